What follows belongs to an exercise in optimizing a design on an open flow for small area, a short achievable clock period and few clock cycles per item; a production flow would make more cautious choices.
Where RTL was checked, it was by simulation tests only, not by an equivalence proof against the original.
Order is by start time. A run may have started before the one above it ended, and the first run may already hold edits.
The series may have gaps, and a smaller design here may also do less where the tests do not look.
No functional check of the RTL was part of runs 4 to 11 and 14 to 20.
Power and IR drop assume default switching activity.

==> design.v <==
package axi_lite_pkg;
    localparam int DATA_W = 32;
    localparam int STRB_W = 4;
    localparam logic [1:0] RESP_OKAY   = 2'b00;
    localparam logic [1:0] RESP_SLVERR = 2'b10;
    typedef enum logic [1:0] {
        W_IDLE      = 2'b00,
        W_WAIT_DATA = 2'b01,
        W_WAIT_ADDR = 2'b10,
        W_RESP      = 2'b11
    } w_state_e;
    typedef enum logic {
        R_IDLE = 1'b0,
        R_DATA = 1'b1
    } r_state_e;
    function automatic logic [DATA_W-1:0] apply_strobe(
        input logic [DATA_W-1:0] i_old,
        input logic [DATA_W-1:0] i_new,
        input logic [STRB_W-1:0] i_strb
    );
        logic [DATA_W-1:0] res;
        for (int n = 0; n < STRB_W; n++) begin
            if (i_strb[n]) begin
                res[8*n +: 8] = i_new[8*n +: 8];
            end else begin
                res[8*n +: 8] = i_old[8*n +: 8];
            end
        end
        apply_strobe = res;
    endfunction
endpackage
module axi_lite_regfile #(
    parameter int DEPTH = 32,
    parameter int IDX_W = 5
) (
    input  logic              i_clk,
    input  logic              i_srst,
    input  logic              i_we,
    input  logic [IDX_W-1:0]  i_waddr,
    input  logic [axi_lite_pkg::DATA_W-1:0] i_wdata,
    input  logic [axi_lite_pkg::STRB_W-1:0] i_wstrb,
    input  logic              i_re,
    input  logic              i_rzero,
    input  logic [IDX_W-1:0]  i_raddr,
    output logic [axi_lite_pkg::DATA_W-1:0] o_rdata
);
    logic [axi_lite_pkg::DATA_W-1:0] r_mem [DEPTH];
    logic [axi_lite_pkg::DATA_W-1:0] r_rdata;
    always_ff @(posedge i_clk) begin
        if (i_srst) begin
            for (int k = 0; k < DEPTH; k++) begin
                r_mem[k] <= {axi_lite_pkg::DATA_W{1'b0}};
            end
        end else if (i_we) begin
            r_mem[i_waddr] <= axi_lite_pkg::apply_strobe(r_mem[i_waddr], i_wdata, i_wstrb);
        end
    end
    always_ff @(posedge i_clk) begin
        if (i_srst) begin
            r_rdata <= {axi_lite_pkg::DATA_W{1'b0}};
        end else if (i_re) begin
            r_rdata <= i_rzero ? {axi_lite_pkg::DATA_W{1'b0}} : r_mem[i_raddr];
        end
    end
    assign o_rdata = r_rdata;
endmodule
module axi_lite_slave_mem #(
    parameter int ADDR_WIDTH = 32,
    parameter int DATA_WIDTH = 32,
    parameter int DEPTH      = 32
) (
    input  logic                  s_axi_aclk,
    input  logic                  s_axi_areset,
    input  logic [ADDR_WIDTH-1:0] s_axi_awaddr,
    input  logic [2:0]            s_axi_awprot,
    input  logic                  s_axi_awvalid,
    output logic                  s_axi_awready,
    input  logic [DATA_WIDTH-1:0] s_axi_wdata,
    input  logic [3:0]            s_axi_wstrb,
    input  logic                  s_axi_wvalid,
    output logic                  s_axi_wready,
    output logic [1:0]            s_axi_bresp,
    output logic                  s_axi_bvalid,
    input  logic                  s_axi_bready,
    input  logic [ADDR_WIDTH-1:0] s_axi_araddr,
    input  logic [2:0]            s_axi_arprot,
    input  logic                  s_axi_arvalid,
    output logic                  s_axi_arready,
    output logic [DATA_WIDTH-1:0] s_axi_rdata,
    output logic [1:0]            s_axi_rresp,
    output logic                  s_axi_rvalid,
    input  logic                  s_axi_rready
);
    localparam int IDX_W = (DEPTH > 1) ? $clog2(DEPTH) : 1;
    localparam logic [ADDR_WIDTH-3:0] DEPTH_W = (ADDR_WIDTH-2)'(DEPTH);
    axi_lite_pkg::w_state_e          r_wstate, w_wstate_nxt;
    axi_lite_pkg::r_state_e          r_rstate, w_rstate_nxt;
    logic              r_awready, r_wready, r_bvalid, r_arready, r_rvalid;
    logic [1:0]        r_bresp, r_rresp;
    logic [ADDR_WIDTH-1:0] r_aw_addr;
    logic [axi_lite_pkg::DATA_W-1:0] r_wdata;
    logic [axi_lite_pkg::STRB_W-1:0] r_wstrb;
    logic              w_aw_hs, w_w_hs, w_ar_hs;
    logic              w_wr_done, w_wr_in_range, w_we, w_rd_in_range;
    logic [ADDR_WIDTH-1:0] w_wr_addr;
    logic [axi_lite_pkg::DATA_W-1:0] w_wr_data;
    logic [axi_lite_pkg::STRB_W-1:0] w_wr_strb;
    logic [axi_lite_pkg::DATA_W-1:0] w_rf_rdata;
    logic w_unused;
    assign w_unused = ^{s_axi_awprot, s_axi_arprot, s_axi_awaddr[1:0], s_axi_araddr[1:0]};
    assign w_aw_hs = s_axi_awvalid & r_awready;
    assign w_w_hs  = s_axi_wvalid  & r_wready;
    assign w_ar_hs = s_axi_arvalid & r_arready;
    always_comb begin
        w_wstate_nxt = r_wstate;
        w_wr_done    = 1'b0;
        w_wr_addr    = s_axi_awaddr;
        w_wr_data    = s_axi_wdata;
        w_wr_strb    = s_axi_wstrb;
        case (r_wstate)
            axi_lite_pkg::W_IDLE: begin
                if (w_aw_hs && w_w_hs) begin
                    w_wstate_nxt = axi_lite_pkg::W_RESP;
                    w_wr_done    = 1'b1;
                end else if (w_aw_hs) begin
                    w_wstate_nxt = axi_lite_pkg::W_WAIT_DATA;
                end else if (w_w_hs) begin
                    w_wstate_nxt = axi_lite_pkg::W_WAIT_ADDR;
                end else begin
                    w_wstate_nxt = axi_lite_pkg::W_IDLE;
                end
            end
            axi_lite_pkg::W_WAIT_DATA: begin
                w_wr_addr = r_aw_addr;
                if (w_w_hs) begin
                    w_wstate_nxt = axi_lite_pkg::W_RESP;
                    w_wr_done    = 1'b1;
                end else begin
                    w_wstate_nxt = axi_lite_pkg::W_WAIT_DATA;
                end
            end
            axi_lite_pkg::W_WAIT_ADDR: begin
                w_wr_data = r_wdata;
                w_wr_strb = r_wstrb;
                if (w_aw_hs) begin
                    w_wstate_nxt = axi_lite_pkg::W_RESP;
                    w_wr_done    = 1'b1;
                end else begin
                    w_wstate_nxt = axi_lite_pkg::W_WAIT_ADDR;
                end
            end
            axi_lite_pkg::W_RESP: begin
                if (s_axi_bready) begin
                    w_wstate_nxt = axi_lite_pkg::W_IDLE;
                end else begin
                    w_wstate_nxt = axi_lite_pkg::W_RESP;
                end
            end
            default: begin
                w_wstate_nxt = axi_lite_pkg::W_IDLE;
            end
        endcase
    end
    assign w_wr_in_range = (w_wr_addr[ADDR_WIDTH-1:2] < DEPTH_W);
    assign w_we          = w_wr_done & w_wr_in_range;
    always_ff @(posedge s_axi_aclk) begin
        if (s_axi_areset) begin
            r_wstate  <= axi_lite_pkg::W_IDLE;
            r_awready <= 1'b0;
            r_wready  <= 1'b0;
            r_bvalid  <= 1'b0;
            r_bresp   <= axi_lite_pkg::RESP_OKAY;
            r_aw_addr <= {ADDR_WIDTH{1'b0}};
            r_wdata   <= {axi_lite_pkg::DATA_W{1'b0}};
            r_wstrb   <= {axi_lite_pkg::STRB_W{1'b0}};
        end else begin
            r_wstate  <= w_wstate_nxt;
            r_awready <= (w_wstate_nxt == axi_lite_pkg::W_IDLE) || (w_wstate_nxt == axi_lite_pkg::W_WAIT_ADDR);
            r_wready  <= (w_wstate_nxt == axi_lite_pkg::W_IDLE) || (w_wstate_nxt == axi_lite_pkg::W_WAIT_DATA);
            r_bvalid  <= (w_wstate_nxt == axi_lite_pkg::W_RESP);
            if (w_wr_done) begin
                r_bresp <= w_wr_in_range ? axi_lite_pkg::RESP_OKAY : axi_lite_pkg::RESP_SLVERR;
            end
            if (w_aw_hs) begin
                r_aw_addr <= s_axi_awaddr;
            end
            if (w_w_hs) begin
                r_wdata <= s_axi_wdata;
                r_wstrb <= s_axi_wstrb;
            end
        end
    end
    always_comb begin
        w_rstate_nxt = r_rstate;
        case (r_rstate)
            axi_lite_pkg::R_IDLE: begin
                if (w_ar_hs) begin
                    w_rstate_nxt = axi_lite_pkg::R_DATA;
                end else begin
                    w_rstate_nxt = axi_lite_pkg::R_IDLE;
                end
            end
            axi_lite_pkg::R_DATA: begin
                if (s_axi_rready) begin
                    w_rstate_nxt = axi_lite_pkg::R_IDLE;
                end else begin
                    w_rstate_nxt = axi_lite_pkg::R_DATA;
                end
            end
            default: begin
                w_rstate_nxt = axi_lite_pkg::R_IDLE;
            end
        endcase
    end
    assign w_rd_in_range = (s_axi_araddr[ADDR_WIDTH-1:2] < DEPTH_W);
    always_ff @(posedge s_axi_aclk) begin
        if (s_axi_areset) begin
            r_rstate  <= axi_lite_pkg::R_IDLE;
            r_arready <= 1'b0;
            r_rvalid  <= 1'b0;
            r_rresp   <= axi_lite_pkg::RESP_OKAY;
        end else begin
            r_rstate  <= w_rstate_nxt;
            r_arready <= (w_rstate_nxt == axi_lite_pkg::R_IDLE);
            r_rvalid  <= (w_rstate_nxt == axi_lite_pkg::R_DATA);
            if (w_ar_hs) begin
                r_rresp <= w_rd_in_range ? axi_lite_pkg::RESP_OKAY : axi_lite_pkg::RESP_SLVERR;
            end
        end
    end
    axi_lite_regfile #(
        .DEPTH (DEPTH),
        .IDX_W (IDX_W)
    ) u_regfile (
        .i_clk   (s_axi_aclk),
        .i_srst  (s_axi_areset),
        .i_we    (w_we),
        .i_waddr (w_wr_addr[IDX_W+1:2]),
        .i_wdata (w_wr_data),
        .i_wstrb (w_wr_strb),
        .i_re    (w_ar_hs),
        .i_rzero (~w_rd_in_range),
        .i_raddr (s_axi_araddr[IDX_W+1:2]),
        .o_rdata (w_rf_rdata)
    );
    assign s_axi_awready = r_awready;
    assign s_axi_wready  = r_wready;
    assign s_axi_bvalid  = r_bvalid;
    assign s_axi_bresp   = r_bresp;
    assign s_axi_arready = r_arready;
    assign s_axi_rvalid  = r_rvalid;
    assign s_axi_rresp   = r_rresp;
    assign s_axi_rdata   = w_rf_rdata;
endmodule
==> run.sh <==
#!/bin/bash
# synth_recipe.tcl (not shown) runs the flow's synth.tcl, then flattens the netlist and writes it again
# the make line also repeats each setting of config.mk as NAME=value (left out here)
make -C /OpenROAD-flow-scripts/flow DESIGN_CONFIG=/design/flow/config.mk WORK_HOME=/design/flow/orfs CLKGATE_MAP_FILE= SYNTH_SCRIPT=/design/flow/synth_recipe.tcl finish
==> config.mk <==
export PLATFORM = sky130hd
export DESIGN_NAME = axi_lite_slave_mem
export DESIGN_NICKNAME = axi_lite_slave_mem
export VERILOG_FILES = /design/flow/design.v
export SDC_FILE = /design/flow/constraint.sdc
export NUM_CORES = 4
export LEC_CHECK = 0
export CAP_MARGIN = 20
export CORE_MARGIN = 2
export CORE_UTILIZATION = 40
export SLEW_MARGIN = 20
==> constraint.sdc <==
create_clock -name core_clock -period 4.0 [get_ports {s_axi_aclk}]
set_input_delay 0.8000 -clock core_clock [delete_from_list [all_inputs] [get_ports {s_axi_aclk}]]
set_output_delay 0.8000 -clock core_clock [all_outputs]
set_load 0.01 [all_outputs]
==> impl_metrics.csv, run 1 <==
group,metric,value,unit
power_and_ir_drop,power.leakage,19.3,nW
route,ant_nets,0,
floorplan,dieArea,132000,um^2
floorplan,fp.dieH,363,um
timing,rsz0062_at_grt,"no",
timing,finalSetupViolCount,0,
cts,clock_path_buffers,3,
worst_setup_path,cp-end-kind,"flop",
worst_setup_path,r2r-end,"u_regfile.r_mem[18][26]",
outcome,status,"complete, no violations",
worst_setup_path,crit_path_start,"r_wstate[1]",
cts,path_clk_slew,60,ps
grt,grt_max_degree,190,
worst_setup_path,worstRegToRegCells,7,
cts,cts_hold_buf,0,
synth,yosysUniqueCellTypes,44,
worst_setup_path,cp.required,4410,ps
placed_design,dp_hpwl,100000,um
power_and_ir_drop,total_power,0.0266,W
floorplan,io-pin-count,154,
cells_and_area,fin_util,47.5,%
synth,synth_area_per_cell,13.4,um^2
flow_run,drv_cap,0,
grt,overflow,0,
grt,grt_pass1_wl,238000,um
timing,setup_tns,0,ps
grt,antenna_found_initial,1,
cells_and_area,mostFrequentLayoutCells,"nor4_1, edfxtp_1, buf_4",
timing,max_slew.worst_pin.slew,1060,ps
floorplan,coreArea,128000,um^2
placed_design,dp.cells,5453,
synth,synth-edff-count,1024,
synth,ys_seq_elements,1131,
floorplan,fp-row-count,131,
hold_path,worstHoldStart,"r_aw_addr[23]",
cells_and_area,syn_to_final_growth,17.5,%
cells_and_area,fillers,11100,
power_and_ir_drop,vdd.ir_drop.worst,0.000382,V
cts,htreeDepth,3,
cts,cts_made_buffers,118,
worst_setup_path,arrival,3930,ps
cts,ctsResizeCount,0,
worst_setup_path,path_class,"flop to flop",
floorplan,start_util,40.4,%
worst_setup_path,regToRegSetupSlack,490,ps
cells_and_area,drive_gt1_share,20.5,%
hold_path,hold_class,"flop to flop",
cells_and_area,final_common_cell,"nor4_1",
grt,grt.total_usage,24.2,%
power_and_ir_drop,power_density,438,nW/um^2
route,via_per_inst,6.46,
route,drt_iter0_drc,4524,
timing,hold_viol_final,0,
timing,max_slew_margin,29.1,%
synth,postSynthCellCount,3834,
cells_and_area,fin_nets,4026,
timing,slew_viol_final,0,
placed_design,post_dp_cell_area,56800,um^2
route,vias,36700,
placed_design,gp_congestion,0.823,
cts,post_cts_buffers,0,
route,dr.pass1.iters,5,
cts,cts_tree,"built",
synth,ys_seq_area_share,63.8,%
synth,synth_area,51600,um^2
worst_setup_path,cp_max_fo,17,
timing,fin_crit_sh,87.9,%
worst_setup_path,r2r-start,"r_wstate[1]",
timing,post-route-min-period,3510,ps
grt,grt_pass1_vias,36300,
worst_setup_path,cp-endpoint,"u_regfile.r_mem[18][26]",
cts,cts.sinks,1131,
route,wl,163000,um
synth,async_flop_share,0,%
cells_and_area,postLayoutCellArea,60600,um^2
worst_setup_path,worstSetupStartpointType,"flop",
synth,ys_warn_count,2,
cts,cts_root_buffer,"clkbuf_16",
cells_and_area,fin_cells,5679,
synth,synth-main-ff-cell,"edfxtp_1",
placed_design,port_buffers,141,
route,drc,0,
cts,clk_latency,720,ps
timing,clock_skew,29.2,ps
floorplan,fp.dieW,363,um
timing,max_freq,285,MHz
route,wl_per_cell,28.7,um
cell usage after synthesis, types with 41 or more instances:
master / number / share of area, %
nor4_1: 1037 / 13
edfxtp_1: 1024 / 60
clkbuf_1: 483 / 3.5
mux4_2: 190 / 8.3
nand2_1: 180 / 1.3
mux2i_1: 169 / 3.3
o21ai_0: 128 / 1.2
o22ai_1: 125 / 1.5
dfxtp_1: 107 / 4.2
a21oi_1: 70 / 0.68
buf_1: 48 / 0.35
nor3_1: 45 / 0.44
buf_2: 41 / 0.40
cell type report:
cell class | count | area (um^2) | share of cell area, %
flip-flops and latches | 1131 | 32900 | 54.3
multi-input cells | 2128 | 17000 | 28.0
repair buffers | 533 | 4880 | 8.06
clock buffers | 185 | 3440 | 5.68
well taps | 1662 | 2080 | 3.43
clock inverters | 38 | 307 | 0.506
inverters | 1 | 6.26 | 0.0103
diodes | 1 | 2.50 | 0.00413
power breakdown:
group / internal (W) / leakage, nW / switching (W)
combinational: 0.000852 / 6.07 / 0.00161
clock: 0.00613 / 1.82 / 0.00462
sequential: 0.0132 / 11.4 / 0.000127
metal layers:
layer / up-vias / wire [um] / track usage (%)
li1: 16000 / - / -
met1: 18500 / 64700 / 32.7
met2: 1862 / 77200 / 38.6
met4: 0 / 6620 / 10.1
met5: - / 0 / 0
met3: 317 / 14300 / 4.23
critical path, cell delays in order (launching register included):
cell and delay (ps):
dfxtp_1 440, nand2b_1 210, buf_4 260, mux2_2 430, nor3_1 610, nand2_2 610
o21ai_0 440, buf_4 220
state kept, by name, summed over array words and instances, names as in the netlist:
register           count
r_bvalid               1
r_rresp                1
r_wdata               32
r_bresp                1
r_wstrb                4
r_awready              1
r_wready               1
r_aw_addr             30
u_regfile.r_mem     1024
r_arready              1
u_regfile.r_rdata     32
r_wstate               2
r_rvalid               1
cell families after synthesis:
| group | count (synthesis) | share of synthesized area (%) |
|---|---|---|
| and+or+nand+nor | 1337 | 15.1 |
| DFF | 1131 | 63.8 |
| buffers and inverters | 576 | 4.32 |
| AOI/OAI and AO/OA | 423 | 5.02 |
| muxes | 366 | 11.7 |
| other | 1 | 0.00727 |
through the flow:
stage / setup slack [ps] / hold slack (ps)
5_1_grt: 336 / 469
3_5_place_dp: 199 / 442
3_3_place_gp: 157 / 434
4_1_cts: 522 / 457
2_1_floorplan: 973 / 431
6_report: 486 / 453
worst min path at each step:
stage	to	depth (start not counted)
floorplan	r_aw_addr[14]	2
global route	u_regfile.r_rdata[20]	1
detailed placement	u_regfile.r_rdata[17]	1
global placement	u_regfile.r_rdata[0]	1
CTS	r_wstrb[3]	2
finish	r_aw_addr[23]	2
Testbench counts, summed over its fixed seeds: cycles 16,008, items 16,000.
==> run 2: changes to the inputs <==
==> design.v (replaced) <==
package axi_lite_pkg;
    localparam int DATA_W = 32;
    localparam int STRB_W = 4;
    localparam logic [1:0] RESP_OKAY   = 2'b00;
    localparam logic [1:0] RESP_SLVERR = 2'b10;
endpackage
module axi_lite_regfile #(
    parameter int DEPTH = 32,
    parameter int IDX_W = 5
) (
    input  logic              i_clk,
    input  logic              i_srst,
    input  logic              i_we,
    input  logic [IDX_W-1:0]  i_waddr,
    input  logic [axi_lite_pkg::DATA_W-1:0] i_wdata,    
    input  logic [axi_lite_pkg::STRB_W-1:0] i_wstrb,
    input  logic              i_re,
    input  logic              i_rzero,
    input  logic [IDX_W-1:0]  i_raddr,
    output logic [axi_lite_pkg::DATA_W-1:0] o_rdata
);
    logic [axi_lite_pkg::DATA_W-1:0] r_mem [DEPTH];
    logic [DEPTH-1:0]                r_written;
    logic [axi_lite_pkg::DATA_W-1:0] r_rdata;
    always_ff @(posedge i_clk) begin
        if (i_srst) begin
            r_written <= '0;
        end else if (i_we) begin
            r_written[i_waddr] <= 1'b1;
        end
    end
    always_ff @(posedge i_clk) begin
        for (int k = 0; k < DEPTH; k++) begin
            for (int n = 0; n < axi_lite_pkg::STRB_W; n++) begin
                if (i_we && i_waddr == IDX_W'(k) && (i_wstrb[n] || !r_written[k])) begin
                    r_mem[k][8*n +: 8] <= i_wdata[8*n +: 8];
                end
            end
        end
    end
    always_ff @(posedge i_clk) begin
        if (i_re) begin
            r_rdata <= (i_rzero || !r_written[i_raddr]) ? {axi_lite_pkg::DATA_W{1'b0}} : r_mem[i_raddr];
        end
    end
    assign o_rdata = r_rdata;
endmodule
module axi_lite_slave_mem #(
    parameter int ADDR_WIDTH = 32,
    parameter int DATA_WIDTH = 32,
    parameter int DEPTH      = 32
) (
    input  logic                  s_axi_aclk,
    input  logic                  s_axi_areset,
    input  logic [ADDR_WIDTH-1:0] s_axi_awaddr,
    input  logic [2:0]            s_axi_awprot,
    input  logic                  s_axi_awvalid,
    output logic                  s_axi_awready,
    input  logic [DATA_WIDTH-1:0] s_axi_wdata,
    input  logic [3:0]            s_axi_wstrb,
    input  logic                  s_axi_wvalid,
    output logic                  s_axi_wready,
    output logic [1:0]            s_axi_bresp,
    output logic                  s_axi_bvalid,
    input  logic                  s_axi_bready,
    input  logic [ADDR_WIDTH-1:0] s_axi_araddr,
    input  logic [2:0]            s_axi_arprot,
    input  logic                  s_axi_arvalid,
    output logic                  s_axi_arready,
    output logic [DATA_WIDTH-1:0] s_axi_rdata,
    output logic [1:0]            s_axi_rresp,
    output logic                  s_axi_rvalid,
    input  logic                  s_axi_rready
);
    localparam int IDX_W = (DEPTH > 1) ? $clog2(DEPTH) : 1;
    localparam logic [ADDR_WIDTH-3:0] DEPTH_W = (ADDR_WIDTH-2)'(DEPTH);
    logic w_unused;
    assign w_unused = ^{s_axi_awprot, s_axi_arprot, s_axi_awaddr[1:0], s_axi_araddr[1:0]};
    logic                              r_awready, r_wready, r_arready;
    logic                              r_aw_v, r_aw_ok;
    logic [IDX_W-1:0]                  r_aw_idx;
    logic                              r_w_v;
    logic [axi_lite_pkg::DATA_W-1:0]   r_w_data;      
    logic [axi_lite_pkg::STRB_W-1:0]   r_w_strb;
    logic                              r_bvalid, r_berr, r_bsk_v, r_bsk_err;
    logic [1:0]                        r_blk;         
    logic                              r_ar0_v, r_ar0_ok, r_ar1_v, r_ar1_ok;
    logic [IDX_W-1:0]                  r_ar0_idx, r_ar1_idx;
    logic                              r_rvalid, r_rerr;
    logic [axi_lite_pkg::DATA_W-1:0]   w_rf_rdata;
    logic w_aw_hs, w_w_hs, w_ar_hs, w_b_take, w_commit, w_issue;
    assign w_aw_hs  = s_axi_awvalid & r_awready;
    assign w_w_hs   = s_axi_wvalid  & r_wready;
    assign w_ar_hs  = s_axi_arvalid & r_arready;
    assign w_b_take = r_bvalid & s_axi_bready;
    assign w_commit = r_aw_v & r_w_v & ~r_bsk_v & (r_blk == 2'd0);
    assign w_issue  = r_ar0_v & (~r_rvalid | s_axi_rready);
    logic w_aw_in_ok, w_ar_in_ok;
    assign w_aw_in_ok = (s_axi_awaddr[ADDR_WIDTH-1:2] < DEPTH_W);
    assign w_ar_in_ok = (s_axi_araddr[ADDR_WIDTH-1:2] < DEPTH_W);
    logic [axi_lite_pkg::DATA_W-1:0] w_in_data;
    always_comb begin
        for (int n = 0; n < axi_lite_pkg::STRB_W; n++) begin
            w_in_data[8*n +: 8] = s_axi_wdata[8*n +: 8] & {8{s_axi_wstrb[n]}};
        end
    end
    logic w_aw_v_nxt, w_w_v_nxt, w_bsk_v_nxt, w_pair_old;
    logic w_ar0_v_nxt, w_ar1_v_nxt;
    logic [1:0] w_blk_nxt, w_ar_left;
    assign w_aw_v_nxt = r_awready ? s_axi_awvalid : (r_aw_v & ~w_commit);
    assign w_w_v_nxt  = r_wready  ? s_axi_wvalid  : (r_w_v  & ~w_commit);
    assign w_bsk_v_nxt = r_bsk_v ? ~w_b_take : (w_commit & r_bvalid & ~s_axi_bready);
    assign w_ar_left = 2'(r_ar0_v) + 2'(r_ar1_v) - 2'(w_issue);
    assign w_pair_old = r_aw_v & r_w_v & ~w_commit;
    always_comb begin
        if (w_pair_old) begin
            w_blk_nxt = (r_blk != 2'd0 && w_issue) ? r_blk - 2'd1 : r_blk;
        end else if (w_aw_v_nxt & w_w_v_nxt) begin
            w_blk_nxt = w_ar_left;
        end else begin
            w_blk_nxt = 2'd0;
        end
    end
    assign w_ar0_v_nxt = (~r_ar0_v | w_issue) ? (r_ar1_v | w_ar_hs) : 1'b1;
    assign w_ar1_v_nxt = (~r_ar0_v | w_issue) ? (r_ar1_v & w_ar_hs) : (r_ar1_v | w_ar_hs);
    always_ff @(posedge s_axi_aclk) begin
        if (r_awready) begin
            r_aw_ok  <= w_aw_in_ok;
            r_aw_idx <= s_axi_awaddr[IDX_W+1:2];
        end
        if (r_wready) begin
            r_w_data <= w_in_data;
            r_w_strb <= s_axi_wstrb;
        end
        if (w_commit & (~r_bvalid | s_axi_bready)) begin
            r_berr <= ~r_aw_ok;
        end else if (r_bsk_v & s_axi_bready) begin
            r_berr <= r_bsk_err;
        end
        if (w_commit) begin
            r_bsk_err <= ~r_aw_ok;
        end
    end
    always_ff @(posedge s_axi_aclk) begin
        if (s_axi_areset) begin
            r_aw_v    <= 1'b0;
            r_w_v     <= 1'b0;
            r_awready <= 1'b1;
            r_wready  <= 1'b1;
            r_bvalid  <= 1'b0;
            r_bsk_v   <= 1'b0;
            r_blk     <= 2'd0;
        end else begin
            r_aw_v    <= w_aw_v_nxt;
            r_w_v     <= w_w_v_nxt;
            r_awready <= ~w_aw_v_nxt | (w_w_v_nxt & ~w_bsk_v_nxt & (w_blk_nxt == 2'd0));
            r_wready  <= ~w_w_v_nxt  | (w_aw_v_nxt & ~w_bsk_v_nxt & (w_blk_nxt == 2'd0));
            r_bvalid  <= r_bsk_v | w_commit | (r_bvalid & ~s_axi_bready);
            r_bsk_v   <= w_bsk_v_nxt;
            r_blk     <= w_blk_nxt;
        end
    end
    always_ff @(posedge s_axi_aclk) begin
        if (~r_ar0_v | w_issue) begin
            if (r_ar1_v) begin
                r_ar0_ok  <= r_ar1_ok;
                r_ar0_idx <= r_ar1_idx;
            end else begin
                r_ar0_ok  <= w_ar_in_ok;
                r_ar0_idx <= s_axi_araddr[IDX_W+1:2];
            end
        end
        if (w_ar_hs) begin
            r_ar1_ok  <= w_ar_in_ok;
            r_ar1_idx <= s_axi_araddr[IDX_W+1:2];
        end
        if (w_issue) begin
            r_rerr <= ~r_ar0_ok;
        end
    end
    always_ff @(posedge s_axi_aclk) begin
        if (s_axi_areset) begin
            r_ar0_v   <= 1'b0;
            r_ar1_v   <= 1'b0;
            r_arready <= 1'b1;
            r_rvalid  <= 1'b0;
        end else begin
            r_ar0_v   <= w_ar0_v_nxt;
            r_ar1_v   <= w_ar1_v_nxt;
            r_arready <= ~(w_ar0_v_nxt & w_ar1_v_nxt);
            r_rvalid  <= w_issue | (r_rvalid & ~s_axi_rready);
        end
    end
    axi_lite_regfile #(
        .DEPTH (DEPTH),
        .IDX_W (IDX_W)
    ) u_regfile (
        .i_clk   (s_axi_aclk),
        .i_srst  (s_axi_areset),
        .i_we    (w_commit & r_aw_ok),
        .i_waddr (r_aw_idx),
        .i_wdata (r_w_data),
        .i_wstrb (r_w_strb),
        .i_re    (w_issue),
        .i_rzero (~r_ar0_ok),
        .i_raddr (r_ar0_idx),
        .o_rdata (w_rf_rdata)
    );
    assign s_axi_awready = r_awready;
    assign s_axi_wready  = r_wready;
    assign s_axi_bvalid  = r_bvalid;
    assign s_axi_bresp   = r_berr ? axi_lite_pkg::RESP_SLVERR : axi_lite_pkg::RESP_OKAY;
    assign s_axi_arready = r_arready;
    assign s_axi_rvalid  = r_rvalid;
    assign s_axi_rresp   = r_rerr ? axi_lite_pkg::RESP_SLVERR : axi_lite_pkg::RESP_OKAY;
    assign s_axi_rdata   = w_rf_rdata;
endmodule
--- a/config.mk
+++ b/config.mk
@@ -5,7 +5,9 @@
 export SDC_FILE = /design/flow/constraint.sdc
 export NUM_CORES = 4
 export LEC_CHECK = 0
+export ABC_CLOCK_PERIOD_IN_PS = 1800
 export CAP_MARGIN = 20
 export CORE_MARGIN = 2
-export CORE_UTILIZATION = 40
+export CORE_UTILIZATION = 65
+export SETUP_SLACK_MARGIN = 2.2
 export SLEW_MARGIN = 20
==> impl_metrics.csv, run 2 <==
group,metric,value,unit
outcome,status,"did not finish",
outcome,lastStage,"5_1_grt",
outcome,error_line,"[ERROR GRT-0232] Routing congestion too high. Check the congestion heatmap in the GUI.",
synth,synth-main-ff-cell,"edfxtp_1",
timing,endpoint_type,"register data pin",
timing,worst_endpoint,"u_regfile.r_rdata[9]$_SDFFCE_PP0P_/D",
floorplan,io-pin-count,154,
floorplan,fp.dieH,268,um
grt,grt.total_usage,83.1,%
grt,antenna_found_initial,33,
placed_design,port_buffers,141,
floorplan,fp-row-count,96,
synth,synth.most_common_cell,"edfxtp_1",
synth,synth-edff-count,1113,
cts,cts_made_buffers,111,
synth,async_flop_share,0,%
synth,ys_seq_area_share,75.6,%
placed_design,gp_congestion,1.13,
synth,yosysTopAreaCell,"edfxtp_1",
cts,cts_root_buffer,"clkbuf_16",
placed_design,dp_hpwl,104000,um
placed_design,post_dp_cell_area,50400,um^2
synth,ys_seq_elements,1157,
synth,yosysUniqueCellTypes,77,
grt,grt_max_degree,43,
synth,synth_area,45400,um^2
grt,overflow,26,
floorplan,fp.dieW,268,um
placed_design,post-place-ws,534,ps
synth,synth_commonest_cells,"edfxtp_1, a21oi_1, a22oi_1, nor2_1, mux2i_1",
cts,cts.sinks,1157,
synth,synth_area_per_cell,16.2,um^2
cts,htreeDepth,3,
synth,ys_top_cells_by_area,"edfxtp_1, a22oi_1, mux2i_1, a21oi_1, dfxtp_1",
cts,clock_path_buffers,3,
floorplan,start_util,66.0,%
synth,ys_warn_count,3,
synth,synth_top_area_share,73.6,%
synth,postSynthCellCount,2800,
==> run 2: cell count changes after synthesis, sizes merged, moves of 43 or more <==
cell,previous run,this run
nor4,1037,30
clkbuf,483,46
mux4,190,6
a22oi,32,199
a21oi,70,206
nor2,22,156
nand2,180,77
o22ai,125,27
o21ai,132,39
edfxtp,1024,1113
dfxtp,107,44
and3,0,54
nand4,2,55
mux2i,169,126
==> run 2: cells by family after synthesis <==
logic type,after synthesis,synth area share [%]
other,1,0.00826
AND/OR/NAND/NOR,624,7.89
buffers and inverters,187,2.36
XOR/XNOR,2,0.0386
adder cells (fa/ha/maj),9,0.248
multiplexers,154,3.62
flip-flops,1157,75.6
AO/OA/AOI/OAI,666,10.3
==> run 2: through the flow <==
stage                     hold WS, ps  instances
after floorplan                   496       2801
after global placement            517       3850
after detailed placement          530       3850
after CTS                         523       4414
==> run 2: power groups by stage <==
| stage | Clock (W) | Combinational, W | Sequential, W |
|---|---|---|---|
| 2_1_floorplan | 0 | 0.000787 | 0.0139 |
| 3_3_place_gp | 0 | 0.00130 | 0.0141 |
| 4_1_cts | 0.0105 | 0.00178 | 0.0138 |
| 3_5_place_dp | 0 | 0.00133 | 0.0141 |
==> run 2: what timing repair did <==
item | CTS
pin swaps | 127
gates resized for setup | 545
gates cloned | 17
hold buffers | 0
endpoints found under the setup margin | 1164
setup buffers | 338
==> run 2: worst max path at each step <==
| stage | end | slack, ps | depth (start not counted) |
|---|---|---|---|
| 2_1_floorplan | r_awready | 1430 | 9 |
| 3_5_place_dp | u_regfile.r_rdata[13] | 530 | 9 |
| 3_3_place_gp | u_regfile.r_rdata[13] | 570 | 9 |
| 4_1_cts | u_regfile.r_rdata[25] | 1410 | 9 |
==> run 2: metal layers <==
metal  track usage (%)  GRT overflow
met5              67.3             1
met4              78.7            10
met3              76.9             2
met2              92.7             8
met1              81.9             5
==> run 3: changes to the inputs <==
--- a/config.mk
+++ b/config.mk
@@ -5,9 +5,8 @@
 export SDC_FILE = /design/flow/constraint.sdc
 export NUM_CORES = 4
 export LEC_CHECK = 0
-export ABC_CLOCK_PERIOD_IN_PS = 1800
 export CAP_MARGIN = 20
 export CORE_MARGIN = 2
-export CORE_UTILIZATION = 65
+export CORE_UTILIZATION = 40
 export SETUP_SLACK_MARGIN = 2.2
 export SLEW_MARGIN = 20
==> impl_metrics.csv, run 3 <==
group,metric,value,unit
cells_and_area,fillers,8459,
route,drt_iter0_drc,5098,
synth,synth.area.mux_share,3.62,%
flow_run,drv_cap,0,
grt,overflow,0,
outcome,status,"complete, no violations",
cts,cts_hold_buf,0,
power_and_ir_drop,pwr-share-clk,39.6,%
cells_and_area,drive_gt1_share,35.6,%
timing,slew_viol_final,0,
synth,ys_seq_elements,1157,
worst_setup_path,r2r-end,"u_regfile.r_rdata[11]",
synth,synth-compound-area-share,10.3,%
worst_setup_path,worstSetupStartpointType,"flop",
cts,clk_latency,720,ps
power_and_ir_drop,power.leakage,20.8,nW
floorplan,dieArea,116000,um^2
cells_and_area,final_common_cell,"edfxtp_1",
floorplan,coreArea,112000,um^2
worst_setup_path,path_class,"flop to flop",
grt,grt.total_usage,30.6,%
hold_path,worstHoldEndpoint,"r_rvalid",
timing,setup_tns,0,ps
floorplan,start_util,40.3,%
timing,hold_viol_final,0,
synth,synthSimpleGateAreaFrac,7.89,%
synth,yosysUniqueCellTypes,77,
cts,path_clk_slew,60,ps
synth,synth-main-ff-cell,"edfxtp_1",
cells_and_area,register_area,34300,um^2
synth,async_flop_share,0,%
grt,grt_pass1_wl,245000,um
route,wl_per_cell,36.0,um
cts,cts_root_buffer,"clkbuf_16",
route,via_per_inst,6.29,
worst_setup_path,cp_max_fo,7,
timing,max_slew.worst_pin.slew,1150,ps
timing,clock_skew,39.7,ps
synth,ys_top_cells_by_area,"edfxtp_1, a22oi_1, mux2i_1, a21oi_1, dfxtp_1",
timing,rsz0062_at_grt,"yes",
synth,synth_top_area_share,73.6,%
synth,postSynthCellCount,2800,
power_and_ir_drop,pwr-share-seq,52.3,%
cells_and_area,mostFrequentLayoutCells,"edfxtp_1, buf_4, buf_12",
route,drc,0,
floorplan,fp.dieH,341,um
timing,max_freq,381,MHz
worst_setup_path,regToRegSetupSlack,1380,ps
synth,ys_seq_area_share,75.6,%
cells_and_area,largest_register_ffs,1024,
worst_setup_path,cp.required,4440,ps
synth,synth.most_common_cell,"edfxtp_1",
synth,synth_commonest_cells,"edfxtp_1, a21oi_1, a22oi_1, nor2_1, mux2i_1",
placed_design,dp_hpwl,111000,um
power_and_ir_drop,power_density,420,nW/um^2
synth,synthAdderAreaFrac,0.248,%
synth,synth_area_per_cell,16.2,um^2
cells_and_area,postLayoutCellArea,62400,um^2
placed_design,gp_congestion,1.05,
route,wl,180000,um
hold_path,worstHoldStart,"r_ar0_v",
cts,clock_path_buffers,3,
grt,grt_pass1_vias,30700,
floorplan,io-pin-count,154,
power_and_ir_drop,vdd.ir_drop.worst,0.000388,V
grt,grt_max_degree,40,
cells_and_area,fin_nets,3534,
route,vias,31500,
synth,synth-edff-count,1113,
timing,finalSetupViolCount,0,
hold_path,hold_class,"flop to flop",
cells_and_area,multiInputGateArea,14100,um^2
timing,post-route-min-period,2620,ps
timing,fin_crit_sh,65.6,%
power_and_ir_drop,p_comb_share,8.1,%
placed_design,port_buffers,141,
timing,max_slew_margin,23.3,%
cts,cts_tree,"built",
placed_design,post_dp_cell_area,51200,um^2
cells_and_area,largest-register,"u_regfile.r_mem",
floorplan,fp.dieW,341,um
route,dr.pass1.iters,7,
worst_setup_path,worstRegToRegCells,10,
synth,synth_area,45400,um^2
worst_setup_path,arrival,3060,ps
route,ant_nets,0,
floorplan,fp-row-count,123,
cts,cts.sinks,1157,
worst_setup_path,cp-end-kind,"flop",
power_and_ir_drop,p_int,0.0202,W
synth,synth_comb_area_leader,"compound AO/OA/AOI/OAI gates",
power_and_ir_drop,p_switching,0.00603,W
synth,ys_warn_count,3,
synth,yosysTopAreaCell,"edfxtp_1",
grt,antenna_found_initial,11,
power_and_ir_drop,swShare,23.0,%
cts,htreeDepth,3,
hold_path,min_delay_path_depth,2,
cells_and_area,syn_to_final_growth,37.5,%
synth,synthXorXnorAreaFrac,0.0386,%
worst_setup_path,r2r-start,"r_ar0_idx[2]",
cts,cts_made_buffers,113,
-- run 3: per-stage QoR --
step                      instances  hold slack [ps]  setup WS, ps  total power, W  utilization (%)
after floorplan                2801              496          1430          0.0147                -
after detailed placement       4427              531           533          0.0155             45.5
after global routing           5007              584          1310          0.0268             55.5
after CTS                      4962              558          1400          0.0260             54.5
final                          5008              548          1380          0.0262             55.5
after global placement         4425              516           596          0.0154             45.5
-- run 3: worst max path at each step --
| stage | from | end | cells past startpoint |
|---|---|---|---|
| floorplan | s_axi_rready | r_awready | 9 |
| global placement | r_ar0_idx[3] | u_regfile.r_rdata[25] | 8 |
| detailed placement | r_ar0_idx[3] | u_regfile.r_rdata[25] | 8 |
| CTS | r_ar0_idx[1] | u_regfile.r_rdata[6] | 12 |
| global route | r_ar0_idx[3] | u_regfile.r_rdata[5] | 11 |
| finish | r_ar0_idx[2] | u_regfile.r_rdata[11] | 10 |
-- run 3: area by class of cell --
type                            instances  area share, %
Clock inverter                         66          0.846
Multi-Input combinational cell       1458           22.5
Inverter                               23          0.188
Clock buffer                          144           4.85
Timing Repair Buffer                  659           13.6
Antenna cell                            1        0.00401
Sequential cell                      1157           55.0
Tap cell                             1500           3.01
-- run 3: kinds of logic after synthesis --
family / count (synthesis)
fa+ha+maj: 9
xor+xnor: 2
simple gates: 624
other cells: 1
buf+inv: 187
mux: 154
flops: 1157
compound gates: 666
-- run 3: layer usage --
layer	up-vias	share of wire, %	GRT usage, %
li1	12500	-	-
met1	15900	36	39.2
met2	2407	44	45.9
met3	607	13	8.58
met4	12	7.5	19.4
met5	-	0.047	0
-- run 3: what timing repair did --
item	in CTS	in global routing
pin swaps	147	86
gates resized for setup	572	110
cloned	13	2
endpoints found under the hold margin	0	0
endpoints found under the setup margin	1164	1130
setup buffers	312	29
-- run 3: worst max-delay path, stage by stage, from the launching register on --
cell and delay, ps:
edfxtp_1 380, buf_12 170, buf_4 160, buf_6 130, or4b_4 230, buf_8 160
nor2_1 80, a2111oi_4 410, nand3_1 200, o32ai_4 350, nor2_4 60
-- run 3: power by group through the flow --
stage | logic, W | registers, W | clock network (W)
after global routing | 0.00219 | 0.0137 | 0.0109
after floorplan | 0.000787 | 0.0139 | 0
final | 0.00213 | 0.0137 | 0.0104
after CTS | 0.00184 | 0.0138 | 0.0104
after global placement | 0.00136 | 0.0141 | 0
after detailed placement | 0.00139 | 0.0141 | 0
==> run 4: changes to the inputs <==
--- a/design.v
+++ b/design.v
@@ -15,13 +15,14 @@
     input  logic [axi_lite_pkg::DATA_W-1:0] i_wdata,    
     input  logic [axi_lite_pkg::STRB_W-1:0] i_wstrb,
     input  logic              i_re,
-    input  logic              i_rzero,
-    input  logic [IDX_W-1:0]  i_raddr,
+    input  logic [DEPTH-1:0]  i_rsel,                   
+    output logic [DEPTH-1:0]  o_written,
     output logic [axi_lite_pkg::DATA_W-1:0] o_rdata
 );
     logic [axi_lite_pkg::DATA_W-1:0] r_mem [DEPTH];
     logic [DEPTH-1:0]                r_written;
     logic [axi_lite_pkg::DATA_W-1:0] r_rdata;
+    logic [axi_lite_pkg::DATA_W-1:0] w_rd;
     always_ff @(posedge i_clk) begin
         if (i_srst) begin
             r_written <= '0;
@@ -38,12 +39,19 @@
             end
         end
     end
+    always_comb begin
+        w_rd = '0;
+        for (int k = 0; k < DEPTH; k++) begin
+            w_rd = w_rd | (r_mem[k] & {axi_lite_pkg::DATA_W{i_rsel[k]}});
+        end
+    end
     always_ff @(posedge i_clk) begin
         if (i_re) begin
-            r_rdata <= (i_rzero || !r_written[i_raddr]) ? {axi_lite_pkg::DATA_W{1'b0}} : r_mem[i_raddr];
-        end
-    end
-    assign o_rdata = r_rdata;
+            r_rdata <= w_rd;
+        end
+    end
+    assign o_written = r_written;
+    assign o_rdata   = r_rdata;
 endmodule
 module axi_lite_slave_mem #(
     parameter int ADDR_WIDTH = 32,
@@ -85,7 +93,9 @@
     logic                              r_bvalid, r_berr, r_bsk_v, r_bsk_err;
     logic [1:0]                        r_blk;         
     logic                              r_ar0_v, r_ar0_ok, r_ar1_v, r_ar1_ok;
-    logic [IDX_W-1:0]                  r_ar0_idx, r_ar1_idx;
+    logic [DEPTH-1:0]                  r_ar0_sel;     
+    logic [IDX_W-1:0]                  r_ar1_idx;
+    logic [DEPTH-1:0]                  w_written;
     logic                              r_rvalid, r_rerr;
     logic [axi_lite_pkg::DATA_W-1:0]   w_rf_rdata;
     logic w_aw_hs, w_w_hs, w_ar_hs, w_b_take, w_commit, w_issue;
@@ -160,14 +170,21 @@
             r_blk     <= w_blk_nxt;
         end
     end
+    logic [DEPTH-1:0] w_ar_in_sel, w_ar1_sel;
+    always_comb begin
+        for (int k = 0; k < DEPTH; k++) begin
+            w_ar_in_sel[k] = w_ar_in_ok && s_axi_araddr[IDX_W+1:2] == IDX_W'(k) && w_written[k];
+            w_ar1_sel[k]   = r_ar1_ok && r_ar1_idx == IDX_W'(k) && w_written[k];
+        end
+    end
     always_ff @(posedge s_axi_aclk) begin
         if (~r_ar0_v | w_issue) begin
             if (r_ar1_v) begin
                 r_ar0_ok  <= r_ar1_ok;
-                r_ar0_idx <= r_ar1_idx;
+                r_ar0_sel <= w_ar1_sel;
             end else begin
                 r_ar0_ok  <= w_ar_in_ok;
-                r_ar0_idx <= s_axi_araddr[IDX_W+1:2];
+                r_ar0_sel <= w_ar_in_sel;
             end
         end
         if (w_ar_hs) begin
@@ -201,10 +218,10 @@
         .i_waddr (r_aw_idx),
         .i_wdata (r_w_data),
         .i_wstrb (r_w_strb),
-        .i_re    (w_issue),
-        .i_rzero (~r_ar0_ok),
-        .i_raddr (r_ar0_idx),
-        .o_rdata (w_rf_rdata)
+        .i_re    (~r_rvalid | s_axi_rready),
+        .i_rsel    (r_ar0_sel),
+        .o_written (w_written),
+        .o_rdata   (w_rf_rdata)
     );
     assign s_axi_awready = r_awready;
     assign s_axi_wready  = r_wready;
--- a/config.mk
+++ b/config.mk
@@ -8,5 +8,4 @@
 export CAP_MARGIN = 20
 export CORE_MARGIN = 2
 export CORE_UTILIZATION = 40
-export SETUP_SLACK_MARGIN = 2.2
 export SLEW_MARGIN = 20
==> impl_metrics.csv, run 4 <==
group,metric,value,unit
outcome,status,"complete, no violations",
power_and_ir_drop,vdd.ir_drop.worst,0.000479,V
power_and_ir_drop,pwr-share-seq,54.6,%
synth,ys_seq_area_share,81.2,%
timing,slew_viol_final,0,
cts,post_cts_buffers,0,
placed_design,dp_hpwl,87400,um
synth,synth-edff-count,1140,
cells_and_area,syn_to_final_growth,18.4,%
synth,synth_top_area_share,79.2,%
route,wl_per_cell,34.9,um
route,drc,0,
grt,overflow,0,
placed_design,gp_congestion,0.953,
worst_setup_path,path_class,"flop to flop",
cells_and_area,fin_nets,2905,
synth,synth_area_per_cell,17.5,um^2
synth,synth_area,43200,um^2
hold_path,hold_class,"flop to flop",
worst_setup_path,crit_path_start,"r_blk[0]",
power_and_ir_drop,pwr-share-clk,42.5,%
flow_run,drv_cap,0,
synth,postSynthCellCount,2474,
cts,path_clk_slew,70,ps
placed_design,post_dp_cell_area,47300,um^2
worst_setup_path,cp_max_fo,15,
worst_setup_path,regToRegSetupSlack,970,ps
power_and_ir_drop,power.leakage,16.6,nW
cts,cts_tree,"built",
synth,async_flop_share,0,%
cts,cts_made_buffers,113,
grt,grt_pass1_wl,203000,um
power_and_ir_drop,p_comb_share,2.9,%
worst_setup_path,cp.required,4390,ps
cts,ctsResizeCount,0,
synth,synth.most_common_cell,"edfxtp_1",
timing,finalHoldWorstSlack,522,ps
hold_path,min_delay_path_depth,1,
cells_and_area,drive_gt1_share,12.6,%
cts,cts.sinks,1184,
worst_setup_path,r2r-end,"u_regfile.r_mem[2][15]",
route,dr.pass1.iters,6,
cts,clock_path_buffers,3,
synth,synth_commonest_cells,"edfxtp_1, a22oi_1, a21oi_1, nand4_1, clkbuf_1",
worst_setup_path,r2r-start,"r_blk[0]",
timing,post-route-min-period,3030,ps
timing,hold_viol_final,0,
worst_setup_path,crit_chain,"inv_1, ha_1, nor2b_4, nand3_2, inv_2, nand2_2, nor2_4, nand3_1, a21oi_1, buf_4",
hold_path,worstHoldStart,"r_ar0_ok",
synth,ys_seq_elements,1184,
cells_and_area,largest_register_ffs,1024,
timing,max_slew_margin,17.4,%
synth,ys_warn_count,3,
route,via_per_inst,6.31,
worst_setup_path,slowest_stage,"nand3_1",
timing,max_slew.worst_pin.slew,1240,ps
power_and_ir_drop,swShare,20.9,%
floorplan,io-pin-count,154,
timing,max_freq,330,MHz
timing,setup_tns,0,ps
synth,ys_top_cells_by_area,"edfxtp_1, a22oi_1, dfxtp_1, nand4_1, a21oi_1",
synth,synth-main-ff-cell,"edfxtp_1",
grt,antenna_found_initial,2,
route,drt_iter0_drc,4345,
floorplan,dieArea,111000,um^2
worst_setup_path,critPathMaxStageDelay,500,ps
worst_setup_path,worstSetupStartpointType,"flop",
cts,cts_hold_buf,0,
power_and_ir_drop,p_int,0.0206,W
floorplan,start_util,40.4,%
timing,clock_skew,16.2,ps
cells_and_area,postLayoutCellArea,51200,um^2
power_and_ir_drop,power_density,508,nW/um^2
route,ant_nets,0,
cts,clk_latency,700,ps
floorplan,fp.dieH,333,um
timing,finalSetupViolCount,0,
grt,grt_max_degree,44,
worst_setup_path,arrival,3430,ps
synth,yosysUniqueCellTypes,52,
synth,yosysTopAreaCell,"edfxtp_1",
route,wl,149000,um
timing,rsz0062_at_grt,"no",
power_and_ir_drop,p_switching,0.00542,W
grt,grt.total_usage,26.4,%
grt,grt_pass1_vias,26400,
placed_design,port_buffers,141,
cells_and_area,fillers,8937,
route,vias,27000,
cells_and_area,mostFrequentLayoutCells,"edfxtp_1, a22oi_1, buf_4",
floorplan,fp-row-count,120,
cells_and_area,largest-register,"u_regfile.r_mem",
hold_path,worstHoldEndpoint,"r_rerr",
floorplan,fp.dieW,333,um
worst_setup_path,worstRegToRegCells,10,
floorplan,coreArea,107000,um^2
cts,htreeDepth,3,
worst_setup_path,cp-end-kind,"flop",
timing,fin_crit_sh,75.8,%
cts,cts_root_buffer,"clkbuf_16",
cells_and_area,final_common_cell,"edfxtp_1",
[run 4: how the worst max path moves through the flow]
stage	end	slack, ps
after global routing	u_regfile.r_mem[2][15]	820
after detailed placement	r_awready	980
after floorplan	r_arready	1550
after global placement	r_wready	990
final	u_regfile.r_mem[2][15]	970
after CTS	u_regfile.r_mem[2][15]	1050
[run 4: worst max-delay path, delay by kind of cell (launching register included)]
kind | cells | cell delay [ps]
simple gates | 5 | 1400
flops | 1 | 320
fa+ha+maj | 1 | 190
buf+inv | 3 | 500
compound gates | 1 | 300
[run 4: routing by layer]
| layer | vias up | wire length (um) | GRT usage (%) |
|---|---|---|---|
| li1 | 10900 | - | - |
| met1 | 13900 | 58400 | 35.7 |
| met2 | 1857 | 70500 | 42.6 |
| met3 | 325 | 14700 | 4.68 |
| met4 | 0 | 5860 | 10.0 |
| met5 | - | 0 | 0 |
[run 4: area by class of cell]
class | instances | area (um^2) | share of cell area, %
Tap cell | 1403 | 1760 | 3.43
Sequential cell | 1184 | 35100 | 68.6
Multi-Input combinational cell | 1141 | 7520 | 14.7
Clock inverter | 75 | 917 | 1.79
Antenna cell | 2 | 5.00 | 0.00978
Inverter | 19 | 71.3 | 0.139
Timing Repair Buffer | 324 | 2870 | 5.61
Clock buffer | 134 | 2910 | 5.68
[run 4: cells by family after synthesis]
kind of cell / Yosys count / synth area share, %
AOI/OAI and AO/OA: 728 / 11.6
buffers and inverters: 150 / 1.36
and+or+nand+nor: 399 / 5.42
xor gates and xnor gates: 2 / 0.0405
other: 1 / 0.00868
adders and majority gates: 10 / 0.284
DFF: 1184 / 81.2
[run 4: power by group through the flow]
stage	Clock [W]	Sequential [W]	Combinational, W
final	0.0111	0.0142	0.000754
after global routing	0.0116	0.0142	0.000795
after CTS	0.0111	0.0142	0.000736
after detailed placement	0	0.0145	0.000731
after global placement	0	0.0144	0.000723
after floorplan	0	0.0143	0.000271
[run 4: per-stage QoR]
stage / std cells / power [W] / utilization (%) / setup WS (ps)
after floorplan: 2475 / 0.0146 / - / 1550
after global placement: 4063 / 0.0152 / 44.1 / 989
after CTS: 4278 / 0.0261 / 47.8 / 1050
after global routing: 4280 / 0.0266 / 47.8 / 819
final: 4282 / 0.0260 / 47.8 / 967
after detailed placement: 4069 / 0.0152 / 44.2 / 979
==> run 5: changes to the inputs <==
--- a/config.mk
+++ b/config.mk
@@ -8,4 +8,5 @@
 export CAP_MARGIN = 20
 export CORE_MARGIN = 2
 export CORE_UTILIZATION = 40
+export SETUP_SLACK_MARGIN = 1.6
 export SLEW_MARGIN = 20
==> impl_metrics.csv, run 5 <==
group,metric,value,unit
outcome,status,"complete, no violations",
timing,clock_skew,19.3,ps
synth,yosysTopAreaCell,"edfxtp_1",
route,dr.pass1.iters,6,
timing,slew_viol_final,0,
timing,max_freq,420,MHz
grt,grt_pass1_vias,26500,
worst_setup_path,worstRegToRegCells,11,
floorplan,fp-row-count,120,
cts,htreeDepth,3,
cells_and_area,syn_to_final_growth,20.7,%
synth,ys_seq_elements,1184,
worst_setup_path,arrival,2750,ps
route,vias,27200,
grt,grt_pass1_wl,203000,um
route,ant_nets,0,
power_and_ir_drop,total_power,0.0253,W
cts,cts.sinks,1184,
timing,hold_viol_final,0,
cts,clock_path_buffers,3,
cells_and_area,postLayoutCellArea,52200,um^2
cts,clk_latency,690,ps
timing,fin_crit_sh,59.6,%
synth,synth_commonest_cells,"edfxtp_1, a22oi_1, a21oi_1, nand4_1, clkbuf_1",
cts,cts_root_buffer,"clkbuf_16",
route,wl,148000,um
synth,ys_seq_area_share,81.2,%
floorplan,io-pin-count,154,
worst_setup_path,cp-end-kind,"flop",
floorplan,fp.dieH,333,um
synth,synth.most_common_cell,"edfxtp_1",
timing,max_slew_margin,16.2,%
cts,cts_tree,"built",
synth,ys_top_cells_by_area,"edfxtp_1, a22oi_1, dfxtp_1, nand4_1, a21oi_1",
cells_and_area,drive_gt1_share,17.3,%
cts,cts_made_buffers,111,
floorplan,fp.dieW,333,um
cts,cts_hold_buf,0,
grt,grt_max_degree,36,
grt,overflow,0,
route,via_per_inst,6.30,
floorplan,start_util,40.4,%
placed_design,dp_hpwl,87300,um
synth,synth_area,43200,um^2
cells_and_area,fin_nets,2940,
floorplan,coreArea,107000,um^2
synth,synth-main-ff-cell,"edfxtp_1",
synth,yosysUniqueCellTypes,52,
synth,ys_warn_count,3,
timing,setup_tns,0,ps
cells_and_area,largest-register,"u_regfile.r_mem",
placed_design,post_dp_cell_area,47300,um^2
route,wl_per_cell,34.3,um
floorplan,dieArea,111000,um^2
worst_setup_path,cp.required,4370,ps
timing,post-route-min-period,2380,ps
route,drc,0,
synth,async_flop_share,0,%
grt,antenna_found_initial,3,
cells_and_area,final_common_cell,"edfxtp_1",
worst_setup_path,path_class,"flop to flop",
synth,synth_area_per_cell,17.5,um^2
worst_setup_path,cp_max_fo,8,
cells_and_area,diodes,0,
flow_run,drv_cap,0,
synth,synth_top_area_share,79.2,%
placed_design,port_buffers,141,
cts,path_clk_slew,60,ps
power_and_ir_drop,vdd.ir_drop.worst,0.000384,V
cells_and_area,mostFrequentLayoutCells,"edfxtp_1, a22oi_1, nand4_1",
route,drt_iter0_drc,4227,
timing,rsz0062_at_grt,"yes",
timing,finalSetupViolCount,0,
placed_design,gp_congestion,0.956,
worst_setup_path,worstSetupStartpointType,"flop",
hold_path,hold_class,"flop to flop",
timing,max_slew.worst_pin.slew,1260,ps
grt,grt.total_usage,26.3,%
synth,synth-edff-count,1140,
power_and_ir_drop,power_density,485,nW/um^2
cells_and_area,largest_register_ffs,1024,
synth,postSynthCellCount,2474,
power_and_ir_drop,power.leakage,16.9,nW
hold_path,min_delay_path_depth,1,
run 5: cell counts after synthesis:
Identical to the previous run, type by type.
run 5: timing repair:
item | CTS | global route
gates resized for setup | 169 | 88
gates cloned | 1 | 1
setup buffers | 36 | 5
pin swaps | 3 | 4
setup endpoints to repair | 1083 | 964
hold endpoints to repair | 0 | 0
run 5: worst paths after layout:
kind | from | to | slack (ps)
max reg2reg | r_blk[0] | u_regfile.r_mem[12][6] | 1620
min reg2reg | r_ar0_ok | r_rerr | 520
min | r_ar0_ok | r_rerr | 520
max | r_blk[0] | u_regfile.r_mem[12][6] | 1620
run 5: critical path: stages, from the launching register on:
cell and delay, ps:
dfxtp_2 330, inv_2 60, ha_4 130, nor2b_4 170
nand3_4 110, inv_6 110, nand2_8 80, nor2_4 200
clkbuf_16 210, nand3_2 230, a21oi_2 200, buf_6 240
run 5: report_power, final:
group	internal [W]	switching [W]
registers	0.0139	0.000316
clock network	0.00581	0.00456
logic	0.000311	0.000463
total	0.0200	0.00534
run 5: logic make-up (layout without fill, tap and decap cells):
kind of cell | Yosys count | after routing | share of synthesized area, %
flops | 1184 | 1184 | 81.2
compound gates | 728 | 728 | 11.6
simple gates | 399 | 399 | 5.42
buf+inv | 150 | 590 | 1.36
fa+ha+maj | 10 | 10 | 0.284
xor+xnor | 2 | 2 | 0.0405
other cells | 1 | 2 | 0.00868
run 5: per-stage QoR:
| step | utilization, % | hold slack [ps] | std cells | setup slack (ps) |
|---|---|---|---|---|
| 2_1_floorplan | - | 487 | 2475 | 1630 |
| 3_3_place_gp | 44.1 | 508 | 4061 | 907 |
| 3_5_place_dp | 44.1 | 519 | 4064 | 924 |
| 4_1_cts | 48.4 | 529 | 4311 | 1540 |
| 5_1_grt | 48.7 | 539 | 4318 | 1550 |
| 6_report | 48.7 | 522 | 4318 | 1620 |
run 5: final cells by class:
class,count,area [um^2]
sequential,1184,35100
tap,1403,1760
multi-input combinational,1141,8060
clock inverter,74,684
clock buffer,136,2890
timing repair buffer,361,3590
fill,8916,54900
inverter,19,76.3
run 5: layer usage:
metal | vias up | global-route usage (%) | share of wire (%)
li1 | 11000 | - | -
met1 | 14000 | 35.4 | 38
met2 | 1863 | 42.6 | 47
met3 | 315 | 5.06 | 10
met4 | 0 | 9.38 | 4.0
met5 | - | 0 | 0
==> run 6: changes to the inputs <==
--- a/design.v
+++ b/design.v
@@ -12,29 +12,21 @@
     input  logic              i_srst,
     input  logic              i_we,
     input  logic [IDX_W-1:0]  i_waddr,
-    input  logic [axi_lite_pkg::DATA_W-1:0] i_wdata,    
+    input  logic [axi_lite_pkg::DATA_W-1:0] i_wdata,
     input  logic [axi_lite_pkg::STRB_W-1:0] i_wstrb,
     input  logic              i_re,
     input  logic [DEPTH-1:0]  i_rsel,                   
-    output logic [DEPTH-1:0]  o_written,
     output logic [axi_lite_pkg::DATA_W-1:0] o_rdata
 );
     logic [axi_lite_pkg::DATA_W-1:0] r_mem [DEPTH];
-    logic [DEPTH-1:0]                r_written;
     logic [axi_lite_pkg::DATA_W-1:0] r_rdata;
-    logic [axi_lite_pkg::DATA_W-1:0] w_rd;
-    always_ff @(posedge i_clk) begin
-        if (i_srst) begin
-            r_written <= '0;
-        end else if (i_we) begin
-            r_written[i_waddr] <= 1'b1;
-        end
-    end
+    logic [axi_lite_pkg::DATA_W-1:0] w_rd, w_wd;
+    assign w_wd = i_srst ? {axi_lite_pkg::DATA_W{1'b0}} : i_wdata;
     always_ff @(posedge i_clk) begin
         for (int k = 0; k < DEPTH; k++) begin
             for (int n = 0; n < axi_lite_pkg::STRB_W; n++) begin
-                if (i_we && i_waddr == IDX_W'(k) && (i_wstrb[n] || !r_written[k])) begin
-                    r_mem[k][8*n +: 8] <= i_wdata[8*n +: 8];
+                if (i_srst || (i_we && i_waddr == IDX_W'(k) && i_wstrb[n])) begin
+                    r_mem[k][8*n +: 8] <= w_wd[8*n +: 8];
                 end
             end
         end
@@ -50,8 +42,7 @@
             r_rdata <= w_rd;
         end
     end
-    assign o_written = r_written;
-    assign o_rdata   = r_rdata;
+    assign o_rdata = r_rdata;
 endmodule
 module axi_lite_slave_mem #(
     parameter int ADDR_WIDTH = 32,
@@ -88,14 +79,13 @@
     logic                              r_aw_v, r_aw_ok;
     logic [IDX_W-1:0]                  r_aw_idx;
     logic                              r_w_v;
-    logic [axi_lite_pkg::DATA_W-1:0]   r_w_data;      
+    logic [axi_lite_pkg::DATA_W-1:0]   r_w_data;
     logic [axi_lite_pkg::STRB_W-1:0]   r_w_strb;
     logic                              r_bvalid, r_berr, r_bsk_v, r_bsk_err;
     logic [1:0]                        r_blk;         
     logic                              r_ar0_v, r_ar0_ok, r_ar1_v, r_ar1_ok;
     logic [DEPTH-1:0]                  r_ar0_sel;     
     logic [IDX_W-1:0]                  r_ar1_idx;
-    logic [DEPTH-1:0]                  w_written;
     logic                              r_rvalid, r_rerr;
     logic [axi_lite_pkg::DATA_W-1:0]   w_rf_rdata;
     logic w_aw_hs, w_w_hs, w_ar_hs, w_b_take, w_commit, w_issue;
@@ -111,7 +101,7 @@
     logic [axi_lite_pkg::DATA_W-1:0] w_in_data;
     always_comb begin
         for (int n = 0; n < axi_lite_pkg::STRB_W; n++) begin
-            w_in_data[8*n +: 8] = s_axi_wdata[8*n +: 8] & {8{s_axi_wstrb[n]}};
+            w_in_data[8*n +: 8] = s_axi_wdata[8*n +: 8];
         end
     end
     logic w_aw_v_nxt, w_w_v_nxt, w_bsk_v_nxt, w_pair_old;
@@ -173,8 +163,8 @@
     logic [DEPTH-1:0] w_ar_in_sel, w_ar1_sel;
     always_comb begin
         for (int k = 0; k < DEPTH; k++) begin
-            w_ar_in_sel[k] = w_ar_in_ok && s_axi_araddr[IDX_W+1:2] == IDX_W'(k) && w_written[k];
-            w_ar1_sel[k]   = r_ar1_ok && r_ar1_idx == IDX_W'(k) && w_written[k];
+            w_ar_in_sel[k] = w_ar_in_ok && s_axi_araddr[IDX_W+1:2] == IDX_W'(k);
+            w_ar1_sel[k]   = r_ar1_ok && r_ar1_idx == IDX_W'(k);
         end
     end
     always_ff @(posedge s_axi_aclk) begin
@@ -220,7 +210,6 @@
         .i_wstrb (r_w_strb),
         .i_re    (~r_rvalid | s_axi_rready),
         .i_rsel    (r_ar0_sel),
-        .o_written (w_written),
         .o_rdata   (w_rf_rdata)
     );
     assign s_axi_awready = r_awready;
==> flow/run.sh (new file) <==
#!/bin/bash
# Own layout flow: the standard flow (standard.sh, unchanged synthesis, floorplan,
# power grid and tap cells), with plain buffers for the port buffers instead of the
# delay cells buffer_ports picks on its own.
set -euo pipefail
export BUFFER_PORTS_ARGS="-buffer_cell sky130_fd_sc_hd__buf_2"
bash standard.sh finish > flow_standard.log 2>&1
==> standard.sh (new file) <==
#!/bin/bash
# synth_recipe.tcl (not shown) runs the flow's synth.tcl, then flattens the netlist and writes it again
# the make line also repeats each setting of config.mk as NAME=value (left out here)
make -C /OpenROAD-flow-scripts/flow DESIGN_CONFIG=/design/flow/config.mk WORK_HOME=/design/flow/orfs CLKGATE_MAP_FILE= SYNTH_SCRIPT=/design/flow/synth_recipe.tcl "${@:-finish}"
--- a/config.mk
+++ b/config.mk
@@ -8,5 +8,7 @@
 export CAP_MARGIN = 20
 export CORE_MARGIN = 2
 export CORE_UTILIZATION = 40
-export SETUP_SLACK_MARGIN = 1.6
+export CTS_CLUSTER_DIAMETER = 120
+export CTS_CLUSTER_SIZE = 24
+export SETUP_SLACK_MARGIN = 1.8
 export SLEW_MARGIN = 20
removed: run.sh
==> impl_metrics.csv, run 6 <==
group,metric,value,unit
timing,hold_viol_final,0,
route,vias,24900,
worst_setup_path,crit_path_start,"r_aw_idx[1]",
floorplan,io-pin-count,154,
placed_design,dp_hpwl,75600,um
worst_setup_path,cp.depth,4,
cts,cts.sinks,1152,
cts,clk_latency,660,ps
timing,finalSetupViolCount,0,
synth,synth-main-ff-cell,"edfxtp_1",
timing,clock_skew,26.3,ps
grt,grt_max_degree,61,
placed_design,gp_congestion,0.867,
timing,fin_crit_sh,55.2,%
hold_path,min_delay_path_depth,1,
route,dr.pass1.iters,6,
worst_setup_path,r2r-start,"r_aw_idx[1]",
cells_and_area,syn_to_final_growth,14.0,%
worst_setup_path,regToRegSetupSlack,1790,ps
hold_path,worstHoldStart,"s_axi_wdata[16]",
worst_setup_path,r2r-end,"u_regfile.r_mem[14][24]",
grt,grt_pass1_wl,181000,um
worst_setup_path,crit_chain,"nor2b_1, nand2_2, nor2_4, a21o_4",
timing,slew_viol_final,0,
synth,synth-edff-count,1140,
hold_path,worstHoldEndpoint,"r_w_data[16]",
route,wl_per_cell,33.3,um
worst_setup_path,cp_num_buf_inv,0,
floorplan,fp-row-count,119,
cells_and_area,largest-register,"u_regfile.r_mem",
floorplan,fp.dieW,330,um
timing,max_slew.worst_pin.slew,1020,ps
hold_path,hold_class,"input port to flop",
grt,grt_pass1_vias,24200,
cells_and_area,fin_cells,3933,
cts,clock_path_buffers,3,
route,drc,0,
cells_and_area,diodes,0,
synth,ys_warn_count,3,
floorplan,coreArea,105000,um^2
cts,path_clk_slew,100,ps
synth,synth_area,42400,um^2
worst_setup_path,cp.required,4350,ps
synth,synth_area_per_cell,18.2,um^2
floorplan,dieArea,109000,um^2
cells_and_area,fin_nets,2634,
timing,post-route-min-period,2210,ps
worst_setup_path,critPathMaxStageDelay,630,ps
power_and_ir_drop,power.leakage,16.4,nW
worst_setup_path,path_class,"flop to flop",
worst_setup_path,worstRegToRegCells,4,
cells_and_area,drive_gt1_share,22.5,%
grt,antenna_found_initial,2,
power_and_ir_drop,vdd.ir_drop.worst,0.000345,V
cells_and_area,fillers,8777,
timing,max_freq,453,MHz
grt,grt.total_usage,23.7,%
flow_run,drv_cap,0,
grt,overflow,0,
worst_setup_path,arrival,2560,ps
cells_and_area,mostFrequentLayoutCells,"edfxtp_1, a22oi_1, buf_2",
synth,ys_seq_area_share,81.3,%
cells_and_area,largest_register_ffs,1024,
route,wl,131000,um
cts,cts_made_buffers,54,
synth,synth_top_area_share,80.7,%
placed_design,dp.cells,3808,
floorplan,fp.dieH,330,um
outcome,status,"complete, no violations",
timing,fin_ws,1790,ps
synth,ys_seq_elements,1152,
synth,yosysUniqueCellTypes,47,
worst_setup_path,cp_max_fo,8,
worst_setup_path,cpLargestDelayFamily,"simple AND/OR/NAND/NOR gates",
synth,async_flop_share,0,%
timing,setup_tns,0,ps
cells_and_area,final_common_cell,"edfxtp_1",
timing,rsz0062_at_grt,"no",
worst_setup_path,cp-end-kind,"flop",
synth,synth.most_common_cell,"edfxtp_1",
worst_setup_path,worstSetupStartpointType,"flop",
route,via_per_inst,6.32,
worst_setup_path,slowest_stage,"edfxtp_1",
cts,htreeDepth,2,
power_and_ir_drop,power_density,458,nW/um^2
timing,max_slew_margin,32.1,%
placed_design,post-place-ws,927,ps
synth,postSynthCellCount,2330,
placed_design,port_buffers,141,
cts,cts_root_buffer,"clkbuf_16",
synth,yosysTopAreaCell,"edfxtp_1",
cts,cts_tree,"built",
synth,synth_commonest_cells,"edfxtp_1, a22oi_1, nand4_1, a21o_1, clkbuf_1",
route,ant_nets,0,
floorplan,start_util,40.3,%
synth,ys_top_cells_by_area,"edfxtp_1, a22oi_1, a21o_1, nand4_1, clkbuf_1",
route,drt_iter0_drc,3840,
run 6: area by class of cell:
class | instances | area (um^2) | share of cell area [%]
flip-flops and latches | 1152 | 34500 | 71.3
multi-input cells | 1030 | 8620 | 17.8
repair buffers | 266 | 1950 | 4.03
well taps | 1391 | 1740 | 3.60
clock buffers | 75 | 1430 | 2.96
clock inverters | 5 | 83.8 | 0.173
inverters | 14 | 52.6 | 0.109
run 6: layer usage:
metal / global-route usage [%] / vias up / share of wire [%] / wire length [um]
met2: 37.2 / 1677 / 46 / 60400
met4: 6.49 / 0 / 3.0 / 3880
met1: 34.0 / 12900 / 40 / 52000
li1: - / 10100 / - / -
met3: 4.51 / 234 / 11 / 14600
met5: 0 / - / 0 / 0
run 6: power by group:
part           switching, W  internal, W  total, W
Clock               0.00366      0.00259   0.00625
Sequential         0.000273       0.0142    0.0145
Combinational       0.00101     0.000384   0.00140
run 6: worst max path at each step:
stage	slack [ps]	endpoint
after floorplan	1630	u_regfile.r_mem[0][0]
after global placement	1050	u_regfile.r_mem[7][5]
after detailed placement	930	u_regfile.r_mem[7][0]
after CTS	1590	u_regfile.r_mem[10][11]
after global routing	1750	u_regfile.r_mem[18][1]
final	1790	u_regfile.r_mem[14][24]
run 6: per-stage QoR:
stage	instance area, um^2	total power (W)	hold WS, ps	utilization, %
after floorplan	42400	0.0153	487	-
after global placement	45100	0.0160	523	42.8
after detailed placement	45100	0.0160	525	42.8
after CTS	47700	0.0221	275	45.3
after global routing	48400	0.0227	284	45.9
final	48400	0.0221	310	45.9
run 6: timing repair:
item | in CTS | in global routing
setup buffers | 26 | 15
setup endpoints to repair | 1060 | 1044
pin swaps | 5 | 23
hold buffers | 0 | 0
gates resized for setup | 258 | 89
run 6: kinds of logic after synthesis:
| kind of cell | Yosys count | synth area share, % |
|---|---|---|
| adders and majority gates | 4 | 0.112 |
| AOI/OAI and AO/OA | 693 | 12.1 |
| xor gates and xnor gates | 1 | 0.0207 |
| and+or+nand+nor | 329 | 5.02 |
| buffers and inverters | 149 | 1.39 |
| muxes | 1 | 0.0236 |
| DFF | 1152 | 81.3 |
| other | 1 | 0.00884 |
run 6: worst reg2reg max path, delay by kind of cell, from the launching register on:
kind,cells,cell delay (ps)
and+or+nand+nor,3,980
DFF,1,630
AOI/OAI and AO/OA,1,290
==> run 7: changes to the inputs <==
--- a/design.v
+++ b/design.v
@@ -5,17 +5,16 @@
     localparam logic [1:0] RESP_SLVERR = 2'b10;
 endpackage
 module axi_lite_regfile #(
-    parameter int DEPTH = 32,
-    parameter int IDX_W = 5
+    parameter int DEPTH = 32
 ) (
     input  logic              i_clk,
     input  logic              i_srst,
-    input  logic              i_we,
-    input  logic [IDX_W-1:0]  i_waddr,
+    input  logic [axi_lite_pkg::STRB_W-1:0] i_wen,       
+    input  logic [3:0]        i_wsel_lo,                 
+    input  logic [DEPTH/4-1:0] i_wsel_hi,                
     input  logic [axi_lite_pkg::DATA_W-1:0] i_wdata,
-    input  logic [axi_lite_pkg::STRB_W-1:0] i_wstrb,
     input  logic              i_re,
-    input  logic [DEPTH-1:0]  i_rsel,                   
+    input  logic [DEPTH-1:0]  i_rsel,                    
     output logic [axi_lite_pkg::DATA_W-1:0] o_rdata
 );
     logic [axi_lite_pkg::DATA_W-1:0] r_mem [DEPTH];
@@ -25,7 +24,7 @@
     always_ff @(posedge i_clk) begin
         for (int k = 0; k < DEPTH; k++) begin
             for (int n = 0; n < axi_lite_pkg::STRB_W; n++) begin
-                if (i_srst || (i_we && i_waddr == IDX_W'(k) && i_wstrb[n])) begin
+                if (i_srst || (i_wen[n] && i_wsel_lo[k % 4] && i_wsel_hi[k / 4])) begin
                     r_mem[k][8*n +: 8] <= w_wd[8*n +: 8];
                 end
             end
@@ -72,15 +71,18 @@
     input  logic                  s_axi_rready
 );
     localparam int IDX_W = (DEPTH > 1) ? $clog2(DEPTH) : 1;
+    localparam int HI_N  = DEPTH / 4;
     localparam logic [ADDR_WIDTH-3:0] DEPTH_W = (ADDR_WIDTH-2)'(DEPTH);
     logic w_unused;
     assign w_unused = ^{s_axi_awprot, s_axi_arprot, s_axi_awaddr[1:0], s_axi_araddr[1:0]};
     logic                              r_awready, r_wready, r_arready;
     logic                              r_aw_v, r_aw_ok;
-    logic [IDX_W-1:0]                  r_aw_idx;
+    logic [3:0]                        r_aw_lo;       
+    logic [HI_N-1:0]                   r_aw_hi;       
     logic                              r_w_v;
     logic [axi_lite_pkg::DATA_W-1:0]   r_w_data;
     logic [axi_lite_pkg::STRB_W-1:0]   r_w_strb;
+    logic [axi_lite_pkg::STRB_W-1:0]   r_wen;         
     logic                              r_bvalid, r_berr, r_bsk_v, r_bsk_err;
     logic [1:0]                        r_blk;         
     logic                              r_ar0_v, r_ar0_ok, r_ar1_v, r_ar1_ok;
@@ -88,28 +90,21 @@
     logic [IDX_W-1:0]                  r_ar1_idx;
     logic                              r_rvalid, r_rerr;
     logic [axi_lite_pkg::DATA_W-1:0]   w_rf_rdata;
-    logic w_aw_hs, w_w_hs, w_ar_hs, w_b_take, w_commit, w_issue;
+    logic w_aw_hs, w_ar_hs, w_commit, w_issue;
     assign w_aw_hs  = s_axi_awvalid & r_awready;
-    assign w_w_hs   = s_axi_wvalid  & r_wready;
     assign w_ar_hs  = s_axi_arvalid & r_arready;
-    assign w_b_take = r_bvalid & s_axi_bready;
     assign w_commit = r_aw_v & r_w_v & ~r_bsk_v & (r_blk == 2'd0);
     assign w_issue  = r_ar0_v & (~r_rvalid | s_axi_rready);
     logic w_aw_in_ok, w_ar_in_ok;
     assign w_aw_in_ok = (s_axi_awaddr[ADDR_WIDTH-1:2] < DEPTH_W);
     assign w_ar_in_ok = (s_axi_araddr[ADDR_WIDTH-1:2] < DEPTH_W);
-    logic [axi_lite_pkg::DATA_W-1:0] w_in_data;
-    always_comb begin
-        for (int n = 0; n < axi_lite_pkg::STRB_W; n++) begin
-            w_in_data[8*n +: 8] = s_axi_wdata[8*n +: 8];
-        end
-    end
-    logic w_aw_v_nxt, w_w_v_nxt, w_bsk_v_nxt, w_pair_old;
+    logic w_aw_v_nxt, w_w_v_nxt, w_bsk_v_nxt, w_pair_old, w_commit_nxt, w_aw_ok_nxt;
     logic w_ar0_v_nxt, w_ar1_v_nxt;
     logic [1:0] w_blk_nxt, w_ar_left;
+    logic [axi_lite_pkg::STRB_W-1:0] w_w_strb_nxt;
     assign w_aw_v_nxt = r_awready ? s_axi_awvalid : (r_aw_v & ~w_commit);
     assign w_w_v_nxt  = r_wready  ? s_axi_wvalid  : (r_w_v  & ~w_commit);
-    assign w_bsk_v_nxt = r_bsk_v ? ~w_b_take : (w_commit & r_bvalid & ~s_axi_bready);
+    assign w_bsk_v_nxt = r_bsk_v ? ~(r_bvalid & s_axi_bready) : (w_commit & r_bvalid & ~s_axi_bready);
     assign w_ar_left = 2'(r_ar0_v) + 2'(r_ar1_v) - 2'(w_issue);
     assign w_pair_old = r_aw_v & r_w_v & ~w_commit;
     always_comb begin
@@ -121,15 +116,23 @@
             w_blk_nxt = 2'd0;
         end
     end
+    assign w_commit_nxt = w_aw_v_nxt & w_w_v_nxt & ~w_bsk_v_nxt & (w_blk_nxt == 2'd0);
+    assign w_aw_ok_nxt  = r_awready ? w_aw_in_ok : r_aw_ok;
+    assign w_w_strb_nxt = r_wready ? s_axi_wstrb : r_w_strb;
     assign w_ar0_v_nxt = (~r_ar0_v | w_issue) ? (r_ar1_v | w_ar_hs) : 1'b1;
     assign w_ar1_v_nxt = (~r_ar0_v | w_issue) ? (r_ar1_v & w_ar_hs) : (r_ar1_v | w_ar_hs);
     always_ff @(posedge s_axi_aclk) begin
         if (r_awready) begin
-            r_aw_ok  <= w_aw_in_ok;
-            r_aw_idx <= s_axi_awaddr[IDX_W+1:2];
+            r_aw_ok <= w_aw_in_ok;
+            for (int i = 0; i < 4; i++) begin
+                r_aw_lo[i] <= s_axi_awaddr[3:2] == 2'(i);
+            end
+            for (int i = 0; i < HI_N; i++) begin
+                r_aw_hi[i] <= w_aw_in_ok && s_axi_awaddr[IDX_W+1:4] == (IDX_W-2)'(i);
+            end
         end
         if (r_wready) begin
-            r_w_data <= w_in_data;
+            r_w_data <= s_axi_wdata;
             r_w_strb <= s_axi_wstrb;
         end
         if (w_commit & (~r_bvalid | s_axi_bready)) begin
@@ -147,6 +150,7 @@
             r_w_v     <= 1'b0;
             r_awready <= 1'b1;
             r_wready  <= 1'b1;
+            r_wen     <= '0;
             r_bvalid  <= 1'b0;
             r_bsk_v   <= 1'b0;
             r_blk     <= 2'd0;
@@ -155,6 +159,7 @@
             r_w_v     <= w_w_v_nxt;
             r_awready <= ~w_aw_v_nxt | (w_w_v_nxt & ~w_bsk_v_nxt & (w_blk_nxt == 2'd0));
             r_wready  <= ~w_w_v_nxt  | (w_aw_v_nxt & ~w_bsk_v_nxt & (w_blk_nxt == 2'd0));
+            r_wen     <= w_w_strb_nxt & {axi_lite_pkg::STRB_W{w_commit_nxt & w_aw_ok_nxt}};
             r_bvalid  <= r_bsk_v | w_commit | (r_bvalid & ~s_axi_bready);
             r_bsk_v   <= w_bsk_v_nxt;
             r_blk     <= w_blk_nxt;
@@ -199,16 +204,15 @@
         end
     end
     axi_lite_regfile #(
-        .DEPTH (DEPTH),
-        .IDX_W (IDX_W)
+        .DEPTH (DEPTH)
     ) u_regfile (
-        .i_clk   (s_axi_aclk),
-        .i_srst  (s_axi_areset),
-        .i_we    (w_commit & r_aw_ok),
-        .i_waddr (r_aw_idx),
-        .i_wdata (r_w_data),
-        .i_wstrb (r_w_strb),
-        .i_re    (~r_rvalid | s_axi_rready),
+        .i_clk     (s_axi_aclk),
+        .i_srst    (s_axi_areset),
+        .i_wen     (r_wen),
+        .i_wsel_lo (r_aw_lo),
+        .i_wsel_hi (r_aw_hi),
+        .i_wdata   (r_w_data),
+        .i_re      (~r_rvalid | s_axi_rready),
         .i_rsel    (r_ar0_sel),
         .o_rdata   (w_rf_rdata)
     );
==> impl_metrics.csv, run 7 <==
group,metric,value,unit
grt,grt.total_usage,23.3,%
cells_and_area,fin_nets,2626,
route,wl_per_cell,34.0,um
cells_and_area,fin_util,45.3,%
grt,grt_max_degree,99,
timing,max_slew_margin,28.7,%
floorplan,io-pin-count,154,
grt,grt_pass1_wl,180000,um
placed_design,post_dp_cell_area,45200,um^2
cts,cts_tree,"built",
synth,ys_warn_count,3,
worst_setup_path,regToRegSetupSlack,1730,ps
route,via_per_inst,6.35,
cells_and_area,mostFrequentLayoutCells,"edfxtp_1, a22oi_1, buf_2",
placed_design,dp_hpwl,73900,um
cells_and_area,largest-register,"u_regfile.r_mem",
timing,clock_skew,17.8,ps
worst_setup_path,path_class,"flop to flop",
cts,cts.sinks,1163,
route,ant_nets,0,
cells_and_area,largest_register_ffs,1024,
synth,ys_seq_area_share,81.3,%
route,dr.pass1.iters,6,
worst_setup_path,crit_path_start,"r_ar0_sel[23]",
cts,clk_latency,650,ps
outcome,status,"complete, no violations",
timing,finalSetupViolCount,0,
worst_setup_path,critPathMaxStageDelay,600,ps
worst_setup_path,cp.required,4370,ps
route,highest_layer,"met5",
floorplan,fp.dieH,331,um
cells_and_area,register_area,34700,um^2
timing,rsz0062_at_grt,"yes",
placed_design,gp_congestion,0.846,
route,route.met3.wl,15300,um
timing,max_slew.worst_pin.slew,1060,ps
cts,htreeDepth,2,
route,wl,134000,um
route,drc,0,
hold_path,min_delay_path_depth,1,
worst_setup_path,slowest_stage,"or4_1",
grt,grt_pass1_vias,24000,
worst_setup_path,r2r-end,"u_regfile.r_rdata[29]",
timing,setup_tns,0,ps
worst_setup_path,cp_max_fo,9,
grt,antenna_found_initial,5,
synth,yosysTopAreaCell,"edfxtp_1",
synth,synth_top_area_share,80.3,%
synth,synth_area_per_cell,18.2,um^2
cells_and_area,fillers,8889,
flow_run,drv_cap,0,
route,wl_met1,50000,um
worst_setup_path,cp-endpoint,"u_regfile.r_rdata[29]",
worst_setup_path,worstRegToRegCells,6,
synth,synth_commonest_cells,"edfxtp_1, a22oi_1, a21o_1, clkbuf_1, nand4_1",
power_and_ir_drop,power.leakage,16.9,nW
synth,synth-edff-count,1142,
synth,ys_top_cells_by_area,"edfxtp_1, a22oi_1, a21o_1, a22o_1, a221oi_1",
power_and_ir_drop,vdd.ir_drop.worst,0.000307,V
timing,max_freq,440,MHz
route,wl_met2,63500,um
synth,synth-main-ff-cell,"edfxtp_1",
worst_setup_path,arrival,2640,ps
power_and_ir_drop,power_density,464,nW/um^2
cells_and_area,postLayoutCellArea,47800,um^2
worst_setup_path,worstSetupStartpointType,"flop",
placed_design,port_buffers,141,
floorplan,start_util,40.5,%
cells_and_area,syn_to_final_growth,12.0,%
timing,slew_viol_final,0,
synth,postSynthCellCount,2349,
worst_setup_path,r2r-start,"r_ar0_sel[23]",
cells_and_area,final_common_cell,"edfxtp_1",
floorplan,coreArea,106000,um^2
worst_setup_path,crit_chain,"buf_4, buf_6, a22o_1, a221oi_1, nand3_1, or4_1",
cts,cts_made_buffers,54,
cts,clock_path_buffers,3,
hold_path,hold_class,"input port to flop",
synth,yosysUniqueCellTypes,47,
cells_and_area,drive_gt1_share,16.3,%
timing,fin_crit_sh,56.8,%
cts,path_clk_slew,100,ps
cts,cts_root_buffer,"clkbuf_16",
floorplan,dieArea,109000,um^2
cells_and_area,multiInputGateArea,7670,um^2
synth,synth.most_common_cell,"edfxtp_1",
worst_setup_path,cp-end-kind,"flop",
grt,overflow,0,
floorplan,fp.dieW,331,um
synth,ys_seq_elements,1163,
floorplan,fp-row-count,119,
route,drt_iter0_drc,3709,
timing,hold_viol_final,0,
route,vias,24900,
synth,synth_area,42700,um^2
synth,async_flop_share,0,%
timing,post-route-min-period,2270,ps
[run 7: layer usage]
| metal | vias to the layer above | global-route usage [%] |
|---|---|---|
| met2 | 1683 | 38.3 |
| li1 | 10100 | - |
| met4 | 8 | 7.47 |
| met5 | - | 0 |
| met3 | 264 | 4.64 |
| met1 | 12900 | 31.3 |
[run 7: worst min-delay path by stage]
stage	startpoint	endpoint
floorplan	r_aw_ok	r_bsk_err
global placement	r_w_strb[3]	r_w_strb[3]
detailed placement	r_aw_ok	r_bsk_err
CTS	s_axi_wdata[18]	r_w_data[18]
global route	s_axi_wdata[8]	r_w_data[8]
finish	s_axi_wdata[12]	r_w_data[12]
[run 7: power breakdown]
part	internal (W)	leakage, nW	switching [W]
clock network	0.00262	0.734	0.00360
logic	0.000333	4.29	0.000948
registers	0.0144	11.9	0.000308
total	0.0173	16.9	0.00486
[run 7: cell families (layout without fill, tap and decap cells)]
family / after synthesis / after routing / synth area share (%)
compound gates: 688 / 688 / 12.5
xor+xnor: 2 / 2 / 0.0410
fa+ha+maj: 4 / 4 / 0.111
buf+inv: 173 / 356 / 1.61
flops: 1163 / 1163 / 81.3
mux: 6 / 6 / 0.152
other cells: 1 / 4 / 0.00878
simple gates: 312 / 312 / 4.34
[run 7: what timing repair did]
action	CTS	global route
setup buffers	26	16
hold endpoints to repair	0	0
setup endpoints to repair	41	122
gates cloned	2	8
pin swaps	13	24
hold buffers	0	0
gates resized for setup	65	50
[run 7: metrics by stage]
stage | hold WS, ps | setup WS [ps] | power (W) | cells
floorplan | 441 | 1650 | 0.0154 | 2350
CTS | 291 | 1720 | 0.0222 | 3900
global placement | 466 | 1180 | 0.0161 | 3792
detailed placement | 463 | 1160 | 0.0161 | 3793
global route | 295 | 1660 | 0.0227 | 3924
finish | 321 | 1730 | 0.0222 | 3926
[run 7: critical path, delay by kind of cell (launching register included)]
family          cells  cell delay (ps)
simple gates        2              800
flops               1              380
buf+inv             2              360
compound gates      2              440
[run 7: final cells by class]
type	instances	area share (%)
Sequential cell	1163	72.6
Multi-Input combinational cell	1014	16.0
Timing Repair Buffer	262	4.39
Tap cell	1391	3.64
Clock buffer	78	3.15
Inverter	15	0.118
Clock inverter	1	0.0340
Antenna cell	2	0.0105
==> run 8: changes to the inputs <==
--- a/config.mk
+++ b/config.mk
@@ -5,10 +5,11 @@
 export SDC_FILE = /design/flow/constraint.sdc
 export NUM_CORES = 4
 export LEC_CHECK = 0
+export ABC_CLOCK_PERIOD_IN_PS = 1800
 export CAP_MARGIN = 20
 export CORE_MARGIN = 2
 export CORE_UTILIZATION = 40
 export CTS_CLUSTER_DIAMETER = 120
 export CTS_CLUSTER_SIZE = 24
-export SETUP_SLACK_MARGIN = 1.8
+export SETUP_SLACK_MARGIN = 2.0
 export SLEW_MARGIN = 20
==> impl_metrics.csv, run 8 <==
group,metric,value,unit
route,drt_iter0_drc,4673,
timing,finalHoldWorstSlack,308,ps
synth,synth_top_area_share,80.3,%
synth,synth-main-ff-cell,"edfxtp_1",
outcome,status,"complete, no violations",
placed_design,gp_congestion,0.860,
worst_setup_path,cpLargestDelayFamily,"simple AND/OR/NAND/NOR gates",
grt,grt.total_usage,24.7,%
timing,max_freq,447,MHz
synth,postSynthCellCount,2349,
synth,async_flop_share,0,%
timing,clock_skew,26.0,ps
synth,yosysTopAreaCell,"edfxtp_1",
route,wl_met1,51800,um
worst_setup_path,slowest_stage,"or4_4",
flow_run,drv_cap,0,
synth,ys_top_cells_by_area,"edfxtp_1, a22oi_1, a21o_1, a22o_1, a221oi_1",
floorplan,io-pin-count,154,
synth,synth_commonest_cells,"edfxtp_1, a22oi_1, a21o_1, clkbuf_1, nand4_1",
placed_design,port_buffers,141,
cells_and_area,mostFrequentLayoutCells,"edfxtp_1, a22oi_1, buf_2",
timing,max_slew.worst_pin.slew,1140,ps
grt,antenna_found_initial,6,
floorplan,start_util,40.5,%
worst_setup_path,path_class,"flop to flop",
route,wl_per_cell,34.7,um
floorplan,fp.dieH,331,um
timing,max_slew_margin,23.9,%
placed_design,dp_hpwl,74800,um
route,ant_nets,0,
worst_setup_path,cp-end-kind,"flop",
cells_and_area,fin_nets,2706,
timing,fin_crit_sh,55.9,%
cells_and_area,register_area,34700,um^2
worst_setup_path,cp_num_buf_inv,4,
cts,clk_latency,660,ps
route,route.met3.wl,18200,um
route,dr.pass1.iters,6,
cts,cts_made_buffers,54,
worst_setup_path,crit_chain,"buf_6, buf_12, buf_8, buf_4, a22oi_2, nand4_1, or4_4",
cells_and_area,largest-register,"u_regfile.r_mem",
power_and_ir_drop,power.leakage,17.7,nW
cells_and_area,multiInputGateArea,8340,um^2
route,via_per_inst,6.41,
floorplan,coreArea,106000,um^2
synth,synth.most_common_cell,"edfxtp_1",
synth,ys_warn_count,3,
cells_and_area,syn_to_final_growth,16.0,%
synth,synth-edff-count,1142,
cts,cts_tree,"built",
route,vias,25700,
timing,hold_viol_final,0,
synth,synth.area.mux_share,0.152,%
cts,cts_root_buffer,"clkbuf_16",
route,highest_layer,"met5",
power_and_ir_drop,power_density,449,nW/um^2
synth,synthSimpleGateAreaFrac,4.34,%
worst_setup_path,worstSetupStartpointType,"flop",
synth,synth-compound-area-share,12.5,%
synth,synthAdderAreaFrac,0.111,%
cts,path_clk_slew,100,ps
synth,synth_area_per_cell,18.2,um^2
worst_setup_path,cp.required,4380,ps
synth,synth_comb_area_leader,"compound AO/OA/AOI/OAI gates",
timing,finalSetupViolCount,0,
cts,cts_hold_buf,0,
floorplan,fp-row-count,119,
floorplan,fp.dieW,331,um
placed_design,dp.cells,3789,
synth,synthXorXnorAreaFrac,0.0410,%
grt,overflow,0,
route,wl,139000,um
cts,cts.sinks,1163,
cts,htreeDepth,2,
timing,slew_viol_final,0,
grt,grt_pass1_wl,188000,um
synth,ys_seq_elements,1163,
timing,setup_tns,0,ps
floorplan,dieArea,109000,um^2
cells_and_area,drive_gt1_share,23.3,%
route,wl_met2,63100,um
worst_setup_path,arrival,2620,ps
synth,ys_seq_area_share,81.3,%
cells_and_area,fin_cells,4003,
cells_and_area,final_common_cell,"edfxtp_1",
timing,post-route-min-period,2230,ps
hold_path,hold_class,"input port to flop",
synth,synth_area,42700,um^2
cts,clock_path_buffers,3,
grt,grt_pass1_vias,24500,
timing,rsz0062_at_grt,"yes",
cells_and_area,diodes,0,
grt,grt_max_degree,76,
synth,yosysUniqueCellTypes,47,
cells_and_area,largest_register_ffs,1024,
cells_and_area,fin_util,46.9,%
worst_setup_path,critPathMaxStageDelay,580,ps
cells_and_area,fillers,8664,
route,drc,0,
power_and_ir_drop,vdd.ir_drop.worst,0.000316,V
worst_setup_path,cp_max_fo,6,
-- run 8: final cells by class --
class	instances	share of cell area, %
clock buffer	76	2.94
multi-input combinational	1014	16.8
timing repair buffer	342	6.49
clock inverter	2	0.0505
tap	1391	3.51
inverter	15	0.114
sequential	1163	70.1
-- run 8: logic make-up (layout without fill, tap and decap cells) --
| group | Yosys count | in the layout |
|---|---|---|
| DFF | 1163 | 1163 |
| AOI/OAI and AO/OA | 688 | 688 |
| and+or+nand+nor | 312 | 312 |
| buffers and inverters | 173 | 435 |
| muxes | 6 | 6 |
| adders and majority gates | 4 | 4 |
| xor gates and xnor gates | 2 | 2 |
| other | 1 | 2 |
-- run 8: report_power, final --
part           leakage (nW)  internal, W  switching, W  total, W
logic                  5.06     0.000400      0.000993   0.00139
clock network         0.717      0.00255       0.00363   0.00618
registers              11.9       0.0144      0.000319    0.0147
total                  17.7       0.0173       0.00494    0.0223
-- run 8: what timing repair did --
| action | in CTS | in global routing |
|---|---|---|
| setup buffers | 101 | 20 |
| endpoints found under the setup margin | 237 | 226 |
| resized for setup | 236 | 71 |
| gates cloned | 12 | 3 |
| pin swaps | 78 | 38 |
-- run 8: path summary, 6_finish.rpt --
kind | from | to | slack, ps | cells past startpoint
max | r_ar0_sel[19] | u_regfile.r_rdata[4] | 1770 | 7
max reg2reg | r_ar0_sel[19] | u_regfile.r_rdata[4] | 1770 | 7
min | s_axi_wdata[31] | r_w_data[31] | 310 | 1
min reg2reg | r_w_strb[0] | r_w_strb[0] | 490 | 1
-- run 8: per-stage QoR --
| stage | setup slack [ps] | cell area, um^2 | power [W] |
|---|---|---|---|
| floorplan | 1650 | 42800 | 0.0154 |
| global placement | 1120 | 45200 | 0.0161 |
| detailed placement | 1070 | 45200 | 0.0161 |
| CTS | 1730 | 48900 | 0.0222 |
| global route | 1750 | 49600 | 0.0228 |
| finish | 1770 | 49600 | 0.0223 |
-- run 8: layer usage --
metal  vias to the layer above  global-route usage [%]
met1                     13100                    34.1
met2                      1992                    38.8
met5                         -                       0
met4                        12                    8.59
met3                       319                    5.63
li1                      10200                       -
==> run 9: changes to the inputs <==
--- a/config.mk
+++ b/config.mk
@@ -5,11 +5,10 @@
 export SDC_FILE = /design/flow/constraint.sdc
 export NUM_CORES = 4
 export LEC_CHECK = 0
-export ABC_CLOCK_PERIOD_IN_PS = 1800
 export CAP_MARGIN = 20
 export CORE_MARGIN = 2
 export CORE_UTILIZATION = 40
 export CTS_CLUSTER_DIAMETER = 120
 export CTS_CLUSTER_SIZE = 24
-export SETUP_SLACK_MARGIN = 2.0
+export SETUP_SLACK_MARGIN = 2.2
 export SLEW_MARGIN = 20
==> impl_metrics.csv, run 9 <==
group,metric,value,unit
timing,slew_viol_final,0,
placed_design,dp_hpwl,74000,um
grt,grt_pass1_wl,195000,um
route,wl,146000,um
floorplan,dieArea,109000,um^2
synth,synth_area,42700,um^2
grt,use_met2,40.4,%
grt,overflow,0,
grt,antenna_found_initial,7,
timing,max_slew.worst_pin.slew,1110,ps
timing,clock_skew,35.2,ps
floorplan,io-pin-count,154,
placed_design,port_buffers,141,
cells_and_area,fillers,8498,
route,via_per_inst,6.49,
cts,htreeDepth,2,
synth,synth_area_per_cell,18.2,um^2
synth,synth-main-ff-cell,"edfxtp_1",
cts,cts_root_buffer,"clkbuf_16",
floorplan,start_util,40.5,%
power_and_ir_drop,vdd.ir_drop.worst,0.000347,V
cts,clock_path_buffers,3,
cells_and_area,syn_to_final_growth,19.2,%
floorplan,fp.dieW,331,um
placed_design,gp_congestion,0.832,
timing,rsz0062_at_grt,"yes",
power_and_ir_drop,power_density,442,nW/um^2
hold_path,hold_class,"input port to flop",
timing,max_freq,464,MHz
cts,clk_latency,670,ps
synth,async_flop_share,0,%
route,dr.pass1.iters,8,
cells_and_area,fin_nets,2704,
route,vias,26000,
grt,grt_pass1_vias,24300,
route,drc,0,
cts,path_clk_slew,90,ps
cells_and_area,postLayoutCellArea,50900,um^2
route,wl_per_cell,36.3,um
floorplan,fp.dieH,331,um
synth,postSynthCellCount,2349,
timing,max_slew_margin,25.6,%
timing,hold_viol_final,0,
timing,finalSetupViolCount,0,
synth,synth_commonest_cells,"edfxtp_1, a22oi_1, a21o_1, clkbuf_1, nand4_1",
worst_setup_path,worstSetupStartpointType,"flop",
cells_and_area,largest_register_ffs,1024,
floorplan,coreArea,106000,um^2
grt,grt_max_degree,97,
worst_setup_path,cp_max_fo,10,
grt,use_met3,5.98,%
cts,cts.sinks,1163,
cells_and_area,mostFrequentLayoutCells,"edfxtp_1, a22oi_1, buf_2",
route,ant_nets,0,
worst_setup_path,regToRegSetupSlack,1840,ps
synth,synth-edff-count,1142,
timing,setup_tns,0,ps
flow_run,drv_cap,0,
cells_and_area,final_common_cell,"edfxtp_1",
synth,ys_top_cells_by_area,"edfxtp_1, a22oi_1, a21o_1, a22o_1, a221oi_1",
cells_and_area,drive_gt1_share,28.4,%
placed_design,post_dp_cell_area,46100,um^2
synth,synth.most_common_cell,"edfxtp_1",
synth,ys_warn_count,3,
grt,grt.total_usage,25.9,%
outcome,status,"complete, no violations",
grt,busiest_layer,"met2",
cts,cts_made_buffers,54,
floorplan,fp-row-count,119,
grt,use_met1,36.2,%
worst_setup_path,arrival,2540,ps
timing,post-route-min-period,2160,ps
cts,cts_tree,"built",
route,drt_iter0_drc,5033,
worst_setup_path,path_class,"flop to flop",
cells_and_area,largest-register,"u_regfile.r_mem",
synth,yosysTopAreaCell,"edfxtp_1",
timing,fin_crit_sh,53.9,%
worst_setup_path,cp.required,4380,ps
synth,yosysUniqueCellTypes,47,
power_and_ir_drop,power.leakage,17.8,nW
synth,ys_seq_elements,1163,
synth,ys_seq_area_share,81.3,%
synth,synth_top_area_share,80.3,%
worst_setup_path,cp-end-kind,"flop",
-- run 9: path summary, 6_finish.rpt --
| check | start | endpoint | cells past startpoint |
|---|---|---|---|
| worst max register to register | r_ar0_sel[2] | u_regfile.r_rdata[9] | 5 |
| worst min register to register | r_aw_ok | r_bsk_err | 1 |
| worst min-delay path | s_axi_wdata[25] | r_w_data[25] | 1 |
| worst max-delay path | r_ar0_sel[2] | u_regfile.r_rdata[9] | 5 |
-- run 9: stage by stage --
stage          total power (W)  setup WS [ps]  util (%)  hold slack, ps  std cells
2_1_floorplan           0.0155           1900         -             441       2350
3_3_place_gp            0.0162           1340      43.7             458       3775
3_5_place_dp            0.0162           1300      43.7             462       3775
4_1_cts                 0.0224           1880      47.5             282       3972
5_1_grt                 0.0230           1820      48.2             296       4002
6_report                0.0225           1840      48.2             309       4006
-- run 9: critical path: stages (launching register included) --
cell and delay [ps]:
edfxtp_1 540, buf_6 220, buf_8 170, a22oi_1 230, nand4_1 140, or4_4 570
-- run 9: power breakdown --
group / internal (W) / leakage (nW) / switching, W
sequential: 0.0144 / 11.9 / 0.000292
clock: 0.00255 / 0.715 / 0.00370
combinational: 0.000495 / 5.15 / 0.00110
-- run 9: cell type report --
type / count / area [um^2] / area share [%]
clock inverters: 2 / 25.0 / 0.0491
inverters: 15 / 58.8 / 0.115
well taps: 1391 / 1740 / 3.42
repair buffers: 336 / 3420 / 6.71
diodes: 4 / 10.0 / 0.0197
clock buffers: 77 / 1460 / 2.87
multi-input cells: 1018 / 9480 / 18.6
flip-flops and latches: 1163 / 34700 / 68.2
-- run 9: kinds of logic after synthesis --
group | synth area share (%)
AOI/OAI and AO/OA | 12.5
xor gates and xnor gates | 0.0410
adders and majority gates | 0.111
buffers and inverters | 1.61
DFF | 81.3
muxes | 0.152
other | 0.00878
and+or+nand+nor | 4.34
-- run 9: timing repair --
| item | in CTS | in global routing |
|---|---|---|
| resized for setup | 258 | 91 |
| setup buffers | 98 | 25 |
| endpoints found under the setup margin | 1005 | 236 |
| pin swaps | 90 | 74 |
| endpoints found under the hold margin | 0 | 0 |
| hold buffers | 0 | 0 |
| gates cloned | 20 | 5 |
-- run 9: routing by layer --
layer  share of wire, %  wire (um)
met5              0.027         39
met4                3.7       5360
met3                 13      19100
met2                 46      66400
met1                 38      54600
==> run 10: changes to the inputs <==
--- a/design.v
+++ b/design.v
@@ -75,7 +75,9 @@
     localparam logic [ADDR_WIDTH-3:0] DEPTH_W = (ADDR_WIDTH-2)'(DEPTH);
     logic w_unused;
     assign w_unused = ^{s_axi_awprot, s_axi_arprot, s_axi_awaddr[1:0], s_axi_araddr[1:0]};
-    logic                              r_awready, r_wready, r_arready;
+    logic                              r_awready, r_wready, r_arready, r_bvalid, r_rvalid;
+    logic                              r_awready_n, r_wready_n, r_arready_n, r_bvalid_n, r_rvalid_n;
+    logic                              w_awready, w_wready, w_arready, w_bvalid, w_rvalid;
     logic                              r_aw_v, r_aw_ok;
     logic [3:0]                        r_aw_lo;       
     logic [HI_N-1:0]                   r_aw_hi;       
@@ -83,18 +85,23 @@
     logic [axi_lite_pkg::DATA_W-1:0]   r_w_data;
     logic [axi_lite_pkg::STRB_W-1:0]   r_w_strb;
     logic [axi_lite_pkg::STRB_W-1:0]   r_wen;         
-    logic                              r_bvalid, r_berr, r_bsk_v, r_bsk_err;
+    logic                              r_berr, r_bsk_v, r_bsk_err;
     logic [1:0]                        r_blk;         
     logic                              r_ar0_v, r_ar0_ok, r_ar1_v, r_ar1_ok;
     logic [DEPTH-1:0]                  r_ar0_sel;     
     logic [IDX_W-1:0]                  r_ar1_idx;
-    logic                              r_rvalid, r_rerr;
+    logic                              r_rerr;
     logic [axi_lite_pkg::DATA_W-1:0]   w_rf_rdata;
+    assign w_awready = ~r_awready_n;
+    assign w_wready  = ~r_wready_n;
+    assign w_arready = ~r_arready_n;
+    assign w_bvalid  = ~r_bvalid_n;
+    assign w_rvalid  = ~r_rvalid_n;
     logic w_aw_hs, w_ar_hs, w_commit, w_issue;
-    assign w_aw_hs  = s_axi_awvalid & r_awready;
-    assign w_ar_hs  = s_axi_arvalid & r_arready;
+    assign w_aw_hs  = s_axi_awvalid & w_awready;
+    assign w_ar_hs  = s_axi_arvalid & w_arready;
     assign w_commit = r_aw_v & r_w_v & ~r_bsk_v & (r_blk == 2'd0);
-    assign w_issue  = r_ar0_v & (~r_rvalid | s_axi_rready);
+    assign w_issue  = r_ar0_v & (~w_rvalid | s_axi_rready);
     logic w_aw_in_ok, w_ar_in_ok;
     assign w_aw_in_ok = (s_axi_awaddr[ADDR_WIDTH-1:2] < DEPTH_W);
     assign w_ar_in_ok = (s_axi_araddr[ADDR_WIDTH-1:2] < DEPTH_W);
@@ -102,9 +109,9 @@
     logic w_ar0_v_nxt, w_ar1_v_nxt;
     logic [1:0] w_blk_nxt, w_ar_left;
     logic [axi_lite_pkg::STRB_W-1:0] w_w_strb_nxt;
-    assign w_aw_v_nxt = r_awready ? s_axi_awvalid : (r_aw_v & ~w_commit);
-    assign w_w_v_nxt  = r_wready  ? s_axi_wvalid  : (r_w_v  & ~w_commit);
-    assign w_bsk_v_nxt = r_bsk_v ? ~(r_bvalid & s_axi_bready) : (w_commit & r_bvalid & ~s_axi_bready);
+    assign w_aw_v_nxt = w_awready ? s_axi_awvalid : (r_aw_v & ~w_commit);
+    assign w_w_v_nxt  = w_wready  ? s_axi_wvalid  : (r_w_v  & ~w_commit);
+    assign w_bsk_v_nxt = r_bsk_v ? ~(w_bvalid & s_axi_bready) : (w_commit & w_bvalid & ~s_axi_bready);
     assign w_ar_left = 2'(r_ar0_v) + 2'(r_ar1_v) - 2'(w_issue);
     assign w_pair_old = r_aw_v & r_w_v & ~w_commit;
     always_comb begin
@@ -117,12 +124,12 @@
         end
     end
     assign w_commit_nxt = w_aw_v_nxt & w_w_v_nxt & ~w_bsk_v_nxt & (w_blk_nxt == 2'd0);
-    assign w_aw_ok_nxt  = r_awready ? w_aw_in_ok : r_aw_ok;
-    assign w_w_strb_nxt = r_wready ? s_axi_wstrb : r_w_strb;
+    assign w_aw_ok_nxt  = w_awready ? w_aw_in_ok : r_aw_ok;
+    assign w_w_strb_nxt = w_wready ? s_axi_wstrb : r_w_strb;
     assign w_ar0_v_nxt = (~r_ar0_v | w_issue) ? (r_ar1_v | w_ar_hs) : 1'b1;
     assign w_ar1_v_nxt = (~r_ar0_v | w_issue) ? (r_ar1_v & w_ar_hs) : (r_ar1_v | w_ar_hs);
     always_ff @(posedge s_axi_aclk) begin
-        if (r_awready) begin
+        if (w_awready) begin
             r_aw_ok <= w_aw_in_ok;
             for (int i = 0; i < 4; i++) begin
                 r_aw_lo[i] <= s_axi_awaddr[3:2] == 2'(i);
@@ -131,11 +138,11 @@
                 r_aw_hi[i] <= w_aw_in_ok && s_axi_awaddr[IDX_W+1:4] == (IDX_W-2)'(i);
             end
         end
-        if (r_wready) begin
+        if (w_wready) begin
             r_w_data <= s_axi_wdata;
             r_w_strb <= s_axi_wstrb;
         end
-        if (w_commit & (~r_bvalid | s_axi_bready)) begin
+        if (w_commit & (~w_bvalid | s_axi_bready)) begin
             r_berr <= ~r_aw_ok;
         end else if (r_bsk_v & s_axi_bready) begin
             r_berr <= r_bsk_err;
@@ -148,19 +155,25 @@
         if (s_axi_areset) begin
             r_aw_v    <= 1'b0;
             r_w_v     <= 1'b0;
-            r_awready <= 1'b1;
-            r_wready  <= 1'b1;
+            r_awready   <= 1'b1;
+            r_awready_n <= 1'b0;
+            r_wready    <= 1'b1;
+            r_wready_n  <= 1'b0;
             r_wen     <= '0;
-            r_bvalid  <= 1'b0;
+            r_bvalid    <= 1'b0;
+            r_bvalid_n  <= 1'b1;
             r_bsk_v   <= 1'b0;
             r_blk     <= 2'd0;
         end else begin
             r_aw_v    <= w_aw_v_nxt;
             r_w_v     <= w_w_v_nxt;
-            r_awready <= ~w_aw_v_nxt | (w_w_v_nxt & ~w_bsk_v_nxt & (w_blk_nxt == 2'd0));
-            r_wready  <= ~w_w_v_nxt  | (w_aw_v_nxt & ~w_bsk_v_nxt & (w_blk_nxt == 2'd0));
+            r_awready   <= ~w_aw_v_nxt | (w_w_v_nxt & ~w_bsk_v_nxt & (w_blk_nxt == 2'd0));
+            r_awready_n <= ~(~w_aw_v_nxt | (w_w_v_nxt & ~w_bsk_v_nxt & (w_blk_nxt == 2'd0)));
+            r_wready    <= ~w_w_v_nxt  | (w_aw_v_nxt & ~w_bsk_v_nxt & (w_blk_nxt == 2'd0));
+            r_wready_n  <= ~(~w_w_v_nxt  | (w_aw_v_nxt & ~w_bsk_v_nxt & (w_blk_nxt == 2'd0)));
             r_wen     <= w_w_strb_nxt & {axi_lite_pkg::STRB_W{w_commit_nxt & w_aw_ok_nxt}};
-            r_bvalid  <= r_bsk_v | w_commit | (r_bvalid & ~s_axi_bready);
+            r_bvalid    <= r_bsk_v | w_commit | (w_bvalid & ~s_axi_bready);
+            r_bvalid_n  <= ~(r_bsk_v | w_commit | (w_bvalid & ~s_axi_bready));
             r_bsk_v   <= w_bsk_v_nxt;
             r_blk     <= w_blk_nxt;
         end
@@ -194,13 +207,17 @@
         if (s_axi_areset) begin
             r_ar0_v   <= 1'b0;
             r_ar1_v   <= 1'b0;
-            r_arready <= 1'b1;
-            r_rvalid  <= 1'b0;
+            r_arready   <= 1'b1;
+            r_arready_n <= 1'b0;
+            r_rvalid    <= 1'b0;
+            r_rvalid_n  <= 1'b1;
         end else begin
             r_ar0_v   <= w_ar0_v_nxt;
             r_ar1_v   <= w_ar1_v_nxt;
-            r_arready <= ~(w_ar0_v_nxt & w_ar1_v_nxt);
-            r_rvalid  <= w_issue | (r_rvalid & ~s_axi_rready);
+            r_arready   <= ~(w_ar0_v_nxt & w_ar1_v_nxt);
+            r_arready_n <= w_ar0_v_nxt & w_ar1_v_nxt;
+            r_rvalid    <= w_issue | (w_rvalid & ~s_axi_rready);
+            r_rvalid_n  <= ~(w_issue | (w_rvalid & ~s_axi_rready));
         end
     end
     axi_lite_regfile #(
@@ -212,7 +229,7 @@
         .i_wsel_lo (r_aw_lo),
         .i_wsel_hi (r_aw_hi),
         .i_wdata   (r_w_data),
-        .i_re      (~r_rvalid | s_axi_rready),
+        .i_re      (~w_rvalid | s_axi_rready),
         .i_rsel    (r_ar0_sel),
         .o_rdata   (w_rf_rdata)
     );
--- a/config.mk
+++ b/config.mk
@@ -10,5 +10,5 @@
 export CORE_UTILIZATION = 40
 export CTS_CLUSTER_DIAMETER = 120
 export CTS_CLUSTER_SIZE = 24
-export SETUP_SLACK_MARGIN = 2.2
+export SETUP_SLACK_MARGIN = 2.0
 export SLEW_MARGIN = 20
==> impl_metrics.csv, run 10 <==
group,metric,value,unit
outcome,status,"complete, no violations",
timing,post-route-min-period,2220,ps
cts,htreeDepth,2,
cells_and_area,register_area,34800,um^2
worst_setup_path,arrival,2620,ps
worst_setup_path,cp-end-kind,"flop",
cells_and_area,syn_to_final_growth,16.5,%
power_and_ir_drop,power_density,451,nW/um^2
placed_design,gp_congestion,0.854,
worst_setup_path,slowest_stage,"or4_4",
worst_setup_path,r2r-end,"u_regfile.r_rdata[26]",
route,via_per_inst,6.36,
synth,synth.area.mux_share,0.178,%
power_and_ir_drop,total_power,0.0225,W
power_and_ir_drop,vdd.ir_drop.worst,0.000410,V
worst_setup_path,regToRegSetupSlack,1780,ps
cts,cts_root_buffer,"clkbuf_16",
synth,synth-main-ff-cell,"edfxtp_1",
synth,ys_seq_area_share,81.3,%
cts,cts_made_buffers,54,
route,wl_per_cell,34.7,um
timing,fin_crit_sh,55.4,%
synth,ys_seq_elements,1168,
grt,antenna_found_initial,1,
floorplan,fp-row-count,120,
worst_setup_path,cp.required,4400,ps
hold_path,hold_class,"input port to flop",
cells_and_area,multiInputGateArea,8390,um^2
worst_setup_path,worstSetupStartpointType,"flop",
grt,overflow,0,
synth,postSynthCellCount,2359,
route,dr.pass1.iters,6,
synth,synthAdderAreaFrac,0.0877,%
timing,setup_tns,0,ps
flow_run,drv_cap,0,
synth,synthXorXnorAreaFrac,0.0409,%
cells_and_area,final_common_cell,"edfxtp_1",
synth,synthSimpleGateAreaFrac,4.27,%
cts,path_clk_slew,100,ps
route,wl_met2,65200,um
timing,clock_skew,34.5,ps
synth,synth-compound-area-share,12.5,%
hold_path,worstHoldEndpoint,"r_w_data[11]",
timing,rsz0062_at_grt,"yes",
cells_and_area,largest_register_ffs,1024,
cells_and_area,drive_gt1_share,23.4,%
synth,synth-edff-count,1142,
grt,grt_pass1_wl,189000,um
timing,max_slew_margin,25.0,%
synth,synth_top_area_share,80.1,%
grt,grt.total_usage,24.8,%
hold_path,min_delay_path_depth,1,
route,route.met3.wl,16400,um
floorplan,io-pin-count,154,
cts,cts_hold_buf,0,
synth,yosysUniqueCellTypes,48,
placed_design,port_buffers,141,
cts,cts.sinks,1168,
hold_path,worstHoldStart,"s_axi_wdata[11]",
route,ant_nets,0,
timing,finalSetupViolCount,0,
timing,slew_viol_final,0,
synth,synth_area,42800,um^2
grt,grt_max_degree,100,
timing,max_slew.worst_pin.slew,1120,ps
synth,ys_top_cells_by_area,"edfxtp_1, a22oi_1, a21o_1, a22o_1, a221oi_1",
cells_and_area,largest-register,"u_regfile.r_mem",
route,highest_layer,"met4",
synth,synth_commonest_cells,"edfxtp_1, a22oi_1, a21o_1, clkbuf_1",
synth,synth_comb_area_leader,"compound AO/OA/AOI/OAI gates",
worst_setup_path,crit_chain,"buf_4, buf_6, buf_6, a22oi_1, nand4_1, or4_4",
cts,clock_path_buffers,3,
floorplan,fp.dieH,331,um
worst_setup_path,critPathMaxStageDelay,600,ps
worst_setup_path,path_class,"flop to flop",
worst_setup_path,path_common_cell,"buf_6",
route,drt_iter0_drc,4306,
floorplan,dieArea,110000,um^2
route,wl,140000,um
cells_and_area,mostFrequentLayoutCells,"edfxtp_1, a22oi_1, buf_2",
grt,grt_pass1_vias,24600,
route,vias,25700,
route,wl_met1,52100,um
cts,cts_tree,"built",
timing,hold_viol_final,0,
floorplan,start_util,40.2,%
worst_setup_path,cp_max_fo,8,
synth,yosysTopAreaCell,"edfxtp_1",
timing,max_freq,451,MHz
power_and_ir_drop,power.leakage,17.8,nW
worst_setup_path,worstRegToRegCells,6,
cells_and_area,fin_nets,2724,
cells_and_area,fillers,8859,
placed_design,dp_hpwl,74100,um
cts,clk_latency,670,ps
floorplan,fp.dieW,331,um
route,drc,0,
floorplan,coreArea,107000,um^2
synth,synth.most_common_cell,"edfxtp_1",
synth,async_flop_share,0,%
synth,ys_warn_count,3,
synth,synth_area_per_cell,18.2,um^2
worst_setup_path,r2r-start,"r_ar0_sel[2]",
run 10: area by class of cell:
| class | instances | share of cell area [%] |
|---|---|---|
| sequential | 1168 | 69.8 |
| multi-input combinational | 1021 | 16.8 |
| inverter | 14 | 0.105 |
| antenna | 1 | 0.00502 |
| timing repair buffer | 349 | 6.69 |
| clock inverter | 1 | 0.0176 |
| tap | 1403 | 3.52 |
| clock buffer | 79 | 3.03 |
run 10: routing by layer:
metal / up-vias / track usage (%)
met2: 1839 / 39.7
met5: - / 0
met1: 13300 / 33.0
met3: 284 / 5.79
met4: 0 / 9.19
li1: 10300 / -
run 10: worst max-delay path by stage:
stage,startpoint,depth (start not counted),end
after CTS,r_ar0_sel[25],6,u_regfile.r_rdata[17]
after detailed placement,s_axi_areset,3,u_regfile.r_mem[14][26]
after floorplan,s_axi_areset,3,u_regfile.r_mem[0][2]
after global placement,s_axi_areset,3,u_regfile.r_mem[14][26]
after global routing,r_ar0_sel[24],5,u_regfile.r_rdata[17]
final,r_ar0_sel[2],6,u_regfile.r_rdata[26]
run 10: cell families (layout without fill, tap and decap cells):
logic type	after synthesis	in the layout
flops	1168	1168
compound gates	693	693
simple gates	314	314
buf+inv	171	443
mux	7	7
fa+ha+maj	3	3
xor+xnor	2	2
other cells	1	3
run 10: where the power goes:
group | internal [W] | leakage [nW] | switching, W
Clock | 0.00262 | 0.733 | 0.00368
Combinational | 0.000415 | 5.08 | 0.00101
Sequential | 0.0144 | 12.0 | 0.000324
Total | 0.0175 | 17.8 | 0.00501
run 10: repair_timing:
item / 4_1_cts / 5_1_grt
setup buffers: 71 / 51
gates cloned: 16 / 5
resized for setup: 221 / 80
pin swaps: 76 / 62
endpoints found under the setup margin: 139 / 118
run 10: critical path: cells and delay by family (launching register included):
family,cells,cell delay (ps)
AND/OR/NAND/NOR,2,840
buffers and inverters,3,460
flip-flops,1,460
AO/OA/AOI/OAI,1,180
run 10: through the flow:
step	worst slack, ps	hold slack (ps)	std cells	cell area [um^2]	util [%]
global placement	1270	461	3812	45400	42.6
floorplan	1630	438	2360	43000	-
global route	1770	295	4035	49900	46.8
finish	1780	312	4036	49900	46.8
CTS	1870	282	3979	48900	45.8
detailed placement	1220	471	3812	45400	42.6
==> run 11: changes to the inputs <==
--- a/design.v
+++ b/design.v
@@ -13,12 +13,10 @@
     input  logic [3:0]        i_wsel_lo,                 
     input  logic [DEPTH/4-1:0] i_wsel_hi,                
     input  logic [axi_lite_pkg::DATA_W-1:0] i_wdata,
-    input  logic              i_re,
     input  logic [DEPTH-1:0]  i_rsel,                    
-    output logic [axi_lite_pkg::DATA_W-1:0] o_rdata
+    output logic [axi_lite_pkg::DATA_W-1:0] o_rdata    
 );
     logic [axi_lite_pkg::DATA_W-1:0] r_mem [DEPTH];
-    logic [axi_lite_pkg::DATA_W-1:0] r_rdata;
     logic [axi_lite_pkg::DATA_W-1:0] w_rd, w_wd;
     assign w_wd = i_srst ? {axi_lite_pkg::DATA_W{1'b0}} : i_wdata;
     always_ff @(posedge i_clk) begin
@@ -30,18 +28,45 @@
             end
         end
     end
-    always_comb begin
-        w_rd = '0;
-        for (int k = 0; k < DEPTH; k++) begin
-            w_rd = w_rd | (r_mem[k] & {axi_lite_pkg::DATA_W{i_rsel[k]}});
-        end
-    end
-    always_ff @(posedge i_clk) begin
-        if (i_re) begin
-            r_rdata <= w_rd;
-        end
-    end
-    assign o_rdata = r_rdata;
+    for (genvar b = 0; b < axi_lite_pkg::DATA_W; b++) begin : g_rd
+        logic [DEPTH/8-1:0] w_oct;         
+        logic [1:0]         w_half_n;
+        for (genvar g = 0; g < DEPTH/8; g++) begin : g_oct
+            logic [7:0] w_d;
+            for (genvar j = 0; j < 8; j++) begin : g_d
+                assign w_d[j] = r_mem[8*g+j][b];
+            end
+            axi_lite_rd_oct u_oct (.i_s(i_rsel[8*g +: 8]), .i_d(w_d), .o_y(w_oct[g]));
+        end
+        for (genvar h = 0; h < 2; h++) begin : g_half
+            axi_lite_rd_nor2 u_half (.i_a(w_oct[2*h +: 2]), .o_y(w_half_n[h]));
+        end
+        axi_lite_rd_nand2 u_bit (.i_a(w_half_n), .o_y(w_rd[b]));
+    end
+    assign o_rdata = w_rd;
+endmodule
+module axi_lite_rd_oct (
+    input  logic [7:0] i_s,
+    input  logic [7:0] i_d,
+    output logic       o_y
+);
+    logic [3:0] w_pair_n;
+    for (genvar p = 0; p < 4; p++) begin : g_pair
+        assign w_pair_n[p] = ~((i_s[2*p] & i_d[2*p]) | (i_s[2*p+1] & i_d[2*p+1]));
+    end
+    assign o_y = ~&w_pair_n;
+endmodule
+module axi_lite_rd_nor2 (
+    input  logic [1:0] i_a,
+    output logic       o_y
+);
+    assign o_y = ~|i_a;
+endmodule
+module axi_lite_rd_nand2 (
+    input  logic [1:0] i_a,
+    output logic       o_y
+);
+    assign o_y = ~&i_a;
 endmodule
 module axi_lite_slave_mem #(
     parameter int ADDR_WIDTH = 32,
@@ -91,6 +116,7 @@
     logic [DEPTH-1:0]                  r_ar0_sel;     
     logic [IDX_W-1:0]                  r_ar1_idx;
     logic                              r_rerr;
+    logic [axi_lite_pkg::DATA_W-1:0]   r_rdata;
     logic [axi_lite_pkg::DATA_W-1:0]   w_rf_rdata;
     assign w_awready = ~r_awready_n;
     assign w_wready  = ~r_wready_n;
@@ -202,6 +228,9 @@
         if (w_issue) begin
             r_rerr <= ~r_ar0_ok;
         end
+        if (~w_rvalid | s_axi_rready) begin
+            r_rdata <= w_rf_rdata;
+        end
     end
     always_ff @(posedge s_axi_aclk) begin
         if (s_axi_areset) begin
@@ -229,7 +258,6 @@
         .i_wsel_lo (r_aw_lo),
         .i_wsel_hi (r_aw_hi),
         .i_wdata   (r_w_data),
-        .i_re      (~w_rvalid | s_axi_rready),
         .i_rsel    (r_ar0_sel),
         .o_rdata   (w_rf_rdata)
     );
@@ -240,5 +268,5 @@
     assign s_axi_arready = r_arready;
     assign s_axi_rvalid  = r_rvalid;
     assign s_axi_rresp   = r_rerr ? axi_lite_pkg::RESP_SLVERR : axi_lite_pkg::RESP_OKAY;
-    assign s_axi_rdata   = w_rf_rdata;
-endmodule
+    assign s_axi_rdata   = r_rdata;
+endmodule
--- a/config.mk
+++ b/config.mk
@@ -12,3 +12,4 @@
 export CTS_CLUSTER_SIZE = 24
 export SETUP_SLACK_MARGIN = 2.0
 export SLEW_MARGIN = 20
+export SYNTH_HIERARCHICAL = 1
==> impl_metrics.csv, run 11 <==
group,metric,value,unit
outcome,status,"complete, no violations",
placed_design,dp_hpwl,66200,um
grt,overflow,0,
synth,yosysTopAreaCell,"edfxtp_1",
floorplan,coreArea,107000,um^2
power_and_ir_drop,pwr-share-seq,66.2,%
cells_and_area,multiInputGateArea,7810,um^2
timing,post-route-min-period,2000,ps
timing,max_freq,500,MHz
hold_path,hold_class,"input port to flop",
grt,grt_pass1_vias,23700,
grt,grt.total_usage,19.6,%
floorplan,fp-row-count,120,
worst_setup_path,slowest_stage,"edfxtp_1",
cells_and_area,fillers,9077,
cts,cts_tree,"built",
timing,max_slew.worst_pin.slew,1110,ps
route,vias,23900,
power_and_ir_drop,p_int,0.0173,W
placed_design,port_buffers,141,
synth,ys_top_cells_by_area,"edfxtp_1, a22oi_1, a31o_1, nand4_1, dfxtp_1",
synth,yosysUniqueCellTypes,49,
route,drc,0,
synth,synth.area.mux_share,0.201,%
grt,grt_pass1_wl,158000,um
timing,hold_viol_final,0,
cells_and_area,register_area,34800,um^2
flow_run,drv_cap,0,
worst_setup_path,cpLargestDelayFamily,"flip-flops",
synth,synth_commonest_cells,"edfxtp_1, a22oi_1, nand4_1, a31o_1, nor2_1",
route,wl_per_cell,27.5,um
synth,synth_area_per_cell,18.2,um^2
timing,rsz0062_at_grt,"yes",
synth,synth-compound-area-share,12.4,%
cells_and_area,drive_gt1_share,15.7,%
cts,clock_path_buffers,3,
cts,path_clk_slew,90,ps
cells_and_area,mostFrequentLayoutCells,"edfxtp_1, a22oi_1, buf_2",
synth,ys_seq_elements,1168,
route,wl,110000,um
placed_design,gp_congestion,0.830,
worst_setup_path,critPathMaxStageDelay,400,ps
synth,synth-edff-count,1142,
power_and_ir_drop,vdd.ir_drop.worst,0.000332,V
floorplan,dieArea,110000,um^2
worst_setup_path,cp.required,3200,ps
worst_setup_path,cp-end-kind,"primary output",
synth,synthAdderAreaFrac,0.0875,%
timing,max_slew_margin,26.1,%
cts,cts.sinks,1168,
worst_setup_path,path_class,"flop to primary output",
power_and_ir_drop,power.leakage,15.9,nW
synth,ys_seq_area_share,81.2,%
grt,antenna_found_initial,1,
route,via_per_inst,5.96,
worst_setup_path,cp_num_buf_inv,1,
worst_setup_path,r2r-start,"r_aw_hi[6]",
power_and_ir_drop,pwr-share-clk,27.9,%
timing,finalSetupViolCount,0,
synth,synth_top_area_share,80.0,%
cts,htreeDepth,2,
worst_setup_path,worstSetupStartpointType,"flop",
cells_and_area,largest-register,"u_regfile.r_mem",
worst_setup_path,crit_path_start,"r_rerr",
power_and_ir_drop,swShare,21.6,%
grt,grt_max_degree,66,
route,ant_nets,0,
timing,fin_crit_sh,50.0,%
worst_setup_path,arrival,1200,ps
cts,cts_made_buffers,54,
cts,cts_root_buffer,"clkbuf_16",
synth,synth.most_common_cell,"edfxtp_1",
synth,synthXorXnorAreaFrac,0.0408,%
floorplan,start_util,40.2,%
cts,clk_latency,660,ps
synth,synthSimpleGateAreaFrac,4.93,%
worst_setup_path,cp_max_fo,1,
floorplan,fp.dieH,331,um
timing,clock_skew,19.7,ps
cells_and_area,largest_register_ffs,1024,
cells_and_area,fin_nets,2699,
synth,synth_comb_area_leader,"compound AO/OA/AOI/OAI gates",
synth,synth_area,42900,um^2
route,dr.pass1.iters,6,
power_and_ir_drop,p_comb_share,5.9,%
synth,synth-main-ff-cell,"edfxtp_1",
cells_and_area,syn_to_final_growth,10.7,%
synth,ys_warn_count,9,
timing,setup_tns,0,ps
timing,finalHoldWorstSlack,317,ps
power_and_ir_drop,power_density,466,nW/um^2
cells_and_area,final_common_cell,"edfxtp_1",
floorplan,fp.dieW,331,um
timing,slew_viol_final,0,
synth,postSynthCellCount,2362,
worst_setup_path,crit_chain,"buf_2",
hold_path,worstHoldStart,"s_axi_wdata[14]",
floorplan,io-pin-count,154,
route,drt_iter0_drc,2943,
cts,cts_hold_buf,0,
synth,async_flop_share,0,%
power_and_ir_drop,p_switching,0.00478,W
-- run 11: power groups by stage --
stage	combinational [W]	clock [W]	sequential, W
3_3_place_gp	0.00120	0	0.0149
2_1_floorplan	0.000611	0	0.0149
4_1_cts	0.00131	0.00628	0.0146
5_1_grt	0.00140	0.00666	0.0147
6_report	0.00131	0.00618	0.0146
3_5_place_dp	0.00125	0	0.0150
-- run 11: per-stage QoR --
step	setup slack, ps	instances	util [%]	cell area [um^2]	power, W
final	2000	4011	44.5	47500	0.0221
after global routing	1950	4010	44.5	47500	0.0228
after CTS	1960	4006	44.4	47400	0.0222
after detailed placement	1290	3913	42.8	45700	0.0162
after global placement	1390	3913	42.8	45700	0.0161
after floorplan	1650	2363	-	43000	0.0155
-- run 11: area by class of cell --
type | instances | share of cell area [%]
multi-input combinational | 1110 | 16.4
clock buffer | 79 | 3.18
tap | 1403 | 3.70
antenna | 1 | 0.00527
clock inverter | 1 | 0.0184
inverter | 14 | 0.116
sequential | 1168 | 73.4
timing repair buffer | 235 | 3.19
-- run 11: final timing paths --
| kind | to | slack, ps | cells past startpoint |
|---|---|---|---|
| setup reg to reg | u_regfile.r_mem[24][5] | 2000 | 1 |
| hold / removal | r_w_data[14] | 320 | 1 |
| hold reg to reg | r_w_strb[0] | 480 | 1 |
| setup / recovery | s_axi_rresp[1] | 2000 | 1 |
-- run 11: logic make-up after synthesis --
kind of cell    count (synthesis)
other cells                     1
simple gates                  406
flops                        1168
mux                             8
fa+ha+maj                       3
compound gates                689
buf+inv                        85
xor+xnor                        2
-- run 11: per-module statistics from Yosys (local to each module, per instance), excerpt --
module | cells | cell area (um^2)
axi_lite_rd_nand2 | 1 | 3.75
axi_lite_slave_mem | 384 | 5440
axi_lite_rd_nor2 | 1 | 3.75
axi_lite_rd_oct | 5 | 36.3
-- run 11: timing repair --
action,in CTS,in global routing
resized for setup,13,14
setup endpoints to repair,516,78
setup buffers,13,4
pin swaps,1,2
-- run 11: layer usage --
layer | global-route usage, % | wire, um | vias up
met5 | 0 | 13 | -
met4 | 5.20 | 2890 | 2
met3 | 4.06 | 10800 | 138
met2 | 31.2 | 51400 | 1175
met1 | 27.4 | 45400 | 12200
li1 | - | - | 10300
==> run 12: changes to the inputs <==
--- a/design.v
+++ b/design.v
@@ -8,7 +8,7 @@
     parameter int DEPTH = 32
 ) (
     input  logic              i_clk,
-    input  logic              i_srst,
+    input  logic              i_clr,                    
     input  logic [axi_lite_pkg::STRB_W-1:0] i_wen,       
     input  logic [3:0]        i_wsel_lo,                 
     input  logic [DEPTH/4-1:0] i_wsel_hi,                
@@ -17,13 +17,12 @@
     output logic [axi_lite_pkg::DATA_W-1:0] o_rdata    
 );
     logic [axi_lite_pkg::DATA_W-1:0] r_mem [DEPTH];
-    logic [axi_lite_pkg::DATA_W-1:0] w_rd, w_wd;
-    assign w_wd = i_srst ? {axi_lite_pkg::DATA_W{1'b0}} : i_wdata;
+    logic [axi_lite_pkg::DATA_W-1:0] w_rd;
     always_ff @(posedge i_clk) begin
         for (int k = 0; k < DEPTH; k++) begin
             for (int n = 0; n < axi_lite_pkg::STRB_W; n++) begin
-                if (i_srst || (i_wen[n] && i_wsel_lo[k % 4] && i_wsel_hi[k / 4])) begin
-                    r_mem[k][8*n +: 8] <= w_wd[8*n +: 8];
+                if (i_clr || (i_wen[n] && i_wsel_lo[k % 4] && i_wsel_hi[k / 4])) begin
+                    r_mem[k][8*n +: 8] <= i_wdata[8*n +: 8];
                 end
             end
         end
@@ -107,11 +106,12 @@
     logic [3:0]                        r_aw_lo;       
     logic [HI_N-1:0]                   r_aw_hi;       
     logic                              r_w_v;
-    logic [axi_lite_pkg::DATA_W-1:0]   r_w_data;
+    logic [axi_lite_pkg::DATA_W-1:0]   r_w_data;      
+    logic                              r_clr;         
     logic [axi_lite_pkg::STRB_W-1:0]   r_w_strb;
     logic [axi_lite_pkg::STRB_W-1:0]   r_wen;         
     logic                              r_berr, r_bsk_v, r_bsk_err;
-    logic [1:0]                        r_blk;         
+    logic                              r_ar0_old, r_ar1_old;  
     logic                              r_ar0_v, r_ar0_ok, r_ar1_v, r_ar1_ok;
     logic [DEPTH-1:0]                  r_ar0_sel;     
     logic [IDX_W-1:0]                  r_ar1_idx;
@@ -126,34 +126,37 @@
     logic w_aw_hs, w_ar_hs, w_commit, w_issue;
     assign w_aw_hs  = s_axi_awvalid & w_awready;
     assign w_ar_hs  = s_axi_arvalid & w_arready;
-    assign w_commit = r_aw_v & r_w_v & ~r_bsk_v & (r_blk == 2'd0);
+    assign w_commit = r_aw_v & r_w_v & ~r_bsk_v & ~r_ar0_old;
     assign w_issue  = r_ar0_v & (~w_rvalid | s_axi_rready);
     logic w_aw_in_ok, w_ar_in_ok;
     assign w_aw_in_ok = (s_axi_awaddr[ADDR_WIDTH-1:2] < DEPTH_W);
     assign w_ar_in_ok = (s_axi_araddr[ADDR_WIDTH-1:2] < DEPTH_W);
-    logic w_aw_v_nxt, w_w_v_nxt, w_bsk_v_nxt, w_pair_old, w_commit_nxt, w_aw_ok_nxt;
-    logic w_ar0_v_nxt, w_ar1_v_nxt;
-    logic [1:0] w_blk_nxt, w_ar_left;
+    logic w_aw_v_nxt, w_w_v_nxt, w_bsk_v_nxt, w_pair_old, w_pair_new, w_commit_nxt, w_aw_ok_nxt;
+    logic w_ar0_v_nxt, w_ar1_v_nxt, w_ar_shift, w_ar0_old_nxt, w_ar1_old_nxt;
     logic [axi_lite_pkg::STRB_W-1:0] w_w_strb_nxt;
     assign w_aw_v_nxt = w_awready ? s_axi_awvalid : (r_aw_v & ~w_commit);
     assign w_w_v_nxt  = w_wready  ? s_axi_wvalid  : (r_w_v  & ~w_commit);
     assign w_bsk_v_nxt = r_bsk_v ? ~(w_bvalid & s_axi_bready) : (w_commit & w_bvalid & ~s_axi_bready);
-    assign w_ar_left = 2'(r_ar0_v) + 2'(r_ar1_v) - 2'(w_issue);
+    assign w_ar_shift = ~r_ar0_v | w_issue;
     assign w_pair_old = r_aw_v & r_w_v & ~w_commit;
+    assign w_pair_new = w_aw_v_nxt & w_w_v_nxt & ~w_pair_old;
     always_comb begin
-        if (w_pair_old) begin
-            w_blk_nxt = (r_blk != 2'd0 && w_issue) ? r_blk - 2'd1 : r_blk;
-        end else if (w_aw_v_nxt & w_w_v_nxt) begin
-            w_blk_nxt = w_ar_left;
+        if (w_pair_new) begin
+            w_ar0_old_nxt = w_ar_shift ? r_ar1_v : 1'b1;
+            w_ar1_old_nxt = w_ar_shift ? 1'b0 : r_ar1_v;
+        end else if (w_pair_old) begin
+            w_ar0_old_nxt = w_ar_shift ? r_ar1_old : r_ar0_old;
+            w_ar1_old_nxt = w_ar_shift ? 1'b0 : r_ar1_old;
         end else begin
-            w_blk_nxt = 2'd0;
-        end
-    end
-    assign w_commit_nxt = w_aw_v_nxt & w_w_v_nxt & ~w_bsk_v_nxt & (w_blk_nxt == 2'd0);
+            w_ar0_old_nxt = 1'b0;
+            w_ar1_old_nxt = 1'b0;
+        end
+    end
+    assign w_commit_nxt = w_aw_v_nxt & w_w_v_nxt & ~w_bsk_v_nxt & ~w_ar0_old_nxt;
     assign w_aw_ok_nxt  = w_awready ? w_aw_in_ok : r_aw_ok;
     assign w_w_strb_nxt = w_wready ? s_axi_wstrb : r_w_strb;
-    assign w_ar0_v_nxt = (~r_ar0_v | w_issue) ? (r_ar1_v | w_ar_hs) : 1'b1;
-    assign w_ar1_v_nxt = (~r_ar0_v | w_issue) ? (r_ar1_v & w_ar_hs) : (r_ar1_v | w_ar_hs);
+    assign w_ar0_v_nxt = w_ar_shift ? (r_ar1_v | w_ar_hs) : 1'b1;
+    assign w_ar1_v_nxt = w_ar_shift ? (r_ar1_v & w_ar_hs) : (r_ar1_v | w_ar_hs);
     always_ff @(posedge s_axi_aclk) begin
         if (w_awready) begin
             r_aw_ok <= w_aw_in_ok;
@@ -165,9 +168,9 @@
             end
         end
         if (w_wready) begin
-            r_w_data <= s_axi_wdata;
             r_w_strb <= s_axi_wstrb;
         end
+        r_clr <= s_axi_areset;
         if (w_commit & (~w_bvalid | s_axi_bready)) begin
             r_berr <= ~r_aw_ok;
         end else if (r_bsk_v & s_axi_bready) begin
@@ -181,6 +184,7 @@
         if (s_axi_areset) begin
             r_aw_v    <= 1'b0;
             r_w_v     <= 1'b0;
+            r_w_data  <= '0;
             r_awready   <= 1'b1;
             r_awready_n <= 1'b0;
             r_wready    <= 1'b1;
@@ -189,19 +193,24 @@
             r_bvalid    <= 1'b0;
             r_bvalid_n  <= 1'b1;
             r_bsk_v   <= 1'b0;
-            r_blk     <= 2'd0;
+            r_ar0_old <= 1'b0;
+            r_ar1_old <= 1'b0;
         end else begin
             r_aw_v    <= w_aw_v_nxt;
             r_w_v     <= w_w_v_nxt;
-            r_awready   <= ~w_aw_v_nxt | (w_w_v_nxt & ~w_bsk_v_nxt & (w_blk_nxt == 2'd0));
-            r_awready_n <= ~(~w_aw_v_nxt | (w_w_v_nxt & ~w_bsk_v_nxt & (w_blk_nxt == 2'd0)));
-            r_wready    <= ~w_w_v_nxt  | (w_aw_v_nxt & ~w_bsk_v_nxt & (w_blk_nxt == 2'd0));
-            r_wready_n  <= ~(~w_w_v_nxt  | (w_aw_v_nxt & ~w_bsk_v_nxt & (w_blk_nxt == 2'd0)));
+            if (w_wready) begin
+                r_w_data <= s_axi_wdata;
+            end
+            r_awready   <= ~w_aw_v_nxt | (w_w_v_nxt & ~w_bsk_v_nxt & ~w_ar0_old_nxt);
+            r_awready_n <= ~(~w_aw_v_nxt | (w_w_v_nxt & ~w_bsk_v_nxt & ~w_ar0_old_nxt));
+            r_wready    <= ~w_w_v_nxt  | (w_aw_v_nxt & ~w_bsk_v_nxt & ~w_ar0_old_nxt);
+            r_wready_n  <= ~(~w_w_v_nxt  | (w_aw_v_nxt & ~w_bsk_v_nxt & ~w_ar0_old_nxt));
             r_wen     <= w_w_strb_nxt & {axi_lite_pkg::STRB_W{w_commit_nxt & w_aw_ok_nxt}};
             r_bvalid    <= r_bsk_v | w_commit | (w_bvalid & ~s_axi_bready);
             r_bvalid_n  <= ~(r_bsk_v | w_commit | (w_bvalid & ~s_axi_bready));
             r_bsk_v   <= w_bsk_v_nxt;
-            r_blk     <= w_blk_nxt;
+            r_ar0_old <= w_ar0_old_nxt;
+            r_ar1_old <= w_ar1_old_nxt;
         end
     end
     logic [DEPTH-1:0] w_ar_in_sel, w_ar1_sel;
@@ -212,7 +221,7 @@
         end
     end
     always_ff @(posedge s_axi_aclk) begin
-        if (~r_ar0_v | w_issue) begin
+        if (w_ar_shift) begin
             if (r_ar1_v) begin
                 r_ar0_ok  <= r_ar1_ok;
                 r_ar0_sel <= w_ar1_sel;
@@ -253,7 +262,7 @@
         .DEPTH (DEPTH)
     ) u_regfile (
         .i_clk     (s_axi_aclk),
-        .i_srst    (s_axi_areset),
+        .i_clr     (r_clr),
         .i_wen     (r_wen),
         .i_wsel_lo (r_aw_lo),
         .i_wsel_hi (r_aw_hi),
--- a/config.mk
+++ b/config.mk
@@ -7,7 +7,7 @@
 export LEC_CHECK = 0
 export CAP_MARGIN = 20
 export CORE_MARGIN = 2
-export CORE_UTILIZATION = 40
+export CORE_UTILIZATION = 55
 export CTS_CLUSTER_DIAMETER = 120
 export CTS_CLUSTER_SIZE = 24
 export SETUP_SLACK_MARGIN = 2.0
==> impl_metrics.csv, run 12 <==
group,metric,value,unit
synth,synth_area,42800,um^2
worst_setup_path,cp.required,4380,ps
power_and_ir_drop,p_int,0.0173,W
placed_design,gp_congestion,0.832,
cts,clock_path_buffers,3,
cts,cts_tree,"built",
synth,yosysUniqueCellTypes,52,
timing,max_freq,503,MHz
cells_and_area,multiInputGateArea,7720,um^2
timing,slew_viol_final,0,
worst_setup_path,cp_max_fo,16,
timing,hold_viol_final,0,
route,dr.pass1.iters,6,
synth,postSynthCellCount,2377,
cells_and_area,syn_to_final_growth,9.00,%
outcome,status,"complete, no violations",
power_and_ir_drop,pwr-share-seq,66.8,%
timing,clock_skew,16.4,ps
timing,rsz0062_at_grt,"yes",
cells_and_area,postLayoutCellArea,46600,um^2
grt,grt_pass1_vias,23100,
cts,cts_made_buffers,54,
synth,synth_commonest_cells,"edfxtp_1, a22oi_1, nand4_1, nor2_1, a31o_1",
cells_and_area,register_area,34600,um^2
synth,yosysTopAreaCell,"edfxtp_1",
route,drt_iter0_drc,2621,
worst_setup_path,path_class,"flop to flop",
synth,synth_top_area_share,77.9,%
synth,ys_top_cells_by_area,"edfxtp_1, a22oi_1, dfxtp_1, a31o_1, nand4_1",
power_and_ir_drop,power_density,473,nW/um^2
timing,max_slew_margin,27.1,%
cells_and_area,drive_gt1_share,12.6,%
synth,synth.most_common_cell,"edfxtp_1",
power_and_ir_drop,swShare,21.5,%
floorplan,fp.dieH,283,um
grt,grt_pass1_wl,154000,um
floorplan,coreArea,77200,um^2
floorplan,fp.dieW,283,um
synth,ys_seq_area_share,80.7,%
power_and_ir_drop,pwr-share-clk,28.5,%
synth,synth-edff-count,1110,
cts,htreeDepth,2,
synth,ys_seq_elements,1169,
cells_and_area,mostFrequentLayoutCells,"edfxtp_1, a22oi_1, buf_2",
cells_and_area,fin_nets,2693,
worst_setup_path,arrival,2370,ps
route,via_per_inst,6.54,
placed_design,port_buffers,141,
placed_design,dp_hpwl,63800,um
synth,synth-main-ff-cell,"edfxtp_1",
grt,grt.total_usage,27.2,%
route,ant_nets,0,
timing,fin_ws,2010,ps
timing,post-route-min-period,1990,ps
placed_design,post_dp_cell_area,44700,um^2
cells_and_area,fillers,5646,
power_and_ir_drop,power.leakage,15.7,nW
placed_design,post-place-ws,1580,ps
floorplan,fp-row-count,102,
hold_path,hold_class,"input port to flop",
cts,cts.sinks,1169,
route,wl,109000,um
timing,setup_tns,0,ps
grt,antenna_found_initial,2,
floorplan,io-pin-count,154,
grt,grt_max_degree,71,
grt,overflow,0,
power_and_ir_drop,vdd.ir_drop.worst,0.000419,V
cts,clk_latency,650,ps
timing,max_slew.worst_pin.slew,1090,ps
route,vias,24000,
power_and_ir_drop,p_switching,0.00473,W
worst_setup_path,cp-end-kind,"flop",
floorplan,start_util,55.4,%
cells_and_area,largest_register_ffs,1024,
cells_and_area,largest-register,"u_regfile.r_mem",
timing,fin_crit_sh,49.8,%
floorplan,dieArea,80000,um^2
synth,ys_warn_count,9,
synth,synth_area_per_cell,18.0,um^2
route,drc,0,
cts,cts_root_buffer,"clkbuf_16",
timing,finalSetupViolCount,0,
route,wl_per_cell,29.7,um
synth,async_flop_share,0,%
power_and_ir_drop,p_comb_share,4.7,%
timing,finalHoldWorstSlack,372,ps
flow_run,drv_cap,0,
worst_setup_path,worstSetupStartpointType,"flop",
cts,path_clk_slew,90,ps
cells_and_area,final_common_cell,"edfxtp_1",
run 12: cell types whose count changed after synthesis, sizes merged, moves of 7 or more:
cell | before | now
nor2 | 90 | 120
mux2i | 3 | 33
o22ai | 0 | 7
edfxtp | 1142 | 1110
nor2b | 47 | 10
dfxtp | 26 | 59
nand2 | 89 | 66
run 12: stage by stage:
step	std cells	power (W)	utilization, %
finish	3667	0.0221	60.4
global route	3666	0.0227	60.4
CTS	3662	0.0221	60.2
detailed placement	3540	0.0160	57.9
global placement	3540	0.0159	57.9
floorplan	2378	0.0154	-
run 12: Yosys stat by module, one instance, submodules excluded, excerpt:
module,cell area (um^2),times used,flops+latches,cells inside
axi_lite_slave_mem,5470,1,145,435
axi_lite_rd_nand2,3.75,32,0,1
axi_lite_rd_nor2,3.75,64,0,1
axi_lite_rd_oct,36.3,128,0,5
run 12: cell type report:
cell class / count / share of cell area (%)
clock inverter: 1 / 0.0188
antenna: 1 / 0.00537
timing repair buffer: 218 / 3.00
clock buffer: 101 / 3.41
inverter: 11 / 0.0886
tap: 1040 / 2.79
multi-input combinational: 1126 / 16.6
sequential: 1169 / 74.1
run 12: power by group through the flow:
stage	Combinational [W]	Sequential (W)	Clock [W]
6_report	0.00103	0.0147	0.00629
5_1_grt	0.00110	0.0148	0.00679
4_1_cts	0.00101	0.0148	0.00638
3_5_place_dp	0.000951	0.0151	0
3_3_place_gp	0.000926	0.0150	0
2_1_floorplan	0.000493	0.0149	0
run 12: cells by family (layout without fill, tap and decap cells):
family          after synthesis  in the layout  synth area share [%]
compound gates              695            695                  12.4
buf+inv                      83            331                  1.27
flops                      1169           1169                  80.7
mux                          38             38                 0.904
simple gates                391            391                  4.69
other cells                   1              3               0.00877
run 12: worst paths after layout:
| path | slack [ps] | cells after the start | to | from |
|---|---|---|---|---|
| max | 2010 | 5 | r_rdata[14] | r_ar0_sel[16] |
| min | 370 | 1 | r_ar1_idx[3] | s_axi_araddr[5] |
| max reg2reg | 2010 | 5 | r_rdata[14] | r_ar0_sel[16] |
| min reg2reg | 490 | 1 | r_bsk_err | r_aw_ok |
run 12: layer usage:
layer	GRT usage (%)	vias up	share of wire (%)
li1	-	10400	-
met1	39.0	12200	41
met2	43.8	1179	47
met3	4.34	152	9.2
met4	7.16	4	2.5
met5	0	-	0.14
run 12: critical path, stage by stage, from the launching register on:
cell	delay, ps
edfxtp_1	500
buf_4	270
a22oi_1	280
nand4_1	220
nor2_1	280
nand2_1	160
run 12: what timing repair did:
item | in CTS | in global routing
hold buffers | 0 | 0
gates resized for setup | 5 | 3
setup buffers | 20 | 4
setup endpoints to repair | 679 | 128
Testbench counts for the RTL of run 12, summed over its fixed seeds: cycles 8,024, items 16,000.
==> run 13: changes to the inputs <==
--- a/config.mk
+++ b/config.mk
@@ -7,7 +7,7 @@
 export LEC_CHECK = 0
 export CAP_MARGIN = 20
 export CORE_MARGIN = 2
-export CORE_UTILIZATION = 55
+export CORE_UTILIZATION = 40
 export CTS_CLUSTER_DIAMETER = 120
 export CTS_CLUSTER_SIZE = 24
 export SETUP_SLACK_MARGIN = 2.0
==> impl_metrics.csv, run 13 <==
group,metric,value,unit
grt,overflow,0,
worst_setup_path,r2r-end,"r_rdata[23]",
cts,clock_path_buffers,3,
timing,clock_skew,26.0,ps
synth,yosysUniqueCellTypes,52,
placed_design,dp_hpwl,65500,um
placed_design,gp_congestion,0.850,
cells_and_area,drive_gt1_share,12.7,%
synth,ys_seq_elements,1169,
hold_path,worstHoldStart,"s_axi_araddr[5]",
route,drt_iter0_drc,3159,
route,dr.pass1.iters,6,
placed_design,post_dp_cell_area,45300,um^2
synth,synth-compound-area-share,12.4,%
hold_path,hold_class,"input port to flop",
grt,grt_pass1_vias,23500,
cells_and_area,fin_nets,2701,
synth,synth_area,42800,um^2
synth,ys_seq_area_share,80.7,%
synth,ys_top_cells_by_area,"edfxtp_1, a22oi_1, dfxtp_1, a31o_1, nand4_1",
synth,synth-edff-count,1110,
worst_setup_path,cpLargestDelayFamily,"flip-flops",
timing,post-route-min-period,2020,ps
synth,ys_warn_count,9,
route,drc,0,
floorplan,io-pin-count,154,
worst_setup_path,arrival,1220,ps
synth,synthSimpleGateAreaFrac,4.69,%
floorplan,dieArea,110000,um^2
cells_and_area,largest_register_ffs,1024,
cts,cts.sinks,1169,
cts,path_clk_slew,100,ps
timing,rsz0062_at_grt,"yes",
floorplan,fp-row-count,119,
cells_and_area,mostFrequentLayoutCells,"edfxtp_1, a22oi_1, buf_2",
flow_run,drv_cap,0,
cts,clk_latency,660,ps
worst_setup_path,worstSetupStartpointType,"flop",
floorplan,fp.dieW,331,um
synth,synthAdderAreaFrac,0,%
synth,yosysTopAreaCell,"edfxtp_1",
worst_setup_path,path_class,"flop to primary output",
cts,cts_root_buffer,"clkbuf_16",
worst_setup_path,slowest_stage,"edfxtp_1",
synth,synth_top_area_share,77.9,%
timing,fin_crit_sh,50.4,%
timing,finalSetupViolCount,0,
cts,cts_made_buffers,54,
synth,synthXorXnorAreaFrac,0,%
synth,postSynthCellCount,2377,
synth,synth_area_per_cell,18.0,um^2
timing,max_slew_margin,46.9,%
route,vias,24000,
route,wl,108000,um
floorplan,fp.dieH,331,um
timing,hold_viol_final,0,
route,via_per_inst,5.97,
worst_setup_path,worstRegToRegCells,5,
grt,antenna_found_initial,0,
placed_design,port_buffers,141,
worst_setup_path,regToRegSetupSlack,2010,ps
worst_setup_path,cp-end-kind,"primary output",
synth,synth_commonest_cells,"edfxtp_1, a22oi_1, nand4_1, nor2_1, a31o_1",
worst_setup_path,cp_max_fo,1,
worst_setup_path,r2r-start,"r_ar0_sel[11]",
cts,cts_hold_buf,0,
hold_path,min_delay_path_depth,1,
power_and_ir_drop,power_density,469,nW/um^2
cts,htreeDepth,2,
timing,setup_tns,0,ps
cells_and_area,postLayoutCellArea,47100,um^2
synth,async_flop_share,0,%
grt,grt_pass1_wl,155000,um
synth,synth-main-ff-cell,"edfxtp_1",
cells_and_area,final_common_cell,"edfxtp_1",
power_and_ir_drop,power.leakage,15.7,nW
synth,synth_comb_area_leader,"compound AO/OA/AOI/OAI gates",
worst_setup_path,cp_num_buf_inv,1,
floorplan,start_util,40.5,%
worst_setup_path,crit_chain,"buf_2",
route,wl_per_cell,26.9,um
hold_path,worstHoldEndpoint,"r_ar1_idx[3]",
power_and_ir_drop,vdd.ir_drop.worst,0.000344,V
cells_and_area,syn_to_final_growth,10.1,%
grt,grt.total_usage,19.5,%
synth,synth.area.mux_share,0.904,%
outcome,status,"complete, no violations",
timing,max_freq,496,MHz
worst_setup_path,critPathMaxStageDelay,410,ps
route,ant_nets,0,
synth,synth.most_common_cell,"edfxtp_1",
cells_and_area,largest-register,"u_regfile.r_mem",
timing,max_slew.worst_pin.slew,795,ps
floorplan,coreArea,106000,um^2
cts,cts_tree,"built",
worst_setup_path,cp.required,3200,ps
timing,slew_viol_final,0,
grt,grt_max_degree,35,
-- run 13: kinds of logic (layout without fill, tap and decap cells) --
kind of cell           count (synthesis)  in the layout
multiplexers                          38             38
flip-flops                          1169           1169
other                                  1              3
buffers and inverters                 83            338
AO/OA/AOI/OAI                        695            695
AND/OR/NAND/NOR                      391            391
-- run 13: what timing repair did --
action | in CTS | in global routing
endpoints found under the hold margin | 0 | 0
resized for setup | 5 | 16
setup endpoints to repair | 564 | 289
setup buffers | 6 | 6
-- run 13: final cells by class --
class	count	area [um^2]
Antenna cell	1	2.50
Clock buffer	100	1590
Clock inverter	1	8.76
Fill cell	9123	58600
Inverter	11	43.8
Multi-Input combinational cell	1126	7740
Sequential cell	1169	34500
Tap cell	1391	1740
Timing Repair Buffer	226	1430
-- run 13: worst max path at each step --
stage | start | endpoint | cells after the start
after floorplan | s_axi_awaddr[27] | r_aw_hi[5] | 4
after global placement | r_aw_lo[1] | u_regfile.r_mem[9][17] | 2
after detailed placement | s_axi_araddr[18] | r_ar0_sel[23] | 5
after CTS | r_rdata[15] | s_axi_rdata[15] | 1
after global routing | r_rerr | s_axi_rresp[1] | 1
final | r_rerr | s_axi_rresp[1] | 1
-- run 13: stage by stage --
stage | setup slack, ps | hold WS, ps | instances | util [%] | total power (W)
final | 1980 | 361 | 4025 | 44.5 | 0.0221
after global routing | 1940 | 342 | 4024 | 44.5 | 0.0227
after CTS | 1940 | 321 | 4018 | 44.4 | 0.0222
after detailed placement | 1610 | 467 | 3911 | 42.8 | 0.0161
after global placement | 1650 | 458 | 3910 | 42.8 | 0.0160
after floorplan | 2030 | 444 | 2378 | - | 0.0154
-- run 13: power breakdown --
part           total, W  internal [W]  switching [W]
registers        0.0146        0.0143       0.000293
logic           0.00117      0.000306       0.000865
clock network   0.00628       0.00270        0.00358
-- run 13: modules after synthesis (local to each module, per instance), excerpt --
module | cell area, um^2 | flops+latches | times used
axi_lite_rd_nor2 | 3.75 | 0 | 64
axi_lite_rd_nand2 | 3.75 | 0 | 32
axi_lite_slave_mem | 5470 | 145 | 1
axi_lite_rd_oct | 36.3 | 0 | 128
-- run 13: layer usage --
layer,global-route usage [%],part of all wire [%],vias up
li1,-,-,10400
met1,26.6,40,12300
met2,31.9,48,1196
met3,3.76,10,142
met4,5.42,2.6,0
met5,0,0,-
==> run 14: changes to the inputs <==
--- a/design.v
+++ b/design.v
@@ -157,25 +157,18 @@
     assign w_w_strb_nxt = w_wready ? s_axi_wstrb : r_w_strb;
     assign w_ar0_v_nxt = w_ar_shift ? (r_ar1_v | w_ar_hs) : 1'b1;
     assign w_ar1_v_nxt = w_ar_shift ? (r_ar1_v & w_ar_hs) : (r_ar1_v | w_ar_hs);
+    logic w_berr_new, w_berr_sk;
+    assign w_berr_new = w_commit & (~w_bvalid | s_axi_bready);
+    assign w_berr_sk  = r_bsk_v & s_axi_bready;
     always_ff @(posedge s_axi_aclk) begin
         if (w_awready) begin
             r_aw_ok <= w_aw_in_ok;
-            for (int i = 0; i < 4; i++) begin
-                r_aw_lo[i] <= s_axi_awaddr[3:2] == 2'(i);
-            end
-            for (int i = 0; i < HI_N; i++) begin
-                r_aw_hi[i] <= w_aw_in_ok && s_axi_awaddr[IDX_W+1:4] == (IDX_W-2)'(i);
-            end
         end
         if (w_wready) begin
             r_w_strb <= s_axi_wstrb;
         end
         r_clr <= s_axi_areset;
-        if (w_commit & (~w_bvalid | s_axi_bready)) begin
-            r_berr <= ~r_aw_ok;
-        end else if (r_bsk_v & s_axi_bready) begin
-            r_berr <= r_bsk_err;
-        end
+        r_berr <= (w_berr_new & ~r_aw_ok) | (w_berr_sk & r_bsk_err) | (~w_berr_new & ~w_berr_sk & r_berr);
         if (w_commit) begin
             r_bsk_err <= ~r_aw_ok;
         end
@@ -185,6 +178,8 @@
             r_aw_v    <= 1'b0;
             r_w_v     <= 1'b0;
             r_w_data  <= '0;
+            r_aw_lo   <= '0;      
+            r_aw_hi   <= '0;      
             r_awready   <= 1'b1;
             r_awready_n <= 1'b0;
             r_wready    <= 1'b1;
@@ -201,6 +196,14 @@
             if (w_wready) begin
                 r_w_data <= s_axi_wdata;
             end
+            if (w_awready) begin
+                for (int i = 0; i < 4; i++) begin
+                    r_aw_lo[i] <= s_axi_awaddr[3:2] == 2'(i);
+                end
+                for (int i = 0; i < HI_N; i++) begin
+                    r_aw_hi[i] <= w_aw_in_ok && s_axi_awaddr[IDX_W+1:4] == (IDX_W-2)'(i);
+                end
+            end
             r_awready   <= ~w_aw_v_nxt | (w_w_v_nxt & ~w_bsk_v_nxt & ~w_ar0_old_nxt);
             r_awready_n <= ~(~w_aw_v_nxt | (w_w_v_nxt & ~w_bsk_v_nxt & ~w_ar0_old_nxt));
             r_wready    <= ~w_w_v_nxt  | (w_aw_v_nxt & ~w_bsk_v_nxt & ~w_ar0_old_nxt);
@@ -220,25 +223,39 @@
             w_ar1_sel[k]   = r_ar1_ok && r_ar1_idx == IDX_W'(k);
         end
     end
-    always_ff @(posedge s_axi_aclk) begin
+    logic             w_ld_ar1, w_ld_in, w_rd_ld, w_rerr_ld;
+    logic [DEPTH-1:0] w_ar0_sel_nxt;
+    assign w_ld_ar1      = w_ar_shift & r_ar1_v;
+    assign w_ld_in       = w_ar_shift & ~r_ar1_v;
+    assign w_ar0_sel_nxt = ({DEPTH{w_ld_ar1}} & w_ar1_sel) | ({DEPTH{w_ld_in}} & w_ar_in_sel)
+                         | ({DEPTH{~w_ar_shift}} & r_ar0_sel);
+    assign w_rd_ld       = ~w_rvalid | s_axi_rready;
+    assign w_rerr_ld     = w_issue;
+    always_ff @(posedge s_axi_aclk) begin
+        r_ar0_sel <= w_ar0_sel_nxt;
         if (w_ar_shift) begin
             if (r_ar1_v) begin
                 r_ar0_ok  <= r_ar1_ok;
-                r_ar0_sel <= w_ar1_sel;
             end else begin
                 r_ar0_ok  <= w_ar_in_ok;
-                r_ar0_sel <= w_ar_in_sel;
             end
         end
         if (w_ar_hs) begin
             r_ar1_ok  <= w_ar_in_ok;
             r_ar1_idx <= s_axi_araddr[IDX_W+1:2];
         end
-        if (w_issue) begin
-            r_rerr <= ~r_ar0_ok;
-        end
-        if (~w_rvalid | s_axi_rready) begin
-            r_rdata <= w_rf_rdata;
+    end
+    always_ff @(posedge s_axi_aclk) begin
+        if (s_axi_areset) begin
+            r_rdata <= '0;
+            r_rerr  <= 1'b0;
+        end else begin
+            if (w_rd_ld) begin
+                r_rdata <= w_rf_rdata;
+            end
+            if (w_rerr_ld) begin
+                r_rerr <= ~r_ar0_ok;
+            end
         end
     end
     always_ff @(posedge s_axi_aclk) begin
==> impl_metrics.csv, run 14 <==
group,metric,value,unit
floorplan,fp.dieW,331,um
worst_setup_path,cp.required,4540,ps
power_and_ir_drop,power.leakage,15.6,nW
synth,synth.most_common_cell,"edfxtp_1",
synth,synth-edff-count,1032,
timing,post-route-min-period,1990,ps
grt,overflow,0,
worst_setup_path,cp_max_fo,9,
hold_path,min_delay_path_depth,1,
outcome,status,"complete, no violations",
worst_setup_path,arrival,2530,ps
route,via_per_inst,6.01,
placed_design,dp_hpwl,71600,um
worst_setup_path,cp-end-kind,"flop",
worst_setup_path,r2r-end,"r_wen[1]",
cts,htreeDepth,2,
timing,max_freq,501,MHz
synth,yosysUniqueCellTypes,48,
cells_and_area,mostFrequentLayoutCells,"edfxtp_1, a22oi_1, buf_2",
timing,fin_crit_sh,49.9,%
synth,async_flop_share,0,%
worst_setup_path,slowest_stage,"nor3b_4",
floorplan,fp.dieH,331,um
floorplan,fp-row-count,119,
worst_setup_path,regToRegSetupSlack,2010,ps
hold_path,worstHoldStart,"s_axi_araddr[2]",
synth,yosysTopAreaCell,"edfxtp_1",
timing,finalSetupViolCount,0,
placed_design,port_buffers,141,
worst_setup_path,worstSetupStartpointType,"flop",
worst_setup_path,critPathMaxStageDelay,440,ps
timing,max_slew_margin,31.4,%
placed_design,gp_congestion,0.849,
cells_and_area,largest-register,"u_regfile.r_mem",
timing,setup_tns,0,ps
route,dr.pass1.iters,6,
floorplan,io-pin-count,154,
floorplan,start_util,40.4,%
grt,grt_pass1_wl,161000,um
timing,hold_viol_final,0,
grt,grt.total_usage,20.1,%
worst_setup_path,cp_num_buf_inv,0,
route,wl_per_cell,27.3,um
cells_and_area,largest_register_ffs,1024,
cells_and_area,postLayoutCellArea,47100,um^2
worst_setup_path,cpLargestDelayFamily,"simple AND/OR/NAND/NOR gates",
worst_setup_path,crit_chain,"nor3b_4, mux2_2, a32o_2, nor4_1",
grt,grt_pass1_vias,24100,
route,wl,113000,um
timing,clock_skew,30.7,ps
placed_design,post_dp_cell_area,45300,um^2
synth,ys_seq_elements,1169,
hold_path,hold_class,"input port to flop",
cts,cts_tree,"built",
cts,cts_root_buffer,"clkbuf_16",
cts,clk_latency,670,ps
route,drt_iter0_drc,2924,
cts,path_clk_slew,100,ps
timing,slew_viol_final,0,
synth,synth_top_area_share,72.5,%
synth,ys_top_cells_by_area,"edfxtp_1, a22oi_1, dfxtp_1, a31o_1, nand4_1",
worst_setup_path,path_class,"flop to flop",
worst_setup_path,r2r-start,"r_ar0_v",
synth,synth-main-ff-cell,"edfxtp_1",
cells_and_area,fin_nets,2803,
synth,ys_seq_area_share,78.9,%
synth,synth_commonest_cells,"edfxtp_1, a22oi_1, dfxtp_1, nand4_1, a31o_1",
cells_and_area,syn_to_final_growth,10.1,%
synth,synth_area_per_cell,17.1,um^2
timing,rsz0062_at_grt,"yes",
cells_and_area,final_common_cell,"edfxtp_1",
power_and_ir_drop,power_density,455,nW/um^2
cells_and_area,drive_gt1_share,13.6,%
floorplan,dieArea,110000,um^2
cts,cts_made_buffers,54,
timing,max_slew.worst_pin.slew,1030,ps
synth,postSynthCellCount,2500,
route,vias,24800,
cts,cts.sinks,1169,
worst_setup_path,worstRegToRegCells,4,
power_and_ir_drop,vdd.ir_drop.worst,0.000350,V
floorplan,coreArea,106000,um^2
grt,antenna_found_initial,7,
synth,ys_warn_count,9,
route,ant_nets,0,
flow_run,drv_cap,0,
cts,clock_path_buffers,3,
route,drc,0,
hold_path,worstHoldEndpoint,"r_ar1_idx[0]",
synth,synth_area,42800,um^2
grt,grt_max_degree,65,
run 14: changes by cell type after synthesis, moves of 6 or more:
cell	previous run	this run
a21oi_1	4	40
a22o_1	0	6
a22oi_1	512	537
a32oi_1	0	8
buf_1	0	7
clkbuf_1	10	19
dfxtp_1	59	137
edfxtp_1	1110	1032
nand2_1	66	106
nor2_1	120	114
o21ai_0	28	4
o22ai_1	7	1
o31ai_1	1	33
run 14: power by group:
group | leakage (nW) | switching [W] | internal, W | total (W)
Clock | 0.739 | 0.00360 | 0.00263 | 0.00623
Sequential | 11.7 | 0.000298 | 0.0141 | 0.0144
Combinational | 3.23 | 0.000560 | 0.000178 | 0.000738
run 14: Yosys stat by module (local to each module, per instance), a selection:
module              flip-flops and latches  copies in the design  cells  cell area [um^2]
axi_lite_slave_mem                     145                     1    558              5470
axi_lite_rd_oct                          0                   128      5              36.3
axi_lite_rd_nand2                        0                    32      1              3.75
axi_lite_rd_nor2                         0                    64      1              3.75
run 14: what timing repair did:
action	CTS	global route
gates cloned	0	1
setup buffers	1	1
hold buffers	0	0
pin swaps	0	1
setup endpoints to repair	486	231
resized for setup	29	32
run 14: kinds of logic (layout without fill, tap and decap cells):
kind of cell | Yosys count | after routing | synth area share (%)
mux | 39 | 39 | 0.928
buf+inv | 102 | 335 | 1.50
flops | 1169 | 1169 | 78.9
compound gates | 772 | 772 | 13.7
other cells | 1 | 3 | 0.00877
simple gates | 417 | 418 | 4.93
run 14: metrics by stage:
step | util [%] | power, W | hold WS [ps] | worst slack (ps) | std cells
finish | 44.5 | 0.0214 | 360 | 2010 | 4127
global placement | 42.8 | 0.0153 | 441 | 1280 | 4022
CTS | 44.4 | 0.0215 | 324 | 1940 | 4124
detailed placement | 42.8 | 0.0154 | 444 | 1180 | 4022
global route | 44.5 | 0.0220 | 359 | 1950 | 4126
floorplan | - | 0.0150 | 424 | 1810 | 2501
run 14: worst max-delay path by stage:
| stage | startpoint | endpoint | slack (ps) | depth (start not counted) |
|---|---|---|---|---|
| after floorplan | s_axi_araddr[18] | r_ar0_sel[16] | 1810 | 6 |
| after global placement | s_axi_awaddr[31] | r_wen[0] | 1280 | 5 |
| after detailed placement | s_axi_awaddr[31] | r_wen[1] | 1180 | 5 |
| after CTS | r_ar0_v | r_wen[1] | 1940 | 4 |
| after global routing | r_ar0_sel[13] | r_rdata[10] | 1950 | 7 |
| final | r_ar0_v | r_wen[1] | 2010 | 4 |
run 14: area by class of cell:
type | instances | area (um^2)
multi-input cells | 1231 | 8540
clock inverters | 2 | 17.5
repair buffers | 225 | 1390
flip-flops and latches | 1169 | 33800
fillers | 9141 | 58700
diodes | 1 | 2.50
inverters | 9 | 33.8
clock buffers | 99 | 1540
well taps | 1391 | 1740
run 14: per-layer routing:
| layer | global-route usage, % | wire length [um] | share of wire (%) |
|---|---|---|---|
| met1 | 28.3 | 47200 | 42 |
| met2 | 32.5 | 52600 | 47 |
| met3 | 3.87 | 10500 | 9.4 |
| met4 | 4.50 | 2120 | 1.9 |
| met5 | 0 | 50 | 0.044 |
==> run 15: changes to the inputs <==
--- a/config.mk
+++ b/config.mk
@@ -10,6 +10,6 @@
 export CORE_UTILIZATION = 40
 export CTS_CLUSTER_DIAMETER = 120
 export CTS_CLUSTER_SIZE = 24
-export SETUP_SLACK_MARGIN = 2.0
+export SETUP_SLACK_MARGIN = 2.2
 export SLEW_MARGIN = 20
 export SYNTH_HIERARCHICAL = 1
==> impl_metrics.csv, run 15 <==
group,metric,value,unit
cells_and_area,fin_cells,4164,
route,via_per_inst,6.02,
timing,fin_crit_sh,49.2,%
worst_setup_path,slowest_stage,"dfxtp_4",
route,ant_nets,0,
cts,path_clk_slew,90,ps
worst_setup_path,cp-endpoint,"s_axi_bresp[1]",
cells_and_area,fillers,9025,
synth,synth_commonest_cells,"edfxtp_1, a22oi_1, dfxtp_1, nand4_1, a31o_1",
worst_setup_path,cp.depth,1,
synth,synth.most_common_cell,"edfxtp_1",
cts,clock_path_buffers,3,
grt,overflow,0,
synth,async_flop_share,0,%
cells_and_area,final_common_cell,"edfxtp_1",
timing,finalSetupViolCount,0,
synth,synth-edff-count,1032,
worst_setup_path,cp.required,3200,ps
grt,grt_pass1_vias,24200,
timing,max_slew.worst_pin.slew,918,ps
timing,clock_skew,30.1,ps
outcome,status,"complete, no violations",
floorplan,fp.dieH,331,um
flow_run,drv_cap,0,
route,drc,0,
worst_setup_path,r2r-end,"r_ar0_sel[5]",
worst_setup_path,cp_max_fo,2,
route,dr.pass1.iters,6,
power_and_ir_drop,vdd.ir_drop.worst,0.000322,V
synth,ys_warn_count,9,
synth,yosysUniqueCellTypes,48,
floorplan,coreArea,106000,um^2
placed_design,gp_congestion,0.839,
cts,cts_root_buffer,"clkbuf_16",
timing,max_freq,509,MHz
cts,cts_tree,"built",
floorplan,io-pin-count,154,
power_and_ir_drop,power_density,446,nW/um^2
cells_and_area,fin_util,45.6,%
worst_setup_path,crit_path_start,"r_berr",
grt,grt_max_degree,65,
placed_design,dp_hpwl,72900,um
cts,cts.sinks,1169,
synth,synth_area,42800,um^2
worst_setup_path,cp_num_buf_inv,1,
grt,grt_pass1_wl,163000,um
floorplan,fp.dieW,331,um
cells_and_area,syn_to_final_growth,12.8,%
placed_design,dp.cells,4022,
timing,hold_viol_final,0,
timing,max_slew_margin,38.7,%
route,vias,25000,
grt,antenna_found_initial,7,
cts,htreeDepth,2,
hold_path,hold_class,"input port to flop",
cells_and_area,drive_gt1_share,18.6,%
worst_setup_path,arrival,1170,ps
synth,postSynthCellCount,2500,
synth,synth-main-ff-cell,"edfxtp_1",
timing,post-route-min-period,1970,ps
synth,yosysTopAreaCell,"edfxtp_1",
cells_and_area,largest-register,"u_regfile.r_mem",
cts,cts_made_buffers,54,
worst_setup_path,worstRegToRegCells,4,
worst_setup_path,path_class,"flop to primary output",
power_and_ir_drop,total_power,0.0215,W
grt,grt.total_usage,20.4,%
synth,ys_top_cells_by_area,"edfxtp_1, a22oi_1, dfxtp_1, a31o_1, nand4_1",
route,wl,114000,um
cts,cts_hold_buf,0,
cells_and_area,fin_nets,2837,
floorplan,fp-row-count,119,
cells_and_area,largest_register_ffs,1024,
synth,ys_seq_area_share,78.9,%
floorplan,start_util,40.4,%
worst_setup_path,regToRegSetupSlack,2190,ps
timing,setup_tns,0,ps
worst_setup_path,worstSetupStartpointType,"flop",
route,drt_iter0_drc,2838,
cells_and_area,mostFrequentLayoutCells,"edfxtp_1, a22oi_1, nand4_1",
worst_setup_path,r2r-start,"r_ar1_idx[2]",
worst_setup_path,cpLargestDelayFamily,"flip-flops",
floorplan,dieArea,110000,um^2
synth,synth_area_per_cell,17.1,um^2
placed_design,port_buffers,141,
worst_setup_path,cp-end-kind,"primary output",
timing,slew_viol_final,0,
synth,synth_top_area_share,72.5,%
cts,clk_latency,670,ps
timing,rsz0062_at_grt,"yes",
worst_setup_path,crit_chain,"buf_6",
synth,ys_seq_elements,1169,
worst_setup_path,critPathMaxStageDelay,390,ps
route,wl_per_cell,27.5,um
power_and_ir_drop,power.leakage,16.0,nW
[run 15: cell type report]
class | instances | area, um^2 | share of cell area [%]
antenna | 3 | 7.51 | 0.0156
multi-input combinational | 1233 | 8920 | 18.5
inverter | 9 | 33.8 | 0.0701
sequential | 1169 | 33900 | 70.3
timing repair buffer | 257 | 2010 | 4.16
tap | 1391 | 1740 | 3.61
clock buffer | 101 | 1590 | 3.30
clock inverter | 1 | 8.76 | 0.0182
[run 15: modules after synthesis, one instance, submodules excluded, excerpt]
module	flops+latches	cells inside
axi_lite_slave_mem	145	558
axi_lite_rd_oct	0	5
axi_lite_rd_nor2	0	1
axi_lite_rd_nand2	0	1
[run 15: how the worst min path moves through the flow]
stage / from / end / slack, ps / depth (start not counted)
after detailed placement: r_rdata[26] / r_rdata[26] / 450 / 2
after floorplan: r_ar0_ok / r_rerr / 420 / 1
after global placement: r_rdata[20] / r_rdata[20] / 440 / 2
after global routing: s_axi_araddr[3] / r_ar1_idx[1] / 360 / 1
final: s_axi_wdata[26] / r_w_data[26] / 370 / 3
after CTS: s_axi_araddr[3] / r_ar1_idx[1] / 340 / 1
[run 15: cells by family after synthesis]
family          count (synthesis)  synth area share, %
compound gates                772                 13.7
buf+inv                       102                 1.50
flops                        1169                 78.9
mux                            39                0.928
other cells                     1              0.00877
simple gates                  417                 4.93
[run 15: per-stage QoR]
step | hold slack [ps] | setup slack [ps] | area (um^2)
finish | 369 | 2030 | 48200
global route | 355 | 1990 | 48200
CTS | 339 | 1980 | 47600
detailed placement | 447 | 1090 | 45300
global placement | 445 | 1150 | 45300
floorplan | 424 | 1810 | 42800
[run 15: repair_timing]
action,in CTS,in global routing
pin swaps,9,19
hold endpoints to repair,0,0
cloned,2,2
resized for setup,163,106
endpoints found under the setup margin,971,341
setup buffers,13,20
[run 15: layer usage]
metal  GRT usage [%]  vias to the layer above  routed length, um
met4            4.18                        8               2020
met3            3.71                      125              10400
met1            28.8                    12800              47500
met2            33.4                     1199              54400
li1                -                    10900                  -
met5               0                        -                 53
[run 15: worst min-delay path: stages]
cell	delay, ps
buf_2	80
mux2i_1	50
nor2_1	70
[run 15: power by group]
group	switching (W)	total [W]	internal (W)
clock	0.00359	0.00629	0.00270
combinational	0.000607	0.000808	0.000200
sequential	0.000271	0.0144	0.0141
==> run 16: changes to the inputs <==
--- a/config.mk
+++ b/config.mk
@@ -10,6 +10,6 @@
 export CORE_UTILIZATION = 40
 export CTS_CLUSTER_DIAMETER = 120
 export CTS_CLUSTER_SIZE = 24
-export SETUP_SLACK_MARGIN = 2.2
+export SETUP_SLACK_MARGIN = 2.4
 export SLEW_MARGIN = 20
 export SYNTH_HIERARCHICAL = 1
==> impl_metrics.csv, run 16 <==
group,metric,value,unit
timing,slew_viol_final,0,
worst_setup_path,worstRegToRegCells,4,
worst_setup_path,worstSetupStartpointType,"flop",
floorplan,fp.dieW,331,um
timing,max_slew.worst_pin.slew,870,ps
floorplan,fp.dieH,331,um
timing,fin_crit_sh,48.5,%
cells_and_area,postLayoutCellArea,50800,um^2
route,drt_iter0_drc,3053,
timing,finalHoldWorstSlack,357,ps
cts,cts_root_buffer,"clkbuf_16",
cells_and_area,drive_gt1_share,32.1,%
synth,async_flop_share,0,%
placed_design,post_dp_cell_area,45200,um^2
worst_setup_path,critPathMaxStageDelay,370,ps
route,ant_nets,0,
worst_setup_path,cp.required,3200,ps
cells_and_area,fin_nets,2911,
cts,path_clk_slew,100,ps
placed_design,dp_hpwl,71200,um
power_and_ir_drop,power.leakage,16.8,nW
cells_and_area,final_common_cell,"edfxtp_1",
grt,grt_pass1_wl,168000,um
placed_design,gp_congestion,0.868,
synth,yosysUniqueCellTypes,48,
hold_path,min_delay_path_depth,3,
worst_setup_path,path_class,"flop to primary output",
grt,grt.total_usage,21.1,%
synth,synth-main-ff-cell,"edfxtp_1",
hold_path,worstHoldStart,"s_axi_wdata[7]",
cells_and_area,fillers,8744,
floorplan,fp-row-count,119,
synth,ys_warn_count,9,
grt,grt_max_degree,60,
power_and_ir_drop,power_density,425,nW/um^2
worst_setup_path,cpLargestDelayFamily,"flip-flops",
floorplan,io-pin-count,154,
synth,synth_top_area_share,72.5,%
timing,max_freq,515,MHz
cells_and_area,largest_register_ffs,1024,
cts,clk_latency,680,ps
cts,cts_tree,"built",
synth,synth_area_per_cell,17.1,um^2
floorplan,start_util,40.4,%
worst_setup_path,arrival,1140,ps
hold_path,hold_class,"input port to flop",
cts,cts_hold_buf,0,
cts,clock_path_buffers,3,
timing,setup_tns,0,ps
floorplan,coreArea,106000,um^2
worst_setup_path,crit_path_start,"r_berr",
cells_and_area,multiInputGateArea,10200,um^2
power_and_ir_drop,vdd.ir_drop.worst,0.000370,V
worst_setup_path,cp_max_fo,2,
synth,synth_commonest_cells,"edfxtp_1, a22oi_1, dfxtp_1, nand4_1, a31o_1",
grt,grt_pass1_vias,24800,
synth,ys_seq_area_share,78.9,%
timing,clock_skew,26.7,ps
timing,max_slew_margin,41.8,%
grt,overflow,0,
synth,synth.most_common_cell,"edfxtp_1",
cells_and_area,diodes,0,
cells_and_area,register_area,34000,um^2
synth,ys_seq_elements,1169,
route,drc,0,
placed_design,port_buffers,141,
synth,synth_area,42800,um^2
timing,finalSetupViolCount,0,
flow_run,drv_cap,0,
synth,postSynthCellCount,2500,
cells_and_area,syn_to_final_growth,18.9,%
cts,cts_made_buffers,54,
floorplan,dieArea,110000,um^2
timing,post-route-min-period,1940,ps
outcome,status,"complete, no violations",
cts,cts.sinks,1169,
route,dr.pass1.iters,5,
worst_setup_path,cp-end-kind,"primary output",
worst_setup_path,cp.depth,1,
timing,rsz0062_at_grt,"yes",
synth,yosysTopAreaCell,"edfxtp_1",
grt,antenna_found_initial,4,
worst_setup_path,crit_chain,"buf_6",
cts,htreeDepth,2,
cells_and_area,largest-register,"u_regfile.r_mem",
worst_setup_path,cp_num_buf_inv,1,
route,wl,121000,um
route,via_per_inst,6.10,
synth,synth-edff-count,1032,
synth,ys_top_cells_by_area,"edfxtp_1, a22oi_1, dfxtp_1, a31o_1, nand4_1",
worst_setup_path,slowest_stage,"dfxtp_2",
route,wl_per_cell,28.7,um
cells_and_area,mostFrequentLayoutCells,"edfxtp_1, a22oi_1, a22oi_2",
timing,hold_viol_final,0,
worst_setup_path,r2r-start,"r_ar1_idx[2]",
route,vias,25900,
run 16: path summary, 6_finish.rpt:
kind | to | slack (ps)
max reg2reg | r_ar0_sel[7] | 2250
min | r_w_data[7] | 360
max | s_axi_bresp[1] | 2060
min reg2reg | r_rdata[12] | 470
run 16: per-layer routing:
| metal | wire length, um | track usage, % | vias up |
|---|---|---|---|
| li1 | - | - | 11000 |
| met1 | 50000 | 29.7 | 13300 |
| met2 | 56500 | 33.6 | 1291 |
| met3 | 11000 | 3.74 | 190 |
| met4 | 3820 | 6.60 | 8 |
| met5 | 56 | 0 | - |
run 16: area by class of cell:
cell class | instances | area share, %
sequential | 1169 | 66.8
multi-input combinational | 1235 | 20.0
timing repair buffer | 329 | 6.57
tap | 1391 | 3.42
clock buffer | 99 | 3.03
clock inverter | 3 | 0.0812
inverter | 9 | 0.0665
run 16: stage by stage:
stage,worst slack (ps),utilization (%),total power [W],std cells
6_report,2060,48.1,0.0216,4235
5_1_grt,2010,48.1,0.0222,4235
4_1_cts,2030,46.5,0.0216,4195
3_5_place_dp,1040,42.8,0.0154,4008
3_3_place_gp,1180,42.8,0.0153,4008
2_1_floorplan,1810,-,0.0150,2501
run 16: where the power goes:
group          internal, W  total, W  switching [W]
Combinational     0.000249  0.000851       0.000602
Sequential          0.0141    0.0145       0.000342
Clock              0.00264   0.00628        0.00364
run 16: repair_timing:
action	CTS	global route
endpoints found under the hold margin	0	0
setup buffers	73	36
cloned	12	4
pin swaps	75	198
gates resized for setup	432	269
endpoints found under the setup margin	1227	266
run 16: logic make-up after synthesis:
group                  Yosys count  synth area share [%]
other                            1               0.00877
AOI/OAI and AO/OA              772                  13.7
buffers and inverters          102                  1.50
DFF                           1169                  78.9
and+or+nand+nor                417                  4.93
muxes                           39                 0.928
run 16: worst reg2reg max path: stages, from the launching register on:
cell and delay [ps]:
edfxtp_1 560, nor2b_1 400, nor4b_4 420, a32oi_1 180
o31ai_2 90
run 16: per-module statistics from Yosys (local to each module, per instance), excerpt:
module | flip-flops and latches | cells | cell area [um^2] | copies in the design
axi_lite_rd_nand2 | 0 | 1 | 3.75 | 32
axi_lite_slave_mem | 145 | 558 | 5470 | 1
axi_lite_rd_oct | 0 | 5 | 36.3 | 128
axi_lite_rd_nor2 | 0 | 1 | 3.75 | 64
==> run 17: changes to the inputs <==
==> flow/run.sh (replaced) <==
#!/bin/bash
# Own layout flow: the standard flow (standard.sh: unchanged synthesis, floorplan,
# power grid and tap cells), with two changes to how the layout is made:
#  - plain buffers (buf_2) for the port buffers instead of the delay cells buffer_ports
#    picks on its own;
#  - clock tree synthesis with a non-default routing rule (wider, spaced wires) on the
#    clock nets, for a faster tree. Clustering is as in config.mk.
set -euo pipefail
export BUFFER_PORTS_ARGS="-buffer_cell sky130_fd_sc_hd__buf_2"
export CTS_ARGS="-sink_clustering_enable -repair_clock_nets -sink_clustering_size 24 -sink_clustering_max_diameter 120 -apply_ndr full"
bash standard.sh finish > flow_standard.log 2>&1
--- a/config.mk
+++ b/config.mk
@@ -10,6 +10,6 @@
 export CORE_UTILIZATION = 40
 export CTS_CLUSTER_DIAMETER = 120
 export CTS_CLUSTER_SIZE = 24
-export SETUP_SLACK_MARGIN = 2.4
+export SETUP_SLACK_MARGIN = 2.2
 export SLEW_MARGIN = 20
 export SYNTH_HIERARCHICAL = 1
==> impl_metrics.csv, run 17 <==
group,metric,value,unit
power_and_ir_drop,power.leakage,16.0,nW
timing,clock_skew,30.1,ps
timing,max_slew.worst_pin.slew,918,ps
synth,postSynthCellCount,2500,
cts,clock_path_buffers,3,
cells_and_area,fin_nets,2837,
route,wl,114000,um
cts,path_clk_slew,90,ps
cells_and_area,mostFrequentLayoutCells,"edfxtp_1, a22oi_1, nand4_1",
synth,synth-edff-count,1032,
synth,synth_commonest_cells,"edfxtp_1, a22oi_1, dfxtp_1, nand4_1, a31o_1",
worst_setup_path,worstSetupStartpointType,"flop",
cts,htreeDepth,2,
cts,cts.sinks,1169,
timing,slew_viol_final,0,
power_and_ir_drop,vdd.ir_drop.worst,0.000322,V
synth,synth_top_area_share,72.5,%
route,ant_nets,0,
timing,max_slew_margin,38.7,%
worst_setup_path,critPathMaxStageDelay,390,ps
floorplan,start_util,40.4,%
floorplan,fp.dieW,331,um
grt,grt_max_degree,65,
floorplan,fp-row-count,119,
power_and_ir_drop,total_power,0.0215,W
synth,ys_seq_elements,1169,
cells_and_area,largest-register,"u_regfile.r_mem",
worst_setup_path,arrival,1170,ps
synth,yosysTopAreaCell,"edfxtp_1",
route,via_per_inst,6.02,
hold_path,hold_class,"input port to flop",
grt,grt.total_usage,20.4,%
route,drc,0,
cells_and_area,drive_gt1_share,18.6,%
cts,clk_latency,670,ps
outcome,status,"complete, no violations",
timing,hold_viol_final,0,
floorplan,io-pin-count,154,
route,vias,25000,
worst_setup_path,cp_num_buf_inv,1,
grt,overflow,0,
worst_setup_path,cp_max_fo,2,
timing,finalSetupViolCount,0,
synth,async_flop_share,0,%
synth,ys_top_cells_by_area,"edfxtp_1, a22oi_1, dfxtp_1, a31o_1, nand4_1",
synth,ys_warn_count,9,
cells_and_area,final_common_cell,"edfxtp_1",
worst_setup_path,cp.required,3200,ps
route,drt_iter0_drc,2838,
power_and_ir_drop,power_density,446,nW/um^2
grt,grt_pass1_wl,163000,um
synth,ys_seq_area_share,78.9,%
synth,synth-main-ff-cell,"edfxtp_1",
timing,fin_crit_sh,49.2,%
worst_setup_path,slowest_stage,"dfxtp_4",
timing,setup_tns,0,ps
worst_setup_path,cp-end-kind,"primary output",
grt,antenna_found_initial,7,
synth,synth.most_common_cell,"edfxtp_1",
floorplan,fp.dieH,331,um
synth,synth_area,42800,um^2
synth,yosysUniqueCellTypes,48,
worst_setup_path,crit_chain,"buf_6",
floorplan,coreArea,106000,um^2
cts,cts_root_buffer,"clkbuf_16",
worst_setup_path,path_class,"flop to primary output",
cells_and_area,largest_register_ffs,1024,
floorplan,dieArea,110000,um^2
route,dr.pass1.iters,6,
route,wl_per_cell,27.5,um
cts,cts_tree,"built",
worst_setup_path,cpLargestDelayFamily,"flip-flops",
cells_and_area,syn_to_final_growth,12.8,%
timing,post-route-min-period,1970,ps
placed_design,dp_hpwl,72900,um
placed_design,port_buffers,141,
cts,cts_made_buffers,54,
grt,grt_pass1_vias,24200,
timing,rsz0062_at_grt,"yes",
flow_run,drv_cap,0,
timing,max_freq,509,MHz
placed_design,gp_congestion,0.839,
synth,synth_area_per_cell,17.1,um^2
## run 17: cell counts after synthesis
Identical to the previous run, type by type.
## run 17: through the flow
| step | util [%] | worst slack [ps] | instance area (um^2) | instances | hold slack [ps] |
|---|---|---|---|---|---|
| floorplan | - | 1810 | 42800 | 2501 | 424 |
| global placement | 42.8 | 1150 | 45300 | 4022 | 445 |
| detailed placement | 42.9 | 1090 | 45300 | 4022 | 447 |
| CTS | 45.0 | 1980 | 47600 | 4139 | 339 |
| global route | 45.6 | 1990 | 48200 | 4162 | 355 |
| finish | 45.6 | 2030 | 48200 | 4164 | 369 |
## run 17: area by class of cell
cell class | count | area, um^2
antenna | 3 | 7.51
clock buffer | 101 | 1590
clock inverter | 1 | 8.76
fill | 9025 | 57500
inverter | 9 | 33.8
multi-input combinational | 1233 | 8920
sequential | 1169 | 33900
tap | 1391 | 1740
timing repair buffer | 257 | 2010
## run 17: cells by family (layout without fill, tap and decap cells)
family / Yosys count / count (layout) / share of synthesized area (%)
AO/OA/AOI/OAI: 772 / 772 / 13.7
other: 1 / 5 / 0.00877
AND/OR/NAND/NOR: 417 / 420 / 4.93
flip-flops: 1169 / 1169 / 78.9
multiplexers: 39 / 39 / 0.928
buffers and inverters: 102 / 368 / 1.50
## run 17: worst paths after layout
path / from / endpoint / slack [ps] / cells after the start
max: r_berr / s_axi_bresp[1] / 2030 / 1
min: s_axi_wdata[26] / r_w_data[26] / 370 / 3
max reg2reg: r_ar1_idx[2] / r_ar0_sel[5] / 2190 / 4
min reg2reg: r_ar0_ok / r_rerr / 460 / 1
## run 17: modules after synthesis, one instance, submodules excluded, excerpt
module	copies in the design	cells inside	flip-flops and latches	cell area [um^2]
axi_lite_rd_nand2	32	1	0	3.75
axi_lite_rd_oct	128	5	0	36.3
axi_lite_slave_mem	1	558	145	5470
axi_lite_rd_nor2	64	1	0	3.75
## run 17: per-layer routing
metal / up-vias / wire length (um) / global-route usage, % / part of all wire [%]
met5: - / 53 / 0 / 0.046
met4: 8 / 2020 / 4.18 / 1.8
met3: 125 / 10400 / 3.71 / 9.1
met2: 1199 / 54400 / 33.4 / 48
met1: 12800 / 47500 / 28.8 / 42
li1: 10900 / - / - / -
## run 17: timing repair
item / in CTS / in global routing
hold buffers: 0 / 0
setup buffers: 13 / 20
gates resized for setup: 163 / 106
gates cloned: 2 / 2
setup endpoints to repair: 971 / 341
pin swaps: 9 / 19
## run 17: worst min-delay path: stages
cell,delay (ps)
buf_2,80
mux2i_1,50
nor2_1,70
## run 17: report_power, final
part | switching, W | total, W | internal, W
logic | 0.000607 | 0.000808 | 0.000200
registers | 0.000271 | 0.0144 | 0.0141
clock network | 0.00359 | 0.00629 | 0.00270
total | 0.00447 | 0.0215 | 0.0170
==> run 18: changes to the inputs <==
==> flow/run.sh (replaced) <==
#!/bin/bash
# Own layout flow: the standard flow (standard.sh, unchanged synthesis, floorplan,
# power grid and tap cells), with plain buffers for the port buffers instead of the
# delay cells buffer_ports picks on its own.
set -euo pipefail
export BUFFER_PORTS_ARGS="-buffer_cell sky130_fd_sc_hd__buf_2"
bash standard.sh finish > flow_standard.log 2>&1
--- a/config.mk
+++ b/config.mk
@@ -7,9 +7,10 @@
 export LEC_CHECK = 0
 export CAP_MARGIN = 20
 export CORE_MARGIN = 2
-export CORE_UTILIZATION = 40
+export CORE_UTILIZATION = 50
 export CTS_CLUSTER_DIAMETER = 120
 export CTS_CLUSTER_SIZE = 24
+export PLACE_DENSITY = 0.7
 export SETUP_SLACK_MARGIN = 2.2
 export SLEW_MARGIN = 20
 export SYNTH_HIERARCHICAL = 1
==> impl_metrics.csv, run 18 <==
group,metric,value,unit
outcome,status,"complete, no violations",
cells_and_area,drive_gt1_share,18.8,%
worst_setup_path,critPathMaxStageDelay,400,ps
synth,synth.most_common_cell,"edfxtp_1",
synth,async_flop_share,0,%
cts,cts_tree,"built",
cells_and_area,fin_nets,2828,
floorplan,start_util,50.3,%
timing,post-route-min-period,1970,ps
placed_design,port_buffers,141,
synth,ys_seq_elements,1169,
cts,clock_path_buffers,3,
cells_and_area,fillers,6407,
synth,synth_top_area_share,72.5,%
synth,synth-edff-count,1032,
grt,grt_pass1_wl,159000,um
cts,htreeDepth,2,
floorplan,coreArea,85000,um^2
floorplan,fp.dieW,296,um
cts,path_clk_slew,90,ps
synth,synth.area.mux_share,0.928,%
placed_design,gp_congestion,0.859,
route,dr.pass1.iters,8,
timing,slew_viol_final,0,
cts,clk_latency,650,ps
floorplan,fp-row-count,107,
synth,synth_comb_area_leader,"compound AO/OA/AOI/OAI gates",
timing,max_slew_margin,28.0,%
timing,setup_tns,0,ps
floorplan,dieArea,87900,um^2
synth,synthXorXnorAreaFrac,0,%
flow_run,drv_cap,0,
synth,synth-main-ff-cell,"edfxtp_1",
worst_setup_path,path_class,"flop to primary output",
cells_and_area,fin_util,56.2,%
synth,synthAdderAreaFrac,0,%
synth,synth_commonest_cells,"edfxtp_1, a22oi_1, dfxtp_1, nand4_1, a31o_1",
cells_and_area,syn_to_final_growth,11.8,%
grt,overflow,0,
synth,yosysUniqueCellTypes,48,
floorplan,fp.dieH,296,um
cells_and_area,mostFrequentLayoutCells,"edfxtp_1, a22oi_1, nand4_1",
route,wl,112000,um
worst_setup_path,arrival,1170,ps
cts,cts_made_buffers,54,
grt,grt_pass1_vias,24700,
power_and_ir_drop,total_power,0.0214,W
synth,ys_warn_count,9,
route,route.met3.wl,13200,um
route,via_per_inst,6.52,
grt,grt.total_usage,24.8,%
worst_setup_path,cpLargestDelayFamily,"flip-flops",
worst_setup_path,cp.required,3200,ps
power_and_ir_drop,power.leakage,15.9,nW
cells_and_area,final_common_cell,"edfxtp_1",
cells_and_area,largest-register,"u_regfile.r_mem",
synth,synth_area_per_cell,17.1,um^2
route,drc,0,
worst_setup_path,cp_max_fo,2,
synth,synth-compound-area-share,13.7,%
timing,hold_viol_final,0,
timing,fin_crit_sh,49.3,%
power_and_ir_drop,power_density,447,nW/um^2
route,wl_per_cell,28.8,um
route,wl_met2,52500,um
grt,grt_max_degree,86,
worst_setup_path,regToRegSetupSlack,2190,ps
worst_setup_path,crit_chain,"buf_6",
route,vias,25500,
worst_setup_path,cp-end-kind,"primary output",
worst_setup_path,worstSetupStartpointType,"flop",
synth,yosysTopAreaCell,"edfxtp_1",
route,wl_met1,43000,um
grt,antenna_found_initial,6,
timing,finalHoldWorstSlack,370,ps
synth,synth_area,42800,um^2
timing,max_slew.worst_pin.slew,1080,ps
placed_design,dp_hpwl,67900,um
cells_and_area,largest_register_ffs,1024,
route,drt_iter0_drc,3420,
timing,rsz0062_at_grt,"yes",
timing,max_freq,507,MHz
worst_setup_path,slowest_stage,"dfxtp_4",
synth,ys_top_cells_by_area,"edfxtp_1, a22oi_1, dfxtp_1, a31o_1, nand4_1",
route,ant_nets,0,
synth,postSynthCellCount,2500,
route,highest_layer,"met5",
timing,finalSetupViolCount,0,
cells_and_area,multiInputGateArea,8980,um^2
worst_setup_path,cp_num_buf_inv,1,
floorplan,io-pin-count,154,
cts,cts_hold_buf,0,
timing,clock_skew,37.0,ps
cts,cts_root_buffer,"clkbuf_16",
synth,ys_seq_area_share,78.9,%
cts,cts.sinks,1169,
cells_and_area,register_area,33900,um^2
power_and_ir_drop,vdd.ir_drop.worst,0.000386,V
synth,synthSimpleGateAreaFrac,4.93,%
hold_path,hold_class,"input port to flop",
-- run 18: per-module statistics from Yosys (local to each module, per instance), a selection --
module	flops+latches	cells	area (um^2)
axi_lite_rd_nor2	0	1	3.75
axi_lite_rd_oct	0	5	36.3
axi_lite_rd_nand2	0	1	3.75
axi_lite_slave_mem	145	558	5470
-- run 18: worst register-to-register path, stage by stage, from the launching register on --
cell and delay (ps):
dfxtp_2 530, nor3b_4 110, buf_4 180, or4_4 610
o31ai_1 270
-- run 18: through the flow --
step	std cells	area (um^2)	worst slack, ps
floorplan	2501	42800	1810
global placement	3766	44900	1090
detailed placement	3766	44900	999
CTS	3885	47200	2000
global route	3903	47800	2000
finish	3904	47800	2030
-- run 18: final cells by class --
class	count	area share (%)
sequential	1169	70.9
multi-input combinational	1234	18.8
timing repair buffer	247	3.93
clock buffer	98	3.22
tap	1144	3.00
inverter	9	0.0707
clock inverter	2	0.0367
antenna	1	0.00524
-- run 18: report_power, final --
group | leakage [nW] | total (W) | switching, W | internal, W
Clock | 0.738 | 0.00618 | 0.00355 | 0.00263
Sequential | 11.7 | 0.0144 | 0.000315 | 0.0141
Combinational | 3.50 | 0.000771 | 0.000575 | 0.000196
-- run 18: timing repair --
action,in CTS,in global routing
setup buffers,17,16
resized for setup,172,102
pin swaps,2,16
endpoints found under the setup margin,1147,162
cloned,2,2
-- run 18: logic make-up (layout without fill, tap and decap cells) --
logic type      Yosys count  in the layout
simple gates            417            421
flops                  1169           1169
compound gates          772            772
mux                      39             39
buf+inv                 102            356
other cells               1              3
-- run 18: worst paths after layout --
kind                        start             end  cells past startpoint
hold reg to reg       r_rdata[19]     r_rdata[19]                      2
setup / recovery           r_berr  s_axi_bresp[1]                      1
hold / removal    s_axi_wdata[30]    r_w_data[30]                      3
setup reg to reg       r_rvalid_n    r_ar0_sel[3]                      4
-- run 18: layer usage --
metal	track usage, %	vias up
met4	7.74	8
met5	0	-
met3	4.39	223
met1	35.1	12800
li1	-	10900
met2	39.6	1527
==> run 19: changes to the inputs <==
--- a/design.v
+++ b/design.v
@@ -8,7 +8,6 @@
     parameter int DEPTH = 32
 ) (
     input  logic              i_clk,
-    input  logic              i_clr,                    
     input  logic [axi_lite_pkg::STRB_W-1:0] i_wen,       
     input  logic [3:0]        i_wsel_lo,                 
     input  logic [DEPTH/4-1:0] i_wsel_hi,                
@@ -21,7 +20,7 @@
     always_ff @(posedge i_clk) begin
         for (int k = 0; k < DEPTH; k++) begin
             for (int n = 0; n < axi_lite_pkg::STRB_W; n++) begin
-                if (i_clr || (i_wen[n] && i_wsel_lo[k % 4] && i_wsel_hi[k / 4])) begin
+                if (i_wen[n] && i_wsel_lo[k % 4] && i_wsel_hi[k / 4]) begin
                     r_mem[k][8*n +: 8] <= i_wdata[8*n +: 8];
                 end
             end
@@ -107,7 +106,6 @@
     logic [HI_N-1:0]                   r_aw_hi;       
     logic                              r_w_v;
     logic [axi_lite_pkg::DATA_W-1:0]   r_w_data;      
-    logic                              r_clr;         
     logic [axi_lite_pkg::STRB_W-1:0]   r_w_strb;
     logic [axi_lite_pkg::STRB_W-1:0]   r_wen;         
     logic                              r_berr, r_bsk_v, r_bsk_err;
@@ -131,7 +129,7 @@
     logic w_aw_in_ok, w_ar_in_ok;
     assign w_aw_in_ok = (s_axi_awaddr[ADDR_WIDTH-1:2] < DEPTH_W);
     assign w_ar_in_ok = (s_axi_araddr[ADDR_WIDTH-1:2] < DEPTH_W);
-    logic w_aw_v_nxt, w_w_v_nxt, w_bsk_v_nxt, w_pair_old, w_pair_new, w_commit_nxt, w_aw_ok_nxt;
+    logic w_aw_v_nxt, w_w_v_nxt, w_bsk_v_nxt, w_pair_old, w_pair_new, w_commit_nxt;
     logic w_ar0_v_nxt, w_ar1_v_nxt, w_ar_shift, w_ar0_old_nxt, w_ar1_old_nxt;
     logic [axi_lite_pkg::STRB_W-1:0] w_w_strb_nxt;
     assign w_aw_v_nxt = w_awready ? s_axi_awvalid : (r_aw_v & ~w_commit);
@@ -153,7 +151,6 @@
         end
     end
     assign w_commit_nxt = w_aw_v_nxt & w_w_v_nxt & ~w_bsk_v_nxt & ~w_ar0_old_nxt;
-    assign w_aw_ok_nxt  = w_awready ? w_aw_in_ok : r_aw_ok;
     assign w_w_strb_nxt = w_wready ? s_axi_wstrb : r_w_strb;
     assign w_ar0_v_nxt = w_ar_shift ? (r_ar1_v | w_ar_hs) : 1'b1;
     assign w_ar1_v_nxt = w_ar_shift ? (r_ar1_v & w_ar_hs) : (r_ar1_v | w_ar_hs);
@@ -167,7 +164,6 @@
         if (w_wready) begin
             r_w_strb <= s_axi_wstrb;
         end
-        r_clr <= s_axi_areset;
         r_berr <= (w_berr_new & ~r_aw_ok) | (w_berr_sk & r_bsk_err) | (~w_berr_new & ~w_berr_sk & r_berr);
         if (w_commit) begin
             r_bsk_err <= ~r_aw_ok;
@@ -178,13 +174,13 @@
             r_aw_v    <= 1'b0;
             r_w_v     <= 1'b0;
             r_w_data  <= '0;
-            r_aw_lo   <= '0;      
-            r_aw_hi   <= '0;      
+            r_aw_lo   <= '1;
+            r_aw_hi   <= '1;
             r_awready   <= 1'b1;
             r_awready_n <= 1'b0;
             r_wready    <= 1'b1;
             r_wready_n  <= 1'b0;
-            r_wen     <= '0;
+            r_wen     <= '1;
             r_bvalid    <= 1'b0;
             r_bvalid_n  <= 1'b1;
             r_bsk_v   <= 1'b0;
@@ -208,7 +204,7 @@
             r_awready_n <= ~(~w_aw_v_nxt | (w_w_v_nxt & ~w_bsk_v_nxt & ~w_ar0_old_nxt));
             r_wready    <= ~w_w_v_nxt  | (w_aw_v_nxt & ~w_bsk_v_nxt & ~w_ar0_old_nxt);
             r_wready_n  <= ~(~w_w_v_nxt  | (w_aw_v_nxt & ~w_bsk_v_nxt & ~w_ar0_old_nxt));
-            r_wen     <= w_w_strb_nxt & {axi_lite_pkg::STRB_W{w_commit_nxt & w_aw_ok_nxt}};
+            r_wen     <= w_w_strb_nxt & {axi_lite_pkg::STRB_W{w_commit_nxt}};
             r_bvalid    <= r_bsk_v | w_commit | (w_bvalid & ~s_axi_bready);
             r_bvalid_n  <= ~(r_bsk_v | w_commit | (w_bvalid & ~s_axi_bready));
             r_bsk_v   <= w_bsk_v_nxt;
@@ -279,7 +275,6 @@
         .DEPTH (DEPTH)
     ) u_regfile (
         .i_clk     (s_axi_aclk),
-        .i_clr     (r_clr),
         .i_wen     (r_wen),
         .i_wsel_lo (r_aw_lo),
         .i_wsel_hi (r_aw_hi),
--- a/config.mk
+++ b/config.mk
@@ -7,10 +7,9 @@
 export LEC_CHECK = 0
 export CAP_MARGIN = 20
 export CORE_MARGIN = 2
-export CORE_UTILIZATION = 50
+export CORE_UTILIZATION = 40
 export CTS_CLUSTER_DIAMETER = 120
 export CTS_CLUSTER_SIZE = 24
-export PLACE_DENSITY = 0.7
 export SETUP_SLACK_MARGIN = 2.2
 export SLEW_MARGIN = 20
 export SYNTH_HIERARCHICAL = 1
==> impl_metrics.csv, run 19 <==
group,metric,value,unit
synth,synth-main-ff-cell,"edfxtp_1",
power_and_ir_drop,total_power,0.0214,W
worst_setup_path,cp-end-kind,"primary output",
cts,clk_latency,670,ps
worst_setup_path,crit_chain,"buf_6",
power_and_ir_drop,power.leakage,15.6,nW
worst_setup_path,cp.depth,1,
timing,fin_ws,2040,ps
power_and_ir_drop,vdd.ir_drop.worst,0.000326,V
cts,cts_made_buffers,54,
grt,busiest_layer,"met2",
synth,yosysTopAreaCell,"edfxtp_1",
worst_setup_path,slowest_stage,"dfxtp_2",
cells_and_area,fin_util,45.3,%
timing,max_freq,511,MHz
timing,slew_viol_final,0,
worst_setup_path,cpLargestDelayFamily,"flip-flops",
hold_path,hold_class,"input port to flop",
synth,synth-edff-count,1033,
floorplan,fp.dieH,329,um
placed_design,dp_hpwl,69300,um
floorplan,fp-row-count,119,
timing,hold_viol_final,0,
grt,antenna_found_initial,5,
route,drc,0,
power_and_ir_drop,p_int,0.0169,W
route,via_per_inst,5.92,
floorplan,io-pin-count,154,
synth,ys_warn_count,9,
cells_and_area,largest-register,"u_regfile.r_mem",
floorplan,fp.dieW,329,um
grt,overflow,0,
synth,ys_top_cells_by_area,"edfxtp_1, a22oi_1, dfxtp_1, nand4_1, and3_1",
route,vias,24600,
worst_setup_path,cp_max_fo,2,
cts,clock_path_buffers,3,
timing,post-route-min-period,1960,ps
timing,max_slew_margin,26.7,%
power_and_ir_drop,swShare,21.3,%
synth,postSynthCellCount,2500,
route,dr.pass1.iters,6,
cells_and_area,drive_gt1_share,18.1,%
synth,ys_seq_elements,1168,
placed_design,gp_congestion,0.858,
worst_setup_path,arrival,1160,ps
grt,grt.total_usage,19.8,%
route,drt_iter0_drc,3051,
floorplan,dieArea,108000,um^2
timing,finalSetupViolCount,0,
power_and_ir_drop,power_density,450,nW/um^2
synth,synth_area,42300,um^2
cts,htreeDepth,2,
grt,grt_max_degree,92,
timing,rsz0062_at_grt,"yes",
worst_setup_path,cp.required,3200,ps
worst_setup_path,cp_num_buf_inv,1,
route,wl,111000,um
placed_design,post-place-ws,1070,ps
synth,async_flop_share,0,%
cells_and_area,fillers,9133,
power_and_ir_drop,p_comb_share,3.7,%
cts,cts_tree,"built",
cts,cts.sinks,1168,
worst_setup_path,worstRegToRegCells,6,
cells_and_area,syn_to_final_growth,12.6,%
worst_setup_path,path_class,"flop to primary output",
timing,max_slew.worst_pin.slew,1100,ps
timing,setup_tns,0,ps
floorplan,start_util,40.2,%
cells_and_area,mostFrequentLayoutCells,"edfxtp_1, a22oi_1, nand4_1",
timing,clock_skew,31.2,ps
cells_and_area,fin_nets,2838,
outcome,status,"complete, no violations",
grt,grt_pass1_wl,158000,um
hold_path,min_delay_path_depth,2,
synth,ys_seq_area_share,79.8,%
synth,synth_commonest_cells,"edfxtp_1, a22oi_1, dfxtp_1, nand4_1",
worst_setup_path,worstSetupStartpointType,"flop",
power_and_ir_drop,p_switching,0.00457,W
synth,synth_top_area_share,73.4,%
synth,yosysUniqueCellTypes,51,
cts,cts_root_buffer,"clkbuf_16",
grt,use_met3,3.37,%
timing,finalHoldWorstSlack,349,ps
floorplan,coreArea,105000,um^2
cells_and_area,final_common_cell,"edfxtp_1",
placed_design,port_buffers,141,
grt,use_met2,31.2,%
power_and_ir_drop,pwr-share-seq,67.4,%
cts,path_clk_slew,100,ps
power_and_ir_drop,pwr-share-clk,28.9,%
synth,synth_area_per_cell,16.9,um^2
cells_and_area,largest_register_ffs,1024,
grt,grt_pass1_vias,23800,
timing,fin_crit_sh,49.0,%
flow_run,drv_cap,0,
worst_setup_path,critPathMaxStageDelay,380,ps
synth,synth.most_common_cell,"edfxtp_1",
route,ant_nets,0,
route,wl_per_cell,26.7,um
grt,use_met1,28.9,%
run 19: cell count changes after synthesis, sizes merged, moves of 5 or more:
cell and change:
and3 +128, clkbuf +12, a31o -128, o21ai +7, a22o -6, a21oi +10
buf -28, mux2 -5
run 19: final cells by class:
class | instances | area, um^2 | area share (%)
repair buffers | 243 | 1900 | 4.00
clock buffers | 99 | 1540 | 3.24
inverters | 12 | 45.0 | 0.0946
flip-flops and latches | 1168 | 33900 | 71.2
clock inverters | 2 | 17.5 | 0.0368
multi-input cells | 1246 | 8480 | 17.8
diodes | 2 | 5.00 | 0.0105
well taps | 1391 | 1740 | 3.65
run 19: power groups by stage:
stage | clock network, W | registers [W] | logic, W
6_report | 0.00620 | 0.0144 | 0.000797
5_1_grt | 0.00668 | 0.0145 | 0.000868
4_1_cts | 0.00630 | 0.0144 | 0.000794
3_5_place_dp | 0 | 0.0147 | 0.000782
3_3_place_gp | 0 | 0.0147 | 0.000737
2_1_floorplan | 0 | 0.0145 | 0.000451
run 19: per-module statistics from Yosys, one instance, submodules excluded, excerpt:
module / flops+latches / cells
axi_lite_rd_oct: 0 / 5
axi_lite_slave_mem: 144 / 580
axi_lite_rd_nand2: 0 / 1
axi_lite_rd_nor2: 0 / 1
run 19: cells by family after synthesis:
family                 share of synthesized area, %
AND/OR/NAND/NOR                                6.93
flip-flops                                     79.8
multiplexers                                  0.900
AO/OA/AOI/OAI                                  11.4
other                                       0.00887
buffers and inverters                          1.03
run 19: layer usage:
layer	part of all wire, %	up-vias
met5	0.043	-
met4	2.2	8
met3	10	144
met2	46	1270
met1	42	12400
li1	-	10800
run 19: path summary, 6_finish.rpt:
kind / to / slack [ps] / from
min reg2reg: r_rerr / 460 / r_ar0_ok
max reg2reg: r_ar0_sel[11] / 2120 / r_rvalid_n
min: r_aw_lo[0] / 350 / s_axi_awaddr[2]
max: s_axi_rdata[5] / 2040 / r_rdata[5]
run 19: timing repair:
item | 4_1_cts | 5_1_grt
endpoints found under the setup margin | 1122 | 106
pin swaps | 8 | 17
gates cloned | 0 | 2
setup buffers | 10 | 33
hold buffers | 0 | 0
gates resized for setup | 183 | 62
run 19: stage by stage:
step / cell area, um^2 / instances
detailed placement: 44800 / 4014
global placement: 44800 / 4014
global route: 47600 / 4161
floorplan: 42300 / 2501
finish: 47600 / 4163
CTS: 47000 / 4125
==> run 20: changes to the inputs <==
--- a/config.mk
+++ b/config.mk
@@ -10,6 +10,6 @@
 export CORE_UTILIZATION = 40
 export CTS_CLUSTER_DIAMETER = 120
 export CTS_CLUSTER_SIZE = 24
-export SETUP_SLACK_MARGIN = 2.2
+export SETUP_SLACK_MARGIN = 2.3
 export SLEW_MARGIN = 20
 export SYNTH_HIERARCHICAL = 1
==> impl_metrics.csv, run 20 <==
group,metric,value,unit
synth,ys_seq_area_share,79.8,%
worst_setup_path,r2r-start,"r_ar1_idx[1]",
floorplan,dieArea,108000,um^2
grt,grt_pass1_vias,25000,
worst_setup_path,cp_num_buf_inv,1,
synth,yosysTopAreaCell,"edfxtp_1",
timing,post-route-min-period,1970,ps
cells_and_area,syn_to_final_growth,19.8,%
worst_setup_path,cp_max_fo,2,
synth,ys_seq_elements,1168,
synth,ys_warn_count,9,
route,dr.pass1.iters,6,
worst_setup_path,cp.required,3200,ps
placed_design,port_buffers,141,
worst_setup_path,worstSetupStartpointType,"flop",
cts,cts_tree,"built",
timing,clock_skew,38.4,ps
cts,cts_made_buffers,54,
timing,setup_tns,0,ps
cts,path_clk_slew,100,ps
power_and_ir_drop,power.leakage,16.6,nW
synth,synth-main-ff-cell,"edfxtp_1",
synth,synth_area_per_cell,16.9,um^2
cts,cts_hold_buf,0,
route,wl,125000,um
worst_setup_path,crit_path_start,"r_rdata[6]",
synth,postSynthCellCount,2500,
worst_setup_path,slowest_stage,"dfxtp_4",
grt,overflow,0,
worst_setup_path,cpLargestDelayFamily,"flip-flops",
flow_run,drv_cap,0,
cells_and_area,largest-register,"u_regfile.r_mem",
worst_setup_path,crit_chain,"buf_6",
route,drt_iter0_drc,3835,
grt,grt_pass1_wl,169000,um
timing,hold_viol_final,0,
power_and_ir_drop,vdd.ir_drop.worst,0.000380,V
cts,cts_root_buffer,"clkbuf_16",
worst_setup_path,path_class,"flop to primary output",
cells_and_area,mostFrequentLayoutCells,"edfxtp_1, a22oi_1, a22oi_2",
timing,finalHoldWorstSlack,348,ps
cells_and_area,largest_register_ffs,1024,
placed_design,gp_congestion,0.821,
route,wl_per_cell,29.3,um
synth,synth_area,42300,um^2
cells_and_area,fin_nets,2939,
grt,antenna_found_initial,10,
floorplan,io-pin-count,154,
synth,async_flop_share,0,%
route,via_per_inst,6.12,
worst_setup_path,arrival,1170,ps
synth,synth-edff-count,1033,
cts,htreeDepth,2,
synth,yosysUniqueCellTypes,51,
cells_and_area,drive_gt1_share,29.3,%
cts,clk_latency,680,ps
placed_design,dp_hpwl,69300,um
worst_setup_path,critPathMaxStageDelay,380,ps
synth,synth.most_common_cell,"edfxtp_1",
floorplan,coreArea,105000,um^2
cts,cts.sinks,1168,
route,ant_nets,0,
timing,rsz0062_at_grt,"yes",
timing,max_slew.worst_pin.slew,1230,ps
synth,synth_commonest_cells,"edfxtp_1, a22oi_1, dfxtp_1, nand4_1",
placed_design,post_dp_cell_area,44900,um^2
timing,max_freq,507,MHz
floorplan,fp.dieW,329,um
route,drc,0,
hold_path,hold_class,"input port to flop",
floorplan,start_util,40.2,%
floorplan,fp.dieH,329,um
cells_and_area,final_common_cell,"edfxtp_1",
worst_setup_path,regToRegSetupSlack,2110,ps
timing,slew_viol_final,0,
route,vias,26100,
cts,clock_path_buffers,3,
floorplan,fp-row-count,119,
cells_and_area,postLayoutCellArea,50600,um^2
cells_and_area,fillers,8689,
worst_setup_path,cp-end-kind,"primary output",
timing,max_slew_margin,17.9,%
power_and_ir_drop,power_density,426,nW/um^2
timing,fin_crit_sh,49.3,%
outcome,status,"complete, no violations",
grt,grt.total_usage,21.4,%
grt,grt_max_degree,92,
hold_path,worstHoldStart,"s_axi_wdata[5]",
timing,finalSetupViolCount,0,
synth,ys_top_cells_by_area,"edfxtp_1, a22oi_1, dfxtp_1, nand4_1, and3_1",
synth,synth_top_area_share,73.4,%
[run 20: cell counts after synthesis]
No cell type changed its count.
[run 20: modules after synthesis (local to each module, per instance), a selection]
module | cells | flip-flops and latches
axi_lite_rd_nor2 | 1 | 0
axi_lite_slave_mem | 580 | 144
axi_lite_rd_oct | 5 | 0
axi_lite_rd_nand2 | 1 | 0
[run 20: final cells by class]
| cell class | instances | area (um^2) | area share (%) |
|---|---|---|---|
| inverters | 12 | 45.0 | 0.0890 |
| diodes | 4 | 10.0 | 0.0198 |
| multi-input cells | 1244 | 9770 | 19.3 |
| clock buffers | 99 | 1540 | 3.04 |
| repair buffers | 346 | 3580 | 7.07 |
| flip-flops and latches | 1168 | 33900 | 67.0 |
| clock inverters | 2 | 17.5 | 0.0346 |
| well taps | 1391 | 1740 | 3.44 |
[run 20: per-stage QoR]
step	cells	utilization [%]	worst slack, ps	power [W]
CTS	4187	45.9	2010	0.0216
detailed placement	4019	42.7	1230	0.0155
global placement	4019	42.7	1310	0.0154
finish	4266	48.2	2030	0.0216
global route	4263	48.2	2000	0.0222
floorplan	2501	-	1810	0.0150
[run 20: worst paths after layout]
check                                       to  depth (start not counted)
worst min-delay path               r_w_data[5]                          3
worst max register to register   r_ar0_sel[14]                          4
worst min register to register          r_rerr                          1
worst max-delay path            s_axi_rdata[6]                          1
[run 20: kinds of logic after synthesis]
group,synth area share [%]
flip-flops,79.8
other,0.00887
AO/OA/AOI/OAI,11.4
AND/OR/NAND/NOR,6.93
buffers and inverters,1.03
multiplexers,0.900
[run 20: where the power goes]
group	total, W	leakage (nW)	switching (W)	internal (W)
sequential	0.0145	11.1	0.000433	0.0140
combinational	0.000839	4.76	0.000624	0.000215
clock	0.00627	0.739	0.00364	0.00263
total	0.0216	16.6	0.00470	0.0169
[run 20: timing repair]
item,in CTS,in global routing
endpoints found under the setup margin,1138,202
cloned,4,9
gates resized for setup,260,311
setup buffers,63,66
pin swaps,59,191
[run 20: tightest hold or removal path, stage by stage]
cell     delay, ps
buf_2           70
mux2i_1         50
nor2_1          70
[run 20: per-layer routing]
metal	wire length [um]	up-vias	track usage, %
li1	-	11000	-
met1	50400	13500	30.6
met2	57500	1481	33.6
met3	12800	145	3.47
met4	4420	2	6.42
met5	7	-	0
==> run 21: changes to the inputs <==
--- a/design.v
+++ b/design.v
@@ -215,8 +215,8 @@
     logic [DEPTH-1:0] w_ar_in_sel, w_ar1_sel;
     always_comb begin
         for (int k = 0; k < DEPTH; k++) begin
-            w_ar_in_sel[k] = w_ar_in_ok && s_axi_araddr[IDX_W+1:2] == IDX_W'(k);
-            w_ar1_sel[k]   = r_ar1_ok && r_ar1_idx == IDX_W'(k);
+            w_ar_in_sel[k] = s_axi_araddr[IDX_W+1:2] == IDX_W'(k);
+            w_ar1_sel[k]   = r_ar1_idx == IDX_W'(k);
         end
     end
     logic             w_ld_ar1, w_ld_in, w_rd_ld, w_rerr_ld;
@@ -242,13 +242,14 @@
         end
     end
     always_ff @(posedge s_axi_aclk) begin
+        if (s_axi_areset || (w_rd_ld && !r_ar0_ok)) begin
+            r_rdata <= '0;
+        end else if (w_rd_ld) begin
+            r_rdata <= w_rf_rdata;
+        end
         if (s_axi_areset) begin
-            r_rdata <= '0;
             r_rerr  <= 1'b0;
         end else begin
-            if (w_rd_ld) begin
-                r_rdata <= w_rf_rdata;
-            end
             if (w_rerr_ld) begin
                 r_rerr <= ~r_ar0_ok;
             end
--- a/config.mk
+++ b/config.mk
@@ -10,6 +10,6 @@
 export CORE_UTILIZATION = 40
 export CTS_CLUSTER_DIAMETER = 120
 export CTS_CLUSTER_SIZE = 24
-export SETUP_SLACK_MARGIN = 2.3
+export SETUP_SLACK_MARGIN = 2.2
 export SLEW_MARGIN = 20
 export SYNTH_HIERARCHICAL = 1
==> impl_metrics.csv, run 21 <==
group,metric,value,unit
worst_setup_path,cp-end-kind,"primary output",
synth,async_flop_share,0,%
floorplan,io-pin-count,154,
grt,antenna_found_initial,7,
cells_and_area,final_common_cell,"edfxtp_1",
worst_setup_path,crit_path_start,"r_rerr",
power_and_ir_drop,power_density,465,nW/um^2
worst_setup_path,worstSetupStartpointType,"flop",
floorplan,coreArea,105000,um^2
cts,cts_hold_buf,0,
route,dr.pass1.iters,6,
timing,rsz0062_at_grt,"yes",
power_and_ir_drop,p_comb_share,5.3,%
cts,cts_tree,"built",
route,drc,0,
synth,yosysUniqueCellTypes,54,
synth,synth-edff-count,1033,
flow_run,drv_cap,0,
timing,clock_skew,15.5,ps
cts,cts.sinks,1168,
cts,clock_path_buffers,3,
floorplan,fp-row-count,119,
worst_setup_path,path_class,"flop to primary output",
synth,synth_area_per_cell,16.9,um^2
route,wl,110000,um
worst_setup_path,r2r-end,"r_rdata[7]",
cts,path_clk_slew,90,ps
synth,postSynthCellCount,2499,
cells_and_area,largest-register,"u_regfile.r_mem",
outcome,status,"complete, no violations",
worst_setup_path,crit_chain,"buf_6",
synth,synth_area,42200,um^2
worst_setup_path,cpLargestDelayFamily,"flip-flops",
power_and_ir_drop,power.leakage,15.6,nW
worst_setup_path,critPathMaxStageDelay,380,ps
synth,ys_top_cells_by_area,"edfxtp_1, a22oi_1, dfxtp_1, nand4_1, and3_1",
cts,cts_made_buffers,54,
grt,grt_pass1_vias,23700,
floorplan,dieArea,108000,um^2
route,via_per_inst,5.89,
synth,synth-main-ff-cell,"edfxtp_1",
worst_setup_path,cp-endpoint,"s_axi_rresp[1]",
cells_and_area,fin_nets,2813,
hold_path,hold_class,"input port to flop",
cells_and_area,fillers,9016,
cts,clk_latency,650,ps
power_and_ir_drop,vdd.ir_drop.worst,0.000299,V
grt,grt_pass1_wl,156000,um
synth,synth_commonest_cells,"edfxtp_1, a22oi_1, dfxtp_1, nand4_1, nand2_1",
cts,cts_root_buffer,"clkbuf_16",
power_and_ir_drop,pwr-share-clk,28.5,%
placed_design,dp_hpwl,69000,um
timing,fin_crit_sh,48.3,%
route,drt_iter0_drc,2755,
floorplan,start_util,40.2,%
grt,grt.total_usage,19.7,%
grt,grt_max_degree,60,
power_and_ir_drop,swShare,22.1,%
hold_path,min_delay_path_depth,2,
timing,post-route-min-period,1930,ps
route,ant_nets,0,
cells_and_area,multiInputGateArea,8290,um^2
cells_and_area,syn_to_final_growth,11.7,%
timing,slew_viol_final,0,
worst_setup_path,slowest_stage,"dfxtp_2",
worst_setup_path,worstRegToRegCells,7,
synth,ys_seq_area_share,79.8,%
worst_setup_path,arrival,1130,ps
worst_setup_path,cp_max_fo,2,
synth,synth.most_common_cell,"edfxtp_1",
worst_setup_path,cp_num_buf_inv,1,
power_and_ir_drop,p_int,0.0171,W
cells_and_area,largest_register_ffs,1024,
worst_setup_path,cp.required,3200,ps
floorplan,fp.dieW,329,um
grt,overflow,0,
synth,ys_warn_count,9,
worst_setup_path,cp.depth,1,
cells_and_area,fin_util,45.0,%
worst_setup_path,regToRegSetupSlack,2240,ps
cells_and_area,mostFrequentLayoutCells,"edfxtp_1, a22oi_1, nand4_1",
timing,max_freq,517,MHz
route,vias,24400,
timing,finalSetupViolCount,0,
placed_design,gp_congestion,0.830,
worst_setup_path,r2r-start,"r_ar0_sel[7]",
power_and_ir_drop,p_switching,0.00485,W
synth,synth_top_area_share,73.4,%
timing,hold_viol_final,0,
route,wl_per_cell,26.5,um
floorplan,fp.dieH,329,um
hold_path,worstHoldStart,"s_axi_awaddr[2]",
timing,max_slew_margin,45.2,%
cells_and_area,register_area,33900,um^2
timing,setup_tns,0,ps
placed_design,port_buffers,141,
power_and_ir_drop,pwr-share-seq,66.2,%
synth,yosysTopAreaCell,"edfxtp_1",
synth,ys_seq_elements,1168,
cts,htreeDepth,2,
timing,max_slew.worst_pin.slew,820,ps
cells_and_area,drive_gt1_share,16.1,%
==> run 21: cell families (layout without fill, tap and decap cells) <==
family                 Yosys count  count (layout)  share of synthesized area (%)
AO/OA/AOI/OAI                  656             656                           11.3
buffers and inverters           85             331                          0.966
flip-flops                    1168            1168                           79.8
multiplexers                    38              38                          0.900
other                            1               3                        0.00888
AND/OR/NAND/NOR                551             551                           7.00
==> run 21: final cells by class <==
class	instances	share of cell area, %
Clock buffer	101	3.37
Antenna cell	1	0.00530
Sequential cell	1168	71.8
Timing Repair Buffer	214	3.41
Multi-Input combinational cell	1247	17.6
Tap cell	1391	3.69
Inverter	15	0.125
Clock inverter	1	0.0186
==> run 21: worst min path at each step <==
stage | endpoint | slack, ps
global route | r_aw_lo[0] | 360
detailed placement | r_rdata[12] | 440
floorplan | r_w_strb[0] | 430
global placement | r_ar0_sel[31] | 440
finish | r_aw_lo[0] | 380
CTS | r_w_data[21] | 350
==> run 21: what timing repair did <==
item	in CTS	in global routing
setup endpoints to repair	1110	117
setup buffers	11	7
pin swaps	0	10
resized for setup	158	56
==> run 21: power by group through the flow <==
stage                     clock network, W  registers (W)  logic [W]
after floorplan                          0         0.0146   0.000635
final                              0.00626         0.0145    0.00116
after global placement                   0         0.0147    0.00109
after detailed placement                 0         0.0148    0.00113
after global routing               0.00678         0.0146    0.00126
after CTS                          0.00637         0.0145    0.00116
==> run 21: modules after synthesis (local to each module, per instance), a selection <==
module	area [um^2]	flops+latches	cells	times used
axi_lite_rd_oct	36.3	0	5	128
axi_lite_rd_nor2	3.75	0	1	64
axi_lite_rd_nand2	3.75	0	1	32
axi_lite_slave_mem	5490	144	579	1
==> run 21: worst register-to-register path, delay by kind of cell (launching register included) <==
kind | cells | cell delay [ps]
flops | 1 | 310
simple gates | 4 | 630
buf+inv | 1 | 290
compound gates | 2 | 400
==> run 21: layer usage <==
layer  vias up  wire, um  global-route usage [%]
met1     12400     44500                    26.9
met4        10      3010                    6.08
met5         -        64                       0
li1      10700         -                       -
met3       132     10900                    4.79
met2      1150     51200                    31.5
==> run 21: metrics by stage <==
stage	instance area, um^2	worst slack, ps	hold slack, ps	power (W)	instances
floorplan	42200	2180	429	0.0152	2500
global placement	44800	1430	437	0.0158	4017
detailed placement	44800	1300	443	0.0159	4017
CTS	46900	2040	347	0.0220	4130
global route	47200	2030	356	0.0226	4138
finish	47200	2070	380	0.0219	4138
Testbench counts for the RTL of run 21, summed over its fixed seeds: cycles 8,024, items 16,000.
==> run 22: changes to the inputs <==
--- a/config.mk
+++ b/config.mk
@@ -10,6 +10,6 @@
 export CORE_UTILIZATION = 40
 export CTS_CLUSTER_DIAMETER = 120
 export CTS_CLUSTER_SIZE = 24
-export SETUP_SLACK_MARGIN = 2.2
+export SETUP_SLACK_MARGIN = 2.1
 export SLEW_MARGIN = 20
 export SYNTH_HIERARCHICAL = 1
==> impl_metrics.csv, run 22 <==
group,metric,value,unit
floorplan,dieArea,108000,um^2
power_and_ir_drop,total_power,0.0219,W
route,drt_iter0_drc,3178,
cells_and_area,syn_to_final_growth,11.3,%
synth,ys_seq_area_share,79.8,%
timing,fin_crit_sh,48.3,%
timing,max_slew_margin,44.0,%
worst_setup_path,worstSetupStartpointType,"flop",
hold_path,worstHoldEndpoint,"r_aw_lo[0]",
route,wl_per_cell,26.6,um
power_and_ir_drop,power.leakage,15.6,nW
grt,antenna_found_initial,7,
route,wl,110000,um
timing,finalHoldWorstSlack,377,ps
hold_path,min_delay_path_depth,2,
worst_setup_path,critPathMaxStageDelay,370,ps
power_and_ir_drop,pwr-share-seq,66.1,%
worst_setup_path,r2r-end,"r_rdata[18]",
worst_setup_path,crit_chain,"buf_6",
grt,grt_max_degree,60,
route,vias,24400,
grt,overflow,0,
floorplan,start_util,40.2,%
cells_and_area,final_common_cell,"edfxtp_1",
synth,yosysUniqueCellTypes,54,
route,drc,0,
timing,max_freq,517,MHz
worst_setup_path,cp_num_buf_inv,1,
hold_path,worstHoldStart,"s_axi_awaddr[3]",
timing,max_slew.worst_pin.slew,839,ps
outcome,status,"complete, no violations",
synth,ys_warn_count,9,
synth,yosysTopAreaCell,"edfxtp_1",
cts,cts_root_buffer,"clkbuf_16",
synth,synth_top_area_share,73.4,%
placed_design,gp_congestion,0.845,
cells_and_area,fin_nets,2816,
power_and_ir_drop,power_density,467,nW/um^2
timing,finalSetupViolCount,0,
synth,synth-main-ff-cell,"edfxtp_1",
power_and_ir_drop,p_int,0.0171,W
power_and_ir_drop,swShare,22.1,%
route,dr.pass1.iters,5,
cells_and_area,postLayoutCellArea,47000,um^2
cts,cts.sinks,1168,
floorplan,fp.dieW,329,um
timing,rsz0062_at_grt,"yes",
grt,busiest_layer,"met2",
worst_setup_path,arrival,1130,ps
floorplan,io-pin-count,154,
cts,cts_made_buffers,54,
grt,grt_pass1_wl,159000,um
power_and_ir_drop,pwr-share-clk,28.6,%
worst_setup_path,cpLargestDelayFamily,"flip-flops",
cells_and_area,mostFrequentLayoutCells,"edfxtp_1, a22oi_1, nand4_1",
placed_design,dp_hpwl,70000,um
worst_setup_path,cp-end-kind,"primary output",
synth,async_flop_share,0,%
synth,ys_seq_elements,1168,
synth,synth.most_common_cell,"edfxtp_1",
grt,use_met3,3.61,%
worst_setup_path,r2r-start,"r_ar0_sel[10]",
floorplan,fp.dieH,329,um
timing,slew_viol_final,0,
timing,post-route-min-period,1930,ps
worst_setup_path,cp.depth,1,
worst_setup_path,slowest_stage,"dfxtp_4",
synth,synth_area,42200,um^2
route,ant_nets,0,
synth,synth_commonest_cells,"edfxtp_1, a22oi_1, dfxtp_1, nand4_1, nand2_1",
cts,path_clk_slew,100,ps
cts,htreeDepth,2,
worst_setup_path,cp_max_fo,2,
grt,use_met1,28.5,%
power_and_ir_drop,vdd.ir_drop.worst,0.000341,V
synth,synth-edff-count,1033,
synth,synth_area_per_cell,16.9,um^2
cells_and_area,largest_register_ffs,1024,
synth,ys_top_cells_by_area,"edfxtp_1, a22oi_1, dfxtp_1, nand4_1, and3_1",
power_and_ir_drop,p_comb_share,5.3,%
timing,clock_skew,23.2,ps
cts,cts_hold_buf,0,
hold_path,hold_class,"input port to flop",
cts,clock_path_buffers,3,
floorplan,fp-row-count,119,
power_and_ir_drop,p_switching,0.00486,W
cts,clk_latency,640,ps
floorplan,coreArea,105000,um^2
timing,hold_viol_final,0,
grt,use_met2,32.1,%
worst_setup_path,worstRegToRegCells,7,
timing,setup_tns,0,ps
cts,cts_tree,"built",
placed_design,port_buffers,141,
worst_setup_path,cp.required,3200,ps
grt,grt_pass1_vias,24000,
grt,grt.total_usage,19.9,%
worst_setup_path,path_class,"flop to primary output",
cells_and_area,largest-register,"u_regfile.r_mem",
synth,postSynthCellCount,2499,
cells_and_area,drive_gt1_share,15.2,%
worst_setup_path,regToRegSetupSlack,2150,ps
flow_run,drv_cap,0,
route,via_per_inst,5.89,
placed_design,post_dp_cell_area,44800,um^2
run 22: power groups by stage:
stage	Clock [W]	Sequential (W)	Combinational (W)
after floorplan	0	0.0146	0.000635
after global placement	0	0.0147	0.00110
after detailed placement	0	0.0148	0.00114
after CTS	0.00639	0.0145	0.00116
after global routing	0.00679	0.0146	0.00126
final	0.00628	0.0145	0.00116
run 22: cell type report:
cell class                 instances  area (um^2)
fill                            9025        57900
sequential                      1168        33900
multi-input combinational       1247         8200
tap                             1391         1740
clock buffer                     101         1590
timing repair buffer             217         1540
inverter                          15         56.3
clock inverter                     1         8.76
antenna                            3         7.51
run 22: layer usage:
layer / vias up / wire length [um]
li1: 10700 / -
met1: 12500 / 45800
met2: 1093 / 51600
met3: 122 / 10600
met4: 6 / 2010
met5: - / 42
run 22: per-stage QoR:
step / util, % / std cells / worst slack (ps)
finish: 44.8 / 4143 / 2070
global route: 44.8 / 4140 / 2030
CTS: 44.6 / 4135 / 2030
detailed placement: 42.7 / 4021 / 1400
global placement: 42.7 / 4021 / 1500
floorplan: - / 2500 / 2140
run 22: worst max path at each step:
stage	from	end	slack [ps]
floorplan	s_axi_rready	r_wready_n	2140
global placement	s_axi_rready	r_wen[2]	1500
detailed placement	s_axi_rready	r_wen[0]	1400
CTS	r_rdata[23]	s_axi_rdata[23]	2030
global route	r_rdata[23]	s_axi_rdata[23]	2030
finish	r_rdata[23]	s_axi_rdata[23]	2070
run 22: modules after synthesis, one instance, submodules excluded, a selection:
module,flops+latches,cells inside,copies in the design
axi_lite_slave_mem,144,579,1
axi_lite_rd_nand2,0,1,32
axi_lite_rd_nor2,0,1,64
axi_lite_rd_oct,0,5,128
run 22: kinds of logic (layout without fill, tap and decap cells):
logic type             Yosys count  in the layout  synth area share [%]
and+or+nand+nor                551            551                  7.00
AOI/OAI and AO/OA              656            656                  11.3
muxes                           38             38                 0.900
buffers and inverters           85            334                 0.966
other                            1              5               0.00888
DFF                           1168           1168                  79.8
run 22: timing repair:
action | in CTS | in global routing
gates resized for setup | 117 | 33
hold endpoints to repair | 0 | 0
endpoints found under the setup margin | 655 | 78
setup buffers | 12 | 5
==> run 23: changes to the inputs <==
--- a/config.mk
+++ b/config.mk
@@ -8,8 +8,8 @@
 export CAP_MARGIN = 20
 export CORE_MARGIN = 2
 export CORE_UTILIZATION = 40
-export CTS_CLUSTER_DIAMETER = 120
-export CTS_CLUSTER_SIZE = 24
+export CTS_CLUSTER_DIAMETER = 80
+export CTS_CLUSTER_SIZE = 16
 export SETUP_SLACK_MARGIN = 2.1
 export SLEW_MARGIN = 20
 export SYNTH_HIERARCHICAL = 1
==> impl_metrics.csv, run 23 <==
group,metric,value,unit
worst_setup_path,cp.depth,1,
worst_setup_path,cp_num_buf_inv,1,
placed_design,post-place-ws,1400,ps
worst_setup_path,slowest_stage,"dfxtp_4",
worst_setup_path,worstSetupStartpointType,"flop",
cells_and_area,final_common_cell,"edfxtp_1",
synth,ys_seq_area_share,79.8,%
cells_and_area,syn_to_final_growth,13.3,%
route,wl,111000,um
synth,synth_commonest_cells,"edfxtp_1, a22oi_1, dfxtp_1, nand4_1, nand2_1",
worst_setup_path,cp-end-kind,"primary output",
power_and_ir_drop,vdd.ir_drop.worst,0.000276,V
cells_and_area,fin_nets,2849,
timing,setup_tns,0,ps
power_and_ir_drop,total_power,0.0237,W
floorplan,coreArea,105000,um^2
cts,cts.sinks,1168,
synth,yosysUniqueCellTypes,54,
worst_setup_path,path_class,"flop to primary output",
cells_and_area,largest-register,"u_regfile.r_mem",
grt,grt.total_usage,20.2,%
cts,htreeDepth,3,
timing,finalHoldWorstSlack,380,ps
route,dr.pass1.iters,6,
cells_and_area,fillers,8965,
worst_setup_path,cpLargestDelayFamily,"flip-flops",
cts,cts_made_buffers,83,
worst_setup_path,cp.required,3200,ps
synth,synth.most_common_cell,"edfxtp_1",
floorplan,io-pin-count,154,
timing,max_slew_margin,42.1,%
floorplan,fp.dieH,329,um
route,drt_iter0_drc,3181,
grt,grt_max_degree,60,
cts,clk_latency,640,ps
timing,fin_crit_sh,48.1,%
flow_run,drv_cap,0,
outcome,status,"complete, no violations",
synth,yosysTopAreaCell,"edfxtp_1",
timing,fin_ws,2080,ps
cts,path_clk_slew,70,ps
timing,finalSetupViolCount,0,
synth,ys_seq_elements,1168,
floorplan,fp.dieW,329,um
synth,synth_area_per_cell,16.9,um^2
timing,clock_skew,15.9,ps
cells_and_area,postLayoutCellArea,47900,um^2
synth,synth_area,42200,um^2
cells_and_area,mostFrequentLayoutCells,"edfxtp_1, a22oi_1, nand4_1",
synth,postSynthCellCount,2499,
grt,overflow,0,
hold_path,min_delay_path_depth,2,
grt,grt_pass1_vias,24300,
timing,rsz0062_at_grt,"yes",
synth,ys_top_cells_by_area,"edfxtp_1, a22oi_1, dfxtp_1, nand4_1, and3_1",
cells_and_area,drive_gt1_share,16.2,%
placed_design,post_dp_cell_area,44800,um^2
timing,slew_viol_final,0,
placed_design,dp_hpwl,70000,um
cells_and_area,largest_register_ffs,1024,
worst_setup_path,crit_chain,"buf_6",
placed_design,port_buffers,141,
synth,ys_warn_count,9,
worst_setup_path,critPathMaxStageDelay,360,ps
route,via_per_inst,5.89,
timing,max_slew.worst_pin.slew,867,ps
route,wl_per_cell,26.6,um
worst_setup_path,cp_max_fo,2,
route,drc,0,
cts,cts_root_buffer,"clkbuf_16",
timing,max_freq,520,MHz
grt,grt_pass1_wl,161000,um
floorplan,dieArea,108000,um^2
synth,synth_top_area_share,73.4,%
floorplan,fp-row-count,119,
synth,synth-edff-count,1033,
synth,async_flop_share,0,%
floorplan,start_util,40.2,%
hold_path,hold_class,"input port to flop",
timing,hold_viol_final,0,
route,vias,24700,
cts,cts_tree,"built",
power_and_ir_drop,power_density,495,nW/um^2
worst_setup_path,arrival,1120,ps
synth,synth-main-ff-cell,"edfxtp_1",
grt,antenna_found_initial,7,
placed_design,gp_congestion,0.845,
cts,cts_hold_buf,0,
timing,post-route-min-period,1920,ps
route,ant_nets,0,
cts,clock_path_buffers,3,
power_and_ir_drop,power.leakage,16.0,nW
worst_setup_path,worstRegToRegCells,7,
-- run 23: cell counts after synthesis --
Identical to the previous run, type by type.
-- run 23: metal layers --
| layer | part of all wire, % | up-vias | track usage [%] | wire [um] |
|---|---|---|---|---|
| met5 | 0.049 | - | 0 | 55 |
| met4 | 2.0 | 8 | 4.90 | 2230 |
| met3 | 10 | 123 | 3.94 | 11100 |
| met2 | 46 | 1161 | 32.2 | 51700 |
| met1 | 42 | 12600 | 28.7 | 46300 |
| li1 | - | 10800 | - | - |
-- run 23: power by group --
part | internal [W] | switching (W) | leakage (nW) | total [W]
clock | 0.00409 | 0.00394 | 1.16 | 0.00803
combinational | 0.000323 | 0.000839 | 3.84 | 0.00116
sequential | 0.0141 | 0.000451 | 11.0 | 0.0145
total | 0.0185 | 0.00523 | 16.0 | 0.0237
-- run 23: per-stage QoR --
step	std cells	utilization [%]
2_1_floorplan	2500	-
3_3_place_gp	4021	42.7
3_5_place_dp	4021	42.7
4_1_cts	4177	45.4
5_1_grt	4186	45.6
6_report	4188	45.6
-- run 23: cell type report --
| type | count | area (um^2) | share of cell area, % |
|---|---|---|---|
| Sequential cell | 1168 | 33900 | 70.8 |
| Clock buffer | 141 | 2400 | 5.02 |
| Clock inverter | 3 | 25.0 | 0.0523 |
| Inverter | 15 | 56.3 | 0.118 |
| Timing Repair Buffer | 221 | 1570 | 3.28 |
| Multi-Input combinational cell | 1247 | 8200 | 17.1 |
| Antenna cell | 2 | 5.00 | 0.0105 |
| Tap cell | 1391 | 1740 | 3.64 |
-- run 23: path summary, 6_finish.rpt --
kind	start	to	slack, ps
max	r_rdata[23]	s_axi_rdata[23]	2080
max reg2reg	r_ar0_sel[30]	r_rdata[9]	2150
min	s_axi_awaddr[3]	r_aw_lo[0]	380
min reg2reg	r_rdata[21]	r_rdata[21]	460
-- run 23: timing repair --
action                     4_1_cts  5_1_grt
gates resized for setup        117       31
pin swaps                        0        0
setup endpoints to repair      648       68
setup buffers                   12        9
-- run 23: cells by family after synthesis --
kind of cell / synth area share (%)
DFF: 79.8
buffers and inverters: 0.966
muxes: 0.900
other: 0.00888
and+or+nand+nor: 7.00
AOI/OAI and AO/OA: 11.3
-- run 23: modules after synthesis (local to each module, per instance), excerpt --
module	area, um^2	cells inside	times used	flip-flops and latches
axi_lite_rd_nand2	3.75	1	32	0
axi_lite_rd_nor2	3.75	1	64	0
axi_lite_rd_oct	36.3	5	128	0
axi_lite_slave_mem	5490	579	1	144
==> run 24: changes to the inputs <==
--- a/config.mk
+++ b/config.mk
@@ -8,8 +8,8 @@
 export CAP_MARGIN = 20
 export CORE_MARGIN = 2
 export CORE_UTILIZATION = 40
-export CTS_CLUSTER_DIAMETER = 80
-export CTS_CLUSTER_SIZE = 16
-export SETUP_SLACK_MARGIN = 2.1
+export CTS_CLUSTER_DIAMETER = 120
+export CTS_CLUSTER_SIZE = 24
+export SETUP_SLACK_MARGIN = 2.0
 export SLEW_MARGIN = 20
 export SYNTH_HIERARCHICAL = 1
==> impl_metrics.csv, run 24 <==
group,metric,value,unit
synth,ys_seq_area_share,79.8,%
cells_and_area,fillers,9053,
cells_and_area,fin_nets,2799,
worst_setup_path,cp_num_buf_inv,0,
route,wl_per_cell,26.7,um
timing,finalSetupViolCount,0,
synth,synth_top_area_share,73.4,%
hold_path,min_delay_path_depth,2,
cells_and_area,final_common_cell,"edfxtp_1",
flow_run,drv_cap,0,
synth,ys_seq_elements,1168,
worst_setup_path,cpLargestDelayFamily,"flip-flops",
placed_design,dp_hpwl,70000,um
synth,ys_top_cells_by_area,"edfxtp_1, a22oi_1, dfxtp_1, nand4_1, and3_1",
route,wl,110000,um
power_and_ir_drop,vdd.ir_drop.worst,0.000340,V
cells_and_area,drive_gt1_share,12.8,%
synth,synth-edff-count,1033,
worst_setup_path,critPathMaxStageDelay,970,ps
synth,ys_warn_count,9,
worst_setup_path,regToRegSetupSlack,2030,ps
cells_and_area,fin_cells,4124,
hold_path,worstHoldStart,"s_axi_awaddr[3]",
timing,max_slew.worst_pin.slew,1050,ps
grt,overflow,0,
floorplan,fp.dieW,329,um
synth,synth_commonest_cells,"edfxtp_1, a22oi_1, dfxtp_1, nand4_1, nand2_1",
synth,synth-main-ff-cell,"edfxtp_1",
timing,clock_skew,20.4,ps
placed_design,dp.cells,4021,
synth,synth.most_common_cell,"edfxtp_1",
cells_and_area,largest_register_ffs,1024,
synth,async_flop_share,0,%
worst_setup_path,slowest_stage,"dfxtp_1",
power_and_ir_drop,power.leakage,15.5,nW
grt,grt.total_usage,19.9,%
worst_setup_path,crit_chain,"and3_1",
worst_setup_path,cp-end-kind,"flop",
worst_setup_path,r2r-end,"u_regfile.r_mem[28][21]",
floorplan,dieArea,108000,um^2
cts,cts.sinks,1168,
floorplan,fp.dieH,329,um
cts,post_cts_buffers,0,
route,via_per_inst,5.93,
cells_and_area,syn_to_final_growth,10.2,%
timing,rsz0062_at_grt,"no",
hold_path,hold_class,"input port to flop",
synth,yosysUniqueCellTypes,54,
cts,clk_latency,640,ps
synth,postSynthCellCount,2499,
timing,fin_crit_sh,49.3,%
synth,synth_area_per_cell,16.9,um^2
timing,slew_viol_final,0,
grt,grt_pass1_vias,23900,
floorplan,start_util,40.2,%
worst_setup_path,path_class,"flop to flop",
placed_design,gp_congestion,0.845,
floorplan,io-pin-count,154,
route,vias,24400,
timing,post-route-min-period,1970,ps
route,ant_nets,0,
worst_setup_path,arrival,2250,ps
worst_setup_path,cp_max_fo,17,
placed_design,port_buffers,141,
floorplan,coreArea,105000,um^2
cells_and_area,mostFrequentLayoutCells,"edfxtp_1, a22oi_1, buf_2",
power_and_ir_drop,power_density,471,nW/um^2
worst_setup_path,cp.required,4270,ps
timing,max_slew_margin,29.8,%
cts,htreeDepth,2,
grt,antenna_found_initial,6,
synth,synth_area,42200,um^2
cts,cts_made_buffers,54,
grt,grt_pass1_wl,159000,um
worst_setup_path,worstSetupStartpointType,"flop",
hold_path,worstHoldEndpoint,"r_aw_lo[0]",
cells_and_area,largest-register,"u_regfile.r_mem",
worst_setup_path,worstRegToRegCells,1,
cts,cts_root_buffer,"clkbuf_16",
route,drc,0,
cts,path_clk_slew,100,ps
timing,setup_tns,0,ps
floorplan,fp-row-count,119,
timing,hold_viol_final,0,
timing,max_freq,507,MHz
worst_setup_path,r2r-start,"r_aw_hi[7]",
cts,clock_path_buffers,3,
outcome,status,"complete, no violations",
synth,yosysTopAreaCell,"edfxtp_1",
grt,grt_max_degree,60,
route,dr.pass1.iters,5,
cts,cts_tree,"built",
route,drt_iter0_drc,2966,
==> run 24: cell counts after synthesis <==
No cell type changed its count.
==> run 24: area by class of cell <==
type / count / area (um^2) / share of cell area, %
clock buffers: 101 / 1590 / 3.42
clock inverters: 1 / 8.76 / 0.0188
well taps: 1391 / 1740 / 3.74
inverters: 15 / 56.3 / 0.121
repair buffers: 200 / 1170 / 2.52
flip-flops and latches: 1168 / 33800 / 72.6
multi-input cells: 1247 / 8160 / 17.5
diodes: 1 / 2.50 / 0.00538
==> run 24: where the power goes <==
part           switching (W)  internal (W)
Sequential          0.000445        0.0141
Combinational       0.000833      0.000303
Clock                0.00357       0.00271
Total                0.00485        0.0171
==> run 24: stage by stage <==
stage | area (um^2) | hold WS (ps) | setup WS [ps] | util (%) | power (W)
2_1_floorplan | 42200 | 429 | 2140 | - | 0.0152
3_3_place_gp | 44800 | 428 | 1500 | 42.7 | 0.0158
3_5_place_dp | 44800 | 438 | 1400 | 42.7 | 0.0159
4_1_cts | 46500 | 345 | 2000 | 44.3 | 0.0220
5_1_grt | 46500 | 362 | 2000 | 44.3 | 0.0226
6_report | 46500 | 376 | 2030 | 44.3 | 0.0219
==> run 24: cells by family after synthesis <==
logic type	after synthesis	share of synthesized area [%]
flops	1168	79.8
other cells	1	0.00888
simple gates	551	7.00
buf+inv	85	0.966
mux	38	0.900
compound gates	656	11.3
==> run 24: how the worst max path moves through the flow <==
stage | cells after the start | slack (ps) | from | end
floorplan | 5 | 2140 | s_axi_rready | r_wready_n
finish | 1 | 2030 | r_aw_hi[7] | u_regfile.r_mem[28][21]
detailed placement | 5 | 1400 | s_axi_rready | r_wen[0]
global placement | 6 | 1500 | s_axi_rready | r_wen[2]
global route | 1 | 2000 | r_aw_hi[0] | u_regfile.r_mem[0][26]
CTS | 1 | 2000 | r_rdata[23] | s_axi_rdata[23]
==> run 24: timing repair <==
| action | CTS | global route |
|---|---|---|
| endpoints found under the setup margin | 100 | 391 |
| hold buffers | 0 | 0 |
| resized for setup | 25 | 24 |
| hold endpoints to repair | 0 | 0 |
==> run 24: metal layers <==
metal | GRT usage, % | vias up | share of wire, %
li1 | - | 10600 | -
met1 | 28.4 | 12500 | 42
met2 | 32.0 | 1141 | 47
met3 | 3.69 | 113 | 9.4
met4 | 4.01 | 8 | 1.8
met5 | 0 | - | 0.051
==> run 24: per-module statistics from Yosys, one instance, submodules excluded, a selection <==
| module | area, um^2 | flops+latches | cells inside |
|---|---|---|---|
| axi_lite_slave_mem | 5490 | 144 | 579 |
| axi_lite_rd_nor2 | 3.75 | 0 | 1 |
| axi_lite_rd_oct | 36.3 | 0 | 5 |
| axi_lite_rd_nand2 | 3.75 | 0 | 1 |
==> run 25: changes to the inputs <==
--- a/config.mk
+++ b/config.mk
@@ -8,8 +8,8 @@
 export CAP_MARGIN = 20
 export CORE_MARGIN = 2
 export CORE_UTILIZATION = 40
-export CTS_CLUSTER_DIAMETER = 120
-export CTS_CLUSTER_SIZE = 24
-export SETUP_SLACK_MARGIN = 2.0
+export CTS_CLUSTER_DIAMETER = 80
+export CTS_CLUSTER_SIZE = 32
+export SETUP_SLACK_MARGIN = 2.1
 export SLEW_MARGIN = 20
 export SYNTH_HIERARCHICAL = 1
==> impl_metrics.csv, run 25 <==
group,metric,value,unit
outcome,status,"complete, no violations",
hold_path,hold_class,"input port to flop",
cts,htreeDepth,2,
worst_setup_path,arrival,1140,ps
synth,synth_commonest_cells,"edfxtp_1, a22oi_1, dfxtp_1, nand4_1, nand2_1",
worst_setup_path,path_class,"flop to primary output",
cells_and_area,diodes,0,
synth,ys_warn_count,9,
synth,synth.most_common_cell,"edfxtp_1",
timing,max_slew_margin,42.8,%
worst_setup_path,r2r-start,"r_ar0_sel[30]",
timing,finalSetupViolCount,0,
route,drc,0,
cts,cts_hold_buf,0,
grt,use_met3,3.47,%
worst_setup_path,worstRegToRegCells,7,
grt,grt_pass1_wl,159000,um
synth,synth_area_per_cell,16.9,um^2
worst_setup_path,cpLargestDelayFamily,"flip-flops",
timing,post-route-min-period,1940,ps
cells_and_area,register_area,33900,um^2
floorplan,fp.dieW,329,um
grt,grt_max_degree,60,
synth,ys_top_cells_by_area,"edfxtp_1, a22oi_1, dfxtp_1, nand4_1, and3_1",
grt,use_met1,28.5,%
cells_and_area,fin_nets,2808,
grt,antenna_found_initial,10,
worst_setup_path,cp_max_fo,2,
grt,overflow,0,
timing,slew_viol_final,0,
cells_and_area,multiInputGateArea,8210,um^2
cts,path_clk_slew,110,ps
synth,ys_seq_area_share,79.8,%
timing,clock_skew,35.8,ps
timing,hold_viol_final,0,
power_and_ir_drop,vdd.ir_drop.worst,0.000322,V
cells_and_area,largest-register,"u_regfile.r_mem",
synth,synth_area,42200,um^2
hold_path,worstHoldStart,"s_axi_awaddr[3]",
timing,fin_crit_sh,48.5,%
cts,cts_tree,"built",
power_and_ir_drop,power_density,466,nW/um^2
synth,async_flop_share,0,%
synth,postSynthCellCount,2499,
route,wl,110000,um
cells_and_area,fin_cells,4120,
power_and_ir_drop,power.leakage,15.6,nW
grt,busiest_layer,"met2",
cts,clock_path_buffers,3,
floorplan,io-pin-count,154,
timing,rsz0062_at_grt,"yes",
timing,setup_tns,0,ps
route,ant_nets,0,
cells_and_area,drive_gt1_share,15.8,%
hold_path,min_delay_path_depth,2,
route,via_per_inst,5.89,
route,drt_iter0_drc,2996,
floorplan,start_util,40.2,%
worst_setup_path,cp.required,3200,ps
worst_setup_path,regToRegSetupSlack,2110,ps
floorplan,fp.dieH,329,um
cells_and_area,final_common_cell,"edfxtp_1",
worst_setup_path,slowest_stage,"dfxtp_4",
route,vias,24300,
cts,cts_made_buffers,47,
synth,ys_seq_elements,1168,
worst_setup_path,crit_chain,"buf_6",
floorplan,dieArea,108000,um^2
synth,yosysUniqueCellTypes,54,
cts,cts.sinks,1168,
synth,synth-edff-count,1033,
route,wl_per_cell,26.7,um
worst_setup_path,r2r-end,"r_rdata[9]",
worst_setup_path,critPathMaxStageDelay,380,ps
placed_design,port_buffers,141,
floorplan,coreArea,105000,um^2
synth,yosysTopAreaCell,"edfxtp_1",
placed_design,dp_hpwl,70000,um
cells_and_area,fillers,9018,
worst_setup_path,worstSetupStartpointType,"flop",
route,dr.pass1.iters,6,
cells_and_area,largest_register_ffs,1024,
placed_design,gp_congestion,0.845,
hold_path,worstHoldEndpoint,"r_aw_lo[0]",
cts,clk_latency,650,ps
grt,use_met2,32.0,%
timing,max_slew.worst_pin.slew,857,ps
floorplan,fp-row-count,119,
synth,synth-main-ff-cell,"edfxtp_1",
grt,grt_pass1_vias,23900,
cells_and_area,syn_to_final_growth,11.2,%
worst_setup_path,cp_num_buf_inv,1,
flow_run,drv_cap,0,
timing,max_freq,515,MHz
synth,synth_top_area_share,73.4,%
placed_design,dp.cells,4021,
cts,cts_root_buffer,"clkbuf_16",
cells_and_area,fin_util,44.7,%
worst_setup_path,cp-end-kind,"primary output",
cells_and_area,mostFrequentLayoutCells,"edfxtp_1, a22oi_1, nand4_1",
grt,grt.total_usage,19.9,%
==> run 25: cell counts after synthesis <==
No cell type changed its count.
==> run 25: where the power goes <==
group          internal [W]  switching, W
logic              0.000322      0.000836
clock network       0.00251       0.00370
registers            0.0141      0.000449
==> run 25: worst reg2reg max path, cell delays in order, from the launching register on <==
cell,delay (ps)
dfxtp_2,480
buf_4,290
a22oi_1,280
nand4_1,130
nor2_1,270
nand2_1,140
nand2_1,90
a21oi_1,70
==> run 25: stage by stage <==
stage	power [W]	hold slack [ps]	setup WS [ps]	instance area (um^2)
6_report	0.0219	367	2060	47000
5_1_grt	0.0225	350	2020	47000
4_1_cts	0.0220	342	2030	46800
3_5_place_dp	0.0159	438	1400	44800
3_3_place_gp	0.0158	428	1500	44800
2_1_floorplan	0.0152	429	2140	42200
==> run 25: logic make-up after synthesis <==
family	Yosys count	synth area share [%]
flops	1168	79.8
compound gates	656	11.3
simple gates	551	7.00
buf+inv	85	0.966
mux	38	0.900
other cells	1	0.00888
==> run 25: modules after synthesis, one instance, submodules excluded, excerpt <==
module,flops+latches,cells inside,times used
axi_lite_rd_oct,0,5,128
axi_lite_rd_nand2,0,1,32
axi_lite_slave_mem,144,579,1
axi_lite_rd_nor2,0,1,64
==> run 25: how the worst max path moves through the flow <==
| stage | startpoint | to | slack [ps] | cells after the start |
|---|---|---|---|---|
| floorplan | s_axi_rready | r_wready_n | 2140 | 5 |
| global placement | s_axi_rready | r_wen[2] | 1500 | 6 |
| detailed placement | s_axi_rready | r_wen[0] | 1400 | 5 |
| CTS | r_rdata[23] | s_axi_rdata[23] | 2030 | 1 |
| global route | r_rdata[23] | s_axi_rdata[23] | 2020 | 1 |
| finish | r_rdata[23] | s_axi_rdata[23] | 2060 | 1 |
==> run 25: layout make-up <==
class	instances	area share, %
clock buffer	60	2.70
clock inverter	23	0.581
inverter	15	0.125
multi-input combinational	1247	17.5
sequential	1168	72.1
tap	1391	3.71
timing repair buffer	216	3.26
==> run 25: routing by layer <==
| metal | share of wire [%] | up-vias | wire, um |
|---|---|---|---|
| met4 | 1.8 | 10 | 1950 |
| met1 | 43 | 12400 | 47100 |
| met5 | 0.061 | - | 67 |
| li1 | - | 10700 | - |
| met3 | 8.6 | 116 | 9400 |
| met2 | 47 | 1096 | 51400 |
==> run 25: what timing repair did <==
item	in CTS	in global routing
setup buffers	12	4
gates resized for setup	121	33
cloned	0	0
setup endpoints to repair	777	257
==> run 26: changes to the inputs <==
--- a/config.mk
+++ b/config.mk
@@ -8,8 +8,8 @@
 export CAP_MARGIN = 20
 export CORE_MARGIN = 2
 export CORE_UTILIZATION = 40
-export CTS_CLUSTER_DIAMETER = 80
-export CTS_CLUSTER_SIZE = 32
-export SETUP_SLACK_MARGIN = 2.1
+export CTS_CLUSTER_DIAMETER = 100
+export CTS_CLUSTER_SIZE = 28
+export SETUP_SLACK_MARGIN = 2.15
 export SLEW_MARGIN = 20
 export SYNTH_HIERARCHICAL = 1
==> impl_metrics.csv, run 26 <==
group,metric,value,unit
route,wl,108000,um
floorplan,start_util,40.2,%
cts,clock_path_buffers,3,
synth,synth-main-ff-cell,"edfxtp_1",
worst_setup_path,cp.depth,1,
synth,yosysTopAreaCell,"edfxtp_1",
cells_and_area,largest-register,"u_regfile.r_mem",
worst_setup_path,path_class,"flop to primary output",
timing,fin_crit_sh,48.3,%
cells_and_area,fin_cells,4126,
placed_design,dp_hpwl,69700,um
route,wl_per_cell,26.2,um
route,drc,0,
cells_and_area,largest_register_ffs,1024,
worst_setup_path,cpLargestDelayFamily,"flip-flops",
cells_and_area,register_area,33900,um^2
synth,ys_seq_area_share,79.8,%
cts,clk_latency,630,ps
cts,cts_made_buffers,47,
synth,ys_warn_count,9,
synth,synth.most_common_cell,"edfxtp_1",
cts,cts.sinks,1168,
synth,synth_area,42200,um^2
worst_setup_path,cp_max_fo,2,
power_and_ir_drop,p_int,0.0167,W
timing,max_freq,517,MHz
power_and_ir_drop,p_switching,0.00473,W
synth,synth_top_area_share,73.4,%
worst_setup_path,arrival,1130,ps
timing,max_slew_margin,47.1,%
timing,max_slew.worst_pin.slew,794,ps
cells_and_area,fillers,8975,
outcome,status,"complete, no violations",
floorplan,fp.dieW,329,um
timing,slew_viol_final,0,
timing,clock_skew,24.7,ps
power_and_ir_drop,p_comb_share,5.5,%
worst_setup_path,worstSetupStartpointType,"flop",
power_and_ir_drop,power.leakage,15.5,nW
synth,async_flop_share,0,%
floorplan,fp-row-count,119,
timing,hold_viol_final,0,
timing,post-route-min-period,1930,ps
floorplan,io-pin-count,154,
synth,ys_seq_elements,1168,
timing,setup_tns,0,ps
timing,finalSetupViolCount,0,
synth,postSynthCellCount,2499,
worst_setup_path,worstRegToRegCells,7,
grt,overflow,0,
cells_and_area,syn_to_final_growth,11.0,%
cts,path_clk_slew,100,ps
cells_and_area,mostFrequentLayoutCells,"edfxtp_1, a22oi_1, nand4_1",
power_and_ir_drop,vdd.ir_drop.worst,0.000291,V
power_and_ir_drop,power_density,458,nW/um^2
synth,yosysUniqueCellTypes,54,
floorplan,fp.dieH,329,um
route,via_per_inst,5.86,
floorplan,coreArea,105000,um^2
power_and_ir_drop,swShare,22.0,%
hold_path,min_delay_path_depth,2,
cts,cts_hold_buf,0,
placed_design,port_buffers,141,
flow_run,drv_cap,0,
cts,htreeDepth,2,
cells_and_area,fin_nets,2808,
grt,grt.total_usage,19.6,%
hold_path,hold_class,"input port to flop",
grt,grt_max_degree,60,
synth,synth_area_per_cell,16.9,um^2
synth,synth-edff-count,1033,
grt,antenna_found_initial,8,
route,dr.pass1.iters,5,
cts,cts_root_buffer,"clkbuf_16",
synth,synth_commonest_cells,"edfxtp_1, a22oi_1, dfxtp_1, nand4_1, nand2_1",
grt,grt_pass1_vias,23900,
grt,grt_pass1_wl,157000,um
worst_setup_path,crit_chain,"buf_6",
worst_setup_path,critPathMaxStageDelay,380,ps
cells_and_area,final_common_cell,"edfxtp_1",
synth,ys_top_cells_by_area,"edfxtp_1, a22oi_1, dfxtp_1, nand4_1, and3_1",
power_and_ir_drop,pwr-share-seq,67.5,%
route,vias,24200,
cells_and_area,drive_gt1_share,15.2,%
placed_design,dp.cells,4023,
route,drt_iter0_drc,3098,
route,ant_nets,0,
floorplan,dieArea,108000,um^2
cells_and_area,multiInputGateArea,8220,um^2
power_and_ir_drop,pwr-share-clk,27.1,%
worst_setup_path,slowest_stage,"dfxtp_4",
worst_setup_path,cp-end-kind,"primary output",
placed_design,gp_congestion,0.815,
cts,cts_tree,"built",
worst_setup_path,cp_num_buf_inv,1,
worst_setup_path,cp.required,3200,ps
timing,rsz0062_at_grt,"yes",
[run 26: cell families (layout without fill, tap and decap cells)]
group           after synthesis  in the layout  share of synthesized area [%]
compound gates              656            656                           11.3
flops                      1168           1168                           79.8
buf+inv                      85            318                          0.966
mux                          38             38                          0.900
simple gates                551            551                           7.00
other cells                   1              4                        0.00888
[run 26: cell type report]
cell class	count	share of cell area (%)
tap	1391	3.71
timing repair buffer	216	3.38
inverter	15	0.125
clock buffer	86	2.93
antenna	2	0.0107
multi-input combinational	1247	17.5
sequential	1168	72.3
clock inverter	1	0.0187
[run 26: path summary, 6_finish.rpt]
check / from / endpoint / slack [ps]
worst max-delay path: r_rdata[23] / s_axi_rdata[23] / 2070
worst min-delay path: s_axi_awaddr[2] / r_aw_lo[0] / 380
worst max register to register: r_ar0_sel[6] / r_rdata[23] / 2160
worst min register to register: r_rdata[4] / r_rdata[4] / 460
[run 26: repair_timing]
| action | in CTS | in global routing |
|---|---|---|
| resized for setup | 137 | 37 |
| endpoints found under the setup margin | 1105 | 92 |
| pin swaps | 0 | 2 |
| setup buffers | 5 | 9 |
[run 26: power groups by stage]
stage                     Sequential (W)  Clock, W  Combinational (W)
final                             0.0145   0.00581            0.00117
after global routing              0.0146   0.00635            0.00127
after CTS                         0.0145   0.00593            0.00117
after detailed placement          0.0148         0            0.00115
after global placement            0.0147         0            0.00111
after floorplan                   0.0146         0           0.000635
[run 26: modules after synthesis (local to each module, per instance), a selection]
module | cells inside | flip-flops and latches | area [um^2] | copies in the design
axi_lite_rd_nand2 | 1 | 0 | 3.75 | 32
axi_lite_rd_oct | 5 | 0 | 36.3 | 128
axi_lite_rd_nor2 | 1 | 0 | 3.75 | 64
axi_lite_slave_mem | 579 | 144 | 5490 | 1
[run 26: through the flow]
stage	power (W)	cell area, um^2	util, %	setup WS [ps]	hold slack [ps]
after floorplan	0.0152	42200	-	2150	429
after global placement	0.0158	44800	42.7	1430	436
after detailed placement	0.0159	44800	42.7	1370	442
after CTS	0.0216	46700	44.4	2030	333
after global routing	0.0222	46900	44.7	2030	358
final	0.0215	46900	44.7	2070	376
[run 26: per-layer routing]
metal / track usage (%) / share of wire (%) / vias to the layer above
met1: 27.6 / 42 / 12300
met2: 32.0 / 47 / 1086
met4: 4.37 / 1.9 / 6
met5: 0 / 0.035 / -
li1: - / - / 10700
met3: 3.57 / 9.1 / 127
==> run 27: changes to the inputs <==
--- a/config.mk
+++ b/config.mk
@@ -10,6 +10,6 @@
 export CORE_UTILIZATION = 40
 export CTS_CLUSTER_DIAMETER = 100
 export CTS_CLUSTER_SIZE = 28
-export SETUP_SLACK_MARGIN = 2.15
+export SETUP_SLACK_MARGIN = 2.1
 export SLEW_MARGIN = 20
 export SYNTH_HIERARCHICAL = 1
==> impl_metrics.csv, run 27 <==
group,metric,value,unit
outcome,status,"complete, no violations",
cts,cts_tree,"built",
floorplan,fp.dieH,329,um
timing,hold_viol_final,0,
timing,max_slew.worst_pin.slew,805,ps
timing,max_freq,518,MHz
placed_design,dp_hpwl,70000,um
worst_setup_path,r2r-end,"r_rdata[22]",
worst_setup_path,cpLargestDelayFamily,"flip-flops",
placed_design,port_buffers,141,
cells_and_area,largest-register,"u_regfile.r_mem",
grt,grt_pass1_vias,23900,
grt,overflow,0,
route,drc,0,
worst_setup_path,critPathMaxStageDelay,370,ps
worst_setup_path,arrival,1130,ps
worst_setup_path,worstSetupStartpointType,"flop",
synth,ys_top_cells_by_area,"edfxtp_1, a22oi_1, dfxtp_1, nand4_1, and3_1",
grt,grt_pass1_wl,159000,um
hold_path,worstHoldStart,"s_axi_awaddr[3]",
worst_setup_path,cp-end-kind,"primary output",
flow_run,drv_cap,0,
timing,finalSetupViolCount,0,
worst_setup_path,cp.required,3200,ps
synth,ys_seq_area_share,79.8,%
synth,synth-main-ff-cell,"edfxtp_1",
cts,clk_latency,630,ps
cts,cts_hold_buf,0,
worst_setup_path,worstRegToRegCells,7,
hold_path,min_delay_path_depth,2,
synth,synth_commonest_cells,"edfxtp_1, a22oi_1, dfxtp_1, nand4_1, nand2_1",
synth,ys_warn_count,9,
placed_design,gp_congestion,0.845,
worst_setup_path,path_class,"flop to primary output",
cells_and_area,drive_gt1_share,15.0,%
grt,antenna_found_initial,7,
worst_setup_path,cp_max_fo,2,
cts,htreeDepth,2,
synth,ys_seq_elements,1168,
power_and_ir_drop,power_density,459,nW/um^2
route,wl,110000,um
timing,clock_skew,23.2,ps
synth,postSynthCellCount,2499,
synth,async_flop_share,0,%
worst_setup_path,crit_chain,"buf_6",
hold_path,worstHoldEndpoint,"r_aw_lo[0]",
synth,synth-edff-count,1033,
placed_design,dp.cells,4021,
cts,cts_made_buffers,47,
timing,rsz0062_at_grt,"yes",
cts,path_clk_slew,100,ps
floorplan,fp-row-count,119,
cells_and_area,final_common_cell,"edfxtp_1",
timing,fin_crit_sh,48.2,%
worst_setup_path,cp_num_buf_inv,1,
worst_setup_path,r2r-start,"r_ar0_sel[17]",
cells_and_area,largest_register_ffs,1024,
cells_and_area,fin_cells,4129,
route,wl_per_cell,26.6,um
floorplan,io-pin-count,154,
cells_and_area,fin_nets,2809,
floorplan,start_util,40.2,%
timing,setup_tns,0,ps
grt,grt_max_degree,60,
synth,yosysUniqueCellTypes,54,
power_and_ir_drop,vdd.ir_drop.worst,0.000329,V
route,drt_iter0_drc,2846,
synth,synth_area_per_cell,16.9,um^2
cts,cts_root_buffer,"clkbuf_16",
timing,max_slew_margin,46.3,%
worst_setup_path,regToRegSetupSlack,2150,ps
cts,cts.sinks,1168,
timing,slew_viol_final,0,
floorplan,fp.dieW,329,um
cts,clock_path_buffers,3,
cells_and_area,syn_to_final_growth,10.8,%
worst_setup_path,crit_path_start,"r_rerr",
route,vias,24400,
synth,synth.most_common_cell,"edfxtp_1",
synth,synth_area,42200,um^2
floorplan,coreArea,105000,um^2
timing,post-route-min-period,1930,ps
grt,grt.total_usage,19.9,%
hold_path,hold_class,"input port to flop",
cells_and_area,mostFrequentLayoutCells,"edfxtp_1, a22oi_1, nand4_1",
worst_setup_path,slowest_stage,"dfxtp_4",
synth,synth_top_area_share,73.4,%
route,dr.pass1.iters,6,
synth,yosysTopAreaCell,"edfxtp_1",
power_and_ir_drop,power.leakage,15.5,nW
route,via_per_inst,5.91,
route,ant_nets,0,
floorplan,dieArea,108000,um^2
[run 27: worst max-delay path by stage]
| stage | to | slack, ps | depth (start not counted) |
|---|---|---|---|
| finish | s_axi_rresp[1] | 2070 | 1 |
| global placement | r_wen[2] | 1500 | 6 |
| floorplan | r_wready_n | 2140 | 5 |
| global route | s_axi_rdata[23] | 2030 | 1 |
| detailed placement | r_wen[0] | 1400 | 5 |
| CTS | s_axi_rdata[23] | 2020 | 1 |
[run 27: layout make-up]
cell class	count	area, um^2
clock buffer	86	1370
antenna	4	10.0
clock inverter	1	8.76
tap	1391	1740
multi-input combinational	1247	8200
timing repair buffer	217	1540
fill	9057	58200
sequential	1168	33900
inverter	15	58.8
[run 27: timing repair]
action,4_1_cts,5_1_grt
setup endpoints to repair,825,79
gates resized for setup,119,31
setup buffers,12,5
[run 27: report_power, final]
part	switching [W]	internal, W	total, W
sequential	0.000449	0.0141	0.0145
clock	0.00348	0.00235	0.00583
combinational	0.000835	0.000322	0.00116
total	0.00476	0.0167	0.0215
[run 27: Yosys stat by module (local to each module, per instance), a selection]
module	times used	cell area, um^2	cells inside	flip-flops and latches
axi_lite_rd_oct	128	36.3	5	0
axi_lite_rd_nor2	64	3.75	1	0
axi_lite_slave_mem	1	5490	579	144
axi_lite_rd_nand2	32	3.75	1	0
[run 27: through the flow]
| stage | util (%) | hold slack (ps) | total power [W] | cell area (um^2) | setup slack (ps) |
|---|---|---|---|---|---|
| after CTS | 44.4 | 337 | 0.0216 | 46600 | 2020 |
| after floorplan | - | 429 | 0.0152 | 42200 | 2140 |
| final | 44.6 | 377 | 0.0215 | 46800 | 2070 |
| after detailed placement | 42.7 | 438 | 0.0159 | 44800 | 1400 |
| after global placement | 42.7 | 428 | 0.0158 | 44800 | 1500 |
| after global routing | 44.6 | 362 | 0.0221 | 46800 | 2030 |
[run 27: layer usage]
metal	GRT usage, %	part of all wire, %
met1	28.5	42
met2	32.1	47
met3	3.46	9.6
met4	4.01	1.8
met5	0	0.050
[run 27: cell families after synthesis]
group	synth area share, %
flip-flops	79.8
AO/OA/AOI/OAI	11.3
AND/OR/NAND/NOR	7.00
buffers and inverters	0.966
multiplexers	0.900
other	0.00888
==> run 28: changes to the inputs <==
--- a/config.mk
+++ b/config.mk
@@ -8,6 +8,7 @@
 export CAP_MARGIN = 20
 export CORE_MARGIN = 2
 export CORE_UTILIZATION = 40
+export CTS_BUF_LIST = sky130_fd_sc_hd__clkbuf_8 sky130_fd_sc_hd__clkbuf_16
 export CTS_CLUSTER_DIAMETER = 100
 export CTS_CLUSTER_SIZE = 28
 export SETUP_SLACK_MARGIN = 2.1
==> impl_metrics.csv, run 28 <==
group,metric,value,unit
outcome,status,"complete, no violations",
synth,synth-edff-count,1033,
route,ant_nets,0,
cells_and_area,fin_nets,2809,
placed_design,dp_hpwl,70000,um
route,wl,110000,um
floorplan,fp.dieH,329,um
worst_setup_path,cpLargestDelayFamily,"flip-flops",
route,drc,0,
cts,cts_hold_buf,0,
floorplan,fp.dieW,329,um
floorplan,start_util,40.2,%
synth,synth_commonest_cells,"edfxtp_1, a22oi_1, dfxtp_1, nand4_1, nand2_1",
route,dr.pass1.iters,6,
cts,cts_root_buffer,"clkbuf_16",
worst_setup_path,cp.required,3200,ps
worst_setup_path,crit_chain,"buf_6",
cells_and_area,drive_gt1_share,14.9,%
timing,max_slew_margin,46.8,%
timing,hold_viol_final,0,
placed_design,post-place-ws,1400,ps
synth,synth-main-ff-cell,"edfxtp_1",
timing,fin_ws,2070,ps
synth,postSynthCellCount,2499,
placed_design,gp_congestion,0.845,
grt,grt_pass1_vias,23900,
timing,slew_viol_final,0,
synth,synth.most_common_cell,"edfxtp_1",
power_and_ir_drop,total_power,0.0214,W
synth,synth_top_area_share,73.4,%
synth,synth_area,42200,um^2
worst_setup_path,arrival,1130,ps
synth,async_flop_share,0,%
placed_design,port_buffers,141,
floorplan,dieArea,108000,um^2
cts,cts_tree,"built",
cts,htreeDepth,2,
timing,max_slew.worst_pin.slew,797,ps
timing,fin_crit_sh,48.3,%
worst_setup_path,critPathMaxStageDelay,380,ps
timing,post-route-min-period,1930,ps
timing,finalSetupViolCount,0,
power_and_ir_drop,vdd.ir_drop.worst,0.000329,V
worst_setup_path,cp_num_buf_inv,1,
floorplan,coreArea,105000,um^2
power_and_ir_drop,p_switching,0.00476,W
flow_run,drv_cap,0,
route,via_per_inst,5.92,
timing,max_freq,518,MHz
synth,ys_warn_count,9,
cts,clk_latency,630,ps
power_and_ir_drop,p_int,0.0166,W
synth,ys_seq_elements,1168,
grt,grt_max_degree,60,
cells_and_area,mostFrequentLayoutCells,"edfxtp_1, a22oi_1, nand4_1",
cells_and_area,final_common_cell,"edfxtp_1",
cells_and_area,largest-register,"u_regfile.r_mem",
cts,path_clk_slew,110,ps
grt,overflow,0,
placed_design,post_dp_cell_area,44800,um^2
timing,rsz0062_at_grt,"yes",
power_and_ir_drop,swShare,22.2,%
cts,clock_path_buffers,3,
synth,ys_seq_area_share,79.8,%
cells_and_area,syn_to_final_growth,10.8,%
grt,antenna_found_initial,7,
hold_path,hold_class,"input port to flop",
cts,cts.sinks,1168,
power_and_ir_drop,power_density,457,nW/um^2
grt,grt_pass1_wl,159000,um
worst_setup_path,cp_max_fo,2,
synth,synth_area_per_cell,16.9,um^2
floorplan,fp-row-count,119,
cells_and_area,largest_register_ffs,1024,
worst_setup_path,cp-end-kind,"primary output",
worst_setup_path,slowest_stage,"dfxtp_4",
power_and_ir_drop,pwr-share-seq,67.8,%
floorplan,io-pin-count,154,
power_and_ir_drop,power.leakage,15.7,nW
synth,ys_top_cells_by_area,"edfxtp_1, a22oi_1, dfxtp_1, nand4_1, and3_1",
worst_setup_path,path_class,"flop to primary output",
cts,cts_made_buffers,47,
synth,yosysUniqueCellTypes,54,
cells_and_area,postLayoutCellArea,46800,um^2
route,drt_iter0_drc,2966,
grt,grt.total_usage,19.9,%
power_and_ir_drop,pwr-share-clk,26.8,%
worst_setup_path,worstSetupStartpointType,"flop",
timing,setup_tns,0,ps
route,wl_per_cell,26.6,um
timing,finalHoldWorstSlack,375,ps
timing,clock_skew,30.1,ps
route,vias,24500,
power_and_ir_drop,p_comb_share,5.4,%
synth,yosysTopAreaCell,"edfxtp_1",
## run 28: cell counts after synthesis
Identical to the previous run, type by type.
## run 28: metal layers
layer	vias up	wire (um)	global-route usage [%]
met2	1153	51300	32.1
met4	8	2180	4.01
met1	12500	45600	28.5
li1	10700	-	-
met3	139	10800	3.46
met5	-	55	0
## run 28: area by class of cell
cell class	count	area, um^2
fillers	9058	58200
flip-flops and latches	1168	33900
multi-input cells	1247	8200
well taps	1391	1740
repair buffers	217	1540
clock buffers	49	1230
clock inverters	38	148
inverters	15	58.8
diodes	2	5.00
## run 28: what timing repair did
action	in CTS	in global routing
gates resized for setup	119	31
endpoints found under the setup margin	824	79
setup buffers	12	5
## run 28: per-module statistics from Yosys (local to each module, per instance), a selection
module,area [um^2],copies in the design,cells
axi_lite_slave_mem,5490,1,579
axi_lite_rd_oct,36.3,128,5
axi_lite_rd_nand2,3.75,32,1
axi_lite_rd_nor2,3.75,64,1
## run 28: stage by stage
stage               utilization, %  std cells
global route                  44.6       4125
global placement              42.7       4021
floorplan                        -       2500
finish                        44.6       4127
detailed placement            42.7       4021
CTS                           44.4       4120
## run 28: final timing paths
path | start | to | slack [ps] | depth (start not counted)
worst max register to register | r_ar0_sel[4] | r_rdata[5] | 2140 | 7
worst min-delay path | s_axi_awaddr[3] | r_aw_lo[0] | 380 | 2
worst max-delay path | r_rerr | s_axi_rresp[1] | 2070 | 1
worst min register to register | r_ar0_sel[11] | r_ar0_sel[11] | 460 | 2
## run 28: cell families after synthesis
logic type / synth area share [%]
AOI/OAI and AO/OA: 11.3
buffers and inverters: 0.966
DFF: 79.8
muxes: 0.900
other: 0.00888
and+or+nand+nor: 7.00
## run 28: power groups by stage
stage                     registers (W)  clock network (W)  logic (W)
after CTS                        0.0145            0.00585    0.00116
after detailed placement         0.0148                  0    0.00114
final                            0.0145            0.00573    0.00116
after floorplan                  0.0146                  0   0.000635
after global placement           0.0147                  0    0.00110
after global routing             0.0146            0.00622    0.00126
==> run 29: changes to the inputs <==
--- a/config.mk
+++ b/config.mk
@@ -7,8 +7,7 @@
 export LEC_CHECK = 0
 export CAP_MARGIN = 20
 export CORE_MARGIN = 2
-export CORE_UTILIZATION = 40
-export CTS_BUF_LIST = sky130_fd_sc_hd__clkbuf_8 sky130_fd_sc_hd__clkbuf_16
+export CORE_UTILIZATION = 50
 export CTS_CLUSTER_DIAMETER = 100
 export CTS_CLUSTER_SIZE = 28
 export SETUP_SLACK_MARGIN = 2.1
==> impl_metrics.csv, run 29 <==
group,metric,value,unit
route,drc,0,
synth,async_flop_share,0,%
cells_and_area,drive_gt1_share,14.2,%
power_and_ir_drop,p_switching,0.00477,W
floorplan,start_util,50.5,%
synth,synth-edff-count,1033,
floorplan,coreArea,83700,um^2
cts,cts_hold_buf,0,
hold_path,hold_class,"input port to flop",
worst_setup_path,arrival,1140,ps
worst_setup_path,regToRegSetupSlack,2130,ps
power_and_ir_drop,swShare,22.2,%
timing,fin_crit_sh,48.4,%
placed_design,dp_hpwl,67900,um
power_and_ir_drop,pwr-share-seq,67.2,%
cells_and_area,largest_register_ffs,1024,
worst_setup_path,crit_chain,"buf_6",
worst_setup_path,r2r-start,"r_ar0_sel[15]",
timing,hold_viol_final,0,
power_and_ir_drop,pwr-share-clk,27.2,%
synth,ys_seq_area_share,79.8,%
synth,synth_area_per_cell,16.9,um^2
timing,rsz0062_at_grt,"yes",
cts,cts.sinks,1168,
route,wl,110000,um
grt,grt_pass1_vias,23900,
route,vias,24400,
worst_setup_path,worstRegToRegCells,7,
power_and_ir_drop,p_int,0.0167,W
worst_setup_path,cpLargestDelayFamily,"flip-flops",
cts,clk_latency,630,ps
synth,synth-main-ff-cell,"edfxtp_1",
grt,grt.total_usage,25.3,%
cells_and_area,final_common_cell,"edfxtp_1",
grt,antenna_found_initial,6,
cells_and_area,diodes,0,
timing,slew_viol_final,0,
synth,synth_area,42200,um^2
worst_setup_path,cp.depth,1,
power_and_ir_drop,power_density,463,nW/um^2
placed_design,port_buffers,141,
route,dr.pass1.iters,7,
worst_setup_path,path_class,"flop to primary output",
cells_and_area,mostFrequentLayoutCells,"edfxtp_1, a22oi_1, nand4_1",
cts,cts_tree,"built",
worst_setup_path,cp-endpoint,"s_axi_rdata[23]",
timing,max_slew.worst_pin.slew,889,ps
timing,finalSetupViolCount,0,
cells_and_area,fin_util,55.5,%
route,via_per_inst,6.29,
outcome,status,"complete, no violations",
cts,htreeDepth,2,
synth,ys_top_cells_by_area,"edfxtp_1, a22oi_1, dfxtp_1, nand4_1, and3_1",
power_and_ir_drop,vdd.ir_drop.worst,0.000320,V
worst_setup_path,cp_num_buf_inv,1,
cts,clock_path_buffers,3,
route,drt_iter0_drc,3163,
power_and_ir_drop,p_comb_share,5.6,%
timing,setup_tns,0,ps
synth,postSynthCellCount,2499,
floorplan,dieArea,86800,um^2
cts,cts_made_buffers,47,
synth,yosysTopAreaCell,"edfxtp_1",
floorplan,io-pin-count,154,
cells_and_area,largest-register,"u_regfile.r_mem",
worst_setup_path,r2r-end,"r_rdata[25]",
worst_setup_path,cp.required,3200,ps
grt,overflow,0,
placed_design,gp_congestion,0.875,
floorplan,fp.dieW,295,um
route,ant_nets,0,
worst_setup_path,worstSetupStartpointType,"flop",
power_and_ir_drop,power.leakage,15.5,nW
synth,synth.most_common_cell,"edfxtp_1",
synth,ys_seq_elements,1168,
floorplan,fp.dieH,295,um
synth,synth_commonest_cells,"edfxtp_1, a22oi_1, dfxtp_1, nand4_1, nand2_1",
cells_and_area,syn_to_final_growth,9.91,%
flow_run,drv_cap,0,
timing,max_slew_margin,40.6,%
cts,path_clk_slew,110,ps
worst_setup_path,crit_path_start,"r_rdata[23]",
worst_setup_path,slowest_stage,"dfxtp_4",
timing,clock_skew,24.2,ps
worst_setup_path,critPathMaxStageDelay,380,ps
cells_and_area,fin_nets,2812,
grt,grt_pass1_wl,158000,um
worst_setup_path,cp-end-kind,"primary output",
floorplan,fp-row-count,106,
timing,max_freq,517,MHz
synth,synth_top_area_share,73.4,%
worst_setup_path,cp_max_fo,2,
synth,yosysUniqueCellTypes,54,
route,wl_per_cell,28.5,um
timing,post-route-min-period,1940,ps
synth,ys_warn_count,9,
cts,cts_root_buffer,"clkbuf_16",
grt,grt_max_degree,56,
==> run 29: changes by cell type in the layout (fill, tap and decap cells not counted), moves of 8 or more <==
cell / delta
clkbuf_1: +36
dfxtp_2: -19
dfxtp_1: +17
inv_1: -37
buf_6: -8
==> run 29: cells by family (layout without fill, tap and decap cells) <==
group / Yosys count / in the layout / share of synthesized area, %
AO/OA/AOI/OAI: 656 / 656 / 11.3
multiplexers: 38 / 38 / 0.900
other: 1 / 2 / 0.00888
flip-flops: 1168 / 1168 / 79.8
buffers and inverters: 85 / 322 / 0.966
AND/OR/NAND/NOR: 551 / 551 / 7.00
==> run 29: power by group through the flow <==
stage	registers [W]	logic, W	clock network, W
global route	0.0145	0.00130	0.00636
finish	0.0145	0.00120	0.00585
detailed placement	0.0147	0.00119	0
CTS	0.0145	0.00120	0.00595
global placement	0.0147	0.00115	0
floorplan	0.0146	0.000635	0
==> run 29: final cells by class <==
type / instances / area (um^2)
Clock buffer: 86 / 1380
Clock inverter: 1 / 8.76
Fill cell: 6497 / 37300
Inverter: 15 / 56.3
Multi-Input combinational cell: 1247 / 8170
Sequential cell: 1168 / 33900
Tap cell: 1134 / 1420
Timing Repair Buffer: 220 / 1540
==> run 29: per-layer routing <==
metal  global-route usage, %  part of all wire (%)  up-vias  wire [um]
met3                    5.62                   9.2      141      10200
met2                    40.2                    47     1135      51500
li1                        -                     -    10700          -
met5                       0                 0.035        -         39
met1                    35.4                    41    12400      45700
met4                    6.97                   2.7        6       2950
==> run 29: worst min path at each step <==
stage / startpoint / to / slack, ps / cells past startpoint
global placement: r_ar0_sel[28] / r_ar0_sel[28] / 440 / 1
finish: s_axi_awaddr[2] / r_aw_lo[0] / 390 / 2
global route: s_axi_awaddr[2] / r_aw_lo[0] / 370 / 2
floorplan: r_w_strb[0] / r_w_strb[0] / 430 / 2
detailed placement: r_ar0_sel[19] / r_ar0_sel[19] / 440 / 1
CTS: s_axi_awaddr[2] / r_aw_lo[0] / 330 / 2
==> run 29: through the flow <==
step	instance area (um^2)	std cells	power, W	hold slack, ps	worst slack [ps]
CTS	46300	3867	0.0216	332	2020
global placement	44500	3771	0.0158	436	1270
finish	46400	3871	0.0215	385	2060
detailed placement	44500	3771	0.0159	441	1210
floorplan	42200	2500	0.0152	429	2140
global route	46400	3871	0.0222	372	2030
==> run 29: repair_timing <==
action,in CTS,in global routing
setup endpoints to repair,992,66
setup buffers,9,3
gates resized for setup,108,17
pin swaps,0,1
==> run 29: per-module statistics from Yosys, one instance, submodules excluded, excerpt <==
module / cell area [um^2] / cells
axi_lite_slave_mem: 5490 / 579
axi_lite_rd_oct: 36.3 / 5
axi_lite_rd_nand2: 3.75 / 1
axi_lite_rd_nor2: 3.75 / 1
==> run 30: changes to the inputs <==
--- a/config.mk
+++ b/config.mk
@@ -7,9 +7,9 @@
 export LEC_CHECK = 0
 export CAP_MARGIN = 20
 export CORE_MARGIN = 2
-export CORE_UTILIZATION = 50
+export CORE_UTILIZATION = 45
 export CTS_CLUSTER_DIAMETER = 100
 export CTS_CLUSTER_SIZE = 28
-export SETUP_SLACK_MARGIN = 2.1
+export SETUP_SLACK_MARGIN = 2.15
 export SLEW_MARGIN = 20
 export SYNTH_HIERARCHICAL = 1
==> impl_metrics.csv, run 30 <==
group,metric,value,unit
outcome,status,"complete, no violations",
placed_design,dp_hpwl,68300,um
synth,synth_commonest_cells,"edfxtp_1, a22oi_1, dfxtp_1, nand4_1, nand2_1",
worst_setup_path,cp.required,3200,ps
floorplan,fp-row-count,112,
grt,antenna_found_initial,7,
timing,finalSetupViolCount,0,
placed_design,port_buffers,141,
synth,yosysTopAreaCell,"edfxtp_1",
cells_and_area,mostFrequentLayoutCells,"edfxtp_1, a22oi_1, nand4_1",
cts,clock_path_buffers,3,
synth,synth-main-ff-cell,"edfxtp_1",
route,vias,24200,
timing,hold_viol_final,0,
worst_setup_path,cp-end-kind,"primary output",
cells_and_area,syn_to_final_growth,10.4,%
power_and_ir_drop,pwr-share-clk,27.4,%
worst_setup_path,cp_num_buf_inv,1,
worst_setup_path,slowest_stage,"dfxtp_4",
timing,finalHoldWorstSlack,383,ps
synth,ys_seq_elements,1168,
synth,ys_top_cells_by_area,"edfxtp_1, a22oi_1, dfxtp_1, nand4_1, and3_1",
route,ant_nets,0,
route,wl_per_cell,27.3,um
cts,clk_latency,630,ps
synth,yosysUniqueCellTypes,54,
route,dr.pass1.iters,5,
cells_and_area,postLayoutCellArea,46600,um^2
route,wl,109000,um
worst_setup_path,cp_max_fo,2,
grt,grt.total_usage,22.2,%
floorplan,io-pin-count,154,
timing,rsz0062_at_grt,"yes",
route,drt_iter0_drc,2856,
worst_setup_path,critPathMaxStageDelay,370,ps
synth,ys_warn_count,9,
timing,fin_ws,2080,ps
power_and_ir_drop,power_density,462,nW/um^2
route,drc,0,
synth,synth_top_area_share,73.4,%
power_and_ir_drop,p_int,0.0168,W
grt,grt_max_degree,60,
cells_and_area,register_area,33900,um^2
floorplan,coreArea,93200,um^2
placed_design,post_dp_cell_area,44600,um^2
timing,max_slew.worst_pin.slew,761,ps
cells_and_area,fin_nets,2802,
cells_and_area,fillers,7621,
worst_setup_path,arrival,1120,ps
placed_design,post-place-ws,1500,ps
timing,setup_tns,0,ps
power_and_ir_drop,pwr-share-seq,67.3,%
grt,overflow,0,
synth,synth-edff-count,1033,
synth,synth.most_common_cell,"edfxtp_1",
timing,max_slew_margin,49.3,%
power_and_ir_drop,power.leakage,15.5,nW
placed_design,gp_congestion,0.870,
synth,async_flop_share,0,%
synth,postSynthCellCount,2499,
cts,cts_made_buffers,47,
cts,cts.sinks,1168,
timing,fin_crit_sh,48.1,%
power_and_ir_drop,total_power,0.0215,W
grt,grt_pass1_vias,23600,
worst_setup_path,crit_chain,"buf_6",
worst_setup_path,worstSetupStartpointType,"flop",
cells_and_area,drive_gt1_share,15.1,%
hold_path,hold_class,"input port to flop",
timing,clock_skew,22.6,ps
cells_and_area,largest-register,"u_regfile.r_mem",
power_and_ir_drop,swShare,22.1,%
floorplan,fp.dieW,310,um
timing,slew_viol_final,0,
cts,cts_hold_buf,0,
floorplan,dieArea,96300,um^2
worst_setup_path,cpLargestDelayFamily,"flip-flops",
worst_setup_path,path_class,"flop to primary output",
route,via_per_inst,6.08,
power_and_ir_drop,p_comb_share,5.3,%
cells_and_area,multiInputGateArea,8220,um^2
grt,grt_pass1_wl,155000,um
cts,cts_root_buffer,"clkbuf_16",
floorplan,fp.dieH,310,um
cells_and_area,largest_register_ffs,1024,
cells_and_area,final_common_cell,"edfxtp_1",
cts,path_clk_slew,100,ps
flow_run,drv_cap,0,
power_and_ir_drop,p_switching,0.00476,W
synth,synth_area_per_cell,16.9,um^2
floorplan,start_util,45.3,%
synth,synth_area,42200,um^2
timing,max_freq,520,MHz
synth,ys_seq_area_share,79.8,%
timing,post-route-min-period,1920,ps
cts,cts_tree,"built",
power_and_ir_drop,vdd.ir_drop.worst,0.000325,V
cts,htreeDepth,2,
-- run 30: cell count changes in the layout (fill, tap and decap cells not counted), sizes merged --
cell    before  now
buf        219  210
bufinv       0    1
clkbuf      87   85
clkinv       1    0
diode        0    2
inv         15   16
-- run 30: final timing paths --
path                   start         endpoint  slack (ps)  cells after the start
max              r_rdata[23]  s_axi_rdata[23]        2080                      1
min          s_axi_awaddr[2]       r_aw_lo[0]         380                      2
max reg2reg     r_ar0_sel[8]      r_rdata[27]        2180                      7
min reg2reg      r_rdata[24]      r_rdata[24]         460                      2
-- run 30: routing by layer --
metal | wire [um] | share of wire, % | vias to the layer above | global-route usage [%]
met5 | 48 | 0.044 | - | 0
met4 | 2640 | 2.4 | 8 | 5.34
met3 | 10000 | 9.2 | 120 | 4.16
met2 | 50400 | 46 | 1090 | 35.5
met1 | 45600 | 42 | 12300 | 31.6
li1 | - | - | 10700 | -
-- run 30: worst reg2reg max path, delay by kind of cell, from the launching register on --
| kind | cells | cell delay (ps) |
|---|---|---|
| flops | 1 | 460 |
| buf+inv | 1 | 260 |
| simple gates | 4 | 560 |
| compound gates | 2 | 400 |
-- run 30: what timing repair did --
action                     4_1_cts  5_1_grt
pin swaps                        0        3
cloned                           0        0
setup endpoints to repair     1085       86
resized for setup              129       34
setup buffers                   10        6
-- run 30: kinds of logic after synthesis --
| logic type | share of synthesized area (%) |
|---|---|
| buffers and inverters | 0.966 |
| other | 0.00888 |
| flip-flops | 79.8 |
| AND/OR/NAND/NOR | 7.00 |
| multiplexers | 0.900 |
| AO/OA/AOI/OAI | 11.3 |
-- run 30: layout make-up --
class / instances / area share (%)
antenna: 2 / 0.0107
clock buffer: 85 / 2.92
clock inverter: 2 / 0.0778
inverter: 15 / 0.126
multi-input combinational: 1247 / 17.6
sequential: 1168 / 72.7
tap: 1254 / 3.36
timing repair buffer: 210 / 3.17
-- run 30: Yosys stat by module (local to each module, per instance), excerpt --
| module | flops+latches | cell area [um^2] | times used | cells |
|---|---|---|---|---|
| axi_lite_slave_mem | 144 | 5490 | 1 | 579 |
| axi_lite_rd_oct | 0 | 36.3 | 128 | 5 |
| axi_lite_rd_nand2 | 0 | 3.75 | 32 | 1 |
| axi_lite_rd_nor2 | 0 | 3.75 | 64 | 1 |
-- run 30: power by group through the flow --
stage          Combinational (W)  Sequential (W)  Clock [W]
3_3_place_gp             0.00109          0.0147          0
3_5_place_dp             0.00113          0.0148          0
6_report                 0.00115          0.0145    0.00589
2_1_floorplan           0.000635          0.0146          0
4_1_cts                  0.00115          0.0145    0.00600
5_1_grt                  0.00124          0.0146    0.00641
-- run 30: per-stage QoR --
stage / util (%) / cells
final: 50.0 / 3983
after global routing: 50.0 / 3982
after CTS: 49.8 / 3975
after detailed placement: 47.9 / 3878
after global placement: 47.9 / 3878
after floorplan: - / 2500
==> run 31: changes to the inputs <==
--- a/config.mk
+++ b/config.mk
@@ -10,6 +10,6 @@
 export CORE_UTILIZATION = 45
 export CTS_CLUSTER_DIAMETER = 100
 export CTS_CLUSTER_SIZE = 28
-export SETUP_SLACK_MARGIN = 2.15
+export SETUP_SLACK_MARGIN = 2.1
 export SLEW_MARGIN = 20
 export SYNTH_HIERARCHICAL = 1
==> impl_metrics.csv, run 31 <==
group,metric,value,unit
timing,max_slew.worst_pin.slew,816,ps
synth,yosysTopAreaCell,"edfxtp_1",
synth,synth-edff-count,1033,
worst_setup_path,arrival,1130,ps
route,drc,0,
worst_setup_path,path_class,"flop to primary output",
worst_setup_path,critPathMaxStageDelay,370,ps
outcome,status,"complete, no violations",
worst_setup_path,cp_num_buf_inv,1,
synth,synth_area_per_cell,16.9,um^2
synth,synth-main-ff-cell,"edfxtp_1",
timing,hold_viol_final,0,
cts,clock_path_buffers,3,
cells_and_area,drive_gt1_share,14.6,%
worst_setup_path,slowest_stage,"dfxtp_4",
floorplan,io-pin-count,154,
synth,ys_seq_area_share,79.8,%
cts,htreeDepth,2,
cts,path_clk_slew,110,ps
power_and_ir_drop,total_power,0.0215,W
worst_setup_path,cp-end-kind,"primary output",
synth,synth_area,42200,um^2
floorplan,start_util,45.3,%
power_and_ir_drop,power_density,461,nW/um^2
cells_and_area,final_common_cell,"edfxtp_1",
cts,cts_tree,"built",
cts,cts_root_buffer,"clkbuf_16",
timing,rsz0062_at_grt,"yes",
grt,overflow,0,
timing,post-route-min-period,1930,ps
cells_and_area,largest-register,"u_regfile.r_mem",
worst_setup_path,cpLargestDelayFamily,"flip-flops",
timing,finalSetupViolCount,0,
timing,slew_viol_final,0,
grt,grt_pass1_wl,157000,um
synth,ys_top_cells_by_area,"edfxtp_1, a22oi_1, dfxtp_1, nand4_1, and3_1",
cells_and_area,syn_to_final_growth,10.3,%
cells_and_area,fin_nets,2813,
floorplan,coreArea,93200,um^2
power_and_ir_drop,vdd.ir_drop.worst,0.000287,V
cells_and_area,largest_register_ffs,1024,
cts,cts_hold_buf,0,
floorplan,fp.dieH,310,um
flow_run,drv_cap,0,
route,via_per_inst,6.11,
placed_design,dp_hpwl,69300,um
worst_setup_path,worstSetupStartpointType,"flop",
hold_path,hold_class,"input port to flop",
floorplan,fp.dieW,310,um
timing,fin_crit_sh,48.2,%
synth,synth_commonest_cells,"edfxtp_1, a22oi_1, dfxtp_1, nand4_1, nand2_1",
cts,cts.sinks,1168,
placed_design,port_buffers,141,
placed_design,dp.cells,3892,
route,ant_nets,0,
floorplan,fp-row-count,112,
timing,max_slew_margin,45.5,%
synth,synth.most_common_cell,"edfxtp_1",
route,wl,109000,um
worst_setup_path,cp_max_fo,2,
route,wl_per_cell,27.3,um
grt,grt.total_usage,22.4,%
route,drt_iter0_drc,2849,
cts,clk_latency,640,ps
cells_and_area,fillers,7663,
worst_setup_path,cp.required,3200,ps
timing,clock_skew,22.6,ps
synth,async_flop_share,0,%
power_and_ir_drop,power.leakage,15.5,nW
cells_and_area,mostFrequentLayoutCells,"edfxtp_1, a22oi_1, nand4_1",
route,dr.pass1.iters,8,
synth,ys_warn_count,9,
timing,max_freq,519,MHz
grt,grt_pass1_vias,24200,
synth,yosysUniqueCellTypes,54,
synth,synth_top_area_share,73.4,%
timing,setup_tns,0,ps
placed_design,gp_congestion,0.858,
cells_and_area,diodes,0,
grt,antenna_found_initial,7,
grt,grt_max_degree,60,
worst_setup_path,crit_chain,"buf_6",
synth,postSynthCellCount,2499,
synth,ys_seq_elements,1168,
cells_and_area,fin_cells,3992,
floorplan,dieArea,96300,um^2
cts,cts_made_buffers,47,
route,vias,24400,
[run 31: cell counts after synthesis]
No cell type changed its count.
[run 31: cell families after synthesis]
| family | count (synthesis) | synth area share, % |
|---|---|---|
| flops | 1168 | 79.8 |
| compound gates | 656 | 11.3 |
| simple gates | 551 | 7.00 |
| buf+inv | 85 | 0.966 |
| mux | 38 | 0.900 |
| other cells | 1 | 0.00888 |
[run 31: worst reg2reg max path: cells and delay by family, from the launching register on]
kind            cells  cell delay (ps)
simple gates        4              630
flops               1              440
buf+inv             1              250
compound gates      2              380
[run 31: per-module statistics from Yosys, one instance, submodules excluded, a selection]
module / cell area (um^2) / flops+latches / times used / cells inside
axi_lite_rd_nand2: 3.75 / 0 / 32 / 1
axi_lite_rd_nor2: 3.75 / 0 / 64 / 1
axi_lite_rd_oct: 36.3 / 0 / 128 / 5
axi_lite_slave_mem: 5490 / 144 / 1 / 579
[run 31: metal layers]
layer / vias to the layer above / wire (um) / GRT usage (%)
li1: 10700 / - / -
met1: 12400 / 45200 / 31.9
met2: 1146 / 50600 / 35.9
met3: 156 / 10200 / 3.79
met4: 10 / 2760 / 5.91
met5: - / 60 / 0
[run 31: stage by stage]
| step | utilization [%] | area, um^2 | setup slack (ps) | hold WS (ps) |
|---|---|---|---|---|
| floorplan | - | 42200 | 2140 | 429 |
| global route | 50.0 | 46600 | 2040 | 364 |
| finish | 50.0 | 46600 | 2070 | 373 |
| CTS | 49.9 | 46500 | 2040 | 340 |
| detailed placement | 48.0 | 44700 | 1300 | 446 |
| global placement | 48.0 | 44700 | 1340 | 439 |
[run 31: where the power goes]
part | total (W) | switching [W] | internal [W]
Combinational | 0.00119 | 0.000865 | 0.000326
Sequential | 0.0145 | 0.000412 | 0.0141
Clock | 0.00583 | 0.00347 | 0.00236
[run 31: path summary, 6_finish.rpt]
| path | start | to | slack [ps] | cells after the start |
|---|---|---|---|---|
| worst max-delay path | r_rdata[23] | s_axi_rdata[23] | 2070 | 1 |
| worst min-delay path | s_axi_awaddr[2] | r_aw_lo[0] | 370 | 2 |
| worst max register to register | r_ar0_sel[17] | r_rdata[9] | 2160 | 7 |
| worst min register to register | r_rdata[21] | r_rdata[21] | 470 | 2 |
[run 31: layout make-up]
class / instances / area, um^2 / area share, %
Clock buffer: 85 / 1370 / 2.94
Inverter: 15 / 56.3 / 0.121
Clock inverter: 2 / 10.0 / 0.0215
Multi-Input combinational cell: 1247 / 8170 / 17.5
Timing Repair Buffer: 221 / 1550 / 3.33
Sequential cell: 1168 / 33900 / 72.7
Tap cell: 1254 / 1570 / 3.37
[run 31: repair_timing]
action	4_1_cts	5_1_grt
resized for setup	112	26
setup buffers	9	4
setup endpoints to repair	681	103
pin swaps	0	3
==> run 32: changes to the inputs <==
==> flow/run.sh (replaced) <==
#!/bin/bash
# Own layout flow: the standard flow (standard.sh, unchanged synthesis, floorplan,
# power grid and tap cells), with plain buffers for the port buffers instead of the
# delay cells buffer_ports picks on its own.
set -euo pipefail
export BUFFER_PORTS_ARGS="-buffer_cell sky130_fd_sc_hd__buf_1"
bash standard.sh finish > flow_standard.log 2>&1
==> impl_metrics.csv, run 32 <==
group,metric,value,unit
worst_setup_path,worstSetupStartpointType,"flop",
grt,grt_pass1_wl,156000,um
synth,synth-main-ff-cell,"edfxtp_1",
timing,slew_viol_final,0,
route,drc,0,
hold_path,hold_class,"input port to flop",
worst_setup_path,cp_max_fo,2,
power_and_ir_drop,power.leakage,15.2,nW
worst_setup_path,arrival,1140,ps
grt,grt_max_degree,60,
cts,cts.sinks,1168,
cts,cts_made_buffers,48,
grt,grt.total_usage,22.4,%
power_and_ir_drop,power_density,464,nW/um^2
cts,cts_hold_buf,0,
floorplan,fp.dieH,310,um
synth,synth-edff-count,1033,
cts,cts_tree,"built",
synth,synth.most_common_cell,"edfxtp_1",
cts,clk_latency,640,ps
placed_design,port_buffers,141,
synth,async_flop_share,0,%
worst_setup_path,cpLargestDelayFamily,"flip-flops",
cells_and_area,largest_register_ffs,1024,
grt,grt_pass1_vias,23700,
placed_design,dp_hpwl,67900,um
synth,ys_top_cells_by_area,"edfxtp_1, a22oi_1, dfxtp_1, nand4_1, and3_1",
synth,yosysTopAreaCell,"edfxtp_1",
route,wl,109000,um
cts,path_clk_slew,110,ps
cells_and_area,final_common_cell,"edfxtp_1",
cells_and_area,largest-register,"u_regfile.r_mem",
timing,post-route-min-period,1940,ps
worst_setup_path,cp-end-kind,"primary output",
worst_setup_path,cp_num_buf_inv,1,
worst_setup_path,path_class,"flop to primary output",
floorplan,fp.dieW,310,um
synth,postSynthCellCount,2499,
power_and_ir_drop,vdd.ir_drop.worst,0.000268,V
cells_and_area,fin_nets,2804,
synth,synth_area,42200,um^2
timing,finalSetupViolCount,0,
cells_and_area,fin_cells,3985,
worst_setup_path,slowest_stage,"dfxtp_4",
grt,antenna_found_initial,3,
worst_setup_path,critPathMaxStageDelay,380,ps
floorplan,io-pin-count,154,
route,wl_per_cell,27.3,um
placed_design,post-place-ws,1420,ps
cts,cts_root_buffer,"clkbuf_16",
placed_design,gp_congestion,0.864,
worst_setup_path,cp.required,3200,ps
outcome,status,"complete, no violations",
placed_design,dp.cells,3886,
timing,hold_viol_final,0,
timing,fin_ws,2060,ps
cells_and_area,syn_to_final_growth,9.99,%
route,ant_nets,0,
route,via_per_inst,6.11,
cts,clock_path_buffers,3,
floorplan,dieArea,96300,um^2
synth,ys_seq_elements,1168,
timing,max_slew_margin,47.6,%
floorplan,start_util,45.3,%
worst_setup_path,crit_chain,"buf_6",
route,dr.pass1.iters,6,
timing,rsz0062_at_grt,"yes",
synth,ys_warn_count,9,
synth,synth_area_per_cell,16.9,um^2
timing,setup_tns,0,ps
timing,max_freq,516,MHz
cells_and_area,drive_gt1_share,11.0,%
cells_and_area,mostFrequentLayoutCells,"edfxtp_1, a22oi_1, nand4_1",
cts,htreeDepth,2,
floorplan,coreArea,93200,um^2
synth,synth_top_area_share,73.4,%
grt,overflow,0,
synth,synth_commonest_cells,"edfxtp_1, a22oi_1, dfxtp_1, nand4_1, nand2_1",
timing,clock_skew,25.5,ps
synth,ys_seq_area_share,79.8,%
route,drt_iter0_drc,3140,
synth,yosysUniqueCellTypes,54,
floorplan,fp-row-count,112,
route,vias,24400,
flow_run,drv_cap,0,
timing,max_slew.worst_pin.slew,786,ps
timing,fin_crit_sh,48.5,%
==> run 32: cell counts after synthesis <==
Identical to the previous run, type by type.
==> run 32: logic make-up after synthesis <==
family | after synthesis | synth area share [%]
AO/OA/AOI/OAI | 656 | 11.3
buffers and inverters | 85 | 0.966
flip-flops | 1168 | 79.8
multiplexers | 38 | 0.900
other | 1 | 0.00888
AND/OR/NAND/NOR | 551 | 7.00
==> run 32: where the power goes <==
group | switching (W) | total (W) | internal (W)
registers | 0.000431 | 0.0145 | 0.0141
clock network | 0.00352 | 0.00591 | 0.00239
logic | 0.000845 | 0.00115 | 0.000308
total | 0.00480 | 0.0216 | 0.0168
==> run 32: modules after synthesis, one instance, submodules excluded, excerpt <==
module              copies in the design  cells inside
axi_lite_slave_mem                     1           579
axi_lite_rd_oct                      128             5
axi_lite_rd_nand2                     32             1
axi_lite_rd_nor2                      64             1
==> run 32: path summary, 6_finish.rpt <==
path,depth (start not counted),slack (ps),to,start
max reg2reg,2,2140,u_regfile.r_mem[18][10],r_aw_lo[2]
min reg2reg,2,450,r_ar0_sel[11],r_ar0_sel[11]
max,1,2060,s_axi_rdata[23],r_rdata[23]
min,3,390,r_w_data[24],s_axi_wdata[24]
==> run 32: worst register-to-register path: cells and delay by family (launching register included) <==
kind / cells / cell delay (ps)
DFF: 1 / 660
and+or+nand+nor: 1 / 480
buffers and inverters: 1 / 380
==> run 32: cell type report <==
cell class	count	area [um^2]
timing repair buffer	211	1360
antenna	2	5.00
inverter	15	58.8
sequential	1168	33900
clock inverter	2	46.3
fill	7598	46700
multi-input combinational	1247	8190
clock buffer	86	1380
tap	1254	1570
==> run 32: per-stage QoR <==
step                      utilization (%)  power (W)  hold WS [ps]  cell area, um^2
after floorplan                         -     0.0152           429            42200
after global placement               47.7     0.0158           434            44500
after detailed placement             47.7     0.0159           432            44500
after CTS                            49.7     0.0216           355            46300
after global routing                 49.9     0.0222           386            46500
final                                49.9     0.0216           387            46500
==> run 32: repair_timing <==
action | 4_1_cts | 5_1_grt
endpoints found under the setup margin | 914 | 129
resized for setup | 155 | 28
setup buffers | 5 | 4
cloned | 0 | 0
==> run 32: metal layers <==
layer	vias to the layer above	GRT usage, %	share of wire [%]
li1	10600	-	-
met1	12500	32.4	42
met2	1126	35.9	47
met3	121	3.39	8.8
met4	2	5.42	2.4
met5	-	0	0.011

[separate check: timing with driven ports]
How much do the figures lean on ideal ports? The routed layouts below were timed once more, with nothing changed but the port constraints.
Step 1, drivers: a clkbuf_16 drives s_axi_aclk and a buf_2 each remaining input, both assumed.
Step 2 also shifts input and output timing later by t, the mid clock arrival at the registers, as if the neighbouring blocks saw the same clock.
Slacks: ideal / step 1 / step 2; pairs: ideal / step 1.
| run | t (ns) | setup slack, ns | worst hold slack (ns) | worst slew at a driven data input, ns | cell pins on the clock port's net |
|---|---|---|---|---|---|
| run 1 | 0.782 | 0.486 / 0.486 / 0.135 | 0.453 / 0.453 / 0.453 | 0.08 | 1 |
| run 3 | 0.772 | 1.375 / 1.375 / 1.375 | 0.548 / 0.548 / 0.548 | 0.05 | 1 |
| run 4 | 0.771 | 0.967 / 0.967 / 0.964 | 0.522 / 0.522 / 0.522 | 0.05 | 1 |
| run 5 | 0.751 | 1.617 / 1.581 / 0.992 | 0.522 / 0.522 / 0.522 | 0.05 | 1 |
| run 6 | 0.720 | 1.791 / 1.791 / 1.400 | 0.310 / 0.264 / 0.539 | 0.05 | 1 |
| run 7 | 0.710 | 1.728 / 1.728 / 1.127 | 0.321 / 0.279 / 0.487 | 0.14 | 1 |
| run 8 | 0.720 | 1.765 / 1.765 / 1.376 | 0.308 / 0.263 / 0.490 | 0.10 | 1 |
| run 9 | 0.725 | 1.844 / 1.844 / 1.507 | 0.309 / 0.261 / 0.485 | 0.07 | 1 |
| run 10 | 0.723 | 1.782 / 1.782 / 1.411 | 0.312 / 0.268 / 0.491 | 0.06 | 1 |
| run 11 | 0.716 | 2.000 / 1.932 / 1.413 | 0.317 / 0.272 / 0.478 | 0.10 | 1 |
| run 12 | 0.708 | 2.010 / 1.943 / 1.537 | 0.372 / 0.326 / 0.485 | 0.08 | 1 |
| run 13 | 0.716 | 1.984 / 1.913 / 1.610 | 0.361 / 0.320 / 0.490 | 0.11 | 1 |
| run 14 | 0.721 | 2.006 / 1.958 / 1.362 | 0.360 / 0.328 / 0.456 | 0.19 | 1 |
| run 15 | 0.724 | 2.034 / 1.961 / 1.481 | 0.369 / 0.325 / 0.461 | 0.11 | 1 |
| run 16 | 0.731 | 2.060 / 1.989 / 1.522 | 0.357 / 0.320 / 0.467 | 0.08 | 1 |
| run 17 | 0.724 | 2.034 / 1.961 / 1.481 | 0.369 / 0.325 / 0.461 | 0.11 | 1 |
| run 18 | 0.699 | 2.029 / 1.968 / 1.523 | 0.370 / 0.343 / 0.462 | 0.18 | 1 |
| run 19 | 0.724 | 2.042 / 1.971 / 1.427 | 0.349 / 0.323 / 0.460 | 0.09 | 1 |
| run 20 | 0.738 | 2.028 / 1.954 / 1.438 | 0.348 / 0.313 / 0.461 | 0.08 | 1 |
| run 21 | 0.712 | 2.068 / 1.996 / 1.686 | 0.380 / 0.336 / 0.462 | 0.08 | 1 |
| run 22 | 0.699 | 2.068 / 2.001 / 1.587 | 0.377 / 0.347 / 0.455 | 0.16 | 1 |
| run 23 | 0.703 | 2.075 / 2.006 / 1.539 | 0.380 / 0.355 / 0.457 | 0.15 | 1 |
| run 24 | 0.698 | 2.026 / 1.980 / 1.546 | 0.376 / 0.349 / 0.453 | 0.16 | 1 |
| run 25 | 0.702 | 2.058 / 1.992 / 1.507 | 0.367 / 0.341 / 0.456 | 0.15 | 1 |
| run 26 | 0.689 | 2.066 / 2.001 / 1.682 | 0.376 / 0.352 / 0.462 | 0.09 | 1 |
| run 27 | 0.691 | 2.071 / 2.003 / 1.564 | 0.377 / 0.364 / 0.457 | 0.15 | 1 |
| run 28 | 0.688 | 2.069 / 2.000 / 1.552 | 0.375 / 0.363 / 0.458 | 0.15 | 1 |
| run 29 | 0.688 | 2.065 / 1.999 / 1.672 | 0.385 / 0.352 / 0.465 | 0.09 | 1 |
| run 30 | 0.689 | 2.076 / 2.011 / 1.654 | 0.383 / 0.359 / 0.462 | 0.09 | 1 |
| run 31 | 0.692 | 2.074 / 2.012 / 1.715 | 0.373 / 0.353 / 0.465 | 0.09 | 1 |
| run 32 | 0.689 | 2.061 / 2.000 / 1.545 | 0.387 / 0.355 / 0.446 | 0.09 | 1 |
After both steps every run listed still meets setup and hold. For run 14, which loses most, drivers alone change the setup slack by -0.048 ns; drivers and shift together by -0.644 ns.
